This is an optimization exercise on Yosys and OpenROAD, whose aim is small area, a short achievable clock period and few clock cycles per item, not a production implementation.
The RTL was checked by simulation tests, not by an equivalence proof against the original design.
Runs are listed by start time; runs that overlapped did not see each other's results, and the first one shown may already differ from the original design.
The series may have gaps, and a smaller design here may also do less where the tests do not look.

==> flow/config.mk <==
export PLATFORM = sky130hd
export DESIGN_NAME = polyline_proximity_warning_core
export DESIGN_NICKNAME = polyline_proximity_warning_core
export VERILOG_FILES = /design/flow/design.v
export SDC_FILE = /design/flow/constraint.sdc
export NUM_CORES = 8
export LEC_CHECK = 0
export CAP_MARGIN = 20
export CORE_MARGIN = 2
export CORE_UTILIZATION = 40
export SLEW_MARGIN = 20
==> flow/constraint.sdc <==
create_clock -name core_clock -period 11.0 [get_ports {clk}]
set_input_delay 2.2000 -clock core_clock [delete_from_list [all_inputs] [get_ports {clk}]]
set_output_delay 2.2000 -clock core_clock [all_outputs]
set_load 0.01 [all_outputs]
==> flow/design.v <==
package ppw_pkg;
  localparam int MaxPoints = 64;
  localparam int IdxW      = $clog2(MaxPoints);
  localparam int CntW      = $clog2(MaxPoints + 1);
  localparam int CoordW    = 23;
  localparam int DistW     = 23;
  localparam int LevelW    = 8;
  localparam int StepW     = 16;
  localparam int PointsW   = 7;
  localparam int D2W       = 48;
  localparam int CfgW      = 23;
  localparam logic [DistW-1:0] DistSat = {DistW{1'b1}};
  localparam logic [LevelW-1:0] LevelMax = {LevelW{1'b1}};
  typedef logic signed [CoordW-1:0] coord_t;
  typedef struct packed {
    coord_t z;
    coord_t x;
  } vtx_t;
  typedef struct packed {
    vtx_t   a;
    vtx_t   b;
    coord_t px;
    coord_t pz;
  } seg_req_t;
  typedef struct packed {
    logic                shoot;
    logic [LevelW-1:0]   level;
    logic [DistW-1:0]    distance;
  } post_res_t;
  typedef enum logic [1:0] {
    CFG_POINTS = 2'd0,
    CFG_WARN   = 2'd1,
    CFG_SHOOT  = 2'd2,
    CFG_STEP   = 2'd3
  } cfg_idx_t;
  typedef enum logic [2:0] {
    ST_IDLE, ST_LDA, ST_LDB, ST_SEG, ST_PGO, ST_PWAIT
  } core_st_t;
  typedef enum logic [2:0] {
    SG_IDLE, SG_MUL, SG_DECIDE, SG_SQ, SG_DIV, SG_DONE
  } seg_st_t;
  typedef enum logic [2:0] {
    PS_IDLE, PS_SQRT, PS_LVL, PS_DIV, PS_DONE
  } post_st_t;
  function automatic logic [2*CoordW-1:0] default_vtx(input logic [IdxW-1:0] idx);
    logic [2*CoordW-1:0] v;
    case (idx)
      IdxW'(0): v = 46'h00140107129a;   
      IdxW'(1): v = 46'h0054b606d493;   
      IdxW'(2): v = 46'h009cfc0673c6;   
      IdxW'(3): v = 46'h00e8f106095f;   
      IdxW'(4): v = 46'h01408505653e;   
      IdxW'(5): v = 46'h019a7d0499a2;   
      IdxW'(6): v = 46'h01eb9983b710;   
      IdxW'(7): v = 46'h01fed3031f2d;   
      IdxW'(8): v = 46'h0225a0829802;   
      IdxW'(9): v = 46'h022614025fd6;   
      IdxW'(10): v = 46'h02007e81fc39;   
      IdxW'(11): v = 46'h021ee181501d;   
      IdxW'(12): v = 46'h02519a013047;   
      IdxW'(13): v = 46'h0257e48100d5;   
      IdxW'(14): v = 46'h0261a9807f08;   
      IdxW'(15): v = 46'h02629d001a3f;   
      IdxW'(16): v = 46'h025c997edcf9;   
      IdxW'(17): v = 46'h02807dfda62e;   
      IdxW'(18): v = 46'h02795f7c605f;   
      IdxW'(19): v = 46'h023b3b7b3372;   
      IdxW'(20): v = 46'h01f38979fac3;   
      IdxW'(21): v = 46'h01a227796436;   
      IdxW'(22): v = 46'h015178f86bb6;   
      IdxW'(23): v = 46'h00cb1d77eb72;   
      IdxW'(24): v = 46'h0060f077ed5e;   
      IdxW'(25): v = 46'h3fa6ed783486;   
      IdxW'(26): v = 46'h3f627a78c037;   
      IdxW'(27): v = 46'h3ea21af92992;   
      IdxW'(28): v = 46'h3e42a87a3b6e;   
      IdxW'(29): v = 46'h3da9437b777c;   
      IdxW'(30): v = 46'h3d2680fcfd3a;   
      IdxW'(31): v = 46'h3d02e5ff0a5b;   
      IdxW'(32): v = 46'h3cf794009865;   
      IdxW'(33): v = 46'h3d13f382d35e;   
      IdxW'(34): v = 46'h3d96fd05f292;   
      IdxW'(35): v = 46'h3e0d6906d2f3;   
      IdxW'(36): v = 46'h3e922d0779b5;   
      IdxW'(37): v = 46'h3f9838875a31;   
      default:    v = '0;
    endcase
    default_vtx = v;
  endfunction
endpackage
module ppw_vtx_mem (
  input  logic                     clk,
  input  logic                     rst_n,
  input  logic                     wr_en,
  input  logic [ppw_pkg::IdxW-1:0] wr_addr,
  input  ppw_pkg::vtx_t            wr_data,
  input  logic                     rd_en,
  input  logic [ppw_pkg::IdxW-1:0] rd_addr,
  output ppw_pkg::vtx_t            rd_data
);
  logic [2*ppw_pkg::CoordW-1:0]    mem_r [ppw_pkg::MaxPoints];
  logic [ppw_pkg::MaxPoints-1:0]   vld_r;
  logic [2*ppw_pkg::CoordW-1:0]    dflt_rd;
  ppw_pkg::vtx_t                   rdat_r;
  assign dflt_rd = ppw_pkg::default_vtx(rd_addr);
  always_ff @(posedge clk) begin
    if (wr_en) begin
      mem_r[wr_addr] <= wr_data;
    end
    if (rd_en) begin
      rdat_r <= vld_r[rd_addr] ? mem_r[rd_addr] : dflt_rd;
    end
  end
  always_ff @(posedge clk) begin
    if (!rst_n) begin
      vld_r <= '0;
    end else if (wr_en) begin
      vld_r[wr_addr] <= 1'b1;
    end
  end
  assign rd_data = rdat_r;
endmodule
module ppw_seg_unit (
  input  logic                    clk,
  input  logic                    rst_n,
  input  logic                    start,
  input  ppw_pkg::seg_req_t       req,
  output logic                    done,
  output logic [ppw_pkg::D2W-1:0] d2
);
  localparam int OpW = ppw_pkg::CoordW + 2;
  localparam int PW  = 2 * OpW;
  localparam int NW  = 2 * ppw_pkg::D2W;
  localparam int HW  = ppw_pkg::D2W / 2;
  localparam logic [3:0] MulLast = 4'd10;
  localparam logic [3:0] SqLast  = 4'd3;
  localparam logic [5:0] DivLast = 6'(ppw_pkg::D2W - 1);
  ppw_pkg::seg_st_t st_r, st_nxt;
  logic [3:0]              step_r;
  logic [5:0]              cnt_r;
  logic signed [OpW-1:0]   dx_r, dz_r, wx_r, wz_r, ex_r, ez_r;
  logic signed [OpW-1:0]   ma, mb;
  logic signed [PW-1:0]    prod_r, len2_r, dot_r, c_r, w2_r, e2_r, cabs;
  logic [ppw_pkg::D2W-1:0] mag_r, q_r, rem_r, d2_r, q_nxt;
  logic [NW-1:0]           num_r, numf;
  logic [ppw_pkg::D2W:0]   trem;
  logic                    qbit;
  always_comb begin
    st_nxt = st_r;
    case (st_r)
      ppw_pkg::SG_IDLE:   if (start) st_nxt = ppw_pkg::SG_MUL;
      ppw_pkg::SG_MUL:    if (step_r == MulLast) st_nxt = ppw_pkg::SG_DECIDE;
      ppw_pkg::SG_DECIDE: begin
        if (len2_r == '0 || dot_r[PW-1] || dot_r == '0 || dot_r >= len2_r)
          st_nxt = ppw_pkg::SG_DONE;
        else st_nxt = ppw_pkg::SG_SQ;
      end
      ppw_pkg::SG_SQ:     if (step_r == SqLast) st_nxt = ppw_pkg::SG_DIV;
      ppw_pkg::SG_DIV:    if (cnt_r == DivLast) st_nxt = ppw_pkg::SG_DONE;
      ppw_pkg::SG_DONE:   st_nxt = ppw_pkg::SG_IDLE;
      default:            st_nxt = ppw_pkg::SG_IDLE;
    endcase
  end
  always_ff @(posedge clk) begin
    if (!rst_n) st_r <= ppw_pkg::SG_IDLE;
    else        st_r <= st_nxt;
  end
  always_comb begin
    ma = dx_r;
    mb = dx_r;
    if (st_r == ppw_pkg::SG_SQ) begin
      ma = OpW'({1'b0, mag_r[HW-1:0]});
      mb = OpW'({1'b0, mag_r[HW-1:0]});
      case (step_r)
        4'd1:    ma = OpW'({1'b0, mag_r[ppw_pkg::D2W-1:HW]});
        4'd2: begin
          ma = OpW'({1'b0, mag_r[ppw_pkg::D2W-1:HW]});
          mb = OpW'({1'b0, mag_r[ppw_pkg::D2W-1:HW]});
        end
        default: ;
      endcase
    end else begin
      case (step_r)
        4'd1:    begin ma = dz_r; mb = dz_r; end
        4'd2:    begin ma = wx_r; mb = dx_r; end
        4'd3:    begin ma = wz_r; mb = dz_r; end
        4'd4:    begin ma = wx_r; mb = dz_r; end
        4'd5:    begin ma = wz_r; mb = dx_r; end
        4'd6:    begin ma = wx_r; mb = wx_r; end
        4'd7:    begin ma = wz_r; mb = wz_r; end
        4'd8:    begin ma = ex_r; mb = ex_r; end
        4'd9:    begin ma = ez_r; mb = ez_r; end
        default: ;
      endcase
    end
  end
  assign cabs  = c_r[PW-1] ? -c_r : c_r;
  assign numf  = num_r + (NW'(prod_r) << ppw_pkg::D2W);
  assign trem  = {rem_r, q_r[ppw_pkg::D2W-1]};
  assign qbit  = (trem >= (ppw_pkg::D2W+1)'(len2_r));
  assign q_nxt = {q_r[ppw_pkg::D2W-2:0], qbit};
  always_ff @(posedge clk) begin
    case (st_r)
      ppw_pkg::SG_IDLE: begin
        step_r <= '0;
        dx_r <= OpW'($signed(req.b.x)) - OpW'($signed(req.a.x));
        dz_r <= OpW'($signed(req.b.z)) - OpW'($signed(req.a.z));
        wx_r <= OpW'($signed(req.px)) - OpW'($signed(req.a.x));
        wz_r <= OpW'($signed(req.pz)) - OpW'($signed(req.a.z));
        ex_r <= OpW'($signed(req.px)) - OpW'($signed(req.b.x));
        ez_r <= OpW'($signed(req.pz)) - OpW'($signed(req.b.z));
      end
      ppw_pkg::SG_MUL: begin
        prod_r <= ma * mb;
        step_r <= step_r + 4'd1;
        case (step_r)
          4'd1:    len2_r <= prod_r;
          4'd2:    len2_r <= len2_r + prod_r;
          4'd3:    dot_r  <= prod_r;
          4'd4:    dot_r  <= dot_r + prod_r;
          4'd5:    c_r    <= prod_r;
          4'd6:    c_r    <= c_r - prod_r;
          4'd7:    w2_r   <= prod_r;
          4'd8:    w2_r   <= w2_r + prod_r;
          4'd9:    e2_r   <= prod_r;
          4'd10:   e2_r   <= e2_r + prod_r;
          default: ;
        endcase
      end
      ppw_pkg::SG_DECIDE: begin
        step_r <= '0;
        mag_r  <= cabs[ppw_pkg::D2W-1:0];
        if (len2_r == '0 || dot_r[PW-1] || dot_r == '0) d2_r <= w2_r[ppw_pkg::D2W-1:0];
        else if (dot_r >= len2_r)                       d2_r <= e2_r[ppw_pkg::D2W-1:0];
      end
      ppw_pkg::SG_SQ: begin
        prod_r <= ma * mb;
        step_r <= step_r + 4'd1;
        case (step_r)
          4'd1: num_r <= NW'(prod_r);
          4'd2: num_r <= num_r + (NW'(prod_r) << (HW + 1));
          4'd3: begin
            num_r <= numf;
            rem_r <= numf[NW-1:ppw_pkg::D2W];
            q_r   <= numf[ppw_pkg::D2W-1:0];
            cnt_r <= '0;
          end
          default: ;
        endcase
      end
      ppw_pkg::SG_DIV: begin
        rem_r <= qbit ? ppw_pkg::D2W'(trem - (ppw_pkg::D2W+1)'(len2_r))
                      : trem[ppw_pkg::D2W-1:0];
        q_r   <= q_nxt;
        cnt_r <= cnt_r + 6'd1;
        if (cnt_r == DivLast) d2_r <= q_nxt;
      end
      default: ;
    endcase
  end
  assign done = (st_r == ppw_pkg::SG_DONE);
  assign d2   = d2_r;
endmodule
module ppw_post (
  input  logic                      clk,
  input  logic                      rst_n,
  input  logic                      start,
  input  logic [ppw_pkg::D2W-1:0]   d2,
  input  logic                      d2_vld,
  input  logic                      god,
  input  logic [ppw_pkg::DistW-1:0] warn,
  input  logic [ppw_pkg::DistW-1:0] shoot_dist,
  input  logic [ppw_pkg::StepW-1:0] step,
  input  logic                      ack,
  output logic                      res_vld,
  output ppw_pkg::post_res_t        res
);
  localparam int RW = ppw_pkg::D2W / 2;
  localparam int DW = ppw_pkg::DistW;
  localparam int SW = ppw_pkg::StepW;
  localparam logic [4:0] SqrtLast = 5'(RW - 1);
  localparam logic [4:0] DivLast  = 5'(DW - 1);
  ppw_pkg::post_st_t st_r, st_nxt;
  logic [4:0]          cnt_r;
  logic [ppw_pkg::D2W-1:0] v_r;
  logic [RW-1:0]       root_r;
  logic [RW+1:0]       srem_r;
  logic [RW+2:0]       st_t, st_trial;
  logic                sbit;
  logic [DW-1:0]       dist_r, dq_r, dq_nxt;
  logic [SW-1:0]       drem_r, dv_r;
  logic [SW:0]         dt;
  logic                dbit;
  logic                god_r;
  ppw_pkg::post_res_t  res_r;
  always_comb begin
    st_nxt = st_r;
    case (st_r)
      ppw_pkg::PS_IDLE: begin
        if (start) st_nxt = d2_vld ? ppw_pkg::PS_SQRT : ppw_pkg::PS_LVL;
      end
      ppw_pkg::PS_SQRT: if (cnt_r == SqrtLast) st_nxt = ppw_pkg::PS_LVL;
      ppw_pkg::PS_LVL:  st_nxt = (dist_r <= warn) ? ppw_pkg::PS_DIV : ppw_pkg::PS_DONE;
      ppw_pkg::PS_DIV:  if (cnt_r == DivLast) st_nxt = ppw_pkg::PS_DONE;
      ppw_pkg::PS_DONE: if (ack) st_nxt = ppw_pkg::PS_IDLE;
      default:          st_nxt = ppw_pkg::PS_IDLE;
    endcase
  end
  always_ff @(posedge clk) begin
    if (!rst_n) st_r <= ppw_pkg::PS_IDLE;
    else        st_r <= st_nxt;
  end
  assign st_t     = {srem_r[RW:0], v_r[ppw_pkg::D2W-1 -: 2]};
  assign st_trial = (RW+3)'({root_r, 2'b01});
  assign sbit     = (st_t >= st_trial);
  assign dt       = {drem_r, dq_r[DW-1]};
  assign dbit     = (dt >= (SW+1)'(dv_r));
  assign dq_nxt   = {dq_r[DW-2:0], dbit};
  always_ff @(posedge clk) begin
    case (st_r)
      ppw_pkg::PS_IDLE: begin
        cnt_r  <= '0;
        god_r  <= god;
        v_r    <= d2;
        root_r <= '0;
        srem_r <= '0;
        dist_r <= ppw_pkg::DistSat;
      end
      ppw_pkg::PS_SQRT: begin
        cnt_r  <= cnt_r + 5'd1;
        v_r    <= v_r << 2;
        root_r <= {root_r[RW-2:0], sbit};
        srem_r <= sbit ? (RW+2)'(st_t - st_trial) : st_t[RW+1:0];
        if (cnt_r == SqrtLast) begin
          if ({root_r[RW-2:0], sbit} > RW'(ppw_pkg::DistSat)) dist_r <= ppw_pkg::DistSat;
          else dist_r <= DW'({root_r[RW-2:0], sbit});
        end
      end
      ppw_pkg::PS_LVL: begin
        cnt_r          <= '0;
        dq_r           <= warn - dist_r;
        drem_r         <= '0;
        dv_r           <= (step == '0) ? SW'(1) : step;
        res_r.distance <= dist_r;
        res_r.level    <= '0;
        res_r.shoot    <= (dist_r <= warn) && (dist_r <= shoot_dist) && !god_r;
      end
      ppw_pkg::PS_DIV: begin
        cnt_r  <= cnt_r + 5'd1;
        dq_r   <= dq_nxt;
        drem_r <= dbit ? SW'(dt - (SW+1)'(dv_r)) : dt[SW-1:0];
        if (cnt_r == DivLast) begin
          if (dq_nxt == '0)                  res_r.level <= ppw_pkg::LevelW'(1);
          else if (dq_nxt > DW'(ppw_pkg::LevelMax)) res_r.level <= ppw_pkg::LevelMax;
          else                               res_r.level <= dq_nxt[ppw_pkg::LevelW-1:0];
        end
      end
      default: ;
    endcase
  end
  assign res_vld = (st_r == ppw_pkg::PS_DONE);
  assign res     = res_r;
endmodule
module polyline_proximity_warning_core (
  input  logic        clk,
  input  logic        rst_n,
  input  logic        in_tvalid,
  output logic        in_tready,
  input  logic [55:0] in_tdata,    
  input  logic [1:0]  in_tuser,    
  output logic        out_tvalid,
  input  logic        out_tready,
  output logic [31:0] out_tdata,   
  input  logic        cfg_we,
  input  logic [1:0]  cfg_index,
  input  logic [22:0] cfg_wdata
);
  ppw_pkg::core_st_t st_r, st_nxt;
  logic [ppw_pkg::PointsW-1:0] points_r;
  logic [ppw_pkg::DistW-1:0]   warn_r, shoot_r;
  logic [ppw_pkg::StepW-1:0]   step_r;
  logic [ppw_pkg::CntW-1:0]    n_r, n_cur;
  logic [ppw_pkg::IdxW-1:0]    i_r, rd_addr;
  ppw_pkg::coord_t             px_r, pz_r, in_x, in_z;
  logic                        god_r, in_acc, is_query, short_q, rd_en;
  ppw_pkg::vtx_t               a_r, rd_data, wr_data;
  ppw_pkg::seg_req_t           seg_req;
  logic                        seg_done, post_vld, post_ack, last_seg;
  logic [ppw_pkg::D2W-1:0]     seg_d2, best_r;
  logic                        best_vld_r;
  ppw_pkg::post_res_t          post_res;
  logic                        out_tvalid_r;
  logic [31:0]                 out_tdata_r;
  assign in_tready = (st_r == ppw_pkg::ST_IDLE);
  assign in_acc    = in_tvalid && in_tready;
  assign is_query  = in_tuser[0];
  assign in_x      = in_tdata[28:6];
  assign in_z      = in_tdata[51:29];
  assign n_cur     = (points_r > ppw_pkg::PointsW'(ppw_pkg::MaxPoints))
                     ? ppw_pkg::CntW'(ppw_pkg::MaxPoints) : ppw_pkg::CntW'(points_r);
  assign short_q   = (in_x == '0 && in_z == '0) || (n_cur < ppw_pkg::CntW'(2));
  assign last_seg  = (ppw_pkg::CntW'(i_r) == n_r - ppw_pkg::CntW'(1));
  assign post_ack  = (st_r == ppw_pkg::ST_PWAIT) && post_vld && (!out_tvalid_r || out_tready);
  always_ff @(posedge clk) begin
    if (!rst_n) begin
      points_r <= ppw_pkg::PointsW'(38);
      warn_r   <= ppw_pkg::DistW'(9600);
      shoot_r  <= ppw_pkg::DistW'(5200);
      step_r   <= ppw_pkg::StepW'(440);
    end else if (cfg_we) begin
      case (cfg_index)
        ppw_pkg::CFG_POINTS: points_r <= cfg_wdata[ppw_pkg::PointsW-1:0];
        ppw_pkg::CFG_WARN:   warn_r   <= cfg_wdata;
        ppw_pkg::CFG_SHOOT:  shoot_r  <= cfg_wdata;
        ppw_pkg::CFG_STEP:   step_r   <= cfg_wdata[ppw_pkg::StepW-1:0];
        default: ;
      endcase
    end
  end
  always_comb begin
    st_nxt = st_r;
    case (st_r)
      ppw_pkg::ST_IDLE: begin
        if (in_acc && is_query) st_nxt = short_q ? ppw_pkg::ST_PGO : ppw_pkg::ST_LDA;
      end
      ppw_pkg::ST_LDA:   st_nxt = ppw_pkg::ST_LDB;
      ppw_pkg::ST_LDB:   st_nxt = ppw_pkg::ST_SEG;
      ppw_pkg::ST_SEG: begin
        if (seg_done) st_nxt = last_seg ? ppw_pkg::ST_PGO : ppw_pkg::ST_LDB;
      end
      ppw_pkg::ST_PGO:   st_nxt = ppw_pkg::ST_PWAIT;
      ppw_pkg::ST_PWAIT: if (post_ack) st_nxt = ppw_pkg::ST_IDLE;
      default:           st_nxt = ppw_pkg::ST_IDLE;
    endcase
  end
  always_comb begin
    rd_en   = 1'b0;
    rd_addr = '0;
    case (st_r)
      ppw_pkg::ST_IDLE: rd_en = in_acc && is_query;
      ppw_pkg::ST_LDA:  begin rd_en = 1'b1; rd_addr = ppw_pkg::IdxW'(1); end
      ppw_pkg::ST_SEG:  begin rd_en = seg_done && !last_seg; rd_addr = i_r + 1'b1; end
      default: ;
    endcase
  end
  always_ff @(posedge clk) begin
    if (!rst_n) st_r <= ppw_pkg::ST_IDLE;
    else        st_r <= st_nxt;
  end
  always_ff @(posedge clk) begin
    case (st_r)
      ppw_pkg::ST_IDLE: begin
        px_r       <= in_x;
        pz_r       <= in_z;
        god_r      <= in_tuser[1];
        n_r        <= n_cur;
        best_vld_r <= 1'b0;
      end
      ppw_pkg::ST_LDA: begin
        a_r <= rd_data;
        i_r <= ppw_pkg::IdxW'(1);
      end
      ppw_pkg::ST_LDB: a_r <= rd_data;
      ppw_pkg::ST_SEG: begin
        if (seg_done) begin
          if (!best_vld_r || seg_d2 < best_r) best_r <= seg_d2;
          best_vld_r <= 1'b1;
          if (!last_seg) i_r <= i_r + 1'b1;
        end
      end
      default: ;
    endcase
  end
  assign wr_data.x  = in_x;
  assign wr_data.z  = in_z;
  assign seg_req.a  = a_r;
  assign seg_req.b  = rd_data;
  assign seg_req.px = px_r;
  assign seg_req.pz = pz_r;
  ppw_vtx_mem u_mem (
    .clk     (clk),
    .rst_n   (rst_n),
    .wr_en   (in_acc && !is_query),
    .wr_addr (in_tdata[ppw_pkg::IdxW-1:0]),
    .wr_data (wr_data),
    .rd_en   (rd_en),
    .rd_addr (rd_addr),
    .rd_data (rd_data)
  );
  ppw_seg_unit u_seg (
    .clk   (clk),
    .rst_n (rst_n),
    .start (st_r == ppw_pkg::ST_LDB),
    .req   (seg_req),
    .done  (seg_done),
    .d2    (seg_d2)
  );
  ppw_post u_post (
    .clk        (clk),
    .rst_n      (rst_n),
    .start      (st_r == ppw_pkg::ST_PGO),
    .d2         (best_r),
    .d2_vld     (best_vld_r),
    .god        (god_r),
    .warn       (warn_r),
    .shoot_dist (shoot_r),
    .step       (step_r),
    .ack        (post_ack),
    .res_vld    (post_vld),
    .res        (post_res)
  );
  always_ff @(posedge clk) begin
    if (!rst_n) begin
      out_tvalid_r <= 1'b0;
    end else if (post_ack) begin
      out_tvalid_r <= 1'b1;
    end else if (out_tready) begin
      out_tvalid_r <= 1'b0;
    end
  end
  always_ff @(posedge clk) begin
    if (post_ack) out_tdata_r <= {post_res.shoot, post_res.level, post_res.distance};
  end
  assign out_tvalid = out_tvalid_r;
  assign out_tdata  = out_tdata_r;
endmodule
==> flow/run.sh <==
#!/bin/bash
# synth_recipe.tcl (not shown) runs the flow's synth.tcl, then flattens the netlist and writes it again
# the make line also repeats each setting of config.mk as NAME=value (left out here)
make -C /OpenROAD-flow-scripts/flow DESIGN_CONFIG=/design/flow/config.mk WORK_HOME=/design/flow/orfs CLKGATE_MAP_FILE= SYNTH_SCRIPT=/design/flow/synth_recipe.tcl finish
==> notes.md, run 1 <==
WL final=670 mm; vias in the first global route=between 100k and 150k; Period minus WS final=10.51 ns; total of max-cap violations=0; Max Root-Sink Buffers=4; postcts setup bufs=0; Post-Syn Instances=roughly 18000; Placed Cells incl. Taps=24900; global route total overflow=0; initial antenna violation count=39; Rows=about 270; CTS Hold Bufs=0; Slew Limit Fails=0; Final Skew=0.111 ns; CP max stage delay=between 0.7 and 0.8 ns; Core Area=556000 sq um; DRC=0; post-CTS sizing=0; Req. time, crit path=11.72 ns; Syn Nets=just under 20000; synth warn=4; DR pass1 iterations=9; Die Height=751 um; top sig layer=met5; Final Hold Viols=0; Root Driver=clkbuf_16; die area=563000 sq um; Net count, final=19600; share of cells above drive strength 1=10.4%; RSZ-0062 raised after global routing=no; actual slew at the worst max-slew pin=1.28 ns; setup TNS=0 ns; slew margin rel.=14.5%; ys flop type=edfxtp_1; via density per instance=5.83; via count=150000; clk sinks=4271; Total GRT Usage=23.0%; Final ANT Viol Nets=0; # IOs=~120; #FFs+latches synth=4271; crit end category=flip-flop; Port-buffer cells=roughly 120; H-Tree Depth=5; Worst Path Arrival=between 10 and 15 ns; post-synthesis cell area=223000 sq um; CP Buf/Inv Count=7; GP Congestion=between 0.9 and 1; DP HPWL=431 mm; global-route wire length before repair=978 mm; distinct cell type count after synthesis=113; crit share post-route=95.5%; Post-synth EDFFs=approximately 4100; Setup violations, final=0; CP delay by family, top=adder cells; Critical Path Fanout Max=15; sequential area share after synthesis=56.9%; Initial DRC Count=18700; P&R area growth vs syn=11.4%; largest net degree at the start of global routing=171; Synth async-reset ratio=0%; status=finished clean; cell repeated most along the worst path=fa_1; met2 WL post-DR=314 mm; final instance area=248000 sq um; Peak Freq=95.2 MHz; Initial Util=40.1%; die width=751 um; worst hold path type=reg -> reg; reg2reg setup slack=0.49 ns; worst skew pair latency=between 1 and 1.5 ns; CTS clk-pin slew, worst paths=0.07 ns; CTS tree=built; crit start category=flip-flop; mean routed wirelength per cell=between 20 and 30 um; slowest CP cell=fa_1; WL met3=49.6 mm; Area after DPL=234000 sq um; Metal-1 WL=around 280 mm; Layout Cells excl Fill=roughly 26000; Crit Path Category=reg -> reg; Synth Area per Inst=between 10 and 15 sq um; CTS Buf Count=~430; Fillers=50600
==> cell usage in the layout, fill, tap and decap left out, drive strengths merged, types with 143 or more instances in the layout <==
cell type  instances
inv             1216
mux2i            349
nand3            193
xor2             245
buf              473
nor3             182
xnor2            383
a21o             348
dfxtp            143
fa               675
clkbuf           530
nand2           1840
a21oi            801
edfxtp          4128
mux2             580
a211oi           253
ha               901
a222oi           602
o21a             148
a22oi            179
o21ai           1024
nor2            1113
clkinv           208
==> flip-flops by register name, summed over array words and instances, names as in the netlist, 50 cells and up <==
signal / count
u_seg.dot_r: 50
u_seg.len2_r: 50
u_mem.vld_r: 64
u_seg.num_r: 96
u_seg.prod_r: 50
u_mem.mem_r: 2944
u_seg.c_r: 50
==> cells in the mapped netlist, types with 105 or more instances <==
library cell / n / area (sq um)
o21a_1: 148 / 1110
ha_1: 901 / 11300
a31oi_1: 118 / 738
o21ai_0: 944 / 4720
xor2_1: 245 / 2150
mux2i_1: 349 / 3490
xnor2_1: 383 / 3350
a311oi_1: 132 / 1160
nand2b_1: 120 / 751
nor2_1: 1113 / 4180
mux2_2: 573 / 6450
fa_1: 675 / 13500
a222oi_1: 602 / 6030
edfxtp_1: 4128 / 124000
nand4_1: 105 / 657
nand2_1: 1840 / 6910
clkbuf_1: 762 / 2860
nor3_1: 180 / 901
inv_1: 1200 / 4500
buf_1: 121 / 454
a211oi_1: 249 / 1870
a22oi_1: 179 / 1340
a21o_1: 348 / 2610
a21oi_1: 797 / 3990
dfxtp_1: 143 / 2860
nor2b_1: 141 / 882
nand3_1: 192 / 961
==> metal layers <==
layer	vias to the layer above	global-route usage (%)
met3	1113	2.83
met1	75500	31.6
met5	-	0
li1	67200	-
met4	12	7.72
met2	6200	37.9
==> through the flow <==
stage / utilization [%] / hold WS [ns] / worst slack [ns]
after floorplan: - / 0.400 / 0.742
after global placement: 42.1 / 0.402 / 0.570
after detailed placement: 42.1 / 0.405 / 0.553
after CTS: 44.6 / 0.417 / 0.558
after global routing: 44.6 / 0.422 / 0.0365
final: 44.6 / 0.415 / 0.491
==> cell type report <==
type	count	area, sq um	area share [%]
flip-flops and latches	4271	127000	51.1
well taps	7452	9320	3.76
clock buffers	530	11400	4.61
multi-input cells	11500	88900	35.8
inverters	1207	4570	1.84
diodes	15	37.5	0.0151
clock inverters	268	2710	1.09
repair buffers	543	4450	1.79
==> worst reg2reg max path, delay by kind of cell (launching register included) <==
kind | cells | cell delay (ns)
adder cells (fa/ha/maj) | 8 | 4.17
AND/OR/NAND/NOR | 9 | 2.58
AO/OA/AOI/OAI | 8 | 1.93
buffers and inverters | 7 | 0.95
flip-flops | 1 | 0.53
XOR/XNOR | 1 | 0.08
==> worst paths after layout <==
path                    startpoint  depth (start not counted)               end
setup reg to reg   u_seg.step_r[3]                         33  u_seg.prod_r[49]
setup / recovery   u_seg.step_r[3]                         33  u_seg.prod_r[49]
hold / removal    u_post.res_r[16]                          0   out_tdata_r[16]
hold reg to reg   u_post.res_r[16]                          0   out_tdata_r[16]
==> kinds of logic after synthesis <==
family,count (synthesis),share of synthesized area (%)
AO/OA/AOI/OAI,4326,13.6
XOR/XNOR,628,2.47
adder cells (fa/ha/maj),1576,11.1
buffers and inverters,2146,3.65
flip-flops,4271,56.9
multiplexers,931,4.52
AND/OR/NAND/NOR,4003,7.80
Testbench counts, summed over its fixed seeds: cycles 681,060, queries 640.
Power of run 1 is left out: the tool's default activity adds up to more than one toggle a clock period on the data nets, which glitch-free logic cannot reach.
==> inputs of run 2 (changes only) <==
==> flow/design.v (replaced) <==
package ppw_pkg;
  localparam int MaxPoints = 64;
  localparam int IdxW      = $clog2(MaxPoints);
  localparam int CntW      = $clog2(MaxPoints + 1);
  localparam int CoordW    = 23;
  localparam int DistW     = 23;
  localparam int LevelW    = 8;
  localparam int StepW     = 16;
  localparam int PointsW   = 7;
  localparam int D2W       = 48;
  localparam int CfgW      = 23;
  localparam logic [DistW-1:0] DistSat = {DistW{1'b1}};
  localparam logic [LevelW-1:0] LevelMax = {LevelW{1'b1}};
  localparam int VtxW      = 2 * CoordW;
  typedef logic signed [CoordW-1:0] coord_t;
  typedef struct packed {
    coord_t z;
    coord_t x;
  } vtx_t;
  function automatic logic [2*CoordW-1:0] default_vtx(input logic [IdxW-1:0] idx);
    logic [2*CoordW-1:0] v;
    case (idx)
      IdxW'(0): v = 46'h00140107129a;   
      IdxW'(1): v = 46'h0054b606d493;   
      IdxW'(2): v = 46'h009cfc0673c6;   
      IdxW'(3): v = 46'h00e8f106095f;   
      IdxW'(4): v = 46'h01408505653e;   
      IdxW'(5): v = 46'h019a7d0499a2;   
      IdxW'(6): v = 46'h01eb9983b710;   
      IdxW'(7): v = 46'h01fed3031f2d;   
      IdxW'(8): v = 46'h0225a0829802;   
      IdxW'(9): v = 46'h022614025fd6;   
      IdxW'(10): v = 46'h02007e81fc39;   
      IdxW'(11): v = 46'h021ee181501d;   
      IdxW'(12): v = 46'h02519a013047;   
      IdxW'(13): v = 46'h0257e48100d5;   
      IdxW'(14): v = 46'h0261a9807f08;   
      IdxW'(15): v = 46'h02629d001a3f;   
      IdxW'(16): v = 46'h025c997edcf9;   
      IdxW'(17): v = 46'h02807dfda62e;   
      IdxW'(18): v = 46'h02795f7c605f;   
      IdxW'(19): v = 46'h023b3b7b3372;   
      IdxW'(20): v = 46'h01f38979fac3;   
      IdxW'(21): v = 46'h01a227796436;   
      IdxW'(22): v = 46'h015178f86bb6;   
      IdxW'(23): v = 46'h00cb1d77eb72;   
      IdxW'(24): v = 46'h0060f077ed5e;   
      IdxW'(25): v = 46'h3fa6ed783486;   
      IdxW'(26): v = 46'h3f627a78c037;   
      IdxW'(27): v = 46'h3ea21af92992;   
      IdxW'(28): v = 46'h3e42a87a3b6e;   
      IdxW'(29): v = 46'h3da9437b777c;   
      IdxW'(30): v = 46'h3d2680fcfd3a;   
      IdxW'(31): v = 46'h3d02e5ff0a5b;   
      IdxW'(32): v = 46'h3cf794009865;   
      IdxW'(33): v = 46'h3d13f382d35e;   
      IdxW'(34): v = 46'h3d96fd05f292;   
      IdxW'(35): v = 46'h3e0d6906d2f3;   
      IdxW'(36): v = 46'h3e922d0779b5;   
      IdxW'(37): v = 46'h3f9838875a31;   
      default:    v = '0;
    endcase
    default_vtx = v;
  endfunction
endpackage
module ppw_vtx_mem (
  input  logic                                         clk,
  input  logic                                         rst_n,
  input  logic                                         wr_req,
  input  logic [ppw_pkg::IdxW-1:0]                     wr_addr,
  input  logic [ppw_pkg::VtxW-1:0]                     wr_data,
  output logic                                         wr_pend,
  output logic                                         wr_fire,
  output logic                                         busy,
  output logic [ppw_pkg::IdxW-1:0]                     head,
  output logic [ppw_pkg::MaxPoints*ppw_pkg::VtxW-1:0]  ring
);
  localparam int VW = ppw_pkg::VtxW;
  localparam int NP = ppw_pkg::MaxPoints;
  logic [VW-1:0]              ring_r [NP];
  logic [ppw_pkg::IdxW-1:0]   head_r;
  logic [ppw_pkg::IdxW:0]     rcnt_r;
  logic                       pend_r;
  logic [ppw_pkg::IdxW-1:0]   paddr_r;
  logic [VW-1:0]              pdata_r;
  logic                       restore;
  logic [VW-1:0]              tail_in;
  assign restore = !rst_n || (rcnt_r != '0);
  assign wr_fire = pend_r && (paddr_r == head_r) && rst_n;
  always_comb begin
    tail_in = ring_r[0];
    if (!rst_n)       tail_in = ppw_pkg::default_vtx(ppw_pkg::IdxW'(ppw_pkg::MaxPoints - 1));
    else if (restore) tail_in = ppw_pkg::default_vtx(head_r);
    else if (wr_fire) tail_in = pdata_r;
  end
  always_ff @(posedge clk) begin
    for (int s = 0; s < NP - 1; s++) ring_r[s] <= ring_r[s+1];
    ring_r[NP-1] <= tail_in;
  end
  always_ff @(posedge clk) begin
    if (!rst_n) head_r <= '0;
    else        head_r <= head_r + 1'b1;
  end
  always_ff @(posedge clk) begin
    if (!rst_n) begin
      rcnt_r <= (ppw_pkg::IdxW+1)'(NP - 1);
      pend_r <= 1'b0;
    end else begin
      if (rcnt_r != '0) rcnt_r <= rcnt_r - 1'b1;
      if (wr_req)       pend_r <= 1'b1;
      else if (wr_fire) pend_r <= 1'b0;
    end
  end
  always_ff @(posedge clk) begin
    if (wr_req) begin
      paddr_r <= wr_addr;
      pdata_r <= wr_data;
    end
  end
  assign wr_pend = pend_r;
  assign busy    = (rcnt_r != '0);
  assign head    = head_r;
  for (genvar s = 0; s < NP; s++) begin : g_tap
    assign ring[s*VW +: VW] = ring_r[s];
  end
endmodule
module ppw_seg_unit (
  input  logic                        clk,
  input  logic                        rst_n,
  input  logic                        start,
  input  logic [ppw_pkg::VtxW-1:0]    a,
  input  logic [ppw_pkg::VtxW-1:0]    b,
  input  logic [ppw_pkg::CoordW-1:0]  px,
  input  logic [ppw_pkg::CoordW-1:0]  pz,
  output logic                        done,
  output logic [ppw_pkg::DistW-1:0]   r
);
  localparam int CW  = ppw_pkg::CoordW;
  localparam int DW  = CW + 1;            
  localparam int OW  = DW + 1;            
  localparam int PW  = 2 * OW;            
  localparam int LW  = 2 * DW - 1;        
  localparam int NW  = 96;                
  localparam int RB  = ppw_pkg::DistW;    
  localparam int RMW = LW + RB + 2;       
  localparam int DRW = LW + RB;           
  typedef enum logic [1:0] {E_IDLE, E_MUL, E_SQD} est_t;
  typedef enum logic [2:0] {T_NONE, T_LEN, T_DOT, T_C, T_N, T_N25, T_N48} tag_t;
  est_t                   st_r;
  logic [3:0]             step_r;
  logic [4:0]             cnt_r;
  logic signed [DW-1:0]   dx_r, dz_r, wx_r, wz_r, ex_r, ez_r;
  logic signed [OW-1:0]   ma, mb, ma_r, mb_r;
  tag_t                   tag, tag1_r, tag2_r;
  logic                   acc_add, acc1_r, acc2_r, acc_sub, sub1_r, sub2_r;
  logic signed [PW-1:0]   p_r;
  logic [LW:0]            len2_r;
  logic signed [LW+1:0]   dot_r, c_r;
  logic signed [NW-1:0]   n_r;
  logic                   clamp_a, clamp_b, clamp_a_r, clamp_b_r;
  logic [LW-1:0]          d_r;
  logic [RMW-1:0]         rm_r;
  logic [RMW+1:0]         rm2, trial;
  logic [DRW-1:0]         dr_r;
  logic [45:0]            nlo_r;
  logic [RB-1:0]          root_r;
  logic                   bit_ok, last_mul;
  assign clamp_a = (len2_r == '0) || dot_r[LW+1] || (dot_r == '0);
  assign clamp_b = !clamp_a && ($signed({1'b0, len2_r}) <= dot_r);
  always_comb begin
    ma = '0; mb = '0; tag = T_NONE; acc_add = 1'b0; acc_sub = 1'b0;
    case (step_r)
      4'd0: begin ma = OW'(dx_r); mb = OW'(dx_r); tag = T_LEN; end
      4'd1: begin ma = OW'(dz_r); mb = OW'(dz_r); tag = T_LEN; acc_add = 1'b1; end
      4'd2: begin ma = OW'(wx_r); mb = OW'(dx_r); tag = T_DOT; end
      4'd3: begin ma = OW'(wz_r); mb = OW'(dz_r); tag = T_DOT; acc_add = 1'b1; end
      4'd4: begin ma = OW'(wx_r); mb = OW'(dz_r); tag = T_C; end
      4'd5: begin ma = OW'(wz_r); mb = OW'(dx_r); tag = T_C; acc_sub = 1'b1; end
      4'd6: begin
        if (clamp_a)      begin ma = OW'(wx_r); mb = OW'(wx_r); tag = T_N; end
        else if (clamp_b) begin ma = OW'(ex_r); mb = OW'(ex_r); tag = T_N; end
      end
      4'd7: begin
        if (clamp_a_r)      begin ma = OW'(wz_r); mb = OW'(wz_r); tag = T_N; acc_add = 1'b1; end
        else if (clamp_b_r) begin ma = OW'(ez_r); mb = OW'(ez_r); tag = T_N; acc_add = 1'b1; end
      end
      4'd8: if (!clamp_a_r && !clamp_b_r) begin
        ma = $signed({1'b0, c_r[23:0]}); mb = $signed({1'b0, c_r[23:0]}); tag = T_N;
      end
      4'd9: if (!clamp_a_r && !clamp_b_r) begin
        ma = OW'($signed(c_r[LW+1:24])); mb = $signed({1'b0, c_r[23:0]}); tag = T_N25;
      end
      4'd10: if (!clamp_a_r && !clamp_b_r) begin
        ma = OW'($signed(c_r[LW+1:24])); mb = OW'($signed(c_r[LW+1:24])); tag = T_N48;
      end
      default: ;
    endcase
  end
  assign last_mul = (clamp_a_r || clamp_b_r) ? (step_r == 4'd10) : (step_r == 4'd13);
  assign rm2    = {rm_r, nlo_r[45:44]};
  assign trial  = (RMW+2)'({dr_r, 2'b00}) + (RMW+2)'(d_r);
  assign bit_ok = (rm2 >= trial);
  always_ff @(posedge clk) begin
    if (!rst_n) st_r <= E_IDLE;
    else begin
      case (st_r)
        E_IDLE: if (start) st_r <= E_MUL;
        E_MUL:  if (last_mul) st_r <= E_SQD;
        E_SQD:  if (cnt_r == 5'd0) st_r <= E_IDLE;
        default: st_r <= E_IDLE;
      endcase
    end
  end
  always_ff @(posedge clk) begin
    ma_r   <= ma;
    mb_r   <= mb;
    tag1_r <= (st_r == E_MUL) ? tag : T_NONE;
    acc1_r <= acc_add;
    sub1_r <= acc_sub;
    p_r    <= ma_r * mb_r;
    tag2_r <= tag1_r;
    acc2_r <= acc1_r;
    sub2_r <= sub1_r;
    case (tag2_r)
      T_LEN: len2_r <= acc2_r ? len2_r + (LW+1)'(p_r) : (LW+1)'(p_r);
      T_DOT: dot_r  <= acc2_r ? dot_r + (LW+2)'(p_r) : (LW+2)'(p_r);
      T_C:   c_r    <= sub2_r ? c_r - (LW+2)'(p_r) : (LW+2)'(p_r);
      T_N:   n_r    <= acc2_r ? n_r + NW'(p_r) : NW'(p_r);
      T_N25: n_r    <= n_r + (NW'(p_r) <<< 25);
      T_N48: n_r    <= n_r + (NW'(p_r) <<< 48);
      default: ;
    endcase
    case (st_r)
      E_IDLE: begin
        step_r <= '0;
        dx_r <= DW'($signed(b[CW-1:0]))  - DW'($signed(a[CW-1:0]));
        dz_r <= DW'($signed(b[2*CW-1:CW])) - DW'($signed(a[2*CW-1:CW]));
        wx_r <= DW'($signed(px)) - DW'($signed(a[CW-1:0]));
        wz_r <= DW'($signed(pz)) - DW'($signed(a[2*CW-1:CW]));
        ex_r <= DW'($signed(px)) - DW'($signed(b[CW-1:0]));
        ez_r <= DW'($signed(pz)) - DW'($signed(b[2*CW-1:CW]));
        clamp_a_r <= 1'b0;
        clamp_b_r <= 1'b0;
      end
      E_MUL: begin
        step_r <= step_r + 4'd1;
        if (step_r == 4'd6) begin
          clamp_a_r <= clamp_a;
          clamp_b_r <= clamp_b;
        end
        if (last_mul) begin
          d_r    <= (clamp_a_r || clamp_b_r) ? LW'(1) : len2_r[LW-1:0];
          nlo_r  <= n_r[45:0];
          rm_r   <= RMW'(n_r[93:46]);
          dr_r   <= '0;
          root_r <= '0;
          cnt_r  <= 5'(RB + 1);
        end
      end
      E_SQD: begin
        if (cnt_r == 5'(RB + 1)) begin
          if (rm_r >= RMW'(d_r)) begin
            root_r <= ppw_pkg::DistSat;
            cnt_r  <= 5'd0;
          end else begin
            cnt_r <= cnt_r - 5'd1;
          end
        end else begin
          if (cnt_r != 5'd0) cnt_r <= cnt_r - 5'd1;
        end
        if (cnt_r != 5'(RB + 1) && cnt_r != 5'd0) begin
          rm_r   <= bit_ok ? RMW'(rm2 - trial) : RMW'(rm2);
          dr_r   <= bit_ok ? DRW'({dr_r, 1'b0}) + DRW'(d_r) : DRW'({dr_r, 1'b0});
          root_r <= {root_r[RB-2:0], bit_ok};
          nlo_r  <= {nlo_r[43:0], 2'b00};
        end
      end
      default: ;
    endcase
  end
  assign done = (st_r == E_SQD) && (cnt_r == 5'd0);
  assign r    = root_r;
endmodule
module ppw_post (
  input  logic                      clk,
  input  logic                      rst_n,
  input  logic                      start,
  input  logic [ppw_pkg::DistW-1:0] dist_in,
  input  logic                      god,
  input  logic [ppw_pkg::DistW-1:0] warn,
  input  logic [ppw_pkg::DistW-1:0] shoot_dist,
  input  logic [ppw_pkg::StepW-1:0] step,
  input  logic                      out_tready,
  output logic                      busy,
  output logic                      out_tvalid,
  output logic [31:0]               out_tdata
);
  localparam int DW = ppw_pkg::DistW;
  localparam int SW = ppw_pkg::StepW;
  localparam int LV = ppw_pkg::LevelW;
  typedef enum logic [1:0] {P_IDLE, P_DIV, P_HOLD} pst_t;
  pst_t              st_r;
  logic [3:0]        cnt_r;
  logic [DW-1:0]     dist_r, rem_r;
  logic [DW-1:0]     dv_r;
  logic [LV-1:0]     q_r;
  logic              in_warn, shoot_r, sat_r, qbit;
  logic [SW-1:0]     s_eff;
  logic [DW:0]       diff;
  logic [LV-1:0]     level;
  logic              out_load;
  logic              out_tvalid_r;
  logic [31:0]       out_tdata_r;
  assign diff    = (DW+1)'(warn) - (DW+1)'(dist_r);
  assign s_eff   = (step == '0) ? SW'(1) : step;
  assign in_warn = (dist_r <= warn);
  assign qbit    = (rem_r >= dv_r);
  assign out_load = (st_r == P_HOLD) && (!out_tvalid_r || out_tready);
  always_comb begin
    if (!in_warn)           level = '0;
    else if (sat_r)         level = ppw_pkg::LevelMax;
    else if (q_r == '0)     level = LV'(1);
    else                    level = q_r;
  end
  always_ff @(posedge clk) begin
    if (!rst_n) st_r <= P_IDLE;
    else begin
      case (st_r)
        P_IDLE: if (start) st_r <= P_DIV;
        P_DIV:  if (cnt_r == 4'd0) st_r <= P_HOLD;
        P_HOLD: if (out_load) st_r <= P_IDLE;
        default: st_r <= P_IDLE;
      endcase
    end
  end
  always_ff @(posedge clk) begin
    case (st_r)
      P_IDLE: begin
        dist_r  <= dist_in;
        shoot_r <= !god;
        cnt_r   <= 4'd9;
      end
      P_DIV: begin
        cnt_r <= cnt_r - 4'd1;
        if (cnt_r == 4'd9) begin
          rem_r   <= diff[DW-1:0];
          sat_r   <= ({1'b0, diff[DW-1:0]} >= {1'b0, s_eff, 8'b0});
          dv_r    <= DW'({s_eff, 7'b0});
          q_r     <= '0;
          shoot_r <= shoot_r && (dist_r <= shoot_dist);
        end else if (cnt_r != 4'd0) begin
          rem_r <= qbit ? rem_r - dv_r : rem_r;
          q_r   <= {q_r[LV-2:0], qbit};
          dv_r  <= dv_r >> 1;
        end
      end
      default: ;
    endcase
  end
  always_ff @(posedge clk) begin
    if (!rst_n)        out_tvalid_r <= 1'b0;
    else if (out_load) out_tvalid_r <= 1'b1;
    else if (out_tready) out_tvalid_r <= 1'b0;
  end
  always_ff @(posedge clk) begin
    if (out_load) out_tdata_r <= {shoot_r && in_warn, level, dist_r};
  end
  assign busy       = (st_r != P_IDLE);
  assign out_tvalid = out_tvalid_r;
  assign out_tdata  = out_tdata_r;
endmodule
module polyline_proximity_warning_core (
  input  logic        clk,
  input  logic        rst_n,
  input  logic        in_tvalid,
  output logic        in_tready,
  input  logic [55:0] in_tdata,    
  input  logic [1:0]  in_tuser,    
  output logic        out_tvalid,
  input  logic        out_tready,
  output logic [31:0] out_tdata,   
  input  logic        cfg_we,
  input  logic [1:0]  cfg_index,
  input  logic [22:0] cfg_wdata
);
  localparam int Lanes = 2;
  localparam int NP    = ppw_pkg::MaxPoints;
  localparam int SL    = NP / Lanes;           
  localparam int CW    = ppw_pkg::CoordW;
  localparam int VW    = ppw_pkg::VtxW;
  localparam int IW    = ppw_pkg::IdxW;
  localparam int GW    = CW;                   
  localparam int KW    = GW + IW;              
  localparam int UW    = CW + 2;               
  localparam int DW    = ppw_pkg::DistW;
  typedef enum logic [2:0] {C_IDLE, C_SWEEP, C_EVQ, C_EVW, C_DONE} cst_t;
  logic [ppw_pkg::PointsW-1:0] points_r;
  logic [DW-1:0]               warn_r, shoot_r;
  logic [ppw_pkg::StepW-1:0]   step_r;
  logic [IW:0]                 n_cur;
  always_ff @(posedge clk) begin
    if (!rst_n) begin
      points_r <= ppw_pkg::PointsW'(38);
      warn_r   <= DW'(9600);
      shoot_r  <= DW'(5200);
      step_r   <= ppw_pkg::StepW'(440);
    end else if (cfg_we) begin
      case (cfg_index)
        2'd0: points_r <= cfg_wdata[ppw_pkg::PointsW-1:0];
        2'd1: warn_r   <= cfg_wdata;
        2'd2: shoot_r  <= cfg_wdata;
        2'd3: step_r   <= cfg_wdata[ppw_pkg::StepW-1:0];
        default: ;
      endcase
    end
  end
  assign n_cur = (points_r > ppw_pkg::PointsW'(NP)) ? (IW+1)'(NP) : (IW+1)'(points_r);
  logic                 mem_busy, wr_pend, wr_fire, wr_req;
  logic [IW-1:0]        head;
  logic [NP*VW-1:0]     ring;
  logic [CW-1:0]        in_x, in_z;
  logic                 in_acc, is_query, short_q;
  cst_t                 st_r;
  assign in_x     = in_tdata[28:6];
  assign in_z     = in_tdata[51:29];
  assign is_query = in_tuser[0];
  assign in_tready = (st_r == C_IDLE) && !mem_busy && (!wr_pend || wr_fire);
  assign in_acc   = in_tvalid && in_tready;
  assign wr_req   = in_acc && !is_query;
  assign short_q  = (in_x == '0 && in_z == '0) || (n_cur < (IW+1)'(2));
  ppw_vtx_mem u_mem (
    .clk     (clk),
    .rst_n   (rst_n),
    .wr_req  (wr_req),
    .wr_addr (in_tdata[IW-1:0]),
    .wr_data ({in_z, in_x}),
    .wr_pend (wr_pend),
    .wr_fire (wr_fire),
    .busy    (mem_busy),
    .head    (head),
    .ring    (ring)
  );
  function automatic logic [VW-1:0] slot(input logic [NP*VW-1:0] rg, input int s);
    slot = rg[((s + NP) % NP)*VW +: VW];
  endfunction
  logic [CW-1:0]   px_r, pz_r;
  logic            god_r;
  logic [5:0]      t_r;
  logic            first_r;
  logic [KW-1:0]   lastkey_r;
  logic [UW-1:0]   u_r;
  logic [KW-1:0]   k_r [3];
  logic            kv_r [3];
  logic [VW-1:0]   ka_r [2];
  logic [VW-1:0]   kb_r [2];
  logic            ev_sel_r;
  logic [DW-1:0]   best_r;
  logic            best_inf_r;
  logic [GW-1:0]   lg_r  [Lanes];
  logic [IW-1:0]   lj_r  [Lanes];
  logic            lsv_r [Lanes];
  logic [UW-1:0]   lu_r  [Lanes];
  logic            lvv_r [Lanes];
  logic            s1_vld_r;
  function automatic logic [CW:0] wdiff(input logic [CW-1:0] p, input logic [CW-1:0] v);
    wdiff = (CW+1)'($signed(p)) - (CW+1)'($signed(v));
  endfunction
  function automatic logic [CW-1:0] omag(input logic [CW:0] w);
    omag = w[CW] ? ~w[CW-1:0] : w[CW-1:0];
  endfunction
  function automatic logic [CW-1:0] gap1(input logic [CW:0] wa, input logic [CW:0] wb);
    logic a_lt_b;
    a_lt_b = ($signed(wa) < $signed(wb));
    if (wa[CW] != wb[CW]) gap1 = '0;
    else if (wa[CW])      gap1 = omag(a_lt_b ? wb : wa);
    else                  gap1 = omag(a_lt_b ? wa : wb);
  endfunction
  always_ff @(posedge clk) begin
    for (int k = 0; k < Lanes; k++) begin
      logic [VW-1:0] va, vb;
      logic [CW:0]   wax, waz, wbx, wbz;
      logic [CW-1:0] gx, gz, mx, mz, mhi, mlo;
      logic [IW-1:0] j;
      va  = slot(ring, k * SL);
      vb  = slot(ring, k * SL + 1);
      j   = head + IW'(k * SL);
      wax = wdiff(px_r, va[CW-1:0]);
      waz = wdiff(pz_r, va[VW-1:CW]);
      wbx = wdiff(px_r, vb[CW-1:0]);
      wbz = wdiff(pz_r, vb[VW-1:CW]);
      gx  = gap1(wax, wbx);
      gz  = gap1(waz, wbz);
      mx  = omag(wax);
      mz  = omag(waz);
      mhi = (mx > mz) ? mx : mz;
      mlo = (mx > mz) ? mz : mx;
      lg_r[k]  <= (gx > gz) ? gx : gz;
      lj_r[k]  <= j;
      lsv_r[k] <= ((IW+1)'(j) + (IW+1)'(2) <= n_cur);
      lu_r[k]  <= UW'(mhi) + UW'(mlo[CW-1:1]) + UW'(2);
      lvv_r[k] <= ((IW+1)'(j) < n_cur);
    end
    s1_vld_r <= (st_r == C_SWEEP) && (t_r < 6'(SL));
  end
  logic [KW-1:0]   nk [3];
  logic            nkv [3];
  logic [VW-1:0]   nka [2];
  logic [VW-1:0]   nkb [2];
  logic [UW-1:0]   nu;
  always_comb begin
    for (int i = 0; i < 3; i++) begin nk[i] = k_r[i]; nkv[i] = kv_r[i]; end
    for (int i = 0; i < 2; i++) begin nka[i] = ka_r[i]; nkb[i] = kb_r[i]; end
    nu = u_r;
    for (int k = 0; k < Lanes; k++) begin
      logic [KW-1:0] key;
      logic [VW-1:0] da, db;
      logic          elig;
      key  = {lg_r[k], lj_r[k]};
      da   = slot(ring, k * SL - 1);
      db   = slot(ring, k * SL);
      elig = s1_vld_r && lsv_r[k] && (first_r || key > lastkey_r);
      if (s1_vld_r && first_r && lvv_r[k] && lu_r[k] < nu) nu = lu_r[k];
      if (elig) begin
        if (!nkv[0] || key < nk[0]) begin
          nk[2] = nk[1]; nkv[2] = nkv[1];
          nk[1] = nk[0]; nkv[1] = nkv[0]; nka[1] = nka[0]; nkb[1] = nkb[0];
          nk[0] = key;   nkv[0] = 1'b1;   nka[0] = da;     nkb[0] = db;
        end else if (!nkv[1] || key < nk[1]) begin
          nk[2] = nk[1]; nkv[2] = nkv[1];
          nk[1] = key;   nkv[1] = 1'b1;   nka[1] = da;     nkb[1] = db;
        end else if (!nkv[2] || key < nk[2]) begin
          nk[2] = key;   nkv[2] = 1'b1;
        end
      end
    end
  end
  logic            ev_start, ev_done;
  logic [DW-1:0]   ev_r;
  logic            qual, cont3, better;
  logic [DW-1:0]   best_nx;
  logic [GW-1:0]   cg, g3;
  assign cg    = ev_sel_r ? k_r[1][KW-1:IW] : k_r[0][KW-1:IW];
  assign qual  = (ev_sel_r ? kv_r[1] : kv_r[0]) && (UW'(cg) <= u_r) &&
                 (best_inf_r || cg < best_r);
  assign better  = best_inf_r || (ev_r < best_r);
  assign best_nx = better ? ev_r : best_r;
  assign g3    = k_r[2][KW-1:IW];
  assign cont3 = kv_r[2] && (UW'(g3) <= u_r) && (g3 < best_nx);
  assign ev_start = (st_r == C_EVQ) && qual;
  ppw_seg_unit u_seg (
    .clk   (clk),
    .rst_n (rst_n),
    .start (ev_start),
    .a     (ev_sel_r ? ka_r[1] : ka_r[0]),
    .b     (ev_sel_r ? kb_r[1] : kb_r[0]),
    .px    (px_r),
    .pz    (pz_r),
    .done  (ev_done),
    .r     (ev_r)
  );
  logic post_busy, post_start;
  assign post_start = (st_r == C_DONE) && !post_busy;
  always_ff @(posedge clk) begin
    if (!rst_n) st_r <= C_IDLE;
    else begin
      case (st_r)
        C_IDLE: if (in_acc && is_query) st_r <= short_q ? C_DONE : C_SWEEP;
        C_SWEEP: if (t_r == 6'(SL)) st_r <= C_EVQ;
        C_EVQ: st_r <= qual ? C_EVW : C_DONE;
        C_EVW: begin
          if (ev_done) begin
            if (!ev_sel_r)  st_r <= C_EVQ;
            else if (cont3) st_r <= C_SWEEP;
            else            st_r <= C_DONE;
          end
        end
        C_DONE: if (post_start) st_r <= C_IDLE;
        default: st_r <= C_IDLE;
      endcase
    end
  end
  always_ff @(posedge clk) begin
    case (st_r)
      C_IDLE: begin
        px_r       <= in_x;
        pz_r       <= in_z;
        god_r      <= in_tuser[1];
        t_r        <= '0;
        first_r    <= 1'b1;
        ev_sel_r   <= 1'b0;
        u_r        <= '1;
        best_r     <= ppw_pkg::DistSat;
        best_inf_r <= !short_q;
        for (int i = 0; i < 3; i++) kv_r[i] <= 1'b0;
      end
      C_SWEEP: begin
        t_r <= t_r + 6'd1;
        u_r <= nu;
        for (int i = 0; i < 3; i++) begin k_r[i] <= nk[i]; kv_r[i] <= nkv[i]; end
        for (int i = 0; i < 2; i++) begin ka_r[i] <= nka[i]; kb_r[i] <= nkb[i]; end
      end
      C_EVW: begin
        if (ev_done) begin
          best_r     <= best_nx;
          best_inf_r <= 1'b0;
          ev_sel_r   <= 1'b1;
          if (ev_sel_r) begin
            lastkey_r <= k_r[1];
            first_r   <= 1'b0;
            t_r       <= '0;
            ev_sel_r  <= 1'b0;
            for (int i = 0; i < 3; i++) kv_r[i] <= 1'b0;
          end
        end
      end
      default: ;
    endcase
  end
  ppw_post u_post (
    .clk        (clk),
    .rst_n      (rst_n),
    .start      (post_start),
    .dist_in    (best_r),
    .god        (god_r),
    .warn       (warn_r),
    .shoot_dist (shoot_r),
    .step       (step_r),
    .out_tready (out_tready),
    .busy       (post_busy),
    .out_tvalid (out_tvalid),
    .out_tdata  (out_tdata)
  );
endmodule
==> run 2 against run 1 <==
- largest cell class is now multi-input combinational cells
- core utilization rose by 0.28 points
- worst hold slack worse by 0.18 ns
- count of clock-buffer cells in the layout rose by 78
- fmax rose by 4.4%
- sequential share of layout area fell by 9.0 points
==> notes.md, run 2 <==
status=finished clean; Final Hold Viols=0 (unchanged); CTS Hold Bufs=0 (unchanged); commonest non-fill, non-tap cell in the layout=dfxtp_1; CTS clk-pin slew, worst paths=0.07 ns (about the same); hold_sp=u_mem.ring_r[12][44]; synth top area cells=dfxtp_1 30%, edfxtp_1 17%, ha_1 10%; slowest CP cell=edfxtp_1; Initial DRC Count=15500 (-17%); Syn Nets=23400 (+20%); cell repeated most along the worst path=o21ai_0; Final ANT Viol Nets=0 (unchanged); global-route wire length before repair=985 mm (+0.64%); most common cell in the netlist=dfxtp_1; largest register by flop count=u_mem.ring_r; Worst R2R End=lu_r[0][23]; final core occ=44.9% (+0.28 points); post-CTS sizing=0 (unchanged); Crit Path Category=reg -> reg; distinct cell type count after synthesis=105 (-7.1%); Rows=271 (-1.1%); via density per instance=5.46 (-6.3%); CP max stage delay=0.62 ns (-0.09 ns); crit start category=flip-flop; Critical Path Fanout Max=18 (+3); mean routed wirelength per cell=23.6 um (-9.3%); global route total overflow=0 (unchanged); final hold slack=0.236 ns (-0.179 ns); Peak Freq=99.3 MHz (+4.4%); synth warn=18 (+14); Core Area=544000 sq um (-2.2%); share of cells above drive strength 1=6.48% (-3.9 points); Die Height=742 um (-1.1%); Net count, final=23500 (+20%); Initial Util=40.1% (about the same); share of the synthesized area in the top cell type=30.2% (-25 points); met2 WL post-DR=296 mm (-5.7%); postcts setup bufs=0 (unchanged); # IOs=122 (unchanged); sequential area share after synthesis=47.1% (-9.8 points); initial antenna violation count=61 (+56%); most frequent cells in the layout=3286 x dfxtp_1, 1825 x ha_1, 1661 x inv_1, 1517 x nand2_1, 1386 x a21oi_1; CP delay by family, top=compound AO/OA/AOI/OAI gates; Post-Syn Instances=20800 (+16%); die width=742 um (-1.1%); CP Buf/Inv Count=2 (-5); H-Tree Depth=5 (unchanged); Fillers=51000 (+0.83%); largest net degree at the start of global routing=144 (-16%); actual slew at the worst max-slew pin=1.26 ns (-0.0267 ns); R2R cell count=43 (+30%); DP HPWL=511 mm (+19%); Root Driver=clkbuf_16; Synth Area per Inst=10.5 sq um (-16%); Period minus WS final=10.07 ns (-0.442 ns); reg2reg setup slack=0.93 ns (+0.44 ns); worst hold path type=reg -> reg; most frequent cells after synthesis=3292 x dfxtp_1, 1827 x ha_1, 1664 x inv_1; RSZ-0062 raised after global routing=no; Post-synth EDFFs=1227 (-70%); Cells on Worst Hold Path=0 (unchanged); Req. time, crit path=11.83 ns (+0.11 ns); top sig layer=met5; #FFs+latches synth=4519 (+5.8%); setup TNS=0 ns (unchanged); die area=551000 sq um (-2.2%); Port-buffer cells=117 (unchanged); worst skew pair latency=1.08 ns (+0.02 ns); CTS tree=built; hold path endpoint=u_mem.ring_r[11][44]; CTS Buf Count=442 (+2.1%); slew margin rel.=13.9% (-0.62 points); Final Skew=0.142 ns (+0.0305 ns); DR pass1 iterations=14 (+5); via count=156000 (+3.9%); WL final=674 mm (+0.59%); largest registers=u_mem.ring_r x2944, u_seg.n_r x94; Worst Path Arrival=10.89 ns (-0.34 ns); vias in the first global route=149000 (+2.1%); WL met3=46.6 mm (-6.1%); Setup violations, final=0 (unchanged); clk sinks=4519 (+5.8%); max reg flops=2944 (unchanged); P&R area growth vs syn=12.0%; crit share post-route=91.5% (-4.0 points); Total GRT Usage=23.7% (+0.67 points); Synth area leader=dfxtp_1; DRC=0 (unchanged); post-synthesis cell area=218000 sq um (-2.2%); Metal-1 WL=296 mm (+5.2%); GP Congestion=0.995 (+9.3%); Max Root-Sink Buffers=4 (unchanged); Synth async-reset ratio=0% (unchanged); ys flop type=dfxtp_1; Slew Limit Fails=0 (unchanged); reg2reg start=px_r[5]; crit end category=flip-flop; total of max-cap violations=0 (unchanged)
-- run 2: through the flow --
| stage | cell area (sq um) | instances | setup slack (ns) |
|---|---|---|---|
| floorplan | 218000 | 20800 | 0.0571 |
| global placement | 228000 | 27700 | 0.960 |
| detailed placement | 229000 | 27700 | 1.09 |
| CTS | 244000 | 28500 | 0.972 |
| global route | 244000 | 28500 | 0.120 |
| finish | 244000 | 28500 | 0.933 |
-- run 2: routing by layer --
layer,vias up,GRT usage [%]
met5,-,0
met2,5585,36.9
met1,75700,32.6
li1,73300,-
met3,1207,3.33
met4,4,10.7
-- run 2: logic make-up after synthesis --
family / Yosys count / share of synthesized area (%)
AOI/OAI and AO/OA: 4998 / 14.8
xor gates and xnor gates: 1034 / 4.15
adders and majority gates: 2515 / 16.8
buffers and inverters: 2425 / 4.24
DFF: 4519 / 47.1
muxes: 569 / 2.68
and+or+nand+nor: 4701 / 10.3
-- run 2: layout make-up --
type / instances / area (sq um) / area share [%]
Antenna cell: 13 / 32.5 / 0.0133
Multi-Input combinational cell: 13800 / 107000 / 43.6
Timing Repair Buffer: 461 / 3930 / 1.61
Clock inverter: 223 / 2790 / 1.14
Inverter: 1669 / 6270 / 2.57
Tap cell: 7234 / 9050 / 3.70
Clock buffer: 608 / 12900 / 5.29
Sequential cell: 4519 / 103000 / 42.1
-- run 2: worst max path at each step --
stage / start / end / slack, ns / cells past startpoint
2_1_floorplan: st_r[1] / u_r[24] / 0.06 / 5
3_3_place_gp: px_r[5] / lu_r[0][23] / 0.96 / 43
3_5_place_dp: px_r[5] / lu_r[0][23] / 1.09 / 43
4_1_cts: px_r[5] / lu_r[0][23] / 0.97 / 43
5_1_grt: u_mem.ring_r[32][24] / lu_r[1][23] / 0.12 / 50
6_report: px_r[5] / lu_r[0][23] / 0.93 / 43
-- run 2: worst register-to-register path, delay by kind of cell (launching register included) --
kind,cells,cell delay [ns]
flip-flops,1,0.62
AND/OR/NAND/NOR,6,0.48
multiplexers,1,0.25
buffers and inverters,2,0.61
adder cells (fa/ha/maj),4,1.33
XOR/XNOR,1,0.33
AO/OA/AOI/OAI,29,6.24
Testbench counts for the RTL of run 2, summed over its fixed seeds: cycles 72,374, queries 640.
Power of run 2 is left out for the same reason.
==> inputs of run 3 (changes only) <==
--- a/flow/design.v
+++ b/flow/design.v
@@ -70,4 +70,5 @@
   input  logic [ppw_pkg::IdxW-1:0]                     wr_addr,
   input  logic [ppw_pkg::VtxW-1:0]                     wr_data,
+  input  logic                                         wr_ok,
   output logic                                         wr_pend,
   output logic                                         wr_fire,
@@ -87,5 +88,5 @@
   logic [VW-1:0]              tail_in;
   assign restore = !rst_n || (rcnt_r != '0);
-  assign wr_fire = pend_r && (paddr_r == head_r) && rst_n;
+  assign wr_fire = pend_r && (paddr_r == head_r) && wr_ok && rst_n;
   always_comb begin
     tail_in = ring_r[0];
@@ -129,8 +130,11 @@
   input  logic                        rst_n,
   input  logic                        start,
+  input  logic                        kill,
+  input  logic [4:0]                  kb,
   input  logic [ppw_pkg::VtxW-1:0]    a,
   input  logic [ppw_pkg::VtxW-1:0]    b,
   input  logic [ppw_pkg::CoordW-1:0]  px,
   input  logic [ppw_pkg::CoordW-1:0]  pz,
+  output logic                        ready,
   output logic                        done,
   output logic [ppw_pkg::DistW-1:0]   r
@@ -141,72 +145,122 @@
   localparam int PW  = 2 * OW;            
   localparam int LW  = 2 * DW - 1;        
+  localparam int CCW = LW + 2;            
   localparam int NW  = 96;                
-  localparam int RB  = ppw_pkg::DistW;    
-  localparam int RMW = LW + RB + 2;       
-  localparam int DRW = LW + RB;           
-  typedef enum logic [1:0] {E_IDLE, E_MUL, E_SQD} est_t;
-  typedef enum logic [2:0] {T_NONE, T_LEN, T_DOT, T_C, T_N, T_N25, T_N48} tag_t;
-  est_t                   st_r;
+  localparam int RW  = 72;                
+  localparam int TW  = LW + 26;           
+  localparam int RB  = 24;                
+  typedef enum logic [1:0] {F_IDLE, F_MUL, F_WAIT} fst_t;
+  typedef enum logic [1:0] {S_IDLE, S_SQD, S_FIN} sst_t;
+  typedef enum logic [2:0] {T_NONE, T_SET, T_ADD, T_SUB, T_ADD25, T_ADD48} tag_t;
+  fst_t                   fst_r;
+  sst_t                   sst_r;
   logic [3:0]             step_r;
-  logic [4:0]             cnt_r;
-  logic signed [DW-1:0]   dx_r, dz_r, wx_r, wz_r, ex_r, ez_r;
+  logic [4:0]             kb_r;
+  logic signed [DW-1:0]   sa, sb;           
+  logic                   sa_z, sa_b, sb_z;
   logic signed [OW-1:0]   ma, mb, ma_r, mb_r;
+  logic                   ma_sa, ma_sb, mb_sa, mb_sb, m_cl_a, m_cl_b, m_ch_a, m_ch_b;
   tag_t                   tag, tag1_r, tag2_r;
-  logic                   acc_add, acc1_r, acc2_r, acc_sub, sub1_r, sub2_r;
   logic signed [PW-1:0]   p_r;
-  logic [LW:0]            len2_r;
-  logic signed [LW+1:0]   dot_r, c_r;
-  logic signed [NW-1:0]   n_r;
-  logic                   clamp_a, clamp_b, clamp_a_r, clamp_b_r;
+  logic signed [NW-1:0]   acc_r, acc_a, acc_b, acc_s;
+  logic                   acc_cin;
   logic [LW-1:0]          d_r;
-  logic [RMW-1:0]         rm_r;
-  logic [RMW+1:0]         rm2, trial;
-  logic [DRW-1:0]         dr_r;
-  logic [45:0]            nlo_r;
+  logic [LW+1:0]          d3_r;
+  logic [CCW-1:0]         c_r;
+  logic                   clamp_a, clamp_b, clamp_r, csel_b_r, sat_r;
+  logic signed [CCW-1:0]  dot, cval;
+  logic signed [CCW+23:0] cscl;
+  logic                   c_ovf, f_last, f_fin, pre_sat, hand;
+  logic [RW-1:0]          rm_r;
+  logic [47:0]            nlo_r;
+  logic [TW-1:0]          t_r;
+  logic [LW-1:0]          bd_r;
+  logic [LW+1:0]          bd3_r;
   logic [RB-1:0]          root_r;
-  logic                   bit_ok, last_mul;
-  assign clamp_a = (len2_r == '0) || dot_r[LW+1] || (dot_r == '0);
-  assign clamp_b = !clamp_a && ($signed({1'b0, len2_r}) <= dot_r);
+  logic [4:0]             cnt_r;
+  logic                   bsat_r, bit_ok;
+  logic [RW+2:0]          rm2, diff;
+  assign sa = sa_z ? (DW'($signed(pz)) - DW'($signed(sa_b ? b[2*CW-1:CW] : a[2*CW-1:CW])))
+                   : (DW'($signed(px)) - DW'($signed(sa_b ? b[CW-1:0]    : a[CW-1:0])));
+  assign sb = sb_z ? (DW'($signed(b[2*CW-1:CW])) - DW'($signed(a[2*CW-1:CW])))
+                   : (DW'($signed(b[CW-1:0]))    - DW'($signed(a[CW-1:0])));
+  assign dot     = acc_r[CCW-1:0];
+  assign clamp_a = (d_r == '0) || dot[CCW-1] || (dot == '0);
+  assign clamp_b = !clamp_a && ($signed({2'b00, d_r}) <= dot);
   always_comb begin
-    ma = '0; mb = '0; tag = T_NONE; acc_add = 1'b0; acc_sub = 1'b0;
+    sa_z = 1'b0; sa_b = 1'b0; sb_z = 1'b0; tag = T_NONE;
+    ma_sa = 1'b0; ma_sb = 1'b0; mb_sa = 1'b0; mb_sb = 1'b0;
+    m_cl_a = 1'b0; m_cl_b = 1'b0; m_ch_a = 1'b0; m_ch_b = 1'b0;
     case (step_r)
-      4'd0: begin ma = OW'(dx_r); mb = OW'(dx_r); tag = T_LEN; end
-      4'd1: begin ma = OW'(dz_r); mb = OW'(dz_r); tag = T_LEN; acc_add = 1'b1; end
-      4'd2: begin ma = OW'(wx_r); mb = OW'(dx_r); tag = T_DOT; end
-      4'd3: begin ma = OW'(wz_r); mb = OW'(dz_r); tag = T_DOT; acc_add = 1'b1; end
-      4'd4: begin ma = OW'(wx_r); mb = OW'(dz_r); tag = T_C; end
-      4'd5: begin ma = OW'(wz_r); mb = OW'(dx_r); tag = T_C; acc_sub = 1'b1; end
-      4'd6: begin
-        if (clamp_a)      begin ma = OW'(wx_r); mb = OW'(wx_r); tag = T_N; end
-        else if (clamp_b) begin ma = OW'(ex_r); mb = OW'(ex_r); tag = T_N; end
-      end
-      4'd7: begin
-        if (clamp_a_r)      begin ma = OW'(wz_r); mb = OW'(wz_r); tag = T_N; acc_add = 1'b1; end
-        else if (clamp_b_r) begin ma = OW'(ez_r); mb = OW'(ez_r); tag = T_N; acc_add = 1'b1; end
-      end
-      4'd8: if (!clamp_a_r && !clamp_b_r) begin
-        ma = $signed({1'b0, c_r[23:0]}); mb = $signed({1'b0, c_r[23:0]}); tag = T_N;
-      end
-      4'd9: if (!clamp_a_r && !clamp_b_r) begin
-        ma = OW'($signed(c_r[LW+1:24])); mb = $signed({1'b0, c_r[23:0]}); tag = T_N25;
+      4'd0: begin ma_sa = 1'b1; mb_sb = 1'b1; sb_z = 1'b1; tag = T_SET; end           
+      4'd1: begin ma_sa = 1'b1; sa_z = 1'b1; mb_sb = 1'b1; tag = T_SUB; end           
+      4'd2: begin ma_sb = 1'b1; mb_sb = 1'b1; tag = T_SET; end                        
+      4'd3: begin ma_sb = 1'b1; mb_sb = 1'b1; sb_z = 1'b1; tag = T_ADD; end           
+      4'd4: begin ma_sa = 1'b1; mb_sb = 1'b1; tag = T_SET; end                        
+      4'd5: begin ma_sa = 1'b1; sa_z = 1'b1; mb_sb = 1'b1; sb_z = 1'b1; tag = T_ADD; end  
+      4'd6: begin m_cl_a = 1'b1; m_cl_b = 1'b1; tag = T_SET; end                      
+      4'd7: begin m_ch_a = 1'b1; m_cl_b = 1'b1; tag = T_ADD25; end                    
+      4'd8: begin
+        if (clamp_a || clamp_b) begin
+          ma_sa = 1'b1; mb_sa = 1'b1; sa_b = clamp_b; tag = T_SET;                    
+        end else begin
+          m_ch_a = 1'b1; m_ch_b = 1'b1; tag = T_ADD48;                                
+        end
       end
-      4'd10: if (!clamp_a_r && !clamp_b_r) begin
-        ma = OW'($signed(c_r[LW+1:24])); mb = OW'($signed(c_r[LW+1:24])); tag = T_N48;
+      4'd9: if (clamp_r) begin
+        ma_sa = 1'b1; mb_sa = 1'b1; sa_z = 1'b1; sa_b = csel_b_r; tag = T_ADD;        
       end
       default: ;
     endcase
   end
-  assign last_mul = (clamp_a_r || clamp_b_r) ? (step_r == 4'd10) : (step_r == 4'd13);
-  assign rm2    = {rm_r, nlo_r[45:44]};
-  assign trial  = (RMW+2)'({dr_r, 2'b00}) + (RMW+2)'(d_r);
-  assign bit_ok = (rm2 >= trial);
-  always_ff @(posedge clk) begin
-    if (!rst_n) st_r <= E_IDLE;
-    else begin
-      case (st_r)
-        E_IDLE: if (start) st_r <= E_MUL;
-        E_MUL:  if (last_mul) st_r <= E_SQD;
-        E_SQD:  if (cnt_r == 5'd0) st_r <= E_IDLE;
-        default: st_r <= E_IDLE;
+  always_comb begin
+    ma = '0;
+    if (ma_sa)  ma = OW'(sa);
+    if (ma_sb)  ma = OW'(sb);
+    if (m_cl_a) ma = $signed({1'b0, c_r[23:0]});
+    if (m_ch_a) ma = $signed(c_r[CCW-1:24]);
+    mb = '0;
+    if (mb_sa)  mb = OW'(sa);
+    if (mb_sb)  mb = OW'(sb);
+    if (m_cl_b) mb = $signed({1'b0, c_r[23:0]});
+    if (m_ch_b) mb = $signed(c_r[CCW-1:24]);
+  end
+  assign cval  = acc_r[CCW-1:0];
+  assign cscl  = (CCW+24)'(cval) <<< (5'd23 - kb_r);
+  assign c_ovf = !((cscl[CCW+23:CCW-2] == '0) || (cscl[CCW+23:CCW-2] == '1));
+  always_comb begin
+    acc_a = (tag2_r == T_SET) ? '0 : acc_r;
+    acc_b = NW'(p_r);
+    acc_cin = 1'b0;
+    case (tag2_r)
+      T_SUB:   begin acc_b = ~(NW'(p_r)); acc_cin = 1'b1; end
+      T_ADD25: acc_b = NW'(p_r) <<< 25;
+      T_ADD48: acc_b = NW'(p_r) <<< 48;
+      default: ;
+    endcase
+  end
+  assign acc_s = acc_a + acc_b + NW'(acc_cin);
+  assign f_last  = (fst_r == F_MUL) && (clamp_r ? (step_r == 4'd12) : (step_r == 4'd11));
+  assign f_fin   = f_last || (fst_r == F_WAIT);
+  assign pre_sat = (acc_r[NW-1:48] >= (NW-48)'(d_r));
+  assign hand    = f_fin && (sst_r == S_IDLE || (sst_r == S_FIN));
+  assign ready   = (fst_r == F_IDLE);
+  always_ff @(posedge clk) begin
+    if (!rst_n || kill) begin
+      fst_r <= F_IDLE;
+      sst_r <= S_IDLE;
+    end else begin
+      case (fst_r)
+        F_IDLE: if (start) fst_r <= F_MUL;
+        F_MUL:  if (f_last) fst_r <= hand ? F_IDLE : F_WAIT;
+        F_WAIT: if (hand) fst_r <= F_IDLE;
+        default: fst_r <= F_IDLE;
+      endcase
+      case (sst_r)
+        S_IDLE: if (hand) sst_r <= (pre_sat || sat_r) ? S_FIN : S_SQD;
+        S_SQD:  if (cnt_r == 5'd1) sst_r <= S_FIN;
+        S_FIN:  if (hand) sst_r <= (pre_sat || sat_r) ? S_FIN : S_SQD;
+                else      sst_r <= S_IDLE;
+        default: sst_r <= S_IDLE;
       endcase
     end
@@ -215,70 +269,53 @@
     ma_r   <= ma;
     mb_r   <= mb;
-    tag1_r <= (st_r == E_MUL) ? tag : T_NONE;
-    acc1_r <= acc_add;
-    sub1_r <= acc_sub;
+    tag1_r <= (fst_r == F_MUL) ? tag : T_NONE;
     p_r    <= ma_r * mb_r;
     tag2_r <= tag1_r;
-    acc2_r <= acc1_r;
-    sub2_r <= sub1_r;
-    case (tag2_r)
-      T_LEN: len2_r <= acc2_r ? len2_r + (LW+1)'(p_r) : (LW+1)'(p_r);
-      T_DOT: dot_r  <= acc2_r ? dot_r + (LW+2)'(p_r) : (LW+2)'(p_r);
-      T_C:   c_r    <= sub2_r ? c_r - (LW+2)'(p_r) : (LW+2)'(p_r);
-      T_N:   n_r    <= acc2_r ? n_r + NW'(p_r) : NW'(p_r);
-      T_N25: n_r    <= n_r + (NW'(p_r) <<< 25);
-      T_N48: n_r    <= n_r + (NW'(p_r) <<< 48);
-      default: ;
-    endcase
-    case (st_r)
-      E_IDLE: begin
-        step_r <= '0;
-        dx_r <= DW'($signed(b[CW-1:0]))  - DW'($signed(a[CW-1:0]));
-        dz_r <= DW'($signed(b[2*CW-1:CW])) - DW'($signed(a[2*CW-1:CW]));
-        wx_r <= DW'($signed(px)) - DW'($signed(a[CW-1:0]));
-        wz_r <= DW'($signed(pz)) - DW'($signed(a[2*CW-1:CW]));
-        ex_r <= DW'($signed(px)) - DW'($signed(b[CW-1:0]));
-        ez_r <= DW'($signed(pz)) - DW'($signed(b[2*CW-1:CW]));
-        clamp_a_r <= 1'b0;
-        clamp_b_r <= 1'b0;
-      end
-      E_MUL: begin
-        step_r <= step_r + 4'd1;
-        if (step_r == 4'd6) begin
-          clamp_a_r <= clamp_a;
-          clamp_b_r <= clamp_b;
-        end
-        if (last_mul) begin
-          d_r    <= (clamp_a_r || clamp_b_r) ? LW'(1) : len2_r[LW-1:0];
-          nlo_r  <= n_r[45:0];
-          rm_r   <= RMW'(n_r[93:46]);
-          dr_r   <= '0;
-          root_r <= '0;
-          cnt_r  <= 5'(RB + 1);
-        end
-      end
-      E_SQD: begin
-        if (cnt_r == 5'(RB + 1)) begin
-          if (rm_r >= RMW'(d_r)) begin
-            root_r <= ppw_pkg::DistSat;
-            cnt_r  <= 5'd0;
-          end else begin
-            cnt_r <= cnt_r - 5'd1;
-          end
-        end else begin
-          if (cnt_r != 5'd0) cnt_r <= cnt_r - 5'd1;
-        end
-        if (cnt_r != 5'(RB + 1) && cnt_r != 5'd0) begin
-          rm_r   <= bit_ok ? RMW'(rm2 - trial) : RMW'(rm2);
-          dr_r   <= bit_ok ? DRW'({dr_r, 1'b0}) + DRW'(d_r) : DRW'({dr_r, 1'b0});
-          root_r <= {root_r[RB-2:0], bit_ok};
-          nlo_r  <= {nlo_r[43:0], 2'b00};
-        end
+    if (fst_r == F_IDLE) begin
+      step_r <= '0;
+      kb_r   <= kb;
+      sat_r  <= 1'b0;
+    end
+    if (fst_r == F_MUL) begin
+      step_r <= step_r + 4'd1;
+      if (tag2_r != T_NONE) acc_r <= acc_s;
+      if (step_r == 4'd4) c_r <= CCW'(cscl);            
+      if (step_r == 4'd4) sat_r <= c_ovf;
+      if (step_r == 4'd6) d_r <= acc_r[LW-1:0];         
+      if (step_r == 4'd7) d3_r <= (LW+2)'(d_r) + (LW+2)'({d_r, 1'b0});
+      if (step_r == 4'd8) begin                         
+        clamp_r  <= clamp_a || clamp_b;
+        csel_b_r <= clamp_b;
+        if (clamp_a || clamp_b) sat_r <= 1'b0;
+      end
+      if (step_r == 4'd9 && clamp_r) begin
+        d_r  <= LW'(1);
+        d3_r <= (LW+2)'(3);
       end
-      default: ;
-    endcase
+    end
+  end
+  assign rm2    = {1'b0, rm_r, nlo_r[47:46]};
+  assign diff   = rm2 - (RW+3)'(t_r);
+  assign bit_ok = !diff[RW+2];
+  always_ff @(posedge clk) begin
+    if (hand) begin
+      rm_r   <= RW'(acc_r[NW-1:48]);
+      nlo_r  <= acc_r[47:0];
+      t_r    <= TW'(d_r);
+      bd_r   <= d_r;
+      bd3_r  <= d3_r;
+      root_r <= '0;
+      cnt_r  <= clamp_r ? 5'(RB) : (kb_r + 5'd1);
+      bsat_r <= pre_sat || sat_r;
+    end else if (sst_r == S_SQD) begin
+      cnt_r  <= cnt_r - 5'd1;
+      rm_r   <= bit_ok ? RW'(diff) : RW'(rm2);
+      nlo_r  <= {nlo_r[45:0], 2'b00};
+      root_r <= {root_r[RB-2:0], bit_ok};
+      t_r    <= TW'({t_r, 1'b0}) + (bit_ok ? TW'(bd3_r) : ~(TW'(bd_r)) + TW'(1));
+    end
   end
-  assign done = (st_r == E_SQD) && (cnt_r == 5'd0);
-  assign r    = root_r;
+  assign done = (sst_r == S_FIN);
+  assign r    = (bsat_r || root_r[RB-1]) ? ppw_pkg::DistSat : root_r[ppw_pkg::DistW-1:0];
 endmodule
 module ppw_post (
@@ -385,14 +422,15 @@
 );
   localparam int Lanes = 2;
+  localparam int SC    = 6;                    
   localparam int NP    = ppw_pkg::MaxPoints;
   localparam int SL    = NP / Lanes;           
   localparam int CW    = ppw_pkg::CoordW;
+  localparam int QW    = CW - SC;              
   localparam int VW    = ppw_pkg::VtxW;
   localparam int IW    = ppw_pkg::IdxW;
-  localparam int GW    = CW;                   
+  localparam int GW    = QW;                   
   localparam int KW    = GW + IW;              
-  localparam int UW    = CW + 2;               
+  localparam int UW    = QW + 1;               
   localparam int DW    = ppw_pkg::DistW;
-  typedef enum logic [2:0] {C_IDLE, C_SWEEP, C_EVQ, C_EVW, C_DONE} cst_t;
   logic [ppw_pkg::PointsW-1:0] points_r;
   logic [DW-1:0]               warn_r, shoot_r;
@@ -421,12 +459,13 @@
   logic [CW-1:0]        in_x, in_z;
   logic                 in_acc, is_query, short_q;
-  cst_t                 st_r;
-  assign in_x     = in_tdata[28:6];
-  assign in_z     = in_tdata[51:29];
-  assign is_query = in_tuser[0];
-  assign in_tready = (st_r == C_IDLE) && !mem_busy && (!wr_pend || wr_fire);
-  assign in_acc   = in_tvalid && in_tready;
-  assign wr_req   = in_acc && !is_query;
-  assign short_q  = (in_x == '0 && in_z == '0) || (n_cur < (IW+1)'(2));
+  logic                 a_vld_r, b_busy_r, pipe_idle;
+  assign in_x      = in_tdata[28:6];
+  assign in_z      = in_tdata[51:29];
+  assign is_query  = in_tuser[0];
+  assign pipe_idle = !a_vld_r && !b_busy_r;
+  assign in_tready = !a_vld_r && !mem_busy && (!wr_pend || wr_fire);
+  assign in_acc    = in_tvalid && in_tready;
+  assign wr_req    = in_acc && !is_query;
+  assign short_q   = (in_x == '0 && in_z == '0) || (n_cur < (IW+1)'(2));
   ppw_vtx_mem u_mem (
     .clk     (clk),
@@ -435,4 +474,5 @@
     .wr_addr (in_tdata[IW-1:0]),
     .wr_data ({in_z, in_x}),
+    .wr_ok   (pipe_idle),
     .wr_pend (wr_pend),
     .wr_fire (wr_fire),
@@ -444,9 +484,10 @@
     slot = rg[((s + NP) % NP)*VW +: VW];
   endfunction
-  logic [CW-1:0]   px_r, pz_r;
-  logic            god_r;
+  logic [CW-1:0]   pax_r, paz_r;
+  logic            god_a_r, short_a_r, a_swept_r;
+  logic            sw_run_r, sw_for_b_r, sw_first_r;
   logic [5:0]      t_r;
-  logic            first_r;
   logic [KW-1:0]   lastkey_r;
+  logic [QW-1:0]   sqx_r, sqz_r;             
   logic [UW-1:0]   u_r;
   logic [KW-1:0]   k_r [3];
@@ -454,7 +495,5 @@
   logic [VW-1:0]   ka_r [2];
   logic [VW-1:0]   kb_r [2];
-  logic            ev_sel_r;
-  logic [DW-1:0]   best_r;
-  logic            best_inf_r;
+  logic            sw_start, sw_start_b, sw_end;
   logic [GW-1:0]   lg_r  [Lanes];
   logic [IW-1:0]   lj_r  [Lanes];
@@ -463,15 +502,15 @@
   logic            lvv_r [Lanes];
   logic            s1_vld_r;
-  function automatic logic [CW:0] wdiff(input logic [CW-1:0] p, input logic [CW-1:0] v);
-    wdiff = (CW+1)'($signed(p)) - (CW+1)'($signed(v));
+  function automatic logic [QW:0] wdiff(input logic [QW-1:0] p, input logic [CW-1:0] v);
+    wdiff = (QW+1)'($signed(p)) - (QW+1)'($signed(v[CW-1:SC]));
   endfunction
-  function automatic logic [CW-1:0] omag(input logic [CW:0] w);
-    omag = w[CW] ? ~w[CW-1:0] : w[CW-1:0];
+  function automatic logic [QW-1:0] omag(input logic [QW:0] w);
+    omag = w[QW] ? ~w[QW-1:0] : w[QW-1:0];
   endfunction
-  function automatic logic [CW-1:0] gap1(input logic [CW:0] wa, input logic [CW:0] wb);
+  function automatic logic [QW-1:0] gap1(input logic [QW:0] wa, input logic [QW:0] wb);
     logic a_lt_b;
     a_lt_b = ($signed(wa) < $signed(wb));
-    if (wa[CW] != wb[CW]) gap1 = '0;
-    else if (wa[CW])      gap1 = omag(a_lt_b ? wb : wa);
+    if (wa[QW] != wb[QW]) gap1 = '0;
+    else if (wa[QW])      gap1 = omag(a_lt_b ? wb : wa);
     else                  gap1 = omag(a_lt_b ? wa : wb);
   endfunction
@@ -479,14 +518,14 @@
     for (int k = 0; k < Lanes; k++) begin
       logic [VW-1:0] va, vb;
-      logic [CW:0]   wax, waz, wbx, wbz;
-      logic [CW-1:0] gx, gz, mx, mz, mhi, mlo;
+      logic [QW:0]   wax, waz, wbx, wbz;
+      logic [QW-1:0] gx, gz, mx, mz, mhi, mlo;
       logic [IW-1:0] j;
       va  = slot(ring, k * SL);
       vb  = slot(ring, k * SL + 1);
       j   = head + IW'(k * SL);
-      wax = wdiff(px_r, va[CW-1:0]);
-      waz = wdiff(pz_r, va[VW-1:CW]);
-      wbx = wdiff(px_r, vb[CW-1:0]);
-      wbz = wdiff(pz_r, vb[VW-1:CW]);
+      wax = wdiff(sqx_r, va[CW-1:0]);
+      waz = wdiff(sqz_r, va[VW-1:CW]);
+      wbx = wdiff(sqx_r, vb[CW-1:0]);
+      wbz = wdiff(sqz_r, vb[VW-1:CW]);
       gx  = gap1(wax, wbx);
       gz  = gap1(waz, wbz);
@@ -498,8 +537,8 @@
       lj_r[k]  <= j;
       lsv_r[k] <= ((IW+1)'(j) + (IW+1)'(2) <= n_cur);
-      lu_r[k]  <= UW'(mhi) + UW'(mlo[CW-1:1]) + UW'(2);
+      lu_r[k]  <= UW'(mhi) + UW'(mlo[QW-1:1]) + UW'(5);
       lvv_r[k] <= ((IW+1)'(j) < n_cur);
     end
-    s1_vld_r <= (st_r == C_SWEEP) && (t_r < 6'(SL));
+    s1_vld_r <= sw_run_r && (t_r < 6'(SL));
   end
   logic [KW-1:0]   nk [3];
@@ -519,6 +558,6 @@
       da   = slot(ring, k * SL - 1);
       db   = slot(ring, k * SL);
-      elig = s1_vld_r && lsv_r[k] && (first_r || key > lastkey_r);
-      if (s1_vld_r && first_r && lvv_r[k] && lu_r[k] < nu) nu = lu_r[k];
+      elig = s1_vld_r && lsv_r[k] && (sw_first_r || key > lastkey_r);
+      if (s1_vld_r && lvv_r[k] && lu_r[k] < nu) nu = lu_r[k];
       if (elig) begin
         if (!nkv[0] || key < nk[0]) begin
@@ -535,85 +574,158 @@
     end
   end
-  logic            ev_start, ev_done;
+  assign sw_end = sw_run_r && (t_r == 6'(SL));
+  typedef enum logic [2:0] {B_IDLE, B_EVQ, B_RUN, B_RSW, B_DONE} bst_t;
+  bst_t            bst_r;
+  logic [CW-1:0]   pbx_r, pbz_r;
+  logic            god_b_r;
+  logic [UW-1:0]   ub_r;
+  logic [GW-1:0]   g1_r, g2_r, g3_r;
+  logic [KW-1:0]   key2_r;
+  logic            v1_r, v2_r, v3_r;
+  logic [VW-1:0]   c1a_r, c1b_r, c2a_r, c2b_r;
+  logic            st2_r, nd_r, rsw_req_r, rsw_rdy_r;
+  logic [DW-1:0]   best_r;
+  logic            best_inf_r;
+  logic            take_a, take_rsw;
+  logic            ev_start, ev_done, ev_ready, ev_kill;
   logic [DW-1:0]   ev_r;
-  logic            qual, cont3, better;
+  logic            q1, q2_now, q2_nx, q3_now, q3_nx, better, start2, fin, more;
+  logic            rsw_cancel;
   logic [DW-1:0]   best_nx;
-  logic [GW-1:0]   cg, g3;
-  assign cg    = ev_sel_r ? k_r[1][KW-1:IW] : k_r[0][KW-1:IW];
-  assign qual  = (ev_sel_r ? kv_r[1] : kv_r[0]) && (UW'(cg) <= u_r) &&
-                 (best_inf_r || cg < best_r);
+  logic [UW+SC-1:0] ubig;
+  logic [4:0]      kbits;
+  function automatic logic gap_ok(input logic [GW-1:0] g, input logic [UW-1:0] u,
+                                  input logic binf, input logic [DW-1:0] bst);
+    gap_ok = (UW'(g) <= u) && (binf || ((DW+1)'(g) <= (DW+1)'(bst >> SC) + (DW+1)'(1)));
+  endfunction
   assign better  = best_inf_r || (ev_r < best_r);
   assign best_nx = better ? ev_r : best_r;
-  assign g3    = k_r[2][KW-1:IW];
-  assign cont3 = kv_r[2] && (UW'(g3) <= u_r) && (g3 < best_nx);
-  assign ev_start = (st_r == C_EVQ) && qual;
+  assign q1      = v1_r && gap_ok(g1_r, ub_r, best_inf_r, best_r);
+  assign q2_now  = v2_r && gap_ok(g2_r, ub_r, best_inf_r, best_r);
+  assign q2_nx   = v2_r && gap_ok(g2_r, ub_r, 1'b0, best_nx);
+  assign q3_now  = v3_r && gap_ok(g3_r, ub_r, best_inf_r, best_r);
+  assign q3_nx   = v3_r && gap_ok(g3_r, ub_r, 1'b0, best_nx);
+  assign start2  = (bst_r == B_RUN) && !st2_r && ev_ready && !ev_done && q2_now;
+  assign ev_start = ((bst_r == B_EVQ) && q1) || start2;
+  assign ev_kill = (bst_r == B_RUN) && ev_done && !nd_r && st2_r && !q2_nx;
+  assign fin     = (bst_r == B_RUN) && ev_done && (nd_r || !q2_nx);
+  assign more    = nd_r && q3_nx;
+  assign rsw_cancel = fin && !more && rsw_req_r;
+  assign ubig  = {ub_r, {SC{1'b0}}};
+  always_comb begin
+    logic [UW+SC-1:0] m;
+    m = ubig;
+    if (!best_inf_r && (UW+SC)'(best_r) <= ubig) m = (UW+SC)'(best_r) - (UW+SC)'(1);
+    kbits = 5'd23;
+    for (int i = 22; i >= 0; i--) if (m < ((UW+SC)'(1) << i)) kbits = 5'(i);
+    if (m >= ((UW+SC)'(1) << 23)) kbits = 5'd23;
+  end
   ppw_seg_unit u_seg (
     .clk   (clk),
     .rst_n (rst_n),
     .start (ev_start),
-    .a     (ev_sel_r ? ka_r[1] : ka_r[0]),
-    .b     (ev_sel_r ? kb_r[1] : kb_r[0]),
-    .px    (px_r),
-    .pz    (pz_r),
+    .kill  (ev_kill),
+    .kb    (kbits),
+    .a     (st2_r ? c2a_r : c1a_r),
+    .b     (st2_r ? c2b_r : c1b_r),
+    .px    (pbx_r),
+    .pz    (pbz_r),
+    .ready (ev_ready),
     .done  (ev_done),
     .r     (ev_r)
   );
   logic post_busy, post_start;
-  assign post_start = (st_r == C_DONE) && !post_busy;
+  assign post_start = (bst_r == B_DONE) && !post_busy;
+  assign take_a   = (bst_r == B_IDLE) && a_vld_r && (short_a_r || a_swept_r);
+  assign take_rsw = (bst_r == B_RSW) && rsw_rdy_r;
+  assign sw_start_b = (start2 && q3_now && !sw_run_r && !a_vld_r) || (fin && more && !rsw_req_r);
+  assign sw_start = !sw_run_r && !rsw_rdy_r && a_vld_r && !short_a_r && !a_swept_r;
   always_ff @(posedge clk) begin
-    if (!rst_n) st_r <= C_IDLE;
-    else begin
-      case (st_r)
-        C_IDLE: if (in_acc && is_query) st_r <= short_q ? C_DONE : C_SWEEP;
-        C_SWEEP: if (t_r == 6'(SL)) st_r <= C_EVQ;
-        C_EVQ: st_r <= qual ? C_EVW : C_DONE;
-        C_EVW: begin
-          if (ev_done) begin
-            if (!ev_sel_r)  st_r <= C_EVQ;
-            else if (cont3) st_r <= C_SWEEP;
-            else            st_r <= C_DONE;
-          end
+    if (!rst_n) begin
+      a_vld_r   <= 1'b0;
+      sw_run_r  <= 1'b0;
+      bst_r     <= B_IDLE;
+      b_busy_r  <= 1'b0;
+      rsw_rdy_r <= 1'b0;
+    end else begin
+      if (in_acc && is_query) a_vld_r <= 1'b1;
+      else if (take_a)        a_vld_r <= 1'b0;
+      if (sw_start_b || sw_start)                sw_run_r <= 1'b1;
+      else if (sw_end || (rsw_cancel && sw_for_b_r)) sw_run_r <= 1'b0;
+      if (sw_end && sw_for_b_r && !rsw_cancel) rsw_rdy_r <= 1'b1;
+      else if (take_rsw || rsw_cancel)         rsw_rdy_r <= 1'b0;
+      case (bst_r)
+        B_IDLE: if (take_a) begin
+          bst_r    <= short_a_r ? B_DONE : B_EVQ;
+          b_busy_r <= 1'b1;
+        end
+        B_EVQ: bst_r <= q1 ? B_RUN : B_DONE;
+        B_RUN: if (fin) bst_r <= more ? B_RSW : B_DONE;
+        B_RSW: if (take_rsw) bst_r <= B_EVQ;
+        B_DONE: if (post_start) begin
+          bst_r    <= B_IDLE;
+          b_busy_r <= 1'b0;
         end
-        C_DONE: if (post_start) st_r <= C_IDLE;
-        default: st_r <= C_IDLE;
+        default: bst_r <= B_IDLE;
       endcase
     end
   end
   always_ff @(posedge clk) begin
-    case (st_r)
-      C_IDLE: begin
-        px_r       <= in_x;
-        pz_r       <= in_z;
-        god_r      <= in_tuser[1];
-        t_r        <= '0;
-        first_r    <= 1'b1;
-        ev_sel_r   <= 1'b0;
-        u_r        <= '1;
-        best_r     <= ppw_pkg::DistSat;
-        best_inf_r <= !short_q;
-        for (int i = 0; i < 3; i++) kv_r[i] <= 1'b0;
-      end
-      C_SWEEP: begin
-        t_r <= t_r + 6'd1;
-        u_r <= nu;
-        for (int i = 0; i < 3; i++) begin k_r[i] <= nk[i]; kv_r[i] <= nkv[i]; end
-        for (int i = 0; i < 2; i++) begin ka_r[i] <= nka[i]; kb_r[i] <= nkb[i]; end
-      end
-      C_EVW: begin
-        if (ev_done) begin
-          best_r     <= best_nx;
-          best_inf_r <= 1'b0;
-          ev_sel_r   <= 1'b1;
-          if (ev_sel_r) begin
-            lastkey_r <= k_r[1];
-            first_r   <= 1'b0;
-            t_r       <= '0;
-            ev_sel_r  <= 1'b0;
-            for (int i = 0; i < 3; i++) kv_r[i] <= 1'b0;
-          end
-        end
-      end
-      default: ;
-    endcase
+    if (in_acc && is_query) begin
+      pax_r     <= in_x;
+      paz_r     <= in_z;
+      god_a_r   <= in_tuser[1];
+      short_a_r <= short_q;
+      a_swept_r <= 1'b0;
+    end
+    if (sw_end && !sw_for_b_r) a_swept_r <= 1'b1;
+    if (sw_start_b) a_swept_r <= 1'b0;    
+    if (sw_start_b || sw_start) begin
+      t_r        <= '0;
+      sw_for_b_r <= sw_start_b;
+      sw_first_r <= !sw_start_b;
+      lastkey_r  <= key2_r;
+      sqx_r      <= sw_start_b ? pbx_r[CW-1:SC] : pax_r[CW-1:SC];
+      sqz_r      <= sw_start_b ? pbz_r[CW-1:SC] : paz_r[CW-1:SC];
+      u_r        <= '1;
+      for (int i = 0; i < 3; i++) kv_r[i] <= 1'b0;
+    end else if (sw_run_r) begin
+      t_r <= t_r + 6'd1;
+      u_r <= nu;
+      for (int i = 0; i < 3; i++) begin k_r[i] <= nk[i]; kv_r[i] <= nkv[i]; end
+      for (int i = 0; i < 2; i++) begin ka_r[i] <= nka[i]; kb_r[i] <= nkb[i]; end
+    end
+    if (take_a) begin
+      pbx_r      <= pax_r;
+      pbz_r      <= paz_r;
+      god_b_r    <= god_a_r;
+      ub_r       <= u_r;
+      best_r     <= ppw_pkg::DistSat;
+      best_inf_r <= !short_a_r;
+    end
+    if (take_a || take_rsw) begin
+      st2_r     <= 1'b0;
+      nd_r      <= 1'b0;
+      rsw_req_r <= 1'b0;
+      g1_r      <= k_r[0][KW-1:IW];
+      g2_r      <= k_r[1][KW-1:IW];
+      key2_r    <= k_r[1];
+      g3_r      <= k_r[2][KW-1:IW];
+      v1_r      <= kv_r[0];
+      v2_r      <= kv_r[1];
+      v3_r      <= kv_r[2];
+      c1a_r     <= ka_r[0];
+      c1b_r     <= kb_r[0];
+      c2a_r     <= ka_r[1];
+      c2b_r     <= kb_r[1];
+    end
+    if (start2) st2_r <= 1'b1;
+    if (sw_start_b) rsw_req_r <= 1'b1;
+    if (rsw_cancel) rsw_req_r <= 1'b0;
+    if (bst_r == B_RUN && ev_done) begin
+      best_r     <= best_nx;
+      best_inf_r <= 1'b0;
+      nd_r       <= 1'b1;
+    end
   end
   ppw_post u_post (
@@ -622,5 +734,5 @@
     .start      (post_start),
     .dist_in    (best_r),
-    .god        (god_r),
+    .god        (god_b_r),
     .warn       (warn_r),
     .shoot_dist (shoot_r),
==> run 3 against run 2 <==
- sequential cell count rose by 214
- non-clock buffer count is 126 lower
- count of clock-buffer cells in the layout rose by 8
- fmax increased by 4.8%
- die area decreased by 3.2%
- register-to-register slack better by 0.46 ns
- area after synthesis fell by 3.2%
- synthesized cell count is 5.6% lower
- sequential share of layout area increased by 3.8 points
- final area fell by 3.4%
- core utilization is essentially flat
- highest routed layer unchanged
==> notes.md, run 3 <==
Syn Nets=21800 (-6.5%); crit end category=flip-flop; Peak Freq=104 MHz (+4.8%); H-Tree Depth=5 (unchanged); synth top area cells=dfxtp_1 32%, edfxtp_1 19%, ha_1 8.8%; ys flop type=dfxtp_1; P&R area growth vs syn=11.8%; Post-synth EDFFs=1356 (+11%); largest registers=u_mem.ring_r x2944, u_seg.acc_r x96; synth warn=18 (unchanged); Final Skew=0.166 ns (+0.0238 ns); GR peak layer=met2; actual slew at the worst max-slew pin=1.21 ns (-0.0436 ns); met1 usage=30.2% (-2.5 points); Register Area=108000 sq um (+5.4%); Slew Limit Fails=0 (unchanged); share of cells above drive strength 1=6.49% (about the same); initial antenna violation count=51 (-16%); post-synthesis cell area=211000 sq um (-3.2%); mean routed wirelength per cell=22.3 um (-5.6%); die width=730 um (-1.6%); total of max-cap violations=0 (unchanged); largest register by flop count=u_mem.ring_r; Period minus WS final=9.61 ns (-0.460 ns); setup TNS=0 ns (unchanged); Root Driver=clkbuf_16; via density per instance=5.33 (-2.5%); die area=534000 sq um (-3.2%); Net count, final=21900 (-7.0%); via count=144000 (-7.7%); Worst Path Arrival=10.51 ns (-0.38 ns); commonest non-fill, non-tap cell in the layout=dfxtp_1; CTS Buf Count=445 (+0.68%); #FFs+latches synth=4733 (+4.7%); most common cell in the netlist=dfxtp_1; crit share post-route=87.3% (-4.2 points); post-CTS sizing=0 (unchanged); slew margin rel.=18.6% (+4.7 points); CTS tree=built; cell repeated most along the worst path=o21a_1; Multi-input gate area=94400 sq um (-11%); RSZ-0062 raised after global routing=no; WL final=602 mm (-11%); Synth area leader=dfxtp_1; max reg flops=2944 (unchanged); Synth Area per Inst=10.8 sq um (+2.6%); final core occ=45.0% (about the same); Core Area=525000 sq um (-3.4%); GP Congestion=0.970 (-2.6%); grt met2 use=34.9% (-2.0 points); global-route wire length before repair=890 mm (-9.6%); DP HPWL=447 mm (-13%); CTS clk-pin slew, worst paths=0.07 ns (about the same); most frequent cells after synthesis=3377 x dfxtp_1, 1707 x nand2_1, 1546 x inv_1; Crit Path Category=reg -> reg; worst skew pair latency=1.10 ns (+0.02 ns); CP max stage delay=0.55 ns (-0.07 ns); Final Hold Viols=0 (unchanged); slowest CP cell=a21oi_1; Synth async-reset ratio=0% (unchanged); worst hold path type=reg -> reg; global route total overflow=0 (unchanged); CTS Hold Bufs=0 (unchanged); Critical Path Fanout Max=13 (-5); Port-buffer cells=117 (unchanged); vias in the first global route=139000 (-6.6%); Post-Syn Instances=19600 (-5.6%); status=finished clean; Fillers=48800 (-4.3%); Max Root-Sink Buffers=4 (unchanged); sequential area share after synthesis=51.3% (+4.2 points); largest net degree at the start of global routing=183 (+27%); Initial Util=40.2% (+0.11 points); DR pass1 iterations=8 (-6); postcts setup bufs=0 (unchanged); crit start category=flip-flop; clk sinks=4733 (+4.7%); # IOs=122 (unchanged); Initial DRC Count=12400 (-20%); Rows=266 (-1.8%); share of the synthesized area in the top cell type=32.0% (+1.8 points); most frequent cells in the layout=3371 x dfxtp_1, 1703 x nand2_1, 1539 x inv_1, 1484 x ha_1, 1356 x edfxtp_1; Die Height=730 um (-1.6%); met3 usage=3.29% (-0.042 points); distinct cell type count after synthesis=99 (-5.7%); Final ANT Viol Nets=0 (unchanged); Total GRT Usage=22.0% (-1.7 points); Setup violations, final=0 (unchanged); DRC=0 (unchanged); Req. time, crit path=11.90 ns (+0.07 ns)
[run 3: cell count changes after synthesis, moves of 119 or more]
cell      previous run  this run
nor2_1            1127      1318
nand2b_1           292       162
nand2_1           1520      1707
a21o_1             691       408
edfxtp_1          1227      1356
ha_1              1827      1484
o21ai_0            936      1087
xnor2_1            680       561
[run 3: final cells by class]
type | instances | share of cell area (%)
antenna | 35 | 0.0371
inverter | 1552 | 2.48
timing repair buffer | 335 | 1.24
multi-input combinational | 12600 | 40.0
clock buffer | 616 | 5.56
tap | 6968 | 3.69
clock inverter | 210 | 1.13
sequential | 4733 | 45.9
[run 3: worst max-delay path, delay by kind of cell (launching register included)]
kind                       cells  cell delay, ns
adders and majority gates      4            1.20
xor gates and xnor gates       1            0.46
AOI/OAI and AO/OA             24            5.44
DFF                            1            0.36
buffers and inverters          4            0.84
muxes                          1            0.15
and+or+nand+nor                5            1.03
[run 3: path summary, 6_finish.rpt]
kind	start	end	slack [ns]	depth (start not counted)
max	sqx_r[0]	lg_r[0][6]	1.39	39
min	u_mem.ring_r[10][13]	u_mem.ring_r[9][13]	0.20	0
max reg2reg	sqx_r[0]	lg_r[0][6]	1.39	39
min reg2reg	u_mem.ring_r[10][13]	u_mem.ring_r[9][13]	0.20	0
[run 3: logic make-up (layout without fill, tap and decap cells)]
group	count (synthesis)	count (layout)	synth area share, %
flip-flops	4733	4733	51.3
AND/OR/NAND/NOR	4611	4611	9.96
multiplexers	560	560	3.04
adder cells (fa/ha/maj)	2163	2163	15.2
buffers and inverters	2310	2713	4.15
other	0	35	0
AO/OA/AOI/OAI	4380	4380	12.8
XOR/XNOR	839	839	3.48
[run 3: routing by layer]
| layer | wire length, um | share of wire [%] | up-vias |
|---|---|---|---|
| met2 | 268000 | 44 | 4479 |
| met3 | 38900 | 6.5 | 1098 |
| met4 | 27500 | 4.6 | 32 |
| li1 | - | - | 68200 |
| met1 | 268000 | 44 | 70000 |
| met5 | 225 | 0.037 | - |
[run 3: per-stage QoR]
| step | hold WS [ns] | cell area (sq um) | instances | setup slack [ns] |
|---|---|---|---|---|
| global route | 0.214 | 236000 | 27000 | 0.746 |
| floorplan | 0.310 | 211000 | 19600 | 0.00582 |
| global placement | 0.310 | 220000 | 26100 | 1.56 |
| finish | 0.203 | 236000 | 27000 | 1.39 |
| CTS | 0.202 | 236000 | 27000 | 1.40 |
| detailed placement | 0.312 | 220000 | 26100 | 1.48 |
Testbench counts for the RTL of run 3, summed over its fixed seeds: cycles 39,708, queries 640.
Power of run 3 is not shown: the default activity estimate is doubtful for this run.
==> inputs of run 4 (changes only) <==
--- a/flow/config.mk
+++ b/flow/config.mk
@@ -6,6 +6,8 @@
 export NUM_CORES = 8
 export LEC_CHECK = 0
+export ABC_CLOCK_PERIOD_IN_PS = 5000
 export CAP_MARGIN = 20
 export CORE_MARGIN = 2
 export CORE_UTILIZATION = 40
+export SETUP_SLACK_MARGIN = 5
 export SLEW_MARGIN = 20
==> run 4 against run 3 <==
- synthesized cell count stayed put
- wire length rose by 12%
- area after synthesis did not move
- sequential cell count unchanged
- first-iteration DRC count rose by 12%
- die area unchanged
- sequential share of layout area shrank 3.8 points
- core utilization grew 4.2 points
- setup slack improved by 1.8 ns
- clock skew decreased by 0.073 ns
- critical path type unchanged
==> notes.md, run 4 <==
Peak Freq=128 MHz (+23%); max reg flops=2944 (unchanged); Port-buffer cells=117 (unchanged); actual slew at the worst max-slew pin=1.17 ns (-0.0384 ns); Fillers=46500 (-4.7%); sequential area share after synthesis=51.3% (unchanged); share of the synthesized area in the top cell type=32.0% (unchanged); clk sinks=4733 (unchanged); slowest CP cell=edfxtp_1; GP Congestion=0.961 (-0.84%); worst skew pair latency=1.05 ns (-0.05 ns); Setup violations, final=0 (unchanged); cell repeated most along the worst path=o21a_1; synth warn=18 (unchanged); Rows=266 (unchanged); Placed Cells incl. Taps=26100 (-0.065%); die area=534000 sq um (unchanged); Total GRT Usage=24.2% (+2.3 points); most frequent cells after synthesis=3377 x dfxtp_1, 1707 x nand2_1, 1546 x inv_1; largest registers=u_mem.ring_r x2944, u_seg.acc_r x96; crit end category=flip-flop; Worst Path Arrival=8.70 ns (-1.81 ns); final setup margin=3.16 ns (+1.77 ns); Adder-Cell Fraction of Synth Area=15.2% (unchanged); ys flop type=dfxtp_1; most frequent cells in the layout=3321 x dfxtp_1, 1626 x nand2_1, 1482 x inv_1, 1367 x ha_1, 1356 x edfxtp_1; Initial DRC Count=13900 (+12%); Final ANT Viol Nets=0 (unchanged); Syn Nets=21800 (unchanged); via density per instance=5.45 (+2.4%); Final Skew=0.0921 ns (-0.0735 ns); Synth area leader=dfxtp_1; post-synthesis compound-gate area fraction=12.8% (unchanged); via count=153000 (+6.1%); mux contribution to synthesized area=3.04% (unchanged); mean routed wirelength per cell=24.1 um (+8.1%); slew margin rel.=21.3% (+2.7 points); total of max-cap violations=0 (unchanged); Post-Syn Instances=19600 (unchanged); largest register by flop count=u_mem.ring_r; Layout Cells excl Fill=28000 (+3.7%); synth top area cells=dfxtp_1 32%, edfxtp_1 19%, ha_1 8.8%; initial antenna violation count=71 (+39%); largest net degree at the start of global routing=147 (-20%); RSZ-0062 raised after global routing=yes; Synth Area per Inst=10.8 sq um (unchanged); global route total overflow=0 (unchanged); H-Tree Depth=5 (unchanged); Req. time, crit path=11.87 ns (-0.03 ns); simple-gate share of the synthesized area=9.96% (unchanged); largest family of logic cells by synthesized area=adder cells; crit start category=flip-flop; global-route wire length before repair=971 mm (+9.0%); DRC=0 (unchanged); Core Area=525000 sq um (unchanged); post-synthesis cell area=211000 sq um (unchanged); DP HPWL=442 mm (-1.0%); P&R area growth vs syn=22.3%; Max Root-Sink Buffers=4 (unchanged); share of cells above drive strength 1=17.4% (+11 points); CP max stage delay=0.46 ns (-0.09 ns); WL final=675 mm (+12%); CTS clk-pin slew, worst paths=0.06 ns (about the same); Root Driver=clkbuf_16; Slew Limit Fails=0 (unchanged); worst hold path type=reg -> reg; setup TNS=0 ns (unchanged); crit share post-route=71.2% (-16 points); Period minus WS final=7.84 ns (-1.77 ns); Synth async-reset ratio=0% (unchanged); die width=730 um (unchanged); #FFs+latches synth=4733 (unchanged); commonest non-fill, non-tap cell in the layout=dfxtp_1; DR pass1 iterations=7 (-1); Net count, final=22900 (+4.6%); Final Hold Viols=0 (unchanged); Die Height=730 um (unchanged); # IOs=122 (unchanged); distinct cell type count after synthesis=99 (unchanged); most common cell in the netlist=dfxtp_1; CTS Buf Count=438 (-1.6%); Initial Util=40.2% (unchanged); vias in the first global route=147000 (+5.5%); Post-synth EDFFs=1356 (unchanged); status=finished clean; DP Worst Slack=2.00 ns (+0.524 ns); Crit Path Category=reg -> reg; Critical Path Fanout Max=7 (-6); CTS tree=built; area share of xor/xnor cells in the synthesized design=3.48% (unchanged)
-- run 4: worst paths after layout --
kind                                            from  cells after the start                   end  slack (ns)
worst max-delay path                        sqz_r[1]                     36            lg_r[0][7]        3.16
worst min-delay path            u_mem.ring_r[55][25]                      0  u_mem.ring_r[54][25]        0.28
worst max register to register              sqz_r[1]                     36            lg_r[0][7]        3.16
worst min register to register  u_mem.ring_r[55][25]                      0  u_mem.ring_r[54][25]        0.28
-- run 4: metrics by stage --
step	area, sq um	hold slack (ns)	util, %
2_1_floorplan	212000	0.310	-
3_3_place_gp	221000	0.310	42.0
3_5_place_dp	221000	0.312	42.0
4_1_cts	251000	0.267	47.9
5_1_grt	258000	0.276	49.1
6_report	258000	0.282	49.1
-- run 4: kinds of logic after synthesis --
kind of cell,count (synthesis)
flops,4733
simple gates,4611
mux,560
fa+ha+maj,2163
xor+xnor,839
buf+inv,2310
compound gates,4380
-- run 4: cell type report --
| class | instances | area, sq um | share of cell area, % |
|---|---|---|---|
| diodes | 25 | 62.6 | 0.0242 |
| multi-input cells | 12600 | 103000 | 40.0 |
| well taps | 6968 | 8720 | 3.38 |
| inverters | 1552 | 5870 | 2.28 |
| repair buffers | 1308 | 16500 | 6.41 |
| clock buffers | 629 | 13000 | 5.05 |
| flip-flops and latches | 4733 | 108000 | 42.0 |
| repair inverters | 2 | 17.5 | 0.00679 |
| clock inverters | 190 | 2100 | 0.815 |
-- run 4: timing repair --
action	CTS	global route
pin swaps	592	527
setup endpoints to repair	899	838
hold buffers	0	0
setup buffers	612	219
cloned	164	28
gates resized for setup	1623	989
-- run 4: critical path, delay by kind of cell, from the launching register on --
kind                     cells  cell delay, ns
adder cells (fa/ha/maj)      3            0.88
XOR/XNOR                     1            0.38
AO/OA/AOI/OAI               21            4.24
AND/OR/NAND/NOR              6            0.99
buffers and inverters        5            0.72
flip-flops                   1            0.46
-- run 4: routing by layer --
layer | up-vias | part of all wire [%] | track usage (%)
met5 | - | 0.032 | 0
met4 | 36 | 6.2 | 12.2
met3 | 1596 | 7.9 | 4.37
met2 | 6018 | 44 | 38.1
met1 | 74600 | 42 | 32.1
li1 | 70400 | - | -
Power of run 4 is not shown: the default activity estimate is doubtful for this run.
==> inputs of run 5 (changes only) <==
--- a/flow/design.v
+++ b/flow/design.v
@@ -161,6 +161,8 @@
   logic signed [OW-1:0]   ma, mb, ma_r, mb_r;
   logic                   ma_sa, ma_sb, mb_sa, mb_sb, m_cl_a, m_cl_b, m_ch_a, m_ch_b;
-  tag_t                   tag, tag1_r, tag2_r;
+  tag_t                   tag, tag1_r, tagm_r, tag2_r;
   logic signed [PW-1:0]   p_r;
+  logic signed [OW+13:0]  pl_r;              
+  logic signed [OW+11:0]  ph_r;              
   logic signed [NW-1:0]   acc_r, acc_a, acc_b, acc_s;
   logic                   acc_cin;
@@ -181,4 +183,5 @@
   logic                   bsat_r, bit_ok;
   logic [RW+2:0]          rm2, diff;
+  logic [TW-1:0]          t_up, t_dn;
   assign sa = sa_z ? (DW'($signed(pz)) - DW'($signed(sa_b ? b[2*CW-1:CW] : a[2*CW-1:CW])))
                    : (DW'($signed(px)) - DW'($signed(sa_b ? b[CW-1:0]    : a[CW-1:0])));
@@ -201,12 +204,9 @@
       4'd6: begin m_cl_a = 1'b1; m_cl_b = 1'b1; tag = T_SET; end                      
       4'd7: begin m_ch_a = 1'b1; m_cl_b = 1'b1; tag = T_ADD25; end                    
-      4'd8: begin
-        if (clamp_a || clamp_b) begin
-          ma_sa = 1'b1; mb_sa = 1'b1; sa_b = clamp_b; tag = T_SET;                    
-        end else begin
-          m_ch_a = 1'b1; m_ch_b = 1'b1; tag = T_ADD48;                                
-        end
+      4'd8: begin m_ch_a = 1'b1; m_ch_b = 1'b1; tag = T_ADD48; end                   
+      4'd9: if (clamp_a || clamp_b) begin
+        ma_sa = 1'b1; mb_sa = 1'b1; sa_b = clamp_b; tag = T_SET;                      
       end
-      4'd9: if (clamp_r) begin
+      4'd10: if (clamp_r) begin
         ma_sa = 1'b1; mb_sa = 1'b1; sa_z = 1'b1; sa_b = csel_b_r; tag = T_ADD;        
       end
@@ -241,5 +241,5 @@
   end
   assign acc_s = acc_a + acc_b + NW'(acc_cin);
-  assign f_last  = (fst_r == F_MUL) && (clamp_r ? (step_r == 4'd12) : (step_r == 4'd11));
+  assign f_last  = (fst_r == F_MUL) && (clamp_r ? (step_r == 4'd14) : (step_r == 4'd12));
   assign f_fin   = f_last || (fst_r == F_WAIT);
   assign pre_sat = (acc_r[NW-1:48] >= (NW-48)'(d_r));
@@ -270,6 +270,9 @@
     mb_r   <= mb;
     tag1_r <= (fst_r == F_MUL) ? tag : T_NONE;
-    p_r    <= ma_r * mb_r;
-    tag2_r <= tag1_r;
+    pl_r   <= ma_r * $signed({1'b0, mb_r[12:0]});
+    ph_r   <= ma_r * $signed(mb_r[OW-1:13]);
+    tagm_r <= tag1_r;
+    p_r    <= PW'(pl_r) + (PW'(ph_r) <<< 13);
+    tag2_r <= tagm_r;
     if (fst_r == F_IDLE) begin
       step_r <= '0;
@@ -280,14 +283,14 @@
       step_r <= step_r + 4'd1;
       if (tag2_r != T_NONE) acc_r <= acc_s;
-      if (step_r == 4'd4) c_r <= CCW'(cscl);            
-      if (step_r == 4'd4) sat_r <= c_ovf;
-      if (step_r == 4'd6) d_r <= acc_r[LW-1:0];         
-      if (step_r == 4'd7) d3_r <= (LW+2)'(d_r) + (LW+2)'({d_r, 1'b0});
-      if (step_r == 4'd8) begin                         
+      if (step_r == 4'd5) c_r <= CCW'(cscl);            
+      if (step_r == 4'd5) sat_r <= c_ovf;
+      if (step_r == 4'd7) d_r <= acc_r[LW-1:0];         
+      if (step_r == 4'd8) d3_r <= (LW+2)'(d_r) + (LW+2)'({d_r, 1'b0});
+      if (step_r == 4'd9) begin                         
         clamp_r  <= clamp_a || clamp_b;
         csel_b_r <= clamp_b;
         if (clamp_a || clamp_b) sat_r <= 1'b0;
       end
-      if (step_r == 4'd9 && clamp_r) begin
+      if (step_r == 4'd10 && clamp_r) begin
         d_r  <= LW'(1);
         d3_r <= (LW+2)'(3);
@@ -298,4 +301,6 @@
   assign diff   = rm2 - (RW+3)'(t_r);
   assign bit_ok = !diff[RW+2];
+  assign t_up   = TW'({t_r, 1'b0}) + TW'(bd3_r);
+  assign t_dn   = TW'({t_r, 1'b0}) - TW'(bd_r);
   always_ff @(posedge clk) begin
     if (hand) begin
@@ -313,5 +318,5 @@
       nlo_r  <= {nlo_r[45:0], 2'b00};
       root_r <= {root_r[RB-2:0], bit_ok};
-      t_r    <= TW'({t_r, 1'b0}) + (bit_ok ? TW'(bd3_r) : ~(TW'(bd_r)) + TW'(1));
+      t_r    <= bit_ok ? t_up : t_dn;
     end
   end
@@ -508,37 +513,49 @@
     omag = w[QW] ? ~w[QW-1:0] : w[QW-1:0];
   endfunction
-  function automatic logic [QW-1:0] gap1(input logic [QW:0] wa, input logic [QW:0] wb);
-    logic a_lt_b;
-    a_lt_b = ($signed(wa) < $signed(wb));
-    if (wa[QW] != wb[QW]) gap1 = '0;
-    else if (wa[QW])      gap1 = omag(a_lt_b ? wb : wa);
-    else                  gap1 = omag(a_lt_b ? wa : wb);
-  endfunction
+  logic [QW:0]     wax_r [Lanes], waz_r [Lanes], wbx_r [Lanes], wbz_r [Lanes];
+  logic            altx_r [Lanes], altz_r [Lanes];
+  logic [IW-1:0]   j0_r  [Lanes];
+  logic            s0_vld_r, sw_any_start;
+  assign sw_any_start = sw_start || sw_start_b;
   always_ff @(posedge clk) begin
     for (int k = 0; k < Lanes; k++) begin
       logic [VW-1:0] va, vb;
-      logic [QW:0]   wax, waz, wbx, wbz;
+      va = slot(ring, k * SL);
+      vb = slot(ring, k * SL + 1);
+      wax_r[k]  <= wdiff(sqx_r, va[CW-1:0]);
+      waz_r[k]  <= wdiff(sqz_r, va[VW-1:CW]);
+      wbx_r[k]  <= wdiff(sqx_r, vb[CW-1:0]);
+      wbz_r[k]  <= wdiff(sqz_r, vb[VW-1:CW]);
+      altx_r[k] <= ($signed(va[CW-1:SC]) < $signed(vb[CW-1:SC]));
+      altz_r[k] <= ($signed(va[VW-1:CW+SC]) < $signed(vb[VW-1:CW+SC]));
+      j0_r[k]   <= head + IW'(k * SL);
+    end
+    s0_vld_r <= sw_run_r && (t_r < 6'(SL)) && !sw_any_start;
+  end
+  function automatic logic [QW-1:0] gap2(input logic a_lt_b, input logic [QW:0] wa,
+                                         input logic [QW:0] wb);
+    logic [QW:0] lo, hi;            
+    lo = a_lt_b ? wa : wb;
+    hi = a_lt_b ? wb : wa;
+    if (!hi[QW])     gap2 = hi[QW-1:0];      
+    else if (lo[QW]) gap2 = ~lo[QW-1:0];     
+    else             gap2 = '0;
+  endfunction
+  always_ff @(posedge clk) begin
+    for (int k = 0; k < Lanes; k++) begin
       logic [QW-1:0] gx, gz, mx, mz, mhi, mlo;
-      logic [IW-1:0] j;
-      va  = slot(ring, k * SL);
-      vb  = slot(ring, k * SL + 1);
-      j   = head + IW'(k * SL);
-      wax = wdiff(sqx_r, va[CW-1:0]);
-      waz = wdiff(sqz_r, va[VW-1:CW]);
-      wbx = wdiff(sqx_r, vb[CW-1:0]);
-      wbz = wdiff(sqz_r, vb[VW-1:CW]);
-      gx  = gap1(wax, wbx);
-      gz  = gap1(waz, wbz);
-      mx  = omag(wax);
-      mz  = omag(waz);
+      gx  = gap2(altx_r[k], wax_r[k], wbx_r[k]);
+      gz  = gap2(altz_r[k], waz_r[k], wbz_r[k]);
+      mx  = omag(wax_r[k]);
+      mz  = omag(waz_r[k]);
       mhi = (mx > mz) ? mx : mz;
       mlo = (mx > mz) ? mz : mx;
       lg_r[k]  <= (gx > gz) ? gx : gz;
-      lj_r[k]  <= j;
-      lsv_r[k] <= ((IW+1)'(j) + (IW+1)'(2) <= n_cur);
+      lj_r[k]  <= j0_r[k];
+      lsv_r[k] <= ((IW+1)'(j0_r[k]) + (IW+1)'(2) <= n_cur);
       lu_r[k]  <= UW'(mhi) + UW'(mlo[QW-1:1]) + UW'(5);
-      lvv_r[k] <= ((IW+1)'(j) < n_cur);
+      lvv_r[k] <= ((IW+1)'(j0_r[k]) < n_cur);
     end
-    s1_vld_r <= sw_run_r && (t_r < 6'(SL));
+    s1_vld_r <= s0_vld_r && !sw_any_start;
   end
   logic [KW-1:0]   nk [3];
@@ -547,32 +564,48 @@
   logic [VW-1:0]   nkb [2];
   logic [UW-1:0]   nu;
+  localparam int NE = 3 + Lanes;
   always_comb begin
-    for (int i = 0; i < 3; i++) begin nk[i] = k_r[i]; nkv[i] = kv_r[i]; end
-    for (int i = 0; i < 2; i++) begin nka[i] = ka_r[i]; nkb[i] = kb_r[i]; end
-    nu = u_r;
+    logic [KW-1:0] ek  [NE];
+    logic          ev  [NE];
+    logic [VW-1:0] ea  [NE];
+    logic [VW-1:0] eb  [NE];
+    logic          lt  [NE][NE];
+    logic [2:0]    rk  [NE];
+    for (int i = 0; i < 3; i++) begin
+      ek[i] = k_r[i]; ev[i] = kv_r[i];
+      ea[i] = (i < 2) ? ka_r[i % 2] : '0;
+      eb[i] = (i < 2) ? kb_r[i % 2] : '0;
+    end
     for (int k = 0; k < Lanes; k++) begin
-      logic [KW-1:0] key;
-      logic [VW-1:0] da, db;
-      logic          elig;
-      key  = {lg_r[k], lj_r[k]};
-      da   = slot(ring, k * SL - 1);
-      db   = slot(ring, k * SL);
-      elig = s1_vld_r && lsv_r[k] && (sw_first_r || key > lastkey_r);
-      if (s1_vld_r && lvv_r[k] && lu_r[k] < nu) nu = lu_r[k];
-      if (elig) begin
-        if (!nkv[0] || key < nk[0]) begin
-          nk[2] = nk[1]; nkv[2] = nkv[1];
-          nk[1] = nk[0]; nkv[1] = nkv[0]; nka[1] = nka[0]; nkb[1] = nkb[0];
-          nk[0] = key;   nkv[0] = 1'b1;   nka[0] = da;     nkb[0] = db;
-        end else if (!nkv[1] || key < nk[1]) begin
-          nk[2] = nk[1]; nkv[2] = nkv[1];
-          nk[1] = key;   nkv[1] = 1'b1;   nka[1] = da;     nkb[1] = db;
-        end else if (!nkv[2] || key < nk[2]) begin
-          nk[2] = key;   nkv[2] = 1'b1;
-        end
+      ek[3+k] = {lg_r[k], lj_r[k]};
+      ev[3+k] = s1_vld_r && lsv_r[k] && (sw_first_r || ek[3+k] > lastkey_r);
+      ea[3+k] = slot(ring, k * SL - 2);
+      eb[3+k] = slot(ring, k * SL - 1);
+    end
+    for (int i = 0; i < NE; i++)
+      for (int j = 0; j < NE; j++) begin
+        if (i == j)             lt[i][j] = 1'b0;
+        else if (i < 3 && j < 3) lt[i][j] = (i < j) ? ev[i] || !ev[j] : (ev[i] && !ev[j]);
+        else if (ev[i] != ev[j]) lt[i][j] = ev[i];
+        else if (!ev[i])         lt[i][j] = (i < j);
+        else                     lt[i][j] = (ek[i] < ek[j]);
       end
+    for (int i = 0; i < NE; i++) begin
+      rk[i] = '0;
+      for (int j = 0; j < NE; j++) if (j != i && !lt[i][j]) rk[i] = rk[i] + 3'd1;
     end
+    for (int s = 0; s < 3; s++) begin
+      nk[s] = '0; nkv[s] = 1'b0;
+      for (int i = 0; i < NE; i++) if (rk[i] == 3'(s)) begin nk[s] = ek[i]; nkv[s] = ev[i]; end
+    end
+    for (int s = 0; s < 2; s++) begin
+      nka[s] = '0; nkb[s] = '0;
+      for (int i = 0; i < NE; i++) if (rk[i] == 3'(s)) begin nka[s] = ea[i]; nkb[s] = eb[i]; end
+    end
+    nu = u_r;
+    for (int k = 0; k < Lanes; k++)
+      if (s1_vld_r && lvv_r[k] && lu_r[k] < nu) nu = lu_r[k];
   end
-  assign sw_end = sw_run_r && (t_r == 6'(SL));
+  assign sw_end = sw_run_r && (t_r == 6'(SL + 1));
   typedef enum logic [2:0] {B_IDLE, B_EVQ, B_RUN, B_RSW, B_DONE} bst_t;
   bst_t            bst_r;
@@ -594,5 +627,5 @@
   logic [DW-1:0]   best_nx;
   logic [UW+SC-1:0] ubig;
-  logic [4:0]      kbits;
+  logic [4:0]      kbits, kbits_r;
   function automatic logic gap_ok(input logic [GW-1:0] g, input logic [UW-1:0] u,
                                   input logic binf, input logic [DW-1:0] bst);
@@ -603,7 +636,7 @@
   assign q1      = v1_r && gap_ok(g1_r, ub_r, best_inf_r, best_r);
   assign q2_now  = v2_r && gap_ok(g2_r, ub_r, best_inf_r, best_r);
-  assign q2_nx   = v2_r && gap_ok(g2_r, ub_r, 1'b0, best_nx);
+  assign q2_nx   = q2_now && gap_ok(g2_r, ub_r, 1'b0, ev_r);
   assign q3_now  = v3_r && gap_ok(g3_r, ub_r, best_inf_r, best_r);
-  assign q3_nx   = v3_r && gap_ok(g3_r, ub_r, 1'b0, best_nx);
+  assign q3_nx   = q3_now && gap_ok(g3_r, ub_r, 1'b0, ev_r);
   assign start2  = (bst_r == B_RUN) && !st2_r && ev_ready && !ev_done && q2_now;
   assign ev_start = ((bst_r == B_EVQ) && q1) || start2;
@@ -612,13 +645,14 @@
   assign more    = nd_r && q3_nx;
   assign rsw_cancel = fin && !more && rsw_req_r;
-  assign ubig  = {ub_r, {SC{1'b0}}};
+  assign ubig  = take_a ? {u_r, {SC{1'b0}}} : {ub_r, {SC{1'b0}}};
   always_comb begin
     logic [UW+SC-1:0] m;
     m = ubig;
-    if (!best_inf_r && (UW+SC)'(best_r) <= ubig) m = (UW+SC)'(best_r) - (UW+SC)'(1);
+    if (!take_a && !best_inf_r && (UW+SC)'(best_r) <= ubig) m = (UW+SC)'(best_r) - (UW+SC)'(1);
     kbits = 5'd23;
     for (int i = 22; i >= 0; i--) if (m < ((UW+SC)'(1) << i)) kbits = 5'(i);
     if (m >= ((UW+SC)'(1) << 23)) kbits = 5'd23;
   end
+  always_ff @(posedge clk) kbits_r <= kbits;
   ppw_seg_unit u_seg (
     .clk   (clk),
@@ -626,5 +660,5 @@
     .start (ev_start),
     .kill  (ev_kill),
-    .kb    (kbits),
+    .kb    (kbits_r),
     .a     (st2_r ? c2a_r : c1a_r),
     .b     (st2_r ? c2b_r : c1b_r),
--- a/flow/config.mk
+++ b/flow/config.mk
@@ -6,5 +6,5 @@
 export NUM_CORES = 8
 export LEC_CHECK = 0
-export ABC_CLOCK_PERIOD_IN_PS = 5000
+export ABC_CLOCK_PERIOD_IN_PS = 3000
 export CAP_MARGIN = 20
 export CORE_MARGIN = 2
==> run 5 against run 4 <==
- still clean on timing, DRC and antenna
- non-clock buffer count decreased by 682
- sequential cell count increased by 240
- final cell count about the same
- core utilization decreased by 3.0 points
- critical endpoint is now u_seg.ph_r[36]
==> notes.md, run 5 <==
R2R cell count=22 (-39%); Placed Cells incl. Taps=26700 (+2.2%); Synth Area per Inst=10.9 sq um (+0.75%); Slew Limit Fails=0 (unchanged); Peak Freq=153 MHz (+20%); Final Hold Viols=0 (unchanged); post-synthesis cell area=216000 sq um (+2.6%); setup TNS=0 ns (unchanged); Crit Path Category=reg -> reg; Synth async-reset ratio=0% (unchanged); RSZ-0062 raised after global routing=yes; status=finished clean; hold_sp=u_mem.ring_r[13][19]; Port-buffer cells=117 (unchanged); share of cells above drive strength 1=10.2% (-7.2 points); synth warn=31 (+13); total of max-cap violations=0 (unchanged); worst skew pair latency=1.08 ns (+0.03 ns); most frequent cells in the layout=3562 x dfxtp_1, 1656 x nand2_1, 1624 x inv_1, 1545 x ha_1, 1356 x edfxtp_1; slew margin rel.=17.3% (-4.0 points); Max Root-Sink Buffers=4 (unchanged); Cells on Worst Hold Path=0 (unchanged); final core occ=46.1% (-3.0 points); clk sinks=4973 (+5.1%); most common cell in the netlist=dfxtp_1; # IOs=122 (unchanged); die area=547000 sq um (+2.5%); Worst R2R End=u_seg.ph_r[36]; Setup violations, final=0 (unchanged); Initial DRC Count=14000 (+0.57%); Post-synth EDFFs=1356 (unchanged); distinct cell type count after synthesis=98 (-1.0%); Rows=270 (+1.5%); Critical Path Fanout Max=13 (+6); Layout Cells excl Fill=28000 (-0.089%); Final Skew=0.123 ns (+0.0306 ns); crit share post-route=59.4% (-12 points); DP HPWL=443 mm (+0.12%); commonest non-fill, non-tap cell in the layout=dfxtp_1; Net count, final=22600 (-1.3%); largest registers=u_mem.ring_r x2944, u_seg.acc_r x96; actual slew at the worst max-slew pin=1.23 ns (+0.0535 ns); reg2reg setup slack=4.47 ns (+1.30 ns); die width=740 um (+1.3%); via density per instance=5.32 (-2.4%); Fillers=49900 (+7.3%); P&R area growth vs syn=15.0%; Initial Util=40.1% (-0.094 points); most frequent cells after synthesis=3617 x dfxtp_1, 1677 x nand2_1, 1667 x inv_1; Root Driver=clkbuf_16; worst hold path type=reg -> reg; DRC=0 (unchanged); GP Congestion=0.955 (-0.70%); Syn Nets=22200 (+1.7%); CTS Buf Count=477 (+8.9%); DR pass1 iterations=6 (-1); Req. time, crit path=11.86 ns (about the same); initial antenna violation count=61 (-14%); reg2reg start=u_seg.mb_r[19]; Total GRT Usage=21.9% (-2.3 points); Post-Syn Instances=19900 (+1.8%); crit end category=flip-flop; via count=149000 (-2.5%); CTS clk-pin slew, worst paths=0.07 ns (about the same); sequential area share after synthesis=52.3% (+0.94 points); Synth area leader=dfxtp_1; vias in the first global route=142000 (-3.5%); H-Tree Depth=5 (unchanged); largest register by flop count=u_mem.ring_r; max reg flops=2944 (unchanged); synth top area cells=dfxtp_1 33%, edfxtp_1 19%, ha_1 9.2%; ys flop type=dfxtp_1; Die Height=740 um (+1.3%); Worst Path Arrival=7.40 ns (-1.30 ns); CTS tree=built; WL final=625 mm (-7.3%); crit start category=flip-flop; Final ANT Viol Nets=0 (unchanged); #FFs+latches synth=4973 (+5.1%); global-route wire length before repair=916 mm (-5.7%); Period minus WS final=6.53 ns (-1.30 ns); largest net degree at the start of global routing=155 (+5.4%); Core Area=540000 sq um (+2.8%); global route total overflow=0 (unchanged); hold path endpoint=u_mem.ring_r[12][19]; share of the synthesized area in the top cell type=33.4% (+1.4 points); mean routed wirelength per cell=22.4 um (-7.2%)
[run 5: cell types whose count changed after synthesis, sizes merged, moves of 80 or more]
| cell | previous run | this run |
|---|---|---|
| nor2 | 1318 | 1162 |
| inv | 1549 | 1668 |
| ha | 1484 | 1591 |
| a22oi | 124 | 204 |
| a21oi | 1326 | 1198 |
| o22ai | 256 | 78 |
| and3 | 64 | 173 |
| dfxtp | 3377 | 3617 |
| a21o | 408 | 492 |
| fa | 679 | 592 |
[run 5: kinds of logic (layout without fill, tap and decap cells)]
group | Yosys count | in the layout | synth area share (%)
AOI/OAI and AO/OA | 4389 | 4394 | 12.8
xor gates and xnor gates | 739 | 739 | 2.99
adders and majority gates | 2183 | 2183 | 14.7
buffers and inverters | 2432 | 3201 | 4.23
DFF | 4973 | 4973 | 52.3
muxes | 577 | 577 | 3.01
other | 0 | 31 | 0
and+or+nand+nor | 4654 | 4661 | 10.0
[run 5: how the worst max path moves through the flow]
stage	startpoint	to	slack [ns]	cells after the start
6_report	u_seg.mb_r[19]	u_seg.ph_r[36]	4.47	22
3_5_place_dp	u_seg.acc_r[46]	u_seg.mb_r[22]	2.63	26
5_1_grt	u_seg.ma_r[4]	u_seg.pl_r[37]	4.30	27
4_1_cts	u_seg.ma_r[4]	u_seg.ph_r[36]	4.43	22
2_1_floorplan	u_seg.mb_r[16]	u_seg.ph_r[36]	4.87	24
3_3_place_gp	u_seg.acc_r[46]	u_seg.mb_r[22]	2.60	26
[run 5: final cells by class]
type / instances / area (sq um) / area share [%]
Antenna cell: 31 / 77.6 / 0.0312
Clock buffer: 643 / 13600 / 5.48
Clock inverter: 253 / 2960 / 1.19
Inverter: 1679 / 6330 / 2.54
Multi-Input combinational cell: 12600 / 96900 / 38.9
Sequential cell: 4973 / 113000 / 45.5
Tap cell: 7208 / 9020 / 3.62
Timing Repair Buffer: 626 / 6770 / 2.72
[run 5: worst max-delay path: stages, from the launching register on]
cell and delay, ns:
dfxtp_4 0.38, buf_12 0.16, and2_1 0.17, fa_1 0.57, fa_1 0.44, fa_1 0.50, inv_1 0.05, fa_1 0.47
inv_1 0.05, fa_1 0.52, ha_4 0.21, a21o_1 0.17, a2111o_1 0.36, a21o_1 0.18, and3_4 0.16, or3_4 0.33
and3_4 0.17, o311ai_4 0.31, a21oi_2 0.12, o41a_1 0.36, a221o_1 0.38, a21oi_2 0.18, xnor2_2 0.09
[run 5: metrics by stage]
stage                     instance area (sq um)  setup slack [ns]  hold WS, ns
after CTS                                247000              4.43        0.236
after global routing                     249000              4.30        0.257
after floorplan                          217000              4.87        0.310
final                                    249000              4.47        0.256
after global placement                   226000              2.60        0.310
after detailed placement                 226000              2.63        0.312
[run 5: per-layer routing]
| layer | vias up | GRT usage (%) | wire (um) |
|---|---|---|---|
| met5 | - | 0 | 147 |
| met4 | 24 | 8.65 | 28400 |
| met3 | 1096 | 3.49 | 46500 |
| met2 | 5153 | 33.7 | 270000 |
| met1 | 72300 | 30.8 | 281000 |
| li1 | 70200 | - | - |
[run 5: repair_timing]
item / 4_1_cts / 5_1_grt
hold buffers: 0 / 0
setup buffers: 194 / 100
setup endpoints to repair: 652 / 663
pin swaps: 137 / 191
gates cloned: 32 / 14
gates resized for setup: 431 / 294
Testbench counts for the RTL of run 5, summed over its fixed seeds: cycles 40,818, queries 640.
Power of run 5 is not shown: the default activity estimate is doubtful for this run.
==> inputs of run 6 (changes only) <==
--- a/flow/config.mk
+++ b/flow/config.mk
@@ -6,5 +6,5 @@
 export NUM_CORES = 8
 export LEC_CHECK = 0
-export ABC_CLOCK_PERIOD_IN_PS = 3000
+export ABC_CLOCK_PERIOD_IN_PS = 4000
 export CAP_MARGIN = 20
 export CORE_MARGIN = 2
==> run 6 against run 5 <==
- count of clock-buffer cells in the layout unchanged
- core utilization unchanged
- first-iteration DRC count unchanged
- register-to-register slack about the same
- wire length unchanged
- sequential cell count unchanged
- sequential share of layout area unchanged
==> notes.md, run 6 <==
Crit Path Category=reg -> reg; Total GRT Usage=21.9% (unchanged); CP delay by family, top=adder cells; DR pass1 iterations=6 (unchanged); post-synthesis cell area=216000 sq um (unchanged); cell repeated most along the worst path=fa_1; final instance area=249000 sq um (unchanged); ys flop type=dfxtp_1; DRC=0 (unchanged); die area=547000 sq um (unchanged); CP Cell Sequence=buf_12 > and2_1 > fa_1 > fa_1 > fa_1 > inv_1 > fa_1 > inv_1 > fa_1 > ha_4 > a21o_1 > a2111o_1 > a21o_1 > and3_4 > or3_4 > and3_4 > o311ai_4 > a21oi_2 > o41a_1 > a221o_1 > a21oi_2 > xnor2_2; Synth area leader=dfxtp_1; Setup violations, final=0 (unchanged); most frequent cells after synthesis=3617 x dfxtp_1, 1677 x nand2_1, 1667 x inv_1; Final Skew=0.123 ns (unchanged); DP Worst Slack=2.63 ns (unchanged); slowest CP cell=fa_1; initial antenna violation count=61 (unchanged); share of cells above drive strength 1=10.2% (unchanged); global route total overflow=0 (unchanged); total of max-cap violations=0 (unchanged); Req. time, crit path=11.86 ns (about the same); CTS Buf Count=477 (unchanged); Worst Path Arrival=7.40 ns (about the same); vias in the first global route=142000 (unchanged); CP Buf/Inv Count=3 (unchanged); WL final=625 mm (unchanged); final setup margin=4.47 ns (unchanged); crit share post-route=59.4% (unchanged); via count=149000 (unchanged); die width=740 um (unchanged); crit end category=flip-flop; CTS tree=built; synth top area cells=dfxtp_1 33%, edfxtp_1 19%, ha_1 9.2%; largest register by flop count=u_mem.ring_r; Die Height=740 um (unchanged); Final ANT Viol Nets=0 (unchanged); Syn Nets=22200 (unchanged); CTS clk-pin slew, worst paths=0.07 ns (about the same); Metal-1 WL=281 mm (unchanged); CTS Hold Bufs=0 (unchanged); via density per instance=5.32 (unchanged); Slew Limit Fails=0 (unchanged); met2 WL post-DR=270 mm (unchanged); sequential area share after synthesis=52.3% (unchanged); setup TNS=0 ns (unchanged); Max Root-Sink Buffers=4 (unchanged); global-route wire length before repair=916 mm (unchanged); most common cell in the netlist=dfxtp_1; Post-synth EDFFs=1356 (unchanged); mean routed wirelength per cell=22.4 um (unchanged); distinct cell type count after synthesis=98 (unchanged); Critical Path Fanout Max=13 (unchanged); Post-Syn Instances=19900 (unchanged); Core Area=540000 sq um (unchanged); max reg flops=2944 (unchanged); worst hold path type=reg -> reg; Root Driver=clkbuf_16; Initial DRC Count=14000 (unchanged); Synth Area per Inst=10.9 sq um (unchanged); Net count, final=22600 (unchanged); worst skew pair latency=1.08 ns (about the same); #FFs+latches synth=4973 (unchanged); largest net degree at the start of global routing=155 (unchanged); DP HPWL=443 mm (unchanged); Period minus WS final=6.53 ns (unchanged); Port-buffer cells=117 (unchanged); reg2reg setup slack=4.47 ns (about the same); share of the synthesized area in the top cell type=33.4% (unchanged); most frequent cells in the layout=3562 x dfxtp_1, 1656 x nand2_1, 1624 x inv_1, 1545 x ha_1, 1356 x edfxtp_1; slew margin rel.=17.3% (unchanged); # IOs=122 (unchanged); largest registers=u_mem.ring_r x2944, u_seg.acc_r x96; WL met3=46.5 mm (unchanged); GP Congestion=0.955 (unchanged); status=finished clean; Initial Util=40.1% (unchanged); synth warn=31 (unchanged); Rows=270 (unchanged); Final Hold Viols=0 (unchanged); commonest non-fill, non-tap cell in the layout=dfxtp_1; Synth async-reset ratio=0% (unchanged); P&R area growth vs syn=15.0% (unchanged); Area after DPL=226000 sq um (unchanged); actual slew at the worst max-slew pin=1.23 ns (unchanged); crit start category=flip-flop; final hold slack=0.256 ns (unchanged); RSZ-0062 raised after global routing=yes; CP max stage delay=0.57 ns (about the same); top sig layer=met5; clk sinks=4973 (unchanged); Peak Freq=153 MHz (unchanged); H-Tree Depth=5 (unchanged)
-- run 6: worst paths after layout --
kind / depth (start not counted) / to / from
hold / removal: 0 / u_mem.ring_r[12][19] / u_mem.ring_r[13][19]
setup reg to reg: 22 / u_seg.ph_r[36] / u_seg.mb_r[19]
hold reg to reg: 0 / u_mem.ring_r[12][19] / u_mem.ring_r[13][19]
setup / recovery: 22 / u_seg.ph_r[36] / u_seg.mb_r[19]
-- run 6: layer usage --
layer / track usage, % / up-vias
met3: 3.49 / 1096
met1: 30.8 / 72300
met2: 33.7 / 5153
met5: 0 / -
met4: 8.65 / 24
li1: - / 70200
-- run 6: cell families (layout without fill, tap and decap cells) --
family | count (synthesis) | count (layout) | share of synthesized area (%)
buffers and inverters | 2432 | 3201 | 4.23
other | 0 | 31 | 0
and+or+nand+nor | 4654 | 4661 | 10.0
AOI/OAI and AO/OA | 4389 | 4394 | 12.8
xor gates and xnor gates | 739 | 739 | 2.99
DFF | 4973 | 4973 | 52.3
muxes | 577 | 577 | 3.01
adders and majority gates | 2183 | 2183 | 14.7
-- run 6: repair_timing --
action                                  4_1_cts  5_1_grt
hold endpoints to repair                      0        0
setup buffers                               194      100
endpoints found under the setup margin      652      663
cloned                                       32       14
pin swaps                                   137      191
resized for setup                           431      294
-- run 6: final cells by class --
class | count | area [sq um]
clock inverter | 253 | 2960
sequential | 4973 | 113000
clock buffer | 643 | 13600
fill | 49900 | 291000
multi-input combinational | 12600 | 96900
antenna | 31 | 77.6
tap | 7208 | 9020
inverter | 1679 | 6330
timing repair buffer | 626 | 6770
-- run 6: stage by stage --
stage | utilization (%) | std cells
after floorplan | - | 19900
after global placement | 41.8 | 26700
after detailed placement | 41.8 | 26700
after CTS | 45.7 | 27800
after global routing | 46.1 | 27900
final | 46.1 | 28000
Power of run 6 is not shown: the default activity estimate is doubtful for this run.
==> inputs of run 7 (changes only) <==
--- a/flow/design.v
+++ b/flow/design.v
@@ -88,5 +88,7 @@
   logic [VW-1:0]              tail_in;
   assign restore = !rst_n || (rcnt_r != '0);
-  assign wr_fire = pend_r && (paddr_r == head_r) && wr_ok && rst_n;
+  logic match_r;
+  always_ff @(posedge clk) match_r <= ((wr_req ? wr_addr : paddr_r) == head_r + 1'b1);
+  assign wr_fire = pend_r && match_r && wr_ok && rst_n;
   always_comb begin
     tail_in = ring_r[0];
@@ -155,5 +157,5 @@
   fst_t                   fst_r;
   sst_t                   sst_r;
-  logic [3:0]             step_r;
+  logic [4:0]             step_r;
   logic [4:0]             kb_r;
   logic signed [DW-1:0]   sa, sb;           
@@ -161,5 +163,7 @@
   logic signed [OW-1:0]   ma, mb, ma_r, mb_r;
   logic                   ma_sa, ma_sb, mb_sa, mb_sb, m_cl_a, m_cl_b, m_ch_a, m_ch_b;
-  tag_t                   tag, tag1_r, tagm_r, tag2_r;
+  tag_t                   tag, ctag, tags_r, tag1_r, tagm_r, tag2_r;
+  logic signed [DW-1:0]   sa_r, sb_r;
+  logic                   ma_sa_r, ma_sb_r, mb_sa_r, mb_sb_r;
   logic signed [PW-1:0]   p_r;
   logic signed [OW+13:0]  pl_r;              
@@ -194,35 +198,38 @@
     sa_z = 1'b0; sa_b = 1'b0; sb_z = 1'b0; tag = T_NONE;
     ma_sa = 1'b0; ma_sb = 1'b0; mb_sa = 1'b0; mb_sb = 1'b0;
-    m_cl_a = 1'b0; m_cl_b = 1'b0; m_ch_a = 1'b0; m_ch_b = 1'b0;
     case (step_r)
-      4'd0: begin ma_sa = 1'b1; mb_sb = 1'b1; sb_z = 1'b1; tag = T_SET; end           
-      4'd1: begin ma_sa = 1'b1; sa_z = 1'b1; mb_sb = 1'b1; tag = T_SUB; end           
-      4'd2: begin ma_sb = 1'b1; mb_sb = 1'b1; tag = T_SET; end                        
-      4'd3: begin ma_sb = 1'b1; mb_sb = 1'b1; sb_z = 1'b1; tag = T_ADD; end           
-      4'd4: begin ma_sa = 1'b1; mb_sb = 1'b1; tag = T_SET; end                        
-      4'd5: begin ma_sa = 1'b1; sa_z = 1'b1; mb_sb = 1'b1; sb_z = 1'b1; tag = T_ADD; end  
-      4'd6: begin m_cl_a = 1'b1; m_cl_b = 1'b1; tag = T_SET; end                      
-      4'd7: begin m_ch_a = 1'b1; m_cl_b = 1'b1; tag = T_ADD25; end                    
-      4'd8: begin m_ch_a = 1'b1; m_ch_b = 1'b1; tag = T_ADD48; end                   
-      4'd9: if (clamp_a || clamp_b) begin
+      5'd0: begin ma_sa = 1'b1; mb_sb = 1'b1; sb_z = 1'b1; tag = T_SET; end           
+      5'd1: begin ma_sa = 1'b1; sa_z = 1'b1; mb_sb = 1'b1; tag = T_SUB; end           
+      5'd2: begin ma_sb = 1'b1; mb_sb = 1'b1; tag = T_SET; end                        
+      5'd3: begin ma_sb = 1'b1; mb_sb = 1'b1; sb_z = 1'b1; tag = T_ADD; end           
+      5'd4: begin ma_sa = 1'b1; mb_sb = 1'b1; tag = T_SET; end                        
+      5'd5: begin ma_sa = 1'b1; sa_z = 1'b1; mb_sb = 1'b1; sb_z = 1'b1; tag = T_ADD; end  
+      5'd10: if (clamp_a || clamp_b) begin
         ma_sa = 1'b1; mb_sa = 1'b1; sa_b = clamp_b; tag = T_SET;                      
       end
-      4'd10: if (clamp_r) begin
+      5'd11: if (clamp_r) begin
         ma_sa = 1'b1; mb_sa = 1'b1; sa_z = 1'b1; sa_b = csel_b_r; tag = T_ADD;        
       end
       default: ;
     endcase
+    m_cl_a = 1'b0; m_cl_b = 1'b0; m_ch_a = 1'b0; m_ch_b = 1'b0; ctag = T_NONE;
+    case (step_r)
+      5'd7: begin m_cl_a = 1'b1; m_cl_b = 1'b1; ctag = T_SET; end                     
+      5'd8: begin m_ch_a = 1'b1; m_cl_b = 1'b1; ctag = T_ADD25; end                   
+      5'd9: begin m_ch_a = 1'b1; m_ch_b = 1'b1; ctag = T_ADD48; end                   
+      default: ;
+    endcase
   end
   always_comb begin
     ma = '0;
-    if (ma_sa)  ma = OW'(sa);
-    if (ma_sb)  ma = OW'(sb);
-    if (m_cl_a) ma = $signed({1'b0, c_r[23:0]});
-    if (m_ch_a) ma = $signed(c_r[CCW-1:24]);
+    if (ma_sa_r) ma = OW'(sa_r);
+    if (ma_sb_r) ma = OW'(sb_r);
+    if (m_cl_a)  ma = $signed({1'b0, c_r[23:0]});
+    if (m_ch_a)  ma = $signed(c_r[CCW-1:24]);
     mb = '0;
-    if (mb_sa)  mb = OW'(sa);
-    if (mb_sb)  mb = OW'(sb);
-    if (m_cl_b) mb = $signed({1'b0, c_r[23:0]});
-    if (m_ch_b) mb = $signed(c_r[CCW-1:24]);
+    if (mb_sa_r) mb = OW'(sa_r);
+    if (mb_sb_r) mb = OW'(sb_r);
+    if (m_cl_b)  mb = $signed({1'b0, c_r[23:0]});
+    if (m_ch_b)  mb = $signed(c_r[CCW-1:24]);
   end
   assign cval  = acc_r[CCW-1:0];
@@ -241,5 +248,5 @@
   end
   assign acc_s = acc_a + acc_b + NW'(acc_cin);
-  assign f_last  = (fst_r == F_MUL) && (clamp_r ? (step_r == 4'd14) : (step_r == 4'd12));
+  assign f_last  = (fst_r == F_MUL) && (clamp_r ? (step_r == 5'd16) : (step_r == 5'd13));
   assign f_fin   = f_last || (fst_r == F_WAIT);
   assign pre_sat = (acc_r[NW-1:48] >= (NW-48)'(d_r));
@@ -269,5 +276,12 @@
     ma_r   <= ma;
     mb_r   <= mb;
-    tag1_r <= (fst_r == F_MUL) ? tag : T_NONE;
+    sa_r    <= sa;
+    sb_r    <= sb;
+    ma_sa_r <= ma_sa && (fst_r == F_MUL);
+    ma_sb_r <= ma_sb && (fst_r == F_MUL);
+    mb_sa_r <= mb_sa && (fst_r == F_MUL);
+    mb_sb_r <= mb_sb && (fst_r == F_MUL);
+    tags_r  <= (fst_r == F_MUL) ? tag : T_NONE;
+    tag1_r  <= (tags_r != T_NONE) ? tags_r : ((fst_r == F_MUL) ? ctag : T_NONE);
     pl_r   <= ma_r * $signed({1'b0, mb_r[12:0]});
     ph_r   <= ma_r * $signed(mb_r[OW-1:13]);
@@ -281,16 +295,16 @@
     end
     if (fst_r == F_MUL) begin
-      step_r <= step_r + 4'd1;
+      step_r <= step_r + 5'd1;
       if (tag2_r != T_NONE) acc_r <= acc_s;
-      if (step_r == 4'd5) c_r <= CCW'(cscl);            
-      if (step_r == 4'd5) sat_r <= c_ovf;
-      if (step_r == 4'd7) d_r <= acc_r[LW-1:0];         
-      if (step_r == 4'd8) d3_r <= (LW+2)'(d_r) + (LW+2)'({d_r, 1'b0});
-      if (step_r == 4'd9) begin                         
+      if (step_r == 5'd6) c_r <= CCW'(cscl);            
+      if (step_r == 5'd6) sat_r <= c_ovf;
+      if (step_r == 5'd8) d_r <= acc_r[LW-1:0];         
+      if (step_r == 5'd9) d3_r <= (LW+2)'(d_r) + (LW+2)'({d_r, 1'b0});
+      if (step_r == 5'd10) begin                        
         clamp_r  <= clamp_a || clamp_b;
         csel_b_r <= clamp_b;
         if (clamp_a || clamp_b) sat_r <= 1'b0;
       end
-      if (step_r == 4'd10 && clamp_r) begin
+      if (step_r == 5'd11 && clamp_r) begin
         d_r  <= LW'(1);
         d3_r <= (LW+2)'(3);
@@ -436,5 +450,5 @@
   localparam int GW    = QW;                   
   localparam int KW    = GW + IW;              
-  localparam int UW    = QW + 1;               
+  localparam int UW    = QW + 2;               
   localparam int DW    = ppw_pkg::DistW;
   logic [ppw_pkg::PointsW-1:0] points_r;
@@ -544,15 +558,13 @@
   always_ff @(posedge clk) begin
     for (int k = 0; k < Lanes; k++) begin
-      logic [QW-1:0] gx, gz, mx, mz, mhi, mlo;
+      logic [QW-1:0] gx, gz, mx, mz;
       gx  = gap2(altx_r[k], wax_r[k], wbx_r[k]);
       gz  = gap2(altz_r[k], waz_r[k], wbz_r[k]);
       mx  = omag(wax_r[k]);
       mz  = omag(waz_r[k]);
-      mhi = (mx > mz) ? mx : mz;
-      mlo = (mx > mz) ? mz : mx;
       lg_r[k]  <= (gx > gz) ? gx : gz;
       lj_r[k]  <= j0_r[k];
       lsv_r[k] <= ((IW+1)'(j0_r[k]) + (IW+1)'(2) <= n_cur);
-      lu_r[k]  <= UW'(mhi) + UW'(mlo[QW-1:1]) + UW'(5);
+      lu_r[k]  <= UW'(mx) + UW'(mz) + UW'(5);
       lvv_r[k] <= ((IW+1)'(j0_r[k]) < n_cur);
     end
--- a/flow/config.mk
+++ b/flow/config.mk
@@ -6,5 +6,4 @@
 export NUM_CORES = 8
 export LEC_CHECK = 0
-export ABC_CLOCK_PERIOD_IN_PS = 4000
 export CAP_MARGIN = 20
 export CORE_MARGIN = 2
==> run 7 against run 6 <==
- still clean
- synthesized cell count grew 0.84%
- final cell count up 0.20%
- first-iteration DRC count decreased by 1.8%
- non-clock buffer count fell by 75
- global-route usage fell by 0.22 points
- die area grew 0.42%
- count of clock-buffer cells in the layout rose by 33
- register-to-register slack better by 0.18 ns
- wire length decreased by 1.3%
- clock skew is 0.021 ns higher
- final area is 0.46% lower
- critical path depth rose by 2
- highest routed layer unchanged
==> notes.md, run 7 <==
Crit Path Category=reg -> reg; # IOs=122 (unchanged); worst hold path type=reg -> reg; slew margin rel.=19.4% (+2.1 points); #FFs+latches synth=5033 (+1.2%); Initial Util=40.2% (+0.069 points); share of cells above drive strength 1=8.79% (-1.4 points); Post-synth EDFFs=1352 (-0.29%); vias in the first global route=144000 (+1.3%); DP HPWL=437 mm (-1.4%); Req. time, crit path=11.91 ns (+0.05 ns); die width=741 um (+0.21%); total of max-cap violations=0 (unchanged); largest register by flop count=u_mem.ring_r; Die Height=741 um (+0.21%); status=finished clean; most frequent cells after synthesis=3681 x dfxtp_1, 1814 x nand2_1, 1613 x inv_1; commonest non-fill, non-tap cell in the layout=dfxtp_1; DR pass1 iterations=6 (unchanged); mean routed wirelength per cell=22.0 um (-1.5%); Net count, final=22600 (+0.21%); Final Hold Viols=0 (unchanged); final hold slack=0.242 ns (-0.0136 ns); CTS Buf Count=479 (+0.42%); synth top area cells=dfxtp_1 34%, edfxtp_1 19%, ha_1 9.0%; die area=549000 sq um (+0.42%); Root Driver=clkbuf_16; Setup violations, final=0 (unchanged); GP Congestion=0.935 (-2.0%); global route total overflow=0 (unchanged); Synth Area per Inst=10.8 sq um (-0.41%); Final Skew=0.144 ns (+0.0209 ns); max reg flops=2944 (unchanged); setup TNS=0 ns (unchanged); via count=150000 (+0.51%); distinct cell type count after synthesis=106 (+8.2%); sequential area share after synthesis=52.6% (+0.31 points); post-synthesis cell area=217000 sq um (+0.42%); Peak Freq=157 MHz (+2.8%); Synth async-reset ratio=0% (unchanged); crit share post-route=57.8% (-1.6 points); CTS clk-pin slew, worst paths=0.07 ns (about the same); P&R area growth vs syn=14.0%; DRC=0 (unchanged); Slew Limit Fails=0 (unchanged); most frequent cells in the layout=3630 x dfxtp_1, 1795 x nand2_1, 1596 x inv_1, 1530 x ha_1, 1352 x edfxtp_1; Max Root-Sink Buffers=4 (unchanged); crit start category=flip-flop; largest registers=u_mem.ring_r x2944, u_seg.acc_r x96; Period minus WS final=6.35 ns (-0.180 ns); Port-buffer cells=117 (unchanged); WL final=617 mm (-1.3%); worst skew pair latency=1.08 ns (about the same); Final ANT Viol Nets=0 (unchanged); RSZ-0062 raised after global routing=yes; via density per instance=5.34 (+0.31%); clk sinks=5033 (+1.2%); largest net degree at the start of global routing=183 (+18%); initial antenna violation count=57 (-6.6%); share of the synthesized area in the top cell type=33.9% (+0.45 points); Synth area leader=dfxtp_1; Rows=270 (unchanged); Post-Syn Instances=20100 (+0.84%); ys flop type=dfxtp_1; crit end category=flip-flop; global-route wire length before repair=912 mm (-0.43%); CTS tree=built; synth warn=31 (unchanged); Core Area=541000 sq um (+0.25%); Syn Nets=22400 (+0.62%); Worst Path Arrival=7.26 ns (-0.14 ns); most common cell in the netlist=dfxtp_1; Total GRT Usage=21.7% (-0.22 points); H-Tree Depth=5 (unchanged); actual slew at the worst max-slew pin=1.17 ns (-0.0526 ns); Initial DRC Count=13700 (-1.8%); Critical Path Fanout Max=11 (-2)
==> run 7: area by class of cell <==
class / count / area [sq um]
antenna: 17 / 42.5
clock buffer: 676 / 14000
clock inverter: 216 / 2450
fill: 49800 / 293000
inverter: 1622 / 6110
multi-input combinational: 12700 / 95800
sequential: 5033 / 114000
tap: 7208 / 9020
timing repair buffer: 551 / 5930
==> run 7: logic make-up (layout without fill, tap and decap cells) <==
logic type / after synthesis / in the layout / share of synthesized area [%]
flops: 5033 / 5033 / 52.6
simple gates: 4875 / 4883 / 10.5
buf+inv: 2389 / 3065 / 4.18
fa+ha+maj: 2153 / 2153 / 14.4
other cells: 0 / 17 / 0
compound gates: 4462 / 4463 / 12.9
xor+xnor: 709 / 709 / 2.86
mux: 493 / 493 / 2.58
==> run 7: path summary, 6_finish.rpt <==
path,start,to,slack (ns),depth (start not counted)
hold / removal,u_mem.ring_r[21][24],u_mem.ring_r[20][24],0.24,0
hold reg to reg,u_mem.ring_r[21][24],u_mem.ring_r[20][24],0.24,0
setup reg to reg,u_seg.ma_r[8],u_seg.pl_r[38],4.65,24
setup / recovery,u_seg.ma_r[8],u_seg.pl_r[38],4.65,24
==> run 7: worst max-delay path, cell delays in order (launching register included) <==
cell	delay, ns
dfxtp_4	0.38
buf_12	0.15
nand2_1	0.07
fa_1	0.50
inv_1	0.07
fa_1	0.53
inv_1	0.05
fa_1	0.47
inv_1	0.05
fa_1	0.49
fa_1	0.46
fa_2	0.60
ha_4	0.21
buf_4	0.14
o21ai_0	0.06
a221oi_1	0.12
o21a_4	0.15
a211o_1	0.29
a31o_4	0.26
a41o_1	0.22
o41ai_4	0.36
o211ai_1	0.16
a21o_1	0.20
a21oi_2	0.14
xnor2_1	0.12
==> run 7: metal layers <==
layer | track usage, % | share of wire [%]
met5 | 0 | 0.029
met4 | 8.61 | 4.6
met3 | 3.37 | 7.0
met2 | 34.3 | 44
met1 | 29.8 | 44
==> run 7: stage by stage <==
step | setup slack [ns] | utilization, % | cells | cell area, sq um
after floorplan | 4.99 | - | 20100 | 218000
after global placement | 3.07 | 41.9 | 26900 | 227000
after detailed placement | 3.12 | 41.9 | 26900 | 227000
after CTS | 4.66 | 45.5 | 27900 | 246000
after global routing | 4.46 | 45.8 | 28000 | 248000
final | 4.65 | 45.8 | 28000 | 248000
==> run 7: what timing repair did <==
| action | 4_1_cts | 5_1_grt |
|---|---|---|
| hold endpoints to repair | 0 | 0 |
| setup buffers | 155 | 68 |
| endpoints found under the setup margin | 665 | 593 |
| hold buffers | 0 | 0 |
| gates resized for setup | 335 | 164 |
| pin swaps | 118 | 114 |
| cloned | 25 | 5 |
Testbench counts for the RTL of run 7, summed over its fixed seeds: cycles 41,456, queries 640.
Power of run 7 is not shown: the default activity estimate is doubtful for this run.
==> inputs of run 8 (changes only) <==
--- a/flow/design.v
+++ b/flow/design.v
@@ -90,5 +90,5 @@
   logic match_r;
   always_ff @(posedge clk) match_r <= ((wr_req ? wr_addr : paddr_r) == head_r + 1'b1);
-  assign wr_fire = pend_r && match_r && wr_ok && rst_n;
+  assign wr_fire = pend_r && match_r && wr_ok;
   always_comb begin
     tail_in = ring_r[0];
@@ -167,6 +167,7 @@
   logic                   ma_sa_r, ma_sb_r, mb_sa_r, mb_sb_r;
   logic signed [PW-1:0]   p_r;
-  logic signed [OW+13:0]  pl_r;              
-  logic signed [OW+11:0]  ph_r;              
+  logic signed [OW+9:0]   p0_r;              
+  logic signed [OW+8:0]   p1_r;              
+  logic signed [OW+7:0]   p2_r;              
   logic signed [NW-1:0]   acc_r, acc_a, acc_b, acc_s;
   logic                   acc_cin;
@@ -284,8 +285,9 @@
     tags_r  <= (fst_r == F_MUL) ? tag : T_NONE;
     tag1_r  <= (tags_r != T_NONE) ? tags_r : ((fst_r == F_MUL) ? ctag : T_NONE);
-    pl_r   <= ma_r * $signed({1'b0, mb_r[12:0]});
-    ph_r   <= ma_r * $signed(mb_r[OW-1:13]);
+    p0_r   <= ma_r * $signed({1'b0, mb_r[8:0]});
+    p1_r   <= ma_r * $signed({1'b0, mb_r[16:9]});
+    p2_r   <= ma_r * $signed(mb_r[OW-1:17]);
     tagm_r <= tag1_r;
-    p_r    <= PW'(pl_r) + (PW'(ph_r) <<< 13);
+    p_r    <= PW'(p0_r) + (PW'(p1_r) <<< 9) + (PW'(p2_r) <<< 17);
     tag2_r <= tagm_r;
     if (fst_r == F_IDLE) begin
@@ -452,4 +454,6 @@
   localparam int UW    = QW + 2;               
   localparam int DW    = ppw_pkg::DistW;
+  localparam int ND    = 3;                    
+  localparam int NK    = ND + 1;               
   logic [ppw_pkg::PointsW-1:0] points_r;
   logic [DW-1:0]               warn_r, shoot_r;
@@ -510,8 +514,8 @@
   logic [QW-1:0]   sqx_r, sqz_r;             
   logic [UW-1:0]   u_r;
-  logic [KW-1:0]   k_r [3];
-  logic            kv_r [3];
-  logic [VW-1:0]   ka_r [2];
-  logic [VW-1:0]   kb_r [2];
+  logic [KW-1:0]   k_r [NK];
+  logic            kv_r [NK];
+  logic [VW-1:0]   ka_r [ND];
+  logic [VW-1:0]   kb_r [ND];
   logic            sw_start, sw_start_b, sw_end;
   logic [GW-1:0]   lg_r  [Lanes];
@@ -571,10 +575,10 @@
     s1_vld_r <= s0_vld_r && !sw_any_start;
   end
-  logic [KW-1:0]   nk [3];
-  logic            nkv [3];
-  logic [VW-1:0]   nka [2];
-  logic [VW-1:0]   nkb [2];
+  logic [KW-1:0]   nk [NK];
+  logic            nkv [NK];
+  logic [VW-1:0]   nka [ND];
+  logic [VW-1:0]   nkb [ND];
   logic [UW-1:0]   nu;
-  localparam int NE = 3 + Lanes;
+  localparam int NE = NK + Lanes;
   always_comb begin
     logic [KW-1:0] ek  [NE];
@@ -584,19 +588,19 @@
     logic          lt  [NE][NE];
     logic [2:0]    rk  [NE];
-    for (int i = 0; i < 3; i++) begin
+    for (int i = 0; i < NK; i++) begin
       ek[i] = k_r[i]; ev[i] = kv_r[i];
-      ea[i] = (i < 2) ? ka_r[i % 2] : '0;
-      eb[i] = (i < 2) ? kb_r[i % 2] : '0;
+      ea[i] = (i < ND) ? ka_r[i % ND] : '0;
+      eb[i] = (i < ND) ? kb_r[i % ND] : '0;
     end
     for (int k = 0; k < Lanes; k++) begin
-      ek[3+k] = {lg_r[k], lj_r[k]};
-      ev[3+k] = s1_vld_r && lsv_r[k] && (sw_first_r || ek[3+k] > lastkey_r);
-      ea[3+k] = slot(ring, k * SL - 2);
-      eb[3+k] = slot(ring, k * SL - 1);
+      ek[NK+k] = {lg_r[k], lj_r[k]};
+      ev[NK+k] = s1_vld_r && lsv_r[k] && (sw_first_r || ek[NK+k] > lastkey_r);
+      ea[NK+k] = slot(ring, k * SL - 2);
+      eb[NK+k] = slot(ring, k * SL - 1);
     end
     for (int i = 0; i < NE; i++)
       for (int j = 0; j < NE; j++) begin
         if (i == j)             lt[i][j] = 1'b0;
-        else if (i < 3 && j < 3) lt[i][j] = (i < j) ? ev[i] || !ev[j] : (ev[i] && !ev[j]);
+        else if (i < NK && j < NK) lt[i][j] = (i < j) ? ev[i] || !ev[j] : (ev[i] && !ev[j]);
         else if (ev[i] != ev[j]) lt[i][j] = ev[i];
         else if (!ev[i])         lt[i][j] = (i < j);
@@ -607,9 +611,9 @@
       for (int j = 0; j < NE; j++) if (j != i && !lt[i][j]) rk[i] = rk[i] + 3'd1;
     end
-    for (int s = 0; s < 3; s++) begin
+    for (int s = 0; s < NK; s++) begin
       nk[s] = '0; nkv[s] = 1'b0;
       for (int i = 0; i < NE; i++) if (rk[i] == 3'(s)) begin nk[s] = ek[i]; nkv[s] = ev[i]; end
     end
-    for (int s = 0; s < 2; s++) begin
+    for (int s = 0; s < ND; s++) begin
       nka[s] = '0; nkb[s] = '0;
       for (int i = 0; i < NE; i++) if (rk[i] == 3'(s)) begin nka[s] = ea[i]; nkb[s] = eb[i]; end
@@ -625,9 +629,11 @@
   logic            god_b_r;
   logic [UW-1:0]   ub_r;
-  logic [GW-1:0]   g1_r, g2_r, g3_r;
-  logic [KW-1:0]   key2_r;
-  logic            v1_r, v2_r, v3_r;
-  logic [VW-1:0]   c1a_r, c1b_r, c2a_r, c2b_r;
-  logic            st2_r, nd_r, rsw_req_r, rsw_rdy_r;
+  logic [GW-1:0]   g_r [NK];
+  logic            v_r [NK];
+  logic [KW-1:0]   keyl_r;
+  logic [VW-1:0]   ca_r [ND];
+  logic [VW-1:0]   cb_r [ND];
+  logic [1:0]      nst_r, nres_r;
+  logic            rsw_req_r, rsw_rdy_r;
   logic [DW-1:0]   best_r;
   logic            best_inf_r;
@@ -635,6 +641,8 @@
   logic            ev_start, ev_done, ev_ready, ev_kill;
   logic [DW-1:0]   ev_r;
-  logic            q1, q2_now, q2_nx, q3_now, q3_nx, better, start2, fin, more;
-  logic            rsw_cancel;
+  logic            q_now [NK];
+  logic            q_nx  [NK];
+  logic            better, start_nx, fin, more, pend, rsw_cancel;
+  logic [1:0]      nres_nx;
   logic [DW-1:0]   best_nx;
   logic [UW+SC-1:0] ubig;
@@ -646,14 +654,17 @@
   assign better  = best_inf_r || (ev_r < best_r);
   assign best_nx = better ? ev_r : best_r;
-  assign q1      = v1_r && gap_ok(g1_r, ub_r, best_inf_r, best_r);
-  assign q2_now  = v2_r && gap_ok(g2_r, ub_r, best_inf_r, best_r);
-  assign q2_nx   = q2_now && gap_ok(g2_r, ub_r, 1'b0, ev_r);
-  assign q3_now  = v3_r && gap_ok(g3_r, ub_r, best_inf_r, best_r);
-  assign q3_nx   = q3_now && gap_ok(g3_r, ub_r, 1'b0, ev_r);
-  assign start2  = (bst_r == B_RUN) && !st2_r && ev_ready && !ev_done && q2_now;
-  assign ev_start = ((bst_r == B_EVQ) && q1) || start2;
-  assign ev_kill = (bst_r == B_RUN) && ev_done && !nd_r && st2_r && !q2_nx;
-  assign fin     = (bst_r == B_RUN) && ev_done && (nd_r || !q2_nx);
-  assign more    = nd_r && q3_nx;
+  for (genvar i = 0; i < NK; i++) begin : g_q
+    assign q_now[i] = v_r[i] && gap_ok(g_r[i], ub_r, best_inf_r, best_r);
+    assign q_nx[i]  = q_now[i] && gap_ok(g_r[i], ub_r, 1'b0, ev_r);
+  end
+  assign start_nx = (nst_r < 2'(ND)) && q_now[nst_r];
+  assign ev_start = ((bst_r == B_EVQ) && q_now[0]) ||
+                    ((bst_r == B_RUN) && ev_ready && !ev_done && start_nx);
+  assign pend    = (nst_r != nres_r + 2'd1);
+  assign ev_kill = (bst_r == B_RUN) && ev_done && pend && !q_nx[nres_r + 2'd1];
+  assign nres_nx = ev_kill ? nst_r : nres_r + 2'd1;
+  assign fin     = (bst_r == B_RUN) && ev_done && (nres_nx == nst_r) &&
+                   !((nst_r < 2'(ND)) && q_nx[nst_r]);
+  assign more    = (nst_r == 2'(ND)) && !ev_kill && q_nx[ND];
   assign rsw_cancel = fin && !more && rsw_req_r;
   assign ubig  = take_a ? {u_r, {SC{1'b0}}} : {ub_r, {SC{1'b0}}};
@@ -667,4 +678,6 @@
   end
   always_ff @(posedge clk) kbits_r <= kbits;
+  logic [1:0] esel;
+  assign esel = (bst_r == B_EVQ) ? 2'd0 : nst_r;
   ppw_seg_unit u_seg (
     .clk   (clk),
@@ -673,6 +686,6 @@
     .kill  (ev_kill),
     .kb    (kbits_r),
-    .a     (st2_r ? c2a_r : c1a_r),
-    .b     (st2_r ? c2b_r : c1b_r),
+    .a     (ca_r[esel_r]),
+    .b     (cb_r[esel_r]),
     .px    (pbx_r),
     .pz    (pbz_r),
@@ -685,5 +698,7 @@
   assign take_a   = (bst_r == B_IDLE) && a_vld_r && (short_a_r || a_swept_r);
   assign take_rsw = (bst_r == B_RSW) && rsw_rdy_r;
-  assign sw_start_b = (start2 && q3_now && !sw_run_r && !a_vld_r) || (fin && more && !rsw_req_r);
+  assign sw_start_b = (ev_start && (bst_r == B_RUN) && (nst_r == 2'(ND - 1)) && q_now[ND] &&
+                       !sw_run_r && !a_vld_r) ||
+                      (fin && more && !rsw_req_r);
   assign sw_start = !sw_run_r && !rsw_rdy_r && a_vld_r && !short_a_r && !a_swept_r;
   always_ff @(posedge clk) begin
@@ -697,5 +712,5 @@
       if (in_acc && is_query) a_vld_r <= 1'b1;
       else if (take_a)        a_vld_r <= 1'b0;
-      if (sw_start_b || sw_start)                sw_run_r <= 1'b1;
+      if (sw_start_b || sw_start)                    sw_run_r <= 1'b1;
       else if (sw_end || (rsw_cancel && sw_for_b_r)) sw_run_r <= 1'b0;
       if (sw_end && sw_for_b_r && !rsw_cancel) rsw_rdy_r <= 1'b1;
@@ -706,5 +721,5 @@
           b_busy_r <= 1'b1;
         end
-        B_EVQ: bst_r <= q1 ? B_RUN : B_DONE;
+        B_EVQ: bst_r <= q_now[0] ? B_RUN : B_DONE;
         B_RUN: if (fin) bst_r <= more ? B_RSW : B_DONE;
         B_RSW: if (take_rsw) bst_r <= B_EVQ;
@@ -717,4 +732,6 @@
     end
   end
+  logic [1:0] esel_r;
+  always_ff @(posedge clk) if (ev_start) esel_r <= esel;
   always_ff @(posedge clk) begin
     if (in_acc && is_query) begin
@@ -731,14 +748,14 @@
       sw_for_b_r <= sw_start_b;
       sw_first_r <= !sw_start_b;
-      lastkey_r  <= key2_r;
+      lastkey_r  <= keyl_r;
       sqx_r      <= sw_start_b ? pbx_r[CW-1:SC] : pax_r[CW-1:SC];
       sqz_r      <= sw_start_b ? pbz_r[CW-1:SC] : paz_r[CW-1:SC];
       u_r        <= '1;
-      for (int i = 0; i < 3; i++) kv_r[i] <= 1'b0;
+      for (int i = 0; i < NK; i++) kv_r[i] <= 1'b0;
     end else if (sw_run_r) begin
       t_r <= t_r + 6'd1;
       u_r <= nu;
-      for (int i = 0; i < 3; i++) begin k_r[i] <= nk[i]; kv_r[i] <= nkv[i]; end
-      for (int i = 0; i < 2; i++) begin ka_r[i] <= nka[i]; kb_r[i] <= nkb[i]; end
+      for (int i = 0; i < NK; i++) begin k_r[i] <= nk[i]; kv_r[i] <= nkv[i]; end
+      for (int i = 0; i < ND; i++) begin ka_r[i] <= nka[i]; kb_r[i] <= nkb[i]; end
     end
     if (take_a) begin
@@ -751,20 +768,12 @@
     end
     if (take_a || take_rsw) begin
-      st2_r     <= 1'b0;
-      nd_r      <= 1'b0;
+      nst_r     <= '0;
+      nres_r    <= '0;
       rsw_req_r <= 1'b0;
-      g1_r      <= k_r[0][KW-1:IW];
-      g2_r      <= k_r[1][KW-1:IW];
-      key2_r    <= k_r[1];
-      g3_r      <= k_r[2][KW-1:IW];
-      v1_r      <= kv_r[0];
-      v2_r      <= kv_r[1];
-      v3_r      <= kv_r[2];
-      c1a_r     <= ka_r[0];
-      c1b_r     <= kb_r[0];
-      c2a_r     <= ka_r[1];
-      c2b_r     <= kb_r[1];
+      keyl_r    <= k_r[ND-1];
+      for (int i = 0; i < NK; i++) begin g_r[i] <= k_r[i][KW-1:IW]; v_r[i] <= kv_r[i]; end
+      for (int i = 0; i < ND; i++) begin ca_r[i] <= ka_r[i]; cb_r[i] <= kb_r[i]; end
     end
-    if (start2) st2_r <= 1'b1;
+    if (ev_start) nst_r <= nst_r + 2'd1;
     if (sw_start_b) rsw_req_r <= 1'b1;
     if (rsw_cancel) rsw_req_r <= 1'b0;
@@ -772,5 +781,5 @@
       best_r     <= best_nx;
       best_inf_r <= 1'b0;
-      nd_r       <= 1'b1;
+      nres_r     <= nres_nx;
     end
   end
==> run 8 against run 7 <==
- still clean on timing, DRC and antenna
- worst hold slack better by 0.027 ns
- sequential cell count increased by 256
- setup slack improved by 0.17 ns
- core utilization is essentially flat
- non-clock buffer count is 39 higher
- global-route usage up 1.7 points
- critical path type unchanged
- critical endpoint is now u_seg.sa_r[22]
==> notes.md, run 8 <==
status=finished clean; global-route wire length before repair=1050 mm (+15%); DRC=0 (unchanged); die area=594000 sq um (+8.1%); reg2reg setup slack=4.81 ns (+0.17 ns); Req. time, crit path=12.01 ns (+0.10 ns); Register Area=122000 sq um (+6.5%); hold_sp=u_mem.ring_r[28][43]; Post-Syn Instances=22000 (+9.3%); Rows=281 (+4.1%); setup TNS=0 ns (unchanged); slowest CP cell=a2111oi_4; Synth async-reset ratio=0% (unchanged); share of cells above drive strength 1=8.85% (+0.066 points); # IOs=122 (unchanged); Post-synth EDFFs=1583 (+17%); Fillers=53800 (+8.0%); Peak Freq=162 MHz (+2.7%); crit share post-route=56.2% (-1.5 points); mean routed wirelength per cell=23.9 um (+8.3%); total of max-cap violations=0 (unchanged); final instance area=268000 sq um (+8.3%); slew margin rel.=14.4% (-5.0 points); Max Root-Sink Buffers=4 (unchanged); worst skew pair latency=1.14 ns (+0.06 ns); Port-buffer cells=117 (unchanged); GP Congestion=0.951 (+1.6%); synth warn=69 (+120%); most common cell in the netlist=dfxtp_1; worst hold path type=reg -> reg; via count=167000 (+12%); final hold slack=0.269 ns (+0.0269 ns); clk sinks=5289 (+5.1%); Core Area=585000 sq um (+8.2%); sequential area share after synthesis=51.8% (-0.78 points); DR pass1 iterations=13 (+7); CTS clk-pin slew, worst paths=0.06 ns (about the same); Initial DRC Count=15600 (+14%); Die Height=771 um (+4.0%); Crit Path Category=reg -> reg; Net count, final=24600 (+8.7%); CTS Buf Count=519 (+8.4%); Area after DPL=245000 sq um (+8.0%); via density per instance=5.49 (+2.8%); synth top area cells=dfxtp_1 32%, edfxtp_1 20%, ha_1 9.3%; Initial Util=40.2% (about the same); final core occ=45.8% (+0.050 points); CTS Hold Bufs=0 (unchanged); largest register by flop count=u_mem.ring_r; Critical Path Fanout Max=6 (-5); Syn Nets=24400 (+8.9%); Synth Area per Inst=10.7 sq um (-1.1%); reg2reg start=u_seg.acc_r[18]; CP max stage delay=0.43 ns (-0.17 ns); R2R cell count=31 (+29%); commonest non-fill, non-tap cell in the layout=dfxtp_1; Worst Path Arrival=7.19 ns (-0.07 ns); Setup violations, final=0 (unchanged); most frequent cells after synthesis=3706 x dfxtp_1, 1758 x nand2_1, 1755 x ha_1; #FFs+latches synth=5289 (+5.1%); vias in the first global route=161000 (+12%); die width=771 um (+4.0%); Multi-input gate area=106000 sq um (+11%); H-Tree Depth=6 (+1); Synth area leader=dfxtp_1; CP Buf/Inv Count=6 (+1); Cells on Worst Hold Path=0 (unchanged); Slew Limit Fails=0 (unchanged); ys flop type=dfxtp_1; Final Skew=0.137 ns (-0.00674 ns); share of the synthesized area in the top cell type=31.6% (-2.3 points); largest net degree at the start of global routing=172 (-6.0%); initial antenna violation count=53 (-7.0%); hold path endpoint=u_mem.ring_r[27][43]; actual slew at the worst max-slew pin=1.25 ns (+0.0736 ns); max reg flops=2944 (unchanged); Final ANT Viol Nets=0 (unchanged); Period minus WS final=6.19 ns (-0.168 ns); Total GRT Usage=23.4% (+1.7 points); Worst R2R End=u_seg.sa_r[22]; CTS tree=built; global route total overflow=0 (unchanged); crit start category=flip-flop; crit end category=flip-flop; DP HPWL=499 mm (+14%); WL final=727 mm (+18%); Final Hold Viols=0 (unchanged); post-synthesis cell area=235000 sq um (+8.1%); CP delay by family, top=compound AO/OA/AOI/OAI gates; P&R area growth vs syn=14.2%; distinct cell type count after synthesis=114 (+7.5%); most frequent cells in the layout=3633 x dfxtp_1, 1747 x nand2_1, 1718 x ha_1, 1633 x inv_1, 1583 x edfxtp_1; Root Driver=clkbuf_16; RSZ-0062 raised after global routing=yes
==> run 8: cell types whose count changed after synthesis, sizes merged, moves of 56 or more <==
cell,previous run,this run
a221oi,83,189
nor2,1139,1551
a22oi,213,379
and3,177,81
fa,592,522
clkbuf,631,740
ha,1561,1755
mux2i,294,164
nand2,1814,1758
nand3,240,312
and2,338,488
a22o,29,289
a21oi,1224,1349
edfxtp,1352,1583
==> run 8: metrics by stage <==
step	setup WS, ns	cells
floorplan	3.01	22000
global placement	3.23	29200
finish	4.81	30500
global route	4.55	30400
detailed placement	3.17	29200
CTS	4.87	30300
==> run 8: final cells by class <==
cell class	instances	share of cell area, %
diodes	31	0.0289
clock inverters	229	1.11
multi-input cells	14200	39.6
well taps	7782	3.63
inverters	1666	2.34
flip-flops and latches	5289	45.4
repair buffers	590	2.33
clock buffers	709	5.54
==> run 8: worst max-delay path by stage <==
stage | start | endpoint | slack (ns) | depth (start not counted)
after global routing | u_seg.acc_r[18] | u_seg.sa_r[20] | 4.55 | 32
final | u_seg.acc_r[18] | u_seg.sa_r[22] | 4.81 | 31
after CTS | u_seg.acc_r[18] | u_seg.sa_r[20] | 4.87 | 31
after detailed placement | u_seg.acc_r[39] | u_seg.sa_r[23] | 3.17 | 27
after floorplan | short_a_r | ca_r[0][0] | 3.01 | 4
after global placement | u_seg.acc_r[37] | u_seg.sa_r[23] | 3.23 | 27
==> run 8: timing repair <==
item	CTS	global route
resized for setup	380	227
gates cloned	33	10
setup buffers	178	79
setup endpoints to repair	968	740
pin swaps	104	130
==> run 8: logic make-up (layout without fill, tap and decap cells) <==
kind of cell	Yosys count	in the layout	share of synthesized area (%)
muxes	347	356	1.77
and+or+nand+nor	5347	5351	10.6
adders and majority gates	2277	2277	13.8
AOI/OAI and AO/OA	5366	5373	14.9
other	0	31	0
buffers and inverters	2560	3194	4.15
DFF	5289	5289	51.8
xor gates and xnor gates	803	803	3.00
==> run 8: layer usage <==
| metal | global-route usage, % | vias to the layer above | share of wire (%) |
|---|---|---|---|
| met2 | 37.5 | 6851 | 45 |
| met5 | 0 | - | 0.016 |
| met3 | 3.83 | 1593 | 7.7 |
| met4 | 13.0 | 18 | 6.4 |
| met1 | 30.2 | 80600 | 41 |
| li1 | - | 78000 | - |
Testbench counts for the RTL of run 8, summed over its fixed seeds: cycles 36,971, queries 640.
Power of run 8 is not shown: the default activity estimate is doubtful for this run.
==> inputs of run 9 (changes only) <==
--- a/flow/design.v
+++ b/flow/design.v
@@ -132,5 +132,6 @@
   input  logic                        rst_n,
   input  logic                        start,
-  input  logic                        kill,
+  input  logic                        tag_in,
+  input  logic [1:0]                  kill,
   input  logic [4:0]                  kb,
   input  logic [ppw_pkg::VtxW-1:0]    a,
@@ -140,4 +141,5 @@
   output logic                        ready,
   output logic                        done,
+  output logic                        tag_out,
   output logic [ppw_pkg::DistW-1:0]   r
 );
@@ -178,5 +180,6 @@
   logic signed [CCW-1:0]  dot, cval;
   logic signed [CCW+23:0] cscl;
-  logic                   c_ovf, f_last, f_fin, pre_sat, hand;
+  logic                   c_ovf, f_last, f_fin, pre_sat, hand, fe_kill, be_kill, be_free;
+  logic                   fe_tag_r, be_tag_r;
   logic [RW-1:0]          rm_r;
   logic [47:0]            nlo_r;
@@ -252,8 +255,11 @@
   assign f_fin   = f_last || (fst_r == F_WAIT);
   assign pre_sat = (acc_r[NW-1:48] >= (NW-48)'(d_r));
-  assign hand    = f_fin && (sst_r == S_IDLE || (sst_r == S_FIN));
+  assign fe_kill = (fst_r != F_IDLE) && kill[fe_tag_r];
+  assign be_kill = (sst_r != S_IDLE) && kill[be_tag_r];
+  assign be_free = (sst_r == S_IDLE) || (sst_r == S_FIN) || be_kill;
+  assign hand    = f_fin && !fe_kill && be_free;
   assign ready   = (fst_r == F_IDLE);
   always_ff @(posedge clk) begin
-    if (!rst_n || kill) begin
+    if (!rst_n) begin
       fst_r <= F_IDLE;
       sst_r <= S_IDLE;
@@ -261,14 +267,15 @@
       case (fst_r)
         F_IDLE: if (start) fst_r <= F_MUL;
-        F_MUL:  if (f_last) fst_r <= hand ? F_IDLE : F_WAIT;
-        F_WAIT: if (hand) fst_r <= F_IDLE;
+        F_MUL:  if (fe_kill) fst_r <= F_IDLE;
+                else if (f_last) fst_r <= hand ? F_IDLE : F_WAIT;
+        F_WAIT: if (hand || fe_kill) fst_r <= F_IDLE;
         default: fst_r <= F_IDLE;
       endcase
       case (sst_r)
-        S_IDLE: if (hand) sst_r <= (pre_sat || sat_r) ? S_FIN : S_SQD;
-        S_SQD:  if (cnt_r == 5'd1) sst_r <= S_FIN;
-        S_FIN:  if (hand) sst_r <= (pre_sat || sat_r) ? S_FIN : S_SQD;
-                else      sst_r <= S_IDLE;
-        default: sst_r <= S_IDLE;
+        default: begin
+          if (hand)                                   sst_r <= (pre_sat || sat_r) ? S_FIN : S_SQD;
+          else if (be_kill || sst_r == S_FIN)         sst_r <= S_IDLE;
+          else if (sst_r == S_SQD && cnt_r == 5'd1)   sst_r <= S_FIN;
+        end
       endcase
     end
@@ -292,4 +299,5 @@
     tag2_r <= tagm_r;
     if (fst_r == F_IDLE) begin
+      fe_tag_r <= tag_in;
       step_r <= '0;
       kb_r   <= kb;
@@ -321,4 +329,5 @@
   always_ff @(posedge clk) begin
     if (hand) begin
+      be_tag_r <= fe_tag_r;
       rm_r   <= RW'(acc_r[NW-1:48]);
       nlo_r  <= acc_r[47:0];
@@ -337,5 +346,6 @@
     end
   end
-  assign done = (sst_r == S_FIN);
+  assign done    = (sst_r == S_FIN);
+  assign tag_out = be_tag_r;
   assign r    = (bsat_r || root_r[RB-1]) ? ppw_pkg::DistSat : root_r[ppw_pkg::DistW-1:0];
 endmodule
@@ -516,6 +526,4 @@
   logic [KW-1:0]   k_r [NK];
   logic            kv_r [NK];
-  logic [VW-1:0]   ka_r [ND];
-  logic [VW-1:0]   kb_r [ND];
   logic            sw_start, sw_start_b, sw_end;
   logic [GW-1:0]   lg_r  [Lanes];
@@ -577,6 +585,4 @@
   logic [KW-1:0]   nk [NK];
   logic            nkv [NK];
-  logic [VW-1:0]   nka [ND];
-  logic [VW-1:0]   nkb [ND];
   logic [UW-1:0]   nu;
   localparam int NE = NK + Lanes;
@@ -584,18 +590,12 @@
     logic [KW-1:0] ek  [NE];
     logic          ev  [NE];
-    logic [VW-1:0] ea  [NE];
-    logic [VW-1:0] eb  [NE];
     logic          lt  [NE][NE];
     logic [2:0]    rk  [NE];
     for (int i = 0; i < NK; i++) begin
       ek[i] = k_r[i]; ev[i] = kv_r[i];
-      ea[i] = (i < ND) ? ka_r[i % ND] : '0;
-      eb[i] = (i < ND) ? kb_r[i % ND] : '0;
     end
     for (int k = 0; k < Lanes; k++) begin
       ek[NK+k] = {lg_r[k], lj_r[k]};
       ev[NK+k] = s1_vld_r && lsv_r[k] && (sw_first_r || ek[NK+k] > lastkey_r);
-      ea[NK+k] = slot(ring, k * SL - 2);
-      eb[NK+k] = slot(ring, k * SL - 1);
     end
     for (int i = 0; i < NE; i++)
@@ -615,8 +615,4 @@
       for (int i = 0; i < NE; i++) if (rk[i] == 3'(s)) begin nk[s] = ek[i]; nkv[s] = ev[i]; end
     end
-    for (int s = 0; s < ND; s++) begin
-      nka[s] = '0; nkb[s] = '0;
-      for (int i = 0; i < NE; i++) if (rk[i] == 3'(s)) begin nka[s] = ea[i]; nkb[s] = eb[i]; end
-    end
     nu = u_r;
     for (int k = 0; k < Lanes; k++)
@@ -624,114 +620,183 @@
   end
   assign sw_end = sw_run_r && (t_r == 6'(SL + 1));
-  typedef enum logic [2:0] {B_IDLE, B_EVQ, B_RUN, B_RSW, B_DONE} bst_t;
-  bst_t            bst_r;
-  logic [CW-1:0]   pbx_r, pbz_r;
-  logic            god_b_r;
-  logic [UW-1:0]   ub_r;
-  logic [GW-1:0]   g_r [NK];
-  logic            v_r [NK];
-  logic [KW-1:0]   keyl_r;
-  logic [VW-1:0]   ca_r [ND];
-  logic [VW-1:0]   cb_r [ND];
-  logic [1:0]      nst_r, nres_r;
-  logic            rsw_req_r, rsw_rdy_r;
-  logic [DW-1:0]   best_r;
-  logic            best_inf_r;
-  logic            take_a, take_rsw;
-  logic            ev_start, ev_done, ev_ready, ev_kill;
+  typedef enum logic [1:0] {B_IDLE, B_RUN, B_RSW, B_DONE} bst_t;
+  bst_t            bst_r   [2];
+  logic [CW-1:0]   pbx_r   [2];
+  logic [CW-1:0]   pbz_r   [2];
+  logic            god_b_r [2];
+  logic [UW-1:0]   ub_r    [2];
+  logic [GW-1:0]   g_r     [2][NK];
+  logic            v_r     [2][NK];
+  logic [KW-1:0]   keyl_r  [2];
+  logic [IW-1:0]   cj_r    [2][ND];
+  logic [1:0]      nst_r   [2];
+  logic [1:0]      nres_r  [2];
+  logic            rsw_req_r [2];
+  logic [DW-1:0]   best_r  [2];
+  logic            binf_r  [2];
+  logic [4:0]      kbits_r [2];
+  logic            head_r, rsw_rdy_r, sw_slot_r, rsw_slot_r;
+  logic            take_a, tslot;
+  logic            ev_start, ev_done, ev_ready, ev_tag, ev_slot;
+  logic [1:0]      ev_kill;
   logic [DW-1:0]   ev_r;
-  logic            q_now [NK];
-  logic            q_nx  [NK];
-  logic            better, start_nx, fin, more, pend, rsw_cancel;
-  logic [1:0]      nres_nx;
-  logic [DW-1:0]   best_nx;
-  logic [UW+SC-1:0] ubig;
-  logic [4:0]      kbits, kbits_r;
+  logic            want [2];
+  logic            keep [2];
+  logic            done_s [2];
+  logic            fin_s [2];
+  logic            more_s [2];
+  logic            cancel_s [2];
+  logic            take_rsw_s [2];
+  logic            spec_s [2];
+  logic            req_s [2];
+  logic [1:0]      nres_nx [2];
+  logic [DW-1:0]   best_nx [2];
+  logic            b_sw_busy, sw_start_b_any, rsw_slot_nx;
   function automatic logic gap_ok(input logic [GW-1:0] g, input logic [UW-1:0] u,
                                   input logic binf, input logic [DW-1:0] bst);
     gap_ok = (UW'(g) <= u) && (binf || ((DW+1)'(g) <= (DW+1)'(bst >> SC) + (DW+1)'(1)));
   endfunction
-  assign better  = best_inf_r || (ev_r < best_r);
-  assign best_nx = better ? ev_r : best_r;
-  for (genvar i = 0; i < NK; i++) begin : g_q
-    assign q_now[i] = v_r[i] && gap_ok(g_r[i], ub_r, best_inf_r, best_r);
-    assign q_nx[i]  = q_now[i] && gap_ok(g_r[i], ub_r, 1'b0, ev_r);
-  end
-  assign start_nx = (nst_r < 2'(ND)) && q_now[nst_r];
-  assign ev_start = ((bst_r == B_EVQ) && q_now[0]) ||
-                    ((bst_r == B_RUN) && ev_ready && !ev_done && start_nx);
-  assign pend    = (nst_r != nres_r + 2'd1);
-  assign ev_kill = (bst_r == B_RUN) && ev_done && pend && !q_nx[nres_r + 2'd1];
-  assign nres_nx = ev_kill ? nst_r : nres_r + 2'd1;
-  assign fin     = (bst_r == B_RUN) && ev_done && (nres_nx == nst_r) &&
-                   !((nst_r < 2'(ND)) && q_nx[nst_r]);
-  assign more    = (nst_r == 2'(ND)) && !ev_kill && q_nx[ND];
-  assign rsw_cancel = fin && !more && rsw_req_r;
-  assign ubig  = take_a ? {u_r, {SC{1'b0}}} : {ub_r, {SC{1'b0}}};
-  always_comb begin
-    logic [UW+SC-1:0] m;
+  function automatic logic [4:0] kbits_of(input logic [UW-1:0] u, input logic binf,
+                                          input logic [DW-1:0] bst);
+    logic [UW+SC-1:0] ubig, m;
+    ubig = {u, {SC{1'b0}}};
     m = ubig;
-    if (!take_a && !best_inf_r && (UW+SC)'(best_r) <= ubig) m = (UW+SC)'(best_r) - (UW+SC)'(1);
-    kbits = 5'd23;
-    for (int i = 22; i >= 0; i--) if (m < ((UW+SC)'(1) << i)) kbits = 5'(i);
-    if (m >= ((UW+SC)'(1) << 23)) kbits = 5'd23;
-  end
-  always_ff @(posedge clk) kbits_r <= kbits;
-  logic [1:0] esel;
-  assign esel = (bst_r == B_EVQ) ? 2'd0 : nst_r;
+    if (!binf && (UW+SC)'(bst) <= ubig) m = (UW+SC)'(bst) - (UW+SC)'(1);
+    kbits_of = 5'd23;
+    for (int i = 22; i >= 0; i--) if (m < ((UW+SC)'(1) << i)) kbits_of = 5'(i);
+    if (m >= ((UW+SC)'(1) << 23)) kbits_of = 5'd23;
+  endfunction
+  assign tslot  = (bst_r[head_r] == B_IDLE) ? head_r : !head_r;
+  assign take_a = a_vld_r && (short_a_r || a_swept_r) && (bst_r[tslot] == B_IDLE);
+  assign b_sw_busy = (sw_run_r && sw_for_b_r) || rsw_rdy_r;
+  always_comb begin
+    for (int q = 0; q < 2; q++) begin
+      logic       qn [NK];
+      logic       qx [NK];
+      logic       pend, nxq, infl, kil;
+      done_s[q] = ev_done && (ev_tag == 1'(q)) && (bst_r[q] == B_RUN);
+      best_nx[q] = (binf_r[q] || ev_r < best_r[q]) ? ev_r : best_r[q];
+      for (int i = 0; i < NK; i++) begin
+        qn[i] = v_r[q][i] && gap_ok(g_r[q][i], ub_r[q], binf_r[q], best_r[q]);
+        qx[i] = qn[i] && (!done_s[q] || gap_ok(g_r[q][i], ub_r[q], 1'b0, ev_r));
+      end
+      pend  = (nst_r[q] != nres_r[q] + 2'd1);
+      kil   = done_s[q] && pend && !qx[nres_r[q] + 2'd1];
+      ev_kill[q]  = kil;
+      nres_nx[q]  = !done_s[q] ? nres_r[q] : (kil ? nst_r[q] : nres_r[q] + 2'd1);
+      infl  = (nres_nx[q] != nst_r[q]);
+      nxq   = (nst_r[q] < 2'(ND)) && qx[nst_r[q]];
+      keep[q]   = (bst_r[q] == B_RUN) && nxq;
+      want[q]   = keep[q] && !done_s[q];
+      fin_s[q]  = (bst_r[q] == B_RUN) && !infl && !nxq;
+      more_s[q] = (nst_r[q] == 2'(ND)) && !kil && qx[ND];
+      cancel_s[q] = fin_s[q] && !more_s[q] && rsw_req_r[q];
+      take_rsw_s[q] = (bst_r[q] == B_RSW) && rsw_rdy_r && (rsw_slot_r == 1'(q));
+      spec_s[q] = (nst_r[q] == 2'(ND - 1)) && qn[ND] && !sw_run_r && !a_vld_r && !rsw_rdy_r;
+      req_s[q]  = (bst_r[q] == B_RSW) && !rsw_req_r[q] && !b_sw_busy;
+    end
+  end
+  localparam int NT = 8;                      
+  logic            nxt_v_r, nxt_have_r, nxt_slot_r, nxt_sel, nxt_pick, nxt_drop;
+  logic [1:0]      nxt_cand_r;
+  logic [IW-1:0]   nxt_j_r, rel;
+  logic [VW-1:0]   nxt_a_r, nxt_b_r, op_a_r, op_b_r, tap_a, tap_b;
+  logic            aligned;
+  assign nxt_sel  = want[head_r] ? head_r : !head_r;
+  assign nxt_pick = !nxt_v_r && (want[0] || want[1]);
+  assign rel      = nxt_j_r - head;
+  assign aligned  = (rel[IW-1-$clog2(NT):0] == '0);
+  always_comb begin
+    tap_a = '0; tap_b = '0;
+    for (int t = 0; t < NT; t++)
+      if (rel[IW-1:IW-$clog2(NT)] == $clog2(NT)'(t)) begin
+        tap_a = slot(ring, t * (NP / NT));
+        tap_b = slot(ring, t * (NP / NT) + 1);
+      end
+  end
+  assign nxt_drop = nxt_v_r && (!keep[nxt_slot_r] || nst_r[nxt_slot_r] != nxt_cand_r);
+  assign ev_slot  = nxt_slot_r;
+  assign ev_start = nxt_v_r && nxt_have_r && !nxt_drop && want[nxt_slot_r] && ev_ready;
+  always_ff @(posedge clk) begin
+    if (!rst_n) begin
+      nxt_v_r <= 1'b0;
+    end else begin
+      if (nxt_pick)                   nxt_v_r <= 1'b1;
+      else if (ev_start || nxt_drop)  nxt_v_r <= 1'b0;
+    end
+    if (nxt_pick) begin
+      nxt_slot_r <= nxt_sel;
+      nxt_cand_r <= nst_r[nxt_sel];
+      nxt_j_r    <= cj_r[nxt_sel][nst_r[nxt_sel]];
+      nxt_have_r <= 1'b0;
+    end else if (nxt_v_r && !nxt_have_r && aligned) begin
+      nxt_a_r    <= tap_a;
+      nxt_b_r    <= tap_b;
+      nxt_have_r <= 1'b1;
+    end
+    if (ev_start) begin
+      op_a_r <= nxt_a_r;
+      op_b_r <= nxt_b_r;
+    end
+  end
+  always_comb begin
+    sw_start_b_any = 1'b0;
+    rsw_slot_nx    = 1'b0;
+    if (req_s[head_r])       begin sw_start_b_any = 1'b1; rsw_slot_nx = head_r;  end
+    else if (req_s[!head_r]) begin sw_start_b_any = 1'b1; rsw_slot_nx = !head_r; end
+    else if (ev_start && spec_s[ev_slot] && !rsw_req_r[ev_slot]) begin
+      sw_start_b_any = 1'b1; rsw_slot_nx = ev_slot;
+    end
+  end
+  assign sw_start_b = sw_start_b_any;
+  logic       fe_slot_r;
+  always_ff @(posedge clk) if (ev_start) fe_slot_r <= ev_slot;
   ppw_seg_unit u_seg (
-    .clk   (clk),
-    .rst_n (rst_n),
-    .start (ev_start),
-    .kill  (ev_kill),
-    .kb    (kbits_r),
-    .a     (ca_r[esel_r]),
-    .b     (cb_r[esel_r]),
-    .px    (pbx_r),
-    .pz    (pbz_r),
-    .ready (ev_ready),
-    .done  (ev_done),
-    .r     (ev_r)
+    .clk     (clk),
+    .rst_n   (rst_n),
+    .start   (ev_start),
+    .tag_in  (ev_slot),
+    .kill    (ev_kill),
+    .kb      (kbits_r[ev_slot]),
+    .a       (op_a_r),
+    .b       (op_b_r),
+    .px      (pbx_r[fe_slot_r]),
+    .pz      (pbz_r[fe_slot_r]),
+    .ready   (ev_ready),
+    .done    (ev_done),
+    .tag_out (ev_tag),
+    .r       (ev_r)
   );
   logic post_busy, post_start;
-  assign post_start = (bst_r == B_DONE) && !post_busy;
-  assign take_a   = (bst_r == B_IDLE) && a_vld_r && (short_a_r || a_swept_r);
-  assign take_rsw = (bst_r == B_RSW) && rsw_rdy_r;
-  assign sw_start_b = (ev_start && (bst_r == B_RUN) && (nst_r == 2'(ND - 1)) && q_now[ND] &&
-                       !sw_run_r && !a_vld_r) ||
-                      (fin && more && !rsw_req_r);
-  assign sw_start = !sw_run_r && !rsw_rdy_r && a_vld_r && !short_a_r && !a_swept_r;
+  assign post_start = (bst_r[head_r] == B_DONE) && !post_busy;
+  assign sw_start   = !sw_run_r && !rsw_rdy_r && a_vld_r && !short_a_r && !a_swept_r;
   always_ff @(posedge clk) begin
     if (!rst_n) begin
       a_vld_r   <= 1'b0;
       sw_run_r  <= 1'b0;
-      bst_r     <= B_IDLE;
-      b_busy_r  <= 1'b0;
       rsw_rdy_r <= 1'b0;
+      head_r    <= 1'b0;
+      b_busy_r  <= 1'b0;
+      for (int q = 0; q < 2; q++) bst_r[q] <= B_IDLE;
     end else begin
       if (in_acc && is_query) a_vld_r <= 1'b1;
       else if (take_a)        a_vld_r <= 1'b0;
-      if (sw_start_b || sw_start)                    sw_run_r <= 1'b1;
-      else if (sw_end || (rsw_cancel && sw_for_b_r)) sw_run_r <= 1'b0;
-      if (sw_end && sw_for_b_r && !rsw_cancel) rsw_rdy_r <= 1'b1;
-      else if (take_rsw || rsw_cancel)         rsw_rdy_r <= 1'b0;
-      case (bst_r)
-        B_IDLE: if (take_a) begin
-          bst_r    <= short_a_r ? B_DONE : B_EVQ;
-          b_busy_r <= 1'b1;
-        end
-        B_EVQ: bst_r <= q_now[0] ? B_RUN : B_DONE;
-        B_RUN: if (fin) bst_r <= more ? B_RSW : B_DONE;
-        B_RSW: if (take_rsw) bst_r <= B_EVQ;
-        B_DONE: if (post_start) begin
-          bst_r    <= B_IDLE;
-          b_busy_r <= 1'b0;
-        end
-        default: bst_r <= B_IDLE;
-      endcase
+      if (sw_start_b || sw_start) sw_run_r <= 1'b1;
+      else if (sw_end || (sw_for_b_r && cancel_s[sw_slot_r])) sw_run_r <= 1'b0;
+      if (sw_end && sw_for_b_r && !cancel_s[sw_slot_r])           rsw_rdy_r <= 1'b1;
+      else if (take_rsw_s[0] || take_rsw_s[1] || cancel_s[rsw_slot_r]) rsw_rdy_r <= 1'b0;
+      if (post_start) head_r <= !head_r;
+      for (int q = 0; q < 2; q++) begin
+        case (bst_r[q])
+          B_IDLE: if (take_a && tslot == 1'(q)) bst_r[q] <= short_a_r ? B_DONE : B_RUN;
+          B_RUN:  if (fin_s[q]) bst_r[q] <= more_s[q] ? B_RSW : B_DONE;
+          B_RSW:  if (take_rsw_s[q]) bst_r[q] <= B_RUN;
+          B_DONE: if (post_start && head_r == 1'(q)) bst_r[q] <= B_IDLE;
+          default: bst_r[q] <= B_IDLE;
+        endcase
+      end
+      b_busy_r <= !(bst_r[0] == B_IDLE && bst_r[1] == B_IDLE) || take_a;
     end
   end
-  logic [1:0] esel_r;
-  always_ff @(posedge clk) if (ev_start) esel_r <= esel;
   always_ff @(posedge clk) begin
     if (in_acc && is_query) begin
@@ -747,8 +812,9 @@
       t_r        <= '0;
       sw_for_b_r <= sw_start_b;
+      sw_slot_r  <= rsw_slot_nx;
       sw_first_r <= !sw_start_b;
-      lastkey_r  <= keyl_r;
-      sqx_r      <= sw_start_b ? pbx_r[CW-1:SC] : pax_r[CW-1:SC];
-      sqz_r      <= sw_start_b ? pbz_r[CW-1:SC] : paz_r[CW-1:SC];
+      lastkey_r  <= keyl_r[rsw_slot_nx];
+      sqx_r      <= sw_start_b ? pbx_r[rsw_slot_nx][CW-1:SC] : pax_r[CW-1:SC];
+      sqz_r      <= sw_start_b ? pbz_r[rsw_slot_nx][CW-1:SC] : paz_r[CW-1:SC];
       u_r        <= '1;
       for (int i = 0; i < NK; i++) kv_r[i] <= 1'b0;
@@ -757,29 +823,34 @@
       u_r <= nu;
       for (int i = 0; i < NK; i++) begin k_r[i] <= nk[i]; kv_r[i] <= nkv[i]; end
-      for (int i = 0; i < ND; i++) begin ka_r[i] <= nka[i]; kb_r[i] <= nkb[i]; end
     end
-    if (take_a) begin
-      pbx_r      <= pax_r;
-      pbz_r      <= paz_r;
-      god_b_r    <= god_a_r;
-      ub_r       <= u_r;
-      best_r     <= ppw_pkg::DistSat;
-      best_inf_r <= !short_a_r;
-    end
-    if (take_a || take_rsw) begin
-      nst_r     <= '0;
-      nres_r    <= '0;
-      rsw_req_r <= 1'b0;
-      keyl_r    <= k_r[ND-1];
-      for (int i = 0; i < NK; i++) begin g_r[i] <= k_r[i][KW-1:IW]; v_r[i] <= kv_r[i]; end
-      for (int i = 0; i < ND; i++) begin ca_r[i] <= ka_r[i]; cb_r[i] <= kb_r[i]; end
-    end
-    if (ev_start) nst_r <= nst_r + 2'd1;
-    if (sw_start_b) rsw_req_r <= 1'b1;
-    if (rsw_cancel) rsw_req_r <= 1'b0;
-    if (bst_r == B_RUN && ev_done) begin
-      best_r     <= best_nx;
-      best_inf_r <= 1'b0;
-      nres_r     <= nres_nx;
+    if (sw_end && sw_for_b_r) rsw_slot_r <= sw_slot_r;
+    for (int q = 0; q < 2; q++) begin
+      if (take_a && tslot == 1'(q)) begin
+        pbx_r[q]   <= pax_r;
+        pbz_r[q]   <= paz_r;
+        god_b_r[q] <= god_a_r;
+        ub_r[q]    <= u_r;
+        best_r[q]  <= ppw_pkg::DistSat;
+        binf_r[q]  <= !short_a_r;
+      end
+      if ((take_a && tslot == 1'(q)) || take_rsw_s[q]) begin
+        nst_r[q]     <= '0;
+        nres_r[q]    <= '0;
+        rsw_req_r[q] <= 1'b0;
+        keyl_r[q]    <= k_r[ND-1];
+        for (int i = 0; i < NK; i++) begin g_r[q][i] <= k_r[i][KW-1:IW]; v_r[q][i] <= kv_r[i]; end
+        for (int i = 0; i < ND; i++) cj_r[q][i] <= k_r[i][IW-1:0];
+      end else begin
+        if (ev_start && ev_slot == 1'(q)) nst_r[q] <= nst_r[q] + 2'd1;
+        if (sw_start_b && rsw_slot_nx == 1'(q)) rsw_req_r[q] <= 1'b1;
+        if (cancel_s[q]) rsw_req_r[q] <= 1'b0;
+        if (done_s[q]) begin
+          best_r[q] <= best_nx[q];
+          binf_r[q] <= 1'b0;
+        end
+        nres_r[q] <= nres_nx[q];
+      end
+      kbits_r[q] <= (take_a && tslot == 1'(q)) ? kbits_of(u_r, 1'b1, '0)
+                                               : kbits_of(ub_r[q], binf_r[q], best_r[q]);
     end
   end
@@ -788,6 +859,6 @@
     .rst_n      (rst_n),
     .start      (post_start),
-    .dist_in    (best_r),
-    .god        (god_b_r),
+    .dist_in    (best_r[head_r]),
+    .god        (god_b_r[head_r]),
     .warn       (warn_r),
     .shoot_dist (shoot_r),
==> run 9 against run 8 <==
- clock skew decreased by 0.072 ns
- via count up 2.4%
- synthesized cell count rose by 2.5%
- area after synthesis barely moved
- sequential share of layout area is 1.9 points lower
- die area about the same
- fmax increased by 2.6%
- sequential cell count shrank 150
- register-to-register slack better by 0.16 ns
- worst hold slack gained 0.017 ns
- first-iteration DRC count is 2.9% higher
- highest routed layer unchanged
==> notes.md, run 9 <==
Core Area=585000 sq um (unchanged); Port-buffer cells=117 (unchanged); post-synthesis cell area=235000 sq um (about the same); Post-synth EDFFs=1414 (-11%); area share of xor/xnor cells in the synthesized design=3.16% (+0.16 points); final hold slack=0.286 ns (+0.0169 ns); Synth area leader=dfxtp_1; WL final=744 mm (+2.3%); DP HPWL=535 mm (+7.2%); Die Height=771 um (about the same); Period minus WS final=6.03 ns (-0.159 ns); setup TNS=0 ns (unchanged); Post-Syn Instances=22500 (+2.5%); Syn Nets=25200 (+3.4%); die area=594000 sq um (about the same); #FFs+latches synth=5139 (-2.8%); Net count, final=25500 (+3.9%); CTS tree=built; largest register by flop count=u_mem.ring_r; Layout Cells excl Fill=31200 (+2.4%); max reg flops=2944 (unchanged); Initial DRC Count=16100 (+2.9%); sequential area share after synthesis=49.8% (-2.0 points); largest net degree at the start of global routing=136 (-21%); Req. time, crit path=11.90 ns (-0.11 ns); vias in the first global route=162000 (+1.0%); mean routed wirelength per cell=23.9 um (about the same); H-Tree Depth=6 (unchanged); R2R cell count=26 (-16%); Cells on Worst Hold Path=0 (unchanged); Total GRT Usage=24.0% (+0.59 points); crit end category=flip-flop; Initial Util=40.1% (about the same); CP delay by family, top=compound AO/OA/AOI/OAI gates; # IOs=122 (unchanged); clk sinks=5139 (-2.8%); CP max stage delay=0.87 ns (+0.44 ns); Peak Freq=166 MHz (+2.6%); most frequent cells after synthesis=3725 x dfxtp_1, 2098 x nand2_1, 2017 x ha_1; crit start category=flip-flop; CTS Buf Count=525 (+1.2%); final setup margin=4.97 ns (+0.159 ns); Rows=281 (unchanged); Slew Limit Fails=0 (unchanged); share of cells above drive strength 1=9.36% (+0.51 points); Crit Path Category=reg -> reg; Synth Area per Inst=10.4 sq um (-2.5%); worst hold path type=reg -> reg; cell repeated most along the worst path=a21oi_2; Synth async-reset ratio=0% (unchanged); ys flop type=dfxtp_1; initial antenna violation count=56 (+5.7%); Adder-Cell Fraction of Synth Area=15.2% (+1.4 points); CP Buf/Inv Count=4 (-2); Max Root-Sink Buffers=4 (unchanged); global route total overflow=0 (unchanged); commonest non-fill, non-tap cell in the layout=dfxtp_1; Placed Cells incl. Taps=29900 (+2.4%); mux contribution to synthesized area=2.15% (+0.38 points); via density per instance=5.49 (about the same); post-synthesis compound-gate area fraction=14.1% (-0.84 points); distinct cell type count after synthesis=110 (-3.5%); GP Congestion=0.964 (+1.4%); worst skew pair latency=1.07 ns (-0.07 ns); crit share post-route=54.8% (-1.4 points); share of the synthesized area in the top cell type=31.7% (+0.16 points); Root Driver=clkbuf_16; die width=771 um (about the same); slowest CP cell=o31ai_1; via count=171000 (+2.4%); largest registers=u_mem.ring_r x2944, g_r x119, u_seg.acc_r x96; simple-gate share of the synthesized area=11.4% (+0.82 points); CTS clk-pin slew, worst paths=0.06 ns (about the same); largest family of logic cells by synthesized area=adder cells; most common cell in the netlist=dfxtp_1; RSZ-0062 raised after global routing=yes; global-route wire length before repair=1070 mm (+2.2%); Critical Path Fanout Max=7 (+1); slew margin rel.=20.2% (+5.8 points); Final Skew=0.0653 ns (-0.0716 ns); DRC=0 (unchanged); synth warn=105 (+52%); DP Worst Slack=2.56 ns (-0.613 ns); Setup violations, final=0 (unchanged); most frequent cells in the layout=3660 x dfxtp_1, 2078 x nand2_1, 1994 x ha_1, 1734 x inv_1, 1603 x a21oi_1; Worst Path Arrival=6.92 ns (-0.27 ns); synth top area cells=dfxtp_1 32%, edfxtp_1 18%, ha_1 11%; DR pass1 iterations=8 (-5); Final ANT Viol Nets=0 (unchanged); total of max-cap violations=0 (unchanged); P&R area growth vs syn=14.7%; CTS Hold Bufs=0 (unchanged); actual slew at the worst max-slew pin=1.19 ns (-0.0598 ns); status=finished clean; Crit. path cell count=26 (-16%); Final Hold Viols=0 (unchanged)
## run 9: cell types whose count changed after synthesis, sizes merged, moves of 40 or more
cell    change
a21boi     -40
a21o       +63
a21oi     +303
a22o      -281
a22oi     -223
buf        -53
edfxtp    -169
ha        +262
inv        +98
nand2     +340
nand4      +47
nor2       -85
nor2b      +47
nor3       +73
## run 9: worst register-to-register path, stage by stage, from the launching register on
cell,delay (ns)
edfxtp_1,0.40
buf_4,0.17
nor4_1,0.48
nand4_1,0.36
o31ai_1,0.87
nor2_4,0.08
a32o_4,0.35
buf_12,0.15
buf_6,0.18
nor2_4,0.09
a21oi_2,0.04
ha_1,0.29
nor2b_4,0.13
o21ai_2,0.15
a21oi_2,0.08
o21a_1,0.21
o21ai_4,0.23
a211o_1,0.20
a31o_4,0.18
o21ai_4,0.06
o41ai_2,0.20
buf_4,0.17
o31a_1,0.17
nand2b_1,0.10
a21oi_2,0.15
xor2_1,0.23
mux2i_1,0.12
## run 9: cell type report
| cell class | count | area [sq um] |
|---|---|---|
| clock buffers | 699 | 14900 |
| well taps | 7782 | 9740 |
| fillers | 53900 | 316000 |
| repair inverters | 5 | 62.6 |
| diodes | 48 | 120 |
| repair buffers | 670 | 6990 |
| inverters | 1765 | 6740 |
| clock inverters | 256 | 2910 |
| multi-input cells | 14800 | 111000 |
| flip-flops and latches | 5139 | 117000 |
## run 9: timing repair
action,in CTS,in global routing
cloned,32,18
resized for setup,449,264
pin swaps,110,142
setup buffers,130,116
setup endpoints to repair,1021,850
## run 9: cells by family after synthesis
group | count (synthesis)
buffers and inverters | 2609
XOR/XNOR | 846
adder cells (fa/ha/maj) | 2542
multiplexers | 404
flip-flops | 5139
AO/OA/AOI/OAI | 5241
AND/OR/NAND/NOR | 5767
## run 9: final timing paths
check	endpoint	from	slack, ns
setup / recovery	u_seg.sa_r[21]	u_seg.acc_r[1]	4.97
hold / removal	u_mem.ring_r[1][11]	u_mem.ring_r[2][11]	0.29
setup reg to reg	u_seg.sa_r[21]	u_seg.acc_r[1]	4.97
hold reg to reg	u_mem.ring_r[1][11]	u_mem.ring_r[2][11]	0.29
## run 9: metrics by stage
stage               utilization, %  instance area, sq um
floorplan                        -                235000
global placement              41.9                246000
detailed placement            41.9                246000
CTS                           45.6                267000
global route                  46.0                269000
finish                        46.0                269000
## run 9: layer usage
metal  global-route usage [%]  up-vias  routed length (um)
met1                     33.8    83400              331000
met5                        0        -                  71
met4                     9.77       10               35500
li1                         -    79900                   -
met2                     37.4     6395              325000
met3                     3.08     1334               52800
Testbench counts for the RTL of run 9, summed over its fixed seeds: cycles 31,989, queries 640.
Power of run 9 is not shown: the default activity estimate is doubtful for this run.
==> inputs of run 10 (changes only) <==
--- a/flow/design.v
+++ b/flow/design.v
@@ -165,8 +165,6 @@
   logic signed [OW-1:0]   ma, mb, ma_r, mb_r;
   logic                   ma_sa, ma_sb, mb_sa, mb_sb, m_cl_a, m_cl_b, m_ch_a, m_ch_b;
-  tag_t                   tag, ctag, tags_r, tag1_r, tagm_r, tag2_r;
-  logic signed [DW-1:0]   sa_r, sb_r;
-  logic                   ma_sa_r, ma_sb_r, mb_sa_r, mb_sb_r;
-  logic signed [PW-1:0]   p_r;
+  tag_t                   tag, ctag, tag1_r, tagm_r;
+  logic signed [PW-1:0]   pm;
   logic signed [OW+9:0]   p0_r;              
   logic signed [OW+8:0]   p1_r;              
@@ -209,8 +207,8 @@
       5'd4: begin ma_sa = 1'b1; mb_sb = 1'b1; tag = T_SET; end                        
       5'd5: begin ma_sa = 1'b1; sa_z = 1'b1; mb_sb = 1'b1; sb_z = 1'b1; tag = T_ADD; end  
-      5'd10: if (clamp_a || clamp_b) begin
-        ma_sa = 1'b1; mb_sa = 1'b1; sa_b = clamp_b; tag = T_SET;                      
+      5'd9: if (clamp_r) begin
+        ma_sa = 1'b1; mb_sa = 1'b1; sa_b = csel_b_r; tag = T_SET;                     
       end
-      5'd11: if (clamp_r) begin
+      5'd10: if (clamp_r) begin
         ma_sa = 1'b1; mb_sa = 1'b1; sa_z = 1'b1; sa_b = csel_b_r; tag = T_ADD;        
       end
@@ -219,7 +217,7 @@
     m_cl_a = 1'b0; m_cl_b = 1'b0; m_ch_a = 1'b0; m_ch_b = 1'b0; ctag = T_NONE;
     case (step_r)
-      5'd7: begin m_cl_a = 1'b1; m_cl_b = 1'b1; ctag = T_SET; end                     
-      5'd8: begin m_ch_a = 1'b1; m_cl_b = 1'b1; ctag = T_ADD25; end                   
-      5'd9: begin m_ch_a = 1'b1; m_ch_b = 1'b1; ctag = T_ADD48; end                   
+      5'd6: begin m_cl_a = 1'b1; m_cl_b = 1'b1; ctag = T_SET; end                     
+      5'd7: begin m_ch_a = 1'b1; m_cl_b = 1'b1; ctag = T_ADD25; end                   
+      5'd8: begin m_ch_a = 1'b1; m_ch_b = 1'b1; ctag = T_ADD48; end                   
       default: ;
     endcase
@@ -227,11 +225,11 @@
   always_comb begin
     ma = '0;
-    if (ma_sa_r) ma = OW'(sa_r);
-    if (ma_sb_r) ma = OW'(sb_r);
+    if (ma_sa)   ma = OW'(sa);
+    if (ma_sb)   ma = OW'(sb);
     if (m_cl_a)  ma = $signed({1'b0, c_r[23:0]});
     if (m_ch_a)  ma = $signed(c_r[CCW-1:24]);
     mb = '0;
-    if (mb_sa_r) mb = OW'(sa_r);
-    if (mb_sb_r) mb = OW'(sb_r);
+    if (mb_sa)   mb = OW'(sa);
+    if (mb_sb)   mb = OW'(sb);
     if (m_cl_b)  mb = $signed({1'b0, c_r[23:0]});
     if (m_ch_b)  mb = $signed(c_r[CCW-1:24]);
@@ -240,17 +238,18 @@
   assign cscl  = (CCW+24)'(cval) <<< (5'd23 - kb_r);
   assign c_ovf = !((cscl[CCW+23:CCW-2] == '0) || (cscl[CCW+23:CCW-2] == '1));
+  assign pm = PW'(p0_r) + (PW'(p1_r) <<< 9) + (PW'(p2_r) <<< 17);
   always_comb begin
-    acc_a = (tag2_r == T_SET) ? '0 : acc_r;
-    acc_b = NW'(p_r);
+    acc_a = (tagm_r == T_SET) ? '0 : acc_r;
+    acc_b = NW'(pm);
     acc_cin = 1'b0;
-    case (tag2_r)
-      T_SUB:   begin acc_b = ~(NW'(p_r)); acc_cin = 1'b1; end
-      T_ADD25: acc_b = NW'(p_r) <<< 25;
-      T_ADD48: acc_b = NW'(p_r) <<< 48;
+    case (tagm_r)
+      T_SUB:   begin acc_b = ~(NW'(pm)); acc_cin = 1'b1; end
+      T_ADD25: acc_b = NW'(pm) <<< 25;
+      T_ADD48: acc_b = NW'(pm) <<< 48;
       default: ;
     endcase
   end
   assign acc_s = acc_a + acc_b + NW'(acc_cin);
-  assign f_last  = (fst_r == F_MUL) && (clamp_r ? (step_r == 5'd16) : (step_r == 5'd13));
+  assign f_last  = (fst_r == F_MUL) && (clamp_r ? (step_r == 5'd13) : (step_r == 5'd11));
   assign f_fin   = f_last || (fst_r == F_WAIT);
   assign pre_sat = (acc_r[NW-1:48] >= (NW-48)'(d_r));
@@ -284,18 +283,9 @@
     ma_r   <= ma;
     mb_r   <= mb;
-    sa_r    <= sa;
-    sb_r    <= sb;
-    ma_sa_r <= ma_sa && (fst_r == F_MUL);
-    ma_sb_r <= ma_sb && (fst_r == F_MUL);
-    mb_sa_r <= mb_sa && (fst_r == F_MUL);
-    mb_sb_r <= mb_sb && (fst_r == F_MUL);
-    tags_r  <= (fst_r == F_MUL) ? tag : T_NONE;
-    tag1_r  <= (tags_r != T_NONE) ? tags_r : ((fst_r == F_MUL) ? ctag : T_NONE);
+    tag1_r  <= (fst_r != F_MUL) ? T_NONE : ((tag != T_NONE) ? tag : ctag);
     p0_r   <= ma_r * $signed({1'b0, mb_r[8:0]});
     p1_r   <= ma_r * $signed({1'b0, mb_r[16:9]});
     p2_r   <= ma_r * $signed(mb_r[OW-1:17]);
     tagm_r <= tag1_r;
-    p_r    <= PW'(p0_r) + (PW'(p1_r) <<< 9) + (PW'(p2_r) <<< 17);
-    tag2_r <= tagm_r;
     if (fst_r == F_IDLE) begin
       fe_tag_r <= tag_in;
@@ -306,15 +296,15 @@
     if (fst_r == F_MUL) begin
       step_r <= step_r + 5'd1;
-      if (tag2_r != T_NONE) acc_r <= acc_s;
-      if (step_r == 5'd6) c_r <= CCW'(cscl);            
-      if (step_r == 5'd6) sat_r <= c_ovf;
-      if (step_r == 5'd8) d_r <= acc_r[LW-1:0];         
-      if (step_r == 5'd9) d3_r <= (LW+2)'(d_r) + (LW+2)'({d_r, 1'b0});
-      if (step_r == 5'd10) begin                        
+      if (tagm_r != T_NONE) acc_r <= acc_s;
+      if (step_r == 5'd4) c_r <= CCW'(cscl);            
+      if (step_r == 5'd4) sat_r <= c_ovf;
+      if (step_r == 5'd6) d_r <= acc_r[LW-1:0];         
+      if (step_r == 5'd7) d3_r <= (LW+2)'(d_r) + (LW+2)'({d_r, 1'b0});
+      if (step_r == 5'd8) begin                         
         clamp_r  <= clamp_a || clamp_b;
         csel_b_r <= clamp_b;
         if (clamp_a || clamp_b) sat_r <= 1'b0;
       end
-      if (step_r == 5'd11 && clamp_r) begin
+      if (step_r == 5'd9 && clamp_r) begin
         d_r  <= LW'(1);
         d3_r <= (LW+2)'(3);
@@ -492,10 +482,10 @@
   logic [CW-1:0]        in_x, in_z;
   logic                 in_acc, is_query, short_q;
-  logic                 a_vld_r, b_busy_r, pipe_idle;
+  logic                 b_busy_r, pipe_idle, i_vld_r, s_vld_r, p_vld_r;
   assign in_x      = in_tdata[28:6];
   assign in_z      = in_tdata[51:29];
   assign is_query  = in_tuser[0];
-  assign pipe_idle = !a_vld_r && !b_busy_r;
-  assign in_tready = !a_vld_r && !mem_busy && (!wr_pend || wr_fire);
+  assign pipe_idle = !i_vld_r && !s_vld_r && !p_vld_r && !b_busy_r;
+  assign in_tready = !i_vld_r && !mem_busy && (!wr_pend || wr_fire);
   assign in_acc    = in_tvalid && in_tready;
   assign wr_req    = in_acc && !is_query;
@@ -517,7 +507,11 @@
     slot = rg[((s + NP) % NP)*VW +: VW];
   endfunction
-  logic [CW-1:0]   pax_r, paz_r;
-  logic            god_a_r, short_a_r, a_swept_r;
-  logic            sw_run_r, sw_for_b_r, sw_first_r;
+  logic [CW-1:0]   pix_r, piz_r, psx_r, psz_r, ppx_r, ppz_r;
+  logic            god_i_r, short_i_r, god_s_r, god_p_r, short_p_r;
+  logic            s_need_r, p_wait_r, k_held_r;
+  logic [KW-1:0]   pk_r  [NK];
+  logic            pkv_r [NK];
+  logic [UW-1:0]   pu_r;
+  logic            sw_run_r, sw_for_b_r, b_live_r;
   logic [5:0]      t_r;
   logic [KW-1:0]   lastkey_r;
@@ -526,5 +520,6 @@
   logic [KW-1:0]   k_r [NK];
   logic            kv_r [NK];
-  logic            sw_start, sw_start_b, sw_end;
+  logic            sw_start, sw_start_b, sw_abort, last_issue, merge_last;
+  logic            a_new, a_restart, hand_sp, short_go, park_now, park_held;
   logic [GW-1:0]   lg_r  [Lanes];
   logic [IW-1:0]   lj_r  [Lanes];
@@ -542,6 +537,6 @@
   logic            altx_r [Lanes], altz_r [Lanes];
   logic [IW-1:0]   j0_r  [Lanes];
-  logic            s0_vld_r, sw_any_start;
-  assign sw_any_start = sw_start || sw_start_b;
+  logic            s0_vld_r, s0_first_r, s0_last_r, s0_b_r;
+  logic            s1_first_r, s1_last_r, s1_b_r;
   always_ff @(posedge clk) begin
     for (int k = 0; k < Lanes; k++) begin
@@ -557,5 +552,8 @@
       j0_r[k]   <= head + IW'(k * SL);
     end
-    s0_vld_r <= sw_run_r && (t_r < 6'(SL)) && !sw_any_start;
+    s0_vld_r   <= sw_run_r && !sw_abort;
+    s0_first_r <= (t_r == '0);
+    s0_last_r  <= (t_r == 6'(SL - 1));
+    s0_b_r     <= sw_for_b_r;
   end
   function automatic logic [QW-1:0] gap2(input logic a_lt_b, input logic [QW:0] wa,
@@ -581,5 +579,8 @@
       lvv_r[k] <= ((IW+1)'(j0_r[k]) < n_cur);
     end
-    s1_vld_r <= s0_vld_r && !sw_any_start;
+    s1_vld_r   <= s0_vld_r && !sw_abort;
+    s1_first_r <= s0_first_r;
+    s1_last_r  <= s0_last_r;
+    s1_b_r     <= s0_b_r;
   end
   logic [KW-1:0]   nk [NK];
@@ -593,9 +594,9 @@
     logic [2:0]    rk  [NE];
     for (int i = 0; i < NK; i++) begin
-      ek[i] = k_r[i]; ev[i] = kv_r[i];
+      ek[i] = k_r[i]; ev[i] = kv_r[i] && !s1_first_r;
     end
     for (int k = 0; k < Lanes; k++) begin
       ek[NK+k] = {lg_r[k], lj_r[k]};
-      ev[NK+k] = s1_vld_r && lsv_r[k] && (sw_first_r || ek[NK+k] > lastkey_r);
+      ev[NK+k] = s1_vld_r && lsv_r[k] && (!s1_b_r || ek[NK+k] > lastkey_r);
     end
     for (int i = 0; i < NE; i++)
@@ -615,9 +616,10 @@
       for (int i = 0; i < NE; i++) if (rk[i] == 3'(s)) begin nk[s] = ek[i]; nkv[s] = ev[i]; end
     end
-    nu = u_r;
+    nu = s1_first_r ? '1 : u_r;
     for (int k = 0; k < Lanes; k++)
       if (s1_vld_r && lvv_r[k] && lu_r[k] < nu) nu = lu_r[k];
   end
-  assign sw_end = sw_run_r && (t_r == 6'(SL + 1));
+  assign last_issue = sw_run_r && (t_r == 6'(SL - 1));
+  assign merge_last = s1_vld_r && s1_last_r;
   typedef enum logic [1:0] {B_IDLE, B_RUN, B_RSW, B_DONE} bst_t;
   bst_t            bst_r   [2];
@@ -668,6 +670,8 @@
   endfunction
   assign tslot  = (bst_r[head_r] == B_IDLE) ? head_r : !head_r;
-  assign take_a = a_vld_r && (short_a_r || a_swept_r) && (bst_r[tslot] == B_IDLE);
-  assign b_sw_busy = (sw_run_r && sw_for_b_r) || rsw_rdy_r;
+  assign take_a = p_vld_r && !p_wait_r && (bst_r[tslot] == B_IDLE);
+  assign b_sw_busy = rsw_rdy_r || (k_held_r && !p_vld_r) || (sw_run_r && sw_for_b_r) ||
+                     (s0_vld_r && (s0_b_r || s0_last_r)) || (s1_vld_r && (s1_b_r || s1_last_r)) ||
+                     (s_vld_r && !s_need_r && !k_held_r && !(sw_run_r && !sw_for_b_r));
   always_comb begin
     for (int q = 0; q < 2; q++) begin
@@ -693,5 +697,5 @@
       cancel_s[q] = fin_s[q] && !more_s[q] && rsw_req_r[q];
       take_rsw_s[q] = (bst_r[q] == B_RSW) && rsw_rdy_r && (rsw_slot_r == 1'(q));
-      spec_s[q] = (nst_r[q] == 2'(ND - 1)) && qn[ND] && !sw_run_r && !a_vld_r && !rsw_rdy_r;
+      spec_s[q] = (nst_r[q] == 2'(ND - 1)) && qn[ND] && !sw_run_r && !s_vld_r && !i_vld_r && !b_sw_busy;
       req_s[q]  = (bst_r[q] == B_RSW) && !rsw_req_r[q] && !b_sw_busy;
     end
@@ -770,8 +774,24 @@
   logic post_busy, post_start;
   assign post_start = (bst_r[head_r] == B_DONE) && !post_busy;
-  assign sw_start   = !sw_run_r && !rsw_rdy_r && a_vld_r && !short_a_r && !a_swept_r;
+  logic b_block_a;
+  assign b_block_a = rsw_rdy_r || (sw_run_r && sw_for_b_r) || (s0_vld_r && s0_b_r) ||
+                     (s1_vld_r && s1_b_r) || req_s[0] || req_s[1];
+  assign hand_sp   = last_issue && !sw_for_b_r && !p_vld_r && !sw_start_b;
+  assign a_restart = s_vld_r && s_need_r && !sw_run_r && !b_block_a;
+  assign a_new     = i_vld_r && !short_i_r && (!s_vld_r || hand_sp) && !k_held_r &&
+                     (!sw_run_r || (last_issue && !sw_for_b_r)) && !b_block_a;
+  assign sw_start  = (a_restart || a_new) && !sw_start_b;
+  assign sw_abort  = (sw_start_b && sw_run_r && !sw_for_b_r) ||
+                     (sw_run_r && sw_for_b_r && cancel_s[sw_slot_r]);
+  assign park_now  = merge_last && !s1_b_r && !p_wait_r && !p_vld_r;
+  assign park_held = k_held_r && !p_vld_r;
+  assign short_go  = i_vld_r && short_i_r && !s_vld_r && !p_vld_r;
   always_ff @(posedge clk) begin
     if (!rst_n) begin
-      a_vld_r   <= 1'b0;
+      i_vld_r   <= 1'b0;
+      s_vld_r   <= 1'b0;
+      p_vld_r   <= 1'b0;
+      k_held_r  <= 1'b0;
+      b_live_r  <= 1'b0;
       sw_run_r  <= 1'b0;
       rsw_rdy_r <= 1'b0;
@@ -780,14 +800,22 @@
       for (int q = 0; q < 2; q++) bst_r[q] <= B_IDLE;
     end else begin
-      if (in_acc && is_query) a_vld_r <= 1'b1;
-      else if (take_a)        a_vld_r <= 1'b0;
+      if (in_acc && is_query)  i_vld_r <= 1'b1;
+      else if (a_new || short_go) i_vld_r <= 1'b0;
+      if (a_new)                      s_vld_r <= 1'b1;
+      else if (hand_sp || park_now || park_held) s_vld_r <= 1'b0;
+      if (hand_sp || park_now || park_held || short_go) p_vld_r <= 1'b1;
+      else if (take_a)                p_vld_r <= 1'b0;
+      if (merge_last && !s1_b_r && !p_wait_r && p_vld_r) k_held_r <= 1'b1;
+      else if (park_held || sw_start_b)                 k_held_r <= 1'b0;
       if (sw_start_b || sw_start) sw_run_r <= 1'b1;
-      else if (sw_end || (sw_for_b_r && cancel_s[sw_slot_r])) sw_run_r <= 1'b0;
-      if (sw_end && sw_for_b_r && !cancel_s[sw_slot_r])           rsw_rdy_r <= 1'b1;
+      else if (last_issue || (sw_for_b_r && cancel_s[sw_slot_r])) sw_run_r <= 1'b0;
+      if (sw_start_b)                                    b_live_r <= 1'b1;
+      else if (sw_for_b_r && cancel_s[sw_slot_r])        b_live_r <= 1'b0;
+      if (merge_last && s1_b_r && b_live_r && !cancel_s[sw_slot_r]) rsw_rdy_r <= 1'b1;
       else if (take_rsw_s[0] || take_rsw_s[1] || cancel_s[rsw_slot_r]) rsw_rdy_r <= 1'b0;
       if (post_start) head_r <= !head_r;
       for (int q = 0; q < 2; q++) begin
         case (bst_r[q])
-          B_IDLE: if (take_a && tslot == 1'(q)) bst_r[q] <= short_a_r ? B_DONE : B_RUN;
+          B_IDLE: if (take_a && tslot == 1'(q)) bst_r[q] <= short_p_r ? B_DONE : B_RUN;
           B_RUN:  if (fin_s[q]) bst_r[q] <= more_s[q] ? B_RSW : B_DONE;
           B_RSW:  if (take_rsw_s[q]) bst_r[q] <= B_RUN;
@@ -801,36 +829,69 @@
   always_ff @(posedge clk) begin
     if (in_acc && is_query) begin
-      pax_r     <= in_x;
-      paz_r     <= in_z;
-      god_a_r   <= in_tuser[1];
-      short_a_r <= short_q;
-      a_swept_r <= 1'b0;
+      pix_r     <= in_x;
+      piz_r     <= in_z;
+      god_i_r   <= in_tuser[1];
+      short_i_r <= short_q;
+    end
+    if (a_new) begin
+      psx_r    <= pix_r;
+      psz_r    <= piz_r;
+      god_s_r  <= god_i_r;
+      s_need_r <= 1'b0;
+    end
+    if (a_restart) s_need_r <= 1'b0;
+    if (sw_start_b && ((sw_run_r && !sw_for_b_r) || k_held_r)) s_need_r <= 1'b1;    
+    if (hand_sp || park_now || park_held) begin
+      ppx_r     <= psx_r;
+      ppz_r     <= psz_r;
+      god_p_r   <= god_s_r;
+      short_p_r <= 1'b0;
+    end else if (short_go) begin
+      ppx_r     <= pix_r;
+      ppz_r     <= piz_r;
+      god_p_r   <= god_i_r;
+      short_p_r <= 1'b1;
+    end
+    if (hand_sp) p_wait_r <= 1'b1;
+    else if (merge_last && !s1_b_r) p_wait_r <= 1'b0;
+    if (short_go) p_wait_r <= 1'b0;
+    if ((merge_last && !s1_b_r && (p_wait_r || !p_vld_r)) || park_held) begin
+      for (int i = 0; i < NK; i++) begin
+        pk_r[i]  <= park_held ? k_r[i]  : nk[i];
+        pkv_r[i] <= park_held ? kv_r[i] : nkv[i];
+      end
+      pu_r <= park_held ? u_r : nu;
     end
-    if (sw_end && !sw_for_b_r) a_swept_r <= 1'b1;
-    if (sw_start_b) a_swept_r <= 1'b0;    
     if (sw_start_b || sw_start) begin
       t_r        <= '0;
       sw_for_b_r <= sw_start_b;
       sw_slot_r  <= rsw_slot_nx;
-      sw_first_r <= !sw_start_b;
       lastkey_r  <= keyl_r[rsw_slot_nx];
-      sqx_r      <= sw_start_b ? pbx_r[rsw_slot_nx][CW-1:SC] : pax_r[CW-1:SC];
-      sqz_r      <= sw_start_b ? pbz_r[rsw_slot_nx][CW-1:SC] : paz_r[CW-1:SC];
-      u_r        <= '1;
-      for (int i = 0; i < NK; i++) kv_r[i] <= 1'b0;
+      if (sw_start_b) begin
+        sqx_r <= pbx_r[rsw_slot_nx][CW-1:SC];
+        sqz_r <= pbz_r[rsw_slot_nx][CW-1:SC];
+      end else if (a_new) begin
+        sqx_r <= pix_r[CW-1:SC];
+        sqz_r <= piz_r[CW-1:SC];
+      end else begin
+        sqx_r <= psx_r[CW-1:SC];
+        sqz_r <= psz_r[CW-1:SC];
+      end
     end else if (sw_run_r) begin
       t_r <= t_r + 6'd1;
+    end
+    if (s1_vld_r) begin
       u_r <= nu;
       for (int i = 0; i < NK; i++) begin k_r[i] <= nk[i]; kv_r[i] <= nkv[i]; end
     end
-    if (sw_end && sw_for_b_r) rsw_slot_r <= sw_slot_r;
+    if (merge_last && s1_b_r) rsw_slot_r <= sw_slot_r;
     for (int q = 0; q < 2; q++) begin
       if (take_a && tslot == 1'(q)) begin
-        pbx_r[q]   <= pax_r;
-        pbz_r[q]   <= paz_r;
-        god_b_r[q] <= god_a_r;
-        ub_r[q]    <= u_r;
+        pbx_r[q]   <= ppx_r;
+        pbz_r[q]   <= ppz_r;
+        god_b_r[q] <= god_p_r;
+        ub_r[q]    <= pu_r;
         best_r[q]  <= ppw_pkg::DistSat;
-        binf_r[q]  <= !short_a_r;
+        binf_r[q]  <= !short_p_r;
       end
       if ((take_a && tslot == 1'(q)) || take_rsw_s[q]) begin
@@ -838,7 +899,10 @@
         nres_r[q]    <= '0;
         rsw_req_r[q] <= 1'b0;
-        keyl_r[q]    <= k_r[ND-1];
-        for (int i = 0; i < NK; i++) begin g_r[q][i] <= k_r[i][KW-1:IW]; v_r[q][i] <= kv_r[i]; end
-        for (int i = 0; i < ND; i++) cj_r[q][i] <= k_r[i][IW-1:0];
+        keyl_r[q]    <= take_rsw_s[q] ? k_r[ND-1] : pk_r[ND-1];
+        for (int i = 0; i < NK; i++) begin
+          g_r[q][i] <= take_rsw_s[q] ? k_r[i][KW-1:IW] : pk_r[i][KW-1:IW];
+          v_r[q][i] <= take_rsw_s[q] ? kv_r[i] : pkv_r[i];
+        end
+        for (int i = 0; i < ND; i++) cj_r[q][i] <= take_rsw_s[q] ? k_r[i][IW-1:0] : pk_r[i][IW-1:0];
       end else begin
         if (ev_start && ev_slot == 1'(q)) nst_r[q] <= nst_r[q] + 2'd1;
@@ -851,5 +915,5 @@
         nres_r[q] <= nres_nx[q];
       end
-      kbits_r[q] <= (take_a && tslot == 1'(q)) ? kbits_of(u_r, 1'b1, '0)
+      kbits_r[q] <= (take_a && tslot == 1'(q)) ? kbits_of(pu_r, 1'b1, '0)
                                                : kbits_of(ub_r[q], binf_r[q], best_r[q]);
     end
==> run 10 against run 9 <==
- global-route usage grew 1.5 points
- area after synthesis rose by 5.2%
- synthesized cell count is 5.1% higher
- critical path type unchanged
- core utilization up 0.85 points
- non-clock buffer count grew 305
- largest cell class unchanged
- register-to-register slack lost 0.99 ns
- highest routed layer unchanged
==> notes.md, run 10 <==
Max Root-Sink Buffers=4 (unchanged); status=finished clean; #FFs+latches synth=5246 (+2.1%); GR peak layer=met2; vias in the first global route=178000 (+9.6%); synth warn=109 (+3.8%); share of cells above drive strength 1=12.2% (+2.9 points); cell repeated most along the worst path=ha_1; die width=790 um (+2.5%); Synth Area per Inst=10.4 sq um (about the same); Final Skew=0.0975 ns (+0.0322 ns); Rows=288 (+2.5%); Final Hold Viols=0 (unchanged); Crit Path Category=reg -> reg; crit end category=flip-flop; mux contribution to synthesized area=3.10% (+0.95 points); Die Height=790 um (+2.5%); mean routed wirelength per cell=25.4 um (+6.6%); Root Driver=clkbuf_16; synth top area cells=dfxtp_1 29%, edfxtp_1 20%, ha_1 10%; distinct cell type count after synthesis=116 (+5.5%); Fillers=56200 (+4.2%); largest registers=u_mem.ring_r x2944, g_r x102, u_seg.acc_r x96; via density per instance=5.67 (+3.3%); most frequent cells after synthesis=3607 x dfxtp_1, 2151 x nand2_1, 1999 x ha_1; CTS Hold Bufs=0 (unchanged); DP HPWL=587 mm (+9.8%); met3 usage=4.42% (+1.3 points); clk sinks=5246 (+2.1%); Initial Util=40.2% (about the same); crit share post-route=63.8% (+9.0 points); CP delay by family, top=compound AO/OA/AOI/OAI gates; P&R area growth vs syn=16.8%; global route total overflow=0 (unchanged); sequential area share after synthesis=49.1% (-0.67 points); Adder-Cell Fraction of Synth Area=14.6% (-0.57 points); largest register by flop count=u_mem.ring_r; area share of xor/xnor cells in the synthesized design=2.69% (-0.47 points); DP Worst Slack=2.69 ns (+0.132 ns); Final ANT Viol Nets=0 (unchanged); RSZ-0062 raised after global routing=yes; CTS Buf Count=535 (+1.9%); Post-synth EDFFs=1639 (+16%); setup TNS=0 ns (unchanged); slew margin rel.=12.9% (-7.3 points); grt met2 use=39.5% (+2.2 points); Critical Path Fanout Max=12 (+5); actual slew at the worst max-slew pin=1.31 ns (+0.118 ns); Synth async-reset ratio=0% (unchanged); ys flop type=dfxtp_1; crit start category=flip-flop; CTS clk-pin slew, worst paths=0.06 ns (about the same); CP max stage delay=0.60 ns (-0.27 ns); global-route wire length before repair=1190 mm (+11%); initial antenna violation count=80 (+43%); largest net degree at the start of global routing=174 (+28%); Initial DRC Count=18900 (+18%); Worst Path Arrival=7.79 ns (+0.87 ns); most common cell in the netlist=dfxtp_1; met1 usage=34.9% (+1.0 points); final setup margin=3.98 ns (-0.989 ns); largest family of logic cells by synthesized area=compound AO/OA/AOI/OAI gates; Post-Syn Instances=23700 (+5.1%); Total GRT Usage=25.5% (+1.5 points); DR pass1 iterations=14 (+6); slowest CP cell=a221oi_1; worst skew pair latency=1.11 ns (+0.04 ns); worst hold path type=reg -> reg; CTS tree=built; GP Congestion=0.966 (+0.19%); Setup violations, final=0 (unchanged); post-synthesis cell area=247000 sq um (+5.2%); Slew Limit Fails=0 (unchanged); CP Buf/Inv Count=2 (-2); most frequent cells in the layout=3529 x dfxtp_1, 2121 x nand2_1, 1933 x ha_1, 1716 x inv_1, 1639 x edfxtp_1; Port-buffer cells=117 (unchanged); Peak Freq=143 MHz (-14%); Period minus WS final=7.02 ns (+0.989 ns); H-Tree Depth=6 (unchanged); die area=624000 sq um (+5.1%); Core Area=615000 sq um (+5.1%); total of max-cap violations=0 (unchanged); via count=186000 (+8.9%); Net count, final=26900 (+5.4%); Syn Nets=26300 (+4.6%); # IOs=122 (unchanged); max reg flops=2944 (unchanged); final core occ=46.9% (+0.85 points); Req. time, crit path=11.77 ns (-0.13 ns); commonest non-fill, non-tap cell in the layout=dfxtp_1; post-synthesis compound-gate area fraction=14.7% (+0.58 points); DRC=0 (unchanged); share of the synthesized area in the top cell type=29.2% (-2.5 points); simple-gate share of the synthesized area=11.6% (+0.21 points); Synth area leader=dfxtp_1; WL final=836 mm (+12%)
-- run 10: cell type report --
class	instances	area, sq um	area share (%)
clock inverters	241	3420	1.19
well taps	8120	10200	3.52
diodes	33	82.6	0.0286
multi-input cells	15800	121000	41.9
clock buffers	738	15400	5.32
inverters	1763	6730	2.33
flip-flops and latches	5246	122000	42.2
repair buffers	975	10200	3.54
repair inverters	2	16.3	0.00564
-- run 10: worst paths after layout --
kind	start	to	slack (ns)	cells after the start
worst max-delay path	u_seg.p1_r[3]	u_seg.acc_r[95]	3.98	27
worst min register to register	u_mem.ring_r[4][19]	u_mem.ring_r[3][19]	0.26	0
worst min-delay path	u_mem.ring_r[4][19]	u_mem.ring_r[3][19]	0.26	0
worst max register to register	u_seg.p1_r[3]	u_seg.acc_r[95]	3.98	27
-- run 10: routing by layer --
metal	vias up	part of all wire (%)	routed length (um)
li1	85100	-	-
met1	91100	43	359000
met2	8156	43	362000
met3	1913	8.3	69700
met4	24	5.5	45900
met5	-	0.021	178
-- run 10: what timing repair did --
action                                  in CTS  in global routing
endpoints found under the setup margin    1179                915
cloned                                      43                 23
pin swaps                                  221                237
setup buffers                              315                191
resized for setup                          815                474
-- run 10: logic make-up (layout without fill, tap and decap cells) --
| family | after synthesis | after routing |
|---|---|---|
| AND/OR/NAND/NOR | 6117 | 6132 |
| multiplexers | 610 | 611 |
| flip-flops | 5246 | 5246 |
| other | 0 | 33 |
| AO/OA/AOI/OAI | 5691 | 5693 |
| adder cells (fa/ha/maj) | 2559 | 2559 |
| buffers and inverters | 2716 | 3719 |
| XOR/XNOR | 759 | 759 |
-- run 10: per-stage QoR --
step / instances / hold slack (ns) / cell area, sq um
2_1_floorplan: 23700 / 0.310 / 248000
3_3_place_gp: 31300 / 0.310 / 258000
3_5_place_dp: 31300 / 0.312 / 258000
4_1_cts: 32600 / 0.265 / 284000
5_1_grt: 32900 / 0.281 / 289000
6_report: 32900 / 0.261 / 289000
Testbench counts for the RTL of run 10, summed over its fixed seeds: cycles 29,603, queries 640.
Power of run 10 is not shown: the default activity estimate is doubtful for this run.
==> inputs of run 11 (changes only) <==
--- a/flow/design.v
+++ b/flow/design.v
@@ -135,4 +135,5 @@
   input  logic [1:0]                  kill,
   input  logic [4:0]                  kb,
+  input  logic [ppw_pkg::DistW:0]     bnd,
   input  logic [ppw_pkg::VtxW-1:0]    a,
   input  logic [ppw_pkg::VtxW-1:0]    b,
@@ -165,6 +166,8 @@
   logic signed [OW-1:0]   ma, mb, ma_r, mb_r;
   logic                   ma_sa, ma_sb, mb_sa, mb_sb, m_cl_a, m_cl_b, m_ch_a, m_ch_b;
-  tag_t                   tag, ctag, tag1_r, tagm_r;
-  logic signed [PW-1:0]   pm;
+  tag_t                   tag, ctag, tags_r, tag1_r, tagm_r, tag2_r;
+  logic signed [DW-1:0]   sa_r, sb_r;
+  logic                   ma_sa_r, ma_sb_r, mb_sa_r, mb_sb_r;
+  logic signed [PW-1:0]   p_r;
   logic signed [OW+9:0]   p0_r;              
   logic signed [OW+8:0]   p1_r;              
@@ -185,5 +188,7 @@
   logic [LW-1:0]          bd_r;
   logic [LW+1:0]          bd3_r;
-  logic [RB-1:0]          root_r;
+  logic [RB-1:0]          root_r, mask_r;
+  logic [RB-1:0]          bnd_r, bbnd_r;
+  logic                   early;
   logic [4:0]             cnt_r;
   logic                   bsat_r, bit_ok;
@@ -207,8 +212,8 @@
       5'd4: begin ma_sa = 1'b1; mb_sb = 1'b1; tag = T_SET; end                        
       5'd5: begin ma_sa = 1'b1; sa_z = 1'b1; mb_sb = 1'b1; sb_z = 1'b1; tag = T_ADD; end  
-      5'd9: if (clamp_r) begin
-        ma_sa = 1'b1; mb_sa = 1'b1; sa_b = csel_b_r; tag = T_SET;                     
+      5'd10: if (clamp_a || clamp_b) begin
+        ma_sa = 1'b1; mb_sa = 1'b1; sa_b = clamp_b; tag = T_SET;                      
       end
-      5'd10: if (clamp_r) begin
+      5'd11: if (clamp_r) begin
         ma_sa = 1'b1; mb_sa = 1'b1; sa_z = 1'b1; sa_b = csel_b_r; tag = T_ADD;        
       end
@@ -217,7 +222,7 @@
     m_cl_a = 1'b0; m_cl_b = 1'b0; m_ch_a = 1'b0; m_ch_b = 1'b0; ctag = T_NONE;
     case (step_r)
-      5'd6: begin m_cl_a = 1'b1; m_cl_b = 1'b1; ctag = T_SET; end                     
-      5'd7: begin m_ch_a = 1'b1; m_cl_b = 1'b1; ctag = T_ADD25; end                   
-      5'd8: begin m_ch_a = 1'b1; m_ch_b = 1'b1; ctag = T_ADD48; end                   
+      5'd7: begin m_cl_a = 1'b1; m_cl_b = 1'b1; ctag = T_SET; end                     
+      5'd8: begin m_ch_a = 1'b1; m_cl_b = 1'b1; ctag = T_ADD25; end                   
+      5'd9: begin m_ch_a = 1'b1; m_ch_b = 1'b1; ctag = T_ADD48; end                   
       default: ;
     endcase
@@ -225,11 +230,11 @@
   always_comb begin
     ma = '0;
-    if (ma_sa)   ma = OW'(sa);
-    if (ma_sb)   ma = OW'(sb);
+    if (ma_sa_r) ma = OW'(sa_r);
+    if (ma_sb_r) ma = OW'(sb_r);
     if (m_cl_a)  ma = $signed({1'b0, c_r[23:0]});
     if (m_ch_a)  ma = $signed(c_r[CCW-1:24]);
     mb = '0;
-    if (mb_sa)   mb = OW'(sa);
-    if (mb_sb)   mb = OW'(sb);
+    if (mb_sa_r) mb = OW'(sa_r);
+    if (mb_sb_r) mb = OW'(sb_r);
     if (m_cl_b)  mb = $signed({1'b0, c_r[23:0]});
     if (m_ch_b)  mb = $signed(c_r[CCW-1:24]);
@@ -238,18 +243,17 @@
   assign cscl  = (CCW+24)'(cval) <<< (5'd23 - kb_r);
   assign c_ovf = !((cscl[CCW+23:CCW-2] == '0) || (cscl[CCW+23:CCW-2] == '1));
-  assign pm = PW'(p0_r) + (PW'(p1_r) <<< 9) + (PW'(p2_r) <<< 17);
   always_comb begin
-    acc_a = (tagm_r == T_SET) ? '0 : acc_r;
-    acc_b = NW'(pm);
+    acc_a = (tag2_r == T_SET) ? '0 : acc_r;
+    acc_b = NW'(p_r);
     acc_cin = 1'b0;
-    case (tagm_r)
-      T_SUB:   begin acc_b = ~(NW'(pm)); acc_cin = 1'b1; end
-      T_ADD25: acc_b = NW'(pm) <<< 25;
-      T_ADD48: acc_b = NW'(pm) <<< 48;
+    case (tag2_r)
+      T_SUB:   begin acc_b = ~(NW'(p_r)); acc_cin = 1'b1; end
+      T_ADD25: acc_b = NW'(p_r) <<< 25;
+      T_ADD48: acc_b = NW'(p_r) <<< 48;
       default: ;
     endcase
   end
   assign acc_s = acc_a + acc_b + NW'(acc_cin);
-  assign f_last  = (fst_r == F_MUL) && (clamp_r ? (step_r == 5'd13) : (step_r == 5'd11));
+  assign f_last  = (fst_r == F_MUL) && (clamp_r ? (step_r == 5'd16) : (step_r == 5'd13));
   assign f_fin   = f_last || (fst_r == F_WAIT);
   assign pre_sat = (acc_r[NW-1:48] >= (NW-48)'(d_r));
@@ -275,5 +279,5 @@
           if (hand)                                   sst_r <= (pre_sat || sat_r) ? S_FIN : S_SQD;
           else if (be_kill || sst_r == S_FIN)         sst_r <= S_IDLE;
-          else if (sst_r == S_SQD && cnt_r == 5'd1)   sst_r <= S_FIN;
+          else if (sst_r == S_SQD && (cnt_r == 5'd1 || early)) sst_r <= S_FIN;
         end
       endcase
@@ -283,28 +287,38 @@
     ma_r   <= ma;
     mb_r   <= mb;
-    tag1_r  <= (fst_r != F_MUL) ? T_NONE : ((tag != T_NONE) ? tag : ctag);
+    sa_r    <= sa;
+    sb_r    <= sb;
+    ma_sa_r <= ma_sa && (fst_r == F_MUL);
+    ma_sb_r <= ma_sb && (fst_r == F_MUL);
+    mb_sa_r <= mb_sa && (fst_r == F_MUL);
+    mb_sb_r <= mb_sb && (fst_r == F_MUL);
+    tags_r  <= (fst_r == F_MUL) ? tag : T_NONE;
+    tag1_r  <= (tags_r != T_NONE) ? tags_r : ((fst_r == F_MUL) ? ctag : T_NONE);
     p0_r   <= ma_r * $signed({1'b0, mb_r[8:0]});
     p1_r   <= ma_r * $signed({1'b0, mb_r[16:9]});
     p2_r   <= ma_r * $signed(mb_r[OW-1:17]);
     tagm_r <= tag1_r;
+    p_r    <= PW'(p0_r) + (PW'(p1_r) <<< 9) + (PW'(p2_r) <<< 17);
+    tag2_r <= tagm_r;
     if (fst_r == F_IDLE) begin
       fe_tag_r <= tag_in;
       step_r <= '0;
       kb_r   <= kb;
+      bnd_r  <= bnd;
       sat_r  <= 1'b0;
     end
     if (fst_r == F_MUL) begin
       step_r <= step_r + 5'd1;
-      if (tagm_r != T_NONE) acc_r <= acc_s;
-      if (step_r == 5'd4) c_r <= CCW'(cscl);            
-      if (step_r == 5'd4) sat_r <= c_ovf;
-      if (step_r == 5'd6) d_r <= acc_r[LW-1:0];         
-      if (step_r == 5'd7) d3_r <= (LW+2)'(d_r) + (LW+2)'({d_r, 1'b0});
-      if (step_r == 5'd8) begin                         
+      if (tag2_r != T_NONE) acc_r <= acc_s;
+      if (step_r == 5'd6) c_r <= CCW'(cscl);            
+      if (step_r == 5'd6) sat_r <= c_ovf;
+      if (step_r == 5'd8) d_r <= acc_r[LW-1:0];         
+      if (step_r == 5'd9) d3_r <= (LW+2)'(d_r) + (LW+2)'({d_r, 1'b0});
+      if (step_r == 5'd10) begin                        
         clamp_r  <= clamp_a || clamp_b;
         csel_b_r <= clamp_b;
         if (clamp_a || clamp_b) sat_r <= 1'b0;
       end
-      if (step_r == 5'd9 && clamp_r) begin
+      if (step_r == 5'd11 && clamp_r) begin
         d_r  <= LW'(1);
         d3_r <= (LW+2)'(3);
@@ -317,4 +331,5 @@
   assign t_up   = TW'({t_r, 1'b0}) + TW'(bd3_r);
   assign t_dn   = TW'({t_r, 1'b0}) - TW'(bd_r);
+  assign early  = (root_r >= bbnd_r);
   always_ff @(posedge clk) begin
     if (hand) begin
@@ -326,4 +341,6 @@
       bd3_r  <= d3_r;
       root_r <= '0;
+      mask_r <= clamp_r ? RB'(1) << (RB - 1) : RB'(1) << kb_r;
+      bbnd_r <= bnd_r;
       cnt_r  <= clamp_r ? 5'(RB) : (kb_r + 5'd1);
       bsat_r <= pre_sat || sat_r;
@@ -332,6 +349,8 @@
       rm_r   <= bit_ok ? RW'(diff) : RW'(rm2);
       nlo_r  <= {nlo_r[45:0], 2'b00};
-      root_r <= {root_r[RB-2:0], bit_ok};
+      if (bit_ok) root_r <= root_r | mask_r;
+      mask_r <= mask_r >> 1;
       t_r    <= bit_ok ? t_up : t_dn;
+      if (early) bsat_r <= 1'b1;
     end
   end
@@ -638,4 +657,5 @@
   logic            binf_r  [2];
   logic [4:0]      kbits_r [2];
+  logic [DW:0]     bnd_r   [2];
   logic            head_r, rsw_rdy_r, sw_slot_r, rsw_slot_r;
   logic            take_a, tslot;
@@ -669,7 +689,15 @@
     if (m >= ((UW+SC)'(1) << 23)) kbits_of = 5'd23;
   endfunction
+  function automatic logic [DW:0] bnd_of(input logic [UW-1:0] u, input logic binf,
+                                         input logic [DW-1:0] bst);
+    logic [UW+SC:0] ub1;
+    ub1 = (UW+SC+1)'({u, {SC{1'b0}}}) + (UW+SC+1)'(1);
+    if (!binf)                        bnd_of = (DW+1)'(bst);
+    else if (ub1 >= (UW+SC+1)'(1) << (DW+1)) bnd_of = '1;
+    else                              bnd_of = (DW+1)'(ub1);
+  endfunction
   assign tslot  = (bst_r[head_r] == B_IDLE) ? head_r : !head_r;
   assign take_a = p_vld_r && !p_wait_r && (bst_r[tslot] == B_IDLE);
-  assign b_sw_busy = rsw_rdy_r || (k_held_r && !p_vld_r) || (sw_run_r && sw_for_b_r) ||
+  assign b_sw_busy = rsw_rdy_r || (k_held_r && !p_vld_r) || (sw_run_r && sw_for_b_r) || last_issue ||
                      (s0_vld_r && (s0_b_r || s0_last_r)) || (s1_vld_r && (s1_b_r || s1_last_r)) ||
                      (s_vld_r && !s_need_r && !k_held_r && !(sw_run_r && !sw_for_b_r));
@@ -763,4 +791,5 @@
     .kill    (ev_kill),
     .kb      (kbits_r[ev_slot]),
+    .bnd     (bnd_r[ev_slot]),
     .a       (op_a_r),
     .b       (op_b_r),
@@ -777,5 +806,5 @@
   assign b_block_a = rsw_rdy_r || (sw_run_r && sw_for_b_r) || (s0_vld_r && s0_b_r) ||
                      (s1_vld_r && s1_b_r) || req_s[0] || req_s[1];
-  assign hand_sp   = last_issue && !sw_for_b_r && !p_vld_r && !sw_start_b;
+  assign hand_sp   = last_issue && !sw_for_b_r && !p_vld_r;
   assign a_restart = s_vld_r && s_need_r && !sw_run_r && !b_block_a;
   assign a_new     = i_vld_r && !short_i_r && (!s_vld_r || hand_sp) && !k_held_r &&
@@ -917,4 +946,6 @@
       kbits_r[q] <= (take_a && tslot == 1'(q)) ? kbits_of(pu_r, 1'b1, '0)
                                                : kbits_of(ub_r[q], binf_r[q], best_r[q]);
+      bnd_r[q]   <= (take_a && tslot == 1'(q)) ? bnd_of(pu_r, 1'b1, '0)
+                                               : bnd_of(ub_r[q], binf_r[q], best_r[q]);
     end
   end
==> run 11 against run 10 <==
- area after synthesis grew 1.6%
- fmax grew 2.9%
- non-clock buffer count shrank 145
- first-iteration DRC count shrank 6.3%
- global-route usage shrank 0.84 points
- register-to-register slack gained 0.19 ns
- wire length shrank 1.8%
- clock skew shrank 0.016 ns
- core utilization shrank 0.43 points
- final area grew 0.53%
- die area grew 1.6%
- critical path depth grew 11
- critical path type unchanged
==> notes.md, run 11 <==
largest net degree at the start of global routing=96 (-45%); post-synthesis cell area=251000 sq um (+1.6%); WL final=821 mm (-1.8%); DP HPWL=581 mm (-1.1%); # IOs=122 (unchanged); CTS Buf Count=555 (+3.7%); status=finished clean; initial antenna violation count=67 (-16%); most frequent cells after synthesis=3762 x dfxtp_1, 2205 x nand2_1, 2048 x ha_1; Slew Limit Fails=0 (unchanged); vias in the first global route=174000 (-2.0%); worst hold path type=reg -> reg; ys flop type=dfxtp_1; distinct cell type count after synthesis=106 (-8.6%); via count=183000 (-1.7%); final setup margin=4.18 ns (+0.195 ns); Port-buffer cells=117 (unchanged); Peak Freq=147 MHz (+2.9%); Critical Path Fanout Max=7 (-5); synth top area cells=dfxtp_1 30%, edfxtp_1 20%, ha_1 10%; Initial Util=40.2% (+0.042 points); Cells on Worst Hold Path=0 (unchanged); hold_sp=u_mem.ring_r[15][37]; die width=796 um (+0.78%); Core Area=624000 sq um (+1.5%); RSZ-0062 raised after global routing=yes; Final Skew=0.0818 ns (-0.0157 ns); GP Congestion=0.947 (-2.0%); crit share post-route=62.0% (-1.8 points); max reg flops=2944 (unchanged); total of max-cap violations=0 (unchanged); area share of xor/xnor cells in the synthesized design=2.85% (+0.16 points); post-synthesis compound-gate area fraction=13.8% (-0.84 points); mux contribution to synthesized area=3.20% (+0.098 points); #FFs+latches synth=5473 (+4.3%); Fillers=57000 (+1.4%); P&R area growth vs syn=15.6%; Post-Syn Instances=23800 (+0.60%); slew margin rel.=13.7% (+0.81 points); Final ANT Viol Nets=0 (unchanged); cell repeated most along the worst path=buf_6; share of the synthesized area in the top cell type=30.0% (+0.79 points); share of cells above drive strength 1=11.2% (-1.1 points); Req. time, crit path=11.96 ns (+0.19 ns); Synth area leader=dfxtp_1; simple-gate share of the synthesized area=11.1% (-0.47 points); clk sinks=5473 (+4.3%); largest registers=u_mem.ring_r x2944, g_r x102, u_seg.acc_r x96; Initial DRC Count=17700 (-6.3%); CTS tree=built; Setup violations, final=0 (unchanged); DRC=0 (unchanged); Max Root-Sink Buffers=4 (unchanged); most common cell in the netlist=dfxtp_1; DR pass1 iterations=9 (-5); die area=634000 sq um (+1.6%); CTS clk-pin slew, worst paths=0.06 ns (about the same); Period minus WS final=6.82 ns (-0.195 ns); Synth Area per Inst=10.5 sq um (+0.96%); largest family of logic cells by synthesized area=adder cells; crit start category=flip-flop; Worst R2R End=u_seg.sa_r[14]; Total GRT Usage=24.6% (-0.84 points); Net count, final=27000 (+0.24%); Synth async-reset ratio=0% (unchanged); setup TNS=0 ns (unchanged); CTS Hold Bufs=0 (unchanged); CP max stage delay=0.77 ns (+0.17 ns); Crit Path Category=reg -> reg; slowest CP cell=nor4_1; hold path endpoint=u_mem.ring_r[14][37]; R2R cell count=38 (+41%); global route total overflow=0 (unchanged); Die Height=796 um (+0.78%); Adder-Cell Fraction of Synth Area=14.4% (-0.24 points); Layout Cells excl Fill=33100 (+0.80%); Rows=290 (+0.69%); crit end category=flip-flop; reg2reg start=u_seg.acc_r[7]; Placed Cells incl. Taps=31600 (+1.1%); mean routed wirelength per cell=24.8 um (-2.6%); reg2reg setup slack=4.18 ns (+0.19 ns); Post-synth EDFFs=1711 (+4.4%); actual slew at the worst max-slew pin=1.29 ns (-0.0121 ns); Root Driver=clkbuf_16; sequential area share after synthesis=50.5% (+1.3 points); worst skew pair latency=1.10 ns (about the same); largest register by flop count=u_mem.ring_r; commonest non-fill, non-tap cell in the layout=dfxtp_1; synth warn=111 (+1.8%); via density per instance=5.52 (-2.5%); most frequent cells in the layout=3697 x dfxtp_1, 2180 x nand2_1, 2016 x ha_1, 1751 x inv_1, 1711 x edfxtp_1; global-route wire length before repair=1170 mm (-1.7%); final core occ=46.5% (-0.43 points); Worst Path Arrival=7.78 ns (about the same); Syn Nets=26500 (+0.61%); DP Worst Slack=1.78 ns (-0.909 ns); Multi-input gate area=118000 sq um (-2.3%); H-Tree Depth=6 (unchanged); Worst Setup SP=u_seg.acc_r[7]; Final Hold Viols=0 (unchanged); Register Area=127000 sq um (+4.3%)
-- run 11: cell types whose count changed after synthesis, moves of 49 or more --
cell	before	now
mux2_2	195	358
dfxtp_1	3607	3762
nor2_1	1503	1626
a211oi_1	275	171
a21o_1	579	485
o21ai_0	1411	1499
a221o_1	23	107
a221oi_1	99	181
edfxtp_1	1639	1711
nand3_1	366	302
nand2_1	2151	2205
xnor2_1	485	539
ha_1	1999	2048
-- run 11: routing by layer --
metal / vias to the layer above / share of wire, % / track usage [%]
li1: 84900 / - / -
met1: 89400 / 44 / 34.0
met2: 7122 / 43 / 38.0
met3: 1696 / 7.6 / 4.08
met4: 16 / 5.3 / 11.0
met5: - / 0.016 / 0
-- run 11: stage by stage --
step,hold slack [ns],cell area [sq um]
6_report,0.248,290000
5_1_grt,0.262,290000
4_1_cts,0.259,286000
3_5_place_dp,0.312,262000
3_3_place_gp,0.310,262000
2_1_floorplan,0.310,251000
-- run 11: worst max path at each step --
| stage | depth (start not counted) | end |
|---|---|---|
| final | 38 | u_seg.sa_r[14] |
| after global routing | 39 | u_seg.sa_r[23] |
| after CTS | 39 | u_seg.sa_r[23] |
| after detailed placement | 24 | u_seg.acc_r[92] |
| after global placement | 24 | u_seg.acc_r[92] |
| after floorplan | 25 | nst_r[1][0] |
-- run 11: cell families after synthesis --
| logic type | count (synthesis) |
|---|---|
| AND/OR/NAND/NOR | 6066 |
| adder cells (fa/ha/maj) | 2574 |
| XOR/XNOR | 811 |
| flip-flops | 5473 |
| multiplexers | 688 |
| AO/OA/AOI/OAI | 5490 |
| buffers and inverters | 2738 |
-- run 11: layout make-up --
type	instances	share of cell area [%]
Tap cell	8322	3.59
Multi-Input combinational cell	15700	40.7
Inverter	1806	2.37
Timing Repair Buffer	830	2.92
Antenna cell	32	0.0276
Clock buffer	778	5.49
Timing Repair inverter	6	0.0298
Clock inverter	238	1.10
Sequential cell	5473	43.7
-- run 11: what timing repair did --
| action | 4_1_cts | 5_1_grt |
|---|---|---|
| cloned | 36 | 31 |
| pin swaps | 187 | 227 |
| setup buffers | 214 | 172 |
| setup endpoints to repair | 1162 | 876 |
| resized for setup | 638 | 410 |
-- run 11: critical path, delay by kind of cell (launching register included) --
| family | cells | cell delay, ns |
|---|---|---|
| AO/OA/AOI/OAI | 13 | 1.82 |
| flip-flops | 1 | 0.55 |
| AND/OR/NAND/NOR | 11 | 2.11 |
| adder cells (fa/ha/maj) | 3 | 0.73 |
| buffers and inverters | 11 | 1.44 |
Testbench counts for the RTL of run 11, summed over its fixed seeds: cycles 30,173, queries 640.
Power of run 11 is not shown: the default activity estimate is doubtful for this run.
==> inputs of run 12 (changes only) <==
--- a/flow/design.v
+++ b/flow/design.v
@@ -135,5 +135,6 @@
   input  logic [1:0]                  kill,
   input  logic [4:0]                  kb,
-  input  logic [ppw_pkg::DistW:0]     bnd,
+  input  logic [ppw_pkg::DistW:0]     bnd0,
+  input  logic [ppw_pkg::DistW:0]     bnd1,
   input  logic [ppw_pkg::VtxW-1:0]    a,
   input  logic [ppw_pkg::VtxW-1:0]    b,
@@ -188,6 +189,5 @@
   logic [LW-1:0]          bd_r;
   logic [LW+1:0]          bd3_r;
-  logic [RB-1:0]          root_r, mask_r;
-  logic [RB-1:0]          bnd_r, bbnd_r;
+  logic [RB-1:0]          root_r;
   logic                   early;
   logic [4:0]             cnt_r;
@@ -305,5 +305,4 @@
       step_r <= '0;
       kb_r   <= kb;
-      bnd_r  <= bnd;
       sat_r  <= 1'b0;
     end
@@ -331,5 +330,5 @@
   assign t_up   = TW'({t_r, 1'b0}) + TW'(bd3_r);
   assign t_dn   = TW'({t_r, 1'b0}) - TW'(bd_r);
-  assign early  = (root_r >= bbnd_r);
+  assign early  = (root_r >= (be_tag_r ? bnd1 : bnd0));
   always_ff @(posedge clk) begin
     if (hand) begin
@@ -341,6 +340,4 @@
       bd3_r  <= d3_r;
       root_r <= '0;
-      mask_r <= clamp_r ? RB'(1) << (RB - 1) : RB'(1) << kb_r;
-      bbnd_r <= bnd_r;
       cnt_r  <= clamp_r ? 5'(RB) : (kb_r + 5'd1);
       bsat_r <= pre_sat || sat_r;
@@ -349,6 +346,5 @@
       rm_r   <= bit_ok ? RW'(diff) : RW'(rm2);
       nlo_r  <= {nlo_r[45:0], 2'b00};
-      if (bit_ok) root_r <= root_r | mask_r;
-      mask_r <= mask_r >> 1;
+      if (bit_ok) root_r[cnt_r - 5'd1] <= 1'b1;
       t_r    <= bit_ok ? t_up : t_dn;
       if (early) bsat_r <= 1'b1;
@@ -379,6 +375,8 @@
   pst_t              st_r;
   logic [3:0]        cnt_r;
-  logic [DW-1:0]     dist_r, rem_r;
-  logic [DW-1:0]     dv_r;
+  logic [DW-1:0]     dist_r;
+  logic [SW-1:0]     rem_r;          
+  logic [LV-1:0]     low_r;          
+  logic [SW:0]       rem2;
   logic [LV-1:0]     q_r;
   logic              in_warn, shoot_r, sat_r, qbit;
@@ -392,5 +390,6 @@
   assign s_eff   = (step == '0) ? SW'(1) : step;
   assign in_warn = (dist_r <= warn);
-  assign qbit    = (rem_r >= dv_r);
+  assign rem2    = {rem_r, low_r[LV-1]};
+  assign qbit    = (rem2 >= (SW+1)'(s_eff));
   assign out_load = (st_r == P_HOLD) && (!out_tvalid_r || out_tready);
   always_comb begin
@@ -421,13 +420,13 @@
         cnt_r <= cnt_r - 4'd1;
         if (cnt_r == 4'd9) begin
-          rem_r   <= diff[DW-1:0];
-          sat_r   <= ({1'b0, diff[DW-1:0]} >= {1'b0, s_eff, 8'b0});
-          dv_r    <= DW'({s_eff, 7'b0});
+          rem_r   <= SW'(diff[DW-1:LV]);
+          low_r   <= diff[LV-1:0];
+          sat_r   <= (SW'(diff[DW-1:LV]) >= s_eff);
           q_r     <= '0;
           shoot_r <= shoot_r && (dist_r <= shoot_dist);
         end else if (cnt_r != 4'd0) begin
-          rem_r <= qbit ? rem_r - dv_r : rem_r;
+          rem_r <= qbit ? SW'(rem2 - (SW+1)'(s_eff)) : SW'(rem2);
+          low_r <= {low_r[LV-2:0], 1'b0};
           q_r   <= {q_r[LV-2:0], qbit};
-          dv_r  <= dv_r >> 1;
         end
       end
@@ -571,5 +570,5 @@
       j0_r[k]   <= head + IW'(k * SL);
     end
-    s0_vld_r   <= sw_run_r && !sw_abort;
+    s0_vld_r   <= sw_run_r && !sw_abort && rst_n;
     s0_first_r <= (t_r == '0);
     s0_last_r  <= (t_r == 6'(SL - 1));
@@ -598,5 +597,5 @@
       lvv_r[k] <= ((IW+1)'(j0_r[k]) < n_cur);
     end
-    s1_vld_r   <= s0_vld_r && !sw_abort;
+    s1_vld_r   <= s0_vld_r && !sw_abort && rst_n;
     s1_first_r <= s0_first_r;
     s1_last_r  <= s0_last_r;
@@ -646,8 +645,6 @@
   logic [CW-1:0]   pbz_r   [2];
   logic            god_b_r [2];
-  logic [UW-1:0]   ub_r    [2];
   logic [GW-1:0]   g_r     [2][NK];
   logic            v_r     [2][NK];
-  logic [KW-1:0]   keyl_r  [2];
   logic [IW-1:0]   cj_r    [2][ND];
   logic [1:0]      nst_r   [2];
@@ -656,6 +653,4 @@
   logic [DW-1:0]   best_r  [2];
   logic            binf_r  [2];
-  logic [4:0]      kbits_r [2];
-  logic [DW:0]     bnd_r   [2];
   logic            head_r, rsw_rdy_r, sw_slot_r, rsw_slot_r;
   logic            take_a, tslot;
@@ -673,10 +668,14 @@
   logic            req_s [2];
   logic [1:0]      nres_nx [2];
-  logic [DW-1:0]   best_nx [2];
+  logic [DW-1:0]   best_nx;
+  logic [UW-1:0]   thr_r   [2];
+  logic [UW-1:0]   ev_thr;
+  logic            gx_ok [NK];
   logic            b_sw_busy, sw_start_b_any, rsw_slot_nx;
-  function automatic logic gap_ok(input logic [GW-1:0] g, input logic [UW-1:0] u,
-                                  input logic binf, input logic [DW-1:0] bst);
-    gap_ok = (UW'(g) <= u) && (binf || ((DW+1)'(g) <= (DW+1)'(bst >> SC) + (DW+1)'(1)));
-  endfunction
+  assign ev_thr  = UW'(ev_r >> SC) + UW'(1);
+  assign best_nx = (binf_r[ev_tag] || ev_r < best_r[ev_tag]) ? ev_r : best_r[ev_tag];
+  for (genvar i = 0; i < NK; i++) begin : g_gx
+    assign gx_ok[i] = (UW'(g_r[ev_tag][i]) <= ev_thr);
+  end
   function automatic logic [4:0] kbits_of(input logic [UW-1:0] u, input logic binf,
                                           input logic [DW-1:0] bst);
@@ -708,8 +707,7 @@
       logic       pend, nxq, infl, kil;
       done_s[q] = ev_done && (ev_tag == 1'(q)) && (bst_r[q] == B_RUN);
-      best_nx[q] = (binf_r[q] || ev_r < best_r[q]) ? ev_r : best_r[q];
       for (int i = 0; i < NK; i++) begin
-        qn[i] = v_r[q][i] && gap_ok(g_r[q][i], ub_r[q], binf_r[q], best_r[q]);
-        qx[i] = qn[i] && (!done_s[q] || gap_ok(g_r[q][i], ub_r[q], 1'b0, ev_r));
+        qn[i] = v_r[q][i] && (UW'(g_r[q][i]) <= thr_r[q]);
+        qx[i] = qn[i] && (!done_s[q] || gx_ok[i]);
       end
       pend  = (nst_r[q] != nres_r[q] + 2'd1);
@@ -790,6 +788,7 @@
     .tag_in  (ev_slot),
     .kill    (ev_kill),
-    .kb      (kbits_r[ev_slot]),
-    .bnd     (bnd_r[ev_slot]),
+    .kb      (kbits_of(thr_r[ev_slot], binf_r[ev_slot], best_r[ev_slot])),
+    .bnd0    (bnd_of(thr_r[0], binf_r[0], best_r[0])),
+    .bnd1    (bnd_of(thr_r[1], binf_r[1], best_r[1])),
     .a       (op_a_r),
     .b       (op_b_r),
@@ -882,7 +881,7 @@
       short_p_r <= 1'b1;
     end
-    if (hand_sp) p_wait_r <= 1'b1;
+    if (!rst_n || short_go)         p_wait_r <= 1'b0;
+    else if (hand_sp)               p_wait_r <= 1'b1;
     else if (merge_last && !s1_b_r) p_wait_r <= 1'b0;
-    if (short_go) p_wait_r <= 1'b0;
     if ((merge_last && !s1_b_r && (p_wait_r || !p_vld_r)) || park_held) begin
       for (int i = 0; i < NK; i++) begin
@@ -896,5 +895,5 @@
       sw_for_b_r <= sw_start_b;
       sw_slot_r  <= rsw_slot_nx;
-      lastkey_r  <= keyl_r[rsw_slot_nx];
+      lastkey_r  <= {g_r[rsw_slot_nx][ND-1], cj_r[rsw_slot_nx][ND-1]};
       if (sw_start_b) begin
         sqx_r <= pbx_r[rsw_slot_nx][CW-1:SC];
@@ -920,5 +919,5 @@
         pbz_r[q]   <= ppz_r;
         god_b_r[q] <= god_p_r;
-        ub_r[q]    <= pu_r;
+        thr_r[q]   <= pu_r;
         best_r[q]  <= ppw_pkg::DistSat;
         binf_r[q]  <= !short_p_r;
@@ -928,5 +927,4 @@
         nres_r[q]    <= '0;
         rsw_req_r[q] <= 1'b0;
-        keyl_r[q]    <= take_rsw_s[q] ? k_r[ND-1] : pk_r[ND-1];
         for (int i = 0; i < NK; i++) begin
           g_r[q][i] <= take_rsw_s[q] ? k_r[i][KW-1:IW] : pk_r[i][KW-1:IW];
@@ -939,13 +937,10 @@
         if (cancel_s[q]) rsw_req_r[q] <= 1'b0;
         if (done_s[q]) begin
-          best_r[q] <= best_nx[q];
+          best_r[q] <= best_nx;
+          if (ev_thr < thr_r[q]) thr_r[q] <= ev_thr;
           binf_r[q] <= 1'b0;
         end
         nres_r[q] <= nres_nx[q];
       end
-      kbits_r[q] <= (take_a && tslot == 1'(q)) ? kbits_of(pu_r, 1'b1, '0)
-                                               : kbits_of(ub_r[q], binf_r[q], best_r[q]);
-      bnd_r[q]   <= (take_a && tslot == 1'(q)) ? bnd_of(pu_r, 1'b1, '0)
-                                               : bnd_of(ub_r[q], binf_r[q], best_r[q]);
     end
   end
==> run 12 against run 11 <==
- synthesized cell count decreased by 2.2%
- final area decreased by 3.2%
- wire length decreased by 3.1%
- final cell count decreased by 2.6%
- global-route usage about the same
- critical endpoint is now u_seg.sa_r[22]
- largest cell class unchanged
==> notes.md, run 12 <==
share of cells above drive strength 1=10.7% (-0.45 points); crit end category=flip-flop; Rows=287 (-1.0%); P&R area growth vs syn=14.9%; H-Tree Depth=6 (unchanged); max reg flops=2944 (unchanged); via density per instance=5.52 (about the same); setup TNS=0 ns (unchanged); Die Height=786 um (-1.3%); Layout Cells excl Fill=32300 (-2.6%); most frequent cells in the layout=3723 x dfxtp_1, 2175 x nand2_1, 1794 x ha_1, 1613 x inv_1, 1533 x edfxtp_1; largest registers=u_mem.ring_r x2944, g_r x136, u_seg.acc_r x96; Worst Setup EP=u_seg.sa_r[22]; global route total overflow=0 (unchanged); synth warn=105 (-5.4%); Synth Area per Inst=10.5 sq um (-0.41%); Max Root-Sink Buffers=4 (unchanged); DP HPWL=565 mm (-2.7%); Slew Limit Fails=0 (unchanged); Initial Util=40.1% (-0.11 points); synth top area cells=dfxtp_1 31%, edfxtp_1 19%, ha_1 9.3%; most frequent cells after synthesis=3788 x dfxtp_1, 2190 x nand2_1, 1824 x ha_1; share of the synthesized area in the top cell type=31.0% (+1.0 points); # IOs=122 (unchanged); total of max-cap violations=0 (unchanged); RSZ-0062 raised after global routing=yes; Placed Cells incl. Taps=30900 (-2.4%); Worst Path Arrival=7.89 ns (+0.11 ns); worst skew pair latency=1.07 ns (-0.03 ns); Core Area=610000 sq um (-2.4%); reg2reg setup slack=4.01 ns (-0.17 ns); Worst R2R End=u_seg.sa_r[22]; largest net degree at the start of global routing=139 (+45%); largest register by flop count=u_mem.ring_r; Req. time, crit path=11.91 ns (-0.05 ns); most common cell in the netlist=dfxtp_1; DR pass1 iterations=7 (-2); Net count, final=26100 (-3.2%); die width=786 um (-1.3%); post-synthesis cell area=244000 sq um (-2.6%); Cells on Worst Hold Path=0 (unchanged); ys flop type=dfxtp_1; commonest non-fill, non-tap cell in the layout=dfxtp_1; Post-Syn Instances=23300 (-2.2%); Syn Nets=25700 (-2.8%); Crit Path Category=reg -> reg; Initial DRC Count=16700 (-5.5%); Register Area=122000 sq um (-3.8%); slew margin rel.=15.4% (+1.6 points); Final ANT Viol Nets=0 (unchanged); crit share post-route=63.5% (+1.5 points); Final Hold Viols=0 (unchanged); Synth async-reset ratio=0% (unchanged); initial antenna violation count=52 (-22%); distinct cell type count after synthesis=117 (+10%); sequential area share after synthesis=49.9% (-0.61 points); actual slew at the worst max-slew pin=1.27 ns (-0.0246 ns); cell repeated most along the worst path=a21o_1; Multi-input gate area=116000 sq um (-2.2%); crit start category=flip-flop; Synth area leader=dfxtp_1; #FFs+latches synth=5321 (-2.8%); CTS tree=built; clk sinks=5321 (-2.8%); reg2reg start=u_seg.acc_r[18]; Peak Freq=143 MHz (-2.4%); via count=178000 (-2.6%); global-route wire length before repair=1140 mm (-2.8%); status=finished clean; Crit. path cell count=32 (-16%); WL final=796 mm (-3.1%); Final Skew=0.0668 ns (-0.0150 ns); Worst Setup SP=u_seg.acc_r[18]; Total GRT Usage=24.6% (-0.027 points); CP max stage delay=0.44 ns (-0.33 ns); Post-synth EDFFs=1533 (-10%); Critical Path Fanout Max=4 (-3); Port-buffer cells=117 (unchanged); slowest CP cell=a2111oi_4; worst hold path type=reg -> reg; Period minus WS final=6.99 ns (+0.165 ns); vias in the first global route=170000 (-2.4%); Setup violations, final=0 (unchanged); CP Buf/Inv Count=3 (-8); DRC=0 (unchanged); R2R cell count=32 (-16%); CTS Buf Count=553 (-0.36%); CTS clk-pin slew, worst paths=0.06 ns (about the same); GP Congestion=0.942 (-0.55%); Root Driver=clkbuf_16; CTS Hold Bufs=0 (unchanged); CP delay by family, top=compound AO/OA/AOI/OAI gates; die area=617000 sq um (-2.6%); mean routed wirelength per cell=24.7 um (-0.45%); Fillers=56100 (-1.6%)
run 12: kinds of logic (layout without fill, tap and decap cells):
logic type | count (synthesis) | after routing | share of synthesized area, %
fa+ha+maj | 2349 | 2349 | 13.6
simple gates | 6105 | 6110 | 11.6
xor+xnor | 812 | 812 | 2.92
other cells | 0 | 27 | 0
mux | 884 | 885 | 4.09
flops | 5321 | 5321 | 49.9
compound gates | 5237 | 5240 | 13.8
buf+inv | 2603 | 3430 | 4.08
run 12: area by class of cell:
cell class,count,share of cell area [%]
inverter,1681,2.30
clock buffer,758,5.66
timing repair buffer,733,2.62
clock inverter,255,1.15
antenna,27,0.0241
tap,8092,3.61
sequential,5321,43.5
multi-input combinational,15400,41.2
timing repair inverter,3,0.0102
run 12: how the worst min path moves through the flow:
stage / startpoint / endpoint
finish: u_mem.ring_r[43][7] / u_mem.ring_r[42][7]
global route: u_mem.ring_r[43][7] / u_mem.ring_r[42][7]
CTS: u_mem.ring_r[43][7] / u_mem.ring_r[42][7]
detailed placement: u_mem.ring_r[26][0] / u_mem.ring_r[25][0]
global placement: u_mem.ring_r[39][30] / u_mem.ring_r[38][30]
floorplan: s0_first_r / s1_first_r
run 12: worst reg2reg max path: cells and delay by family (launching register included):
kind                       cells  cell delay, ns
AOI/OAI and AO/OA             21            4.36
adders and majority gates      3            0.77
buffers and inverters          3            0.46
DFF                            1            0.43
muxes                          2            0.42
and+or+nand+nor                2            0.23
xor gates and xnor gates       1            0.17
run 12: what timing repair did:
| action | in CTS | in global routing |
|---|---|---|
| setup endpoints to repair | 1044 | 729 |
| gates resized for setup | 390 | 355 |
| pin swaps | 93 | 135 |
| cloned | 18 | 18 |
| setup buffers | 163 | 151 |
run 12: routing by layer:
metal,vias to the layer above,global-route usage [%],routed length (um)
li1,83000,-,-
met5,-,0.194,330
met3,1486,3.86,58800
met2,6738,38.9,353000
met1,87000,33.8,347000
met4,24,9.77,37100
run 12: per-stage QoR:
stage,setup WS [ns],cell area [sq um],hold slack [ns],util [%]
6_report,4.01,281000,0.273,46.1
5_1_grt,3.82,281000,0.271,46.0
4_1_cts,4.03,278000,0.268,45.5
3_5_place_dp,2.64,255000,0.312,41.8
3_3_place_gp,2.73,255000,0.310,41.8
2_1_floorplan,4.72,245000,0.310,-
Testbench counts for the RTL of run 12, summed over its fixed seeds: cycles 29,585, queries 640.
Power of run 12 is not shown: the default activity estimate is doubtful for this run.
==> inputs of run 13 (changes only) <==
--- a/flow/design.v
+++ b/flow/design.v
@@ -159,8 +159,15 @@
   typedef enum logic [1:0] {S_IDLE, S_SQD, S_FIN} sst_t;
   typedef enum logic [2:0] {T_NONE, T_SET, T_ADD, T_SUB, T_ADD25, T_ADD48} tag_t;
-  fst_t                   fst_r;
+  fst_t                   fst_r [2];
   sst_t                   sst_r;
-  logic [4:0]             step_r;
-  logic [4:0]             kb_r;
+  logic [4:0]             stp_r [2];
+  logic [4:0]             fkb_r [2];
+  logic                   ftg_r [2];
+  logic                   old_r, xj, nj, act0, act1, tail_ok, be_ok, hsel;
+  logic                   fk [2];
+  logic                   iss [2];
+  logic                   fl [2];
+  logic                   ff [2];
+  logic [4:0]             kb6;
   logic signed [DW-1:0]   sa, sb;           
   logic                   sa_z, sa_b, sb_z;
@@ -182,6 +189,6 @@
   logic signed [CCW-1:0]  dot, cval;
   logic signed [CCW+23:0] cscl;
-  logic                   c_ovf, f_last, f_fin, pre_sat, hand, fe_kill, be_kill, be_free;
-  logic                   fe_tag_r, be_tag_r;
+  logic                   c_ovf, pre_sat, hand, be_kill, be_free;
+  logic                   be_tag_r;
   logic [RW-1:0]          rm_r;
   logic [47:0]            nlo_r;
@@ -205,26 +212,32 @@
     sa_z = 1'b0; sa_b = 1'b0; sb_z = 1'b0; tag = T_NONE;
     ma_sa = 1'b0; ma_sb = 1'b0; mb_sa = 1'b0; mb_sb = 1'b0;
-    case (step_r)
-      5'd0: begin ma_sa = 1'b1; mb_sb = 1'b1; sb_z = 1'b1; tag = T_SET; end           
-      5'd1: begin ma_sa = 1'b1; sa_z = 1'b1; mb_sb = 1'b1; tag = T_SUB; end           
-      5'd2: begin ma_sb = 1'b1; mb_sb = 1'b1; tag = T_SET; end                        
-      5'd3: begin ma_sb = 1'b1; mb_sb = 1'b1; sb_z = 1'b1; tag = T_ADD; end           
-      5'd4: begin ma_sa = 1'b1; mb_sb = 1'b1; tag = T_SET; end                        
-      5'd5: begin ma_sa = 1'b1; sa_z = 1'b1; mb_sb = 1'b1; sb_z = 1'b1; tag = T_ADD; end  
-      5'd10: if (clamp_a || clamp_b) begin
-        ma_sa = 1'b1; mb_sa = 1'b1; sa_b = clamp_b; tag = T_SET;                      
-      end
-      5'd11: if (clamp_r) begin
-        ma_sa = 1'b1; mb_sa = 1'b1; sa_z = 1'b1; sa_b = csel_b_r; tag = T_ADD;        
-      end
-      default: ;
-    endcase
     m_cl_a = 1'b0; m_cl_b = 1'b0; m_ch_a = 1'b0; m_ch_b = 1'b0; ctag = T_NONE;
-    case (step_r)
-      5'd7: begin m_cl_a = 1'b1; m_cl_b = 1'b1; ctag = T_SET; end                     
-      5'd8: begin m_ch_a = 1'b1; m_cl_b = 1'b1; ctag = T_ADD25; end                   
-      5'd9: begin m_ch_a = 1'b1; m_ch_b = 1'b1; ctag = T_ADD48; end                   
-      default: ;
-    endcase
+    for (int j = 0; j < 2; j++) begin
+      logic [4:0] st;
+      st = (fst_r[j] == F_IDLE) ? 5'd0 : stp_r[j];
+      if (iss[j]) begin
+        case (st)
+          5'd0: begin ma_sa = 1'b1; mb_sb = 1'b1; sb_z = 1'b1; tag = T_SET; end           
+          5'd1: begin ma_sa = 1'b1; sa_z = 1'b1; mb_sb = 1'b1; tag = T_SUB; end           
+          5'd2: begin ma_sb = 1'b1; mb_sb = 1'b1; tag = T_SET; end                        
+          5'd3: begin ma_sb = 1'b1; mb_sb = 1'b1; sb_z = 1'b1; tag = T_ADD; end           
+          5'd4: begin ma_sa = 1'b1; mb_sb = 1'b1; tag = T_SET; end                        
+          5'd5: begin ma_sa = 1'b1; sa_z = 1'b1; mb_sb = 1'b1; sb_z = 1'b1; tag = T_ADD; end  
+          5'd11: if (clamp_r) begin
+            ma_sa = 1'b1; mb_sa = 1'b1; sa_b = csel_b_r; tag = T_SET;                     
+          end
+          5'd12: if (clamp_r) begin
+            ma_sa = 1'b1; mb_sa = 1'b1; sa_z = 1'b1; sa_b = csel_b_r; tag = T_ADD;        
+          end
+          default: ;
+        endcase
+        case (st)
+          5'd7: begin m_cl_a = 1'b1; m_cl_b = 1'b1; ctag = T_SET; end                     
+          5'd8: begin m_ch_a = 1'b1; m_cl_b = 1'b1; ctag = T_ADD25; end                   
+          5'd9: begin m_ch_a = 1'b1; m_ch_b = 1'b1; ctag = T_ADD48; end                   
+          default: ;
+        endcase
+      end
+    end
   end
   always_comb begin
@@ -241,5 +254,6 @@
   end
   assign cval  = acc_r[CCW-1:0];
-  assign cscl  = (CCW+24)'(cval) <<< (5'd23 - kb_r);
+  assign kb6   = (fst_r[0] == F_MUL && stp_r[0] == 5'd6) ? fkb_r[0] : fkb_r[1];
+  assign cscl  = (CCW+24)'(cval) <<< (5'd23 - kb6);
   assign c_ovf = !((cscl[CCW+23:CCW-2] == '0) || (cscl[CCW+23:CCW-2] == '1));
   always_comb begin
@@ -255,27 +269,40 @@
   end
   assign acc_s = acc_a + acc_b + NW'(acc_cin);
-  assign f_last  = (fst_r == F_MUL) && (clamp_r ? (step_r == 5'd16) : (step_r == 5'd13));
-  assign f_fin   = f_last || (fst_r == F_WAIT);
+  assign act0 = (fst_r[0] != F_IDLE);
+  assign act1 = (fst_r[1] != F_IDLE);
+  assign xj   = (act0 && act1) ? old_r : act1;
+  assign nj   = act0;                       
+  for (genvar j = 0; j < 2; j++) begin : g_ctx
+    assign fk[j]  = (fst_r[j] != F_IDLE) && kill[ftg_r[j]];
+    assign iss[j] = ((fst_r[j] == F_MUL) && !fk[j]) || ((fst_r[j] == F_IDLE) && start && (nj == 1'(j)));
+    assign fl[j]  = (fst_r[j] == F_MUL) && (clamp_r ? (stp_r[j] == 5'd17) : (stp_r[j] == 5'd13));
+    assign ff[j]  = (fl[j] || (fst_r[j] == F_WAIT)) && !fk[j];
+  end
   assign pre_sat = (acc_r[NW-1:48] >= (NW-48)'(d_r));
-  assign fe_kill = (fst_r != F_IDLE) && kill[fe_tag_r];
   assign be_kill = (sst_r != S_IDLE) && kill[be_tag_r];
   assign be_free = (sst_r == S_IDLE) || (sst_r == S_FIN) || be_kill;
-  assign hand    = f_fin && !fe_kill && be_free;
-  assign ready   = (fst_r == F_IDLE);
+  assign hand    = ff[0] || ff[1];
+  assign hsel    = ff[1];
+  assign be_ok   = be_free || (sst_r == S_SQD && cnt_r <= 5'd4);
+  assign tail_ok = (fst_r[xj] == F_MUL) && !fk[xj] && (stp_r[xj] >= (clamp_r ? 5'd13 : 5'd11));
+  assign ready   = (!act0 && !act1) || ((act0 != act1) && tail_ok && be_ok);
   always_ff @(posedge clk) begin
     if (!rst_n) begin
-      fst_r <= F_IDLE;
-      sst_r <= S_IDLE;
+      fst_r[0] <= F_IDLE;
+      fst_r[1] <= F_IDLE;
+      sst_r    <= S_IDLE;
     end else begin
-      case (fst_r)
-        F_IDLE: if (start) fst_r <= F_MUL;
-        F_MUL:  if (fe_kill) fst_r <= F_IDLE;
-                else if (f_last) fst_r <= hand ? F_IDLE : F_WAIT;
-        F_WAIT: if (hand || fe_kill) fst_r <= F_IDLE;
-        default: fst_r <= F_IDLE;
-      endcase
+      for (int j = 0; j < 2; j++) begin
+        case (fst_r[j])
+          F_IDLE: if (start && nj == 1'(j)) fst_r[j] <= F_MUL;
+          F_MUL:  if (fk[j]) fst_r[j] <= F_IDLE;
+                  else if (fl[j]) fst_r[j] <= (hand && be_free) ? F_IDLE : F_WAIT;
+          F_WAIT: if (fk[j] || (hand && be_free)) fst_r[j] <= F_IDLE;
+          default: fst_r[j] <= F_IDLE;
+        endcase
+      end
       case (sst_r)
         default: begin
-          if (hand)                                   sst_r <= (pre_sat || sat_r) ? S_FIN : S_SQD;
+          if (hand && be_free)                        sst_r <= (pre_sat || sat_r) ? S_FIN : S_SQD;
           else if (be_kill || sst_r == S_FIN)         sst_r <= S_IDLE;
           else if (sst_r == S_SQD && (cnt_r == 5'd1 || early)) sst_r <= S_FIN;
@@ -289,10 +316,10 @@
     sa_r    <= sa;
     sb_r    <= sb;
-    ma_sa_r <= ma_sa && (fst_r == F_MUL);
-    ma_sb_r <= ma_sb && (fst_r == F_MUL);
-    mb_sa_r <= mb_sa && (fst_r == F_MUL);
-    mb_sb_r <= mb_sb && (fst_r == F_MUL);
-    tags_r  <= (fst_r == F_MUL) ? tag : T_NONE;
-    tag1_r  <= (tags_r != T_NONE) ? tags_r : ((fst_r == F_MUL) ? ctag : T_NONE);
+    ma_sa_r <= ma_sa;
+    ma_sb_r <= ma_sb;
+    mb_sa_r <= mb_sa;
+    mb_sb_r <= mb_sb;
+    tags_r  <= tag;
+    tag1_r  <= (tags_r != T_NONE) ? tags_r : ctag;
     p0_r   <= ma_r * $signed({1'b0, mb_r[8:0]});
     p1_r   <= ma_r * $signed({1'b0, mb_r[16:9]});
@@ -301,25 +328,26 @@
     p_r    <= PW'(p0_r) + (PW'(p1_r) <<< 9) + (PW'(p2_r) <<< 17);
     tag2_r <= tagm_r;
-    if (fst_r == F_IDLE) begin
-      fe_tag_r <= tag_in;
-      step_r <= '0;
-      kb_r   <= kb;
-      sat_r  <= 1'b0;
-    end
-    if (fst_r == F_MUL) begin
-      step_r <= step_r + 5'd1;
-      if (tag2_r != T_NONE) acc_r <= acc_s;
-      if (step_r == 5'd6) c_r <= CCW'(cscl);            
-      if (step_r == 5'd6) sat_r <= c_ovf;
-      if (step_r == 5'd8) d_r <= acc_r[LW-1:0];         
-      if (step_r == 5'd9) d3_r <= (LW+2)'(d_r) + (LW+2)'({d_r, 1'b0});
-      if (step_r == 5'd10) begin                        
-        clamp_r  <= clamp_a || clamp_b;
-        csel_b_r <= clamp_b;
-        if (clamp_a || clamp_b) sat_r <= 1'b0;
-      end
-      if (step_r == 5'd11 && clamp_r) begin
-        d_r  <= LW'(1);
-        d3_r <= (LW+2)'(3);
+    if (tag2_r != T_NONE) acc_r <= acc_s;
+    if (start) old_r <= !nj;
+    for (int j = 0; j < 2; j++) begin
+      if (fst_r[j] == F_IDLE && start && nj == 1'(j)) begin
+        ftg_r[j] <= tag_in;
+        fkb_r[j] <= kb;
+        stp_r[j] <= 5'd1;                       
+      end else if (fst_r[j] == F_MUL) begin
+        stp_r[j] <= stp_r[j] + 5'd1;
+        if (stp_r[j] == 5'd6) c_r <= CCW'(cscl);            
+        if (stp_r[j] == 5'd6) sat_r <= c_ovf;
+        if (stp_r[j] == 5'd8) d_r <= acc_r[LW-1:0];         
+        if (stp_r[j] == 5'd9) d3_r <= (LW+2)'(d_r) + (LW+2)'({d_r, 1'b0});
+        if (stp_r[j] == 5'd10) begin                        
+          clamp_r  <= clamp_a || clamp_b;
+          csel_b_r <= clamp_b;
+          if (clamp_a || clamp_b) sat_r <= 1'b0;
+        end
+        if (stp_r[j] == 5'd11 && clamp_r) begin
+          d_r  <= LW'(1);
+          d3_r <= (LW+2)'(3);
+        end
       end
     end
@@ -332,6 +360,6 @@
   assign early  = (root_r >= (be_tag_r ? bnd1 : bnd0));
   always_ff @(posedge clk) begin
-    if (hand) begin
-      be_tag_r <= fe_tag_r;
+    if (hand && be_free) begin
+      be_tag_r <= ftg_r[hsel];
       rm_r   <= RW'(acc_r[NW-1:48]);
       nlo_r  <= acc_r[47:0];
@@ -340,5 +368,5 @@
       bd3_r  <= d3_r;
       root_r <= '0;
-      cnt_r  <= clamp_r ? 5'(RB) : (kb_r + 5'd1);
+      cnt_r  <= clamp_r ? 5'(RB) : (fkb_r[hsel] + 5'd1);
       bsat_r <= pre_sat || sat_r;
     end else if (sst_r == S_SQD) begin
@@ -539,5 +567,5 @@
   logic            kv_r [NK];
   logic            sw_start, sw_start_b, sw_abort, last_issue, merge_last;
-  logic            a_new, a_restart, hand_sp, short_go, park_now, park_held;
+  logic            a_new, a_restart, hand_sp, short_go, park_now, park_held, mad_r;
   logic [GW-1:0]   lg_r  [Lanes];
   logic [IW-1:0]   lj_r  [Lanes];
@@ -673,4 +701,6 @@
   logic            gx_ok [NK];
   logic            b_sw_busy, sw_start_b_any, rsw_slot_nx;
+  logic            breq_r [2];
+  logic [DW:0]     bnd_r  [2];
   assign ev_thr  = UW'(ev_r >> SC) + UW'(1);
   assign best_nx = (binf_r[ev_tag] || ev_r < best_r[ev_tag]) ? ev_r : best_r[ev_tag];
@@ -698,5 +728,5 @@
   assign tslot  = (bst_r[head_r] == B_IDLE) ? head_r : !head_r;
   assign take_a = p_vld_r && !p_wait_r && (bst_r[tslot] == B_IDLE);
-  assign b_sw_busy = rsw_rdy_r || (k_held_r && !p_vld_r) || (sw_run_r && sw_for_b_r) || last_issue ||
+  assign b_sw_busy = rsw_rdy_r || (k_held_r && !p_vld_r) || (sw_run_r && sw_for_b_r) || last_issue || mad_r ||
                      (s0_vld_r && (s0_b_r || s0_last_r)) || (s1_vld_r && (s1_b_r || s1_last_r)) ||
                      (s_vld_r && !s_need_r && !k_held_r && !(sw_run_r && !sw_for_b_r));
@@ -723,6 +753,7 @@
       cancel_s[q] = fin_s[q] && !more_s[q] && rsw_req_r[q];
       take_rsw_s[q] = (bst_r[q] == B_RSW) && rsw_rdy_r && (rsw_slot_r == 1'(q));
-      spec_s[q] = (nst_r[q] == 2'(ND - 1)) && qn[ND] && !sw_run_r && !s_vld_r && !i_vld_r && !b_sw_busy;
-      req_s[q]  = (bst_r[q] == B_RSW) && !rsw_req_r[q] && !b_sw_busy;
+      spec_s[q] = (nst_r[q] == 2'(ND - 1)) && qn[ND];
+      req_s[q]  = ((bst_r[q] == B_RSW) && !rsw_req_r[q]) ||
+                  (ev_start && ev_slot == 1'(q) && spec_s[q] && !rsw_req_r[q]);
     end
   end
@@ -733,5 +764,10 @@
   logic [VW-1:0]   nxt_a_r, nxt_b_r, op_a_r, op_b_r, tap_a, tap_b;
   logic            aligned;
-  assign nxt_sel  = want[head_r] ? head_r : !head_r;
+  logic sure0, sure1;
+  assign sure0 = want[0] && (nres_r[0] == nst_r[0]);
+  assign sure1 = want[1] && (nres_r[1] == nst_r[1]);
+  assign nxt_sel  = (head_r ? sure1 : sure0) ? head_r :
+                    (head_r ? sure0 : sure1) ? !head_r :
+                    want[head_r] ? head_r : !head_r;
   assign nxt_pick = !nxt_v_r && (want[0] || want[1]);
   assign rel      = nxt_j_r - head;
@@ -771,10 +807,12 @@
   end
   always_comb begin
+    logic ok0, ok1;
+    ok0 = breq_r[0] && !fin_s[0] && ((bst_r[0] == B_RSW) || (!sw_run_r && !s_vld_r && !i_vld_r));
+    ok1 = breq_r[1] && !fin_s[1] && ((bst_r[1] == B_RSW) || (!sw_run_r && !s_vld_r && !i_vld_r));
     sw_start_b_any = 1'b0;
     rsw_slot_nx    = 1'b0;
-    if (req_s[head_r])       begin sw_start_b_any = 1'b1; rsw_slot_nx = head_r;  end
-    else if (req_s[!head_r]) begin sw_start_b_any = 1'b1; rsw_slot_nx = !head_r; end
-    else if (ev_start && spec_s[ev_slot] && !rsw_req_r[ev_slot]) begin
-      sw_start_b_any = 1'b1; rsw_slot_nx = ev_slot;
+    if (!b_sw_busy) begin
+      if (head_r ? ok1 : ok0)      begin sw_start_b_any = 1'b1; rsw_slot_nx = head_r;  end
+      else if (head_r ? ok0 : ok1) begin sw_start_b_any = 1'b1; rsw_slot_nx = !head_r; end
     end
   end
@@ -789,10 +827,10 @@
     .kill    (ev_kill),
     .kb      (kbits_of(thr_r[ev_slot], binf_r[ev_slot], best_r[ev_slot])),
-    .bnd0    (bnd_of(thr_r[0], binf_r[0], best_r[0])),
-    .bnd1    (bnd_of(thr_r[1], binf_r[1], best_r[1])),
-    .a       (op_a_r),
-    .b       (op_b_r),
-    .px      (pbx_r[fe_slot_r]),
-    .pz      (pbz_r[fe_slot_r]),
+    .bnd0    (bnd_r[0]),
+    .bnd1    (bnd_r[1]),
+    .a       (ev_start ? nxt_a_r : op_a_r),
+    .b       (ev_start ? nxt_b_r : op_b_r),
+    .px      (pbx_r[ev_start ? ev_slot : fe_slot_r]),
+    .pz      (pbz_r[ev_start ? ev_slot : fe_slot_r]),
     .ready   (ev_ready),
     .done    (ev_done),
@@ -804,5 +842,6 @@
   logic b_block_a;
   assign b_block_a = rsw_rdy_r || (sw_run_r && sw_for_b_r) || (s0_vld_r && s0_b_r) ||
-                     (s1_vld_r && s1_b_r) || req_s[0] || req_s[1];
+                     (s1_vld_r && s1_b_r) || (breq_r[0] && bst_r[0] == B_RSW) ||
+                     (breq_r[1] && bst_r[1] == B_RSW);
   assign hand_sp   = last_issue && !sw_for_b_r && !p_vld_r;
   assign a_restart = s_vld_r && s_need_r && !sw_run_r && !b_block_a;
@@ -812,5 +851,5 @@
   assign sw_abort  = (sw_start_b && sw_run_r && !sw_for_b_r) ||
                      (sw_run_r && sw_for_b_r && cancel_s[sw_slot_r]);
-  assign park_now  = merge_last && !s1_b_r && !p_wait_r && !p_vld_r;
+  assign park_now  = mad_r && !p_wait_r && !p_vld_r;
   assign park_held = k_held_r && !p_vld_r;
   assign short_go  = i_vld_r && short_i_r && !s_vld_r && !p_vld_r;
@@ -834,5 +873,5 @@
       if (hand_sp || park_now || park_held || short_go) p_vld_r <= 1'b1;
       else if (take_a)                p_vld_r <= 1'b0;
-      if (merge_last && !s1_b_r && !p_wait_r && p_vld_r) k_held_r <= 1'b1;
+      if (mad_r && !p_wait_r && p_vld_r) k_held_r <= 1'b1;
       else if (park_held || sw_start_b)                 k_held_r <= 1'b0;
       if (sw_start_b || sw_start) sw_run_r <= 1'b1;
@@ -841,5 +880,6 @@
       else if (sw_for_b_r && cancel_s[sw_slot_r])        b_live_r <= 1'b0;
       if (merge_last && s1_b_r && b_live_r && !cancel_s[sw_slot_r]) rsw_rdy_r <= 1'b1;
-      else if (take_rsw_s[0] || take_rsw_s[1] || cancel_s[rsw_slot_r]) rsw_rdy_r <= 1'b0;
+      else if (take_rsw_s[0] || take_rsw_s[1] || cancel_s[rsw_slot_r] ||
+               !(bst_r[rsw_slot_r] == B_RUN || bst_r[rsw_slot_r] == B_RSW)) rsw_rdy_r <= 1'b0;
       if (post_start) head_r <= !head_r;
       for (int q = 0; q < 2; q++) begin
@@ -883,11 +923,12 @@
     if (!rst_n || short_go)         p_wait_r <= 1'b0;
     else if (hand_sp)               p_wait_r <= 1'b1;
-    else if (merge_last && !s1_b_r) p_wait_r <= 1'b0;
-    if ((merge_last && !s1_b_r && (p_wait_r || !p_vld_r)) || park_held) begin
+    else if (mad_r)                 p_wait_r <= 1'b0;
+    mad_r <= merge_last && !s1_b_r && rst_n;
+    if ((mad_r && (p_wait_r || !p_vld_r)) || park_held) begin
       for (int i = 0; i < NK; i++) begin
-        pk_r[i]  <= park_held ? k_r[i]  : nk[i];
-        pkv_r[i] <= park_held ? kv_r[i] : nkv[i];
+        pk_r[i]  <= k_r[i];
+        pkv_r[i] <= kv_r[i];
       end
-      pu_r <= park_held ? u_r : nu;
+      pu_r <= u_r;
     end
     if (sw_start_b || sw_start) begin
@@ -915,4 +956,11 @@
     if (merge_last && s1_b_r) rsw_slot_r <= sw_slot_r;
     for (int q = 0; q < 2; q++) begin
+      if (!rst_n || (take_a && tslot == 1'(q)) || take_rsw_s[q] || cancel_s[q] ||
+          (sw_start_b && rsw_slot_nx == 1'(q)) ||
+          !(bst_r[q] == B_RUN || bst_r[q] == B_RSW))
+        breq_r[q] <= 1'b0;
+      else if (req_s[q])
+        breq_r[q] <= 1'b1;
+      bnd_r[q] <= bnd_of(thr_r[q], binf_r[q], best_r[q]);
       if (take_a && tslot == 1'(q)) begin
         pbx_r[q]   <= ppx_r;
==> run 13 against run 12 <==
- still clean
- register-to-register slack got worse by 1.0 ns
- sequential cell count increased by 65
- first-iteration DRC count decreased by 6.9%
- non-clock buffer count decreased by 82
- synthesized cell count decreased by 0.81%
- area after synthesis decreased by 0.61%
- wire length decreased by 5.1%
- die area decreased by 0.60%
- worst hold slack improved by 0.0082 ns
- count of clock-buffer cells in the layout increased by 5
- sequential share of layout area decreased by 0.087 points
- fmax decreased by 12%
- highest routed layer unchanged
==> notes.md, run 13 <==
ys flop type=dfxtp_1; Initial Util=40.1% (about the same); Initial DRC Count=15600 (-6.9%); Worst Path Arrival=8.92 ns (+1.03 ns); sequential area share after synthesis=49.7% (-0.14 points); Critical Path Fanout Max=5 (+1); Period minus WS final=7.98 ns (+0.997 ns); Crit Path Category=reg -> reg; largest net degree at the start of global routing=184 (+32%); setup TNS=0 ns (unchanged); synth warn=117 (+11%); global route total overflow=0 (unchanged); via count=175000 (-1.9%); total of max-cap violations=0 (unchanged); die area=614000 sq um (-0.60%); Slew Limit Fails=0 (unchanged); Net count, final=25900 (-0.93%); RSZ-0062 raised after global routing=yes; crit share post-route=72.6% (+9.1 points); Setup violations, final=0 (unchanged); die width=783 um (-0.30%); CTS tree=built; CTS Hold Bufs=0 (unchanged); CTS Buf Count=547 (-1.1%); WL final=756 mm (-5.1%); Final Skew=0.0714 ns (+0.00464 ns); distinct cell type count after synthesis=116 (-0.85%); synth top area cells=dfxtp_1 34%, edfxtp_1 16%, ha_1 9.4%; clk sinks=5386 (+1.2%); slew margin rel.=21.7% (+6.3 points); worst skew pair latency=1.09 ns (+0.02 ns); Final Hold Viols=0 (unchanged); largest register by flop count=u_mem.ring_r; Total GRT Usage=23.5% (-1.1 points); H-Tree Depth=6 (unchanged); Cells on Worst Hold Path=0 (unchanged); crit start category=flip-flop; GP Congestion=0.953 (+1.2%); mean routed wirelength per cell=23.6 um (-4.2%); Synth Area per Inst=10.5 sq um (+0.20%); P&R area growth vs syn=14.8% (about the same); Peak Freq=125 MHz (-12%); largest registers=u_mem.ring_r x2944, g_r x136, u_seg.acc_r x96; Syn Nets=25600 (-0.70%); CP max stage delay=0.40 ns (-0.04 ns); vias in the first global route=167000 (-1.5%); status=finished clean; Root Driver=clkbuf_16; max reg flops=2944 (unchanged); Rows=286 (-0.35%); Synth area leader=dfxtp_1; share of cells above drive strength 1=10.5% (-0.18 points); share of the synthesized area in the top cell type=33.7% (+2.7 points); post-synthesis cell area=243000 sq um (-0.61%); commonest non-fill, non-tap cell in the layout=dfxtp_1; final core occ=46.0% (about the same); DR pass1 iterations=10 (+3); Req. time, crit path=11.94 ns (+0.03 ns); Post-Syn Instances=23100 (-0.81%); DRC=0 (unchanged); slowest CP cell=edfxtp_1; #FFs+latches synth=5386 (+1.2%); most common cell in the netlist=dfxtp_1; Fillers=55700 (-0.68%); Final ANT Viol Nets=0 (unchanged); Max Root-Sink Buffers=4 (unchanged); initial antenna violation count=44 (-15%); Die Height=783 um (-0.30%); most frequent cells after synthesis=4091 x dfxtp_1, 2021 x nand2_1, 1833 x ha_1; Port-buffer cells=117 (unchanged); actual slew at the worst max-slew pin=1.16 ns (-0.107 ns); worst hold path type=reg -> reg; Register Area=121000 sq um (-0.90%); reg2reg setup slack=3.02 ns (-1.00 ns); DP HPWL=546 mm (-3.5%); Post-synth EDFFs=1295 (-16%); crit end category=flip-flop; R2R cell count=43 (+34%); Core Area=606000 sq um (-0.64%); Multi-input gate area=116000 sq um (about the same); CTS clk-pin slew, worst paths=0.06 ns (about the same); most frequent cells in the layout=4027 x dfxtp_1, 2001 x nand2_1, 1804 x ha_1, 1703 x inv_1, 1408 x nor2_1; via density per instance=5.47 (-0.97%); # IOs=122 (unchanged); global-route wire length before repair=1100 mm (-3.8%); Synth async-reset ratio=0% (unchanged)
## run 13: worst max-delay path: cells and delay by family (launching register included)
kind                     cells  cell delay (ns)
multiplexers                 3             0.54
AO/OA/AOI/OAI               19             3.44
adder cells (fa/ha/maj)      4             0.86
buffers and inverters        6             0.72
flip-flops                   1             0.40
AND/OR/NAND/NOR              9             1.62
XOR/XNOR                     2             0.30
## run 13: per-layer routing
metal	vias to the layer above	part of all wire, %	global-route usage (%)
li1	82000	-	-
met1	85400	45	32.9
met2	6185	44	36.6
met3	1372	6.8	3.18
met4	12	4.9	9.96
met5	-	0.011	0
## run 13: timing repair
item / 4_1_cts / 5_1_grt
setup buffers: 155 / 102
resized for setup: 404 / 334
endpoints found under the setup margin: 1084 / 583
pin swaps: 133 / 217
gates cloned: 18 / 15
## run 13: kinds of logic after synthesis
group | synth area share (%)
mux | 4.76
simple gates | 10.8
compound gates | 14.0
xor+xnor | 2.85
fa+ha+maj | 13.8
buf+inv | 4.11
flops | 49.7
## run 13: path summary, 6_finish.rpt
path / startpoint / to
worst max-delay path: u_seg.bsat_r / u_seg.sa_r[22]
worst min-delay path: u_mem.ring_r[62][31] / u_mem.ring_r[61][31]
worst max register to register: u_seg.bsat_r / u_seg.sa_r[22]
worst min register to register: u_mem.ring_r[62][31] / u_mem.ring_r[61][31]
## run 13: area by class of cell
type | instances | share of cell area (%)
Multi-Input combinational cell | 15100 | 41.5
Clock buffer | 763 | 5.66
Timing Repair Buffer | 651 | 2.35
Tap cell | 8064 | 3.62
Sequential cell | 5386 | 43.4
Inverter | 1732 | 2.36
Antenna cell | 15 | 0.0135
Clock inverter | 239 | 1.15
## run 13: stage by stage
step / worst slack (ns) / hold WS [ns] / instances / area [sq um]
floorplan: 3.67 / 0.310 / 23100 / 243000
global placement: 1.01 / 0.310 / 30700 / 254000
detailed placement: 1.02 / 0.312 / 30700 / 254000
CTS: 3.09 / 0.276 / 31800 / 276000
global route: 2.80 / 0.300 / 32000 / 279000
finish: 3.02 / 0.281 / 32000 / 279000
Testbench counts for the RTL of run 13, summed over its fixed seeds: cycles 28,061, queries 640.
Power of run 13 is not shown: the default activity estimate is doubtful for this run.
==> inputs of run 14 (changes only) <==
--- a/flow/design.v
+++ b/flow/design.v
@@ -142,4 +142,5 @@
   input  logic [ppw_pkg::CoordW-1:0]  pz,
   output logic                        ready,
+  output logic                        opsel,    
   output logic                        done,
   output logic                        tag_out,
@@ -166,5 +167,4 @@
   logic                   old_r, xj, nj, act0, act1, tail_ok, be_ok, hsel;
   logic                   fk [2];
-  logic                   iss [2];
   logic                   fl [2];
   logic                   ff [2];
@@ -213,10 +213,16 @@
     ma_sa = 1'b0; ma_sb = 1'b0; mb_sa = 1'b0; mb_sb = 1'b0;
     m_cl_a = 1'b0; m_cl_b = 1'b0; m_ch_a = 1'b0; m_ch_b = 1'b0; ctag = T_NONE;
+    sb_z  = 1'b1;
+    opsel = 1'b1;
+    if (start) begin ma_sa = 1'b1; mb_sb = 1'b1; tag = T_SET; end                      
     for (int j = 0; j < 2; j++) begin
       logic [4:0] st;
-      st = (fst_r[j] == F_IDLE) ? 5'd0 : stp_r[j];
-      if (iss[j]) begin
+      st = stp_r[j];
+      if (fst_r[j] == F_MUL) begin
+        if (st <= 5'd5 || ((st == 5'd11 || st == 5'd12) && clamp_r)) begin
+          opsel = 1'b0;
+          sb_z  = 1'b0;
+        end
         case (st)
-          5'd0: begin ma_sa = 1'b1; mb_sb = 1'b1; sb_z = 1'b1; tag = T_SET; end           
           5'd1: begin ma_sa = 1'b1; sa_z = 1'b1; mb_sb = 1'b1; tag = T_SUB; end           
           5'd2: begin ma_sb = 1'b1; mb_sb = 1'b1; tag = T_SET; end                        
@@ -275,5 +281,4 @@
   for (genvar j = 0; j < 2; j++) begin : g_ctx
     assign fk[j]  = (fst_r[j] != F_IDLE) && kill[ftg_r[j]];
-    assign iss[j] = ((fst_r[j] == F_MUL) && !fk[j]) || ((fst_r[j] == F_IDLE) && start && (nj == 1'(j)));
     assign fl[j]  = (fst_r[j] == F_MUL) && (clamp_r ? (stp_r[j] == 5'd17) : (stp_r[j] == 5'd13));
     assign ff[j]  = (fl[j] || (fst_r[j] == F_WAIT)) && !fk[j];
@@ -285,5 +290,5 @@
   assign hsel    = ff[1];
   assign be_ok   = be_free || (sst_r == S_SQD && cnt_r <= 5'd4);
-  assign tail_ok = (fst_r[xj] == F_MUL) && !fk[xj] && (stp_r[xj] >= (clamp_r ? 5'd13 : 5'd11));
+  assign tail_ok = (fst_r[xj] == F_MUL) && (stp_r[xj] >= (clamp_r ? 5'd13 : 5'd11));
   assign ready   = (!act0 && !act1) || ((act0 != act1) && tail_ok && be_ok);
   always_ff @(posedge clk) begin
@@ -491,5 +496,5 @@
   localparam int SC    = 6;                    
   localparam int NP    = ppw_pkg::MaxPoints;
-  localparam int SL    = NP / Lanes;           
+  localparam int SL    = (NP + Lanes - 1) / Lanes;   
   localparam int CW    = ppw_pkg::CoordW;
   localparam int QW    = CW - SC;              
@@ -583,4 +588,5 @@
   logic            altx_r [Lanes], altz_r [Lanes];
   logic [IW-1:0]   j0_r  [Lanes];
+  logic            lin_r [Lanes];              
   logic            s0_vld_r, s0_first_r, s0_last_r, s0_b_r;
   logic            s1_first_r, s1_last_r, s1_b_r;
@@ -597,4 +603,5 @@
       altz_r[k] <= ($signed(va[VW-1:CW+SC]) < $signed(vb[VW-1:CW+SC]));
       j0_r[k]   <= head + IW'(k * SL);
+      lin_r[k]  <= (32'(t_r) < NP - k * SL);
     end
     s0_vld_r   <= sw_run_r && !sw_abort && rst_n;
@@ -621,7 +628,7 @@
       lg_r[k]  <= (gx > gz) ? gx : gz;
       lj_r[k]  <= j0_r[k];
-      lsv_r[k] <= ((IW+1)'(j0_r[k]) + (IW+1)'(2) <= n_cur);
+      lsv_r[k] <= lin_r[k] && ((IW+1)'(j0_r[k]) + (IW+1)'(2) <= n_cur);
       lu_r[k]  <= UW'(mx) + UW'(mz) + UW'(5);
-      lvv_r[k] <= ((IW+1)'(j0_r[k]) < n_cur);
+      lvv_r[k] <= lin_r[k] && ((IW+1)'(j0_r[k]) < n_cur);
     end
     s1_vld_r   <= s0_vld_r && !sw_abort && rst_n;
@@ -683,5 +690,5 @@
   logic            head_r, rsw_rdy_r, sw_slot_r, rsw_slot_r;
   logic            take_a, tslot;
-  logic            ev_start, ev_done, ev_ready, ev_tag, ev_slot;
+  logic            ev_start, ev_done, ev_ready, ev_tag, ev_slot, ev_opsel;
   logic [1:0]      ev_kill;
   logic [DW-1:0]   ev_r;
@@ -748,5 +755,5 @@
       nxq   = (nst_r[q] < 2'(ND)) && qx[nst_r[q]];
       keep[q]   = (bst_r[q] == B_RUN) && nxq;
-      want[q]   = keep[q] && !done_s[q];
+      want[q]   = (bst_r[q] == B_RUN) && (nst_r[q] < 2'(ND)) && qn[nst_r[q]] && !done_s[q];
       fin_s[q]  = (bst_r[q] == B_RUN) && !infl && !nxq;
       more_s[q] = (nst_r[q] == 2'(ND)) && !kil && qx[ND];
@@ -783,5 +790,5 @@
   assign nxt_drop = nxt_v_r && (!keep[nxt_slot_r] || nst_r[nxt_slot_r] != nxt_cand_r);
   assign ev_slot  = nxt_slot_r;
-  assign ev_start = nxt_v_r && nxt_have_r && !nxt_drop && want[nxt_slot_r] && ev_ready;
+  assign ev_start = nxt_v_r && nxt_have_r && (nst_r[nxt_slot_r] == nxt_cand_r) && want[nxt_slot_r] && ev_ready;
   always_ff @(posedge clk) begin
     if (!rst_n) begin
@@ -829,8 +836,9 @@
     .bnd0    (bnd_r[0]),
     .bnd1    (bnd_r[1]),
-    .a       (ev_start ? nxt_a_r : op_a_r),
-    .b       (ev_start ? nxt_b_r : op_b_r),
-    .px      (pbx_r[ev_start ? ev_slot : fe_slot_r]),
-    .pz      (pbz_r[ev_start ? ev_slot : fe_slot_r]),
+    .a       (ev_opsel ? nxt_a_r : op_a_r),
+    .b       (ev_opsel ? nxt_b_r : op_b_r),
+    .px      (pbx_r[ev_opsel ? nxt_slot_r : fe_slot_r]),
+    .pz      (pbz_r[ev_opsel ? nxt_slot_r : fe_slot_r]),
+    .opsel   (ev_opsel),
     .ready   (ev_ready),
     .done    (ev_done),
==> run 14 against run 13 <==
- sequential cell count is 1 higher
- final area rose by 0.53%
- critical path depth shrank 21
- first-iteration DRC count increased by 14%
- synthesized cell count rose by 2.7%
- fmax is 34% higher
- setup slack gained 2.0 ns
- global-route usage is 0.90 points higher
- critical path type unchanged
- largest cell class unchanged
==> notes.md, run 14 <==
share of the synthesized area in the top cell type=32.6% (-1.1 points); Final ANT Viol Nets=0 (unchanged); largest registers=u_mem.ring_r x2944, g_r x136, u_seg.acc_r x96; DP HPWL=575 mm (+5.3%); DP Worst Slack=2.23 ns (+1.21 ns); CTS clk-pin slew, worst paths=0.07 ns (about the same); sequential area share after synthesis=49.6% (-0.11 points); Peak Freq=167 MHz (+34%); post-synthesis cell area=245000 sq um (+1.0%); CP Buf/Inv Count=3 (-3); Initial Util=40.1% (+0.047 points); Synth Area per Inst=10.3 sq um (-1.7%); max reg flops=2944 (unchanged); CTS tree=built; Final Skew=0.129 ns (+0.0575 ns); CP delay by family, top=adder cells; Net count, final=26400 (+2.0%); Setup violations, final=0 (unchanged); P&R area growth vs syn=14.2%; status=finished clean; mean routed wirelength per cell=24.6 um (+3.9%); commonest non-fill, non-tap cell in the layout=dfxtp_1; GP Congestion=0.956 (+0.28%); via count=180000 (+2.7%); Rows=287 (+0.35%); # IOs=122 (unchanged); total of max-cap violations=0 (unchanged); Syn Nets=26200 (+2.5%); initial antenna violation count=65 (+48%); CTS Buf Count=558 (+2.0%); Initial DRC Count=17800 (+14%); most frequent cells after synthesis=3999 x dfxtp_1, 2484 x nand2_1, 1833 x ha_1; Slew Limit Fails=0 (unchanged); share of cells above drive strength 1=9.42% (-1.1 points); Total GRT Usage=24.4% (+0.90 points); Crit. path cell count=22 (-49%); H-Tree Depth=6 (unchanged); Max Root-Sink Buffers=4 (unchanged); largest net degree at the start of global routing=101 (-45%); Post-synth EDFFs=1388 (+7.2%); final setup margin=5.03 ns (+2.01 ns); setup TNS=0 ns (unchanged); slew margin rel.=9.04% (-13 points); Final Hold Viols=0 (unchanged); via density per instance=5.51 (+0.64%); Root Driver=clkbuf_16; CTS Hold Bufs=0 (unchanged); Cells on Worst Hold Path=0 (unchanged); final instance area=280000 sq um (+0.53%); crit start category=flip-flop; Synth area leader=dfxtp_1; vias in the first global route=170000 (+1.5%); CP max stage delay=0.57 ns (+0.17 ns); die width=787 um (+0.50%); crit end category=flip-flop; DRC=0 (unchanged); ys flop type=dfxtp_1; Port-buffer cells=117 (unchanged); slowest CP cell=fa_1; CP Cell Sequence=buf_12 > and2_4 > fa_1 > fa_1 > inv_1 > fa_1 > inv_1 > fa_1 > fa_1 > ha_4 > and3_1 > a211o_1 > a21o_1 > a32oi_1 > a21bo_2 > o41a_1 > a41o_1 > o21ai_2 > o21a_1 > o21ai_1 > a21oi_1 > xnor2_1; crit share post-route=54.3% (-18 points); largest register by flop count=u_mem.ring_r; WL final=802 mm (+6.0%); actual slew at the worst max-slew pin=1.36 ns (+0.202 ns); worst skew pair latency=1.13 ns (+0.04 ns); Crit Path Category=reg -> reg; synth warn=118 (+0.85%); Fillers=56600 (+1.6%); global route total overflow=0 (unchanged); distinct cell type count after synthesis=106 (-8.6%); synth top area cells=dfxtp_1 33%, edfxtp_1 17%, ha_1 9.3%; Area after DPL=256000 sq um (+0.87%); Period minus WS final=5.97 ns (-2.01 ns); Die Height=787 um (+0.50%); most common cell in the netlist=dfxtp_1; Synth async-reset ratio=0% (unchanged); worst hold path type=reg -> reg; most frequent cells in the layout=3933 x dfxtp_1, 2463 x nand2_1, 1806 x ha_1, 1641 x a21oi_1, 1630 x inv_1; DR pass1 iterations=7 (-3); Core Area=611000 sq um (+0.88%); Critical Path Fanout Max=6 (+1); clk sinks=5387 (+0.019%); #FFs+latches synth=5387 (+0.019%); Worst Path Arrival=6.94 ns (-1.98 ns); die area=620000 sq um (+1.0%); cell repeated most along the worst path=fa_1; RSZ-0062 raised after global routing=yes; global-route wire length before repair=1140 mm (+4.1%); Post-Syn Instances=23800 (+2.7%); Req. time, crit path=11.96 ns (+0.02 ns); R2R cell count=22 (-49%)
-- run 14: cell count changes in the layout (fill, tap and decap cells not counted), sizes merged, moves of 37 or more --
| cell | previous run | this run |
|---|---|---|
| diode | 15 | 102 |
| o21ai | 1329 | 1456 |
| edfxtp | 1295 | 1388 |
| a21o | 518 | 481 |
| inv | 1763 | 1691 |
| dfxtp | 4091 | 3999 |
| nand2 | 2026 | 2485 |
| nand3 | 289 | 333 |
| a21oi | 1420 | 1675 |
| xnor2 | 489 | 539 |
| o221ai | 72 | 32 |
| mux4 | 85 | 43 |
| buf | 516 | 432 |
-- run 14: worst paths after layout --
check	from	endpoint	slack (ns)
worst max-delay path	u_seg.ma_r[12]	u_seg.p0_r[33]	5.03
worst min-delay path	u_mem.ring_r[36][2]	u_mem.ring_r[35][2]	0.29
worst max register to register	u_seg.ma_r[12]	u_seg.p0_r[33]	5.03
worst min register to register	u_mem.ring_r[36][2]	u_mem.ring_r[35][2]	0.29
-- run 14: logic make-up (layout without fill, tap and decap cells) --
| family | after synthesis | after routing | synth area share, % |
|---|---|---|---|
| AND/OR/NAND/NOR | 6090 | 6097 | 11.4 |
| AO/OA/AOI/OAI | 5478 | 5481 | 13.9 |
| flip-flops | 5387 | 5387 | 49.6 |
| buffers and inverters | 2624 | 3280 | 4.07 |
| adder cells (fa/ha/maj) | 2357 | 2357 | 13.6 |
| multiplexers | 974 | 974 | 4.38 |
| XOR/XNOR | 845 | 845 | 3.02 |
| other | 0 | 102 | 0 |
-- run 14: layer usage --
layer  GRT usage [%]  part of all wire [%]  up-vias  routed length (um)
li1                -                     -    83700                   -
met1            34.3                    44    87300              354000
met2            37.6                    43     7013              346000
met3            3.68                   7.6     1501               61200
met4            10.3                   5.0       14               40000
met5               0                 0.011        -                  92
-- run 14: metrics by stage --
stage	utilization (%)	hold slack, ns	cells
CTS	45.4	0.277	32400
finish	45.9	0.288	32600
global placement	41.9	0.310	31300
floorplan	-	0.310	23800
detailed placement	41.9	0.312	31300
global route	45.9	0.289	32600
-- run 14: final cells by class --
type	instances	area [sq um]	share of cell area (%)
clock buffers	776	15900	5.67
inverters	1662	6300	2.25
clock inverters	251	3260	1.16
multi-input cells	15800	116000	41.4
repair inverters	4	38.8	0.0138
well taps	8092	10100	3.61
repair buffers	587	6460	2.31
diodes	102	255	0.0911
flip-flops and latches	5387	122000	43.5
-- run 14: repair_timing --
item	CTS	global route
gates cloned	25	31
gates resized for setup	322	269
setup endpoints to repair	905	754
setup buffers	75	65
pin swaps	49	89
Testbench counts for the RTL of run 14, summed over its fixed seeds: cycles 28,061, queries 640.
Power of run 14 is not shown: the default activity estimate is doubtful for this run.
==> inputs of run 15 (changes only) <==
--- a/flow/design.v
+++ b/flow/design.v
@@ -190,5 +190,5 @@
   logic signed [CCW+23:0] cscl;
   logic                   c_ovf, pre_sat, hand, be_kill, be_free;
-  logic                   be_tag_r;
+  logic                   be_tag_r, be_dead_r;
   logic [RW-1:0]          rm_r;
   logic [47:0]            nlo_r;
@@ -282,9 +282,9 @@
     assign fk[j]  = (fst_r[j] != F_IDLE) && kill[ftg_r[j]];
     assign fl[j]  = (fst_r[j] == F_MUL) && (clamp_r ? (stp_r[j] == 5'd17) : (stp_r[j] == 5'd13));
-    assign ff[j]  = (fl[j] || (fst_r[j] == F_WAIT)) && !fk[j];
+    assign ff[j]  = fl[j] || (fst_r[j] == F_WAIT);
   end
   assign pre_sat = (acc_r[NW-1:48] >= (NW-48)'(d_r));
-  assign be_kill = (sst_r != S_IDLE) && kill[be_tag_r];
-  assign be_free = (sst_r == S_IDLE) || (sst_r == S_FIN) || be_kill;
+  assign be_kill = (sst_r != S_IDLE) && (kill[be_tag_r] || be_dead_r);
+  assign be_free = (sst_r == S_IDLE) || (sst_r == S_FIN);
   assign hand    = ff[0] || ff[1];
   assign hsel    = ff[1];
@@ -367,4 +367,5 @@
     if (hand && be_free) begin
       be_tag_r <= ftg_r[hsel];
+      be_dead_r <= kill[ftg_r[hsel]];
       rm_r   <= RW'(acc_r[NW-1:48]);
       nlo_r  <= acc_r[47:0];
@@ -384,5 +385,5 @@
     end
   end
-  assign done    = (sst_r == S_FIN);
+  assign done    = (sst_r == S_FIN) && !be_dead_r;
   assign tag_out = be_tag_r;
   assign r    = (bsat_r || root_r[RB-1]) ? ppw_pkg::DistSat : root_r[ppw_pkg::DistW-1:0];
@@ -697,4 +698,5 @@
   logic            done_s [2];
   logic            fin_s [2];
+  logic            fin_nd [2];
   logic            more_s [2];
   logic            cancel_s [2];
@@ -757,4 +759,6 @@
       want[q]   = (bst_r[q] == B_RUN) && (nst_r[q] < 2'(ND)) && qn[nst_r[q]] && !done_s[q];
       fin_s[q]  = (bst_r[q] == B_RUN) && !infl && !nxq;
+      fin_nd[q] = (bst_r[q] == B_RUN) && (nres_r[q] == nst_r[q]) &&
+                  !((nst_r[q] < 2'(ND)) && qn[nst_r[q]]);
       more_s[q] = (nst_r[q] == 2'(ND)) && !kil && qx[ND];
       cancel_s[q] = fin_s[q] && !more_s[q] && rsw_req_r[q];
@@ -815,6 +819,8 @@
   always_comb begin
     logic ok0, ok1;
-    ok0 = breq_r[0] && !fin_s[0] && ((bst_r[0] == B_RSW) || (!sw_run_r && !s_vld_r && !i_vld_r));
-    ok1 = breq_r[1] && !fin_s[1] && ((bst_r[1] == B_RSW) || (!sw_run_r && !s_vld_r && !i_vld_r));
+    ok0 = breq_r[0] && !done_s[0] && !fin_nd[0] &&
+          ((bst_r[0] == B_RSW) || (bst_r[0] == B_RUN && !sw_run_r && !s_vld_r && !i_vld_r));
+    ok1 = breq_r[1] && !done_s[1] && !fin_nd[1] &&
+          ((bst_r[1] == B_RSW) || (bst_r[1] == B_RUN && !sw_run_r && !s_vld_r && !i_vld_r));
     sw_start_b_any = 1'b0;
     rsw_slot_nx    = 1'b0;
@@ -964,5 +970,5 @@
     if (merge_last && s1_b_r) rsw_slot_r <= sw_slot_r;
     for (int q = 0; q < 2; q++) begin
-      if (!rst_n || (take_a && tslot == 1'(q)) || take_rsw_s[q] || cancel_s[q] ||
+      if (!rst_n || (take_a && tslot == 1'(q)) || take_rsw_s[q] ||
           (sw_start_b && rsw_slot_nx == 1'(q)) ||
           !(bst_r[q] == B_RUN || bst_r[q] == B_RSW))
==> run 15 against run 14 <==
- sequential cell count is 1 higher
- non-clock buffer count rose by 14
- synthesized cell count is 2.6% lower
- count of clock-buffer cells in the layout up 13
- fmax shrank 3.3%
- via count shrank 2.6%
- core utilization barely moved
- first-iteration DRC count decreased by 10%
- die area fell by 0.87%
- global-route usage shrank 0.74 points
- final cell count fell by 2.1%
- sequential share of layout area rose by 0.39 points
- critical endpoint is now u_seg.p0_r[32]
- largest cell class unchanged
==> notes.md, run 15 <==
total of max-cap violations=0 (unchanged); initial antenna violation count=40 (-38%); DP HPWL=544 mm (-5.4%); Crit Path Category=reg -> reg; Worst Path Arrival=7.19 ns (+0.25 ns); mean routed wirelength per cell=23.8 um (-3.3%); met2 WL post-DR=333 mm (-3.9%); Final Skew=0.0569 ns (-0.0720 ns); global-route wire length before repair=1100 mm (-3.4%); max reg flops=2944 (unchanged); Period minus WS final=6.18 ns (+0.205 ns); Post-synth EDFFs=1389 (+0.072%); Worst Setup SP=u_seg.mb_r[1]; P&R area growth vs syn=14.3% (about the same); crit end category=flip-flop; Setup violations, final=0 (unchanged); Slew Limit Fails=0 (unchanged); largest registers=u_mem.ring_r x2944, g_r x136, u_seg.acc_r x96; Layout Cells excl Fill=31900 (-2.1%); Critical Path Fanout Max=6 (unchanged); die width=784 um (-0.44%); worst skew pair latency=1.08 ns (-0.05 ns); via density per instance=5.48 (-0.53%); Total GRT Usage=23.7% (-0.74 points); via count=175000 (-2.6%); largest net degree at the start of global routing=126 (+25%); most frequent cells after synthesis=3999 x dfxtp_1, 2063 x nand2_1, 1837 x ha_1; Post-Syn Instances=23100 (-2.6%); Synth area leader=dfxtp_1; share of cells above drive strength 1=9.90% (+0.48 points); Fillers=55800 (-1.3%); Syn Nets=25600 (-2.4%); Die Height=784 um (-0.44%); Core Area=606000 sq um (-0.82%); CTS Hold Bufs=0 (unchanged); Max Root-Sink Buffers=4 (unchanged); crit start category=flip-flop; setup TNS=0 ns (unchanged); Rows=286 (-0.35%); Placed Cells incl. Taps=30600 (-2.1%); CTS clk-pin slew, worst paths=0.06 ns (about the same); # IOs=122 (unchanged); global route total overflow=0 (unchanged); Root Driver=clkbuf_16; Multi-input gate area=115000 sq um (-1.3%); Req. time, crit path=12.01 ns (+0.05 ns); Initial Util=40.1% (about the same); worst hold path type=reg -> reg; distinct cell type count after synthesis=115 (+8.5%); Port-buffer cells=117 (unchanged); synth warn=120 (+1.7%); WL met3=53.1 mm (-13%); synth top area cells=dfxtp_1 33%, edfxtp_1 17%, ha_1 9.4%; commonest non-fill, non-tap cell in the layout=dfxtp_1; Synth Area per Inst=10.5 sq um (+1.8%); share of the synthesized area in the top cell type=32.9% (+0.29 points); WL final=759 mm (-5.4%); Worst R2R End=u_seg.p0_r[32]; actual slew at the worst max-slew pin=1.24 ns (-0.122 ns); Synth async-reset ratio=0% (unchanged); vias in the first global route=168000 (-1.3%); CTS tree=built; most frequent cells in the layout=3929 x dfxtp_1, 2042 x nand2_1, 1802 x ha_1, 1612 x inv_1, 1516 x a21oi_1; Peak Freq=162 MHz (-3.3%); clk sinks=5388 (+0.019%); #FFs+latches synth=5388 (+0.019%); reg2reg start=u_seg.mb_r[1]; die area=614000 sq um (-0.87%); Net count, final=25800 (-2.2%); top sig layer=met5; Register Area=122000 sq um (about the same); CTS Buf Count=553 (-0.90%); Final ANT Viol Nets=0 (unchanged); Initial DRC Count=16000 (-10%); R2R cell count=26 (+18%); most common cell in the netlist=dfxtp_1; sequential area share after synthesis=50.1% (+0.45 points); ys flop type=dfxtp_1; GP Congestion=0.958 (+0.23%); largest register by flop count=u_mem.ring_r; DR pass1 iterations=7 (unchanged); Final Hold Viols=0 (unchanged); reg2reg setup slack=4.82 ns (-0.21 ns); slew margin rel.=16.6% (+7.6 points); RSZ-0062 raised after global routing=yes; status=finished clean; Worst Setup EP=u_seg.p0_r[32]; DRC=0 (unchanged); post-synthesis cell area=243000 sq um (-0.87%); crit share post-route=56.2% (+1.9 points); H-Tree Depth=6 (unchanged); Metal-1 WL=337 mm (-4.7%)
-- run 15: cell count changes after synthesis, sizes merged, moves of 39 or more --
cell    delta
buf       -39
nor2      +57
nand2b    +46
a21oi    -121
mux2i    -108
o21ai    -122
nand2    -421
mux4      +47
nor3      -40
a21o      +48
a221o     +98
-- run 15: worst min path at each step --
stage	from	endpoint	slack, ns	depth (start not counted)
3_5_place_dp	u_mem.ring_r[19][28]	u_mem.ring_r[18][28]	0.31	0
3_3_place_gp	u_mem.ring_r[6][12]	u_mem.ring_r[5][12]	0.31	0
4_1_cts	u_mem.ring_r[54][18]	u_mem.ring_r[53][18]	0.30	0
6_report	u_mem.ring_r[5][32]	u_mem.ring_r[4][32]	0.30	0
5_1_grt	u_mem.ring_r[59][14]	u_mem.ring_r[58][14]	0.30	0
2_1_floorplan	s0_first_r	s1_first_r	0.31	0
-- run 15: what timing repair did --
item / CTS / global route
pin swaps: 104 / 146
cloned: 33 / 9
setup buffers: 105 / 101
resized for setup: 346 / 284
setup endpoints to repair: 467 / 415
-- run 15: per-stage QoR --
stage / area, sq um / util [%] / setup WS [ns] / hold WS (ns)
2_1_floorplan: 243000 / - / 5.00 / 0.310
3_3_place_gp: 254000 / 41.9 / 2.81 / 0.310
3_5_place_dp: 254000 / 41.9 / 2.84 / 0.312
4_1_cts: 276000 / 45.5 / 4.85 / 0.300
5_1_grt: 278000 / 45.8 / 4.61 / 0.303
6_report: 278000 / 45.9 / 4.82 / 0.304
-- run 15: critical path, stage by stage (launching register included) --
cell and delay (ns):
dfxtp_4 0.42, buf_6 0.14, nand2_1 0.07, fa_1 0.53, inv_1 0.05, fa_1 0.50
inv_2 0.04, fa_1 0.54, inv_2 0.04, fa_1 0.49, fa_1 0.58, ha_4 0.22
a21o_1 0.18, a21oi_4 0.17, nand2b_1 0.10, buf_4 0.14, buf_4 0.12, buf_6 0.10
buf_6 0.10, o31a_1 0.34, a31oi_4 0.21, o21ai_2 0.09, o311a_1 0.31, o21a_1 0.20
o21ai_2 0.17, nor2b_2 0.18, xnor2_1 0.11
-- run 15: area by class of cell --
class	instances	share of cell area (%)
timing repair buffer	601	2.24
tap	8064	3.63
sequential	5388	43.9
clock inverter	228	1.03
multi-input combinational	15200	41.2
inverter	1648	2.24
clock buffer	789	5.76
antenna	17	0.0153
-- run 15: kinds of logic after synthesis --
| kind of cell | after synthesis | share of synthesized area, % |
|---|---|---|
| AND/OR/NAND/NOR | 5714 | 10.9 |
| AO/OA/AOI/OAI | 5396 | 14.1 |
| flip-flops | 5388 | 50.1 |
| buffers and inverters | 2576 | 4.01 |
| adder cells (fa/ha/maj) | 2361 | 13.8 |
| multiplexers | 894 | 4.32 |
| XOR/XNOR | 805 | 2.91 |
-- run 15: per-layer routing --
layer	vias to the layer above	global-route usage, %
met5	-	0
met1	85300	33.0
met3	1412	3.57
li1	81900	-
met2	6220	37.0
met4	4	9.41
Testbench counts for the RTL of run 15, summed over its fixed seeds: cycles 28,061, queries 640.
Power of run 15 is not shown: the default activity estimate is doubtful for this run.
==> inputs of run 16 (changes only) <==
==> flow/design.v: back to that of run 14 <==
--- a/flow/config.mk
+++ b/flow/config.mk
@@ -6,4 +6,5 @@
 export NUM_CORES = 8
 export LEC_CHECK = 0
+export ABC_AREA = 1
 export CAP_MARGIN = 20
 export CORE_MARGIN = 2
==> run 16 against run 15 <==
- still clean
- wire length up 8.3%
- final area up 0.18%
- area after synthesis up 1.3%
- synthesized cell count up 17%
- count of clock-buffer cells in the layout down 33
- final cell count up 12%
- clock skew up 0.014 ns
- critical path depth up 4
- critical endpoint is now k_r[3][11]
==> notes.md, run 16 <==
status=finished clean; crit end category=flip-flop; Rows=288 (+0.70%); via count=190000 (+8.7%); Syn Nets=29500 (+15%); H-Tree Depth=6 (unchanged); ys flop type=dfxtp_1; crit start category=flip-flop; Max Root-Sink Buffers=4 (unchanged); CP Buf/Inv Count=8 (unchanged); Period minus WS final=5.87 ns (-0.304 ns); total of max-cap violations=0 (unchanged); RSZ-0062 raised after global routing=yes; most common cell in the netlist=nand2_1; Final Skew=0.0711 ns (+0.0142 ns); Crit. path cell count=30 (+15%); Die Height=789 um (+0.64%); #FFs+latches synth=5387 (-0.019%); share of the synthesized area in the top cell type=32.5% (-0.42 points); Worst Setup EP=k_r[3][11]; die area=622000 sq um (+1.3%); Synth area leader=dfxtp_1; reg2reg start=lg_r[1][16]; Crit Path Category=reg -> reg; final hold slack=0.299 ns (-0.00496 ns); DP HPWL=610 mm (+12%); DP Worst Slack=2.35 ns (-0.489 ns); global-route wire length before repair=1180 mm (+7.3%); largest net degree at the start of global routing=101 (-20%); clk sinks=5387 (-0.019%); Final ANT Viol Nets=0 (unchanged); commonest non-fill, non-tap cell in the layout=nand2_1; final setup margin=5.13 ns (+0.304 ns); DR pass1 iterations=8 (+1); final instance area=278000 sq um (+0.18%); reg2reg setup slack=5.13 ns (+0.30 ns); sequential area share after synthesis=49.4% (-0.65 points); Setup violations, final=0 (unchanged); top sig layer=met5; largest registers=u_mem.ring_r x2944, g_r x136, u_seg.acc_r x96; CP delay by family, top=simple AND/OR/NAND/NOR gates; slowest CP cell=dfxtp_1; Final Hold Viols=0 (unchanged); # IOs=122 (unchanged); Total GRT Usage=25.3% (+1.6 points); Worst Setup SP=lg_r[1][16]; synth warn=118 (-1.7%); max reg flops=2944 (unchanged); WL final=821 mm (+8.3%); actual slew at the worst max-slew pin=1.25 ns (+0.0118 ns); share of cells above drive strength 1=6.59% (-3.3 points); Slew Limit Fails=0 (unchanged); R2R cell count=30 (+15%); initial antenna violation count=50 (+25%); Worst Path Arrival=6.66 ns (-0.53 ns); DRC=0 (unchanged); global route total overflow=0 (unchanged); CTS clk-pin slew, worst paths=0.06 ns (about the same); distinct cell type count after synthesis=80 (-30%); Net count, final=29700 (+15%); Root Driver=clkbuf_16; Area after DPL=257000 sq um (+1.2%); Core Area=614000 sq um (+1.4%); worst hold path type=reg -> reg; Initial DRC Count=19300 (+21%); most frequent cells in the layout=5216 x nand2_1, 3961 x dfxtp_1, 3549 x inv_1, 2134 x o21ai_0, 1827 x ha_1; WL met3=63.8 mm (+20%); slew margin rel.=15.5% (-1.2 points); crit share post-route=53.4% (-2.8 points); Post-Syn Instances=27100 (+17%); Peak Freq=170 MHz (+5.2%); Synth Area per Inst=9.11 sq um (-13%); GP Congestion=0.968 (+0.98%); cell repeated most along the worst path=nand2_1; Post-synth EDFFs=1388 (-0.072%); met2 WL post-DR=351 mm (+5.6%); CP max stage delay=0.91 ns (+0.33 ns); synth top area cells=dfxtp_1 32%, edfxtp_1 17%, ha_1 9.3%; CTS Buf Count=553 (unchanged); post-synthesis cell area=246000 sq um (+1.3%); Metal-1 WL=367 mm (+8.7%); CTS tree=built; die width=789 um (+0.64%); via density per instance=5.30 (-3.2%); setup TNS=0 ns (unchanged); Critical Path Fanout Max=17 (+11); Worst R2R End=k_r[3][11]; mean routed wirelength per cell=22.9 um (-3.5%); worst skew pair latency=1.09 ns (about the same); Req. time, crit path=11.79 ns (-0.22 ns); largest register by flop count=u_mem.ring_r; P&R area growth vs syn=13.0%; Port-buffer cells=117 (unchanged); Initial Util=40.1% (about the same); most frequent cells after synthesis=5248 x nand2_1, 3999 x dfxtp_1, 3580 x inv_1; vias in the first global route=179000 (+6.4%); Synth async-reset ratio=0% (unchanged)
run 16: changes by cell type after synthesis, sizes merged, moves of 279 or more:
cell | before | now
a21o | 529 | 40
a21oi | 1554 | 1852
and2 | 464 | 3
inv | 1645 | 3604
mux2i | 451 | 97
nand2 | 2063 | 5278
nand3 | 354 | 852
o21ai | 1334 | 2263
xnor2 | 528 | 249
xor2 | 276 | 556
run 16: how the worst min path moves through the flow:
stage                               from                    to  slack (ns)  cells past startpoint
detailed placement  u_mem.ring_r[31][12]  u_mem.ring_r[30][12]        0.31                      0
CTS                 u_mem.ring_r[35][14]  u_mem.ring_r[34][14]        0.30                      0
finish                u_mem.ring_r[2][9]    u_mem.ring_r[1][9]        0.30                      0
floorplan                     s0_first_r            s1_first_r        0.31                      0
global route        u_mem.ring_r[55][14]  u_mem.ring_r[54][14]        0.30                      0
global placement     u_mem.ring_r[50][5]   u_mem.ring_r[49][5]        0.31                      0
run 16: final cells by class:
| type | instances | area [sq um] |
|---|---|---|
| clock buffers | 756 | 15900 |
| diodes | 27 | 67.6 |
| repair buffers | 482 | 4850 |
| inverters | 3635 | 13800 |
| fillers | 58300 | 336000 |
| flip-flops and latches | 5387 | 122000 |
| clock inverters | 262 | 2820 |
| well taps | 8120 | 10200 |
| multi-input cells | 17200 | 109000 |
| repair inverters | 5 | 42.5 |
run 16: metal layers:
layer / vias up / GRT usage (%)
met1: 90900 / 35.9
li1: 90300 / -
met5: - / 0
met3: 1411 / 3.86
met4: 26 / 10.3
met2: 7400 / 38.5
run 16: what timing repair did:
action	CTS	global route
gates cloned	21	15
setup buffers	31	52
hold buffers	0	0
pin swaps	20	37
endpoints found under the setup margin	933	785
resized for setup	208	240
run 16: kinds of logic after synthesis:
| logic type | count (synthesis) | synth area share (%) |
|---|---|---|
| XOR/XNOR | 805 | 2.86 |
| AND/OR/NAND/NOR | 8392 | 14.0 |
| flip-flops | 5387 | 49.4 |
| multiplexers | 193 | 0.833 |
| adder cells (fa/ha/maj) | 2356 | 13.6 |
| AO/OA/AOI/OAI | 5405 | 12.4 |
| buffers and inverters | 4521 | 6.97 |
run 16: stage by stage:
| stage | cells | utilization (%) |
|---|---|---|
| 2_1_floorplan | 27100 | - |
| 3_3_place_gp | 34700 | 41.8 |
| 3_5_place_dp | 34700 | 41.8 |
| 4_1_cts | 35700 | 45.0 |
| 5_1_grt | 35800 | 45.3 |
| 6_report | 35800 | 45.3 |
Testbench counts for the RTL of run 16, summed over its fixed seeds: cycles 28,061, queries 640.
Power of run 16 is not shown: the default activity estimate is doubtful for this run.
==> inputs of run 17 (changes only) <==
--- a/flow/design.v
+++ b/flow/design.v
@@ -178,7 +178,8 @@
   logic                   ma_sa_r, ma_sb_r, mb_sa_r, mb_sb_r;
   logic signed [PW-1:0]   p_r;
-  logic signed [OW+9:0]   p0_r;              
-  logic signed [OW+8:0]   p1_r;              
-  logic signed [OW+7:0]   p2_r;              
+  logic signed [OW+7:0]   p0_r;              
+  logic signed [OW+6:0]   p1_r;              
+  logic signed [OW+6:0]   p2_r;              
+  logic signed [OW+5:0]   p3_r;              
   logic signed [NW-1:0]   acc_r, acc_a, acc_b, acc_s;
   logic                   acc_cin;
@@ -327,9 +328,10 @@
     tags_r  <= tag;
     tag1_r  <= (tags_r != T_NONE) ? tags_r : ctag;
-    p0_r   <= ma_r * $signed({1'b0, mb_r[8:0]});
-    p1_r   <= ma_r * $signed({1'b0, mb_r[16:9]});
-    p2_r   <= ma_r * $signed(mb_r[OW-1:17]);
+    p0_r   <= ma_r * $signed({1'b0, mb_r[6:0]});
+    p1_r   <= ma_r * $signed({1'b0, mb_r[12:7]});
+    p2_r   <= ma_r * $signed({1'b0, mb_r[18:13]});
+    p3_r   <= ma_r * $signed(mb_r[OW-1:19]);
     tagm_r <= tag1_r;
-    p_r    <= PW'(p0_r) + (PW'(p1_r) <<< 9) + (PW'(p2_r) <<< 17);
+    p_r    <= PW'(p0_r) + (PW'(p1_r) <<< 7) + (PW'(p2_r) <<< 13) + (PW'(p3_r) <<< 19);
     tag2_r <= tagm_r;
     if (tag2_r != T_NONE) acc_r <= acc_s;
--- a/flow/config.mk
+++ b/flow/config.mk
@@ -6,5 +6,4 @@
 export NUM_CORES = 8
 export LEC_CHECK = 0
-export ABC_AREA = 1
 export CAP_MARGIN = 20
 export CORE_MARGIN = 2
==> run 17 against run 16 <==
- core utilization up 0.55 points
- synthesized cell count down 13%
- non-clock buffer count up 105
- critical path type unchanged
- sequential cell count up 26
- setup slack worse by 0.12 ns
- wire length down 4.2%
- area after synthesis down 0.67%
- largest cell class unchanged
- sequential share of layout area about the same
- clock skew up 0.020 ns
- highest routed layer unchanged
- global-route usage down 0.95 points
- first-iteration DRC count down 11%
- critical path depth down 6
==> notes.md, run 17 <==
status=finished clean; Peak Freq=167 MHz (-1.9%); actual slew at the worst max-slew pin=1.19 ns (-0.0606 ns); Syn Nets=25900 (-12%); CP max stage delay=0.59 ns (-0.32 ns); largest net degree at the start of global routing=105 (+4.0%); largest registers=u_mem.ring_r x2944, g_r x136, u_seg.acc_r x96; synth top area cells=dfxtp_1 33%, edfxtp_1 17%, ha_1 9.7%; DRC=0 (unchanged); Port-buffer cells=117 (unchanged); initial antenna violation count=56 (+12%); WL final=787 mm (-4.2%); Period minus WS final=5.99 ns (+0.116 ns); CP Cell Sequence=inv_2 > buf_4 > ha_1 > a21o_1 > a21o_1 > a21oi_2 > nor2_1 > a211oi_2 > a21o_1 > nand2_1 > ha_4 > or3_1 > and2_4 > ha_1 > o21ai_0 > o41ai_2 > ha_2 > xnor2_1 > and2_1 > a221oi_2 > a311oi_1 > buf_4 > buf_4 > o41a_4; largest register by flop count=u_mem.ring_r; Total GRT Usage=24.3% (-0.95 points); worst skew pair latency=1.11 ns (+0.02 ns); Max Root-Sink Buffers=4 (unchanged); RSZ-0062 raised after global routing=yes; share of cells above drive strength 1=9.84% (+3.3 points); Rows=287 (-0.35%); Post-synth EDFFs=1388 (unchanged); Initial Util=40.1% (about the same); Slew Limit Fails=0 (unchanged); Crit Path Category=reg -> reg; GP Congestion=0.962 (-0.62%); CTS Hold Bufs=0 (unchanged); vias in the first global route=169000 (-5.3%); Adder-Cell Fraction of Synth Area=13.7% (+0.17 points); via density per instance=5.53 (+4.3%); area share of xor/xnor cells in the synthesized design=3.03% (+0.17 points); Layout Cells excl Fill=32200 (-10%); die area=618000 sq um (-0.67%); # IOs=122 (unchanged); setup TNS=0 ns (unchanged); sequential area share after synthesis=50.0% (+0.55 points); Post-Syn Instances=23400 (-13%); Req. time, crit path=11.78 ns (about the same); max reg flops=2944 (unchanged); H-Tree Depth=6 (unchanged); worst hold path type=reg -> reg; via count=178000 (-6.2%); global-route wire length before repair=1130 mm (-4.7%); Final ANT Viol Nets=0 (unchanged); crit start category=flip-flop; CTS Buf Count=552 (-0.18%); total of max-cap violations=0 (unchanged); DR pass1 iterations=10 (+2); final core occ=45.9% (+0.55 points); Critical Path Fanout Max=7 (-10); distinct cell type count after synthesis=112 (+40%); slowest CP cell=o41a_4; share of the synthesized area in the top cell type=32.9% (+0.43 points); P&R area growth vs syn=14.3%; most common cell in the netlist=dfxtp_1; global route total overflow=0 (unchanged); crit end category=flip-flop; Synth async-reset ratio=0% (unchanged); CP delay by family, top=compound AO/OA/AOI/OAI gates; largest family of logic cells by synthesized area=compound AO/OA/AOI/OAI gates; clk sinks=5413 (+0.48%); Core Area=610000 sq um (-0.70%); mux contribution to synthesized area=4.09% (+3.3 points); crit share post-route=54.5% (+1.1 points); CP Buf/Inv Count=4 (-4); met2 WL post-DR=342 mm (-2.8%); Initial DRC Count=17200 (-11%); Final Hold Viols=0 (unchanged); Root Driver=clkbuf_16; commonest non-fill, non-tap cell in the layout=dfxtp_1; #FFs+latches synth=5413 (+0.48%); WL met3=61.6 mm (-3.5%); top sig layer=met5; most frequent cells after synthesis=4025 x dfxtp_1, 2259 x nand2_1, 1890 x ha_1; CTS clk-pin slew, worst paths=0.06 ns (about the same); CTS tree=built; Placed Cells incl. Taps=30900 (-11%); slew margin rel.=20.3% (+4.8 points); Worst Path Arrival=6.77 ns (+0.11 ns); ys flop type=dfxtp_1; simple-gate share of the synthesized area=11.0% (-2.9 points); die width=786 um (-0.34%); post-synthesis compound-gate area fraction=14.3% (+1.9 points); Metal-1 WL=346 mm (-5.6%); post-synthesis cell area=245000 sq um (-0.67%); Net count, final=26100 (-12%); most frequent cells in the layout=3965 x dfxtp_1, 2237 x nand2_1, 1870 x ha_1, 1471 x nor2_1, 1461 x a21oi_1; DP HPWL=566 mm (-7.2%); Setup violations, final=0 (unchanged); Final Skew=0.0910 ns (+0.0200 ns); synth warn=118 (unchanged); Synth Area per Inst=10.5 sq um (+15%); mean routed wirelength per cell=24.4 um (+6.6%); Die Height=786 um (-0.34%); Synth area leader=dfxtp_1
## run 17: cell types whose count changed in the layout (fill, tap and decap cells not counted), sizes merged, moves of 286 or more
cell,change
inv,-2118
a21o,+497
nand3,-486
mux2i,+397
nand2,-3024
nor2b,+286
a21oi,-324
and2,+383
xnor2,+297
o21ai,-834
## run 17: logic make-up after synthesis
family | count (synthesis)
xor+xnor | 845
mux | 904
simple gates | 5890
buf+inv | 2440
compound gates | 5536
flops | 5413
fa+ha+maj | 2388
## run 17: final timing paths
path	from	end	slack [ns]	cells after the start
worst max-delay path	k_r[0][8]	k_r[1][20]	5.01	24
worst min-delay path	u_mem.ring_r[63][28]	u_mem.ring_r[62][28]	0.27	0
worst max register to register	k_r[0][8]	k_r[1][20]	5.01	24
worst min register to register	u_mem.ring_r[63][28]	u_mem.ring_r[62][28]	0.27	0
## run 17: through the flow
stage | area [sq um] | setup slack (ns) | hold slack [ns]
floorplan | 245000 | 5.01 | 0.310
global placement | 255000 | 2.49 | 0.309
detailed placement | 255000 | 2.40 | 0.312
CTS | 277000 | 4.90 | 0.258
global route | 280000 | 4.87 | 0.275
finish | 280000 | 5.01 | 0.274
## run 17: metal layers
layer	vias to the layer above	track usage (%)
li1	83000	-
met1	87100	33.9
met2	6634	37.4
met3	1436	4.26
met4	18	9.89
met5	-	0
## run 17: timing repair
action                                  in CTS  in global routing
gates resized for setup                    371                348
pin swaps                                   65                123
endpoints found under the setup margin     979                749
setup buffers                               83                 93
gates cloned                                18                 24
hold endpoints to repair                     0                  0
## run 17: cell type report
type / instances / area (sq um)
Antenna cell: 25 / 62.6
Clock buffer: 749 / 15900
Clock inverter: 269 / 3690
Fill cell: 56100 / 330000
Inverter: 1492 / 5690
Multi-Input combinational cell: 15600 / 116000
Sequential cell: 5413 / 122000
Tap cell: 8092 / 10100
Timing Repair Buffer: 587 / 6060
Timing Repair inverter: 2 / 27.5
Testbench counts for the RTL of run 17, summed over its fixed seeds: cycles 28,061, queries 640.
Power of run 17 is not shown: the default activity estimate is doubtful for this run.
==> inputs of run 18 (changes only) <==
--- a/flow/design.v
+++ b/flow/design.v
@@ -178,8 +178,7 @@
   logic                   ma_sa_r, ma_sb_r, mb_sa_r, mb_sb_r;
   logic signed [PW-1:0]   p_r;
-  logic signed [OW+7:0]   p0_r;              
-  logic signed [OW+6:0]   p1_r;              
-  logic signed [OW+6:0]   p2_r;              
-  logic signed [OW+5:0]   p3_r;              
+  logic signed [OW+9:0]   p0_r;              
+  logic signed [OW+8:0]   p1_r;              
+  logic signed [OW+7:0]   p2_r;              
   logic signed [NW-1:0]   acc_r, acc_a, acc_b, acc_s;
   logic                   acc_cin;
@@ -328,10 +327,9 @@
     tags_r  <= tag;
     tag1_r  <= (tags_r != T_NONE) ? tags_r : ctag;
-    p0_r   <= ma_r * $signed({1'b0, mb_r[6:0]});
-    p1_r   <= ma_r * $signed({1'b0, mb_r[12:7]});
-    p2_r   <= ma_r * $signed({1'b0, mb_r[18:13]});
-    p3_r   <= ma_r * $signed(mb_r[OW-1:19]);
+    p0_r   <= ma_r * $signed({1'b0, mb_r[8:0]});
+    p1_r   <= ma_r * $signed({1'b0, mb_r[16:9]});
+    p2_r   <= ma_r * $signed(mb_r[OW-1:17]);
     tagm_r <= tag1_r;
-    p_r    <= PW'(p0_r) + (PW'(p1_r) <<< 7) + (PW'(p2_r) <<< 13) + (PW'(p3_r) <<< 19);
+    p_r    <= PW'(p0_r) + (PW'(p1_r) <<< 9) + (PW'(p2_r) <<< 17);
     tag2_r <= tagm_r;
     if (tag2_r != T_NONE) acc_r <= acc_s;
@@ -817,6 +815,6 @@
   always_comb begin
     logic ok0, ok1;
-    ok0 = breq_r[0] && !fin_s[0] && ((bst_r[0] == B_RSW) || (!sw_run_r && !s_vld_r && !i_vld_r));
-    ok1 = breq_r[1] && !fin_s[1] && ((bst_r[1] == B_RSW) || (!sw_run_r && !s_vld_r && !i_vld_r));
+    ok0 = breq_r[0] && !fin_s[0] && ((bst_r[0] == B_RSW) || (bst_r[0] == B_RUN && !sw_run_r && !s_vld_r && !i_vld_r));
+    ok1 = breq_r[1] && !fin_s[1] && ((bst_r[1] == B_RSW) || (bst_r[1] == B_RUN && !sw_run_r && !s_vld_r && !i_vld_r));
     sw_start_b_any = 1'b0;
     rsw_slot_nx    = 1'b0;
--- a/flow/config.mk
+++ b/flow/config.mk
@@ -6,4 +6,5 @@
 export NUM_CORES = 8
 export LEC_CHECK = 0
+export ABC_AREA = 1
 export CAP_MARGIN = 20
 export CORE_MARGIN = 2
==> run 18 against run 17 <==
- still clean
- sequential cell count is 26 lower
- non-clock buffer count is 114 lower
- wire length is 3.5% higher
- fmax is 2.2% higher
- final cell count is 11% higher
- worst hold slack worse by 0.0011 ns
- first-iteration DRC count is 7.2% higher
- global-route usage is 0.85 points higher
- register-to-register slack better by 0.13 ns
- via count is 6.0% higher
- core utilization is 0.48 points lower
- clock skew is 0.039 ns higher
- critical path type unchanged
==> notes.md, run 18 <==
status=finished clean; largest registers=u_mem.ring_r x2944, g_r x136, u_seg.acc_r x96; Register Area=122000 sq um (-0.49%); die width=789 um (+0.38%); # IOs=122 (unchanged); global-route wire length before repair=1180 mm (+4.6%); clk sinks=5387 (-0.48%); GR peak layer=met2; total of max-cap violations=0 (unchanged); sequential area share after synthesis=49.4% (-0.59 points); distinct cell type count after synthesis=86 (-23%); largest register by flop count=u_mem.ring_r; Initial DRC Count=18400 (+7.2%); share of cells above drive strength 1=6.62% (-3.2 points); Slew Limit Fails=0 (unchanged); max reg flops=2944 (unchanged); crit end category=flip-flop; final setup margin=5.14 ns (+0.130 ns); Synth area leader=dfxtp_1; slew margin rel.=16.4% (-4.0 points); CP Buf/Inv Count=6 (+2); most frequent cells after synthesis=5235 x nand2_1, 3999 x dfxtp_1, 3658 x inv_1; synth warn=118 (unchanged); Rows=288 (+0.35%); ys flop type=dfxtp_1; final hold slack=0.273 ns (-0.00108 ns); Die Height=789 um (+0.38%); Post-synth EDFFs=1388 (unchanged); vias in the first global route=180000 (+6.3%); CTS Hold Bufs=0 (unchanged); Crit Path Category=reg -> reg; GP Congestion=0.978 (+1.6%); Max Root-Sink Buffers=4 (unchanged); grt met2 use=40.0% (+2.6 points); Peak Freq=171 MHz (+2.2%); Setup violations, final=0 (unchanged); Period minus WS final=5.86 ns (-0.130 ns); most common cell in the netlist=nand2_1; Synth Area per Inst=9.12 sq um (-13%); WL final=815 mm (+3.5%); setup TNS=0 ns (unchanged); Syn Nets=29500 (+14%); via count=189000 (+6.0%); slowest CP cell=dfxtp_1; post-synthesis cell area=247000 sq um (+0.76%); initial antenna violation count=49 (-13%); DP Worst Slack=3.15 ns (+0.758 ns); CTS clk-pin slew, worst paths=0.06 ns (about the same); global route total overflow=0 (unchanged); Critical Path Fanout Max=39 (+32); cell repeated most along the worst path=nand2_1; DR pass1 iterations=8 (-2); actual slew at the worst max-slew pin=1.24 ns (+0.0476 ns); Worst Setup SP=lg_r[0][8]; Final ANT Viol Nets=0 (unchanged); Final Hold Viols=0 (unchanged); Post-Syn Instances=27000 (+16%); via density per instance=5.28 (-4.7%); Req. time, crit path=11.71 ns (-0.07 ns); met1 usage=34.8% (+0.88 points); Root Driver=clkbuf_16; reg2reg start=lg_r[0][8]; worst skew pair latency=1.11 ns (about the same); Fillers=58600 (+4.5%); final core occ=45.4% (-0.48 points); mean routed wirelength per cell=22.7 um (-6.9%); Net count, final=29700 (+14%); Multi-input gate area=109000 sq um (-6.2%); commonest non-fill, non-tap cell in the layout=nand2_1; Core Area=615000 sq um (+0.76%); share of the synthesized area in the top cell type=32.5% (-0.46 points); crit share post-route=53.3% (-1.2 points); Port-buffer cells=117 (unchanged); worst hold path type=reg -> reg; hold_sp=u_mem.ring_r[11][32]; Worst Path Arrival=6.57 ns (-0.20 ns); Initial Util=40.1% (about the same); CP max stage delay=0.84 ns (+0.25 ns); synth top area cells=dfxtp_1 32%, edfxtp_1 17%, ha_1 9.3%; CP delay by family, top=simple AND/OR/NAND/NOR gates; CTS Buf Count=563 (+2.0%); crit start category=flip-flop; largest net degree at the start of global routing=121 (+15%); Final Skew=0.130 ns (+0.0394 ns); Synth async-reset ratio=0% (unchanged); Total GRT Usage=25.2% (+0.85 points); DP HPWL=606 mm (+7.0%); met3 usage=3.39% (-0.87 points); #FFs+latches synth=5387 (-0.48%); H-Tree Depth=6 (unchanged); DRC=0 (unchanged); die area=623000 sq um (+0.76%); most frequent cells in the layout=5214 x nand2_1, 3971 x dfxtp_1, 3634 x inv_1, 1982 x o21ai_0, 1829 x ha_1; CTS tree=built; RSZ-0062 raised after global routing=yes; P&R area growth vs syn=13.1%
==> run 18: changes by cell type after synthesis, moves of 148 or more <==
cell      previous run  this run
a21oi_1           1526      1832
o21ai_0           1378      2028
mux2_2             357       130
xor2_1             298       546
xnor2_1            546       240
a21o_1             536        26
mux2i_1            491        87
and2_1             385         6
inv_1             1478      3658
nand2b_1           207         1
nor2b_1            286         1
nand4_1            208       356
nand2_1           2259      5235
nand3_1            369       854
==> run 18: worst paths after layout <==
kind / end / slack [ns] / depth (start not counted)
worst max-delay path: k_r[0][4] / 5.14 / 25
worst max register to register: k_r[0][4] / 5.14 / 25
worst min-delay path: u_mem.ring_r[10][32] / 0.27 / 0
worst min register to register: u_mem.ring_r[10][32] / 0.27 / 0
==> run 18: kinds of logic after synthesis <==
logic type / synth area share, %
flip-flops: 49.4
AND/OR/NAND/NOR: 14.0
adder cells (fa/ha/maj): 13.6
XOR/XNOR: 2.79
AO/OA/AOI/OAI: 12.2
buffers and inverters: 7.08
multiplexers: 0.947
==> run 18: per-stage QoR <==
stage                     area [sq um]  cells
after global placement          257000  34700
after CTS                       278000  35800
final                           279000  35800
after detailed placement        257000  34700
after global routing            279000  35800
after floorplan                 247000  27000
==> run 18: what timing repair did <==
item | CTS | global route
setup endpoints to repair | 872 | 810
resized for setup | 162 | 198
gates cloned | 13 | 11
pin swaps | 13 | 35
setup buffers | 44 | 31
==> run 18: area by class of cell <==
cell class,count,area share [%]
Antenna cell,16,0.0144
Clock buffer,766,5.75
Clock inverter,266,1.24
Inverter,3708,5.03
Multi-Input combinational cell,17100,38.9
Sequential cell,5387,43.7
Tap cell,8120,3.64
Timing Repair Buffer,473,1.71
Timing Repair inverter,6,0.0197
==> run 18: routing by layer <==
layer | wire (um) | vias up
met4 | 36800 | 10
met1 | 360000 | 90500
met5 | 70 | -
met3 | 55400 | 1465
li1 | - | 90300
met2 | 363000 | 6705
==> run 18: worst reg2reg max path, stage by stage (launching register included) <==
cell and delay, ns:
dfxtp_1 0.84, ha_1 0.41, nand4_1 0.23, o221ai_1 0.29, nand2_1 0.13, nand3_1 0.07, nand2_1 0.06, inv_1 0.06
nor2_1 0.21, inv_1 0.07, ha_1 0.32, or2_2 0.31, nand2_1 0.09, ha_1 0.23, nand2_1 0.07, nand2_1 0.07
ha_1 0.27, nand2_1 0.06, nand2_1 0.09, inv_1 0.15, nand3_2 0.08, buf_4 0.29, nand2_1 0.22, clkinvlp_4 0.23
a31oi_4 0.34, buf_4 0.29
Testbench counts for the RTL of run 18, summed over its fixed seeds: cycles 28,061, queries 640.
Power of run 18 is not shown: the default activity estimate is doubtful for this run.
==> inputs of run 19 (changes only) <==
--- a/flow/design.v
+++ b/flow/design.v
@@ -493,6 +493,6 @@
   input  logic [22:0] cfg_wdata
 );
-  localparam int Lanes = 2;
-  localparam int SC    = 6;                    
+  localparam int Lanes = 3;
+  localparam int SC    = 8;                    
   localparam int NP    = ppw_pkg::MaxPoints;
   localparam int SL    = (NP + Lanes - 1) / Lanes;   
@@ -567,5 +567,5 @@
   logic [5:0]      t_r;
   logic [KW-1:0]   lastkey_r;
-  logic [QW-1:0]   sqx_r, sqz_r;             
+  logic [QW-1:0]   sqx, sqz;                 
   logic [UW-1:0]   u_r;
   logic [KW-1:0]   k_r [NK];
@@ -585,4 +585,6 @@
     omag = w[QW] ? ~w[QW-1:0] : w[QW-1:0];
   endfunction
+  assign sqx = sw_for_b_r ? pbx_r[sw_slot_r][CW-1:SC] : psx_r[CW-1:SC];
+  assign sqz = sw_for_b_r ? pbz_r[sw_slot_r][CW-1:SC] : psz_r[CW-1:SC];
   logic [QW:0]     wax_r [Lanes], waz_r [Lanes], wbx_r [Lanes], wbz_r [Lanes];
   logic            altx_r [Lanes], altz_r [Lanes];
@@ -596,8 +598,8 @@
       va = slot(ring, k * SL);
       vb = slot(ring, k * SL + 1);
-      wax_r[k]  <= wdiff(sqx_r, va[CW-1:0]);
-      waz_r[k]  <= wdiff(sqz_r, va[VW-1:CW]);
-      wbx_r[k]  <= wdiff(sqx_r, vb[CW-1:0]);
-      wbz_r[k]  <= wdiff(sqz_r, vb[VW-1:CW]);
+      wax_r[k]  <= wdiff(sqx, va[CW-1:0]);
+      waz_r[k]  <= wdiff(sqz, va[VW-1:CW]);
+      wbx_r[k]  <= wdiff(sqx, vb[CW-1:0]);
+      wbz_r[k]  <= wdiff(sqz, vb[VW-1:CW]);
       altx_r[k] <= ($signed(va[CW-1:SC]) < $signed(vb[CW-1:SC]));
       altz_r[k] <= ($signed(va[VW-1:CW+SC]) < $signed(vb[VW-1:CW+SC]));
@@ -669,7 +671,20 @@
       for (int i = 0; i < NE; i++) if (rk[i] == 3'(s)) begin nk[s] = ek[i]; nkv[s] = ev[i]; end
     end
-    nu = s1_first_r ? '1 : u_r;
-    for (int k = 0; k < Lanes; k++)
-      if (s1_vld_r && lvv_r[k] && lu_r[k] < nu) nu = lu_r[k];
+    begin
+      logic [UW-1:0] uv [Lanes+1];
+      logic          ue [Lanes+1];
+      logic          win [Lanes+1];
+      uv[0] = u_r; ue[0] = !s1_first_r;
+      for (int k = 0; k < Lanes; k++) begin
+        uv[k+1] = lu_r[k]; ue[k+1] = s1_vld_r && lvv_r[k];
+      end
+      nu = '1;
+      for (int i = 0; i <= Lanes; i++) begin
+        win[i] = ue[i];
+        for (int j = 0; j <= Lanes; j++)
+          if (j != i && ue[j] && ((j < i) ? (uv[j] <= uv[i]) : (uv[j] < uv[i]))) win[i] = 1'b0;
+        if (win[i]) nu = uv[i];
+      end
+    end
   end
   assign last_issue = sw_run_r && (t_r == 6'(SL - 1));
@@ -945,14 +960,4 @@
       sw_slot_r  <= rsw_slot_nx;
       lastkey_r  <= {g_r[rsw_slot_nx][ND-1], cj_r[rsw_slot_nx][ND-1]};
-      if (sw_start_b) begin
-        sqx_r <= pbx_r[rsw_slot_nx][CW-1:SC];
-        sqz_r <= pbz_r[rsw_slot_nx][CW-1:SC];
-      end else if (a_new) begin
-        sqx_r <= pix_r[CW-1:SC];
-        sqz_r <= piz_r[CW-1:SC];
-      end else begin
-        sqx_r <= psx_r[CW-1:SC];
-        sqz_r <= psz_r[CW-1:SC];
-      end
     end else if (sw_run_r) begin
       t_r <= t_r + 6'd1;
==> run 19 against run 18 <==
- still clean on timing, DRC and antenna
- final cell count grew 5.2%
- worst hold slack gained 0.021 ns
- sequential cell count rose by 17
- sequential share of layout area shrank 1.9 points
- final area increased by 4.2%
- wire length is 9.1% higher
- critical path depth rose by 4
- non-clock buffer count is 161 higher
- synthesized cell count increased by 5.3%
- register-to-register slack worse by 0.16 ns
- first-iteration DRC count grew 3.0%
==> notes.md, run 19 <==
Crit Path Category=reg -> reg; ys flop type=dfxtp_1; actual slew at the worst max-slew pin=1.30 ns (+0.0608 ns); largest net degree at the start of global routing=130 (+7.4%); Total GRT Usage=26.3% (+1.1 points); Net count, final=31500 (+6.3%); synth top area cells=dfxtp_1 32%, edfxtp_1 15%, ha_1 10%; worst hold path type=reg -> reg; Worst Path Arrival=6.83 ns (+0.26 ns); CTS Hold Bufs=0 (unchanged); crit share post-route=54.7% (+1.4 points); slowest CP cell=nand3_2; Setup violations, final=0 (unchanged); total of max-cap violations=0 (unchanged); CP Buf/Inv Count=8 (+2); RSZ-0062 raised after global routing=yes; via density per instance=5.35 (+1.3%); via count=201000 (+6.5%); P&R area growth vs syn=13.5%; max reg flops=2944 (unchanged); DP HPWL=655 mm (+8.1%); commonest non-fill, non-tap cell in the layout=nand2_1; Initial DRC Count=19000 (+3.0%); Synth area leader=dfxtp_1; global-route wire length before repair=1270 mm (+7.8%); mean routed wirelength per cell=23.6 um (+3.7%); clk sinks=5404 (+0.32%); largest registers=u_mem.ring_r x2944, g_r x120, u_seg.acc_r x96; sequential area share after synthesis=47.4% (-1.9 points); Period minus WS final=6.02 ns (+0.159 ns); Max Root-Sink Buffers=4 (unchanged); share of cells above drive strength 1=7.36% (+0.74 points); GP Congestion=0.984 (+0.65%); CP max stage delay=0.59 ns (-0.25 ns); Final Hold Viols=0 (unchanged); #FFs+latches synth=5404 (+0.32%); die area=646000 sq um (+3.8%); CP delay by family, top=simple AND/OR/NAND/NOR gates; Req. time, crit path=11.81 ns (+0.10 ns); Critical Path Fanout Max=11 (-72%); slew margin rel.=12.9% (-3.5 points); Slew Limit Fails=0 (unchanged); DRC=0 (unchanged); Final ANT Viol Nets=0 (unchanged); Die Height=804 um (+1.9%); Core Area=637000 sq um (+3.6%); most frequent cells in the layout=5590 x nand2_1, 4058 x dfxtp_1, 3650 x inv_1, 2119 x ha_1, 2048 x o21ai_0; crit start category=flip-flop; CTS clk-pin slew, worst paths=0.07 ns (about the same); distinct cell type count after synthesis=86 (unchanged); Post-synth EDFFs=1316 (-5.2%); most common cell in the netlist=nand2_1; share of the synthesized area in the top cell type=32.0% (-0.49 points); Syn Nets=31200 (+5.9%); CTS Buf Count=563 (unchanged); Final Skew=0.0870 ns (-0.0435 ns); setup TNS=0 ns (unchanged); largest register by flop count=u_mem.ring_r; status=finished clean; crit end category=flip-flop; Initial Util=40.2% (+0.054 points); post-synthesis cell area=256000 sq um (+3.8%); Rows=293 (+1.7%); die width=804 um (+1.9%); worst skew pair latency=1.11 ns (about the same); initial antenna violation count=44 (-10%); Synth Area per Inst=8.99 sq um (-1.4%); H-Tree Depth=6 (unchanged); DR pass1 iterations=7 (-1); Port-buffer cells=117 (unchanged); # IOs=122 (unchanged); Post-Syn Instances=28500 (+5.3%); synth warn=124 (+5.1%); Root Driver=clkbuf_16; Synth async-reset ratio=0% (unchanged); CTS tree=built; most frequent cells after synthesis=5618 x nand2_1, 4088 x dfxtp_1, 3716 x inv_1; WL final=889 mm (+9.1%); vias in the first global route=191000 (+6.1%); global route total overflow=0 (unchanged); Peak Freq=166 MHz (-2.6%)
-- run 19: layout make-up --
class | count | area, sq um
antenna | 20 | 50.0
clock buffer | 795 | 16500
clock inverter | 230 | 2960
fill | 60800 | 347000
inverter | 3782 | 14400
multi-input combinational | 18400 | 118000
sequential | 5404 | 121000
tap | 8407 | 10500
timing repair buffer | 634 | 6470
timing repair inverter | 6 | 42.5
-- run 19: through the flow --
stage | setup WS (ns) | cells | cell area [sq um] | utilization [%] | hold slack [ns]
final | 4.98 | 37700 | 291000 | 45.6 | 0.294
after global routing | 4.83 | 37700 | 291000 | 45.6 | 0.280
after CTS | 4.97 | 37500 | 288000 | 45.2 | 0.280
after detailed placement | 3.41 | 36400 | 267000 | 41.9 | 0.312
after floorplan | 5.02 | 28500 | 256000 | - | 0.310
after global placement | 3.54 | 36400 | 267000 | 41.9 | 0.310
-- run 19: final timing paths --
path,end,slack (ns),cells past startpoint,start
worst min register to register,u_mem.ring_r[12][21],0.29,0,u_mem.ring_r[13][21]
worst max register to register,kv_r[1],4.98,29,k_r[1][18]
worst max-delay path,kv_r[1],4.98,29,k_r[1][18]
worst min-delay path,u_mem.ring_r[12][21],0.29,0,u_mem.ring_r[13][21]
-- run 19: per-layer routing --
metal | vias up | global-route usage (%) | share of wire (%)
met2 | 7570 | 41.1 | 43
met1 | 96400 | 36.2 | 44
met4 | 20 | 11.8 | 5.4
met3 | 1764 | 3.74 | 7.3
li1 | 95600 | - | -
met5 | - | 0 | 0.021
-- run 19: worst register-to-register path: cells and delay by family (launching register included) --
kind,cells,cell delay [ns]
DFF,1,0.50
adders and majority gates,5,1.23
buffers and inverters,8,1.04
xor gates and xnor gates,2,0.45
and+or+nand+nor,12,2.11
AOI/OAI and AO/OA,2,0.39
-- run 19: repair_timing --
item,4_1_cts,5_1_grt
setup buffers,58,112
endpoints found under the setup margin,829,763
gates cloned,26,20
pin swaps,29,58
gates resized for setup,225,323
-- run 19: logic make-up (layout without fill, tap and decap cells) --
group                      Yosys count  in the layout  share of synthesized area (%)
buffers and inverters             4691           5447                           7.04
muxes                              190            190                          0.785
DFF                               5404           5404                           47.4
and+or+nand+nor                   8995           9013                           14.6
other                                0             20                              0
adders and majority gates         2663           2663                           14.6
AOI/OAI and AO/OA                 5662           5662                           12.6
xor gates and xnor gates           862            862                           2.95
Testbench counts for the RTL of run 19, summed over its fixed seeds: cycles 26,646, queries 640.
Power of run 19 is not shown: the default activity estimate is doubtful for this run.
==> inputs of run 20 (changes only) <==
--- a/flow/design.v
+++ b/flow/design.v
@@ -493,5 +493,5 @@
   input  logic [22:0] cfg_wdata
 );
-  localparam int Lanes = 3;
+  localparam int Lanes = 2;
   localparam int SC    = 8;                    
   localparam int NP    = ppw_pkg::MaxPoints;
@@ -671,20 +671,7 @@
       for (int i = 0; i < NE; i++) if (rk[i] == 3'(s)) begin nk[s] = ek[i]; nkv[s] = ev[i]; end
     end
-    begin
-      logic [UW-1:0] uv [Lanes+1];
-      logic          ue [Lanes+1];
-      logic          win [Lanes+1];
-      uv[0] = u_r; ue[0] = !s1_first_r;
-      for (int k = 0; k < Lanes; k++) begin
-        uv[k+1] = lu_r[k]; ue[k+1] = s1_vld_r && lvv_r[k];
-      end
-      nu = '1;
-      for (int i = 0; i <= Lanes; i++) begin
-        win[i] = ue[i];
-        for (int j = 0; j <= Lanes; j++)
-          if (j != i && ue[j] && ((j < i) ? (uv[j] <= uv[i]) : (uv[j] < uv[i]))) win[i] = 1'b0;
-        if (win[i]) nu = uv[i];
-      end
-    end
+    nu = s1_first_r ? '1 : u_r;
+    for (int k = 0; k < Lanes; k++)
+      if (s1_vld_r && lvv_r[k] && lu_r[k] < nu) nu = lu_r[k];
   end
   assign last_issue = sw_run_r && (t_r == 6'(SL - 1));
==> run 20 against run 19 <==
- still clean on timing, DRC and antenna
- core utilization is 0.38 points lower
- global-route usage fell by 1.1 points
- synthesized cell count down 8.1%
- critical path depth fell by 8
- clock skew down 0.012 ns
==> notes.md, run 20 <==
status=finished clean; CP Cell Sequence=inv_1 > nor2_2 > inv_1 > nor2_1 > inv_1 > ha_1 > xor2_1 > ha_1 > nand3_1 > nand2_1 > ha_1 > inv_1 > o21ai_0 > inv_1 > nand3_2 > nand2_2 > nor2_4 > nand2_1 > nand3_1 > o211ai_1 > inv_1; Max Root-Sink Buffers=4 (unchanged); Final Hold Viols=0 (unchanged); Worst Path Arrival=6.77 ns (-0.06 ns); most common cell in the netlist=nand2_1; mean routed wirelength per cell=22.8 um (-3.3%); CTS Hold Bufs=0 (unchanged); WL final=790 mm (-11%); via count=184000 (-8.8%); max reg flops=2944 (unchanged); ys flop type=dfxtp_1; Port-buffer cells=117 (unchanged); largest net degree at the start of global routing=99 (-24%); # IOs=122 (unchanged); global-route wire length before repair=1140 mm (-10%); DP HPWL=587 mm (-10%); RSZ-0062 raised after global routing=yes; P&R area growth vs syn=12.8%; Initial DRC Count=17600 (-7.3%); slew margin rel.=25.2% (+12 points); DR pass1 iterations=10 (+3); die area=604000 sq um (-6.5%); die width=777 um (-3.3%); share of the synthesized area in the top cell type=33.2% (+1.2 points); GP Congestion=0.961 (-2.3%); CTS Buf Count=534 (-5.2%); slowest CP cell=nor2_4; distinct cell type count after synthesis=84 (-2.3%); most frequent cells after synthesis=4920 x nand2_1, 3971 x dfxtp_1, 3462 x inv_1; Post-Syn Instances=26200 (-8.1%); DRC=0 (unchanged); Final ANT Viol Nets=0 (unchanged); CP Buf/Inv Count=6 (-2); post-synthesis cell area=239000 sq um (-6.5%); Core Area=597000 sq um (-6.3%); Final Skew=0.0748 ns (-0.0122 ns); Initial Util=40.1% (-0.077 points); largest register by flop count=u_mem.ring_r; Syn Nets=28500 (-8.7%); vias in the first global route=174000 (-8.6%); clk sinks=5287 (-2.2%); setup TNS=0 ns (unchanged); DP Worst Slack=3.39 ns (-0.0198 ns); CTS clk-pin slew, worst paths=0.06 ns (about the same); crit start category=flip-flop; via density per instance=5.31 (-0.76%); synth top area cells=dfxtp_1 33%, edfxtp_1 17%, ha_1 9.1%; CTS tree=built; Post-synth EDFFs=1316 (unchanged); largest registers=u_mem.ring_r x2944, g_r x120, u_seg.acc_r x96; crit end category=flip-flop; actual slew at the worst max-slew pin=1.09 ns (-0.208 ns); worst skew pair latency=1.07 ns (-0.04 ns); Root Driver=clkbuf_16; total of max-cap violations=0 (unchanged); Req. time, crit path=11.92 ns (+0.11 ns); Period minus WS final=5.85 ns (-0.172 ns); Synth async-reset ratio=0% (unchanged); Synth area leader=dfxtp_1; cell repeated most along the worst path=inv_1; H-Tree Depth=6 (unchanged); Rows=284 (-3.1%); sequential area share after synthesis=49.7% (+2.3 points); global route total overflow=0 (unchanged); final setup margin=5.15 ns (+0.172 ns); Crit Path Category=reg -> reg; crit share post-route=53.1% (-1.6 points); final core occ=45.2% (-0.38 points); Synth Area per Inst=9.15 sq um (+1.8%); Net count, final=28600 (-9.2%); most frequent cells in the layout=4895 x nand2_1, 3952 x dfxtp_1, 3429 x inv_1, 1970 x o21ai_0, 1766 x a21oi_1; Peak Freq=171 MHz (+2.9%); CP max stage delay=0.90 ns (+0.31 ns); Slew Limit Fails=0 (unchanged); initial antenna violation count=41 (-6.8%); worst hold path type=reg -> reg; Die Height=777 um (-3.3%); commonest non-fill, non-tap cell in the layout=nand2_1; share of cells above drive strength 1=6.32% (-1.0 points); Total GRT Usage=25.2% (-1.1 points); synth warn=118 (-4.8%); #FFs+latches synth=5287 (-2.2%); CP delay by family, top=simple AND/OR/NAND/NOR gates; Critical Path Fanout Max=20 (+9); Setup violations, final=0 (unchanged)
==> run 20: area by class of cell <==
type | count | area, sq um
antenna | 24 | 60.1
clock buffer | 740 | 15600
clock inverter | 238 | 2890
fill | 57000 | 327000
inverter | 3504 | 13300
multi-input combinational | 16500 | 105000
sequential | 5287 | 119000
tap | 7865 | 9840
timing repair buffer | 440 | 4380
timing repair inverter | 5 | 38.8
==> run 20: path summary, 6_finish.rpt <==
kind                            start                  end  cells past startpoint  slack (ns)
hold reg to reg   u_mem.ring_r[7][43]  u_mem.ring_r[6][43]                      0        0.29
setup reg to reg              kv_r[2]           k_r[0][16]                     21        5.15
hold / removal    u_mem.ring_r[7][43]  u_mem.ring_r[6][43]                      0        0.29
setup / recovery              kv_r[2]           k_r[0][16]                     21        5.15
==> run 20: routing by layer <==
metal	global-route usage (%)	up-vias	wire (um)
met4	10.3	8	37000
met3	3.43	1407	56000
met5	0	-	79
met1	35.4	88000	355000
met2	39.0	6863	342000
li1	-	87300	-
==> run 20: timing repair <==
| action | CTS | global route |
|---|---|---|
| setup buffers | 23 | 22 |
| gates cloned | 11 | 14 |
| endpoints found under the setup margin | 723 | 682 |
| pin swaps | 12 | 18 |
| gates resized for setup | 133 | 207 |
==> run 20: per-stage QoR <==
| step | cells | instance area [sq um] | hold slack (ns) |
|---|---|---|---|
| 2_1_floorplan | 26200 | 239000 | 0.310 |
| 3_3_place_gp | 33500 | 249000 | 0.309 |
| 3_5_place_dp | 33500 | 249000 | 0.312 |
| 4_1_cts | 34600 | 269000 | 0.284 |
| 5_1_grt | 34600 | 270000 | 0.300 |
| 6_report | 34600 | 270000 | 0.294 |
==> run 20: kinds of logic after synthesis <==
family | synth area share (%)
mux | 0.740
buf+inv | 6.93
fa+ha+maj | 13.5
compound gates | 12.5
xor+xnor | 2.80
flops | 49.7
simple gates | 13.8
==> run 20: worst register-to-register path: cells and delay by family, from the launching register on <==
kind                     cells  cell delay, ns
flip-flops                   1            0.63
AO/OA/AOI/OAI                2            0.43
AND/OR/NAND/NOR              9            2.79
XOR/XNOR                     1            0.19
adder cells (fa/ha/maj)      3            0.93
buffers and inverters        6            0.78
Testbench counts for the RTL of run 20, summed over its fixed seeds: cycles 28,441, queries 640.
Power of run 20 is not shown: the default activity estimate is doubtful for this run.
==> inputs of run 21 (changes only) <==
--- a/flow/design.v
+++ b/flow/design.v
@@ -617,16 +617,21 @@
     lo = a_lt_b ? wa : wb;
     hi = a_lt_b ? wb : wa;
-    if (!hi[QW])     gap2 = hi[QW-1:0];      
-    else if (lo[QW]) gap2 = ~lo[QW-1:0];     
-    else             gap2 = '0;
+    if (!hi[QW] && hi[QW-1:0] != '0) gap2 = hi[QW-1:0] - QW'(1);   
+    else if (lo[QW])                 gap2 = ~lo[QW-1:0];           
+    else                             gap2 = '0;
   endfunction
   always_ff @(posedge clk) begin
     for (int k = 0; k < Lanes; k++) begin
-      logic [QW-1:0] gx, gz, mx, mz;
+      logic [QW-1:0] gx, gz, mx, mz, gm;
+      logic [QW:0]   gs, gd;
       gx  = gap2(altx_r[k], wax_r[k], wbx_r[k]);
       gz  = gap2(altz_r[k], waz_r[k], wbz_r[k]);
       mx  = omag(wax_r[k]);
       mz  = omag(waz_r[k]);
-      lg_r[k]  <= (gx > gz) ? gx : gz;
+      gm  = (gx > gz) ? gx : gz;
+      gs  = (QW+1)'(gx) + (QW+1)'(gz);
+      gd  = (QW+1)'(gs >> 1) + (QW+1)'(gs >> 3) + (QW+1)'(gs >> 4);
+      if (gd[QW-1:0] > gm || gd[QW]) gm = gd[QW-1:0] | {QW{gd[QW]}};
+      lg_r[k]  <= (gm == '1) ? gm : gm + QW'(1);
       lj_r[k]  <= j0_r[k];
       lsv_r[k] <= lin_r[k] && ((IW+1)'(j0_r[k]) + (IW+1)'(2) <= n_cur);
==> run 21 against run 20 <==
- highest routed layer unchanged
- worst hold slack worse by 0.028 ns
- first-iteration DRC count rose by 5.7%
- final area increased by 3.9%
- still clean
- core utilization is 0.71 points higher
- count of clock-buffer cells in the layout up 7
- area after synthesis increased by 2.5%
- die area up 2.5%
- sequential cell count is the same
==> notes.md, run 21 <==
ys flop type=dfxtp_1; Max Root-Sink Buffers=4 (unchanged); most frequent cells in the layout=4963 x nand2_1, 3953 x dfxtp_1, 3577 x inv_1, 2030 x o21ai_0, 1834 x a21oi_1; Final Skew=0.0860 ns (+0.0112 ns); H-Tree Depth=6 (unchanged); CTS Buf Count=536 (+0.37%); DP HPWL=603 mm (+2.7%); Synth Area per Inst=9.05 sq um (-1.1%); reg2reg start=altx_r[0]; worst skew pair latency=1.13 ns (+0.06 ns); Setup violations, final=0 (unchanged); DR pass1 iterations=6 (-4); Synth area leader=dfxtp_1; total of max-cap violations=0 (unchanged); hold_sp=u_mem.ring_r[10][26]; Root Driver=clkbuf_16; Net count, final=30000 (+4.6%); CTS clk-pin slew, worst paths=0.07 ns (about the same); CTS tree=built; share of the synthesized area in the top cell type=32.4% (-0.80 points); sequential area share after synthesis=48.5% (-1.2 points); share of cells above drive strength 1=8.47% (+2.1 points); clk sinks=5287 (unchanged); Core Area=611000 sq um (+2.3%); vias in the first global route=182000 (+4.5%); Critical Path Fanout Max=7 (-65%); via count=191000 (+4.0%); P&R area growth vs syn=14.4%; distinct cell type count after synthesis=82 (-2.4%); Worst Path Arrival=8.84 ns (+2.07 ns); crit start category=flip-flop; largest register by flop count=u_mem.ring_r; Final ANT Viol Nets=0 (unchanged); setup TNS=0 ns (unchanged); largest net degree at the start of global routing=129 (+30%); Synth async-reset ratio=0% (unchanged); Rows=287 (+1.1%); Syn Nets=29600 (+3.7%); Peak Freq=127 MHz (-26%); commonest non-fill, non-tap cell in the layout=nand2_1; Post-Syn Instances=27100 (+3.6%); actual slew at the worst max-slew pin=1.21 ns (+0.115 ns); slowest CP cell=fa_1; Final Hold Viols=0 (unchanged); # IOs=122 (unchanged); die width=787 um (+1.2%); cell repeated most along the worst path=inv_2; die area=619000 sq um (+2.5%); Req. time, crit path=11.96 ns (+0.04 ns); Total GRT Usage=24.8% (-0.31 points); Post-synth EDFFs=1316 (unchanged); Worst Setup SP=altx_r[0]; global-route wire length before repair=1170 mm (+2.6%); status=finished clean; slew margin rel.=18.7% (-6.5 points); initial antenna violation count=78 (+90%); Fillers=57900 (+1.6%); RSZ-0062 raised after global routing=yes; Die Height=787 um (+1.2%); mean routed wirelength per cell=22.3 um (-2.1%); Initial Util=40.1% (+0.063 points); Initial DRC Count=18600 (+5.7%); #FFs+latches synth=5287 (unchanged); GP Congestion=0.982 (+2.1%); most frequent cells after synthesis=5038 x nand2_1, 3971 x dfxtp_1, 3653 x inv_1; Crit Path Category=reg -> reg; Slew Limit Fails=0 (unchanged); synth warn=118 (unchanged); DRC=0 (unchanged); global route total overflow=0 (unchanged); Port-buffer cells=117 (unchanged); post-synthesis cell area=245000 sq um (+2.5%); max reg flops=2944 (unchanged); via density per instance=5.30 (-0.18%); CP max stage delay=0.49 ns (-0.41 ns); synth top area cells=dfxtp_1 32%, edfxtp_1 16%, ha_1 9.4%; Period minus WS final=7.88 ns (+2.04 ns); Multi-input gate area=113000 sq um (+7.4%); WL final=805 mm (+1.9%); most common cell in the netlist=nand2_1; Register Area=119000 sq um (about the same); crit end category=flip-flop; crit share post-route=71.7% (+19 points); worst hold path type=reg -> reg; largest registers=u_mem.ring_r x2944, g_r x120, u_seg.acc_r x96; CTS Hold Bufs=0 (unchanged)
==> run 21: cell count changes in the layout (fill, tap and decap cells not counted), sizes merged, moves of 92 or more <==
cell / before / now
a21oi: 1784 / 1894
nand2: 4955 / 5065
xor2: 509 / 601
inv: 3520 / 3735
nand3: 746 / 944
o21ai: 2113 / 2300
buf: 310 / 574
ha: 1739 / 1839
==> run 21: cell families (layout without fill, tap and decap cells) <==
kind of cell	Yosys count	in the layout	share of synthesized area [%]
buf+inv	4559	5381	7.06
mux	216	216	0.946
simple gates	8303	8312	14.0
flops	5287	5287	48.5
xor+xnor	867	867	3.10
fa+ha+maj	2387	2387	13.9
compound gates	5475	5476	12.5
other cells	0	35	0
==> run 21: metal layers <==
| metal | GRT usage, % | share of wire (%) | wire length [um] | up-vias |
|---|---|---|---|---|
| met5 | 0 | 0.017 | 140 | - |
| met2 | 38.0 | 43 | 347000 | 7292 |
| met1 | 34.5 | 44 | 355000 | 91100 |
| met3 | 3.93 | 7.7 | 61700 | 1593 |
| li1 | - | - | - | 90900 |
| met4 | 11.6 | 5.2 | 41800 | 20 |
==> run 21: worst paths after layout <==
| check | endpoint | depth (start not counted) | slack (ns) |
|---|---|---|---|
| setup / recovery | lg_r[0][10] | 52 | 3.12 |
| hold / removal | u_mem.ring_r[9][26] | 0 | 0.27 |
| setup reg to reg | lg_r[0][10] | 52 | 3.12 |
| hold reg to reg | u_mem.ring_r[9][26] | 0 | 0.27 |
==> run 21: per-stage QoR <==
step                cells  instance area [sq um]  hold WS, ns  utilization [%]  setup WS [ns]
detailed placement  34700                 256000        0.312             41.9           1.22
global placement    34700                 256000        0.310             41.9           1.17
CTS                 35900                 278000        0.265             45.6           3.21
finish              36100                 281000        0.266             45.9           3.12
floorplan           27100                 246000        0.310                -           3.62
global route        36000                 281000        0.269             45.9           2.71
==> run 21: area by class of cell <==
class / instances / share of cell area (%)
flip-flops and latches: 5287 / 42.4
multi-input cells: 17300 / 40.1
clock buffers: 747 / 5.41
inverters: 3705 / 5.00
well taps: 8092 / 3.61
repair buffers: 704 / 2.43
clock inverters: 224 / 0.971
diodes: 35 / 0.0312
repair inverters: 1 / 0.00401
==> run 21: timing repair <==
| action | CTS | global route |
|---|---|---|
| setup buffers | 244 | 72 |
| pin swaps | 195 | 151 |
| resized for setup | 557 | 363 |
| gates cloned | 15 | 11 |
| setup endpoints to repair | 806 | 677 |
==> run 21: critical path, delay by kind of cell, from the launching register on <==
family / cells / cell delay (ns)
AO/OA/AOI/OAI: 16 / 2.26
adder cells (fa/ha/maj): 7 / 1.94
XOR/XNOR: 2 / 0.34
AND/OR/NAND/NOR: 16 / 1.76
flip-flops: 1 / 0.38
buffers and inverters: 11 / 1.01
Testbench counts for the RTL of run 21, summed over its fixed seeds: cycles 26,762, queries 640.
Power of run 21 is not shown: the default activity estimate is doubtful for this run.
==> inputs of run 22 (changes only) <==
--- a/flow/design.v
+++ b/flow/design.v
@@ -587,10 +587,25 @@
   assign sqx = sw_for_b_r ? pbx_r[sw_slot_r][CW-1:SC] : psx_r[CW-1:SC];
   assign sqz = sw_for_b_r ? pbz_r[sw_slot_r][CW-1:SC] : psz_r[CW-1:SC];
-  logic [QW:0]     wax_r [Lanes], waz_r [Lanes], wbx_r [Lanes], wbz_r [Lanes];
-  logic            altx_r [Lanes], altz_r [Lanes];
+  logic [QW:0]     wax_r [Lanes], waz_r [Lanes];
+  logic [QW-1:0]   gx_r  [Lanes], gz_r  [Lanes];
   logic [IW-1:0]   j0_r  [Lanes];
   logic            lin_r [Lanes];              
   logic            s0_vld_r, s0_first_r, s0_last_r, s0_b_r;
   logic            s1_first_r, s1_last_r, s1_b_r;
+  function automatic logic [QW-1:0] gap1(input logic [QW-1:0] p, input logic [QW-1:0] a,
+                                         input logic [QW-1:0] b);
+    logic [QW:0] wa, wb, ua, ub, lo, hi;
+    logic        a_lt_b;
+    a_lt_b = ($signed(a) < $signed(b));
+    wa = (QW+1)'($signed(p)) - (QW+1)'($signed(a));             
+    wb = (QW+1)'($signed(p)) - (QW+1)'($signed(b));             
+    ua = (QW+1)'($signed(p)) + ~((QW+1)'($signed(a)));          
+    ub = (QW+1)'($signed(p)) + ~((QW+1)'($signed(b)));          
+    lo = a_lt_b ? wa : wb;                                       
+    hi = a_lt_b ? ub : ua;                                       
+    if (!hi[QW])     gap1 = hi[QW-1:0];     
+    else if (lo[QW]) gap1 = ~lo[QW-1:0];    
+    else             gap1 = '0;
+  endfunction
   always_ff @(posedge clk) begin
     for (int k = 0; k < Lanes; k++) begin
@@ -600,8 +615,6 @@
       wax_r[k]  <= wdiff(sqx, va[CW-1:0]);
       waz_r[k]  <= wdiff(sqz, va[VW-1:CW]);
-      wbx_r[k]  <= wdiff(sqx, vb[CW-1:0]);
-      wbz_r[k]  <= wdiff(sqz, vb[VW-1:CW]);
-      altx_r[k] <= ($signed(va[CW-1:SC]) < $signed(vb[CW-1:SC]));
-      altz_r[k] <= ($signed(va[VW-1:CW+SC]) < $signed(vb[VW-1:CW+SC]));
+      gx_r[k]   <= gap1(sqx, va[CW-1:SC], vb[CW-1:SC]);
+      gz_r[k]   <= gap1(sqz, va[VW-1:CW+SC], vb[VW-1:CW+SC]);
       j0_r[k]   <= head + IW'(k * SL);
       lin_r[k]  <= (32'(t_r) < NP - k * SL);
@@ -612,29 +625,21 @@
     s0_b_r     <= sw_for_b_r;
   end
-  function automatic logic [QW-1:0] gap2(input logic a_lt_b, input logic [QW:0] wa,
-                                         input logic [QW:0] wb);
-    logic [QW:0] lo, hi;            
-    lo = a_lt_b ? wa : wb;
-    hi = a_lt_b ? wb : wa;
-    if (!hi[QW] && hi[QW-1:0] != '0) gap2 = hi[QW-1:0] - QW'(1);   
-    else if (lo[QW])                 gap2 = ~lo[QW-1:0];           
-    else                             gap2 = '0;
-  endfunction
   always_ff @(posedge clk) begin
     for (int k = 0; k < Lanes; k++) begin
       logic [QW-1:0] gx, gz, mx, mz, gm;
-      logic [QW:0]   gs, gd;
-      gx  = gap2(altx_r[k], wax_r[k], wbx_r[k]);
-      gz  = gap2(altz_r[k], waz_r[k], wbz_r[k]);
+      logic [QW+4:0] gd;
+      gx  = gx_r[k];
+      gz  = gz_r[k];
       mx  = omag(wax_r[k]);
       mz  = omag(waz_r[k]);
       gm  = (gx > gz) ? gx : gz;
-      gs  = (QW+1)'(gx) + (QW+1)'(gz);
-      gd  = (QW+1)'(gs >> 1) + (QW+1)'(gs >> 3) + (QW+1)'(gs >> 4);
-      if (gd[QW-1:0] > gm || gd[QW]) gm = gd[QW-1:0] | {QW{gd[QW]}};
-      lg_r[k]  <= (gm == '1) ? gm : gm + QW'(1);
+      gd  = ((QW+5)'(gx) << 3) + ((QW+5)'(gx) << 1) + (QW+5)'(gx) +
+            ((QW+5)'(gz) << 3) + ((QW+5)'(gz) << 1) + (QW+5)'(gz);
+      if (gd[QW+4])                 lg_r[k] <= '1;       
+      else if (gd[QW+3:4] > gm)     lg_r[k] <= gd[QW+3:4];
+      else                          lg_r[k] <= gm;
       lj_r[k]  <= j0_r[k];
       lsv_r[k] <= lin_r[k] && ((IW+1)'(j0_r[k]) + (IW+1)'(2) <= n_cur);
-      lu_r[k]  <= UW'(mx) + UW'(mz) + UW'(5);
+      lu_r[k]  <= (mx > mz) ? UW'(mx) + UW'(mz >> 1) + UW'(5) : UW'(mz) + UW'(mx >> 1) + UW'(5);
       lvv_r[k] <= lin_r[k] && ((IW+1)'(j0_r[k]) < n_cur);
     end
@@ -720,5 +725,5 @@
   assign best_nx = (binf_r[ev_tag] || ev_r < best_r[ev_tag]) ? ev_r : best_r[ev_tag];
   for (genvar i = 0; i < NK; i++) begin : g_gx
-    assign gx_ok[i] = (UW'(g_r[ev_tag][i]) <= ev_thr);
+    assign gx_ok[i] = (UW'(g_r[ev_tag][i]) < ev_thr);
   end
   function automatic logic [4:0] kbits_of(input logic [UW-1:0] u, input logic binf,
@@ -752,5 +757,5 @@
       done_s[q] = ev_done && (ev_tag == 1'(q)) && (bst_r[q] == B_RUN);
       for (int i = 0; i < NK; i++) begin
-        qn[i] = v_r[q][i] && (UW'(g_r[q][i]) <= thr_r[q]);
+        qn[i] = v_r[q][i] && (UW'(g_r[q][i]) < thr_r[q]);
         qx[i] = qn[i] && (!done_s[q] || gx_ok[i]);
       end
==> run 22 against run 21 <==
- first-iteration DRC count grew 0.29%
- global-route usage is essentially flat
- wire length grew 0.37%
- critical path type unchanged
- largest cell class unchanged
- die area grew 1.2%
- still clean on timing, DRC and antenna
- worst hold slack gained 0.0089 ns
- area after synthesis grew 1.2%
- final cell count grew 0.55%
- clock skew grew 0.021 ns
==> notes.md, run 22 <==
#FFs+latches synth=5277 (-0.19%); crit end category=flip-flop; CTS clk-pin slew, worst paths=0.06 ns (about the same); CTS Hold Bufs=0 (unchanged); most common cell in the netlist=nand2_1; initial antenna violation count=64 (-18%); DRC=0 (unchanged); DR pass1 iterations=7 (+1); die width=792 um (+0.61%); CTS tree=built; Initial DRC Count=18700 (+0.29%); Max Root-Sink Buffers=4 (unchanged); Peak Freq=169 MHz (+33%); Critical Path Fanout Max=18 (+11); crit share post-route=53.8% (-18 points); P&R area growth vs syn=12.8%; R2R cell count=19 (-63%); share of cells above drive strength 1=6.75% (-1.7 points); Period minus WS final=5.92 ns (-1.96 ns); Final ANT Viol Nets=0 (unchanged); actual slew at the worst max-slew pin=1.17 ns (-0.0354 ns); Rows=289 (+0.70%); Synth async-reset ratio=0% (unchanged); ys flop type=dfxtp_1; vias in the first global route=181000 (-0.63%); via count=191000 (+0.27%); DP HPWL=611 mm (+1.2%); Crit Path Category=reg -> reg; Worst R2R End=nxt_j_r[2]; Worst Path Arrival=6.70 ns (-2.14 ns); worst hold path type=reg -> reg; distinct cell type count after synthesis=90 (+9.8%); Synth Area per Inst=9.08 sq um (+0.33%); Die Height=792 um (+0.61%); Root Driver=clkbuf_16; global-route wire length before repair=1180 mm (+0.53%); slew margin rel.=20.9% (+2.2 points); RSZ-0062 raised after global routing=yes; H-Tree Depth=6 (unchanged); Setup violations, final=0 (unchanged); worst skew pair latency=1.09 ns (-0.04 ns); commonest non-fill, non-tap cell in the layout=nand2_1; reg2reg setup slack=5.08 ns (+1.96 ns); Final Skew=0.107 ns (+0.0209 ns); share of the synthesized area in the top cell type=31.9% (-0.48 points); mean routed wirelength per cell=22.3 um (-0.17%); Cells on Worst Hold Path=0 (unchanged); Net count, final=30200 (+0.63%); Req. time, crit path=11.78 ns (-0.18 ns); final hold slack=0.275 ns (+0.00890 ns); hold_sp=u_mem.ring_r[39][24]; global route total overflow=0 (unchanged); status=finished clean; Port-buffer cells=117 (unchanged); Syn Nets=30000 (+1.5%); reg2reg start=thr_r[0][16]; clk sinks=5277 (-0.19%); crit start category=flip-flop; most frequent cells in the layout=5228 x nand2_1, 3901 x dfxtp_1, 3522 x inv_1, 2081 x o21ai_0, 1941 x ha_1; total of max-cap violations=0 (unchanged); setup TNS=0 ns (unchanged); Synth area leader=dfxtp_1; die area=627000 sq um (+1.2%); synth warn=114 (-3.4%); largest net degree at the start of global routing=97 (-25%); hold path endpoint=u_mem.ring_r[38][24]; CTS Buf Count=542 (+1.1%); Total GRT Usage=24.8% (about the same); max reg flops=2944 (unchanged); synth top area cells=dfxtp_1 32%, edfxtp_1 16%, ha_1 9.8%; Initial Util=40.1% (-0.046 points); largest register by flop count=u_mem.ring_r; WL final=808 mm (+0.37%); most frequent cells after synthesis=5255 x nand2_1, 3961 x dfxtp_1, 3544 x inv_1; largest registers=u_mem.ring_r x2944, g_r x120, u_seg.acc_r x96; Core Area=619000 sq um (+1.3%); post-synthesis cell area=248000 sq um (+1.2%); # IOs=122 (unchanged); Final Hold Viols=0 (unchanged); GP Congestion=1.01 (+2.4%); Slew Limit Fails=0 (unchanged); via density per instance=5.28 (-0.28%); Post-synth EDFFs=1316 (unchanged); sequential area share after synthesis=47.9% (-0.67 points); Post-Syn Instances=27300 (+0.90%)
[run 22: cell count changes in the layout (fill, tap and decap cells not counted), sizes merged, moves of 88 or more]
| cell | change |
|---|---|
| ha | +106 |
| fa | +92 |
| nor2 | +139 |
| xor2 | -112 |
| inv | -117 |
| buf | -235 |
| o21ai | -88 |
| nand2 | +235 |
[run 22: final cells by class]
class                   instances  area (sq um)
diodes                         25          62.6
inverters                    3594         13600
clock buffers                 728         15400
multi-input cells           17600        114000
repair inverters                7          58.8
fillers                     59300        339000
well taps                    8293         10400
repair buffers                460          4350
flip-flops and latches       5277        119000
clock inverters               265          3410
[run 22: how the worst max path moves through the flow]
| stage | end | start | slack (ns) |
|---|---|---|---|
| 6_report | nxt_j_r[2] | thr_r[0][16] | 5.08 |
| 3_5_place_dp | k_r[0][8] | lj_r[1][4] | 3.43 |
| 3_3_place_gp | k_r[0][7] | lj_r[1][4] | 3.55 |
| 2_1_floorplan | lastkey_r[0] | s1_vld_r | 5.20 |
| 4_1_cts | u_seg.p0_r[34] | u_seg.ma_r[4] | 5.00 |
| 5_1_grt | u_seg.sa_r[22] | u_seg.stp_r[0][4] | 4.79 |
[run 22: cells by family (layout without fill, tap and decap cells)]
family,after synthesis,in the layout,synth area share [%]
AND/OR/NAND/NOR,8530,8538,14.1
AO/OA/AOI/OAI,5525,5527,12.8
flip-flops,5277,5277,47.9
buffers and inverters,4470,5054,6.87
adder cells (fa/ha/maj),2585,2585,15.0
XOR/XNOR,812,812,2.87
multiplexers,139,139,0.585
other,0,25,0
[run 22: critical path, stage by stage, from the launching register on]
cell and delay [ns]:
dfxtp_1 0.67, nor2_4 0.48, nand3_1 0.16, nor3_1 0.56, nand2_1 0.15, o2111ai_2 0.44, nor2_1 0.10, or4_1 0.51
nand2_1 0.12, nand2_1 0.08, nand2_2 0.15, inv_1 0.07, nand2_1 0.07, o21ai_0 0.10, ha_1 0.46, inv_1 0.30
nand2_1 0.27, nor2_1 0.51, nand2_1 0.10, nand3_1 0.37
[run 22: stage by stage]
| step | worst slack, ns | utilization, % | cell area, sq um | cells |
|---|---|---|---|---|
| 2_1_floorplan | 5.20 | - | 248000 | 27300 |
| 3_3_place_gp | 3.55 | 41.8 | 259000 | 35100 |
| 3_5_place_dp | 3.43 | 41.8 | 259000 | 35100 |
| 4_1_cts | 5.00 | 45.0 | 279000 | 36200 |
| 5_1_grt | 4.79 | 45.2 | 280000 | 36200 |
| 6_report | 5.08 | 45.2 | 280000 | 36300 |
[run 22: repair_timing]
| action | 4_1_cts | 5_1_grt |
|---|---|---|
| resized for setup | 194 | 247 |
| pin swaps | 32 | 62 |
| setup endpoints to repair | 832 | 816 |
| setup buffers | 40 | 50 |
| gates cloned | 14 | 8 |
[run 22: metal layers]
layer / vias to the layer above / GRT usage [%] / wire length (um)
met5: - / 0 / 126
met4: 20 / 9.85 / 37000
met3: 1444 / 3.73 / 59500
met2: 7060 / 38.6 / 351000
met1: 91600 / 34.8 / 360000
li1: 91300 / - / -
Testbench counts for the RTL of run 22, summed over its fixed seeds: cycles 26,534, queries 640.
Power of run 22 is not shown: the default activity estimate is doubtful for this run.
==> inputs of run 23 (changes only) <==
--- a/flow/design.v
+++ b/flow/design.v
@@ -629,4 +629,5 @@
       logic [QW-1:0] gx, gz, mx, mz, gm;
       logic [QW+4:0] gd;
+      logic [QW:0]   gs;
       gx  = gx_r[k];
       gz  = gz_r[k];
@@ -634,6 +635,6 @@
       mz  = omag(waz_r[k]);
       gm  = (gx > gz) ? gx : gz;
-      gd  = ((QW+5)'(gx) << 3) + ((QW+5)'(gx) << 1) + (QW+5)'(gx) +
-            ((QW+5)'(gz) << 3) + ((QW+5)'(gz) << 1) + (QW+5)'(gz);
+      gs  = (QW+1)'(gx) + (QW+1)'(gz);
+      gd  = ((QW+5)'(gs) << 3) + ((QW+5)'(gs) << 1) + (QW+5)'(gs);
       if (gd[QW+4])                 lg_r[k] <= '1;       
       else if (gd[QW+3:4] > gm)     lg_r[k] <= gd[QW+3:4];
@@ -641,5 +642,5 @@
       lj_r[k]  <= j0_r[k];
       lsv_r[k] <= lin_r[k] && ((IW+1)'(j0_r[k]) + (IW+1)'(2) <= n_cur);
-      lu_r[k]  <= (mx > mz) ? UW'(mx) + UW'(mz >> 1) + UW'(5) : UW'(mz) + UW'(mx >> 1) + UW'(5);
+      lu_r[k]  <= UW'(mx) + UW'(mz) + UW'(5);
       lvv_r[k] <= lin_r[k] && ((IW+1)'(j0_r[k]) < n_cur);
     end
==> run 23 against run 22 <==
- synthesized cell count down 1.2%
- global-route usage down 0.63 points
- setup slack worse by 0.021 ns
- worst hold slack about the same
- register-to-register slack worse by 0.02 ns
- final cell count down 1.4%
- still clean
- critical endpoint is now nxt_a_r[19]
- area after synthesis down 1.4%
- die area down 1.4%
- sequential share of layout area up 0.53 points
- first-iteration DRC count down 9.5%
- clock skew down 0.030 ns
- final area down 1.2%
==> notes.md, run 23 <==
worst skew pair latency=1.10 ns (about the same); die width=786 um (-0.70%); DR pass1 iterations=7 (unchanged); most frequent cells after synthesis=5302 x nand2_1, 3963 x dfxtp_1, 3551 x inv_1; via density per instance=5.24 (-0.72%); Crit Path Category=reg -> reg; Placed Cells incl. Taps=34600 (-1.5%); largest family of logic cells by synthesized area=adder cells; DP HPWL=582 mm (-4.6%); GP Congestion=0.943 (-6.3%); Syn Nets=29500 (-1.6%); share of the synthesized area in the top cell type=32.4% (+0.47 points); global route total overflow=0 (unchanged); largest net degree at the start of global routing=108 (+11%); slew margin rel.=20.4% (-0.45 points); R2R cell count=16 (-3); setup TNS=0 ns (unchanged); mean routed wirelength per cell=21.7 um (-2.6%); Core Area=610000 sq um (-1.4%); crit end category=flip-flop; Initial DRC Count=16900 (-9.5%); sequential area share after synthesis=48.6% (+0.70 points); Synth async-reset ratio=0% (unchanged); initial antenna violation count=61 (-4.7%); Synth Area per Inst=9.07 sq um (-0.17%); final hold slack=0.275 ns (-0.000460 ns); RSZ-0062 raised after global routing=yes; synth top area cells=dfxtp_1 32%, edfxtp_1 16%, ha_1 9.6%; largest registers=u_mem.ring_r x2944, g_r x120, u_seg.acc_r x96; simple-gate share of the synthesized area=13.9% (-0.17 points); Worst R2R End=nxt_a_r[19]; #FFs+latches synth=5279 (+0.038%); Setup violations, final=0 (unchanged); hold_sp=u_mem.ring_r[22][3]; Final Hold Viols=0 (unchanged); Net count, final=29700 (-1.6%); max reg flops=2944 (unchanged); Layout Cells excl Fill=35800 (-1.4%); Rows=287 (-0.69%); Final Skew=0.0767 ns (-0.0302 ns); H-Tree Depth=6 (unchanged); post-synthesis compound-gate area fraction=12.9% (+0.14 points); via count=187000 (-2.1%); CTS Hold Bufs=0 (unchanged); post-synthesis cell area=245000 sq um (-1.4%); Total GRT Usage=24.2% (-0.63 points); Root Driver=clkbuf_16; Final ANT Viol Nets=0 (unchanged); DRC=0 (unchanged); ys flop type=dfxtp_1; Slew Limit Fails=0 (unchanged); CTS Buf Count=545 (+0.55%); worst hold path type=reg -> reg; CTS tree=built; status=finished clean; Max Root-Sink Buffers=4 (unchanged); crit share post-route=54.0% (+0.19 points); Worst Path Arrival=6.43 ns (-0.27 ns); Critical Path Fanout Max=45 (+27); Peak Freq=168 MHz (-0.35%); most common cell in the netlist=nand2_1; largest register by flop count=u_mem.ring_r; # IOs=122 (unchanged); Die Height=786 um (-0.70%); Adder-Cell Fraction of Synth Area=14.1% (-0.82 points); area share of xor/xnor cells in the synthesized design=2.98% (+0.11 points); Period minus WS final=5.94 ns (+0.0208 ns); Post-synth EDFFs=1316 (unchanged); Cells on Worst Hold Path=0 (unchanged); Post-Syn Instances=27000 (-1.2%); clk sinks=5279 (+0.038%); Synth area leader=dfxtp_1; final setup margin=5.06 ns (-0.0208 ns); total of max-cap violations=0 (unchanged); mux contribution to synthesized area=0.529% (-0.056 points); distinct cell type count after synthesis=89 (-1.1%); commonest non-fill, non-tap cell in the layout=nand2_1; WL final=776 mm (-4.0%); P&R area growth vs syn=13.0%; hold path endpoint=u_mem.ring_r[21][3]; vias in the first global route=178000 (-1.9%); most frequent cells in the layout=5259 x nand2_1, 3916 x dfxtp_1, 3517 x inv_1, 1993 x o21ai_0, 1873 x a21oi_1; global-route wire length before repair=1140 mm (-3.5%); Port-buffer cells=117 (unchanged); reg2reg setup slack=5.06 ns (-0.02 ns); actual slew at the worst max-slew pin=1.19 ns (+0.0176 ns); Req. time, crit path=11.49 ns (-0.29 ns); reg2reg start=u_mem.head_r[1]; crit start category=flip-flop; Initial Util=40.1% (about the same); CTS clk-pin slew, worst paths=0.06 ns (about the same); die area=618000 sq um (-1.4%); share of cells above drive strength 1=6.86% (+0.10 points); DP Worst Slack=3.76 ns (+0.334 ns); synth warn=114 (unchanged)
[run 23: worst max path at each step]
stage / startpoint / to / slack (ns)
5_1_grt: u_seg.stp_r[1][0] / u_seg.sa_r[22] / 4.82
3_5_place_dp: u_seg.tag2_r[0] / u_seg.acc_r[82] / 3.76
2_1_floorplan: p_vld_r / pk_r[0][0] / 5.12
3_3_place_gp: u_seg.bsat_r / u_seg.t_r[0] / 3.80
4_1_cts: u_seg.root_r[23] / u_seg.bsat_r / 5.00
6_report: u_mem.head_r[1] / nxt_a_r[19] / 5.06
[run 23: stage by stage]
stage | instance area, sq um | util (%)
2_1_floorplan | 245000 | -
3_3_place_gp | 255000 | 41.8
3_5_place_dp | 255000 | 41.8
4_1_cts | 275000 | 45.0
5_1_grt | 277000 | 45.3
6_report | 277000 | 45.3
[run 23: cells by family (layout without fill, tap and decap cells)]
family | count (synthesis) | after routing
buf+inv | 4463 | 5065
compound gates | 5557 | 5558
mux | 124 | 124
xor+xnor | 832 | 832
flops | 5279 | 5279
fa+ha+maj | 2434 | 2434
simple gates | 8311 | 8315
other cells | 0 | 54
[run 23: per-layer routing]
layer  global-route usage, %  part of all wire (%)
met1                    33.9                    45
met2                    37.9                    44
met3                    3.35                   6.9
met4                    9.28                   4.3
met5                       0                0.0079
[run 23: critical path, cell delays in order (launching register included)]
cell and delay [ns]:
dfxtp_1 0.64, inv_1 0.14, ha_1 0.31, nand3b_1 0.07, and2_1 0.18, inv_1 0.06
a21oi_1 0.06, o21bai_1 0.31, xor2_4 0.16, buf_4 0.42, buf_4 0.64, inv_1 0.25
nand2_2 0.42, inv_4 0.22, buf_4 0.38, nand2_1 0.17, nand4_1 0.74
[run 23: timing repair]
action / 4_1_cts / 5_1_grt
cloned: 10 / 11
setup endpoints to repair: 795 / 699
pin swaps: 21 / 81
hold endpoints to repair: 0 / 0
setup buffers: 25 / 71
gates resized for setup: 218 / 317
[run 23: layout make-up]
cell class | count | area [sq um]
Clock buffer | 740 | 15500
Fill cell | 58300 | 333000
Sequential cell | 5279 | 119000
Timing Repair inverter | 11 | 80.1
Inverter | 3593 | 13600
Timing Repair Buffer | 464 | 4270
Clock inverter | 257 | 3310
Antenna cell | 54 | 135
Multi-Input combinational cell | 17300 | 111000
Tap cell | 8092 | 10100
Testbench counts for the RTL of run 23, summed over its fixed seeds: cycles 26,712, queries 640.
Power of run 23 is not shown: the default activity estimate is doubtful for this run.
==> inputs of run 24 (changes only) <==
--- a/flow/design.v
+++ b/flow/design.v
@@ -642,5 +642,5 @@
       lj_r[k]  <= j0_r[k];
       lsv_r[k] <= lin_r[k] && ((IW+1)'(j0_r[k]) + (IW+1)'(2) <= n_cur);
-      lu_r[k]  <= UW'(mx) + UW'(mz) + UW'(5);
+      lu_r[k]  <= UW'(mx) + UW'(mz) + UW'(4);
       lvv_r[k] <= lin_r[k] && ((IW+1)'(j0_r[k]) < n_cur);
     end
==> run 24 against run 23 <==
- still clean on timing, DRC and antenna
- core utilization rose by 0.13 points
- via count rose by 1.3%
- setup slack improved by 0.088 ns
- global-route usage rose by 0.91 points
- critical path type unchanged
- largest cell class unchanged
- highest routed layer unchanged
==> notes.md, run 24 <==
status=finished clean; Final Hold Viols=0 (unchanged); Slew Limit Fails=0 (unchanged); Req. time, crit path=12.00 ns (+0.51 ns); share of cells above drive strength 1=6.88% (+0.019 points); most frequent cells in the layout=5205 x nand2_1, 3908 x dfxtp_1, 3583 x inv_1, 2061 x o21ai_0, 1861 x ha_1; share of the synthesized area in the top cell type=32.3% (-0.13 points); Initial Util=40.2% (+0.062 points); final core occ=45.5% (+0.13 points); Setup violations, final=0 (unchanged); DR pass1 iterations=8 (+1); distinct cell type count after synthesis=85 (-4.5%); mean routed wirelength per cell=22.6 um (+4.1%); CTS clk-pin slew, worst paths=0.06 ns (about the same); die width=788 um (+0.19%); via count=190000 (+1.3%); Critical Path Fanout Max=66 (+47%); total of max-cap violations=0 (unchanged); Post-synth EDFFs=1316 (unchanged); R2R cell count=23 (+7); #FFs+latches synth=5279 (unchanged); Synth Area per Inst=9.02 sq um (-0.49%); reg2reg start=u_seg.t_r[9]; sequential area share after synthesis=48.4% (-0.19 points); Port-buffer cells=117 (unchanged); CTS tree=built; DP HPWL=614 mm (+5.5%); die area=621000 sq um (+0.39%); via density per instance=5.27 (+0.60%); WL final=813 mm (+4.8%); global-route wire length before repair=1180 mm (+3.9%); largest register by flop count=u_mem.ring_r; Root Driver=clkbuf_16; setup TNS=0 ns (unchanged); initial antenna violation count=41 (-33%); Worst R2R End=u_seg.t_r[65]; CTS Buf Count=542 (-0.55%); synth top area cells=dfxtp_1 32%, edfxtp_1 16%, ha_1 9.6%; global route total overflow=0 (unchanged); post-synthesis cell area=246000 sq um (+0.39%); slew margin rel.=12.8% (-7.6 points); Rows=287 (unchanged); ys flop type=dfxtp_1; # IOs=122 (unchanged); crit start category=flip-flop; GP Congestion=0.978 (+3.8%); worst hold path type=reg -> reg; Crit Path Category=reg -> reg; worst skew pair latency=1.09 ns (about the same); Max Root-Sink Buffers=4 (unchanged); P&R area growth vs syn=13.1%; max reg flops=2944 (unchanged); vias in the first global route=180000 (+1.5%); most frequent cells after synthesis=5247 x nand2_1, 3963 x dfxtp_1, 3623 x inv_1; Post-Syn Instances=27200 (+0.88%); Final Skew=0.0801 ns (+0.00341 ns); Total GRT Usage=25.1% (+0.91 points); Cells on Worst Hold Path=0 (unchanged); clk sinks=5279 (unchanged); Synth area leader=dfxtp_1; Initial DRC Count=16900 (+0.21%); RSZ-0062 raised after global routing=yes; DRC=0 (unchanged); crit share post-route=53.2% (-0.80 points); largest net degree at the start of global routing=99 (-8.3%); synth warn=114 (unchanged); Core Area=612000 sq um (+0.24%); crit end category=flip-flop; Worst Setup SP=u_seg.t_r[9]; Syn Nets=29800 (+0.81%); Die Height=788 um (+0.19%); hold_sp=u_mem.ring_r[3][21]; Synth async-reset ratio=0% (unchanged); reg2reg setup slack=5.15 ns (+0.09 ns); commonest non-fill, non-tap cell in the layout=nand2_1; Peak Freq=171 MHz (+1.5%); Fillers=58300 (-0.046%); Final ANT Viol Nets=0 (unchanged); most common cell in the netlist=nand2_1; H-Tree Depth=6 (unchanged); Period minus WS final=5.85 ns (-0.0881 ns); actual slew at the worst max-slew pin=1.30 ns (+0.111 ns); hold path endpoint=u_mem.ring_r[2][21]; Net count, final=30000 (+0.93%); largest registers=u_mem.ring_r x2944, g_r x120, u_seg.acc_r x96; Worst Path Arrival=6.85 ns (+0.42 ns); final hold slack=0.271 ns (-0.00365 ns)
[run 24: cell types whose count changed after synthesis, moves of 16 or more]
cell / previous run / this run
nor2_1: 1453 / 1593
nand3_1: 775 / 863
inv_1: 3551 / 3623
o21ai_0: 2062 / 2126
nand2_1: 5302 / 5247
a21oi_1: 1930 / 1882
o21ai_1: 115 / 72
nand4_1: 282 / 320
o221ai_1: 55 / 82
clkbuf_1: 731 / 706
xnor2_1: 308 / 288
buf_2: 70 / 86
[run 24: area by class of cell]
type | count | area [sq um] | share of cell area (%)
clock buffers | 746 | 15600 | 5.60
flip-flops and latches | 5279 | 119000 | 42.8
repair inverters | 11 | 76.3 | 0.0274
repair buffers | 498 | 4730 | 1.70
inverters | 3672 | 13900 | 5.00
multi-input cells | 17400 | 111000 | 40.0
diodes | 24 | 60.1 | 0.0216
well taps | 8092 | 10100 | 3.64
clock inverters | 243 | 3300 | 1.19
[run 24: kinds of logic after synthesis]
| family | after synthesis | share of synthesized area (%) |
|---|---|---|
| compound gates | 5519 | 12.8 |
| simple gates | 8518 | 14.3 |
| flops | 5279 | 48.4 |
| xor+xnor | 820 | 2.93 |
| buf+inv | 4535 | 7.03 |
| fa+ha+maj | 2434 | 14.1 |
| mux | 133 | 0.564 |
[run 24: stage by stage]
step / area (sq um) / instances / setup slack, ns
2_1_floorplan: 246000 / 27200 / 5.13
3_3_place_gp: 256000 / 34900 / 3.45
3_5_place_dp: 256000 / 34900 / 3.50
4_1_cts: 276000 / 35900 / 4.91
5_1_grt: 278000 / 36000 / 4.85
6_report: 278000 / 36000 / 5.15
[run 24: worst max-delay path by stage]
stage	to	slack [ns]	depth (start not counted)
after floorplan	pk_r[0][0]	5.13	3
after global placement	k_r[0][15]	3.45	29
after detailed placement	k_r[0][15]	3.50	29
after CTS	k_r[0][16]	4.91	30
after global routing	u_seg.sa_r[22]	4.85	37
final	u_seg.t_r[65]	5.15	23
[run 24: timing repair]
item	4_1_cts	5_1_grt
pin swaps	21	87
setup buffers	36	64
setup endpoints to repair	810	719
gates cloned	14	11
resized for setup	163	362
hold buffers	0	0
[run 24: routing by layer]
metal | up-vias | track usage, % | share of wire [%]
met5 | - | 0 | 0.0061
met4 | 10 | 10.1 | 4.6
met3 | 1346 | 3.46 | 6.8
met2 | 6414 | 39.0 | 43
met1 | 91200 | 35.3 | 45
li1 | 90900 | - | -
[run 24: worst max-delay path: stages, from the launching register on]
cell and delay (ns):
edfxtp_1 0.40, inv_1 0.21, ha_1 0.44, nand2_1 0.19, nor2_1 0.19, nand4_1 0.22
nor3_1 0.43, a21oi_1 0.22, or2_2 0.33, nand2_1 0.21, nand4_1 0.21, nand2_1 0.19
a21oi_4 0.15, buf_6 0.23, inv_4 0.35, buf_8 0.38, buf_8 0.34, nor2_1 0.08
nand2_1 0.19, nor3_1 0.08, a21oi_1 0.28, xor2_1 0.18, nand2_1 0.06, o21ai_1 0.08
Testbench counts for the RTL of run 24, summed over its fixed seeds: cycles 26,616, queries 640.
Power of run 24 is not shown: the default activity estimate is doubtful for this run.
==> inputs of run 25 (changes only) <==
--- a/flow/design.v
+++ b/flow/design.v
@@ -176,4 +176,7 @@
   tag_t                   tag, ctag, tags_r, tag1_r, tagm_r, tag2_r;
   logic signed [DW-1:0]   sa_r, sb_r;
+  logic signed [DW+22:0]  sa_w;             
+  logic [4:0]             esh;
+  logic                   esh_on, sa_ovf, eovf_r;
   logic                   ma_sa_r, ma_sb_r, mb_sa_r, mb_sb_r;
   logic signed [PW-1:0]   p_r;
@@ -248,4 +251,15 @@
   end
   always_comb begin
+    esh_on = 1'b0;
+    esh    = '0;
+    for (int j = 0; j < 2; j++)
+      if (fst_r[j] == F_MUL && clamp_r && (stp_r[j] == 5'd11 || stp_r[j] == 5'd12)) begin
+        esh_on = 1'b1;
+        esh    = 5'd23 - fkb_r[j];
+      end
+    sa_w   = (DW+23)'(sa) <<< esh;
+    sa_ovf = esh_on && !((sa_w[DW+22:DW-1] == '0) || (sa_w[DW+22:DW-1] == '1));
+  end
+  always_comb begin
     ma = '0;
     if (ma_sa_r) ma = OW'(sa_r);
@@ -319,5 +333,6 @@
     ma_r   <= ma;
     mb_r   <= mb;
-    sa_r    <= sa;
+    sa_r    <= sa_w[DW-1:0];
+    eovf_r  <= sa_ovf;
     sb_r    <= sb;
     ma_sa_r <= ma_sa;
@@ -351,4 +366,5 @@
           if (clamp_a || clamp_b) sat_r <= 1'b0;
         end
+        if ((stp_r[j] == 5'd12 || stp_r[j] == 5'd13) && clamp_r && eovf_r) sat_r <= 1'b1;
         if (stp_r[j] == 5'd11 && clamp_r) begin
           d_r  <= LW'(1);
@@ -373,5 +389,5 @@
       bd3_r  <= d3_r;
       root_r <= '0;
-      cnt_r  <= clamp_r ? 5'(RB) : (fkb_r[hsel] + 5'd1);
+      cnt_r  <= fkb_r[hsel] + 5'd1;
       bsat_r <= pre_sat || sat_r;
     end else if (sst_r == S_SQD) begin
@@ -629,5 +645,4 @@
       logic [QW-1:0] gx, gz, mx, mz, gm;
       logic [QW+4:0] gd;
-      logic [QW:0]   gs;
       gx  = gx_r[k];
       gz  = gz_r[k];
@@ -635,6 +650,6 @@
       mz  = omag(waz_r[k]);
       gm  = (gx > gz) ? gx : gz;
-      gs  = (QW+1)'(gx) + (QW+1)'(gz);
-      gd  = ((QW+5)'(gs) << 3) + ((QW+5)'(gs) << 1) + (QW+5)'(gs);
+      gd  = ((QW+5)'(gx) << 3) + ((QW+5)'(gx) << 1) + (QW+5)'(gx) +
+            ((QW+5)'(gz) << 3) + ((QW+5)'(gz) << 1) + (QW+5)'(gz);
       if (gd[QW+4])                 lg_r[k] <= '1;       
       else if (gd[QW+3:4] > gm)     lg_r[k] <= gd[QW+3:4];
@@ -642,5 +657,5 @@
       lj_r[k]  <= j0_r[k];
       lsv_r[k] <= lin_r[k] && ((IW+1)'(j0_r[k]) + (IW+1)'(2) <= n_cur);
-      lu_r[k]  <= UW'(mx) + UW'(mz) + UW'(4);
+      lu_r[k]  <= (mx > mz) ? UW'(mx) + UW'(mz >> 1) + UW'(5) : UW'(mz) + UW'(mx >> 1) + UW'(5);
       lvv_r[k] <= lin_r[k] && ((IW+1)'(j0_r[k]) < n_cur);
     end
==> run 25 against run 24 <==
- sequential share of layout area down 0.48 points
- count of clock-buffer cells in the layout is 20 higher
- critical path depth is 10 lower
- fmax decreased by 1.4%
- critical path type unchanged
- critical endpoint is now nxt_a_r[21]
==> notes.md, run 25 <==
status=finished clean; Worst Path Arrival=6.69 ns (-0.16 ns); synth warn=114 (unchanged); commonest non-fill, non-tap cell in the layout=nand2_1; CTS clk-pin slew, worst paths=0.07 ns (about the same); largest register by flop count=u_mem.ring_r; Synth area leader=dfxtp_1; hold_sp=u_mem.ring_r[62][42]; die width=793 um (+0.70%); CTS tree=built; Synth async-reset ratio=0% (unchanged); largest net degree at the start of global routing=98 (-1.0%); simple-gate share of the synthesized area=14.2% (-0.057 points); reg2reg setup slack=5.06 ns (-0.08 ns); synth top area cells=dfxtp_1 32%, edfxtp_1 16%, ha_1 9.8%; CTS Hold Bufs=0 (unchanged); vias in the first global route=182000 (+0.95%); Layout Cells excl Fill=36200 (+0.66%); DP Worst Slack=3.65 ns (+0.149 ns); die area=629000 sq um (+1.4%); Req. time, crit path=11.75 ns (-0.25 ns); slew margin rel.=22.4% (+9.5 points); post-synthesis cell area=249000 sq um (+1.4%); crit share post-route=54.0% (+0.74 points); global route total overflow=0 (unchanged); Crit Path Category=reg -> reg; Placed Cells incl. Taps=35100 (+0.81%); via count=192000 (+0.95%); Final ANT Viol Nets=0 (unchanged); actual slew at the worst max-slew pin=1.16 ns (-0.142 ns); met3 usage=3.74% (+0.28 points); DP HPWL=604 mm (-1.6%); Die Height=793 um (+0.70%); Critical Path Fanout Max=39 (-41%); Worst R2R End=nxt_a_r[21]; ys flop type=dfxtp_1; Synth Area per Inst=9.11 sq um (+0.94%); R2R cell count=13 (-43%); Post-synth EDFFs=1316 (unchanged); GP Congestion=0.966 (-1.3%); largest registers=u_mem.ring_r x2944, g_r x120, u_seg.acc_r x96; CTS Buf Count=546 (+0.74%); Max Root-Sink Buffers=4 (unchanged); Period minus WS final=5.94 ns (+0.0816 ns); Net count, final=30100 (+0.63%); met1 usage=34.1% (-1.2 points); WL final=799 mm (-1.7%); max reg flops=2944 (unchanged); final instance area=281000 sq um (+1.1%); mux contribution to synthesized area=0.879% (+0.32 points); hold path endpoint=u_mem.ring_r[61][42]; DRC=0 (unchanged); Final Skew=0.0755 ns (-0.00454 ns); crit end category=flip-flop; Post-Syn Instances=27400 (+0.47%); sequential area share after synthesis=47.7% (-0.68 points); GR peak layer=met2; reg2reg start=u_mem.head_r[3]; grt met2 use=38.4% (-0.59 points); Final Hold Viols=0 (unchanged); Initial Util=40.2% (about the same); H-Tree Depth=6 (unchanged); distinct cell type count after synthesis=84 (-1.2%); worst hold path type=reg -> reg; Total GRT Usage=24.5% (-0.59 points); share of the synthesized area in the top cell type=31.8% (-0.46 points); Setup violations, final=0 (unchanged); most frequent cells in the layout=5030 x nand2_1, 3905 x dfxtp_1, 3392 x inv_1, 2101 x o21ai_0, 1936 x ha_1; via density per instance=5.29 (+0.29%); Root Driver=clkbuf_16; share of cells above drive strength 1=6.84% (-0.033 points); post-synthesis compound-gate area fraction=12.7% (-0.037 points); most frequent cells after synthesis=5067 x nand2_1, 3962 x dfxtp_1, 3413 x inv_1; most common cell in the netlist=nand2_1; global-route wire length before repair=1170 mm (-0.88%); clk sinks=5278 (-0.019%); Port-buffer cells=117 (unchanged); largest family of logic cells by synthesized area=adder cells; area share of xor/xnor cells in the synthesized design=2.94% (+0.011 points); crit start category=flip-flop; Slew Limit Fails=0 (unchanged); Initial DRC Count=18800 (+11%); Peak Freq=168 MHz (-1.4%); Area after DPL=260000 sq um (+1.3%); P&R area growth vs syn=12.8%; RSZ-0062 raised after global routing=yes; setup TNS=0 ns (unchanged); # IOs=122 (unchanged); Syn Nets=30000 (+0.93%); total of max-cap violations=0 (unchanged); Cells on Worst Hold Path=0 (unchanged); #FFs+latches synth=5278 (-0.019%); final setup margin=5.06 ns (-0.0816 ns); initial antenna violation count=34 (-17%); worst skew pair latency=1.10 ns (about the same); DR pass1 iterations=8 (unchanged); Core Area=620000 sq um (+1.4%); Adder-Cell Fraction of Synth Area=14.9% (+0.81 points); Rows=289 (+0.70%); Fillers=59100 (+1.5%); mean routed wirelength per cell=22.1 um (-2.3%)
## run 25: changes by cell type in the layout (fill, tap and decap cells not counted), sizes merged, moves of 63 or more
cell    change
ha         +66
fa         +84
nand3     +204
o21ai      +89
nand2     -173
a21oi      -66
inv       -194
o211ai     +63
## run 25: worst max path at each step
stage	start	cells after the start	slack [ns]	end
2_1_floorplan	u_seg.root_r[23]	30	5.05	u_seg.cnt_r[0]
3_5_place_dp	u_seg.stp_r[1][0]	37	3.65	u_seg.eovf_r
6_report	u_mem.head_r[3]	13	5.06	nxt_a_r[21]
5_1_grt	u_seg.stp_r[1][0]	45	4.69	u_seg.eovf_r
4_1_cts	u_seg.stp_r[1][0]	42	4.80	u_seg.eovf_r
3_3_place_gp	rst_n	11	3.55	flip-flop
## run 25: critical path, stage by stage (launching register included)
cell      delay [ns]
dfxtp_1         0.79
inv_1           0.20
ha_1            0.40
nand2_1         0.07
o21ai_0         0.21
xor2_1          0.92
nand2_1         0.29
inv_2           0.10
buf_4           0.54
nand2_2         0.66
buf_4           0.54
o211ai_1        0.30
a221oi_1        0.09
nand4_1         0.45
## run 25: cell families after synthesis
logic type / after synthesis
AO/OA/AOI/OAI: 5568
XOR/XNOR: 834
adder cells (fa/ha/maj): 2584
buffers and inverters: 4362
flip-flops: 5278
multiplexers: 206
AND/OR/NAND/NOR: 8533
## run 25: metrics by stage
stage	hold WS, ns	util, %
finish	0.257	45.3
global route	0.274	45.3
CTS	0.257	45.0
detailed placement	0.312	41.9
global placement	0.310	41.9
floorplan	0.310	-
## run 25: area by class of cell
type / instances / area, sq um / area share, %
repair buffers: 438 / 4280 / 1.52
repair inverters: 7 / 47.5 / 0.0169
well taps: 8293 / 10400 / 3.69
clock inverters: 234 / 2970 / 1.06
flip-flops and latches: 5278 / 119000 / 42.3
clock buffers: 766 / 15900 / 5.66
multi-input cells: 17700 / 115000 / 41.1
diodes: 14 / 35.0 / 0.0125
inverters: 3468 / 13100 / 4.66
## run 25: routing by layer
layer  wire length (um)  share of wire [%]
met1             355000                 44
met2             350000                 44
met3              58900                7.4
met4              35800                4.5
met5                 54             0.0068
## run 25: what timing repair did
action | 4_1_cts | 5_1_grt
gates resized for setup | 207 | 327
pin swaps | 14 | 57
setup endpoints to repair | 802 | 781
setup buffers | 19 | 35
cloned | 13 | 12
Testbench counts for the RTL of run 25, summed over its fixed seeds: cycles 25,724, queries 640.
Power of run 25 is not shown: the default activity estimate is doubtful for this run.

## afterwards: timing with drivers on the ports
Ports are ideal in the flow. The routed layouts listed here were re-timed in OpenROAD.
Step 1 assumes that a clkbuf_16 drives the clock port and a buf_2 every other input.
Step 2 adds t to the input delays and takes it off the output delays; t is the mean of the earliest and latest rising clock arrival at the registers after step 1. Input paths then give back, and output paths get back, about the clock's delay inside the block.
a / b / c = ideal / step 1 / step 2; a / b = the first two.
run | t (ns) | slack for setup (ns) | worst hold slack (ns) | latest minus earliest clock arrival (ns)
run 1 | 1.116 | 0.491 / 0.491 / 0.491 | 0.415 / 0.415 / 0.415 | 0.117 / 0.118
run 2 | 1.136 | 0.933 / 0.933 / 0.933 | 0.236 / 0.236 / 0.236 | 0.144 / 0.143
run 3 | 1.146 | 1.393 / 1.393 / 1.393 | 0.203 / 0.203 / 0.203 | 0.167 / 0.167
run 4 | 1.131 | 3.163 / 3.163 / 3.163 | 0.282 / 0.282 / 0.282 | 0.100 / 0.099
run 5 | 1.153 | 4.466 / 4.466 / 4.466 | 0.256 / 0.256 / 0.256 | 0.137 / 0.137
run 6 | 1.153 | 4.466 / 4.466 / 4.466 | 0.256 / 0.256 / 0.256 | 0.137 / 0.137
run 7 | 1.129 | 4.646 / 4.646 / 4.646 | 0.242 / 0.242 / 0.242 | 0.145 / 0.145
run 8 | 1.208 | 4.814 / 4.814 / 4.814 | 0.269 / 0.269 / 0.269 | 0.137 / 0.137
run 9 | 1.168 | 4.973 / 4.973 / 4.572 | 0.286 / 0.286 / 0.286 | 0.070 / 0.069
run 10 | 1.183 | 3.984 / 3.984 / 3.984 | 0.261 / 0.261 / 0.261 | 0.123 / 0.124
run 11 | 1.192 | 4.179 / 4.179 / 4.179 | 0.248 / 0.248 / 0.248 | 0.083 / 0.084
run 12 | 1.171 | 4.014 / 4.014 / 4.014 | 0.273 / 0.273 / 0.273 | 0.072 / 0.071
run 13 | 1.184 | 3.017 / 3.017 / 3.017 | 0.281 / 0.281 / 0.281 | 0.073 / 0.073
run 14 | 1.202 | 5.027 / 5.011 / 4.567 | 0.288 / 0.288 / 0.288 | 0.129 / 0.129
run 15 | 1.176 | 4.821 / 4.821 / 4.821 | 0.304 / 0.304 / 0.304 | 0.065 / 0.065
run 16 | 1.179 | 5.126 / 5.079 / 4.062 | 0.299 / 0.299 / 0.299 | 0.073 / 0.073
run 17 | 1.188 | 5.010 / 5.010 / 4.473 | 0.274 / 0.274 / 0.274 | 0.101 / 0.100
run 18 | 1.176 | 5.140 / 5.061 / 4.875 | 0.273 / 0.273 / 0.273 | 0.131 / 0.130
run 19 | 1.202 | 4.981 / 4.981 / 4.728 | 0.294 / 0.294 / 0.294 | 0.110 / 0.110
run 20 | 1.158 | 5.154 / 5.154 / 4.221 | 0.294 / 0.294 / 0.294 | 0.080 / 0.080
run 21 | 1.210 | 3.118 / 3.118 / 3.118 | 0.266 / 0.266 / 0.266 | 0.120 / 0.121
run 22 | 1.168 | 5.078 / 5.078 / 4.871 | 0.275 / 0.275 / 0.275 | 0.119 / 0.119
run 23 | 1.198 | 5.057 / 5.057 / 5.057 | 0.275 / 0.275 / 0.275 | 0.085 / 0.086
run 24 | 1.184 | 5.145 / 5.145 / 5.061 | 0.271 / 0.271 / 0.271 | 0.086 / 0.086
run 25 | 1.191 | 5.064 / 5.064 / 4.534 | 0.257 / 0.257 / 0.257 | 0.079 / 0.078
After both steps setup and hold are still met in every run listed. For run 16, which loses most, drivers alone change the setup slack by -0.047 ns; drivers and shift together by -1.064 ns.
